What follows belongs to an exercise in optimizing a design on an open flow for small area; a production flow would make more cautious choices.
At most, simulation tests tie the RTL to the original design; equivalence was not proved.
The runs stand in the order in which they began. Some may have run side by side, so a run need not build on the results above it, and the first need not be the original design.
The series may have gaps, and a smaller design here may also do less where the tests do not look.
No functional check of the RTL was part of runs 12 to 14.
No activity file was given, so power comes from the tool's default toggle rates.

### flow/design.v
    localparam integer BLOCK_W    = 64;
    localparam integer KEY_W      = 64;
    localparam integer HALF_W     = 32;
    localparam integer SUBKEY_W   = 48;
    localparam integer CD_W       = 28;
    localparam integer NUM_ROUNDS = 16;
    localparam logic [64*8-1:0] IP_TAB = {
        8'd58, 8'd50, 8'd42, 8'd34, 8'd26, 8'd18, 8'd10, 8'd2,
        8'd60, 8'd52, 8'd44, 8'd36, 8'd28, 8'd20, 8'd12, 8'd4,
        8'd62, 8'd54, 8'd46, 8'd38, 8'd30, 8'd22, 8'd14, 8'd6,
        8'd64, 8'd56, 8'd48, 8'd40, 8'd32, 8'd24, 8'd16, 8'd8,
        8'd57, 8'd49, 8'd41, 8'd33, 8'd25, 8'd17, 8'd9, 8'd1,
        8'd59, 8'd51, 8'd43, 8'd35, 8'd27, 8'd19, 8'd11, 8'd3,
        8'd61, 8'd53, 8'd45, 8'd37, 8'd29, 8'd21, 8'd13, 8'd5,
        8'd63, 8'd55, 8'd47, 8'd39, 8'd31, 8'd23, 8'd15, 8'd7
    };
    localparam logic [48*8-1:0] E_TAB = {
        8'd32, 8'd1, 8'd2, 8'd3, 8'd4, 8'd5, 8'd4, 8'd5,
        8'd6, 8'd7, 8'd8, 8'd9, 8'd8, 8'd9, 8'd10, 8'd11,
        8'd12, 8'd13, 8'd12, 8'd13, 8'd14, 8'd15, 8'd16, 8'd17,
        8'd16, 8'd17, 8'd18, 8'd19, 8'd20, 8'd21, 8'd20, 8'd21,
        8'd22, 8'd23, 8'd24, 8'd25, 8'd24, 8'd25, 8'd26, 8'd27,
        8'd28, 8'd29, 8'd28, 8'd29, 8'd30, 8'd31, 8'd32, 8'd1
    };
    localparam logic [32*8-1:0] P_TAB = {
        8'd16, 8'd7, 8'd20, 8'd21, 8'd29, 8'd12, 8'd28, 8'd17,
        8'd1, 8'd15, 8'd23, 8'd26, 8'd5, 8'd18, 8'd31, 8'd10,
        8'd2, 8'd8, 8'd24, 8'd14, 8'd32, 8'd27, 8'd3, 8'd9,
        8'd19, 8'd13, 8'd30, 8'd6, 8'd22, 8'd11, 8'd4, 8'd25
    };
    localparam logic [56*8-1:0] PC1_TAB = {
        8'd57, 8'd49, 8'd41, 8'd33, 8'd25, 8'd17, 8'd9, 8'd1,
        8'd58, 8'd50, 8'd42, 8'd34, 8'd26, 8'd18, 8'd10, 8'd2,
        8'd59, 8'd51, 8'd43, 8'd35, 8'd27, 8'd19, 8'd11, 8'd3,
        8'd60, 8'd52, 8'd44, 8'd36, 8'd63, 8'd55, 8'd47, 8'd39,
        8'd31, 8'd23, 8'd15, 8'd7, 8'd62, 8'd54, 8'd46, 8'd38,
        8'd30, 8'd22, 8'd14, 8'd6, 8'd61, 8'd53, 8'd45, 8'd37,
        8'd29, 8'd21, 8'd13, 8'd5, 8'd28, 8'd20, 8'd12, 8'd4
    };
    localparam logic [48*8-1:0] PC2_TAB = {
        8'd14, 8'd17, 8'd11, 8'd24, 8'd1, 8'd5, 8'd3, 8'd28,
        8'd15, 8'd6, 8'd21, 8'd10, 8'd23, 8'd19, 8'd12, 8'd4,
        8'd26, 8'd8, 8'd16, 8'd7, 8'd27, 8'd20, 8'd13, 8'd2,
        8'd41, 8'd52, 8'd31, 8'd37, 8'd47, 8'd55, 8'd30, 8'd40,
        8'd51, 8'd45, 8'd33, 8'd48, 8'd44, 8'd49, 8'd39, 8'd56,
        8'd34, 8'd53, 8'd46, 8'd42, 8'd50, 8'd36, 8'd29, 8'd32
    };
    localparam logic [8*256-1:0] SBOX_TAB = {
        256'hE4D12FB83A6C5907_0F74E2D1A6CB9538_41E8D62BFC973A50_FC8249175B3EA06D,
        256'hF18E6B34972DC05A_3D47F28EC01A69B5_0E7BA4D158C6932F_D8A13F42B67C05E9,
        256'hA09E63F51DC7B428_D709346A285ECBF1_D6498F30B12C5AE7_1AD069874FE3B52C,
        256'h7DE3069A1285BC4F_D8B56F03472C1AE9_A690CB7DF13E5284_3F06A1D8945BC72E,
        256'h2C417AB6853FD0E9_EB2C47D150FA3986_421BAD78F9C5630E_B8C71E2D6F09A453,
        256'hC1AF92680D34E75B_AF427C9561DE0B38_9EF528C3704A1DB6_432C95FABE17608D,
        256'h4B2EF08D3C975A61_D0B7491AE35C2F86_14BDC37EAF680592_6BD814A7950FE23C,
        256'hD2846FB1A93E50C7_1FD8A374C56B0E92_7B419CE206ADF358_21E74A8DFC90356B
    };
    function automatic logic [BLOCK_W-1:0] des_ip(input logic [BLOCK_W-1:0] x);
        integer i;
        logic [BLOCK_W-1:0] y;
        for (i = 0; i < BLOCK_W; i = i + 1)
            y[BLOCK_W-1-i] = x[BLOCK_W-IP_TAB[8*(64-1-i) +: 8]];
        des_ip = y;
    endfunction
    function automatic logic [BLOCK_W-1:0] des_fp(input logic [BLOCK_W-1:0] x);
        integer i;
        logic [BLOCK_W-1:0] y;
        for (i = 0; i < BLOCK_W; i = i + 1)
            y[BLOCK_W-IP_TAB[8*(64-1-i) +: 8]] = x[BLOCK_W-1-i];
        des_fp = y;
    endfunction
    function automatic logic [SUBKEY_W-1:0] des_expand(input logic [HALF_W-1:0] x);
        integer i;
        logic [SUBKEY_W-1:0] y;
        for (i = 0; i < SUBKEY_W; i = i + 1)
            y[SUBKEY_W-1-i] = x[HALF_W-E_TAB[8*(48-1-i) +: 8]];
        des_expand = y;
    endfunction
    function automatic logic [HALF_W-1:0] des_pbox(input logic [HALF_W-1:0] x);
        integer i;
        logic [HALF_W-1:0] y;
        for (i = 0; i < HALF_W; i = i + 1)
            y[HALF_W-1-i] = x[HALF_W-P_TAB[8*(32-1-i) +: 8]];
        des_pbox = y;
    endfunction
    function automatic logic [2*CD_W-1:0] des_pc1(input logic [KEY_W-1:0] x);
        integer i;
        logic [2*CD_W-1:0] y;
        for (i = 0; i < 2*CD_W; i = i + 1)
            y[2*CD_W-1-i] = x[KEY_W-PC1_TAB[8*(56-1-i) +: 8]];
        des_pc1 = y;
    endfunction
    function automatic logic [SUBKEY_W-1:0] des_pc2(input logic [2*CD_W-1:0] x);
        integer i;
        logic [SUBKEY_W-1:0] y;
        for (i = 0; i < SUBKEY_W; i = i + 1)
            y[SUBKEY_W-1-i] = x[2*CD_W-PC2_TAB[8*(48-1-i) +: 8]];
        des_pc2 = y;
    endfunction
    function automatic logic [HALF_W-1:0] des_sbox(input logic [SUBKEY_W-1:0] x);
        integer s;
        logic [HALF_W-1:0] y;
        logic [5:0]        grp;
        logic [5:0]        idx;
        for (s = 0; s < 8; s = s + 1)
        begin
            grp = x[SUBKEY_W-1-6*s -: 6];
            idx = {grp[5], grp[0], grp[4:1]};
            y[HALF_W-1-4*s -: 4] = SBOX_TAB[256*(7-s)+255-4*idx -: 4];
        end
        des_sbox = y;
    endfunction
    function automatic integer des_shift(input logic [4:0] round);
        case (round)
            5'd1, 5'd2, 5'd9, 5'd16: des_shift = 1;
            default: des_shift = 2;
        endcase
    endfunction
`timescale 1ns/100ps
module des_key_schedule
(
    input  logic        clk,
    input  logic        rst_n,
    input  logic        load,
    input  logic        advance,
    input  logic [4:0]  round,
    input  logic [63:0] key,
    output logic [47:0] subkey
);
    localparam integer BLOCK_W    = 64;
    localparam integer KEY_W      = 64;
    localparam integer HALF_W     = 32;
    localparam integer SUBKEY_W   = 48;
    localparam integer CD_W       = 28;
    localparam integer NUM_ROUNDS = 16;
    localparam logic [64*8-1:0] IP_TAB = {
        8'd58, 8'd50, 8'd42, 8'd34, 8'd26, 8'd18, 8'd10, 8'd2,
        8'd60, 8'd52, 8'd44, 8'd36, 8'd28, 8'd20, 8'd12, 8'd4,
        8'd62, 8'd54, 8'd46, 8'd38, 8'd30, 8'd22, 8'd14, 8'd6,
        8'd64, 8'd56, 8'd48, 8'd40, 8'd32, 8'd24, 8'd16, 8'd8,
        8'd57, 8'd49, 8'd41, 8'd33, 8'd25, 8'd17, 8'd9, 8'd1,
        8'd59, 8'd51, 8'd43, 8'd35, 8'd27, 8'd19, 8'd11, 8'd3,
        8'd61, 8'd53, 8'd45, 8'd37, 8'd29, 8'd21, 8'd13, 8'd5,
        8'd63, 8'd55, 8'd47, 8'd39, 8'd31, 8'd23, 8'd15, 8'd7
    };
    localparam logic [48*8-1:0] E_TAB = {
        8'd32, 8'd1, 8'd2, 8'd3, 8'd4, 8'd5, 8'd4, 8'd5,
        8'd6, 8'd7, 8'd8, 8'd9, 8'd8, 8'd9, 8'd10, 8'd11,
        8'd12, 8'd13, 8'd12, 8'd13, 8'd14, 8'd15, 8'd16, 8'd17,
        8'd16, 8'd17, 8'd18, 8'd19, 8'd20, 8'd21, 8'd20, 8'd21,
        8'd22, 8'd23, 8'd24, 8'd25, 8'd24, 8'd25, 8'd26, 8'd27,
        8'd28, 8'd29, 8'd28, 8'd29, 8'd30, 8'd31, 8'd32, 8'd1
    };
    localparam logic [32*8-1:0] P_TAB = {
        8'd16, 8'd7, 8'd20, 8'd21, 8'd29, 8'd12, 8'd28, 8'd17,
        8'd1, 8'd15, 8'd23, 8'd26, 8'd5, 8'd18, 8'd31, 8'd10,
        8'd2, 8'd8, 8'd24, 8'd14, 8'd32, 8'd27, 8'd3, 8'd9,
        8'd19, 8'd13, 8'd30, 8'd6, 8'd22, 8'd11, 8'd4, 8'd25
    };
    localparam logic [56*8-1:0] PC1_TAB = {
        8'd57, 8'd49, 8'd41, 8'd33, 8'd25, 8'd17, 8'd9, 8'd1,
        8'd58, 8'd50, 8'd42, 8'd34, 8'd26, 8'd18, 8'd10, 8'd2,
        8'd59, 8'd51, 8'd43, 8'd35, 8'd27, 8'd19, 8'd11, 8'd3,
        8'd60, 8'd52, 8'd44, 8'd36, 8'd63, 8'd55, 8'd47, 8'd39,
        8'd31, 8'd23, 8'd15, 8'd7, 8'd62, 8'd54, 8'd46, 8'd38,
        8'd30, 8'd22, 8'd14, 8'd6, 8'd61, 8'd53, 8'd45, 8'd37,
        8'd29, 8'd21, 8'd13, 8'd5, 8'd28, 8'd20, 8'd12, 8'd4
    };
    localparam logic [48*8-1:0] PC2_TAB = {
        8'd14, 8'd17, 8'd11, 8'd24, 8'd1, 8'd5, 8'd3, 8'd28,
        8'd15, 8'd6, 8'd21, 8'd10, 8'd23, 8'd19, 8'd12, 8'd4,
        8'd26, 8'd8, 8'd16, 8'd7, 8'd27, 8'd20, 8'd13, 8'd2,
        8'd41, 8'd52, 8'd31, 8'd37, 8'd47, 8'd55, 8'd30, 8'd40,
        8'd51, 8'd45, 8'd33, 8'd48, 8'd44, 8'd49, 8'd39, 8'd56,
        8'd34, 8'd53, 8'd46, 8'd42, 8'd50, 8'd36, 8'd29, 8'd32
    };
    localparam logic [8*256-1:0] SBOX_TAB = {
        256'hE4D12FB83A6C5907_0F74E2D1A6CB9538_41E8D62BFC973A50_FC8249175B3EA06D,
        256'hF18E6B34972DC05A_3D47F28EC01A69B5_0E7BA4D158C6932F_D8A13F42B67C05E9,
        256'hA09E63F51DC7B428_D709346A285ECBF1_D6498F30B12C5AE7_1AD069874FE3B52C,
        256'h7DE3069A1285BC4F_D8B56F03472C1AE9_A690CB7DF13E5284_3F06A1D8945BC72E,
        256'h2C417AB6853FD0E9_EB2C47D150FA3986_421BAD78F9C5630E_B8C71E2D6F09A453,
        256'hC1AF92680D34E75B_AF427C9561DE0B38_9EF528C3704A1DB6_432C95FABE17608D,
        256'h4B2EF08D3C975A61_D0B7491AE35C2F86_14BDC37EAF680592_6BD814A7950FE23C,
        256'hD2846FB1A93E50C7_1FD8A374C56B0E92_7B419CE206ADF358_21E74A8DFC90356B
    };
    function automatic logic [BLOCK_W-1:0] des_ip(input logic [BLOCK_W-1:0] x);
        integer i;
        logic [BLOCK_W-1:0] y;
        for (i = 0; i < BLOCK_W; i = i + 1)
            y[BLOCK_W-1-i] = x[BLOCK_W-IP_TAB[8*(64-1-i) +: 8]];
        des_ip = y;
    endfunction
    function automatic logic [BLOCK_W-1:0] des_fp(input logic [BLOCK_W-1:0] x);
        integer i;
        logic [BLOCK_W-1:0] y;
        for (i = 0; i < BLOCK_W; i = i + 1)
            y[BLOCK_W-IP_TAB[8*(64-1-i) +: 8]] = x[BLOCK_W-1-i];
        des_fp = y;
    endfunction
    function automatic logic [SUBKEY_W-1:0] des_expand(input logic [HALF_W-1:0] x);
        integer i;
        logic [SUBKEY_W-1:0] y;
        for (i = 0; i < SUBKEY_W; i = i + 1)
            y[SUBKEY_W-1-i] = x[HALF_W-E_TAB[8*(48-1-i) +: 8]];
        des_expand = y;
    endfunction
    function automatic logic [HALF_W-1:0] des_pbox(input logic [HALF_W-1:0] x);
        integer i;
        logic [HALF_W-1:0] y;
        for (i = 0; i < HALF_W; i = i + 1)
            y[HALF_W-1-i] = x[HALF_W-P_TAB[8*(32-1-i) +: 8]];
        des_pbox = y;
    endfunction
    function automatic logic [2*CD_W-1:0] des_pc1(input logic [KEY_W-1:0] x);
        integer i;
        logic [2*CD_W-1:0] y;
        for (i = 0; i < 2*CD_W; i = i + 1)
            y[2*CD_W-1-i] = x[KEY_W-PC1_TAB[8*(56-1-i) +: 8]];
        des_pc1 = y;
    endfunction
    function automatic logic [SUBKEY_W-1:0] des_pc2(input logic [2*CD_W-1:0] x);
        integer i;
        logic [SUBKEY_W-1:0] y;
        for (i = 0; i < SUBKEY_W; i = i + 1)
            y[SUBKEY_W-1-i] = x[2*CD_W-PC2_TAB[8*(48-1-i) +: 8]];
        des_pc2 = y;
    endfunction
    function automatic logic [HALF_W-1:0] des_sbox(input logic [SUBKEY_W-1:0] x);
        integer s;
        logic [HALF_W-1:0] y;
        logic [5:0]        grp;
        logic [5:0]        idx;
        for (s = 0; s < 8; s = s + 1)
        begin
            grp = x[SUBKEY_W-1-6*s -: 6];
            idx = {grp[5], grp[0], grp[4:1]};
            y[HALF_W-1-4*s -: 4] = SBOX_TAB[256*(7-s)+255-4*idx -: 4];
        end
        des_sbox = y;
    endfunction
    function automatic integer des_shift(input logic [4:0] round);
        case (round)
            5'd1, 5'd2, 5'd9, 5'd16: des_shift = 1;
            default: des_shift = 2;
        endcase
    endfunction
    logic [CD_W-1:0]   c_q;
    logic [CD_W-1:0]   d_q;
    logic [2*CD_W-1:0] pc1_key;
    logic [4:0]        mirror_round;
    assign pc1_key = des_pc1(key);
    assign mirror_round = 5'd17 - round;
    always_ff @(posedge clk or negedge rst_n)
    begin
        if (!rst_n)
        begin
            c_q <= '0;
            d_q <= '0;
        end
        else if (load)
        begin
            c_q <= pc1_key[2*CD_W-1:CD_W];
            d_q <= pc1_key[CD_W-1:0];
        end
        else if (advance)
        begin
            if (des_shift(mirror_round) == 1)
            begin
                c_q <= {c_q[0], c_q[CD_W-1:1]};
                d_q <= {d_q[0], d_q[CD_W-1:1]};
            end
            else
            begin
                c_q <= {c_q[1:0], c_q[CD_W-1:2]};
                d_q <= {d_q[1:0], d_q[CD_W-1:2]};
            end
        end
    end
    assign subkey = des_pc2({c_q, d_q});
endmodule
`timescale 1ns/100ps
module des_feistel_datapath
(
    input  logic        clk,
    input  logic        rst_n,
    input  logic        load,
    input  logic        advance,
    input  logic [63:0] block,
    input  logic [47:0] subkey,
    output logic [63:0] text
);
    localparam integer BLOCK_W    = 64;
    localparam integer KEY_W      = 64;
    localparam integer HALF_W     = 32;
    localparam integer SUBKEY_W   = 48;
    localparam integer CD_W       = 28;
    localparam integer NUM_ROUNDS = 16;
    localparam logic [64*8-1:0] IP_TAB = {
        8'd58, 8'd50, 8'd42, 8'd34, 8'd26, 8'd18, 8'd10, 8'd2,
        8'd60, 8'd52, 8'd44, 8'd36, 8'd28, 8'd20, 8'd12, 8'd4,
        8'd62, 8'd54, 8'd46, 8'd38, 8'd30, 8'd22, 8'd14, 8'd6,
        8'd64, 8'd56, 8'd48, 8'd40, 8'd32, 8'd24, 8'd16, 8'd8,
        8'd57, 8'd49, 8'd41, 8'd33, 8'd25, 8'd17, 8'd9, 8'd1,
        8'd59, 8'd51, 8'd43, 8'd35, 8'd27, 8'd19, 8'd11, 8'd3,
        8'd61, 8'd53, 8'd45, 8'd37, 8'd29, 8'd21, 8'd13, 8'd5,
        8'd63, 8'd55, 8'd47, 8'd39, 8'd31, 8'd23, 8'd15, 8'd7
    };
    localparam logic [48*8-1:0] E_TAB = {
        8'd32, 8'd1, 8'd2, 8'd3, 8'd4, 8'd5, 8'd4, 8'd5,
        8'd6, 8'd7, 8'd8, 8'd9, 8'd8, 8'd9, 8'd10, 8'd11,
        8'd12, 8'd13, 8'd12, 8'd13, 8'd14, 8'd15, 8'd16, 8'd17,
        8'd16, 8'd17, 8'd18, 8'd19, 8'd20, 8'd21, 8'd20, 8'd21,
        8'd22, 8'd23, 8'd24, 8'd25, 8'd24, 8'd25, 8'd26, 8'd27,
        8'd28, 8'd29, 8'd28, 8'd29, 8'd30, 8'd31, 8'd32, 8'd1
    };
    localparam logic [32*8-1:0] P_TAB = {
        8'd16, 8'd7, 8'd20, 8'd21, 8'd29, 8'd12, 8'd28, 8'd17,
        8'd1, 8'd15, 8'd23, 8'd26, 8'd5, 8'd18, 8'd31, 8'd10,
        8'd2, 8'd8, 8'd24, 8'd14, 8'd32, 8'd27, 8'd3, 8'd9,
        8'd19, 8'd13, 8'd30, 8'd6, 8'd22, 8'd11, 8'd4, 8'd25
    };
    localparam logic [56*8-1:0] PC1_TAB = {
        8'd57, 8'd49, 8'd41, 8'd33, 8'd25, 8'd17, 8'd9, 8'd1,
        8'd58, 8'd50, 8'd42, 8'd34, 8'd26, 8'd18, 8'd10, 8'd2,
        8'd59, 8'd51, 8'd43, 8'd35, 8'd27, 8'd19, 8'd11, 8'd3,
        8'd60, 8'd52, 8'd44, 8'd36, 8'd63, 8'd55, 8'd47, 8'd39,
        8'd31, 8'd23, 8'd15, 8'd7, 8'd62, 8'd54, 8'd46, 8'd38,
        8'd30, 8'd22, 8'd14, 8'd6, 8'd61, 8'd53, 8'd45, 8'd37,
        8'd29, 8'd21, 8'd13, 8'd5, 8'd28, 8'd20, 8'd12, 8'd4
    };
    localparam logic [48*8-1:0] PC2_TAB = {
        8'd14, 8'd17, 8'd11, 8'd24, 8'd1, 8'd5, 8'd3, 8'd28,
        8'd15, 8'd6, 8'd21, 8'd10, 8'd23, 8'd19, 8'd12, 8'd4,
        8'd26, 8'd8, 8'd16, 8'd7, 8'd27, 8'd20, 8'd13, 8'd2,
        8'd41, 8'd52, 8'd31, 8'd37, 8'd47, 8'd55, 8'd30, 8'd40,
        8'd51, 8'd45, 8'd33, 8'd48, 8'd44, 8'd49, 8'd39, 8'd56,
        8'd34, 8'd53, 8'd46, 8'd42, 8'd50, 8'd36, 8'd29, 8'd32
    };
    localparam logic [8*256-1:0] SBOX_TAB = {
        256'hE4D12FB83A6C5907_0F74E2D1A6CB9538_41E8D62BFC973A50_FC8249175B3EA06D,
        256'hF18E6B34972DC05A_3D47F28EC01A69B5_0E7BA4D158C6932F_D8A13F42B67C05E9,
        256'hA09E63F51DC7B428_D709346A285ECBF1_D6498F30B12C5AE7_1AD069874FE3B52C,
        256'h7DE3069A1285BC4F_D8B56F03472C1AE9_A690CB7DF13E5284_3F06A1D8945BC72E,
        256'h2C417AB6853FD0E9_EB2C47D150FA3986_421BAD78F9C5630E_B8C71E2D6F09A453,
        256'hC1AF92680D34E75B_AF427C9561DE0B38_9EF528C3704A1DB6_432C95FABE17608D,
        256'h4B2EF08D3C975A61_D0B7491AE35C2F86_14BDC37EAF680592_6BD814A7950FE23C,
        256'hD2846FB1A93E50C7_1FD8A374C56B0E92_7B419CE206ADF358_21E74A8DFC90356B
    };
    function automatic logic [BLOCK_W-1:0] des_ip(input logic [BLOCK_W-1:0] x);
        integer i;
        logic [BLOCK_W-1:0] y;
        for (i = 0; i < BLOCK_W; i = i + 1)
            y[BLOCK_W-1-i] = x[BLOCK_W-IP_TAB[8*(64-1-i) +: 8]];
        des_ip = y;
    endfunction
    function automatic logic [BLOCK_W-1:0] des_fp(input logic [BLOCK_W-1:0] x);
        integer i;
        logic [BLOCK_W-1:0] y;
        for (i = 0; i < BLOCK_W; i = i + 1)
            y[BLOCK_W-IP_TAB[8*(64-1-i) +: 8]] = x[BLOCK_W-1-i];
        des_fp = y;
    endfunction
    function automatic logic [SUBKEY_W-1:0] des_expand(input logic [HALF_W-1:0] x);
        integer i;
        logic [SUBKEY_W-1:0] y;
        for (i = 0; i < SUBKEY_W; i = i + 1)
            y[SUBKEY_W-1-i] = x[HALF_W-E_TAB[8*(48-1-i) +: 8]];
        des_expand = y;
    endfunction
    function automatic logic [HALF_W-1:0] des_pbox(input logic [HALF_W-1:0] x);
        integer i;
        logic [HALF_W-1:0] y;
        for (i = 0; i < HALF_W; i = i + 1)
            y[HALF_W-1-i] = x[HALF_W-P_TAB[8*(32-1-i) +: 8]];
        des_pbox = y;
    endfunction
    function automatic logic [2*CD_W-1:0] des_pc1(input logic [KEY_W-1:0] x);
        integer i;
        logic [2*CD_W-1:0] y;
        for (i = 0; i < 2*CD_W; i = i + 1)
            y[2*CD_W-1-i] = x[KEY_W-PC1_TAB[8*(56-1-i) +: 8]];
        des_pc1 = y;
    endfunction
    function automatic logic [SUBKEY_W-1:0] des_pc2(input logic [2*CD_W-1:0] x);
        integer i;
        logic [SUBKEY_W-1:0] y;
        for (i = 0; i < SUBKEY_W; i = i + 1)
            y[SUBKEY_W-1-i] = x[2*CD_W-PC2_TAB[8*(48-1-i) +: 8]];
        des_pc2 = y;
    endfunction
    function automatic logic [HALF_W-1:0] des_sbox(input logic [SUBKEY_W-1:0] x);
        integer s;
        logic [HALF_W-1:0] y;
        logic [5:0]        grp;
        logic [5:0]        idx;
        for (s = 0; s < 8; s = s + 1)
        begin
            grp = x[SUBKEY_W-1-6*s -: 6];
            idx = {grp[5], grp[0], grp[4:1]};
            y[HALF_W-1-4*s -: 4] = SBOX_TAB[256*(7-s)+255-4*idx -: 4];
        end
        des_sbox = y;
    endfunction
    function automatic integer des_shift(input logic [4:0] round);
        case (round)
            5'd1, 5'd2, 5'd9, 5'd16: des_shift = 1;
            default: des_shift = 2;
        endcase
    endfunction
    logic [HALF_W-1:0]  l_q;
    logic [HALF_W-1:0]  r_q;
    logic [HALF_W-1:0]  f_out;
    logic [HALF_W-1:0]  r_next;
    logic [BLOCK_W-1:0] ip_block;
    assign ip_block = des_ip(block);
    assign f_out  = des_pbox(des_sbox(des_expand(r_q) ^ subkey));
    assign r_next = l_q ^ f_out;
    always_ff @(posedge clk or negedge rst_n)
    begin
        if (!rst_n)
        begin
            l_q <= '0;
            r_q <= '0;
        end
        else if (load)
        begin
            l_q <= ip_block[BLOCK_W-1:HALF_W];
            r_q <= ip_block[HALF_W-1:0];
        end
        else if (advance)
        begin
            l_q <= r_q;
            r_q <= r_next;
        end
    end
    assign text = des_fp({r_next, r_q});
endmodule
`timescale 1ns/100ps
module des_decrypt_engine
(
    input  logic         clk,
    input  logic         rst_n,
    input  logic         start,
    input  logic [63:0]  job_key,
    input  logic [63:0]  job_block,
    output logic         busy,
    output logic         done,
    output logic [63:0]  result
);
    localparam logic [4:0] NUM_ROUNDS = 5'd16;
    logic        busy_q;
    logic        done_q;
    logic [4:0]  round_q;
    logic        last_round;
    logic [63:0] result_q;
    logic [47:0] subkey;
    logic [63:0] text;
    assign last_round = busy_q && (round_q == NUM_ROUNDS);
    des_key_schedule u_key_schedule (
        .clk     (clk),
        .rst_n   (rst_n),
        .load    (start),
        .advance (busy_q),
        .round   (round_q),
        .key     (job_key),
        .subkey  (subkey)
    );
    des_feistel_datapath u_datapath (
        .clk     (clk),
        .rst_n   (rst_n),
        .load    (start),
        .advance (busy_q),
        .block   (job_block),
        .subkey  (subkey),
        .text    (text)
    );
    always_ff @(posedge clk or negedge rst_n)
    begin
        if (!rst_n)
        begin
            busy_q   <= 1'b0;
            done_q   <= 1'b0;
            round_q  <= '0;
            result_q <= '0;
        end
        else if (start)
        begin
            busy_q  <= 1'b1;
            done_q  <= 1'b0;
            round_q <= 5'd1;
        end
        else if (last_round)
        begin
            busy_q   <= 1'b0;
            done_q   <= 1'b1;
            round_q  <= '0;
            result_q <= text;
        end
        else if (busy_q)
            round_q <= round_q + 5'd1;
    end
    assign busy   = busy_q;
    assign done   = done_q;
    assign result = result_q;
endmodule
`timescale 1ns/100ps
module des_apb_regs
#(
    parameter int ADDR_WIDTH = 8
)
(
    input  logic                  clk,
    input  logic                  rst_n,
    input  logic [ADDR_WIDTH-1:0] paddr,
    input  logic                  psel,
    input  logic                  penable,
    input  logic                  pwrite,
    input  logic [31:0]           pwdata,
    output logic [31:0]           prdata,
    output logic                  pready,
    output logic                  pslverr,
    output logic                  start,
    output logic [63:0]           job_key,
    output logic [63:0]           job_block,
    input  logic                  busy,
    input  logic                  done,
    input  logic [63:0]           result
);
    localparam logic [ADDR_WIDTH-1:0] A_KEY_LO  = 8'h00;
    localparam logic [ADDR_WIDTH-1:0] A_KEY_HI  = 8'h04;
    localparam logic [ADDR_WIDTH-1:0] A_DIN_LO  = 8'h08;
    localparam logic [ADDR_WIDTH-1:0] A_DIN_HI  = 8'h0C;
    localparam logic [ADDR_WIDTH-1:0] A_CTRL    = 8'h10;
    localparam logic [ADDR_WIDTH-1:0] A_STATUS  = 8'h14;
    localparam logic [ADDR_WIDTH-1:0] A_DOUT_LO = 8'h18;
    localparam logic [ADDR_WIDTH-1:0] A_DOUT_HI = 8'h1C;
    logic [31:0] key_lo_q;
    logic [31:0] key_hi_q;
    logic [31:0] din_lo_q;
    logic [31:0] din_hi_q;
    logic [31:0] rdata;
    logic        addr_hit;
    logic        access;
    logic        wr_en;
    assign access = psel && penable;
    assign wr_en  = access && pwrite;
    always_comb
    begin
        addr_hit = 1'b1;
        rdata    = '0;
        case (paddr)
            A_KEY_LO:  rdata = key_lo_q;
            A_KEY_HI:  rdata = key_hi_q;
            A_DIN_LO:  rdata = din_lo_q;
            A_DIN_HI:  rdata = din_hi_q;
            A_CTRL:    rdata = '0;
            A_STATUS:
            begin
                rdata[0] = busy;
                rdata[1] = done;
            end
            A_DOUT_LO: rdata = result[31:0];
            A_DOUT_HI: rdata = result[63:32];
            default:   addr_hit = 1'b0;
        endcase
    end
    always_ff @(posedge clk or negedge rst_n)
    begin
        if (!rst_n)
        begin
            key_lo_q <= '0;
            key_hi_q <= '0;
            din_lo_q <= '0;
            din_hi_q <= '0;
        end
        else if (wr_en)
        begin
            case (paddr)
                A_KEY_LO: key_lo_q <= pwdata;
                A_KEY_HI: key_hi_q <= pwdata;
                A_DIN_LO: din_lo_q <= pwdata;
                A_DIN_HI: din_hi_q <= pwdata;
                default: ;
            endcase
        end
    end
    always_ff @(posedge clk or negedge rst_n)
    begin
        if (!rst_n)
            prdata <= '0;
        else if (psel && !penable && !pwrite)
            prdata <= rdata;
    end
    assign start = wr_en && (paddr == A_CTRL)
                   && pwdata[0] && !busy;
    assign job_key   = {key_hi_q, key_lo_q};
    assign job_block = {din_hi_q, din_lo_q};
    assign pready    = 1'b1;
    assign pslverr   = access && !addr_hit;
endmodule
`timescale 1ns/100ps
module des_apb_top
#(
    parameter int ADDR_WIDTH = 8
)
(
    input  logic                  clk,
    input  logic                  rst_n,
    input  logic [ADDR_WIDTH-1:0] paddr,
    input  logic                  psel,
    input  logic                  penable,
    input  logic                  pwrite,
    input  logic [31:0]           pwdata,
    output logic [31:0]           prdata,
    output logic                  pready,
    output logic                  pslverr
);
    logic        start;
    logic [63:0] job_key;
    logic [63:0] job_block;
    logic        busy;
    logic        done;
    logic [63:0] result;
    des_apb_regs #(
        .ADDR_WIDTH (ADDR_WIDTH)
    ) u_regs (
        .clk       (clk),
        .rst_n     (rst_n),
        .paddr     (paddr),
        .psel      (psel),
        .penable   (penable),
        .pwrite    (pwrite),
        .pwdata    (pwdata),
        .prdata    (prdata),
        .pready    (pready),
        .pslverr   (pslverr),
        .start     (start),
        .job_key   (job_key),
        .job_block (job_block),
        .busy      (busy),
        .done      (done),
        .result    (result)
    );
    des_decrypt_engine u_engine (
        .clk       (clk),
        .rst_n     (rst_n),
        .start     (start),
        .job_key   (job_key),
        .job_block (job_block),
        .busy      (busy),
        .done      (done),
        .result    (result)
    );
endmodule
### flow/run.sh
#!/bin/bash
# synth_recipe.tcl (not shown) runs the flow's synth.tcl, then flattens the netlist and writes it again
# the make line also repeats each setting of config.mk as NAME=value (left out here)
make -C /OpenROAD-flow-scripts/flow DESIGN_CONFIG=/design/flow/config.mk WORK_HOME=/design/flow/orfs CLKGATE_MAP_FILE= SYNTH_SCRIPT=/design/flow/synth_recipe.tcl finish
### flow/config.mk
export PLATFORM = sky130hd
export DESIGN_NAME = des_apb_top
export DESIGN_NICKNAME = des_apb_top
export VERILOG_FILES = /design/flow/design.v
export SDC_FILE = /design/flow/constraint.sdc
export NUM_CORES = 4
export LEC_CHECK = 0
export CAP_MARGIN = 20
export CORE_MARGIN = 2
export CORE_UTILIZATION = 40
export SLEW_MARGIN = 20
### flow/constraint.sdc
create_clock -name core_clock -period 6.0 [get_ports {clk}]
set_input_delay 1.2000 -clock core_clock [delete_from_list [all_inputs] [get_ports {clk}]]
set_output_delay 1.2000 -clock core_clock [all_outputs]
set_load 0.01 [all_outputs]
==> results_dict.tcl, run 1 <==
set metrics [dict create \
    first_global_vias 24130 \
    h-tree-depth 2 \
    irDropWorstVdd_mv 0.3405 \
    drt-initial-drc-count 2499 \
    cts_buffer_depth 3 \
    seq_area_frac_synth_pct 33.15 \
    hpwl_um 63640 \
    cts_sinks 351 \
    end_kind "flip-flop" \
    slew_headroom_pct 25.44 \
    postCtsHoldBufs 0 \
    vias 25450 \
    synth.top_cell.area_share_pct 33.15 \
    critPathMaxStageDelay_ns 0.76 \
    synthFlopType "dfrtp_1" \
    postSynthCellCount 3136 \
    root_buffer "clkbuf_16" \
    drc_errors 0 \
    synth-edff-count 0 \
    nFillCells 6387 \
    fin_nets 3201 \
    tns_ns 0 \
    syn_area_um2 26500 \
    finalWeightedCongestion 0.9445 \
    ys_top_cells_by_area "dfrtp_1 33%, mux2_2 8.0%, mux2i_1 6.6%" \
    crit_fanout 20 \
    grtUsageTotal_pct 27.04 \
    fin_worst_skew_ns 0.01826 \
    pre_cts_ws_ns 1.078 \
    crit_buf_inv 3 \
    numPortBuffers 77 \
    syn-mean-instance-area_um2 8.450 \
    ys_ff_latch 351 \
    io_pins 79 \
    post_cts_buffers 0 \
    final_period_minus_worst_setup_slack_ns 5.077 \
    clk_pin_slew_worst_paths_ns 0.06 \
    cts_tree "built" \
    post_cts_resized 0 \
    ys_types 85 \
    power_density_nw_per_um2 502.9 \
    cp.arrival_ns 5.49 \
    crit_type "reg -> reg" \
    drt_wl_total_um 94020 \
    min_path_type "reg -> reg" \
    crit_slowest_cell "a2111oi_2" \
    min_period_over_period_pct 84.61 \
    finalSetupViolations 0 \
    clock_latency_ns 0.58 \
    drtPass1Iterations 6 \
    coreArea_um2 65630 \
    start_util_pct 40.38 \
    yosysMostFrequentCell "nand2_1" \
    grt_start_max_net_pins 128 \
    p_total_mw 14.92 \
    cp_top_family "compound AO/OA/AOI/OAI gates" \
    die-area_um2 68320 \
    antenna_left 0 \
    drive_gt1_share_pct 13.09 \
    rows 94 \
    path_cells "xor2_4 -> clkinv_1 -> ha_1 -> inv_1 -> ha_1 -> inv_1 -> a21boi_0 -> o311ai_0 -> nand4_1 -> o21bai_1 -> nor3_1 -> a2111oi_2 -> xnor2_1 -> o21ai_0" \
    layout_setup_ws_ns 0.9231 \
    synthArstFlopShare_pct 100.0 \
    leakagePower_nw 12.45 \
    max_slew.worst_pin.slew_ns 1.104 \
    die_y_um 261.4 \
    yosysTopAreaCell "dfrtp_1" \
    cts_made_buffers 40 \
    wire_per_inst_um 23.60 \
    max_cap_violations 0 \
    rsz0062_at_grt "no" \
    max_freq_mhz 197.0 \
    antenna_found_initial 2 \
    grt_pass1_wl_um 146600 \
    hold_viol 0 \
    ys.warnings.count 4 \
    start_kind "flip-flop" \
    drv_slew 0 \
    avgViaCountPerCell 6.389 \
    synth_common_cells "461 x nand2_1, 351 x dfrtp_1, 277 x o21ai_0, 222 x clkbuf_1, 195 x a21oi_1" \
    worstPathRequired_ns 6.41 \
    grt.overflow.total 0 \
    die-width_um 261.4 \
    syn_to_final_growth_pct 11.92 \
    status "timing/DRC/antenna clean" \
]
-- per-stage QoR --
stage	cell area, µm²	util, %	hold WS, ns	std cells
global placement	28210	42.98	0.4574	3910
finish	29660	45.19	0.4771	3984
CTS	29640	45.17	0.4768	3982
detailed placement	28210	42.98	0.4625	3910
floorplan	26500	-	0.4380	3136
global route	29660	45.19	0.5017	3984
-- layout by cell type (no fill, tap or decap), types with 23 or more instances in the layout --
cell type / count
nand2_1: 461
nand4_1: 24
ha_1: 68
clkdlybuf4s50_1: 75
a21oi_1: 195
nor2_1: 177
o22ai_1: 59
xor2_1: 50
nor3_1: 81
inv_1: 39
o21ai_0: 277
a221oi_1: 36
mux2_2: 188
a311oi_1: 23
nand3_1: 78
a211oi_1: 43
mux2i_1: 176
a31oi_1: 46
o31ai_1: 35
o211ai_1: 48
dfrtp_1: 350
buf_4: 85
and3_1: 26
clkbuf_16: 40
xnor2_1: 78
-- routing by layer --
layer  GRT usage [%]  part of all wire (%)  up-vias  wire (µm)
li1                -                     -    11470          -
met1           36.97                    43    12530      39970
met2           44.87                    48     1264      44750
met3           3.165                   7.1      182       6660
met4           8.112                   2.8        0       2645
met5               0                     0        -          0
-- where the power goes --
part | switching (mW) | leakage, nW | total [mW] | internal [mW]
Clock | 1.05 | 0.706 | 2.67 | 1.63
Combinational | 6.05 | 7.54 | 9.39 | 3.34
Sequential | 0.304 | 4.20 | 2.85 | 2.55
Total | 7.40 | 12.4 | 14.9 | 7.51
-- registers in the layout, summed over array words and instances (netlist names) --
register and cells:
u_engine.result_q 64, u_engine.u_datapath.l_q 32, u_engine.u_datapath.r_q 32, u_regs.din_hi_q 32, u_regs.din_lo_q 32, u_regs.key_hi_q 32
u_regs.key_lo_q 32, u_regs.prdata 32, u_engine.u_key_schedule.c_q 28, u_engine.u_key_schedule.d_q 28, u_engine.round_q 5, u_engine.busy_q 1
u_engine.done_q 1
-- layout make-up --
| class | instances | area, µm² | area share, % |
|---|---|---|---|
| antenna | 2 | 5.005 | 0.01688 |
| clock buffer | 61 | 1220 | 4.114 |
| clock inverter | 11 | 214.0 | 0.7215 |
| inverter | 51 | 192.7 | 0.6497 |
| multi-input combinational | 2480 | 16690 | 56.29 |
| sequential | 351 | 8787 | 29.63 |
| tap | 864 | 1081 | 3.645 |
| timing repair buffer | 164 | 1464 | 4.936 |
-- worst paths after layout --
kind / from / to / slack (ns) / depth (start not counted)
max: u_engine.u_datapath.r_q[4] / u_engine.u_datapath.r_q[20] / 0.92 / 14
min: u_engine.result_q[9] / u_engine.result_q[9] / 0.48 / 2
max reg2reg: u_engine.u_datapath.r_q[4] / u_engine.u_datapath.r_q[20] / 0.92 / 14
min reg2reg: u_engine.result_q[9] / u_engine.result_q[9] / 0.48 / 2
max in group asynchronous: rst_n / u_regs.key_hi_q[29] / 4.07 / 2
min in group asynchronous: rst_n / u_regs.prdata[25] / 0.66 / 1
-- worst register-to-register path, delay by kind of cell, from the launching register on --
kind / cells / cell delay (ns)
flops: 1 / 0.55
simple gates: 2 / 0.24
fa+ha+maj: 2 / 0.63
xor+xnor: 2 / 0.74
compound gates: 5 / 1.76
buf+inv: 3 / 1.01
-- cells by family after synthesis --
kind of cell,synth area share (%)
buf+inv,4.401
flops,33.15
simple gates,15.47
compound gates,23.20
fa+ha+maj,3.249
mux,15.20
xor+xnor,5.317
other cells,0.01415
==> run 2: changes to the inputs <==
--- a/flow/design.v
+++ b/flow/design.v
@@ -118,13 +118,1223 @@
     endfunction
 `timescale 1ns/100ps
-module des_key_schedule
+module des_sbox1 (input logic [5:0] x, output logic [3:0] y);
+    wire x5 = x[5];
+    wire x4 = x[4];
+    wire x3 = x[3];
+    wire x2 = x[2];
+    wire x1 = x[1];
+    wire x0 = x[0];
+    wire y3;
+    wire y2;
+    wire y1;
+    wire y0;
+    assign y[3] = y3;
+    assign y[2] = y2;
+    assign y[1] = y1;
+    assign y[0] = y0;
+    wire new_n11;
+    wire new_n12;
+    wire new_n13;
+    wire new_n14;
+    wire new_n15;
+    wire new_n16;
+    wire new_n17;
+    wire new_n18;
+    wire new_n19;
+    wire new_n20;
+    wire new_n21;
+    wire new_n22;
+    wire new_n23;
+    wire new_n24;
+    wire new_n25;
+    wire new_n26;
+    wire new_n27;
+    wire new_n28;
+    wire new_n29;
+    wire new_n30;
+    wire new_n31;
+    wire new_n32;
+    wire new_n33;
+    wire new_n34;
+    wire new_n35;
+    wire new_n36;
+    wire new_n37;
+    wire new_n38;
+    wire new_n39;
+    wire new_n40;
+    wire new_n41;
+    wire new_n42;
+    wire new_n43;
+    wire new_n45;
+    wire new_n46;
+    wire new_n47;
+    wire new_n48;
+    wire new_n49;
+    wire new_n50;
+    wire new_n51;
+    wire new_n52;
+    wire new_n53;
+    wire new_n54;
+    wire new_n55;
+    wire new_n56;
+    wire new_n57;
+    wire new_n58;
+    wire new_n59;
+    wire new_n61;
+    wire new_n62;
+    wire new_n63;
+    wire new_n64;
+    wire new_n65;
+    wire new_n66;
+    wire new_n67;
+    wire new_n68;
+    wire new_n69;
+    wire new_n70;
+    wire new_n72;
+    wire new_n73;
+    wire new_n74;
+    wire new_n75;
+    wire new_n76;
+    wire new_n77;
+    wire new_n78;
+    wire new_n79;
+    wire new_n80;
+    wire new_n81;
+    assign new_n11 = (~x5);
+    assign new_n12 = (~x2);
+    assign new_n13 = (~x1);
+    assign new_n14 = (x1&x0);
+    assign new_n15 = (~x1) | (~x0);
+    assign new_n16 = (~x4&~new_n12);
+    assign new_n17 = (x4) | (~x2);
+    assign new_n18 = (~x2) | (~x0);
+    assign new_n19 = (~x4&~new_n18);
+    assign new_n20 = (~new_n15&~new_n19) | (~new_n17&~new_n19);
+    assign new_n21 = (~new_n11&~x3);
+    assign new_n22 = (~x4) | (~new_n21);
+    assign new_n23 = (~x4&~new_n14) | (~x0&~new_n14) | (~new_n21&~new_n14);
+    assign new_n24 = (~x4) | (~x3);
+    assign new_n25 = (~x4) | (~x3) | (~x2);
+    assign new_n26 = (~x1&~new_n23) | (~x1&~new_n25) | (~x0&~new_n23) | (~new_n17&~new_n23) | (~x0&~new_n25) | (~new_n17&~new_n25);
+    assign new_n27 = (~x1&~x0);
+    assign new_n28 = (~new_n14&~new_n27);
+    assign new_n29 = (~x4&~x3);
+    assign new_n30 = (~x2&~x0) | (~x5);
+    assign new_n31 = (~x5&~new_n28) | (~new_n30);
+    assign new_n32 = (~x4&~x3&~new_n31);
+    assign new_n33 = (~new_n13&~x0);
+    assign new_n34 = (~x4) | (~new_n12);
+    assign new_n35 = (~new_n17) | (~new_n34);
+    assign new_n36 = (~x5) | (~new_n17) | (~new_n34);
+    assign new_n37 = (~new_n13&~x0&~new_n36);
+    assign new_n38 = (~new_n30&x3);
+    assign new_n39 = (new_n13&new_n34&new_n38) | (new_n37) | (new_n32);
+    assign new_n40 = (~x3) | (~new_n12);
+    assign new_n41 = (~x5&~new_n40);
+    assign new_n42 = (~x4&~new_n41) | (~new_n18&~new_n41);
+    assign new_n43 = (~new_n21&~new_n28&~new_n42);
+    assign y3 = (~new_n26&~new_n39&~new_n43);
+    assign new_n45 = (~x5&~x2) | (x5&x2);
+    assign new_n46 = (~x3&~new_n45);
+    assign new_n47 = (~x4&~new_n36) | (~new_n24);
+    assign new_n48 = (~x4&~new_n36) | (~new_n24&~new_n36);
+    assign new_n49 = (~new_n46&~new_n48) | (~new_n13);
+    assign new_n50 = (~x5&~new_n29) | (~x2&~new_n29);
+    assign new_n51 = (~new_n16&~new_n50&~new_n15) | (~new_n21&~new_n50&~new_n15);
+    assign new_n52 = (~x3&~x0);
+    assign new_n53 = (~x5&~new_n28&~new_n34&~new_n52);
+    assign new_n54 = (~x5&~new_n17);
+    assign new_n55 = (~new_n13&~new_n53&~new_n51) | (~x0&~new_n53&~new_n51) | (~new_n54&~new_n53&~new_n51);
+    assign new_n56 = (~x3&~x1&~x0);
+    assign new_n57 = (~x3&~new_n56) | (~new_n12&~new_n56) | (~new_n28&~new_n56);
+    assign new_n58 = (~x5&~new_n35) | (~new_n22);
+    assign new_n59 = (~new_n33) | (~new_n58);
+    assign y2 = (~x4&~new_n57) | (~new_n59) | (~new_n49) | (~new_n55);
+    assign new_n61 = (~new_n18) | (~new_n38);
+    assign new_n62 = (~new_n25) | (~new_n36);
+    assign new_n63 = (~new_n13) | (~x0) | (~new_n40);
+    assign new_n64 = (~x5&~x3);
+    assign new_n65 = (new_n35&new_n64) | (new_n63) | (new_n62);
+    assign new_n66 = (~new_n27) | (~new_n62);
+    assign new_n67 = (~new_n29&~new_n46) | (~new_n33);
+    assign new_n68 = (~x1&~new_n52) | (~new_n54);
+    assign new_n69 = (~x5&~x2&~new_n24) | (~new_n68);
+    assign new_n70 = (~new_n36&~new_n61) | (~new_n65) | (~new_n66) | (~new_n67);
+    assign y1 = (~new_n14&~new_n69&~new_n70) | (~new_n47&~new_n69&~new_n70);
+    assign new_n72 = (~new_n34) | (~new_n59) | (~new_n63);
+    assign new_n73 = (~new_n63&~new_n16) | (~new_n34&~new_n52);
+    assign new_n74 = (~new_n37&~new_n73) | (~new_n21);
+    assign new_n75 = (~x4&~new_n13) | (~new_n18&~new_n13);
+    assign new_n76 = (~new_n38) | (~new_n75);
+    assign new_n77 = (~new_n34&~x0&~new_n29) | (~new_n36&~x0&~new_n29);
+    assign new_n78 = (~new_n54&~new_n77) | (~new_n13);
+    assign new_n79 = (~new_n20&~new_n19) | (~new_n20&~x3) | (~new_n34&~new_n19) | (~new_n64&~new_n19) | (~new_n34&~x3) | (~new_n64&~x3);
+    assign new_n80 = (~new_n74) | (~new_n76) | (~new_n79);
+    assign new_n81 = (~new_n11&~new_n80) | (~x3&~new_n80) | (~new_n72&~new_n80);
+    assign y0 = (~new_n78) | (~new_n81);
+endmodule
+module des_sbox2 (input logic [5:0] x, output logic [3:0] y);
+    wire x5 = x[5];
+    wire x4 = x[4];
+    wire x3 = x[3];
+    wire x2 = x[2];
+    wire x1 = x[1];
+    wire x0 = x[0];
+    wire y3;
+    wire y2;
+    wire y1;
+    wire y0;
+    assign y[3] = y3;
+    assign y[2] = y2;
+    assign y[1] = y1;
+    assign y[0] = y0;
+    wire new_n11;
+    wire new_n12;
+    wire new_n13;
+    wire new_n14;
+    wire new_n15;
+    wire new_n16;
+    wire new_n17;
+    wire new_n18;
+    wire new_n19;
+    wire new_n20;
+    wire new_n21;
+    wire new_n22;
+    wire new_n23;
+    wire new_n24;
+    wire new_n25;
+    wire new_n26;
+    wire new_n27;
+    wire new_n28;
+    wire new_n29;
+    wire new_n30;
+    wire new_n31;
+    wire new_n32;
+    wire new_n33;
+    wire new_n34;
+    wire new_n35;
+    wire new_n36;
+    wire new_n37;
+    wire new_n39;
+    wire new_n40;
+    wire new_n41;
+    wire new_n42;
+    wire new_n43;
+    wire new_n44;
+    wire new_n45;
+    wire new_n46;
+    wire new_n47;
+    wire new_n48;
+    wire new_n49;
+    wire new_n51;
+    wire new_n52;
+    wire new_n53;
+    wire new_n54;
+    wire new_n55;
+    wire new_n56;
+    wire new_n57;
+    wire new_n58;
+    wire new_n59;
+    wire new_n60;
+    wire new_n62;
+    wire new_n63;
+    wire new_n64;
+    wire new_n65;
+    wire new_n66;
+    wire new_n67;
+    wire new_n68;
+    wire new_n69;
+    wire new_n70;
+    assign new_n11 = (~x5);
+    assign new_n12 = (x4) | (~x2);
+    assign new_n13 = (x3) | (x0);
+    assign new_n14 = (~x5&~x1) | (x5&x1);
+    assign new_n15 = (x3) | (~x0);
+    assign new_n16 = (~x4&~new_n15);
+    assign new_n17 = (~new_n15&~x4) | (~x2&~new_n14);
+    assign new_n18 = (~x2&~new_n17) | (~new_n14&~new_n17) | (~new_n15&~new_n17);
+    assign new_n19 = (~new_n13&~new_n18);
+    assign new_n20 = (~x2&x4);
+    assign new_n21 = (x4&~x2) | (~x4&x2);
+    assign new_n22 = (~x3) | (~x0);
+    assign new_n23 = (~x5&~new_n21&~new_n22);
+    assign new_n24 = (x5&new_n21) | (new_n22&new_n21);
+    assign new_n25 = (~new_n23&~new_n24) | (~x1) | (~new_n13);
+    assign new_n26 = (~x2&~x1);
+    assign new_n27 = (x1&x0) | (new_n26);
+    assign new_n28 = (x2) | (~x5);
+    assign new_n29 = (~new_n11&~x3);
+    assign new_n30 = (~x1&~new_n29);
+    assign new_n31 = (~x0) | (~new_n20) | (~new_n30);
+    assign new_n32 = (~new_n27&~new_n28) | (~new_n31);
+    assign new_n33 = (~x3) | (~new_n32);
+    assign new_n34 = (~new_n13) | (~new_n22);
+    assign new_n35 = (x4) | (~x5);
+    assign new_n36 = (~new_n34&~new_n35) | (new_n34&new_n35);
+    assign new_n37 = (~x1&~new_n20&~new_n36) | (~new_n33) | (~new_n25);
+    assign y3 = (~new_n12&~new_n37) | (~new_n19&~new_n37);
+    assign new_n39 = (~x0&x4);
+    assign new_n40 = (~new_n11&~x3) | (~new_n26);
+    assign new_n41 = (~x2&~x1) | (~x5);
+    assign new_n42 = (~new_n16&~new_n18&~new_n39) | (~new_n40&~new_n18&~new_n39) | (~new_n41&~new_n18&~new_n39);
+    assign new_n43 = (~x5&x4);
+    assign new_n44 = (~new_n13) | (~new_n22) | (~new_n43);
+    assign new_n45 = (x0) | (~x5);
+    assign new_n46 = (new_n45) | (~new_n21);
+    assign new_n47 = (~x5&~x0) | (~x4);
+    assign new_n48 = (~x1&new_n47);
+    assign new_n49 = (~new_n44&~new_n48&~new_n26) | (~new_n46&~new_n48&~new_n26);
+    assign y2 = (~new_n30&~new_n49&~new_n42) | (~new_n39&~new_n49&~new_n42) | (~new_n44&~new_n49&~new_n42);
+    assign new_n51 = (~new_n14) | (~new_n45);
+    assign new_n52 = (~x2&~new_n14) | (~new_n51);
+    assign new_n53 = (~new_n39&~new_n52) | (x3);
+    assign new_n54 = (~new_n52&~x0) | (~x1&x0);
+    assign new_n55 = (~new_n54&~x4) | (~new_n27&~new_n47) | (~x3);
+    assign new_n56 = (~x3&~new_n29) | (~new_n39&~new_n29);
+    assign new_n57 = (~x2) | (~x1);
+    assign new_n58 = (~x0&~new_n57);
+    assign new_n59 = (~x0&~new_n58) | (~new_n20&~new_n58);
+    assign new_n60 = (~new_n56&~new_n59) | (~new_n24&~new_n40);
+    assign y1 = (new_n53&new_n55) | (new_n19&new_n43) | (new_n60);
+    assign new_n62 = (~x2&~new_n25&~new_n21) | (~x2&~new_n45&~new_n21) | (~x1&~new_n25&~new_n21) | (~x1&~new_n45&~new_n21);
+    assign new_n63 = (~new_n20&~new_n26);
+    assign new_n64 = (~new_n57&~x5&~x0) | (~new_n63&~x5&~x0);
+    assign new_n65 = (~new_n11&~x1) | (~x4);
+    assign new_n66 = (~x3) | (~x2) | (~x0) | (~new_n65);
+    assign new_n67 = (~new_n31) | (~new_n66);
+    assign new_n68 = (~new_n28) | (~new_n47);
+    assign new_n69 = (~x2&~new_n68) | (~x2&~x1) | (~new_n45&~new_n68) | (~new_n48&~new_n68) | (~new_n45&~x1) | (~new_n48&~x1);
+    assign new_n70 = (~x3&~new_n69);
+    assign y0 = (~new_n53&~new_n67&~new_n70&~new_n62) | (~new_n64&~new_n67&~new_n70&~new_n62);
+endmodule
+module des_sbox3 (input logic [5:0] x, output logic [3:0] y);
+    wire x5 = x[5];
+    wire x4 = x[4];
+    wire x3 = x[3];
+    wire x2 = x[2];
+    wire x1 = x[1];
+    wire x0 = x[0];
+    wire y3;
+    wire y2;
+    wire y1;
+    wire y0;
+    assign y[3] = y3;
+    assign y[2] = y2;
+    assign y[1] = y1;
+    assign y[0] = y0;
+    wire new_n11;
+    wire new_n12;
+    wire new_n13;
+    wire new_n14;
+    wire new_n15;
+    wire new_n16;
+    wire new_n17;
+    wire new_n18;
+    wire new_n19;
+    wire new_n20;
+    wire new_n21;
+    wire new_n22;
+    wire new_n23;
+    wire new_n24;
+    wire new_n25;
+    wire new_n26;
+    wire new_n27;
+    wire new_n28;
+    wire new_n29;
+    wire new_n30;
+    wire new_n31;
+    wire new_n32;
+    wire new_n33;
+    wire new_n34;
+    wire new_n35;
+    wire new_n36;
+    wire new_n37;
+    wire new_n38;
+    wire new_n40;
+    wire new_n41;
+    wire new_n42;
+    wire new_n43;
+    wire new_n44;
+    wire new_n45;
+    wire new_n46;
+    wire new_n47;
+    wire new_n49;
+    wire new_n50;
+    wire new_n51;
+    wire new_n52;
+    wire new_n53;
+    wire new_n54;
+    wire new_n55;
+    wire new_n56;
+    wire new_n57;
+    wire new_n58;
+    wire new_n59;
+    wire new_n60;
+    wire new_n62;
+    wire new_n63;
+    wire new_n64;
+    wire new_n65;
+    assign new_n11 = (x1) | (~x5);
+    assign new_n12 = (~x4) | (~x3);
+    assign new_n13 = (new_n11) | (~new_n12);
+    assign new_n14 = (~x3) | (~x1);
+    assign new_n15 = (x5) | (~x4);
+    assign new_n16 = (~x3&~x1);
+    assign new_n17 = (x3) | (x1);
+    assign new_n18 = (~new_n14&~new_n15) | (~new_n17&~new_n15);
+    assign new_n19 = (x0) | (~x2);
+    assign new_n20 = (~new_n13&~new_n18&~new_n19) | (~new_n14&~new_n18&~new_n19) | (~new_n15&~new_n18&~new_n19);
+    assign new_n21 = (~x4&~new_n14);
+    assign new_n22 = (x4&~new_n14) | (~x4&new_n14);
+    assign new_n23 = (x5) | (~x1);
+    assign new_n24 = (~x3) | (~new_n22) | (~new_n23);
+    assign new_n25 = (~new_n13) | (~new_n24);
+    assign new_n26 = (~x2&x0);
+    assign new_n27 = (~new_n11) | (~new_n23);
+    assign new_n28 = (~x2) | (~new_n14);
+    assign new_n29 = (~new_n27&~new_n28) | (~x5&~new_n14);
+    assign new_n30 = (~x5&~new_n29) | (~new_n14&~new_n29) | (~new_n17&~new_n29);
+    assign new_n31 = (~x2&~x0);
+    assign new_n32 = (~new_n24) | (~new_n31);
+    assign new_n33 = (~new_n30&~new_n32);
+    assign new_n34 = (~x4&~x2&~x5) | (~new_n17&~x2&~x5);
+    assign new_n35 = (~x4&~new_n17) | (~new_n34);
+    assign new_n36 = (~x2) | (~x0);
+    assign new_n37 = (~new_n12&~new_n27) | (new_n12&new_n27);
+    assign new_n38 = (~new_n36&~new_n37) | (~new_n35);
+    assign y3 = (~new_n25&~new_n33&~new_n38&~new_n20) | (~new_n26&~new_n33&~new_n38&~new_n20);
+    assign new_n40 = (~x3&new_n38);
+    assign new_n41 = (~x1&~new_n16) | (~new_n19&~new_n16);
+    assign new_n42 = (~x4&new_n26);
+    assign new_n43 = (~x0&x4);
+    assign new_n44 = (~new_n42&~new_n43);
+    assign new_n45 = (~x5&~new_n44) | (x5&new_n44);
+    assign new_n46 = (~new_n41&~new_n45) | (new_n41&new_n45);
+    assign new_n47 = (~x4&~new_n42) | (~x2&~new_n42);
+    assign y2 = (~x5&~x3&~new_n47) | (~new_n46&~new_n40);
+    assign new_n49 = (~new_n25) | (~new_n43);
+    assign new_n50 = (~x1&~new_n19);
+    assign new_n51 = (~new_n15&~new_n50) | (~new_n26&~new_n50);
+    assign new_n52 = (~new_n16&~new_n51);
+    assign new_n53 = (~x5&~x1);
+    assign new_n54 = (~x4) | (~x2) | (~x0);
+    assign new_n55 = (~new_n53&~new_n54) | (~new_n19&~new_n23);
+    assign new_n56 = (~new_n52&~new_n55) | (~new_n14);
+    assign new_n57 = (~x4&~x2&~x0&~new_n27);
+    assign new_n58 = (~new_n19&~new_n53) | (~new_n19&~x3) | (~new_n21&~new_n53) | (~new_n21&~x3);
+    assign new_n59 = (~new_n26&~new_n58);
+    assign new_n60 = (~new_n18&~new_n57&~new_n59) | (~new_n26&~new_n57&~new_n59);
+    assign y1 = (~new_n49) | (~new_n56) | (~new_n60);
+    assign new_n62 = (x4&~x0) | (~x4&x0);
+    assign new_n63 = (~new_n11&~new_n32) | (~new_n22&~new_n32);
+    assign new_n64 = (~new_n29&~new_n52);
+    assign new_n65 = (~new_n62&~new_n64) | (~new_n19&~new_n24);
+    assign y0 = (new_n30&new_n49&new_n62) | (new_n63) | (new_n65);
+endmodule
+module des_sbox4 (input logic [5:0] x, output logic [3:0] y);
+    wire x5 = x[5];
+    wire x4 = x[4];
+    wire x3 = x[3];
+    wire x2 = x[2];
+    wire x1 = x[1];
+    wire x0 = x[0];
+    wire y3;
+    wire y2;
+    wire y1;
+    wire y0;
+    assign y[3] = y3;
+    assign y[2] = y2;
+    assign y[1] = y1;
+    assign y[0] = y0;
+    wire new_n11;
+    wire new_n12;
+    wire new_n13;
+    wire new_n14;
+    wire new_n15;
+    wire new_n16;
+    wire new_n17;
+    wire new_n18;
+    wire new_n19;
+    wire new_n20;
+    wire new_n21;
+    wire new_n22;
+    wire new_n23;
+    wire new_n24;
+    wire new_n25;
+    wire new_n26;
+    wire new_n27;
+    wire new_n28;
+    wire new_n29;
+    wire new_n30;
+    wire new_n31;
+    wire new_n32;
+    wire new_n33;
+    wire new_n34;
+    wire new_n35;
+    wire new_n36;
+    wire new_n37;
+    wire new_n38;
+    wire new_n39;
+    wire new_n40;
+    wire new_n41;
+    wire new_n42;
+    wire new_n43;
+    wire new_n44;
+    wire new_n45;
+    wire new_n46;
+    wire new_n47;
+    wire new_n48;
+    wire new_n49;
+    wire new_n50;
+    wire new_n51;
+    wire new_n52;
+    wire new_n54;
+    wire new_n55;
+    wire new_n56;
+    wire new_n57;
+    wire new_n58;
+    wire new_n59;
+    wire new_n60;
+    wire new_n61;
+    wire new_n62;
+    wire new_n63;
+    wire new_n64;
+    wire new_n65;
+    wire new_n66;
+    wire new_n67;
+    wire new_n68;
+    wire new_n69;
+    wire new_n70;
+    wire new_n72;
+    wire new_n73;
+    wire new_n74;
+    wire new_n75;
+    wire new_n76;
+    wire new_n77;
+    wire new_n78;
+    wire new_n79;
+    wire new_n80;
+    wire new_n82;
+    wire new_n83;
+    wire new_n84;
+    assign new_n11 = (~x0);
+    assign new_n12 = (~x2);
+    assign new_n13 = (~x1);
+    assign new_n14 = (~x5);
+    assign new_n15 = (~x3);
+    assign new_n16 = (~new_n14&~new_n15);
+    assign new_n17 = (~new_n13&~new_n16);
+    assign new_n18 = (~new_n17);
+    assign new_n19 = (~x5&~x3);
+    assign new_n20 = (~new_n19);
+    assign new_n21 = (~x0&~new_n13);
+    assign new_n22 = (~x1&~new_n11);
+    assign new_n23 = (~new_n20&~new_n21&~new_n22) | (~new_n13&~new_n21&~new_n22);
+    assign new_n24 = (~new_n23) | (~new_n18);
+    assign new_n25 = (~x2&~x1);
+    assign new_n26 = (~new_n25&~new_n17);
+    assign new_n27 = (~x4);
+    assign new_n28 = (~new_n20) | (~new_n27) | (~new_n11);
+    assign new_n29 = (~new_n27&~new_n12);
+    assign new_n30 = (~x4&~x2);
+    assign new_n31 = (~new_n30&~new_n29);
+    assign new_n32 = (~new_n31);
+    assign new_n33 = (~new_n32) | (~x3) | (~new_n13);
+    assign new_n34 = (~new_n12&~new_n24) | (~new_n26&~new_n28) | (~new_n33);
+    assign new_n35 = (~new_n29&~new_n23) | (~new_n18);
+    assign new_n36 = (~x5&~new_n12);
+    assign new_n37 = (~x2&~new_n14);
+    assign new_n38 = (~new_n36&~new_n37);
+    assign new_n39 = (~new_n38) | (~x4) | (~new_n22);
+    assign new_n40 = (~new_n12) | (~x1);
+    assign new_n41 = (~x4&~new_n11&~new_n16);
+    assign new_n42 = (~new_n15) | (~x1);
+    assign new_n43 = (~new_n42&~new_n32);
+    assign new_n44 = (~new_n20&~new_n43) | (~new_n40&~new_n43) | (~new_n41&~new_n43);
+    assign new_n45 = (~new_n35&~new_n34) | (~new_n39) | (~new_n44);
+    assign new_n46 = (~new_n14) | (~new_n27);
+    assign new_n47 = (~x5) | (~x4);
+    assign new_n48 = (new_n46&new_n47);
+    assign new_n49 = (~new_n48&~new_n12) | (~new_n13&~new_n12);
+    assign new_n50 = (~new_n48);
+    assign new_n51 = (~x2&~new_n50);
+    assign new_n52 = (~new_n15&~new_n49&~new_n51) | (~new_n38&~new_n42);
+    assign y3 = (~new_n11&~new_n45) | (~new_n52&~new_n45);
+    assign new_n54 = (~new_n21);
+    assign new_n55 = (~new_n15&~new_n38);
+    assign new_n56 = (~new_n54&~new_n55);
+    assign new_n57 = (~x2&~new_n56);
+    assign new_n58 = (~new_n43&~new_n57);
+    assign new_n59 = (~x0&~new_n58);
+    assign new_n60 = (~new_n43&~new_n56&~new_n52);
+    assign new_n61 = (~new_n38) | (~new_n21);
+    assign new_n62 = (~new_n27&~new_n15) | (~x0);
+    assign new_n63 = (~new_n61) | (~new_n62);
+    assign new_n64 = (~new_n22) | (~new_n19);
+    assign new_n65 = (~new_n63) | (~new_n26) | (~new_n64);
+    assign new_n66 = (~new_n65) | (~new_n54);
+    assign new_n67 = (~x0&~new_n16);
+    assign new_n68 = (~new_n11&~new_n19) | (~new_n25);
+    assign new_n69 = (~new_n67&~new_n68) | (~new_n47&~new_n68);
+    assign new_n70 = (~new_n66&~new_n69) | (~new_n29&~new_n69);
+    assign y2 = (~new_n59&~new_n60) | (~new_n24&~new_n48) | (~new_n70);
+    assign new_n72 = (~new_n65);
+    assign new_n73 = (~new_n22&~new_n58) | (~x4);
+    assign new_n74 = (~new_n50) | (~new_n40);
+    assign new_n75 = (~x3&~new_n51);
+    assign new_n76 = (~new_n13&~new_n75) | (~new_n13&~new_n74) | (~new_n55&~new_n75) | (~new_n55&~new_n74);
+    assign new_n77 = (~new_n22&~new_n76) | (~new_n64) | (~new_n73);
+    assign new_n78 = (~new_n76&~x0) | (~new_n33&~x0);
+    assign new_n79 = (~new_n13&~new_n36) | (~new_n23);
+    assign new_n80 = (~new_n27&~new_n79) | (~new_n42&~new_n79);
+    assign y1 = (~new_n77&~new_n72&~new_n78&~new_n80) | (~new_n12&~new_n72&~new_n78&~new_n80);
+    assign new_n82 = (~new_n27&~new_n40&~new_n45);
+    assign new_n83 = (~new_n11&~new_n76);
+    assign new_n84 = (~new_n61&~new_n27) | (~new_n64&~new_n27);
+    assign y0 = (~new_n34&~new_n83&~new_n84&~new_n82);
+endmodule
+module des_sbox5 (input logic [5:0] x, output logic [3:0] y);
+    wire x5 = x[5];
+    wire x4 = x[4];
+    wire x3 = x[3];
+    wire x2 = x[2];
+    wire x1 = x[1];
+    wire x0 = x[0];
+    wire y3;
+    wire y2;
+    wire y1;
+    wire y0;
+    assign y[3] = y3;
+    assign y[2] = y2;
+    assign y[1] = y1;
+    assign y[0] = y0;
+    wire new_n11;
+    wire new_n12;
+    wire new_n13;
+    wire new_n14;
+    wire new_n15;
+    wire new_n16;
+    wire new_n17;
+    wire new_n18;
+    wire new_n19;
+    wire new_n20;
+    wire new_n21;
+    wire new_n22;
+    wire new_n23;
+    wire new_n24;
+    wire new_n25;
+    wire new_n26;
+    wire new_n27;
+    wire new_n28;
+    wire new_n29;
+    wire new_n30;
+    wire new_n31;
+    wire new_n32;
+    wire new_n33;
+    wire new_n34;
+    wire new_n35;
+    wire new_n36;
+    wire new_n37;
+    wire new_n38;
+    wire new_n39;
+    wire new_n40;
+    wire new_n41;
+    wire new_n42;
+    wire new_n43;
+    wire new_n44;
+    wire new_n45;
+    wire new_n46;
+    wire new_n47;
+    wire new_n48;
+    wire new_n49;
+    wire new_n50;
+    wire new_n51;
+    wire new_n52;
+    wire new_n53;
+    wire new_n54;
+    wire new_n55;
+    wire new_n56;
+    wire new_n57;
+    wire new_n58;
+    wire new_n59;
+    wire new_n60;
+    wire new_n61;
+    wire new_n62;
+    wire new_n63;
+    wire new_n64;
+    wire new_n65;
+    wire new_n66;
+    wire new_n68;
+    wire new_n69;
+    wire new_n70;
+    wire new_n71;
+    wire new_n72;
+    wire new_n73;
+    wire new_n75;
+    wire new_n76;
+    wire new_n77;
+    wire new_n78;
+    wire new_n79;
+    wire new_n81;
+    wire new_n82;
+    wire new_n83;
+    wire new_n84;
+    wire new_n85;
+    wire new_n86;
+    wire new_n87;
+    wire new_n88;
+    assign new_n11 = (~x1&~x0);
+    assign new_n12 = (~x1) | (~x0);
+    assign new_n13 = (~x4) | (~new_n12);
+    assign new_n14 = (~x0&x1);
+    assign new_n15 = (~new_n11&~new_n13);
+    assign new_n16 = (~x3) | (~new_n15);
+    assign new_n17 = (~x5&~new_n16) | (~x2&~new_n16);
+    assign new_n18 = (~x3&~x0);
+    assign new_n19 = (~x1&~new_n18);
+    assign new_n20 = (~x4&x3);
+    assign new_n21 = (~x1&x3);
+    assign new_n22 = (~x0&~new_n19) | (~new_n20&~new_n19);
+    assign new_n23 = (~x1) | (~new_n18);
+    assign new_n24 = (~x5&~x2);
+    assign new_n25 = (~new_n22&~new_n17) | (~new_n23&~new_n17) | (~new_n24&~new_n17);
+    assign new_n26 = (~x2&x0);
+    assign new_n27 = (x2) | (~x0);
+    assign new_n28 = (~new_n27&~x3) | (~x2&~x1);
+    assign new_n29 = (~x5) | (~x4) | (~new_n28);
+    assign new_n30 = (~x5&~x0);
+    assign new_n31 = (~x5&~x2&~x1&~x0);
+    assign new_n32 = (~x4) | (~x2);
+    assign new_n33 = (x5) | (~x2);
+    assign new_n34 = (x5) | (new_n32);
+    assign new_n35 = (x2&x0) | (x1&x0);
+    assign new_n36 = (~new_n34) | (~new_n35);
+    assign new_n37 = (~x5&~new_n36) | (~new_n32&~new_n36);
+    assign new_n38 = (~new_n31&~new_n37) | (~x3);
+    assign new_n39 = (~new_n29&~new_n25) | (~new_n38&~new_n25);
+    assign new_n40 = (~x2) | (~x1);
+    assign new_n41 = (~x4&x5);
+    assign new_n42 = (~x0&x2);
+    assign new_n43 = (~new_n21&~new_n42) | (new_n21&new_n42);
+    assign new_n44 = (~x3&~new_n27) | (~new_n43);
+    assign new_n45 = (~new_n41) | (~new_n44);
+    assign new_n46 = (~new_n16&~new_n40) | (~new_n45&~new_n40);
+    assign new_n47 = (~x2) | (~new_n43);
+    assign new_n48 = (~new_n41&~new_n47);
+    assign new_n49 = (~x2&~x0);
+    assign new_n50 = (~x1&~new_n49);
+    assign new_n51 = (~x4&~x2);
+    assign new_n52 = (~x3&~new_n50&~new_n51);
+    assign new_n53 = (~x4&~x5) | (~x1&~x5);
+    assign new_n54 = (~x4&~x1) | (~new_n53);
+    assign new_n55 = (~x3) | (~new_n41);
+    assign new_n56 = (~new_n54) | (~new_n55);
+    assign new_n57 = (~new_n15&~new_n21);
+    assign new_n58 = (~x5) | (~x1);
+    assign new_n59 = (~x3&~new_n58) | (new_n21);
+    assign new_n60 = (~x0) | (~new_n41);
+    assign new_n61 = (~x4) | (~new_n58);
+    assign new_n62 = (~x4&~new_n27&~x3) | (~new_n58&~new_n27&~x3);
+    assign new_n63 = (~x5&~new_n62) | (~x4&~new_n62) | (~new_n18&~new_n62) | (~new_n40&~new_n62);
+    assign new_n64 = (~new_n59&~new_n60) | (~new_n63);
+    assign new_n65 = (new_n49&new_n56) | (new_n64);
+    assign new_n66 = (~new_n48&~new_n65&~new_n46&~new_n39) | (~new_n52&~new_n65&~new_n46&~new_n39);
+    assign y3 = (~new_n33&~new_n57) | (~new_n66);
+    assign new_n68 = (~x1) | (~new_n18) | (~new_n32);
+    assign new_n69 = (~x1&~new_n33);
+    assign new_n70 = (~new_n43) | (~new_n69);
+    assign new_n71 = (~x3&~new_n34) | (~new_n70);
+    assign new_n72 = (~x5&~new_n20) | (~new_n48);
+    assign new_n73 = (~new_n24&~new_n68) | (~new_n72) | (~new_n25) | (~new_n45);
+    assign y2 = (~new_n57&~new_n73) | (~new_n71&~new_n73);
+    assign new_n75 = (~x5&~new_n31&~new_n26) | (~new_n59&~new_n31&~new_n26);
+    assign new_n76 = (new_n26&new_n59) | (new_n75) | (x4);
+    assign new_n77 = (~x4&~new_n30) | (~x3);
+    assign new_n78 = (~new_n35&~new_n77) | (~new_n40&~new_n77);
+    assign new_n79 = (~x0&~new_n61) | (~new_n78);
+    assign y1 = (new_n71) | (~new_n76) | (~new_n79) | (~new_n29);
+    assign new_n81 = (~x5&~new_n14) | (~new_n52);
+    assign new_n82 = (~new_n58&~new_n18) | (~new_n26&~new_n42) | (~new_n41);
+    assign new_n83 = (~new_n27&~new_n54);
+    assign new_n84 = (~new_n13&~new_n21&~new_n33);
+    assign new_n85 = (~new_n18&~new_n26&~new_n42&~new_n58);
+    assign new_n86 = (~new_n83&~new_n84&~new_n85);
+    assign new_n87 = (~new_n81) | (~new_n82) | (~new_n86);
+    assign new_n88 = (~x2&~new_n87) | (~new_n20&~new_n87) | (~new_n43&~new_n87);
+    assign y0 = (~new_n38) | (~new_n88);
+endmodule
+module des_sbox6 (input logic [5:0] x, output logic [3:0] y);
+    wire x5 = x[5];
+    wire x4 = x[4];
+    wire x3 = x[3];
+    wire x2 = x[2];
+    wire x1 = x[1];
+    wire x0 = x[0];
+    wire y3;
+    wire y2;
+    wire y1;
+    wire y0;
+    assign y[3] = y3;
+    assign y[2] = y2;
+    assign y[1] = y1;
+    assign y[0] = y0;
+    wire new_n11;
+    wire new_n12;
+    wire new_n13;
+    wire new_n14;
+    wire new_n15;
+    wire new_n16;
+    wire new_n17;
+    wire new_n18;
+    wire new_n19;
+    wire new_n20;
+    wire new_n21;
+    wire new_n22;
+    wire new_n23;
+    wire new_n24;
+    wire new_n25;
+    wire new_n26;
+    wire new_n27;
+    wire new_n28;
+    wire new_n29;
+    wire new_n30;
+    wire new_n31;
+    wire new_n32;
+    wire new_n33;
+    wire new_n34;
+    wire new_n35;
+    wire new_n36;
+    wire new_n37;
+    wire new_n38;
+    wire new_n39;
+    wire new_n40;
+    wire new_n41;
+    wire new_n42;
+    wire new_n43;
+    wire new_n44;
+    wire new_n45;
+    wire new_n46;
+    wire new_n48;
+    wire new_n49;
+    wire new_n50;
+    wire new_n51;
+    wire new_n52;
+    wire new_n53;
+    wire new_n54;
+    wire new_n55;
+    wire new_n56;
+    wire new_n57;
+    wire new_n58;
+    wire new_n59;
+    wire new_n60;
+    wire new_n61;
+    wire new_n62;
+    wire new_n64;
+    wire new_n65;
+    wire new_n66;
+    wire new_n67;
+    wire new_n68;
+    wire new_n69;
+    wire new_n70;
+    wire new_n71;
+    wire new_n72;
+    wire new_n73;
+    wire new_n74;
+    wire new_n75;
+    wire new_n76;
+    wire new_n77;
+    wire new_n78;
+    wire new_n79;
+    wire new_n80;
+    wire new_n81;
+    wire new_n83;
+    wire new_n84;
+    wire new_n85;
+    wire new_n86;
+    wire new_n87;
+    wire new_n88;
+    wire new_n89;
+    assign new_n11 = (~x0);
+    assign new_n12 = (~x1);
+    assign new_n13 = (~new_n12) | (~x2);
+    assign new_n14 = (~x5&~x3);
+    assign new_n15 = (~new_n14);
+    assign new_n16 = (~x4&~x2);
+    assign new_n17 = (~x3);
+    assign new_n18 = (~x4&~new_n17);
+    assign new_n19 = (~new_n16&~new_n18);
+    assign new_n20 = (~new_n13&~new_n19) | (~new_n15&~new_n19);
+    assign new_n21 = (~new_n17) | (~x4);
+    assign new_n22 = (~x2);
+    assign new_n23 = (~x5&~new_n22);
+    assign new_n24 = (~x5);
+    assign new_n25 = (~x2&~new_n24);
+    assign new_n26 = (~new_n23&~new_n25);
+    assign new_n27 = (new_n21&~new_n26) | (~new_n21&new_n26);
+    assign new_n28 = (~new_n12&~new_n27) | (~new_n21&~new_n27);
+    assign new_n29 = (~new_n20&~new_n28);
+    assign new_n30 = (~new_n27) | (~x1) | (~new_n11);
+    assign new_n31 = (~new_n12) | (~x0);
+    assign new_n32 = (~new_n13) | (~new_n31);
+    assign new_n33 = (~x4);
+    assign new_n34 = (~new_n33&~new_n22);
+    assign new_n35 = (~new_n16&~new_n34);
+    assign new_n36 = (~new_n35) | (~new_n32);
+    assign new_n37 = (~new_n24&~new_n17);
+    assign new_n38 = (~x4&~new_n22);
+    assign new_n39 = (~new_n12&~new_n38) | (~new_n37) | (~new_n36);
+    assign new_n40 = (~new_n13&~new_n39) | (~new_n31&~new_n39);
+    assign new_n41 = (~new_n17&~new_n26);
+    assign new_n42 = (~new_n21) | (~new_n12) | (~new_n11);
+    assign new_n43 = (~new_n42&~new_n41);
+    assign new_n44 = (~new_n12&~new_n11&~new_n35);
+    assign new_n45 = (new_n44&x4&x3);
+    assign new_n46 = (~new_n43&~new_n45&~new_n40);
+    assign y3 = (~new_n11&~new_n29) | (~new_n30) | (~new_n46);
+    assign new_n48 = (~new_n18&~new_n34);
+    assign new_n49 = (~new_n48);
+    assign new_n50 = (~x0&~new_n24);
+    assign new_n51 = (~new_n50) | (~new_n12);
+    assign new_n52 = (~new_n51&~new_n49) | (~new_n17&~x0);
+    assign new_n53 = (~new_n52) | (~new_n16);
+    assign new_n54 = (~new_n15) | (~new_n21);
+    assign new_n55 = (~new_n11) | (~x1);
+    assign new_n56 = (~new_n55) | (~new_n31);
+    assign new_n57 = (~new_n23&~new_n54) | (~new_n15&~new_n16) | (~new_n56);
+    assign new_n58 = (~x5&~new_n11);
+    assign new_n59 = (~new_n50&~new_n58);
+    assign new_n60 = (~x3&~x1&~new_n16);
+    assign new_n61 = (~x4&~new_n59) | (~x4&~new_n60) | (~x3&~new_n59) | (~new_n58&~new_n59) | (~x3&~new_n60) | (~new_n58&~new_n60);
+    assign new_n62 = (~new_n53) | (~new_n39) | (~new_n57) | (~new_n61);
+    assign y2 = (~new_n29&~new_n62) | (~x1&~new_n62) | (~x0&~new_n62) | (~new_n48&~new_n62);
+    assign new_n64 = (~x3&~x2);
+    assign new_n65 = (~new_n18);
+    assign new_n66 = (~new_n22&~new_n65);
+    assign new_n67 = (~new_n66);
+    assign new_n68 = (~new_n21&~new_n44) | (~new_n24) | (~new_n67);
+    assign new_n69 = (~new_n34&~new_n64&~new_n66) | (~x5);
+    assign new_n70 = (~new_n68) | (~x1) | (~new_n69);
+    assign new_n71 = (~new_n11&~new_n24) | (~x3&~new_n24);
+    assign new_n72 = (~new_n23) | (~x3) | (~new_n11);
+    assign new_n73 = (~new_n22) | (~x1);
+    assign new_n74 = (~new_n72&~new_n71) | (~new_n13&~new_n71) | (~new_n73&~new_n71);
+    assign new_n75 = (~x3&~new_n11) | (~new_n74);
+    assign new_n76 = (~new_n17&~new_n59) | (~new_n22);
+    assign new_n77 = (~new_n75) | (~x4) | (~new_n12) | (~new_n76);
+    assign new_n78 = (~new_n37&~new_n42&~new_n35);
+    assign new_n79 = (~x4&~new_n31&~new_n26) | (~new_n51&~new_n67);
+    assign new_n80 = (~x3&~new_n78&~new_n79) | (~new_n44&~new_n78&~new_n79);
+    assign new_n81 = (~new_n80) | (~new_n70) | (~new_n77);
+    assign y1 = (~new_n11&~new_n81) | (~new_n62&~new_n81) | (~new_n64&~new_n81);
+    assign new_n83 = (~x5&~new_n74) | (~new_n31);
+    assign new_n84 = (~new_n83) | (~new_n18);
+    assign new_n85 = (~x3&~x1&~new_n24&~new_n11);
+    assign new_n86 = (~new_n85&~new_n74) | (~x4);
+    assign new_n87 = (~new_n51&~new_n49) | (~new_n15&~new_n73);
+    assign new_n88 = (~x4&~new_n22&~new_n55);
+    assign new_n89 = (~new_n44&~new_n72&~new_n87) | (~new_n44&~new_n88&~new_n87) | (~x5&~new_n72&~new_n87) | (~x5&~new_n88&~new_n87);
+    assign y0 = (~new_n89) | (~new_n84) | (~new_n86);
+endmodule
+module des_sbox7 (input logic [5:0] x, output logic [3:0] y);
+    wire x5 = x[5];
+    wire x4 = x[4];
+    wire x3 = x[3];
+    wire x2 = x[2];
+    wire x1 = x[1];
+    wire x0 = x[0];
+    wire y3;
+    wire y2;
+    wire y1;
+    wire y0;
+    assign y[3] = y3;
+    assign y[2] = y2;
+    assign y[1] = y1;
+    assign y[0] = y0;
+    wire new_n11;
+    wire new_n12;
+    wire new_n13;
+    wire new_n14;
+    wire new_n15;
+    wire new_n16;
+    wire new_n17;
+    wire new_n18;
+    wire new_n19;
+    wire new_n20;
+    wire new_n21;
+    wire new_n22;
+    wire new_n23;
+    wire new_n24;
+    wire new_n25;
+    wire new_n26;
+    wire new_n27;
+    wire new_n28;
+    wire new_n29;
+    wire new_n30;
+    wire new_n31;
+    wire new_n32;
+    wire new_n33;
+    wire new_n34;
+    wire new_n35;
+    wire new_n36;
+    wire new_n37;
+    wire new_n38;
+    wire new_n39;
+    wire new_n40;
+    wire new_n41;
+    wire new_n43;
+    wire new_n44;
+    wire new_n45;
+    wire new_n46;
+    wire new_n47;
+    wire new_n48;
+    wire new_n49;
+    wire new_n50;
+    wire new_n51;
+    wire new_n52;
+    wire new_n54;
+    wire new_n55;
+    wire new_n56;
+    wire new_n57;
+    wire new_n58;
+    wire new_n59;
+    wire new_n60;
+    wire new_n61;
+    wire new_n62;
+    wire new_n64;
+    wire new_n65;
+    wire new_n66;
+    wire new_n67;
+    wire new_n68;
+    wire new_n69;
+    wire new_n70;
+    assign new_n11 = (~x1);
+    assign new_n12 = (x3) | (x0);
+    assign new_n13 = (~x3) | (~x0);
+    assign new_n14 = (~new_n12) | (~new_n13);
+    assign new_n15 = (~new_n12&~x1) | (~new_n13&~x1);
+    assign new_n16 = (~new_n11) | (~new_n14);
+    assign new_n17 = (~x1) | (~new_n12) | (~new_n13);
+    assign new_n18 = (~new_n16) | (~new_n17);
+    assign new_n19 = (~x2&~x0);
+    assign new_n20 = (~x3&x5);
+    assign new_n21 = (~x2&~x0) | (~new_n20);
+    assign new_n22 = (~new_n16&~new_n21) | (~new_n17&~new_n21);
+    assign new_n23 = (~x1&x2);
+    assign new_n24 = (x2) | (~x1);
+    assign new_n25 = (~new_n23&new_n24);
+    assign new_n26 = (~x0&x3);
+    assign new_n27 = (~x5&~new_n25) | (~x5&~new_n26) | (~x0&~new_n25) | (~new_n23&~new_n25) | (~x0&~new_n26) | (~new_n23&~new_n26);
+    assign new_n28 = (~x5&~new_n18) | (~new_n27);
+    assign new_n29 = (~new_n22&~new_n28);
+    assign new_n30 = (~x0&~new_n24);
+    assign new_n31 = (~x0&~new_n30) | (~new_n25&~new_n30);
+    assign new_n32 = (~x5) | (~new_n25);
+    assign new_n33 = (x5&new_n23&new_n26) | (new_n19&new_n20);
+    assign new_n34 = (~x5&~new_n33) | (~x0&~new_n33) | (~new_n25&~new_n33);
+    assign new_n35 = (~x3&~new_n31) | (~new_n34);
+    assign new_n36 = (~x5&x3);
+    assign new_n37 = (new_n24) | (~new_n36);
+    assign new_n38 = (~x2&~new_n35) | (~new_n29&~new_n35);
+    assign new_n39 = (~x5&~x1) | (~x2);
+    assign new_n40 = (~new_n35&~new_n39) | (~new_n29);
+    assign new_n41 = (~x4&~new_n40);
+    assign y3 = (~x4&~new_n41) | (~new_n37&~new_n41) | (~new_n38&~new_n41);
+    assign new_n43 = (~x2&x0&new_n15&x5);
+    assign new_n44 = (~x5) | (~new_n30);
+    assign new_n45 = (~x1) | (~x0);
+    assign new_n46 = (~x2) | (~x1) | (~x0);
+    assign new_n47 = (~x4) | (~new_n44) | (~new_n46);
+    assign new_n48 = (~x2) | (~x1) | (~new_n13);
+    assign new_n49 = (~x5&~x2&~x1) | (~new_n20&~new_n48);
+    assign new_n50 = (~new_n22&~new_n43&~new_n47) | (~new_n49&~x4);
+    assign new_n51 = (~x4&x5);
+    assign new_n52 = (~x5&~x4) | (x5&x4);
+    assign y2 = (~new_n18&~new_n52) | (~new_n50);
+    assign new_n54 = (~x2&~new_n20&x0);
+    assign new_n55 = (~x5&~new_n54) | (~new_n15&~new_n54);
+    assign new_n56 = (~x5&~x0&~x3) | (~x2&~x0&~x3);
+    assign new_n57 = (~x5&~new_n25) | (~new_n56);
+    assign new_n58 = (~new_n17&~new_n32) | (~new_n55) | (~new_n57);
+    assign new_n59 = (~new_n16&~new_n58) | (~new_n27&~new_n58) | (~new_n36&~new_n58);
+    assign new_n60 = (~new_n16&~new_n36) | (~new_n16&~new_n45) | (~new_n20&~new_n36) | (~new_n20&~new_n45);
+    assign new_n61 = (~new_n11&~x2) | (~new_n60&~x2);
+    assign new_n62 = (~x2&~new_n61&~x4) | (~x2&~new_n59&~x4) | (~new_n60&~new_n61&~x4) | (~new_n60&~new_n59&~x4);
+    assign y1 = (~x4&~new_n62) | (~new_n59&~new_n62);
+    assign new_n64 = (~x5&~new_n24) | (~x0);
+    assign new_n65 = (new_n30) | (~new_n52) | (~new_n64);
+    assign new_n66 = (~x5&~x3) | (~x4&~x3) | (~new_n23&~x3);
+    assign new_n67 = (~new_n31&~new_n52) | (~new_n65) | (~new_n66);
+    assign new_n68 = (x5&~new_n25) | (~x5&new_n25);
+    assign new_n69 = (~new_n25&~new_n52&~new_n64) | (~new_n25&~new_n23&~new_n64) | (~new_n51&~new_n52&~new_n64) | (~new_n51&~new_n23&~new_n64);
+    assign new_n70 = (~x0&~new_n68) | (~x3);
+    assign y0 = (~new_n69&~new_n70) | (~new_n67);
+endmodule
+module des_sbox8 (input logic [5:0] x, output logic [3:0] y);
+    wire x5 = x[5];
+    wire x4 = x[4];
+    wire x3 = x[3];
+    wire x2 = x[2];
+    wire x1 = x[1];
+    wire x0 = x[0];
+    wire y3;
+    wire y2;
+    wire y1;
+    wire y0;
+    assign y[3] = y3;
+    assign y[2] = y2;
+    assign y[1] = y1;
+    assign y[0] = y0;
+    wire new_n11;
+    wire new_n12;
+    wire new_n13;
+    wire new_n14;
+    wire new_n15;
+    wire new_n16;
+    wire new_n17;
+    wire new_n18;
+    wire new_n19;
+    wire new_n20;
+    wire new_n21;
+    wire new_n22;
+    wire new_n23;
+    wire new_n24;
+    wire new_n25;
+    wire new_n26;
+    wire new_n27;
+    wire new_n28;
+    wire new_n29;
+    wire new_n30;
+    wire new_n31;
+    wire new_n32;
+    wire new_n33;
+    wire new_n34;
+    wire new_n35;
+    wire new_n36;
+    wire new_n37;
+    wire new_n38;
+    wire new_n39;
+    wire new_n40;
+    wire new_n41;
+    wire new_n42;
+    wire new_n43;
+    wire new_n44;
+    wire new_n45;
+    wire new_n46;
+    wire new_n47;
+    wire new_n48;
+    wire new_n49;
+    wire new_n50;
+    wire new_n51;
+    wire new_n52;
+    wire new_n53;
+    wire new_n54;
+    wire new_n55;
+    wire new_n56;
+    wire new_n57;
+    wire new_n58;
+    wire new_n59;
+    wire new_n60;
+    wire new_n61;
+    wire new_n62;
+    wire new_n63;
+    wire new_n64;
+    wire new_n65;
+    wire new_n66;
+    wire new_n67;
+    wire new_n68;
+    wire new_n69;
+    wire new_n70;
+    wire new_n71;
+    wire new_n72;
+    wire new_n73;
+    wire new_n74;
+    wire new_n77;
+    wire new_n78;
+    wire new_n80;
+    wire new_n81;
+    wire new_n82;
+    wire new_n83;
+    wire new_n84;
+    assign new_n11 = (~x1);
+    assign new_n12 = (~x3&~new_n11);
+    assign new_n13 = (~new_n12);
+    assign new_n14 = (~x5);
+    assign new_n15 = (~x4);
+    assign new_n16 = (~new_n14&~new_n15);
+    assign new_n17 = (~new_n16);
+    assign new_n18 = (~new_n13&~new_n17);
+    assign new_n19 = (~x2);
+    assign new_n20 = (~x1&~x0) | (x1&x0);
+    assign new_n21 = (~x5&~new_n19&~new_n20);
+    assign new_n22 = (~x3&~x1);
+    assign new_n23 = (~new_n22);
+    assign new_n24 = (~new_n15&~x0) | (~x2&~new_n14);
+    assign new_n25 = (~x0);
+    assign new_n26 = (~new_n19) | (~new_n25);
+    assign new_n27 = (~new_n26&~new_n17);
+    assign new_n28 = (~new_n27);
+    assign new_n29 = (~new_n28&~new_n23) | (~new_n24&~new_n23);
+    assign new_n30 = (~x2&~new_n14);
+    assign new_n31 = (~x3&~x0);
+    assign new_n32 = (~x2&~x5&~x4) | (~x1&~x5&~x4);
+    assign new_n33 = (~new_n30&~new_n22&~new_n32&~new_n27) | (~new_n31&~new_n22&~new_n32&~new_n27);
+    assign new_n34 = (~x3);
+    assign new_n35 = (~x1&~new_n34);
+    assign new_n36 = (~new_n35);
+    assign new_n37 = (~new_n15&~new_n19);
+    assign new_n38 = (~new_n34&~new_n25);
+    assign new_n39 = (~new_n31&~new_n38);
+    assign new_n40 = (~x4&~new_n14&~new_n19);
+    assign new_n41 = (~new_n36&~new_n39) | (~new_n36&~new_n40) | (~new_n14&~new_n39) | (~new_n37&~new_n39) | (~new_n14&~new_n40) | (~new_n37&~new_n40);
+    assign new_n42 = (~new_n29&~new_n33) | (~new_n41);
+    assign new_n43 = (~new_n12&~new_n42) | (~new_n21);
+    assign new_n44 = (~new_n12&~x4&~x2&~new_n25) | (~new_n14&~x4&~x2&~new_n25);
+    assign new_n45 = (~x2&~new_n25);
+    assign new_n46 = (~new_n13&~new_n45) | (~new_n15&~new_n45);
+    assign new_n47 = (~new_n19&~x0) | (~new_n36);
+    assign new_n48 = (~x4&~new_n18) | (~new_n35&~new_n18);
+    assign new_n49 = (~x0&~new_n48);
+    assign new_n50 = (~new_n20&~new_n49) | (~new_n40&~new_n49);
+    assign new_n51 = (new_n44&new_n50&new_n43) | (new_n46&new_n50&new_n43) | (new_n47&new_n50&new_n43);
+    assign new_n52 = (~new_n36&~new_n43);
+    assign new_n53 = (~x4&~new_n23);
+    assign new_n54 = (~new_n53);
+    assign new_n55 = (~new_n39);
+    assign new_n56 = (~new_n19) | (~x4) | (~x3);
+    assign new_n57 = (~x4&~new_n13) | (~new_n56);
+    assign new_n58 = (~new_n55&~new_n57) | (~x2&~new_n57) | (~x1&~new_n57);
+    assign new_n59 = (~x5&~new_n11) | (~new_n58);
+    assign new_n60 = (~x5&~new_n58) | (~new_n59);
+    assign new_n61 = (~new_n60) | (~new_n54);
+    assign new_n62 = (~new_n14&~new_n11) | (~new_n15&~new_n11);
+    assign new_n63 = (~x1&~new_n30);
+    assign new_n64 = (~new_n26&~new_n36);
+    assign new_n65 = (~new_n34&~new_n17) | (~new_n63);
+    assign new_n66 = (~new_n64&~new_n65) | (~new_n63&~new_n55);
+    assign new_n67 = (~new_n17&~new_n37) | (~new_n19&~new_n37);
+    assign new_n68 = (~new_n20) | (~x5) | (~new_n15) | (~new_n34);
+    assign new_n69 = (~new_n20&~new_n56) | (~new_n68);
+    assign new_n70 = (~new_n37) | (~new_n14);
+    assign new_n71 = (~new_n12&~new_n35&~new_n70);
+    assign new_n72 = (~x1&~new_n71&~new_n69) | (~new_n67&~new_n71&~new_n69) | (~new_n25&~new_n71&~new_n69);
+    assign new_n73 = (~new_n62&~new_n66) | (~new_n72);
+    assign new_n74 = (new_n45&new_n61) | (new_n73) | (new_n52);
+    assign y3 = (~new_n51&~new_n74) | (~new_n18&~new_n74);
+    assign y2 = (~x1&~new_n66&~new_n67) | (~new_n51);
+    assign new_n77 = (~new_n16) | (~new_n11);
+    assign new_n78 = (~new_n11&~new_n67) | (~new_n77);
+    assign y1 = (new_n38&new_n78) | (new_n42);
+    assign new_n80 = (~new_n64&~new_n71) | (~new_n24);
+    assign new_n81 = (~x2&~new_n36) | (~new_n32);
+    assign new_n82 = (~new_n81) | (~new_n77);
+    assign new_n83 = (~new_n26&~new_n54);
+    assign new_n84 = (~x3&~new_n82&~new_n83) | (~x3&~new_n39&~new_n83) | (~new_n21&~new_n82&~new_n83) | (~new_n21&~new_n39&~new_n83);
+    assign y0 = (~new_n60) | (~new_n80) | (~new_n84);
+endmodule
+module des_feistel_f
 (
-    input  logic        clk,
-    input  logic        rst_n,
-    input  logic        load,
-    input  logic        advance,
-    input  logic [4:0]  round,
-    input  logic [63:0] key,
-    output logic [47:0] subkey
+    input  logic [31:0] r,
+    input  logic [47:0] k,
+    output logic [31:0] f
 );
     localparam integer BLOCK_W    = 64;
@@ -246,48 +1456,33 @@
         endcase
     endfunction
-    logic [CD_W-1:0]   c_q;
-    logic [CD_W-1:0]   d_q;
-    logic [2*CD_W-1:0] pc1_key;
-    logic [4:0]        mirror_round;
-    assign pc1_key = des_pc1(key);
-    assign mirror_round = 5'd17 - round;
-    always_ff @(posedge clk or negedge rst_n)
-    begin
-        if (!rst_n)
-        begin
-            c_q <= '0;
-            d_q <= '0;
-        end
-        else if (load)
-        begin
-            c_q <= pc1_key[2*CD_W-1:CD_W];
-            d_q <= pc1_key[CD_W-1:0];
-        end
-        else if (advance)
-        begin
-            if (des_shift(mirror_round) == 1)
-            begin
-                c_q <= {c_q[0], c_q[CD_W-1:1]};
-                d_q <= {d_q[0], d_q[CD_W-1:1]};
-            end
-            else
-            begin
-                c_q <= {c_q[1:0], c_q[CD_W-1:2]};
-                d_q <= {d_q[1:0], d_q[CD_W-1:2]};
-            end
-        end
-    end
-    assign subkey = des_pc2({c_q, d_q});
+    logic [47:0] x;
+    logic [31:0] s;
+    assign x = des_expand(r) ^ k;
+    des_sbox1 u_s1 (.x(x[47:42]), .y(s[31:28]));
+    des_sbox2 u_s2 (.x(x[41:36]), .y(s[27:24]));
+    des_sbox3 u_s3 (.x(x[35:30]), .y(s[23:20]));
+    des_sbox4 u_s4 (.x(x[29:24]), .y(s[19:16]));
+    des_sbox5 u_s5 (.x(x[23:18]), .y(s[15:12]));
+    des_sbox6 u_s6 (.x(x[17:12]), .y(s[11:8]));
+    des_sbox7 u_s7 (.x(x[11:6]),  .y(s[7:4]));
+    des_sbox8 u_s8 (.x(x[5:0]),   .y(s[3:0]));
+    assign f = des_pbox(s);
 endmodule
 `timescale 1ns/100ps
-module des_feistel_datapath
+module des_apb_top
+#(
+    parameter int ADDR_WIDTH = 8
+)
 (
-    input  logic        clk,
-    input  logic        rst_n,
-    input  logic        load,
-    input  logic        advance,
-    input  logic [63:0] block,
-    input  logic [47:0] subkey,
-    output logic [63:0] text
+    input  logic                  clk,
+    input  logic                  rst_n,
+    input  logic [ADDR_WIDTH-1:0] paddr,
+    input  logic                  psel,
+    input  logic                  penable,
+    input  logic                  pwrite,
+    input  logic [31:0]           pwdata,
+    output logic [31:0]           prdata,
+    output logic                  pready,
+    output logic                  pslverr
 );
     localparam integer BLOCK_W    = 64;
@@ -409,247 +1604,121 @@
         endcase
     endfunction
-    logic [HALF_W-1:0]  l_q;
-    logic [HALF_W-1:0]  r_q;
-    logic [HALF_W-1:0]  f_out;
-    logic [HALF_W-1:0]  r_next;
-    logic [BLOCK_W-1:0] ip_block;
-    assign ip_block = des_ip(block);
-    assign f_out  = des_pbox(des_sbox(des_expand(r_q) ^ subkey));
-    assign r_next = l_q ^ f_out;
+    logic [31:0] key_lo_q;
+    logic [31:0] key_hi_q;
+    logic [31:0] din_lo_q;
+    logic [31:0] din_hi_q;
+    logic        busy_q;
+    logic        done_q;
+    logic        mapped;
+    logic        wr_en;
+    logic        start;
+    assign mapped = (paddr[1:0] == 2'b00) && (paddr[7:5] == 3'b000);
+    assign wr_en  = psel && penable && pwrite;
+    assign start  = wr_en && (paddr == 8'h10)
+                    && pwdata[0] && !busy_q;
     always_ff @(posedge clk or negedge rst_n)
     begin
         if (!rst_n)
         begin
-            l_q <= '0;
-            r_q <= '0;
-        end
-        else if (load)
-        begin
-            l_q <= ip_block[BLOCK_W-1:HALF_W];
-            r_q <= ip_block[HALF_W-1:0];
+            key_lo_q <= '0;
+            key_hi_q <= '0;
+            din_lo_q <= '0;
+            din_hi_q <= '0;
         end
-        else if (advance)
+        else if (wr_en)
         begin
-            l_q <= r_q;
-            r_q <= r_next;
+            case (paddr)
+                8'h00: key_lo_q <= pwdata;
+                8'h04: key_hi_q <= pwdata;
+                8'h08: din_lo_q <= pwdata;
+                8'h0C: din_hi_q <= pwdata;
+                default: ;
+            endcase
         end
     end
-    assign text = des_fp({r_next, r_q});
-endmodule
-`timescale 1ns/100ps
-module des_decrypt_engine
-(
-    input  logic         clk,
-    input  logic         rst_n,
-    input  logic         start,
-    input  logic [63:0]  job_key,
-    input  logic [63:0]  job_block,
-    output logic         busy,
-    output logic         done,
-    output logic [63:0]  result
-);
-    localparam logic [4:0] NUM_ROUNDS = 5'd16;
-    logic        busy_q;
-    logic        done_q;
-    logic [4:0]  round_q;
-    logic        last_round;
-    logic [63:0] result_q;
-    logic [47:0] subkey;
-    logic [63:0] text;
-    assign last_round = busy_q && (round_q == NUM_ROUNDS);
-    des_key_schedule u_key_schedule (
-        .clk     (clk),
-        .rst_n   (rst_n),
-        .load    (start),
-        .advance (busy_q),
-        .round   (round_q),
-        .key     (job_key),
-        .subkey  (subkey)
-    );
-    des_feistel_datapath u_datapath (
-        .clk     (clk),
-        .rst_n   (rst_n),
-        .load    (start),
-        .advance (busy_q),
-        .block   (job_block),
-        .subkey  (subkey),
-        .text    (text)
-    );
+    logic [3:0]        cnt_q;
+    logic [CD_W-1:0]   c_q;
+    logic [CD_W-1:0]   d_q;
+    logic [HALF_W-1:0] l_q;
+    logic [HALF_W-1:0] r_q;
+    logic [2*CD_W-1:0] pc1_key;
+    logic [BLOCK_W-1:0] ip_block;
+    logic [SUBKEY_W-1:0] subkey;
+    logic [HALF_W-1:0] f_out;
+    logic              shift1;
+    logic [BLOCK_W-1:0] dout;
+    assign pc1_key  = des_pc1({key_hi_q, key_lo_q});
+    assign ip_block = des_ip({din_hi_q, din_lo_q});
+    assign subkey   = des_pc2({c_q, d_q});
+    des_feistel_f u_f (.r(r_q), .k(subkey), .f(f_out));
+    assign shift1 = (cnt_q == 4'd0) || (cnt_q == 4'd7) || (cnt_q == 4'd14);
     always_ff @(posedge clk or negedge rst_n)
     begin
         if (!rst_n)
         begin
-            busy_q   <= 1'b0;
-            done_q   <= 1'b0;
-            round_q  <= '0;
-            result_q <= '0;
+            busy_q <= 1'b0;
+            done_q <= 1'b0;
         end
         else if (start)
         begin
-            busy_q  <= 1'b1;
-            done_q  <= 1'b0;
-            round_q <= 5'd1;
+            busy_q <= 1'b1;
+            done_q <= 1'b0;
         end
-        else if (last_round)
+        else if (busy_q && cnt_q == 4'd15)
         begin
-            busy_q   <= 1'b0;
-            done_q   <= 1'b1;
-            round_q  <= '0;
-            result_q <= text;
+            busy_q <= 1'b0;
+            done_q <= 1'b1;
         end
-        else if (busy_q)
-            round_q <= round_q + 5'd1;
-    end
-    assign busy   = busy_q;
-    assign done   = done_q;
-    assign result = result_q;
-endmodule
-`timescale 1ns/100ps
-module des_apb_regs
-#(
-    parameter int ADDR_WIDTH = 8
-)
-(
-    input  logic                  clk,
-    input  logic                  rst_n,
-    input  logic [ADDR_WIDTH-1:0] paddr,
-    input  logic                  psel,
-    input  logic                  penable,
-    input  logic                  pwrite,
-    input  logic [31:0]           pwdata,
-    output logic [31:0]           prdata,
-    output logic                  pready,
-    output logic                  pslverr,
-    output logic                  start,
-    output logic [63:0]           job_key,
-    output logic [63:0]           job_block,
-    input  logic                  busy,
-    input  logic                  done,
-    input  logic [63:0]           result
-);
-    localparam logic [ADDR_WIDTH-1:0] A_KEY_LO  = 8'h00;
-    localparam logic [ADDR_WIDTH-1:0] A_KEY_HI  = 8'h04;
-    localparam logic [ADDR_WIDTH-1:0] A_DIN_LO  = 8'h08;
-    localparam logic [ADDR_WIDTH-1:0] A_DIN_HI  = 8'h0C;
-    localparam logic [ADDR_WIDTH-1:0] A_CTRL    = 8'h10;
-    localparam logic [ADDR_WIDTH-1:0] A_STATUS  = 8'h14;
-    localparam logic [ADDR_WIDTH-1:0] A_DOUT_LO = 8'h18;
-    localparam logic [ADDR_WIDTH-1:0] A_DOUT_HI = 8'h1C;
-    logic [31:0] key_lo_q;
-    logic [31:0] key_hi_q;
-    logic [31:0] din_lo_q;
-    logic [31:0] din_hi_q;
-    logic [31:0] rdata;
-    logic        addr_hit;
-    logic        access;
-    logic        wr_en;
-    assign access = psel && penable;
-    assign wr_en  = access && pwrite;
-    always_comb
-    begin
-        addr_hit = 1'b1;
-        rdata    = '0;
-        case (paddr)
-            A_KEY_LO:  rdata = key_lo_q;
-            A_KEY_HI:  rdata = key_hi_q;
-            A_DIN_LO:  rdata = din_lo_q;
-            A_DIN_HI:  rdata = din_hi_q;
-            A_CTRL:    rdata = '0;
-            A_STATUS:
-            begin
-                rdata[0] = busy;
-                rdata[1] = done;
-            end
-            A_DOUT_LO: rdata = result[31:0];
-            A_DOUT_HI: rdata = result[63:32];
-            default:   addr_hit = 1'b0;
-        endcase
     end
-    always_ff @(posedge clk or negedge rst_n)
+    always_ff @(posedge clk)
     begin
-        if (!rst_n)
+        if (start)
         begin
-            key_lo_q <= '0;
-            key_hi_q <= '0;
-            din_lo_q <= '0;
-            din_hi_q <= '0;
+            cnt_q <= 4'd0;
+            c_q   <= pc1_key[2*CD_W-1:CD_W];
+            d_q   <= pc1_key[CD_W-1:0];
+            l_q   <= ip_block[BLOCK_W-1:HALF_W];
+            r_q   <= ip_block[HALF_W-1:0];
         end
-        else if (wr_en)
+        else
         begin
-            case (paddr)
-                A_KEY_LO: key_lo_q <= pwdata;
-                A_KEY_HI: key_hi_q <= pwdata;
-                A_DIN_LO: din_lo_q <= pwdata;
-                A_DIN_HI: din_hi_q <= pwdata;
-                default: ;
-            endcase
+            cnt_q <= cnt_q + 4'd1;
+            if (shift1)
+            begin
+                c_q <= {c_q[0], c_q[CD_W-1:1]};
+                d_q <= {d_q[0], d_q[CD_W-1:1]};
+            end
+            else
+            begin
+                c_q <= {c_q[1:0], c_q[CD_W-1:2]};
+                d_q <= {d_q[1:0], d_q[CD_W-1:2]};
+            end
+            if (busy_q)
+            begin
+                l_q <= r_q;
+                r_q <= l_q ^ f_out;
+            end
         end
     end
-    always_ff @(posedge clk or negedge rst_n)
+    assign dout = des_fp({r_q, l_q});
+    always_comb
     begin
-        if (!rst_n)
-            prdata <= '0;
-        else if (psel && !penable && !pwrite)
-            prdata <= rdata;
+        prdata = '0;
+        case (paddr)
+            8'h00:  prdata = key_lo_q;
+            8'h04:  prdata = key_hi_q;
+            8'h08:  prdata = din_lo_q;
+            8'h0C:  prdata = din_hi_q;
+            8'h14:
+            begin
+                prdata[0] = busy_q;
+                prdata[1] = done_q;
+            end
+            8'h18: prdata = dout[31:0];
+            8'h1C: prdata = dout[63:32];
+            default: ;
+        endcase
     end
-    assign start = wr_en && (paddr == A_CTRL)
-                   && pwdata[0] && !busy;
-    assign job_key   = {key_hi_q, key_lo_q};
-    assign job_block = {din_hi_q, din_lo_q};
-    assign pready    = 1'b1;
-    assign pslverr   = access && !addr_hit;
-endmodule
-`timescale 1ns/100ps
-module des_apb_top
-#(
-    parameter int ADDR_WIDTH = 8
-)
-(
-    input  logic                  clk,
-    input  logic                  rst_n,
-    input  logic [ADDR_WIDTH-1:0] paddr,
-    input  logic                  psel,
-    input  logic                  penable,
-    input  logic                  pwrite,
-    input  logic [31:0]           pwdata,
-    output logic [31:0]           prdata,
-    output logic                  pready,
-    output logic                  pslverr
-);
-    logic        start;
-    logic [63:0] job_key;
-    logic [63:0] job_block;
-    logic        busy;
-    logic        done;
-    logic [63:0] result;
-    des_apb_regs #(
-        .ADDR_WIDTH (ADDR_WIDTH)
-    ) u_regs (
-        .clk       (clk),
-        .rst_n     (rst_n),
-        .paddr     (paddr),
-        .psel      (psel),
-        .penable   (penable),
-        .pwrite    (pwrite),
-        .pwdata    (pwdata),
-        .prdata    (prdata),
-        .pready    (pready),
-        .pslverr   (pslverr),
-        .start     (start),
-        .job_key   (job_key),
-        .job_block (job_block),
-        .busy      (busy),
-        .done      (done),
-        .result    (result)
-    );
-    des_decrypt_engine u_engine (
-        .clk       (clk),
-        .rst_n     (rst_n),
-        .start     (start),
-        .job_key   (job_key),
-        .job_block (job_block),
-        .busy      (busy),
-        .done      (done),
-        .result    (result)
-    );
+    assign pready  = 1'b1;
+    assign pslverr = !mapped;
 endmodule
==> run 2 against run 1 <==
Effect of this change:
- via count is 45% lower
- clock power shrank 32%
- critical endpoint is now prdata[20]
- largest power group unchanged
- utilization increased by 1.1 points
- maximum frequency decreased by 2.5%
- wire length shrank 45%
- design area decreased by 38%
- sequential share of layout area grew 5.0 points
- first-iteration DRC count shrank 39%
- sequential power shrank 28%
- critical path type is now in -> out
- power shrank 59%
==> results_dict.tcl, run 2 <==
set metrics [dict create \
    drtPass1Iterations 6 \
    start_kind "input pin" \
    slew_headroom_pct 28.13 \
    switching_power_mw 2.253 \
    worstPathRequired_ns 4.80 \
    placed_cells 2233 \
    synth.area.mux_share_pct 13.24 \
    clock_latency_ns 0.58 \
    fin_worst_skew_ns 0.02875 \
    clkPwrFrac_pct 29.8 \
    post_cts_resized 0 \
    max_freq_mhz 192.0 \
    syn_to_final_growth_pct 14.18 \
    rsz0062_at_grt "no" \
    start_util_pct 40.54 \
    final_cell_mix "222 x nand2_1, 130 x dfrtp_1, 129 x mux2_2, 120 x o21ai_0, 103 x a22oi_1" \
    avgViaCountPerCell 6.128 \
    irDropWorstVdd_mv 0.2167 \
    syn_area_um2 16110 \
    synth-edff-count 64 \
    cp.arrival_ns 4.01 \
    nFillCells 3794 \
    fin_area_um2 18390 \
    synth_compound_area_share_pct 18.83 \
    yosysMostFrequentCell "nand2_1" \
    postCtsHoldBufs 0 \
    register_area_um2 6376 \
    die-area_um2 41890 \
    leakagePower_nw 7.460 \
    p_total_mw 6.090 \
    drv_slew 0 \
    synth_adder_area_share_pct 3.620 \
    seq_area_frac_synth_pct 39.59 \
    numPortBuffers 77 \
    grt.overflow.total 0 \
    power_density_nw_per_um2 331.2 \
    first_global_vias 13090 \
    multi_input_area_um2 9174 \
    n_antenna_cell 0 \
    fin_nets 1829 \
    synth-xor-area-share_pct 7.201 \
    tns_ns 0 \
    syn-mean-instance-area_um2 9.419 \
    hpwl_um 35120 \
    die_y_um 204.7 \
    ys_types 84 \
    crit_fanout 32 \
    synth-simple-area-share_pct 13.55 \
    grt_start_max_net_pins 76 \
    synth_common_cells "226 x nand2_1, 130 x dfrtp_1, 129 x mux2_2, 120 x o21ai_0, 103 x a22oi_1" \
    hold-worst-slack_ns 0.4606 \
    cts_sinks 254 \
    power.internal_mw 3.838 \
    finalSetupViolations 0 \
    drt-initial-drc-count 1514 \
    finalWeightedCongestion 0.9128 \
    coreArea_um2 39730 \
    drt_wl_total_um 51970 \
    synth_comb_area_leader "compound AO/OA/AOI/OAI gates" \
    post_cts_buffers 0 \
    crit_type "in -> out" \
    grtUsageTotal_pct 24.44 \
    ys_top_cells_by_area "dfrtp_1 20%, edfxtp_1 12%, mux2_2 9.0%" \
    switching_share_pct 36.99 \
    rows 73 \
    cts_tree "built" \
    placed_area_um2 17400 \
    drc_errors 0 \
    hold_viol 0 \
    h-tree-depth 1 \
    end_kind "output pin" \
    drive_gt1_share_pct 14.76 \
    synthArstFlopShare_pct 51.18 \
    grt_pass1_wl_um 79410 \
    antenna_left 0 \
    root_buffer "clkbuf_16" \
    ys.warnings.count 2 \
    layout_commonest_cell "nand2_1" \
    p_comb_share_pct 36.3 \
    min_period_over_period_pct 86.79 \
    cts_made_buffers 29 \
    instances_no_fill 2287 \
    status "timing/DRC/antenna clean" \
    wire_per_inst_um 22.72 \
    final_period_minus_worst_setup_slack_ns 5.207 \
    max_slew.worst_pin.slew_ns 1.070 \
    cts_buffer_depth 3 \
    postSynthCellCount 1710 \
    die-width_um 204.7 \
    antenna_found_initial 1 \
    clk_pin_slew_worst_paths_ns 0.05 \
    synthFlopType "dfrtp_1" \
    io_pins 79 \
    vias 14020 \
    ys_ff_latch 254 \
    synth.top_cell.area_share_pct 20.20 \
    yosysTopAreaCell "dfrtp_1" \
    min_path_type "reg -> reg" \
    max_cap_violations 0 \
    seqPwrFrac_pct 33.9 \
]
==> run 2: cell count changes in the layout (fill, tap and decap cells not counted), moves of 64 or more <==
cell and change:
dfrtp_1 -220, nor2_1 -96, nand2_1 -239, edfxtp_1 +64, mux2i_1 -108, a21oi_1 -113, a22oi_1 +96, o21ai_0 -157
==> run 2: layout make-up <==
type                       instances  area share [%]
clock buffer                      42           4.776
clock inverter                    12          0.5375
inverter                          44          0.8980
multi-input combinational       1302           49.88
sequential                       254           34.67
tap                              525           3.572
timing repair buffer             108           5.667
==> run 2: path summary, 6_finish.rpt <==
kind | slack [ns] | start | cells past startpoint | endpoint
hold / removal | 0.46 | cnt_q[0] | 1 | cnt_q[0]
min in group asynchronous | 0.63 | rst_n | 1 | din_hi_q[14]
setup reg to reg | 2.03 | r_q[8] | 9 | r_q[10]
hold reg to reg | 0.46 | cnt_q[0] | 1 | cnt_q[0]
setup / recovery | 0.79 | paddr[1] | 8 | prdata[20]
max in group asynchronous | 4.08 | rst_n | 2 | key_lo_q[1]
==> run 2: routing by layer <==
layer / routed length, µm / track usage (%)
met1: 23490 / 35.01
met5: 13 / 0
met2: 23190 / 38.03
met4: 1465 / 6.366
met3: 3805 / 4.184
==> run 2: logic make-up (layout without fill, tap and decap cells) <==
family	after synthesis	after routing
compound gates	462	462
simple gates	484	484
xor+xnor	111	111
buf+inv	154	206
flops	254	254
other cells	1	1
mux	197	197
fa+ha+maj	47	47
==> run 2: power by group through the flow <==
stage / Combinational [mW] / Clock [mW] / Sequential (mW)
floorplan: 1.61 / 0 / 2.04
global placement: 2.15 / 0 / 2.09
detailed placement: 2.17 / 0 / 2.09
CTS: 2.18 / 1.85 / 2.06
global route: 2.42 / 1.91 / 2.08
finish: 2.21 / 1.82 / 2.06
==> run 2: worst max-delay path, stage by stage <==
cell	delay (ns)
clkdlybuf4s50_1	0.41
nor4_2	0.43
nand3b_1	0.30
nor3_2	0.17
buf_4	0.54
a22oi_1	0.18
nand3_1	0.19
clkdlybuf4s50_1	0.57
==> run 2: stage by stage <==
step / util [%] / setup slack (ns)
2_1_floorplan: - / 2.145
3_3_place_gp: 43.79 / 0.8869
3_5_place_dp: 43.79 / 0.8713
4_1_cts: 46.25 / 0.8707
5_1_grt: 46.29 / 0.6719
6_report: 46.29 / 0.7927
==> run 3: changes to the inputs <==
--- a/flow/design.v
+++ b/flow/design.v
@@ -1617,23 +1617,32 @@
     assign start  = wr_en && (paddr == 8'h10)
                     && pwdata[0] && !busy_q;
+    logic        clr_q;
     always_ff @(posedge clk or negedge rst_n)
     begin
         if (!rst_n)
-        begin
-            key_lo_q <= '0;
-            key_hi_q <= '0;
-            din_lo_q <= '0;
-            din_hi_q <= '0;
-        end
-        else if (wr_en)
-        begin
-            case (paddr)
-                8'h00: key_lo_q <= pwdata;
-                8'h04: key_hi_q <= pwdata;
-                8'h08: din_lo_q <= pwdata;
-                8'h0C: din_hi_q <= pwdata;
-                default: ;
-            endcase
-        end
+            clr_q <= 1'b0;
+        else
+            clr_q <= 1'b1;
+    end
+    logic [31:0] wdata;
+    logic        we_key_lo;
+    logic        we_key_hi;
+    logic        we_din_lo;
+    logic        we_din_hi;
+    assign wdata     = clr_q ? pwdata : 32'd0;
+    assign we_key_lo = !clr_q || (wr_en && paddr == 8'h00);
+    assign we_key_hi = !clr_q || (wr_en && paddr == 8'h04);
+    assign we_din_lo = !clr_q || (wr_en && paddr == 8'h08);
+    assign we_din_hi = !clr_q || (wr_en && paddr == 8'h0C);
+    always_ff @(posedge clk)
+    begin
+        if (we_key_lo)
+            key_lo_q <= wdata;
+        if (we_key_hi)
+            key_hi_q <= wdata;
+        if (we_din_lo)
+            din_lo_q <= wdata;
+        if (we_din_hi)
+            din_hi_q <= wdata;
     end
     logic [3:0]        cnt_q;
==> run 3 against run 2 <==
Effect of this change:
- global-route usage shrank 0.81 points
- utilization grew 0.44 points
- flip-flop and latch count grew 1
- sequential share of layout area grew 5.2 points
- setup slack gained 0.021 ns
- worst hold slack gained 0.0081 ns
- critical path depth is the same
- first-iteration DRC count grew 6.6%
- critical path type unchanged
==> results_dict.tcl, run 3 <==
set metrics [dict create \
    status "timing/DRC/antenna clean" \
    fin_nets 1739 \
    critPathMaxStageDelay_ns 0.60 \
    ff2ff_setup_slack_ns 2.07 \
    max_slew.worst_pin.slew_ns 1.172 \
    synth-edff-count 192 \
    final_cell_mix "235 x nand2_1, 192 x edfxtp_1, 116 x o21ai_0, 113 x a21oi_1, 84 x nor2_1" \
    finalWeightedCongestion 0.9004 \
    syn_area_um2 15390 \
    syn-mean-instance-area_um2 9.529 \
    slew_headroom_pct 21.62 \
    start_util_pct 40.76 \
    nFillCells 3571 \
    post_cts_buffers 0 \
    end_kind "output pin" \
    placed_area_um2 16760 \
    max_freq_mhz 192.8 \
    die-width_um 200.2 \
    cts_buffer_depth 3 \
    synth.top_cell.area_share_pct 37.46 \
    power.internal_mw 3.916 \
    numPortBuffers 77 \
    grtUsageTotal_pct 23.63 \
    hold_viol 0 \
    antenna_left 0 \
    first_global_vias 12380 \
    path_cells "clkdlybuf4s50_1 -> nor4_1 -> nand3b_1 -> nor2_4 -> buf_12 -> a221oi_1 -> o21ai_1 -> clkdlybuf4s50_1" \
    crit_fanout 22 \
    power_density_nw_per_um2 352.3 \
    grt_pass1_wl_um 74550 \
    cpMostUsedCell "clkdlybuf4s50_1" \
    drv_slew 0 \
    leakagePower_nw 6.060 \
    start_kind "input pin" \
    drc_errors 0 \
    synthArstFlopShare_pct 1.176 \
    rows 71 \
    irDropWorstVdd_mv 0.3033 \
    drtPass1Iterations 6 \
    cts_tree "built" \
    syn_to_final_growth_pct 14.64 \
    cp.arrival_ns 3.99 \
    antenna_found_initial 0 \
    coreArea_um2 37760 \
    synthFlopType "edfxtp_1" \
    ys.warnings.count 2 \
    worstPathRequired_ns 4.80 \
    p_comb_share_pct 37.0 \
    seqPwrFrac_pct 36.8 \
    ys_top_cells_by_area "edfxtp_1 37%, dfxtp_1 7.8%, nand2_1 5.8%" \
    min_period_over_period_pct 86.45 \
    rsz0062_at_grt "no" \
    vias 13390 \
    fin_area_um2 17640 \
    drt-initial-drc-count 1614 \
    reg2reg_depth 11 \
    clock_latency_ns 0.55 \
    clkPwrFrac_pct 26.2 \
    crit_start "paddr[1]" \
    endpoint "prdata[16]" \
    switching_power_mw 2.299 \
    clk_pin_slew_worst_paths_ns 0.06 \
    root_buffer "clkbuf_16" \
    grt.overflow.total 0 \
    io_pins 79 \
    crit_buf_inv 3 \
    cts_sinks 255 \
    wire_per_inst_um 22.57 \
    final_period_minus_worst_setup_slack_ns 5.187 \
    finalSetupViolations 0 \
    avgViaCountPerCell 6.137 \
    ys_types 80 \
    die-area_um2 40060 \
    hpwl_um 33000 \
    yosysMostFrequentCell "nand2_1" \
    postCtsHoldBufs 0 \
    drive_gt1_share_pct 7.485 \
    postSynthCellCount 1615 \
    crit_type "in -> out" \
    die_y_um 200.2 \
    r2r_start "r_q[12]" \
    synth_common_cells "236 x nand2_1, 192 x edfxtp_1, 117 x o21ai_0, 113 x a21oi_1, 85 x nor2_1" \
    ys_ff_latch 255 \
    reg2reg_to "r_q[28]" \
    switching_share_pct 37.00 \
    seq_area_frac_synth_pct 45.76 \
    cts_made_buffers 27 \
    post_cts_resized 0 \
    crit_slowest_cell "clkdlybuf4s50_1" \
    layout_commonest_cell "nand2_1" \
    drt_wl_total_um 49230 \
    n_antenna_cell 0 \
    yosysTopAreaCell "edfxtp_1" \
    max_cap_violations 0 \
    grt_start_max_net_pins 174 \
    h-tree-depth 1 \
    min_path_type "reg -> reg" \
    fin_worst_skew_ns 0.01236 \
    path_depth 8 \
    tns_ns 0 \
    cp_top_family "buffers and inverters" \
]
## run 3: cell count changes after synthesis, moves of 13 or more
cell,before,now
a222oi_1,1,30
and2_1,4,34
dfrtp_1,130,3
a22oi_1,103,14
o21ai_1,4,49
a221oi_1,10,28
nand3_1,58,45
buf_2,28,15
edfxtp_1,64,192
mux2_2,129,1
a21oi_1,82,113
clkbuf_1,61,76
## run 3: power by group through the flow
stage | Clock, mW | Sequential [mW] | Combinational, mW
2_1_floorplan | 0 | 2.26 | 1.64
3_3_place_gp | 0 | 2.32 | 2.24
3_5_place_dp | 0 | 2.32 | 2.25
4_1_cts | 1.64 | 2.28 | 2.26
5_1_grt | 1.71 | 2.31 | 2.51
6_report | 1.63 | 2.29 | 2.30
## run 3: how the worst min path moves through the flow
stage | startpoint | to | slack (ns) | depth (start not counted)
after floorplan | cnt_q[0] | cnt_q[0] | 0.43 | 1
after global placement | cnt_q[0] | cnt_q[0] | 0.45 | 1
after detailed placement | cnt_q[0] | cnt_q[0] | 0.46 | 1
after CTS | cnt_q[0] | cnt_q[0] | 0.47 | 1
after global routing | cnt_q[0] | cnt_q[0] | 0.48 | 1
final | cnt_q[0] | cnt_q[0] | 0.47 | 1
## run 3: worst register-to-register path, stage by stage, from the launching register on
cell       delay [ns]
edfxtp_1         0.52
xor2_2           0.50
inv_1            0.25
ha_1             0.36
inv_1            0.07
ha_1             0.28
nor2_1           0.05
a2111oi_0        0.50
a21oi_1          0.12
nor3_1           0.71
xor2_1           0.21
a21oi_1          0.08
## run 3: cells by family (layout without fill, tap and decap cells)
group	count (synthesis)	count (layout)	synth area share [%]
fa+ha+maj	46	46	3.724
simple gates	478	478	13.71
other cells	1	2	0.02437
flops	255	255	45.76
mux	62	62	4.041
compound gates	513	513	21.67
xor+xnor	113	113	7.333
buf+inv	147	201	3.748
## run 3: metrics by stage
stage               utilization (%)  power [mW]  setup WS (ns)  hold WS, ns  instances
floorplan                         -       3.902         0.7759       0.4300       1616
global placement              44.39       4.560         0.8982       0.4450       2130
detailed placement            44.39       4.572         0.8394       0.4552       2130
CTS                           46.66       6.194         0.8489       0.4692       2180
global route                  46.73       6.528         0.6202       0.4823       2181
finish                        46.73       6.215         0.8133       0.4687       2181
## run 3: area by class of cell
class                           instances  area [µm²]  area share, %
Multi-Input combinational cell       1214        7895          44.75
Sequential cell                       255        7042          39.91
Timing Repair Buffer                  108        1046          5.929
Clock buffer                           42       814.5          4.617
Tap cell                              511       639.4          3.624
Inverter                               43       163.9         0.9290
Clock inverter                          8       42.54         0.2411
## run 3: metal layers
metal / track usage, % / routed length [µm] / vias up
met3: 3.384 / 4365 / 71
met4: 5.784 / 1094 / 0
met5: 0 / 0 / -
met2: 35.43 / 21160 / 704
met1: 35.74 / 22610 / 6481
li1: - / - / 6129
==> run 4: changes to the inputs <==
==> flow/flow/run.sh (new file) <==
#!/bin/bash
# Own layout flow: the standard flow (standard.sh), with two changes:
#  - synthesis maps the logic with an area-oriented ABC script (abc_area_map.script)
#    instead of ORFS's speed script; everything else in synthesis is unchanged,
#    so the registers keep the standard synthesis's names and cell types;
#  - the port buffers are the smallest buffer cell (buf_1).
# Each tool's output goes to a log file of its own in the work folder.
set -euo pipefail
WORK=$PWD
rm -rf "$WORK/own_scripts"
cp -r "$FLOW_HOME/scripts" "$WORK/own_scripts"
cp "$WORK/flow/abc_area_map.script" "$WORK/own_scripts/abc_speed.script"
export SCRIPTS_DIR="$WORK/own_scripts"
bash standard.sh synth > "$WORK/own_synth.log" 2>&1
bash standard.sh BUFFER_PORTS_ARGS="-buffer_cell sky130_fd_sc_hd__buf_1" finish > "$WORK/own_finish.log" 2>&1
==> flow/flow/abc_area_map.script (new file) <==
strash
&get -n
&dch
&nf -a -R 1000
&put
==> flow/standard.sh (new file) <==
#!/bin/bash
# synth_recipe.tcl (not shown) runs the flow's synth.tcl, then flattens the netlist and writes it again
# the make line also repeats each setting of config.mk as NAME=value (left out here)
make -C /OpenROAD-flow-scripts/flow DESIGN_CONFIG=/design/flow/config.mk WORK_HOME=/design/flow/orfs CLKGATE_MAP_FILE= SYNTH_SCRIPT=/design/flow/synth_recipe.tcl "${@:-finish}"
removed: flow/run.sh
==> run 4 against run 3 <==
Effect of this change:
- still clean on timing, DRC and antenna
- utilization fell by 0.55 points
- worst hold slack lost 0.011 ns
- sequential power about the same
- clock power is 5% higher
- synthesized cell count decreased by 18%
- power fell by 5.5%
- clock skew increased by 0.0021 ns
- critical endpoint is now prdata[31]
==> results_dict.tcl, run 4 <==
set metrics [dict create \
    status "timing/DRC/antenna clean" \
    grt_start_max_net_pins 214 \
    cts_tree "built" \
    cp.arrival_ns 3.04 \
    leakagePower_nw 5.390 \
    syn_to_final_growth_pct 14.07 \
    path_cells "buf_1 -> nor4_1 -> nor3b_2 -> buf_4 -> a222oi_1 -> nand2_1 -> buf_1" \
    yosysMostFrequentCell "nand2_1" \
    syn_area_um2 13950 \
    wire_per_inst_um 22.31 \
    vias 11680 \
    antenna_left 0 \
    ys_ff_latch 255 \
    slew_headroom_pct 26.12 \
    grt.overflow.total 0 \
    synth.top_cell.area_share_pct 41.33 \
    antenna_found_initial 0 \
    root_buffer "clkbuf_16" \
    reg2reg_to "r_q[5]" \
    avgViaCountPerCell 6.071 \
    crit_fanout 33 \
    io_pins 79 \
    drc_errors 0 \
    max_freq_mhz 235.7 \
    crit_slowest_cell "buf_4" \
    yosysTopAreaCell "edfxtp_1" \
    rsz0062_at_grt "no" \
    cpMostUsedCell "buf_1" \
    synth_common_cells "209 x nand2_1, 192 x edfxtp_1, 152 x o21ai_0, 76 x nor2_1, 62 x a222oi_1" \
    ys.warnings.count 2 \
    ff2ff_setup_slack_ns 1.82 \
    r2r_start "r_q[2]" \
    fin_nets 1538 \
    power_density_nw_per_um2 369.1 \
    irDropWorstVdd_mv 0.2019 \
    ys_top_cells_by_area "edfxtp_1 41%, dfxtp_1 8.6%, nand2_1 5.6%" \
    grtUsageTotal_pct 23.42 \
    synthArstFlopShare_pct 1.176 \
    hold_viol 0 \
    synth_adder_area_share_pct 4.037 \
    final_cell_mix "206 x nand2_1, 192 x edfxtp_1, 151 x o21ai_0, 77 x buf_1, 74 x nor2_1" \
    fin_util_pct 46.18 \
    rows 68 \
    finalSetupViolations 0 \
    endpoint "prdata[31]" \
    critPathMaxStageDelay_ns 0.49 \
    hold-worst-slack_ns 0.4576 \
    max_cap_violations 0 \
    synth_comb_area_leader "compound AO/OA/AOI/OAI gates" \
    drv_slew 0 \
    die-area_um2 36380 \
    drive_gt1_share_pct 4.561 \
    synth.area.mux_share_pct 6.674 \
    finalWeightedCongestion 0.9178 \
    synth_compound_area_share_pct 17.65 \
    syn-mean-instance-area_um2 10.50 \
    crit_start "paddr[4]" \
    max_slew.worst_pin.slew_ns 1.104 \
    tns_ns 0 \
    post_cts_resized 0 \
    min_period_over_period_pct 70.72 \
    synthFlopType "edfxtp_1" \
    first_global_vias 11200 \
    die-width_um 190.7 \
    cts_made_buffers 27 \
    clk_pin_slew_worst_paths_ns 0.06 \
    layout_commonest_cell "nand2_1" \
    drtPass1Iterations 6 \
    final_period_minus_worst_setup_slack_ns 4.243 \
    postCtsHoldBufs 0 \
    crit_type "in -> out" \
    drt-initial-drc-count 1308 \
    end_kind "output pin" \
    reg2reg_depth 9 \
    min_path_type "in -> async" \
    synth-simple-area-share_pct 13.32 \
    synth-edff-count 192 \
    seq_area_frac_synth_pct 50.48 \
    drt_wl_total_um 42930 \
    post_cts_buffers 0 \
    start_kind "input pin" \
    worstPathRequired_ns 4.80 \
    numPortBuffers 77 \
    synth-xor-area-share_pct 6.781 \
    n_antenna_cell 0 \
    cts_buffer_depth 3 \
    fin_worst_skew_ns 0.01448 \
    h-tree-depth 1 \
    p_total_mw 5.873 \
    coreArea_um2 34460 \
    hpwl_um 28700 \
    grt_pass1_wl_um 65910 \
    postSynthCellCount 1328 \
    ys_types 54 \
    die_y_um 190.7 \
    clock_latency_ns 0.54 \
    cts_sinks 255 \
    start_util_pct 40.48 \
]
## run 4: cell count changes after synthesis, sizes merged, moves of 14 or more
cell    change
a21oi      -54
nand2      -27
a222oi     +32
o21ai      -14
inv        -42
a221oi     -27
mux2       +31
buf        -27
clkbuf     -76
clkinv     +35
nand3      -16
## run 4: metal layers
metal / track usage, % / vias to the layer above / wire (µm)
met5: 0 / - / 0
met4: 5.665 / 0 / 912
met3: 2.356 / 72 / 3284
met2: 37.71 / 609 / 19540
met1: 33.91 / 5622 / 19190
li1: - / 5377 / -
## run 4: cells by family after synthesis
logic type | Yosys count
multiplexers | 89
AND/OR/NAND/NOR | 421
flip-flops | 255
buffers and inverters | 37
AO/OA/AOI/OAI | 372
other | 1
adder cells (fa/ha/maj) | 45
XOR/XNOR | 108
## run 4: where the power goes
group / total (mW) / switching, mW / internal (mW)
registers: 2.28 / 0.168 / 2.12
clock network: 1.71 / 0.700 / 1.01
logic: 1.87 / 1.18 / 0.699
total: 5.87 / 2.04 / 3.83
## run 4: cell type report
| cell class | instances | area (µm²) |
|---|---|---|
| well taps | 455 | 569.3 |
| inverters | 36 | 135.1 |
| fillers | 3233 | 18550 |
| repair buffers | 91 | 419.2 |
| multi-input cells | 1037 | 6830 |
| clock buffers | 39 | 802.0 |
| clock inverters | 11 | 113.9 |
| flip-flops and latches | 255 | 7042 |
## run 4: per-stage QoR
stage | setup WS [ns] | area, µm² | std cells
floorplan | 0.8707 | 13960 | 1329
global placement | 1.808 | 14990 | 1874
detailed placement | 1.806 | 15000 | 1874
CTS | 1.798 | 15910 | 1924
global route | 1.611 | 15910 | 1924
finish | 1.757 | 15910 | 1924
## run 4: critical path, delay by kind of cell
family / cells / cell delay, ns
buffers and inverters: 3 / 0.79
and+or+nand+nor: 3 / 0.82
AOI/OAI and AO/OA: 1 / 0.22
## run 4: worst min path at each step
stage	start	endpoint	slack, ns	depth (start not counted)
3_5_place_dp	key_lo_q[12]	c_q[2]	0.46	2
5_1_grt	rst_n	clr_q	0.45	1
4_1_cts	rst_n	clr_q	0.44	1
6_report	rst_n	clr_q	0.46	1
3_3_place_gp	cnt_q[0]	cnt_q[0]	0.45	1
2_1_floorplan	cnt_q[0]	cnt_q[0]	0.43	1
==> run 5: changes to the inputs <==
==> flow/run.sh (new file) <==
#!/bin/bash
# synth_recipe.tcl (not shown) runs the flow's synth.tcl, then flattens the netlist and writes it again
# the make line also repeats each setting of config.mk as NAME=value (left out here)
make -C /OpenROAD-flow-scripts/flow DESIGN_CONFIG=/design/flow/config.mk WORK_HOME=/design/flow/orfs CLKGATE_MAP_FILE= SYNTH_SCRIPT=/design/flow/synth_recipe.tcl finish
--- a/flow/config.mk
+++ b/flow/config.mk
@@ -8,4 +8,5 @@
 export CAP_MARGIN = 20
 export CORE_MARGIN = 2
-export CORE_UTILIZATION = 40
+export CORE_UTILIZATION = 60
+export CTS_BUF_LIST = sky130_fd_sc_hd__clkbuf_4
 export SLEW_MARGIN = 20
removed: flow/flow/run.sh
removed: flow/flow/abc_area_map.script
removed: flow/standard.sh
==> run 5 against run 4 <==
Effect of this change:
- critical path depth grew 2
- flip-flop and latch count is the same
- first-iteration DRC count up 96%
- register-to-register slack gained 0.14 ns
- critical endpoint is now prdata[21]
- highest routed layer unchanged
==> results_dict.tcl, run 5 <==
set metrics [dict create \
    die-width_um 164.2 \
    syn-mean-instance-area_um2 9.529 \
    start_kind "input pin" \
    seq_area_frac_synth_pct 45.76 \
    grt_pass1_wl_um 72210 \
    max_cap_violations 0 \
    p_total_mw 6.187 \
    irDropWorstVdd_mv 0.3547 \
    max_freq_mhz 194.2 \
    end_kind "output pin" \
    syn_area_um2 15390 \
    ys.warnings.count 2 \
    fin_nets 1782 \
    yosysTopAreaCell "edfxtp_1" \
    cpMostUsedCell "clkdlybuf4s50_1" \
    cts_made_buffers 66 \
    path_cells "clkdlybuf4s50_1 -> nor4_1 -> nand2b_1 -> nor4_2 -> buf_4 -> a222oi_1 -> o21ai_1 -> a31o_1 -> clkdlybuf4s50_1" \
    crit_fanout 33 \
    cts_buffer_depth 3 \
    drv_slew 0 \
    grt.overflow.total 0 \
    vias 13860 \
    tns_ns 0 \
    min_period_over_period_pct 85.83 \
    drtPass1Iterations 7 \
    rsz0062_at_grt "no" \
    drive_gt1_share_pct 11.70 \
    crit_slowest_cell "clkdlybuf4s50_1" \
    worstPathRequired_ns 4.80 \
    min_path_type "reg -> reg" \
    grt_start_max_net_pins 174 \
    coreArea_um2 25180 \
    post_cts_buffers 0 \
    status "timing/DRC/antenna clean" \
    synth-edff-count 192 \
    ff2ff_setup_slack_ns 1.96 \
    clock_latency_ns 0.67 \
    finalWeightedCongestion 0.9572 \
    ys_types 80 \
    worstHoldStart "cnt_q[0]" \
    ys_top_cells_by_area "edfxtp_1 37%, dfxtp_1 7.8%, nand2_1 5.8%" \
    cts_sinks 255 \
    layout_commonest_cell "nand2_1" \
    drt_wl_total_um 46790 \
    h-tree-depth 3 \
    clk_pin_slew_worst_paths_ns 0.06 \
    die_y_um 164.2 \
    grtUsageTotal_pct 34.83 \
    drc_errors 0 \
    hpwl_um 30940 \
    numPortBuffers 77 \
    final_period_minus_worst_setup_slack_ns 5.150 \
    power_density_nw_per_um2 354.1 \
    leakagePower_nw 6.201 \
    first_global_vias 12900 \
    antenna_found_initial 1 \
    ys_ff_latch 255 \
    root_buffer "clkbuf_4" \
    synthArstFlopShare_pct 1.176 \
    post_cts_resized 0 \
    final_cell_mix "235 x nand2_1, 192 x edfxtp_1, 116 x o21ai_0, 113 x a21oi_1, 106 x clkbuf_4" \
    postSynthCellCount 1615 \
    rows 58 \
    synth_common_cells "236 x nand2_1, 192 x edfxtp_1, 117 x o21ai_0, 113 x a21oi_1, 85 x nor2_1" \
    antenna_left 0 \
    reg2reg_to "r_q[28]" \
    crit_type "in -> out" \
    reg2reg_depth 11 \
    avgViaCountPerCell 6.681 \
    critPathMaxStageDelay_ns 0.55 \
    cts_tree "built" \
    hold_viol 0 \
    die-area_um2 26950 \
    synth.top_cell.area_share_pct 37.46 \
    slew_headroom_pct 28.60 \
    fin_worst_skew_ns 0.04068 \
    yosysMostFrequentCell "nand2_1" \
    min_to "cnt_q[0]" \
    postCtsHoldBufs 0 \
    finalSetupViolations 0 \
    r2r_start "r_q[12]" \
    start_util_pct 61.11 \
    synthFlopType "edfxtp_1" \
    holdPathStages 1 \
    syn_to_final_growth_pct 13.54 \
    max_slew.worst_pin.slew_ns 1.067 \
    cp.arrival_ns 3.95 \
    io_pins 79 \
    drt-initial-drc-count 2560 \
    wire_per_inst_um 22.55 \
]
-- run 5: kinds of logic (layout without fill, tap and decap cells) --
kind of cell | Yosys count | after routing | synth area share, %
AO/OA/AOI/OAI | 513 | 513 | 21.67
AND/OR/NAND/NOR | 478 | 478 | 13.71
flip-flops | 255 | 255 | 45.76
buffers and inverters | 147 | 275 | 3.748
XOR/XNOR | 113 | 113 | 7.333
multiplexers | 62 | 62 | 4.041
adder cells (fa/ha/maj) | 46 | 46 | 3.724
other | 1 | 3 | 0.02437
-- run 5: worst max-delay path by stage --
stage                   to  cells after the start     start
5_1_grt         prdata[21]                      9  paddr[1]
4_1_cts         prdata[21]                      9  paddr[1]
3_5_place_dp    prdata[21]                      9  paddr[1]
2_1_floorplan  key_lo_q[0]                      6  paddr[1]
6_report        prdata[21]                      9  paddr[1]
3_3_place_gp    prdata[21]                      9  paddr[1]
-- run 5: final cells by class --
type | count | area, µm²
clock buffers | 106 | 795.8
diodes | 1 | 2.502
clock inverters | 14 | 107.6
repair buffers | 112 | 1066
fillers | 1992 | 7709
multi-input cells | 1214 | 7883
inverters | 43 | 163.9
flip-flops and latches | 255 | 7042
well taps | 330 | 412.9
-- run 5: worst max-delay path: cells and delay by family --
kind                   cells  cell delay, ns
and+or+nand+nor            3            0.80
buffers and inverters      3            1.44
AOI/OAI and AO/OA          3            0.50
-- run 5: per-stage QoR --
| step | setup slack [ns] | std cells | util (%) | hold slack, ns | cell area, µm² |
|---|---|---|---|---|---|
| after floorplan | 0.7759 | 1616 | - | 0.4300 | 15390 |
| after global placement | 1.005 | 1954 | 65.73 | 0.4488 | 16550 |
| after detailed placement | 0.9326 | 1954 | 65.73 | 0.4548 | 16550 |
| after CTS | 0.8898 | 2074 | 69.32 | 0.4697 | 17460 |
| after global routing | 0.7161 | 2075 | 69.39 | 0.5022 | 17470 |
| final | 0.8500 | 2075 | 69.39 | 0.4677 | 17470 |
-- run 5: power by group --
| part | total [mW] | switching (mW) | internal (mW) |
|---|---|---|---|
| combinational | 2.28 | 1.41 | 0.873 |
| sequential | 2.30 | 0.185 | 2.11 |
| clock | 1.60 | 0.718 | 0.887 |
-- run 5: metal layers --
layer / GRT usage (%) / wire [µm] / vias up / part of all wire [%]
li1: - / - / 6254 / -
met1: 48.62 / 18530 / 6593 / 40
met2: 53.69 / 21270 / 917 / 45
met3: 7.323 / 5750 / 100 / 12
met4: 12.96 / 1253 / 0 / 2.7
met5: 0 / 0 / - / 0
==> run 6: changes to the inputs <==
==> flow/flow/run.sh (new file) <==
#!/bin/bash
# Own layout flow: the standard flow (standard.sh) with these changes:
#  - the port buffers are the smallest buffer cell (buf_1);
#  - clock tree: sink clusters of 16 on clkbuf_8 and no dummy loads.
# Each tool's output goes to a log file of its own in the work folder.
set -euo pipefail
WORK=$PWD
rm -rf "$WORK/own_scripts"
cp -r "$FLOW_HOME/scripts" "$WORK/own_scripts"
cp "$WORK/flow/abc_area_map.script" "$WORK/own_scripts/abc_speed.script"
export SCRIPTS_DIR="$WORK/own_scripts"
bash standard.sh ADDER_MAP_FILE= synth > "$WORK/own_synth.log" 2>&1
bash standard.sh ADDER_MAP_FILE= \
    BUFFER_PORTS_ARGS="-buffer_cell sky130_fd_sc_hd__buf_1" \
    CTS_ARGS="-sink_clustering_enable -repair_clock_nets -dont_use_dummy_load -buf_list sky130_fd_sc_hd__clkbuf_8 -sink_clustering_size 16 -sink_clustering_max_diameter 60" \
    finish > "$WORK/own_finish.log" 2>&1
==> flow/flow/abc_area_map.script (new file) <==
strash
&get -n
&dch
&nf -a -R 1000
&put
==> flow/standard.sh (new file) <==
#!/bin/bash
# synth_recipe.tcl (not shown) runs the flow's synth.tcl, then flattens the netlist and writes it again
# the make line also repeats each setting of config.mk as NAME=value (left out here)
make -C /OpenROAD-flow-scripts/flow DESIGN_CONFIG=/design/flow/config.mk WORK_HOME=/design/flow/orfs CLKGATE_MAP_FILE= SYNTH_SCRIPT=/design/flow/synth_recipe.tcl "${@:-finish}"
--- a/flow/config.mk
+++ b/flow/config.mk
@@ -8,5 +8,4 @@
 export CAP_MARGIN = 20
 export CORE_MARGIN = 2
-export CORE_UTILIZATION = 60
-export CTS_BUF_LIST = sky130_fd_sc_hd__clkbuf_4
+export CORE_UTILIZATION = 40
 export SLEW_MARGIN = 20
removed: flow/run.sh
==> run 6 against run 5 <==
Effect of this change:
- worst hold slack lost 0.0075 ns
- power shrank 18%
- utilization shrank 25 points
- non-clock buffer count shrank 16
- still clean
- highest routed layer unchanged
- largest cell class is now registers
==> results_dict.tcl, run 6 <==
set metrics [dict create \
    rows 68 \
    clk_pin_slew_worst_paths_ns 0.06 \
    clkPwrFrac_pct 17.2 \
    grt_start_max_net_pins 86 \
    switching_share_pct 38.10 \
    slew_headroom_pct 23.57 \
    seqPwrFrac_pct 45.6 \
    power.internal_mw 3.127 \
    io_pins 79 \
    power_density_nw_per_um2 332.3 \
    crit_fanout 6 \
    finalSetupViolations 0 \
    use_met1_pct 35.64 \
    max_cap_violations 0 \
    cts_tree "built" \
    drtPass1Iterations 6 \
    yosysTopAreaCell "edfxtp_1" \
    leakagePower_nw 5.140 \
    synth_common_cells "295 x nand2_1, 192 x edfxtp_1, 123 x nor2_1, 119 x o21ai_0, 95 x a21oi_1" \
    tns_ns 0 \
    max_slew.worst_pin.slew_ns 1.142 \
    finalWeightedCongestion 0.9373 \
    rsz0062_at_grt "no" \
    ys_top_cells_by_area "edfxtp_1 42%, dfxtp_1 8.7%, nand2_1 8.0%" \
    register_area_um2 7042 \
    drive_gt1_share_pct 3.272 \
    final_cell_mix "294 x nand2_1, 192 x edfxtp_1, 121 x nor2_1, 117 x o21ai_0, 95 x a21oi_1" \
    ys_types 51 \
    grt_pass1_wl_um 68900 \
    fin_util_pct 44.34 \
    grt.overflow.total 0 \
    n_antenna_cell 0 \
    final_period_minus_worst_setup_slack_ns 4.829 \
    wire_per_inst_um 22.77 \
    reg2reg_depth 10 \
    min_period_over_period_pct 80.49 \
    max_freq_mhz 207.1 \
    antenna_found_initial 0 \
    drt-initial-drc-count 1626 \
    r2r_start "r_q[24]" \
    cts_made_buffers 22 \
    first_global_vias 11560 \
    hpwl_um 31800 \
    syn_to_final_growth_pct 10.02 \
    die_y_um 189.9 \
    hold_viol 0 \
    syn_area_um2 13820 \
    grtUsageTotal_pct 24.75 \
    p_total_mw 5.051 \
    postSynthCellCount 1410 \
    grt_util_met2_pct 40.33 \
    start_kind "input pin" \
    reg2reg_to "r_q[14]" \
    start_util_pct 40.30 \
    grt_use_met3_pct 2.380 \
    worstPathRequired_ns 4.80 \
    drc_errors 0 \
    fin_nets 1575 \
    fin_worst_skew_ns 0.05756 \
    antenna_left 0 \
    die-area_um2 36040 \
    numPortBuffers 77 \
    synthArstFlopShare_pct 1.176 \
    clock_latency_ns 0.57 \
    cts_sinks 255 \
    switching_power_mw 1.924 \
    status "timing/DRC/antenna clean" \
    layout_commonest_cell "nand2_1" \
    multi_input_area_um2 6829 \
    seq_area_frac_synth_pct 50.96 \
    min_path_type "in -> async" \
    vias 12150 \
    postCtsHoldBufs 0 \
    post_cts_buffers 0 \
    post_cts_resized 0 \
    nFillCells 3297 \
    irDropWorstVdd_mv 0.1852 \
    synth.top_cell.area_share_pct 41.73 \
    synthFlopType "edfxtp_1" \
    crit_type "in -> out" \
    cts_buffer_depth 3 \
    yosysMostFrequentCell "nand2_1" \
    root_buffer "clkbuf_8" \
    end_kind "output pin" \
    die-width_um 189.9 \
    coreArea_um2 34290 \
    h-tree-depth 1 \
    cp.arrival_ns 3.63 \
    p_comb_share_pct 37.2 \
    avgViaCountPerCell 6.125 \
    ff2ff_setup_slack_ns 2.27 \
    drt_wl_total_um 45150 \
    ys.warnings.count 2 \
    ys_ff_latch 255 \
    grt-busiest-layer "met2" \
    synth-edff-count 192 \
    syn-mean-instance-area_um2 9.799 \
    drv_slew 0 \
]
run 6: worst max-delay path by stage:
stage	depth (start not counted)	slack, ns	startpoint	endpoint
2_1_floorplan	4	0.66	paddr[5]	key_hi_q[0]
3_3_place_gp	7	1.25	paddr[5]	prdata[30]
3_5_place_dp	7	1.20	paddr[5]	prdata[30]
4_1_cts	7	1.17	paddr[5]	prdata[30]
5_1_grt	7	1.03	paddr[5]	prdata[30]
6_report	7	1.17	paddr[5]	prdata[30]
run 6: logic make-up (layout without fill, tap and decap cells):
family	Yosys count	in the layout	share of synthesized area (%)
AO/OA/AOI/OAI	378	378	17.91
XOR/XNOR	141	141	8.938
other	1	2	0.02714
AND/OR/NAND/NOR	573	573	17.87
flip-flops	255	255	50.96
multiplexers	57	57	4.129
buffers and inverters	5	122	0.1630
run 6: cell type report:
type | count | share of cell area, %
flip-flops and latches | 255 | 46.32
well taps | 455 | 3.745
clock buffers | 22 | 1.992
repair buffers | 96 | 2.922
multi-input cells | 1151 | 44.92
inverters | 4 | 0.09877
run 6: metal layers:
metal,vias up,wire [µm]
li1,5590,-
met1,5855,19850
met2,628,20790
met3,72,3559
met4,0,954
met5,-,0
run 6: power by group through the flow:
stage | Sequential (mW) | Combinational, mW | Clock, mW
2_1_floorplan | 2.26 | 1.41 | 0
3_3_place_gp | 2.34 | 1.86 | 0
3_5_place_dp | 2.34 | 1.84 | 0
4_1_cts | 2.30 | 1.85 | 0.888
5_1_grt | 2.33 | 2.06 | 0.946
6_report | 2.30 | 1.88 | 0.870
run 6: critical path: stages:
cell      delay [ns]
buf_1           0.08
nor4_1          0.62
nand2_1         0.22
nor2_1          0.90
a222oi_1        0.28
nand2_1         0.15
buf_1           0.18
run 6: metrics by stage:
stage,std cells,area (µm²),setup slack (ns),hold slack [ns]
after floorplan,1411,13820,0.6565,0.4222
final,1983,15200,1.171,0.4602
after global placement,1961,14900,1.255,0.4632
after global routing,1983,15200,1.026,0.4724
after CTS,1983,15200,1.168,0.4512
after detailed placement,1961,14900,1.203,0.4601
==> run 7: changes to the inputs <==
--- a/flow/flow/run.sh
+++ b/flow/flow/run.sh
@@ -13,4 +13,4 @@
 bash standard.sh ADDER_MAP_FILE= \
     BUFFER_PORTS_ARGS="-buffer_cell sky130_fd_sc_hd__buf_1" \
-    CTS_ARGS="-sink_clustering_enable -repair_clock_nets -dont_use_dummy_load -buf_list sky130_fd_sc_hd__clkbuf_8 -sink_clustering_size 16 -sink_clustering_max_diameter 60" \
+    CTS_ARGS="-sink_clustering_enable -repair_clock_nets -dont_use_dummy_load -buf_list sky130_fd_sc_hd__clkbuf_4 -sink_clustering_size 10 -sink_clustering_max_diameter 50" \
     finish > "$WORK/own_finish.log" 2>&1
--- a/flow/config.mk
+++ b/flow/config.mk
@@ -6,6 +6,6 @@
 export NUM_CORES = 4
 export LEC_CHECK = 0
-export CAP_MARGIN = 20
+export CAP_MARGIN = 0
 export CORE_MARGIN = 2
 export CORE_UTILIZATION = 40
-export SLEW_MARGIN = 20
+export SLEW_MARGIN = 0
==> run 7 against run 6 <==
Effect of this change:
- still clean on timing, DRC and antenna
- power down 1.7%
- sequential power is essentially flat
- final cell count rose by 0.55%
- global-route usage grew 0.076 points
- utilization shrank 0.19 points
- setup slack got worse by 0.066 ns
- die area stayed put
- wire length grew 0.24%
- synthesized cell count unchanged
- flip-flop and latch count stayed put
- critical path depth stayed put
- combinational power hardly changed
- critical endpoint unchanged
- highest routed layer unchanged
==> results_dict.tcl, run 7 <==
set metrics [dict create \
    cts_sinks 255 \
    crit_type "in -> out" \
    rows 68 \
    antenna_left 0 \
    die_y_um 189.9 \
    cts_buffer_depth 3 \
    drtPass1Iterations 8 \
    synthFlopType "edfxtp_1" \
    first_global_vias 11610 \
    ys_types 51 \
    vias 12170 \
    grt_start_max_net_pins 86 \
    coreArea_um2 34290 \
    worstPathRequired_ns 4.80 \
    final_period_minus_worst_setup_slack_ns 4.895 \
    drc_errors 0 \
    die-width_um 189.9 \
    start_kind "input pin" \
    h-tree-depth 1 \
    final_cell_mix "294 x nand2_1, 192 x edfxtp_1, 121 x nor2_1, 117 x o21ai_0, 95 x a21oi_1" \
    fin_util_pct 44.15 \
    hpwl_um 31800 \
    layout_commonest_cell "nand2_1" \
    fin_worst_skew_ns 0.08370 \
    rsz0062_at_grt "no" \
    max_freq_mhz 204.3 \
    power_density_nw_per_um2 328.0 \
    end_kind "output pin" \
    clock_latency_ns 0.73 \
    grt_pass1_wl_um 69060 \
    drt-initial-drc-count 1619 \
    synth.top_cell.area_share_pct 41.73 \
    tns_ns 0 \
    min_period_over_period_pct 81.59 \
    max_cap_violations 0 \
    synthArstFlopShare_pct 1.176 \
    avgViaCountPerCell 6.105 \
    post_cts_buffers 0 \
    grtUsageTotal_pct 24.83 \
    status "timing/DRC/antenna clean" \
    placed_area_um2 14900 \
    fin_area_um2 15140 \
    critPathMaxStageDelay_ns 0.92 \
    cts_made_buffers 31 \
    start_util_pct 40.30 \
    leakagePower_nw 5.124 \
    path_cells "buf_1 -> nor4_1 -> nand2_1 -> nor2_1 -> a222oi_1 -> nand2_1 -> buf_1" \
    antenna_found_initial 2 \
    max_slew.worst_pin.slew_ns 1.169 \
    yosysMostFrequentCell "nand2_1" \
    finalSetupViolations 0 \
    min_path_type "in -> async" \
    syn_to_final_growth_pct 9.553 \
    die-area_um2 36040 \
    irDropWorstVdd_mv 0.2088 \
    ys.warnings.count 2 \
    cp.arrival_ns 3.70 \
    wire_per_inst_um 22.70 \
    seq_area_frac_synth_pct 50.96 \
    grt.overflow.total 0 \
    yosysTopAreaCell "edfxtp_1" \
    io_pins 79 \
    drv_slew 0 \
    postSynthCellCount 1410 \
    crit_fanout 6 \
    crit_slowest_cell "nor2_1" \
    slew_headroom_pct 21.76 \
    drive_gt1_share_pct 3.839 \
    syn-mean-instance-area_um2 9.799 \
    post_cts_resized 0 \
    numPortBuffers 77 \
    finalWeightedCongestion 0.9373 \
    synth-edff-count 192 \
    drt_wl_total_um 45260 \
    postCtsHoldBufs 0 \
    ys_ff_latch 255 \
    synth_common_cells "295 x nand2_1, 192 x edfxtp_1, 123 x nor2_1, 119 x o21ai_0, 95 x a21oi_1" \
    hold_viol 0 \
    root_buffer "clkbuf_4" \
    ys_top_cells_by_area "edfxtp_1 42%, dfxtp_1 8.7%, nand2_1 8.0%" \
    syn_area_um2 13820 \
    clk_pin_slew_worst_paths_ns 0.10 \
    cts_tree "built" \
    fin_nets 1584 \
]
run 7: power breakdown:
| part | switching [mW] | total [mW] | internal (mW) | leakage (nW) |
|---|---|---|---|---|
| clock | 0.543 | 0.778 | 0.235 | 0.143 |
| combinational | 1.20 | 1.88 | 0.688 | 2.65 |
| sequential | 0.192 | 2.30 | 2.11 | 2.33 |
| total | 1.93 | 4.96 | 3.03 | 5.12 |
run 7: kinds of logic after synthesis:
group                     Yosys count  share of synthesized area [%]
other                               1                        0.02714
AOI/OAI and AO/OA                 378                          17.91
DFF                               255                          50.96
buffers and inverters               5                         0.1630
and+or+nand+nor                   573                          17.87
xor gates and xnor gates          141                          8.938
muxes                              57                          4.129
run 7: cell type report:
| type | count | area (µm²) |
|---|---|---|
| clock buffer | 31 | 232.7 |
| fill | 3312 | 19150 |
| antenna | 2 | 5.005 |
| tap | 455 | 569.3 |
| timing repair buffer | 96 | 444.2 |
| inverter | 4 | 15.01 |
| sequential | 255 | 7042 |
| multi-input combinational | 1151 | 6829 |
run 7: path summary, 6_finish.rpt:
check                        startpoint          to  slack (ns)  depth (start not counted)
hold reg to reg            key_hi_q[26]     d_q[12]        0.49                          2
setup reg to reg                r_q[24]     r_q[14]        2.23                         10
min in group core_clock    key_hi_q[26]     d_q[12]        0.49                          2
setup / recovery               paddr[5]  prdata[30]        1.10                          7
max in group asynchronous         rst_n      busy_q        5.57                          1
hold / removal                    rst_n       clr_q        0.26                          1
run 7: through the flow:
stage | instances | total power, mW | hold WS (ns) | worst slack [ns]
after global routing | 1994 | 5.251 | 0.2386 | 1.026
after detailed placement | 1961 | 4.176 | 0.4601 | 1.203
after CTS | 1992 | 4.944 | 0.2340 | 1.168
after floorplan | 1411 | 3.674 | 0.4222 | 0.6565
after global placement | 1961 | 4.197 | 0.4632 | 1.255
final | 1994 | 4.965 | 0.2597 | 1.105
run 7: layer usage:
metal	up-vias	share of wire (%)	track usage, %
met5	-	0	0
met4	0	2.1	5.814
met3	76	8.8	2.767
met2	689	46	40.40
met1	5795	43	35.58
li1	5614	-	-
run 7: critical path, delay by kind of cell:
family / cells / cell delay, ns
simple gates: 4 / 1.94
compound gates: 1 / 0.28
buf+inv: 2 / 0.27
==> run 8: changes to the inputs <==
--- a/flow/flow/run.sh
+++ b/flow/flow/run.sh
@@ -13,4 +13,4 @@
 bash standard.sh ADDER_MAP_FILE= \
     BUFFER_PORTS_ARGS="-buffer_cell sky130_fd_sc_hd__buf_1" \
-    CTS_ARGS="-sink_clustering_enable -repair_clock_nets -dont_use_dummy_load -buf_list sky130_fd_sc_hd__clkbuf_4 -sink_clustering_size 10 -sink_clustering_max_diameter 50" \
+    CTS_ARGS="-sink_clustering_enable -repair_clock_nets -dont_use_dummy_load -buf_list sky130_fd_sc_hd__clkbuf_8 -sink_clustering_size 16 -sink_clustering_max_diameter 60" \
     finish > "$WORK/own_finish.log" 2>&1
--- a/flow/config.mk
+++ b/flow/config.mk
@@ -6,6 +6,6 @@
 export NUM_CORES = 4
 export LEC_CHECK = 0
-export CAP_MARGIN = 0
+export CAP_MARGIN = 20
 export CORE_MARGIN = 2
-export CORE_UTILIZATION = 40
-export SLEW_MARGIN = 0
+export CORE_UTILIZATION = 65
+export SLEW_MARGIN = 20
==> run 8 against run 7 <==
Effect of this change:
- maximum frequency up 3.4%
- sequential power about the same
- synthesized area unchanged
- worst hold slack better by 0.20 ns
- global-route usage up 13 points
- setup slack better by 0.16 ns
- critical endpoint is now prdata[17]
- still clean on timing, DRC and antenna
==> results_dict.tcl, run 8 <==
set metrics [dict create \
    status "timing/DRC/antenna clean" \
    wire_per_inst_um 23.46 \
    finalSetupViolations 0 \
    numPortBuffers 77 \
    drt_wl_total_um 42230 \
    hpwl_um 29510 \
    final_cell_mix "295 x nand2_1, 192 x edfxtp_1, 121 x nor2_1, 117 x o21ai_0, 95 x a21oi_1" \
    crit_slowest_cell "and3b_1" \
    drc_errors 0 \
    max_cap_violations 0 \
    min_path_type "reg -> reg" \
    syn-mean-instance-area_um2 9.799 \
    ys_ff_latch 255 \
    fin_worst_skew_ns 0.04617 \
    slew_headroom_pct 22.62 \
    grt_pass1_wl_um 64920 \
    seqPwrFrac_pct 45.8 \
    cts_made_buffers 22 \
    yosysMostFrequentCell "nand2_1" \
    ys.warnings.count 2 \
    grtUsageTotal_pct 37.74 \
    leakagePower_nw 5.132 \
    irDropWorstVdd_mv 0.4225 \
    rows 53 \
    path_cells "buf_1 -> nor4_1 -> and3b_1 -> buf_4 -> a222oi_1 -> nand2_1 -> buf_1" \
    cts_tree "built" \
    grt.overflow.total 0 \
    crit_type "in -> out" \
    antenna_found_initial 0 \
    clock_latency_ns 0.54 \
    syn_area_um2 13820 \
    fin_nets 1572 \
    tns_ns 0 \
    ys_top_cells_by_area "edfxtp_1 42%, dfxtp_1 8.7%, nand2_1 8.0%" \
    cp.arrival_ns 3.54 \
    drtPass1Iterations 10 \
    synthArstFlopShare_pct 1.176 \
    h-tree-depth 1 \
    coreArea_um2 20960 \
    seq_area_frac_synth_pct 50.96 \
    clkPwrFrac_pct 17.0 \
    switching_power_mw 1.912 \
    crit_buf_inv 3 \
    yosysTopAreaCell "edfxtp_1" \
    antenna_left 0 \
    final_period_minus_worst_setup_slack_ns 4.735 \
    syn_to_final_growth_pct 8.267 \
    grt_start_max_net_pins 99 \
    cts_buffer_depth 3 \
    cp_top_family "simple AND/OR/NAND/NOR gates" \
    drt-initial-drc-count 2135 \
    placed_cells 1777 \
    switching_share_pct 38.04 \
    die-width_um 149.8 \
    postCtsHoldBufs 0 \
    synth.top_cell.area_share_pct 41.73 \
    max_freq_mhz 211.2 \
    start_util_pct 65.94 \
    io_pins 79 \
    postSynthCellCount 1410 \
    die_y_um 149.8 \
    power_density_nw_per_um2 336.0 \
    post_cts_resized 0 \
    rsz0062_at_grt "no" \
    drv_slew 0 \
    synthFlopType "edfxtp_1" \
    synth-edff-count 192 \
    end_kind "output pin" \
    first_global_vias 11620 \
    layout_commonest_cell "nand2_1" \
    finalWeightedCongestion 1.010 \
    cts_sinks 255 \
    drive_gt1_share_pct 3.016 \
    instances_no_fill 1800 \
    p_comb_share_pct 37.2 \
    root_buffer "clkbuf_8" \
    start_kind "input pin" \
    vias 12500 \
    worstPathRequired_ns 4.80 \
    fin_util_pct 71.39 \
    cpMostUsedCell "buf_1" \
    max_slew.worst_pin.slew_ns 1.145 \
    min_period_over_period_pct 78.92 \
    hold_viol 0 \
    n_antenna_cell 0 \
    clk_pin_slew_worst_paths_ns 0.08 \
    critPathMaxStageDelay_ns 0.75 \
    p_total_mw 5.027 \
    die-area_um2 22440 \
    power.internal_mw 3.115 \
    avgViaCountPerCell 6.947 \
    crit_fanout 14 \
    post_cts_buffers 0 \
    synth_common_cells "295 x nand2_1, 192 x edfxtp_1, 123 x nor2_1, 119 x o21ai_0, 95 x a21oi_1" \
    ys_types 51 \
]
==> run 8: cell counts after synthesis <==
Identical to the previous run, type by type.
==> run 8: metal layers <==
metal | share of wire [%] | GRT usage (%) | vias up
met5 | 0 | 0 | -
met4 | 3.5 | 11.32 | 0
met3 | 13 | 7.378 | 112
met2 | 45 | 59.08 | 948
met1 | 39 | 53.91 | 5866
li1 | - | - | 5578
==> run 8: path summary, 6_finish.rpt <==
path                       cells past startpoint  slack [ns]          to    startpoint
max                                            7        1.26  prdata[17]      paddr[5]
min                                            2        0.46     d_q[20]  key_hi_q[25]
max reg2reg                                    9        2.33     r_q[21]       r_q[10]
min reg2reg                                    2        0.46     d_q[20]  key_hi_q[25]
max in group asynchronous                      1        5.36      done_q         rst_n
min in group asynchronous                      1        0.47       clr_q         rst_n
==> run 8: worst min-delay path, stage by stage (launching register included) <==
cell and delay, ns:
edfxtp_1 0.36, nand2_1 0.06, o21ai_0 0.06
==> run 8: stage by stage <==
| stage | instance area (µm²) | setup slack (ns) | hold slack, ns |
|---|---|---|---|
| finish | 14960 | 1.265 | 0.4608 |
| global route | 14960 | 1.159 | 0.4552 |
| CTS | 14930 | 1.384 | 0.4563 |
| detailed placement | 14630 | 1.369 | 0.4648 |
| global placement | 14630 | 1.439 | 0.4589 |
| floorplan | 13820 | 0.6565 | 0.4222 |
==> run 8: layout make-up <==
| cell class | count | area [µm²] |
|---|---|---|
| flip-flops and latches | 255 | 7042 |
| multi-input cells | 1151 | 6827 |
| fillers | 1602 | 5996 |
| repair buffers | 93 | 429.2 |
| well taps | 275 | 344.1 |
| clock buffers | 22 | 302.8 |
| inverters | 4 | 15.01 |
==> run 8: cell families (layout without fill, tap and decap cells) <==
family	Yosys count	in the layout	share of synthesized area, %
flip-flops	255	255	50.96
other	1	2	0.02714
AO/OA/AOI/OAI	378	378	17.91
XOR/XNOR	141	141	8.938
AND/OR/NAND/NOR	573	573	17.87
buffers and inverters	5	119	0.1630
multiplexers	57	57	4.129
==> run 8: power groups by stage <==
stage	Combinational, mW	Clock [mW]	Sequential, mW
6_report	1.87	0.854	2.30
5_1_grt	2.03	0.918	2.32
4_1_cts	1.81	0.854	2.29
3_5_place_dp	1.80	0	2.33
3_3_place_gp	1.80	0	2.32
2_1_floorplan	1.41	0	2.26
==> run 9: changes to the inputs <==
==> flow/flow/run.sh (replaced) <==
#!/bin/bash
# Own layout flow: the standard flow (standard.sh) with these changes:
#  - the port buffers are the smallest buffer cell (buf_1);
#  - clock tree: sink clusters of 10 on clkbuf_4, no dummy loads.
# Each tool's output goes to a log file of its own in the work folder.
set -euo pipefail
WORK=$PWD
SEEDS="0 1 2 3"
for s in $SEEDS; do
    rm -rf "$WORK/syn$s"
    mkdir -p "$WORK/syn$s"
    cp -r "$FLOW_HOME/scripts" "$WORK/syn$s/scripts"
    sed "s/@SEED@/$s/" "$WORK/flow/abc_area_map.script" > "$WORK/syn$s/scripts/abc_speed.script"
    sed "s#$WORK/orfs#$WORK/syn$s/orfs#g" "$WORK/standard.sh" > "$WORK/syn$s/standard.sh"
    ( SCRIPTS_DIR="$WORK/syn$s/scripts" bash "$WORK/syn$s/standard.sh" ADDER_MAP_FILE= synth \
        > "$WORK/own_synth_seed$s.log" 2>&1 ) &
done
wait
best=""
best_area=""
for s in $SEEDS; do
    stat="$WORK/syn$s/orfs/reports/$FLOW_PLATFORM/des_apb_top/base/synth_stat.txt"
    [[ -f "$stat" ]] || continue
    a=$(awk '/Chip area for module/ {print $NF}' "$stat" | tail -1)
    echo "seed $s: synthesized cell area $a" >> "$WORK/own_synth_pick.log"
    if [[ -n "$a" ]] && { [[ -z "$best" ]] || awk -v a="$a" -v b="$best_area" 'BEGIN{exit !(a<b)}'; }; then
        best=$s
        best_area=$a
    fi
done
echo "picked seed $best ($best_area)" >> "$WORK/own_synth_pick.log"
rm -rf "$WORK/orfs"
mv "$WORK/syn$best/orfs" "$WORK/orfs"
export SCRIPTS_DIR="$WORK/syn$best/scripts"
bash standard.sh ADDER_MAP_FILE= \
    BUFFER_PORTS_ARGS="-buffer_cell sky130_fd_sc_hd__buf_1" \
    CTS_ARGS="-sink_clustering_enable -repair_clock_nets -dont_use_dummy_load -buf_list sky130_fd_sc_hd__clkbuf_4 -sink_clustering_size 10 -sink_clustering_max_diameter 50" \
    finish > "$WORK/own_finish.log" 2>&1
==> flow/flow/abc_area_map.script (replaced) <==
strash
&get -n
&deepsyn -T 180 -S @SEED@
&dch -f
&nf -a -R 1000
&put
--- a/flow/config.mk
+++ b/flow/config.mk
@@ -6,6 +6,6 @@
 export NUM_CORES = 4
 export LEC_CHECK = 0
-export CAP_MARGIN = 20
+export CAP_MARGIN = 0
 export CORE_MARGIN = 2
-export CORE_UTILIZATION = 65
-export SLEW_MARGIN = 20
+export CORE_UTILIZATION = 40
+export SLEW_MARGIN = 0
==> run 9 against run 8 <==
Effect of this change:
- critical path type unchanged
- via count fell by 3.8%
- design area fell by 0.84%
- largest power group is now combinational cells
- first-iteration DRC count fell by 28%
- power grew 27%
- still clean on timing, DRC and antenna
- highest routed layer unchanged
- utilization decreased by 27 points
==> results_dict.tcl, run 9 <==
set metrics [dict create \
    status "timing/DRC/antenna clean" \
    grt_pass1_wl_um 67280 \
    hold-worst-slack_ns 0.3982 \
    final_period_minus_worst_setup_slack_ns 4.270 \
    ys_top_cells_by_area "edfxtp_1 43%, nor2_1 9.7%, dfxtp_1 8.9%" \
    leakagePower_nw 5.071 \
    reg2reg_to "r_q[24]" \
    antenna_found_initial 1 \
    power_density_nw_per_um2 431.0 \
    max_freq_mhz 234.2 \
    synth.area.mux_share_pct 0.2317 \
    first_global_vias 11320 \
    postCtsHoldBufs 0 \
    final_cell_mix "345 x nor2_1, 192 x edfxtp_1, 148 x nand2_1, 101 x a21oi_1, 80 x xnor2_1" \
    post_cts_resized 0 \
    avgViaCountPerCell 6.049 \
    min_path_type "in -> async" \
    synth_compound_area_share_pct 18.73 \
    path_cells "buf_1 -> nor4_1 -> nor3b_2 -> buf_4 -> a222oi_1 -> nand2_1 -> buf_1" \
    synth-xor-area-share_pct 9.276 \
    nFillCells 3255 \
    rsz0062_at_grt "no" \
    max_slew.worst_pin.slew_ns 1.224 \
    min_period_over_period_pct 71.17 \
    layout_setup_ws_ns 1.730 \
    die-area_um2 35240 \
    fin_nets 1586 \
    layout_commonest_cell "nor2_1" \
    seq_area_frac_synth_pct 52.15 \
    grt.overflow.total 0 \
    synth_adder_area_share_pct 0 \
    drt_wl_total_um 43800 \
    synth-simple-area-share_pct 19.44 \
    synthArstFlopShare_pct 1.176 \
    cts_made_buffers 34 \
    synth-edff-count 192 \
    io_pins 79 \
    pre_cts_ws_ns 1.746 \
    post_cts_buffers 0 \
    syn-mean-instance-area_um2 9.582 \
    drt-initial-drc-count 1542 \
    clk_pin_slew_worst_paths_ns 0.07 \
    drc_errors 0 \
    cp.arrival_ns 3.07 \
    register_area_um2 7042 \
    irDropWorstVdd_mv 0.1627 \
    ys.warnings.count 2 \
    ys_types 49 \
    slew_headroom_pct 18.10 \
    syn_to_final_growth_pct 9.860 \
    finalSetupViolations 0 \
    start_kind "input pin" \
    cts_tree "built" \
    max_cap_violations 0 \
    syn_area_um2 13500 \
    postSynthCellCount 1409 \
    placed_area_um2 14580 \
    fin_area_um2 14830 \
    die-width_um 187.7 \
    numPortBuffers 77 \
    synth.top_cell.area_share_pct 42.70 \
    die_y_um 187.7 \
    finalWeightedCongestion 0.9258 \
    reg2reg_depth 9 \
    synthFlopType "edfxtp_1" \
    yosysMostFrequentCell "nor2_1" \
    drv_slew 0 \
    cpMostUsedCell "buf_1" \
    tns_ns 0 \
    drive_gt1_share_pct 4.288 \
    drtPass1Iterations 9 \
    end_kind "output pin" \
    root_buffer "clkbuf_4" \
    worstPathRequired_ns 4.80 \
    vias 12030 \
    ff2ff_setup_slack_ns 2.25 \
    grt_start_max_net_pins 80 \
    hold_viol 0 \
    ys_ff_latch 255 \
    cts_buffer_depth 3 \
    hpwl_um 30200 \
    r2r_start "r_q[14]" \
    synth_common_cells "348 x nor2_1, 192 x edfxtp_1, 149 x nand2_1, 101 x a21oi_1, 80 x xnor2_1" \
    cts_sinks 255 \
    wire_per_inst_um 22.03 \
    clock_latency_ns 0.64 \
    yosysTopAreaCell "edfxtp_1" \
    fin_worst_skew_ns 0.05485 \
    antenna_left 0 \
    crit_type "in -> out" \
    rows 67 \
    crit_start "paddr[5]" \
    crit_fanout 33 \
    crit_slowest_cell "buf_4" \
    synth_comb_area_leader "simple AND/OR/NAND/NOR gates" \
    grtUsageTotal_pct 24.54 \
    h-tree-depth 2 \
    critPathMaxStageDelay_ns 0.49 \
    start_util_pct 40.47 \
    coreArea_um2 33360 \
    multi_input_area_um2 6530 \
]
## run 9: worst max-delay path, delay by kind of cell
kind | cells | cell delay, ns
compound gates | 1 | 0.23
buf+inv | 3 | 0.74
simple gates | 3 | 0.87
## run 9: metrics by stage
step           utilization (%)  total power [mW]  cells
2_1_floorplan                -             4.621   1410
3_3_place_gp             43.68             5.606   1953
3_5_place_dp             43.68             5.553   1953
4_1_cts                  44.45             6.380   1987
5_1_grt                  44.46             6.832   1988
6_report                 44.46             6.393   1988
## run 9: cell type report
type	instances	area share (%)
flip-flops and latches	255	47.47
repair buffers	96	2.910
clock buffers	34	1.721
multi-input cells	1151	44.02
diodes	1	0.01687
well taps	448	3.779
inverters	3	0.07592
## run 9: layer usage
metal	up-vias	track usage, %	part of all wire, %
met5	-	0	0
li1	5612	-	-
met4	0	6.390	2.1
met1	5747	35.05	44
met2	608	38.75	45
met3	59	4.099	8.9
## run 9: power by group
group,switching (mW),leakage (nW),internal [mW]
sequential,0.285,2.34,2.21
combinational,1.98,2.57,1.09
clock,0.567,0.156,0.262
total,2.83,5.07,3.56
## run 9: worst max path at each step
stage	endpoint	slack [ns]
global placement	prdata[3]	1.79
detailed placement	din_lo_q[28]	1.75
global route	prdata[3]	1.60
CTS	prdata[3]	1.75
finish	prdata[3]	1.73
floorplan	c_q[0]	0.004
## run 9: kinds of logic (layout without fill, tap and decap cells)
kind of cell / count (synthesis) / after routing
buffers and inverters: 4 / 133
AOI/OAI and AO/OA: 373 / 373
muxes: 3 / 3
other: 1 / 3
DFF: 255 / 255
xor gates and xnor gates: 143 / 143
and+or+nand+nor: 630 / 630
==> run 10: changes to the inputs <==
==> flow/design.v (replaced) <==
    localparam integer BLOCK_W    = 64;
    localparam integer KEY_W      = 64;
    localparam integer HALF_W     = 32;
    localparam integer SUBKEY_W   = 48;
    localparam integer CD_W       = 28;
    localparam integer NUM_ROUNDS = 16;
    localparam logic [64*8-1:0] IP_TAB = {
        8'd58, 8'd50, 8'd42, 8'd34, 8'd26, 8'd18, 8'd10, 8'd2,
        8'd60, 8'd52, 8'd44, 8'd36, 8'd28, 8'd20, 8'd12, 8'd4,
        8'd62, 8'd54, 8'd46, 8'd38, 8'd30, 8'd22, 8'd14, 8'd6,
        8'd64, 8'd56, 8'd48, 8'd40, 8'd32, 8'd24, 8'd16, 8'd8,
        8'd57, 8'd49, 8'd41, 8'd33, 8'd25, 8'd17, 8'd9, 8'd1,
        8'd59, 8'd51, 8'd43, 8'd35, 8'd27, 8'd19, 8'd11, 8'd3,
        8'd61, 8'd53, 8'd45, 8'd37, 8'd29, 8'd21, 8'd13, 8'd5,
        8'd63, 8'd55, 8'd47, 8'd39, 8'd31, 8'd23, 8'd15, 8'd7
    };
    localparam logic [48*8-1:0] E_TAB = {
        8'd32, 8'd1, 8'd2, 8'd3, 8'd4, 8'd5, 8'd4, 8'd5,
        8'd6, 8'd7, 8'd8, 8'd9, 8'd8, 8'd9, 8'd10, 8'd11,
        8'd12, 8'd13, 8'd12, 8'd13, 8'd14, 8'd15, 8'd16, 8'd17,
        8'd16, 8'd17, 8'd18, 8'd19, 8'd20, 8'd21, 8'd20, 8'd21,
        8'd22, 8'd23, 8'd24, 8'd25, 8'd24, 8'd25, 8'd26, 8'd27,
        8'd28, 8'd29, 8'd28, 8'd29, 8'd30, 8'd31, 8'd32, 8'd1
    };
    localparam logic [32*8-1:0] P_TAB = {
        8'd16, 8'd7, 8'd20, 8'd21, 8'd29, 8'd12, 8'd28, 8'd17,
        8'd1, 8'd15, 8'd23, 8'd26, 8'd5, 8'd18, 8'd31, 8'd10,
        8'd2, 8'd8, 8'd24, 8'd14, 8'd32, 8'd27, 8'd3, 8'd9,
        8'd19, 8'd13, 8'd30, 8'd6, 8'd22, 8'd11, 8'd4, 8'd25
    };
    localparam logic [56*8-1:0] PC1_TAB = {
        8'd57, 8'd49, 8'd41, 8'd33, 8'd25, 8'd17, 8'd9, 8'd1,
        8'd58, 8'd50, 8'd42, 8'd34, 8'd26, 8'd18, 8'd10, 8'd2,
        8'd59, 8'd51, 8'd43, 8'd35, 8'd27, 8'd19, 8'd11, 8'd3,
        8'd60, 8'd52, 8'd44, 8'd36, 8'd63, 8'd55, 8'd47, 8'd39,
        8'd31, 8'd23, 8'd15, 8'd7, 8'd62, 8'd54, 8'd46, 8'd38,
        8'd30, 8'd22, 8'd14, 8'd6, 8'd61, 8'd53, 8'd45, 8'd37,
        8'd29, 8'd21, 8'd13, 8'd5, 8'd28, 8'd20, 8'd12, 8'd4
    };
    localparam logic [48*8-1:0] PC2_TAB = {
        8'd14, 8'd17, 8'd11, 8'd24, 8'd1, 8'd5, 8'd3, 8'd28,
        8'd15, 8'd6, 8'd21, 8'd10, 8'd23, 8'd19, 8'd12, 8'd4,
        8'd26, 8'd8, 8'd16, 8'd7, 8'd27, 8'd20, 8'd13, 8'd2,
        8'd41, 8'd52, 8'd31, 8'd37, 8'd47, 8'd55, 8'd30, 8'd40,
        8'd51, 8'd45, 8'd33, 8'd48, 8'd44, 8'd49, 8'd39, 8'd56,
        8'd34, 8'd53, 8'd46, 8'd42, 8'd50, 8'd36, 8'd29, 8'd32
    };
    localparam logic [8*256-1:0] SBOX_TAB = {
        256'hE4D12FB83A6C5907_0F74E2D1A6CB9538_41E8D62BFC973A50_FC8249175B3EA06D,
        256'hF18E6B34972DC05A_3D47F28EC01A69B5_0E7BA4D158C6932F_D8A13F42B67C05E9,
        256'hA09E63F51DC7B428_D709346A285ECBF1_D6498F30B12C5AE7_1AD069874FE3B52C,
        256'h7DE3069A1285BC4F_D8B56F03472C1AE9_A690CB7DF13E5284_3F06A1D8945BC72E,
        256'h2C417AB6853FD0E9_EB2C47D150FA3986_421BAD78F9C5630E_B8C71E2D6F09A453,
        256'hC1AF92680D34E75B_AF427C9561DE0B38_9EF528C3704A1DB6_432C95FABE17608D,
        256'h4B2EF08D3C975A61_D0B7491AE35C2F86_14BDC37EAF680592_6BD814A7950FE23C,
        256'hD2846FB1A93E50C7_1FD8A374C56B0E92_7B419CE206ADF358_21E74A8DFC90356B
    };
    function automatic logic [BLOCK_W-1:0] des_ip(input logic [BLOCK_W-1:0] x);
        integer i;
        logic [BLOCK_W-1:0] y;
        for (i = 0; i < BLOCK_W; i = i + 1)
            y[BLOCK_W-1-i] = x[BLOCK_W-IP_TAB[8*(64-1-i) +: 8]];
        des_ip = y;
    endfunction
    function automatic logic [BLOCK_W-1:0] des_fp(input logic [BLOCK_W-1:0] x);
        integer i;
        logic [BLOCK_W-1:0] y;
        for (i = 0; i < BLOCK_W; i = i + 1)
            y[BLOCK_W-IP_TAB[8*(64-1-i) +: 8]] = x[BLOCK_W-1-i];
        des_fp = y;
    endfunction
    function automatic logic [SUBKEY_W-1:0] des_expand(input logic [HALF_W-1:0] x);
        integer i;
        logic [SUBKEY_W-1:0] y;
        for (i = 0; i < SUBKEY_W; i = i + 1)
            y[SUBKEY_W-1-i] = x[HALF_W-E_TAB[8*(48-1-i) +: 8]];
        des_expand = y;
    endfunction
    function automatic logic [HALF_W-1:0] des_pbox(input logic [HALF_W-1:0] x);
        integer i;
        logic [HALF_W-1:0] y;
        for (i = 0; i < HALF_W; i = i + 1)
            y[HALF_W-1-i] = x[HALF_W-P_TAB[8*(32-1-i) +: 8]];
        des_pbox = y;
    endfunction
    function automatic logic [2*CD_W-1:0] des_pc1(input logic [KEY_W-1:0] x);
        integer i;
        logic [2*CD_W-1:0] y;
        for (i = 0; i < 2*CD_W; i = i + 1)
            y[2*CD_W-1-i] = x[KEY_W-PC1_TAB[8*(56-1-i) +: 8]];
        des_pc1 = y;
    endfunction
    function automatic logic [SUBKEY_W-1:0] des_pc2(input logic [2*CD_W-1:0] x);
        integer i;
        logic [SUBKEY_W-1:0] y;
        for (i = 0; i < SUBKEY_W; i = i + 1)
            y[SUBKEY_W-1-i] = x[2*CD_W-PC2_TAB[8*(48-1-i) +: 8]];
        des_pc2 = y;
    endfunction
    function automatic logic [HALF_W-1:0] des_sbox(input logic [SUBKEY_W-1:0] x);
        integer s;
        logic [HALF_W-1:0] y;
        logic [5:0]        grp;
        logic [5:0]        idx;
        for (s = 0; s < 8; s = s + 1)
        begin
            grp = x[SUBKEY_W-1-6*s -: 6];
            idx = {grp[5], grp[0], grp[4:1]};
            y[HALF_W-1-4*s -: 4] = SBOX_TAB[256*(7-s)+255-4*idx -: 4];
        end
        des_sbox = y;
    endfunction
    function automatic integer des_shift(input logic [4:0] round);
        case (round)
            5'd1, 5'd2, 5'd9, 5'd16: des_shift = 1;
            default: des_shift = 2;
        endcase
    endfunction
`timescale 1ns/100ps
module des_sbox1 (input logic [5:0] x, output logic [3:0] y);
    wire x5 = x[5];
    wire x4 = x[4];
    wire x3 = x[3];
    wire x2 = x[2];
    wire x1 = x[1];
    wire x0 = x[0];
    wire y3;
    wire y2;
    wire y1;
    wire y0;
    assign y[3] = y3;
    assign y[2] = y2;
    assign y[1] = y1;
    assign y[0] = y0;
    wire new_n11;
    wire new_n12;
    wire new_n13;
    wire new_n14;
    wire new_n15;
    wire new_n16;
    wire new_n17;
    wire new_n18;
    wire new_n19;
    wire new_n20;
    wire new_n21;
    wire new_n22;
    wire new_n23;
    wire new_n24;
    wire new_n25;
    wire new_n26;
    wire new_n27;
    wire new_n28;
    wire new_n29;
    wire new_n30;
    wire new_n31;
    wire new_n32;
    wire new_n33;
    wire new_n34;
    wire new_n35;
    wire new_n36;
    wire new_n37;
    wire new_n38;
    wire new_n39;
    wire new_n40;
    wire new_n41;
    wire new_n42;
    wire new_n44;
    wire new_n45;
    wire new_n46;
    wire new_n47;
    wire new_n48;
    wire new_n49;
    wire new_n50;
    wire new_n51;
    wire new_n52;
    wire new_n53;
    wire new_n54;
    wire new_n56;
    wire new_n57;
    wire new_n58;
    wire new_n59;
    wire new_n60;
    wire new_n61;
    wire new_n62;
    wire new_n63;
    wire new_n64;
    wire new_n65;
    wire new_n66;
    wire new_n67;
    wire new_n69;
    wire new_n70;
    wire new_n71;
    wire new_n72;
    wire new_n73;
    wire new_n74;
    assign new_n11 = (~x0);
    assign new_n12 = (x2) | (~x4);
    assign new_n13 = (~x1) | (~new_n12);
    assign new_n14 = (x4) | (~x2);
    assign new_n15 = (~new_n11) | (~new_n14);
    assign new_n16 = (~x1) | (~new_n12) | (~new_n15);
    assign new_n17 = (~x5) | (~x3);
    assign new_n18 = (~x1) | (~new_n11);
    assign new_n19 = (~x1&~x0) | (x1&x0);
    assign new_n20 = (~x4&~x3);
    assign new_n21 = (~x5) | (~x2) | (~x0);
    assign new_n22 = (~new_n20) | (~new_n21);
    assign new_n23 = (~new_n19) | (~new_n22);
    assign new_n24 = (~new_n12) | (~new_n14);
    assign new_n25 = (~x5&~new_n24);
    assign new_n26 = (new_n15&new_n16) | (new_n15&new_n17) | (new_n23&new_n16) | (new_n25&new_n16) | (new_n23&new_n17) | (new_n25&new_n17);
    assign new_n27 = (~x5) | (~new_n12);
    assign new_n28 = (~new_n15&~new_n27);
    assign new_n29 = (~x5) | (~new_n11) | (~new_n12) | (~new_n14);
    assign new_n30 = (x2) | (~x3);
    assign new_n31 = (~new_n19&~new_n20);
    assign new_n32 = (new_n19&new_n30) | (new_n31) | (x5);
    assign new_n33 = (~x3&x5);
    assign new_n34 = (~x5&~new_n11) | (~x5&~x4) | (~x2&~new_n11) | (~x2&~x4);
    assign new_n35 = (~x4) | (~x3);
    assign new_n36 = (~x5) | (~x0) | (~new_n35);
    assign new_n37 = (new_n33&new_n36) | (new_n34&new_n36) | (new_n33&new_n20) | (new_n34&new_n20);
    assign new_n38 = (~x4) | (~new_n33);
    assign new_n39 = (~x1) | (~x0);
    assign new_n40 = (~x1) | (~x0) | (~new_n24) | (~new_n38);
    assign new_n41 = (~x4) | (~x3) | (~x2) | (~new_n39);
    assign new_n42 = (~x1&~new_n37) | (~new_n40) | (~new_n41) | (~new_n32);
    assign y3 = (~new_n26&~new_n42) | (~new_n28&~new_n42);
    assign new_n44 = (~x5&~new_n14) | (~new_n38);
    assign new_n45 = (x1) | (~new_n44);
    assign new_n46 = (~new_n30&~x4) | (~new_n45&~x4);
    assign new_n47 = (~new_n35&~x5&~x2) | (~new_n40&~x5&~x2);
    assign new_n48 = (~new_n20&~new_n21);
    assign new_n49 = (~new_n23&~new_n47&~new_n48) | (~new_n46&~new_n19);
    assign new_n50 = (~x4&~new_n25) | (~new_n33&~new_n25);
    assign new_n51 = (~new_n17&~new_n24);
    assign new_n52 = (~x5&~x2) | (x5&x2);
    assign new_n53 = (~x3&~new_n52);
    assign new_n54 = (~new_n51&~new_n53);
    assign y2 = (~new_n54&~x1) | (~new_n18&~new_n50) | (~new_n49);
    assign new_n56 = (x0&new_n30) | (new_n14&new_n30);
    assign new_n57 = (~x4&x3);
    assign new_n58 = (~x5&~new_n56&~new_n57);
    assign new_n59 = (~x4&~new_n16&~new_n52);
    assign new_n60 = (~x2&~x1) | (~new_n19) | (~x3) | (~x4);
    assign new_n61 = (~new_n20&~new_n53);
    assign new_n62 = (~new_n33&~new_n57) | (~new_n24);
    assign new_n63 = (~x5&~x3&~new_n24) | (~new_n62);
    assign new_n64 = (new_n17) | (new_n24) | (new_n37) | (~new_n21);
    assign new_n65 = (~x0) | (~new_n63);
    assign new_n66 = (~new_n29&~x1) | (~new_n65&~x1);
    assign new_n67 = (~new_n18&~new_n61) | (~new_n64) | (~new_n60);
    assign y1 = (~new_n58&~new_n59&~new_n66&~new_n67);
    assign new_n69 = (x2) | (~x0);
    assign new_n70 = (~new_n13) | (~new_n69);
    assign new_n71 = (~x5&~x3&~new_n24&~new_n39);
    assign new_n72 = (~x5&~new_n19) | (~new_n14);
    assign new_n73 = (~x0&~new_n14) | (~new_n69) | (~new_n72) | (~x3);
    assign new_n74 = (~new_n16&~new_n71&~new_n58) | (~new_n33&~new_n71&~new_n58) | (~new_n70&~new_n71&~new_n58);
    assign y0 = (~new_n26) | (~new_n45) | (~new_n73) | (~new_n74);
endmodule
module des_sbox2 (input logic [5:0] x, output logic [3:0] y);
    wire x5 = x[5];
    wire x4 = x[4];
    wire x3 = x[3];
    wire x2 = x[2];
    wire x1 = x[1];
    wire x0 = x[0];
    wire y3;
    wire y2;
    wire y1;
    wire y0;
    assign y[3] = y3;
    assign y[2] = y2;
    assign y[1] = y1;
    assign y[0] = y0;
    wire new_n11;
    wire new_n12;
    wire new_n13;
    wire new_n14;
    wire new_n15;
    wire new_n16;
    wire new_n17;
    wire new_n18;
    wire new_n19;
    wire new_n20;
    wire new_n21;
    wire new_n22;
    wire new_n23;
    wire new_n24;
    wire new_n25;
    wire new_n26;
    wire new_n27;
    wire new_n28;
    wire new_n29;
    wire new_n30;
    wire new_n31;
    wire new_n32;
    wire new_n33;
    wire new_n34;
    wire new_n35;
    wire new_n36;
    wire new_n37;
    wire new_n38;
    wire new_n39;
    wire new_n41;
    wire new_n42;
    wire new_n43;
    wire new_n44;
    wire new_n45;
    wire new_n46;
    wire new_n47;
    wire new_n48;
    wire new_n49;
    wire new_n50;
    wire new_n51;
    wire new_n52;
    wire new_n53;
    wire new_n55;
    wire new_n56;
    wire new_n57;
    wire new_n58;
    wire new_n59;
    wire new_n60;
    wire new_n61;
    wire new_n62;
    wire new_n63;
    wire new_n64;
    wire new_n65;
    wire new_n66;
    wire new_n67;
    wire new_n68;
    wire new_n69;
    wire new_n70;
    wire new_n72;
    wire new_n73;
    wire new_n74;
    wire new_n75;
    wire new_n76;
    wire new_n77;
    wire new_n78;
    wire new_n79;
    wire new_n80;
    wire new_n81;
    wire new_n82;
    assign new_n11 = (~x0);
    assign new_n12 = (~x3&~x1);
    assign new_n13 = (~x3);
    assign new_n14 = (~x1);
    assign new_n15 = (~new_n13&~new_n14);
    assign new_n16 = (~new_n12&~new_n15);
    assign new_n17 = (~x2&~new_n14);
    assign new_n18 = (~new_n12&~new_n17);
    assign new_n19 = (~x5&~new_n16);
    assign new_n20 = (~x5&~new_n13&~new_n17);
    assign new_n21 = (~new_n18&~new_n19) | (new_n20);
    assign new_n22 = (~new_n18&~new_n21);
    assign new_n23 = (~x5&~new_n22) | (~new_n16&~new_n22);
    assign new_n24 = (~new_n21&~x4) | (~x0&~x4);
    assign new_n25 = (~x0&~new_n23) | (~new_n24);
    assign new_n26 = (~x2&~x1);
    assign new_n27 = (~new_n26&~new_n15);
    assign new_n28 = (~new_n27);
    assign new_n29 = (~x5&~new_n28);
    assign new_n30 = (~x5);
    assign new_n31 = (~new_n11&~new_n16);
    assign new_n32 = (~x0&~new_n15);
    assign new_n33 = (~x3&~new_n11);
    assign new_n34 = (~new_n30&~new_n33&~new_n16) | (~new_n32&~new_n31);
    assign new_n35 = (~x4);
    assign new_n36 = (~new_n34&~new_n35) | (~x2&~new_n35);
    assign new_n37 = (~x2&~new_n34&~new_n29) | (~new_n36);
    assign new_n38 = (~x2);
    assign new_n39 = (~new_n38&~new_n14);
    assign y3 = (new_n11&new_n29&new_n39) | (new_n25&new_n37);
    assign new_n41 = (~x0&~new_n14);
    assign new_n42 = (~new_n41);
    assign new_n43 = (~new_n26) | (~x0);
    assign new_n44 = (~new_n42) | (~new_n43);
    assign new_n45 = (x5&~new_n44) | (~x5&new_n44);
    assign new_n46 = (~new_n11&~new_n45) | (~new_n35);
    assign new_n47 = (~new_n35&~new_n45);
    assign new_n48 = (~x3&~new_n47);
    assign new_n49 = (~new_n48) | (~new_n46);
    assign new_n50 = (~x5&~new_n26&~new_n39);
    assign new_n51 = (~new_n26&~new_n39);
    assign new_n52 = (~new_n30&~new_n51) | (~new_n35&~x0);
    assign new_n53 = (~new_n47) | (~new_n11) | (~new_n18);
    assign y2 = (~new_n33&~new_n50&~new_n52) | (~new_n53) | (~new_n49);
    assign new_n55 = (~new_n32&~new_n31);
    assign new_n56 = (~x1&~new_n26) | (~x0&~new_n26);
    assign new_n57 = (~new_n56) | (~x3);
    assign new_n58 = (~new_n38&~new_n14) | (~new_n33);
    assign new_n59 = (~new_n38&~new_n42) | (~new_n58) | (~new_n57);
    assign new_n60 = (~x5&~new_n28&~new_n59);
    assign new_n61 = (~x5&~new_n55&~new_n60) | (~x5&~new_n20&~new_n60) | (~new_n59&~new_n55&~new_n60) | (~new_n59&~new_n20&~new_n60);
    assign new_n62 = (~new_n14) | (~x0);
    assign new_n63 = (~new_n42) | (~new_n62);
    assign new_n64 = (~x4&~x3) | (~x0&~x3);
    assign new_n65 = (~new_n41&~new_n64) | (~new_n35&~new_n64);
    assign new_n66 = (~new_n57&~new_n63) | (~x2&~new_n65);
    assign new_n67 = (~new_n66&~new_n57) | (~new_n30&~new_n57);
    assign new_n68 = (~new_n30&~new_n56);
    assign new_n69 = (~new_n50&~new_n68) | (~new_n13);
    assign new_n70 = (~new_n69) | (~new_n35);
    assign y1 = (~new_n35&~new_n61) | (~new_n67&~new_n70);
    assign new_n72 = (~new_n63) | (~new_n27);
    assign new_n73 = (~new_n15) | (~x0);
    assign new_n74 = (~new_n72&~new_n35) | (~new_n73&~new_n35);
    assign new_n75 = (~new_n66&~new_n74) | (~new_n30);
    assign new_n76 = (~x4&~new_n38) | (~new_n31);
    assign new_n77 = (~x4&~new_n38);
    assign new_n78 = (~new_n28&~new_n77) | (~x4&~new_n77);
    assign new_n79 = (~x0&~new_n78) | (~new_n76);
    assign new_n80 = (~new_n39) | (~new_n33);
    assign new_n81 = (~new_n80&~x4) | (~new_n43&~x4);
    assign new_n82 = (~new_n79&~new_n81) | (~x5&~new_n81);
    assign y0 = (~new_n82) | (~new_n75);
endmodule
module des_sbox3 (input logic [5:0] x, output logic [3:0] y);
    wire x5 = x[5];
    wire x4 = x[4];
    wire x3 = x[3];
    wire x2 = x[2];
    wire x1 = x[1];
    wire x0 = x[0];
    wire y3;
    wire y2;
    wire y1;
    wire y0;
    assign y[3] = y3;
    assign y[2] = y2;
    assign y[1] = y1;
    assign y[0] = y0;
    wire new_n11;
    wire new_n12;
    wire new_n13;
    wire new_n14;
    wire new_n15;
    wire new_n16;
    wire new_n17;
    wire new_n18;
    wire new_n19;
    wire new_n20;
    wire new_n21;
    wire new_n22;
    wire new_n23;
    wire new_n24;
    wire new_n25;
    wire new_n26;
    wire new_n27;
    wire new_n28;
    wire new_n29;
    wire new_n30;
    wire new_n31;
    wire new_n32;
    wire new_n33;
    wire new_n34;
    wire new_n35;
    wire new_n37;
    wire new_n38;
    wire new_n39;
    wire new_n40;
    wire new_n41;
    wire new_n42;
    wire new_n43;
    wire new_n44;
    wire new_n45;
    wire new_n46;
    wire new_n48;
    wire new_n49;
    wire new_n50;
    wire new_n51;
    wire new_n52;
    wire new_n53;
    wire new_n54;
    wire new_n55;
    wire new_n56;
    wire new_n57;
    wire new_n59;
    wire new_n60;
    wire new_n61;
    wire new_n62;
    wire new_n63;
    wire new_n64;
    wire new_n65;
    wire new_n66;
    assign new_n11 = (~x3);
    assign new_n12 = (~x2);
    assign new_n13 = (~x0);
    assign new_n14 = (~x3) | (~x1);
    assign new_n15 = (~x5&~x4);
    assign new_n16 = (~x5&~x1);
    assign new_n17 = (~x5&~x1) | (x5&x1);
    assign new_n18 = (~x4) | (~x3);
    assign new_n19 = (new_n17&~new_n18) | (~new_n17&new_n18);
    assign new_n20 = (~x5&~x4) | (~new_n19);
    assign new_n21 = (~x4&~new_n14) | (~new_n20) | (~x2);
    assign new_n22 = (~x3&~x1);
    assign new_n23 = (x3) | (x1);
    assign new_n24 = (~new_n15&~new_n22);
    assign new_n25 = (~x4&~new_n14) | (~new_n20) | (~new_n24) | (~new_n13);
    assign new_n26 = (~x5&x4);
    assign new_n27 = (~new_n23&~new_n26);
    assign new_n28 = (~x2&~new_n24&~new_n27);
    assign new_n29 = (~x2) | (~new_n13);
    assign new_n30 = (~x2&~new_n24&~new_n27) | (~new_n29) | (~new_n25);
    assign new_n31 = (~x2) | (~x0);
    assign new_n32 = (~x2&~new_n19) | (~x0&~new_n19);
    assign new_n33 = (~new_n12) | (~x0);
    assign new_n34 = (x2) | (new_n13) | (new_n26);
    assign new_n35 = (~new_n19&~new_n32) | (~new_n34&~new_n32);
    assign y3 = (~new_n21&~new_n35) | (~new_n30&~new_n35);
    assign new_n37 = (~new_n12&~new_n22) | (~x1&~new_n22);
    assign new_n38 = (~x4&x5);
    assign new_n39 = (~new_n26&~new_n38);
    assign new_n40 = (~x0&~new_n39) | (x0&new_n39);
    assign new_n41 = (~x2&~new_n40) | (~x0&~new_n40);
    assign new_n42 = (~x3) | (~x2) | (~x0) | (~new_n17);
    assign new_n43 = (~x5&~x4&~new_n33);
    assign new_n44 = (~x2&~new_n43) | (~new_n26&~new_n43);
    assign new_n45 = (~x3&~new_n44) | (~new_n42);
    assign new_n46 = (~new_n37&~new_n45) | (~new_n41&~new_n45);
    assign y2 = (~new_n16&~new_n37&~new_n41) | (~new_n46);
    assign new_n48 = (~new_n16&~new_n28) | (~new_n33) | (~x3);
    assign new_n49 = (~new_n14) | (~new_n23);
    assign new_n50 = (~x4) | (~new_n41) | (~new_n49);
    assign new_n51 = (~new_n17&~new_n29) | (~new_n34);
    assign new_n52 = (~new_n14) | (~new_n23) | (~new_n51);
    assign new_n53 = (~new_n12) | (~new_n13);
    assign new_n54 = (~x4&~new_n53);
    assign new_n55 = (x4&~new_n14) | (~x4&new_n14);
    assign new_n56 = (~new_n16&~new_n31&~new_n55);
    assign new_n57 = (~new_n17&~new_n56) | (~new_n54&~new_n56);
    assign y1 = (~new_n48) | (~new_n50) | (~new_n52) | (~new_n57);
    assign new_n59 = (~x4&~x2) | (~new_n11&~x2);
    assign new_n60 = (new_n11&x1) | (new_n59);
    assign new_n61 = (~x4&~new_n14) | (~new_n40) | (~new_n53) | (~new_n60);
    assign new_n62 = (~x3&~new_n16) | (~x3&~x2) | (~x1&~new_n16) | (~new_n53&~new_n16) | (~x1&~x2) | (~new_n53&~x2);
    assign new_n63 = (~new_n53&~new_n55);
    assign new_n64 = (~x2) | (~new_n13) | (~new_n49);
    assign new_n65 = (~new_n23) | (~new_n29);
    assign new_n66 = (~new_n38&~new_n63) | (~new_n64&~new_n63) | (~new_n65&~new_n63);
    assign y0 = (~new_n40&~new_n62) | (~new_n66) | (~new_n61);
endmodule
module des_sbox4 (input logic [5:0] x, output logic [3:0] y);
    wire x5 = x[5];
    wire x4 = x[4];
    wire x3 = x[3];
    wire x2 = x[2];
    wire x1 = x[1];
    wire x0 = x[0];
    wire y3;
    wire y2;
    wire y1;
    wire y0;
    assign y[3] = y3;
    assign y[2] = y2;
    assign y[1] = y1;
    assign y[0] = y0;
    wire new_n11;
    wire new_n12;
    wire new_n13;
    wire new_n14;
    wire new_n15;
    wire new_n16;
    wire new_n17;
    wire new_n18;
    wire new_n19;
    wire new_n20;
    wire new_n21;
    wire new_n22;
    wire new_n23;
    wire new_n24;
    wire new_n25;
    wire new_n26;
    wire new_n27;
    wire new_n28;
    wire new_n29;
    wire new_n30;
    wire new_n31;
    wire new_n32;
    wire new_n33;
    wire new_n34;
    wire new_n35;
    wire new_n36;
    wire new_n37;
    wire new_n38;
    wire new_n39;
    wire new_n40;
    wire new_n41;
    wire new_n42;
    wire new_n43;
    wire new_n44;
    wire new_n46;
    wire new_n47;
    wire new_n48;
    wire new_n49;
    wire new_n50;
    wire new_n51;
    wire new_n52;
    wire new_n54;
    wire new_n55;
    wire new_n56;
    wire new_n57;
    wire new_n58;
    wire new_n59;
    wire new_n60;
    wire new_n61;
    wire new_n62;
    wire new_n63;
    wire new_n65;
    wire new_n66;
    assign new_n11 = (~x2);
    assign new_n12 = (~x1);
    assign new_n13 = (~x0);
    assign new_n14 = (x5&~x4) | (~x5&x4);
    assign new_n15 = (~x2&~new_n14);
    assign new_n16 = (x5&x4&x1) | (new_n15);
    assign new_n17 = (~x1&x3);
    assign new_n18 = (~x2) | (~new_n14) | (~new_n17);
    assign new_n19 = (~x4) | (~new_n11);
    assign new_n20 = (x4&~x2) | (~x4&x2);
    assign new_n21 = (~x3&~new_n12);
    assign new_n22 = (~x2&x5);
    assign new_n23 = (~x5&~x2) | (x5&x2);
    assign new_n24 = (x5&~x2) | (~x5&x2);
    assign new_n25 = (~new_n20&~new_n24) | (~new_n21);
    assign new_n26 = (~new_n18) | (~new_n25);
    assign new_n27 = (~x3&~new_n26) | (~new_n16&~new_n26);
    assign new_n28 = (~x0&~new_n27);
    assign new_n29 = (~x4&~x3);
    assign new_n30 = (~x2&~new_n22&~new_n29) | (~new_n14&~new_n22&~new_n29);
    assign new_n31 = (~x5&~new_n30) | (~new_n29&~new_n30);
    assign new_n32 = (~new_n12) | (~x0);
    assign new_n33 = (x5&x3);
    assign new_n34 = (~x1&~x0);
    assign new_n35 = (~x5&~x3&~x1&~x0);
    assign new_n36 = (~x1&~new_n35) | (~x0&~new_n35) | (~new_n33&~new_n35);
    assign new_n37 = (~new_n22&~new_n17) | (~new_n34&~new_n17);
    assign new_n38 = (~new_n37&~new_n20) | (~new_n11&~new_n36);
    assign new_n39 = (~x1&x4);
    assign new_n40 = (~x2) | (~new_n39);
    assign new_n41 = (~new_n38&~new_n40) | (~new_n31&~new_n32);
    assign new_n42 = (~x2&~new_n36);
    assign new_n43 = (~new_n20&~new_n42) | (~new_n21&~new_n42);
    assign new_n44 = (~x4&~new_n11&~new_n13&~new_n31) | (~new_n43);
    assign y3 = (~new_n28&~new_n41&~new_n44);
    assign new_n46 = (~new_n22&~new_n29) | (~new_n34);
    assign new_n47 = (x3) | (new_n24) | (new_n32);
    assign new_n48 = (new_n46&new_n47) | (x5&new_n29);
    assign new_n49 = (~new_n12&~x0);
    assign new_n50 = (~x1) | (~new_n13);
    assign new_n51 = (~new_n20&~new_n33&~new_n50);
    assign new_n52 = (~x3&~new_n51) | (~new_n23&~new_n51) | (~new_n49&~new_n51);
    assign y2 = (~new_n13&~new_n27) | (~new_n48) | (~new_n52) | (~new_n18);
    assign new_n54 = (~x2&~new_n39) | (~new_n14);
    assign new_n55 = (~new_n15) | (~new_n21);
    assign new_n56 = (~new_n14) | (~new_n23);
    assign new_n57 = (~new_n15&~new_n56) | (~new_n15&~new_n17) | (~new_n21&~new_n56) | (~new_n21&~new_n17);
    assign new_n58 = (~x3&~new_n54) | (~new_n57);
    assign new_n59 = (~x2&~new_n32) | (~new_n39&~new_n32);
    assign new_n60 = (~x3&~new_n59) | (~new_n23&~new_n59) | (~new_n49&~new_n59);
    assign new_n61 = (~x3&~x4) | (~x2&~x4);
    assign new_n62 = (~new_n60&~new_n61) | (~new_n47) | (~new_n55);
    assign new_n63 = (x1&x0&new_n19&new_n31) | (new_n62);
    assign y1 = (~new_n13&~new_n63) | (~new_n58&~new_n63);
    assign new_n65 = (~new_n31&~new_n50);
    assign new_n66 = (~x0&~new_n65&~new_n38) | (~new_n58&~new_n65&~new_n38);
    assign y0 = (new_n12&new_n66) | (new_n19&new_n66) | (new_n44&new_n66);
endmodule
module des_sbox5 (input logic [5:0] x, output logic [3:0] y);
    wire x5 = x[5];
    wire x4 = x[4];
    wire x3 = x[3];
    wire x2 = x[2];
    wire x1 = x[1];
    wire x0 = x[0];
    wire y3;
    wire y2;
    wire y1;
    wire y0;
    assign y[3] = y3;
    assign y[2] = y2;
    assign y[1] = y1;
    assign y[0] = y0;
    wire new_n11;
    wire new_n12;
    wire new_n13;
    wire new_n14;
    wire new_n15;
    wire new_n16;
    wire new_n17;
    wire new_n18;
    wire new_n19;
    wire new_n20;
    wire new_n21;
    wire new_n22;
    wire new_n23;
    wire new_n24;
    wire new_n25;
    wire new_n26;
    wire new_n27;
    wire new_n28;
    wire new_n29;
    wire new_n30;
    wire new_n31;
    wire new_n32;
    wire new_n33;
    wire new_n34;
    wire new_n35;
    wire new_n36;
    wire new_n37;
    wire new_n38;
    wire new_n39;
    wire new_n40;
    wire new_n41;
    wire new_n42;
    wire new_n43;
    wire new_n44;
    wire new_n45;
    wire new_n46;
    wire new_n47;
    wire new_n48;
    wire new_n49;
    wire new_n50;
    wire new_n51;
    wire new_n52;
    wire new_n53;
    wire new_n54;
    wire new_n55;
    wire new_n56;
    wire new_n57;
    wire new_n58;
    wire new_n59;
    wire new_n60;
    wire new_n61;
    wire new_n62;
    wire new_n64;
    wire new_n65;
    wire new_n66;
    wire new_n68;
    wire new_n69;
    wire new_n70;
    wire new_n71;
    wire new_n72;
    wire new_n73;
    wire new_n74;
    wire new_n75;
    wire new_n77;
    wire new_n78;
    wire new_n79;
    wire new_n80;
    wire new_n81;
    assign new_n11 = (~x3);
    assign new_n12 = (~x0);
    assign new_n13 = (x1&x0);
    assign new_n14 = (~new_n11) | (~x0);
    assign new_n15 = (~x3) | (~new_n12);
    assign new_n16 = (~new_n14&~x1) | (~new_n15&~x1);
    assign new_n17 = (~new_n13&~new_n16) | (~x2);
    assign new_n18 = (x4) | (~x5);
    assign new_n19 = (x3&~x1) | (~x3&x1);
    assign new_n20 = (~x2&~new_n19);
    assign new_n21 = (~new_n14&~new_n18) | (~new_n20&~new_n18);
    assign new_n22 = (~x5) | (~x4);
    assign new_n23 = (~x1&~new_n22&~x2) | (~new_n14&~new_n22&~x2);
    assign new_n24 = (~x2&~x0);
    assign new_n25 = (~new_n13&~new_n24);
    assign new_n26 = (~new_n11&~x1) | (~new_n25) | (~x4);
    assign new_n27 = (~x5&~x0);
    assign new_n28 = (~x5&~x2&~x0);
    assign new_n29 = (~x3&~new_n23&~new_n28&x1);
    assign new_n30 = (~new_n26&~new_n21) | (~new_n29&~new_n21);
    assign new_n31 = (x5) | (~x4);
    assign new_n32 = (~new_n18) | (~new_n31);
    assign new_n33 = (~x5&~x1);
    assign new_n34 = (~x2&~new_n12);
    assign new_n35 = (~new_n31&~new_n11) | (~new_n34&~new_n11);
    assign new_n36 = (~x0&~new_n33) | (~new_n35);
    assign new_n37 = (~x2&~new_n36) | (~new_n32&~new_n36);
    assign new_n38 = (~x5&~new_n37) | (~x4&~new_n37);
    assign new_n39 = (~new_n38&~new_n17) | (~new_n30&new_n17);
    assign new_n40 = (~x4) | (~x3);
    assign new_n41 = (~x5&~new_n40) | (~x2&~new_n40);
    assign new_n42 = (~x4&~x2);
    assign new_n43 = (~x5&x2);
    assign new_n44 = (~x1) | (~new_n18);
    assign new_n45 = (~x5&~x2);
    assign new_n46 = (~new_n44&~new_n45) | (~x4&~x2);
    assign new_n47 = (~x0) | (~new_n46);
    assign new_n48 = (~new_n12&~new_n46) | (new_n12&new_n46);
    assign new_n49 = (new_n41&new_n48) | (new_n20&new_n27) | (new_n39);
    assign new_n50 = (~x3&~x0);
    assign new_n51 = (~x4&~x3) | (~new_n33);
    assign new_n52 = (~x4&~new_n32) | (~x3&~new_n32);
    assign new_n53 = (~x1) | (~new_n12);
    assign new_n54 = (~new_n52&~new_n53) | (~new_n50&~new_n51);
    assign new_n55 = (~x5&~new_n40&~new_n54) | (~x2&~new_n40&~new_n54);
    assign new_n56 = (~new_n49) | (~new_n55);
    assign new_n57 = (~x2&~x0) | (~new_n19);
    assign new_n58 = (x4&~x1) | (~x4&x1);
    assign new_n59 = (~new_n28) | (~new_n58);
    assign new_n60 = (~x5) | (~x4) | (~new_n50);
    assign new_n61 = (~new_n18&~new_n50) | (~new_n59) | (~new_n60);
    assign new_n62 = (~x2&~new_n57) | (~x2&~new_n61) | (~new_n54&~new_n57) | (~new_n54&~new_n61);
    assign y3 = (~x3&~new_n47) | (~new_n56) | (~new_n62);
    assign new_n64 = (~x3&x4);
    assign new_n65 = (~new_n16&~new_n64) | (~new_n43);
    assign new_n66 = (~new_n54&~new_n65);
    assign y2 = (~new_n49&~new_n66);
    assign new_n68 = (~new_n34&new_n26) | (~new_n58&new_n26);
    assign new_n69 = (~new_n18) | (~new_n68);
    assign new_n70 = (~x0&~new_n33) | (~new_n42);
    assign new_n71 = (~new_n19) | (~new_n44) | (~new_n69) | (~new_n70);
    assign new_n72 = (~new_n19&~new_n70) | (~new_n44&~new_n70);
    assign new_n73 = (~x4&~new_n27) | (~x1&~new_n27);
    assign new_n74 = (~x4&~new_n34&~new_n73&~new_n11) | (~new_n27&~new_n34&~new_n73&~new_n11);
    assign new_n75 = (~new_n23&~new_n72&~new_n74);
    assign y1 = (~new_n65) | (~new_n71) | (~new_n75);
    assign new_n77 = (~x3&~new_n64) | (~x3&~new_n68) | (~new_n12&~new_n64) | (~new_n20&~new_n64) | (~new_n12&~new_n68) | (~new_n20&~new_n68);
    assign new_n78 = (~x4&~x1&~new_n48) | (~new_n77);
    assign new_n79 = (~x5&~new_n68);
    assign new_n80 = (~x5) | (~x2) | (~new_n13);
    assign new_n81 = (~x3&~new_n42&~new_n53) | (~new_n80);
    assign y0 = (x5&new_n78) | (new_n79) | (new_n81) | (new_n37);
endmodule
module des_sbox6 (input logic [5:0] x, output logic [3:0] y);
    wire x5 = x[5];
    wire x4 = x[4];
    wire x3 = x[3];
    wire x2 = x[2];
    wire x1 = x[1];
    wire x0 = x[0];
    wire y3;
    wire y2;
    wire y1;
    wire y0;
    assign y[3] = y3;
    assign y[2] = y2;
    assign y[1] = y1;
    assign y[0] = y0;
    wire new_n11;
    wire new_n12;
    wire new_n13;
    wire new_n14;
    wire new_n15;
    wire new_n16;
    wire new_n17;
    wire new_n18;
    wire new_n19;
    wire new_n20;
    wire new_n21;
    wire new_n22;
    wire new_n23;
    wire new_n24;
    wire new_n25;
    wire new_n26;
    wire new_n27;
    wire new_n28;
    wire new_n29;
    wire new_n30;
    wire new_n31;
    wire new_n32;
    wire new_n33;
    wire new_n35;
    wire new_n36;
    wire new_n37;
    wire new_n38;
    wire new_n39;
    wire new_n40;
    wire new_n41;
    wire new_n42;
    wire new_n43;
    wire new_n44;
    wire new_n45;
    wire new_n46;
    wire new_n47;
    wire new_n48;
    wire new_n49;
    wire new_n50;
    wire new_n51;
    wire new_n52;
    wire new_n53;
    wire new_n54;
    wire new_n55;
    wire new_n57;
    wire new_n58;
    wire new_n59;
    wire new_n60;
    wire new_n61;
    wire new_n62;
    wire new_n63;
    wire new_n64;
    wire new_n65;
    wire new_n66;
    wire new_n67;
    wire new_n68;
    wire new_n70;
    wire new_n71;
    wire new_n72;
    wire new_n73;
    wire new_n74;
    wire new_n75;
    wire new_n76;
    wire new_n77;
    assign new_n11 = (~x5);
    assign new_n12 = (~x4);
    assign new_n13 = (~x2);
    assign new_n14 = (x2&x0);
    assign new_n15 = (~x2&~x0);
    assign new_n16 = (~x4&~new_n14&~new_n15);
    assign new_n17 = (~x2&~new_n16);
    assign new_n18 = (x1) | (~x3);
    assign new_n19 = (~x2) | (~x1);
    assign new_n20 = (~x2&~x0) | (~x1&~x0);
    assign new_n21 = (x3) | (~x4);
    assign new_n22 = (~new_n14&~new_n20&~new_n21);
    assign new_n23 = (~new_n11&~new_n22);
    assign new_n24 = (~new_n18) | (~new_n21);
    assign new_n25 = (~x1) | (~new_n14);
    assign new_n26 = (~x1&~new_n20) | (~new_n14&~new_n20);
    assign new_n27 = (~new_n24&~new_n26) | (~new_n17&~new_n18) | (~new_n23);
    assign new_n28 = (~x3&~x1);
    assign new_n29 = (~x2&~x0&~new_n28);
    assign new_n30 = (~x4) | (~x3);
    assign new_n31 = (~new_n30);
    assign new_n32 = (~new_n14&~new_n29) | (~new_n30&~new_n29);
    assign new_n33 = (~new_n24&~new_n32) | (new_n24&new_n32);
    assign y3 = (~new_n11&new_n27) | (~new_n33&new_n27);
    assign new_n35 = (~x3&x1);
    assign new_n36 = (~x3&~x1) | (x3&x1);
    assign new_n37 = (~new_n12) | (~x3);
    assign new_n38 = (~x5&~new_n13) | (~new_n37);
    assign new_n39 = (~x2&~x1);
    assign new_n40 = (~x5&~new_n35);
    assign new_n41 = (~x4&~new_n40);
    assign new_n42 = (~new_n36&~new_n39) | (~new_n36&~new_n41) | (~new_n38&~new_n39) | (~new_n38&~new_n41);
    assign new_n43 = (~x3) | (~x1);
    assign new_n44 = (~x5&~new_n28) | (~new_n43);
    assign new_n45 = (~x5&~new_n28) | (~x4);
    assign new_n46 = (~x5&~new_n45) | (~new_n36&~new_n45);
    assign new_n47 = (~new_n12&~new_n46) | (~new_n13&~new_n46) | (~new_n44&~new_n46);
    assign new_n48 = (~new_n42&~x0) | (~new_n47&~x0);
    assign new_n49 = (~x3&~x1&~new_n42);
    assign new_n50 = (~new_n12) | (~x2);
    assign new_n51 = (~new_n36&~new_n50) | (~new_n19&~new_n30);
    assign new_n52 = (~x5) | (~new_n51);
    assign new_n53 = (x5&new_n21) | (x5&new_n19) | (x4&new_n21) | (new_n43&new_n21) | (x4&new_n19) | (new_n43&new_n19);
    assign new_n54 = (~x2&~new_n47) | (~new_n52) | (~new_n53) | (~x0);
    assign new_n55 = (~new_n49&~new_n54);
    assign y2 = (~new_n48&~new_n55);
    assign new_n57 = (~x0&~new_n18) | (new_n35);
    assign new_n58 = (~new_n39&~new_n57);
    assign new_n59 = (~new_n29&~new_n58) | (~x4);
    assign new_n60 = (~new_n12&~new_n11) | (~x2&~new_n11) | (~new_n57&~new_n11);
    assign new_n61 = (~x4&~x2&~new_n57) | (~new_n59) | (~new_n60);
    assign new_n62 = (~new_n14&~new_n15) | (~new_n31);
    assign new_n63 = (~new_n14&~new_n39);
    assign new_n64 = (~new_n36&~new_n16) | (~new_n63&~new_n16);
    assign new_n65 = (~new_n25&~x5) | (~new_n62&~x5) | (~new_n64&~x5);
    assign new_n66 = (~new_n17&~new_n43) | (~new_n65);
    assign new_n67 = (~x0&~new_n19&~new_n30);
    assign new_n68 = (~new_n22&~new_n67) | (~new_n39&~new_n67);
    assign y1 = (~new_n61) | (~new_n66) | (~new_n68);
    assign new_n70 = (~x3&~x1) | (~new_n19);
    assign new_n71 = (~new_n12&~x5) | (~x3&~x5);
    assign new_n72 = (~new_n19) | (~new_n71);
    assign new_n73 = (~new_n31&~new_n70) | (~new_n31&~new_n41) | (~new_n52&~new_n70) | (~new_n72&~new_n70) | (~new_n52&~new_n41) | (~new_n72&~new_n41);
    assign new_n74 = (~x5&~new_n63&~new_n71) | (~new_n21&~new_n63&~new_n71);
    assign new_n75 = (~new_n39&~new_n72);
    assign new_n76 = (~new_n50&~new_n74) | (~new_n75&~new_n74);
    assign new_n77 = (~x5) | (~x0) | (~new_n21) | (~new_n73);
    assign y0 = (~x0&~new_n73) | (~new_n76) | (~new_n77);
endmodule
module des_sbox7 (input logic [5:0] x, output logic [3:0] y);
    wire x5 = x[5];
    wire x4 = x[4];
    wire x3 = x[3];
    wire x2 = x[2];
    wire x1 = x[1];
    wire x0 = x[0];
    wire y3;
    wire y2;
    wire y1;
    wire y0;
    assign y[3] = y3;
    assign y[2] = y2;
    assign y[1] = y1;
    assign y[0] = y0;
    wire new_n11;
    wire new_n12;
    wire new_n13;
    wire new_n14;
    wire new_n15;
    wire new_n16;
    wire new_n17;
    wire new_n18;
    wire new_n19;
    wire new_n20;
    wire new_n21;
    wire new_n22;
    wire new_n23;
    wire new_n24;
    wire new_n25;
    wire new_n26;
    wire new_n27;
    wire new_n28;
    wire new_n29;
    wire new_n30;
    wire new_n31;
    wire new_n32;
    wire new_n33;
    wire new_n34;
    wire new_n35;
    wire new_n36;
    wire new_n37;
    wire new_n38;
    wire new_n39;
    wire new_n40;
    wire new_n41;
    wire new_n42;
    wire new_n43;
    wire new_n44;
    wire new_n45;
    wire new_n46;
    wire new_n48;
    wire new_n49;
    wire new_n50;
    wire new_n51;
    wire new_n52;
    wire new_n53;
    wire new_n54;
    wire new_n55;
    wire new_n56;
    wire new_n57;
    wire new_n59;
    wire new_n60;
    wire new_n61;
    wire new_n62;
    wire new_n63;
    wire new_n64;
    wire new_n65;
    wire new_n66;
    wire new_n67;
    wire new_n68;
    wire new_n70;
    wire new_n71;
    wire new_n72;
    wire new_n73;
    wire new_n74;
    wire new_n75;
    wire new_n76;
    assign new_n11 = (~x3);
    assign new_n12 = (~x0&~new_n11);
    assign new_n13 = (~x0);
    assign new_n14 = (~x3&~new_n13);
    assign new_n15 = (~new_n12&~new_n14);
    assign new_n16 = (~x2);
    assign new_n17 = (~new_n11&~new_n16);
    assign new_n18 = (~x5);
    assign new_n19 = (~x3&~new_n18);
    assign new_n20 = (~new_n17&~new_n19&~new_n15);
    assign new_n21 = (~x5&~new_n20) | (~new_n15&~new_n20);
    assign new_n22 = (~x1);
    assign new_n23 = (~new_n15);
    assign new_n24 = (~new_n23) | (~new_n22);
    assign new_n25 = (~new_n15) | (~x1);
    assign new_n26 = (new_n24&new_n25);
    assign new_n27 = (~new_n26) | (~new_n21);
    assign new_n28 = (~x1&~new_n16);
    assign new_n29 = (~x2&~new_n22);
    assign new_n30 = (~new_n28&~new_n29);
    assign new_n31 = (new_n18&~new_n30) | (~new_n18&new_n30);
    assign new_n32 = (~new_n31);
    assign new_n33 = (~new_n32) | (~x3);
    assign new_n34 = (~new_n29);
    assign new_n35 = (~x0&~new_n34);
    assign new_n36 = (~new_n30&~new_n35) | (~x0&~new_n35);
    assign new_n37 = (~new_n36);
    assign new_n38 = (~new_n28) | (~new_n13);
    assign new_n39 = (~new_n38&~new_n33) | (~new_n23&~new_n32);
    assign new_n40 = (~new_n33&~new_n39) | (~new_n37&~new_n39);
    assign new_n41 = (~new_n40&~x1&~new_n20) | (~new_n27&~x1&~new_n20);
    assign new_n42 = (~x4);
    assign new_n43 = (~new_n22&~new_n21) | (~new_n42);
    assign new_n44 = (~new_n31) | (~new_n13);
    assign new_n45 = (~x1&~x0) | (~new_n19);
    assign new_n46 = (new_n44&new_n42) | (new_n45&new_n42) | (new_n44&new_n40) | (new_n45&new_n40);
    assign y3 = (~new_n43&~new_n41) | (~new_n46);
    assign new_n48 = (~new_n38) | (~new_n34);
    assign new_n49 = (~new_n25) | (~new_n18) | (~x3);
    assign new_n50 = (~new_n11) | (~new_n16);
    assign new_n51 = (~new_n37&~new_n19) | (~new_n37&~new_n48) | (~new_n49&~new_n19) | (~new_n50&~new_n19) | (~new_n49&~new_n48) | (~new_n50&~new_n48);
    assign new_n52 = (~new_n26);
    assign new_n53 = (x5&~x4) | (~x5&x4);
    assign new_n54 = (~new_n52) | (~new_n53);
    assign new_n55 = (~x5&~new_n17);
    assign new_n56 = (~x1&~new_n55) | (~new_n12&~new_n55);
    assign new_n57 = (~new_n30) | (~new_n42);
    assign y2 = (~new_n42&~new_n51) | (~new_n56&~new_n57) | (~new_n54);
    assign new_n59 = (~new_n29&~new_n52) | (~x2&~new_n25);
    assign new_n60 = (~x2&~new_n35);
    assign new_n61 = (~new_n14&~new_n59) | (~new_n18);
    assign new_n62 = (~new_n49) | (~new_n45);
    assign new_n63 = (~new_n62&~x5) | (~new_n60&~x5);
    assign new_n64 = (~new_n60&~new_n61) | (~new_n59&~new_n63);
    assign new_n65 = (~new_n62) | (~new_n60);
    assign new_n66 = (~new_n65&~new_n59);
    assign new_n67 = (~new_n60&~new_n62) | (~new_n42);
    assign new_n68 = (~new_n67&~new_n66);
    assign y1 = (~new_n64&~new_n68) | (~x4&~new_n68);
    assign new_n70 = (~new_n18&~new_n57);
    assign new_n71 = (~x5&~new_n34) | (~x0);
    assign new_n72 = (~new_n16&~x1&~new_n53);
    assign new_n73 = (~new_n70&~new_n71&~new_n72) | (~new_n44);
    assign new_n74 = (~new_n35);
    assign new_n75 = (new_n74&new_n71) | (x4&new_n28) | (new_n53);
    assign new_n76 = (~new_n36&~x3) | (~new_n53&~x3);
    assign y0 = (~new_n75&~new_n73) | (~new_n75&~x3) | (~new_n76&~new_n73) | (~new_n76&~x3);
endmodule
module des_sbox8 (input logic [5:0] x, output logic [3:0] y);
    wire x5 = x[5];
    wire x4 = x[4];
    wire x3 = x[3];
    wire x2 = x[2];
    wire x1 = x[1];
    wire x0 = x[0];
    wire y3;
    wire y2;
    wire y1;
    wire y0;
    assign y[3] = y3;
    assign y[2] = y2;
    assign y[1] = y1;
    assign y[0] = y0;
    wire new_n11;
    wire new_n12;
    wire new_n13;
    wire new_n14;
    wire new_n15;
    wire new_n16;
    wire new_n17;
    wire new_n18;
    wire new_n19;
    wire new_n20;
    wire new_n21;
    wire new_n22;
    wire new_n23;
    wire new_n24;
    wire new_n25;
    wire new_n26;
    wire new_n27;
    wire new_n28;
    wire new_n29;
    wire new_n30;
    wire new_n31;
    wire new_n32;
    wire new_n33;
    wire new_n34;
    wire new_n35;
    wire new_n36;
    wire new_n37;
    wire new_n38;
    wire new_n39;
    wire new_n40;
    wire new_n41;
    wire new_n42;
    wire new_n43;
    wire new_n44;
    wire new_n45;
    wire new_n46;
    wire new_n47;
    wire new_n49;
    wire new_n50;
    wire new_n51;
    wire new_n52;
    wire new_n53;
    wire new_n54;
    wire new_n55;
    wire new_n56;
    wire new_n57;
    wire new_n58;
    wire new_n60;
    wire new_n61;
    wire new_n62;
    wire new_n63;
    wire new_n64;
    wire new_n65;
    wire new_n66;
    wire new_n67;
    wire new_n69;
    wire new_n70;
    wire new_n71;
    wire new_n72;
    wire new_n73;
    wire new_n74;
    wire new_n75;
    wire new_n76;
    wire new_n77;
    assign new_n11 = (~x4);
    assign new_n12 = (~x2);
    assign new_n13 = (~x1);
    assign new_n14 = (~x5) | (~x4);
    assign new_n15 = (x3) | (~x1);
    assign new_n16 = (~x4&~x3) | (~new_n13&~x3);
    assign new_n17 = (~x5&~x4);
    assign new_n18 = (x5) | (x4);
    assign new_n19 = (~x1) | (~new_n17);
    assign new_n20 = (~x5) | (~x4) | (~x3);
    assign new_n21 = (~new_n14) | (~new_n16) | (~new_n19);
    assign new_n22 = (~new_n20) | (~new_n21);
    assign new_n23 = (~new_n22);
    assign new_n24 = (~x3) | (~new_n13);
    assign new_n25 = (~new_n15) | (~new_n24);
    assign new_n26 = (x5) | (~x2);
    assign new_n27 = (~new_n13&~x0);
    assign new_n28 = (~x1&~x0) | (x1&x0);
    assign new_n29 = (~x2&~new_n28);
    assign new_n30 = (~x3) | (~new_n29);
    assign new_n31 = (~new_n25&~new_n26) | (~new_n30);
    assign new_n32 = (~x2) | (~x0);
    assign new_n33 = (~x5&~x3);
    assign new_n34 = (~new_n15&~new_n32&~new_n33) | (~new_n18&~new_n32&~new_n33);
    assign new_n35 = (~x4&~new_n34) | (~new_n31&~new_n34);
    assign new_n36 = (~x2&~x1);
    assign new_n37 = (~x1&~new_n36) | (~x1&~x5) | (~new_n17&~new_n36) | (~new_n17&~x5);
    assign new_n38 = (x2&new_n14) | (x0&new_n14);
    assign new_n39 = (~new_n24&~new_n38) | (~new_n37);
    assign new_n40 = (~x3&x0);
    assign new_n41 = (~x3&~x0) | (x3&x0);
    assign new_n42 = (~new_n37&~new_n41) | (~new_n39);
    assign new_n43 = (~x4&~new_n12) | (~new_n14&new_n12);
    assign new_n44 = (x3) | (~x5);
    assign new_n45 = (~x4&~new_n44);
    assign new_n46 = (~new_n27&~new_n45) | (~new_n27&~new_n28) | (~new_n43&~new_n45) | (~new_n43&~new_n28);
    assign new_n47 = (~new_n35) | (~new_n42) | (~new_n46);
    assign y3 = (~new_n12&~new_n47) | (~x0&~new_n47) | (~new_n22&~new_n47);
    assign new_n49 = (x3&new_n35) | (new_n28) | (new_n26);
    assign new_n50 = (x2&~x0) | (~x2&x0);
    assign new_n51 = (~x5) | (~new_n11) | (~x2) | (~new_n28);
    assign new_n52 = (~x5&~x2) | (~x0);
    assign new_n53 = (~x5&~x0) | (~x4&~x0);
    assign new_n54 = (~new_n15&~new_n53);
    assign new_n55 = (~new_n52) | (~new_n54);
    assign new_n56 = (~x4&~new_n25&~new_n50) | (~new_n51) | (~new_n55);
    assign new_n57 = (x3&new_n28) | (new_n40);
    assign new_n58 = (~x4&~new_n56) | (~new_n32&~new_n56) | (~new_n57&~new_n56);
    assign y2 = (~x1&~new_n42&~new_n43) | (~new_n49) | (~new_n58);
    assign new_n60 = (~new_n27&~new_n40) | (~new_n26);
    assign new_n61 = (~new_n18) | (~new_n60);
    assign new_n62 = (~x3&~new_n19&~new_n43) | (~x3&~new_n61&~new_n43) | (~new_n13&~new_n19&~new_n43) | (~new_n13&~new_n61&~new_n43);
    assign new_n63 = (~x2&~new_n20);
    assign new_n64 = (~x5&~new_n63) | (~new_n11&~new_n63) | (~x2&~new_n63);
    assign new_n65 = (~x5) | (~x4) | (~x0);
    assign new_n66 = (~new_n18&~new_n24) | (~new_n65&~new_n24);
    assign new_n67 = (~x2&~new_n28&~new_n44) | (~new_n64&~new_n41);
    assign y1 = (new_n62) | (new_n66) | (new_n67);
    assign new_n69 = (~new_n16&~new_n26&~new_n57);
    assign new_n70 = (~x1&~new_n17&~new_n38&~new_n41);
    assign new_n71 = (~x2) | (~x1);
    assign new_n72 = (x5&x2&x1&new_n41) | (new_n63);
    assign new_n73 = (~x3&~x0) | (~new_n71);
    assign new_n74 = (~new_n18&~new_n36&~new_n73);
    assign new_n75 = (~new_n69&~new_n70&~new_n72&~new_n74);
    assign new_n76 = (~x5&~x2) | (~x0&~x2);
    assign new_n77 = (~x1&~new_n76) | (~x0&~new_n76);
    assign y0 = (~new_n23&~new_n77) | (~new_n75);
endmodule
module des_feistel_f
(
    input  logic [31:0] r,
    input  logic [47:0] k,
    output logic [31:0] f
);
    localparam integer BLOCK_W    = 64;
    localparam integer KEY_W      = 64;
    localparam integer HALF_W     = 32;
    localparam integer SUBKEY_W   = 48;
    localparam integer CD_W       = 28;
    localparam integer NUM_ROUNDS = 16;
    localparam logic [64*8-1:0] IP_TAB = {
        8'd58, 8'd50, 8'd42, 8'd34, 8'd26, 8'd18, 8'd10, 8'd2,
        8'd60, 8'd52, 8'd44, 8'd36, 8'd28, 8'd20, 8'd12, 8'd4,
        8'd62, 8'd54, 8'd46, 8'd38, 8'd30, 8'd22, 8'd14, 8'd6,
        8'd64, 8'd56, 8'd48, 8'd40, 8'd32, 8'd24, 8'd16, 8'd8,
        8'd57, 8'd49, 8'd41, 8'd33, 8'd25, 8'd17, 8'd9, 8'd1,
        8'd59, 8'd51, 8'd43, 8'd35, 8'd27, 8'd19, 8'd11, 8'd3,
        8'd61, 8'd53, 8'd45, 8'd37, 8'd29, 8'd21, 8'd13, 8'd5,
        8'd63, 8'd55, 8'd47, 8'd39, 8'd31, 8'd23, 8'd15, 8'd7
    };
    localparam logic [48*8-1:0] E_TAB = {
        8'd32, 8'd1, 8'd2, 8'd3, 8'd4, 8'd5, 8'd4, 8'd5,
        8'd6, 8'd7, 8'd8, 8'd9, 8'd8, 8'd9, 8'd10, 8'd11,
        8'd12, 8'd13, 8'd12, 8'd13, 8'd14, 8'd15, 8'd16, 8'd17,
        8'd16, 8'd17, 8'd18, 8'd19, 8'd20, 8'd21, 8'd20, 8'd21,
        8'd22, 8'd23, 8'd24, 8'd25, 8'd24, 8'd25, 8'd26, 8'd27,
        8'd28, 8'd29, 8'd28, 8'd29, 8'd30, 8'd31, 8'd32, 8'd1
    };
    localparam logic [32*8-1:0] P_TAB = {
        8'd16, 8'd7, 8'd20, 8'd21, 8'd29, 8'd12, 8'd28, 8'd17,
        8'd1, 8'd15, 8'd23, 8'd26, 8'd5, 8'd18, 8'd31, 8'd10,
        8'd2, 8'd8, 8'd24, 8'd14, 8'd32, 8'd27, 8'd3, 8'd9,
        8'd19, 8'd13, 8'd30, 8'd6, 8'd22, 8'd11, 8'd4, 8'd25
    };
    localparam logic [56*8-1:0] PC1_TAB = {
        8'd57, 8'd49, 8'd41, 8'd33, 8'd25, 8'd17, 8'd9, 8'd1,
        8'd58, 8'd50, 8'd42, 8'd34, 8'd26, 8'd18, 8'd10, 8'd2,
        8'd59, 8'd51, 8'd43, 8'd35, 8'd27, 8'd19, 8'd11, 8'd3,
        8'd60, 8'd52, 8'd44, 8'd36, 8'd63, 8'd55, 8'd47, 8'd39,
        8'd31, 8'd23, 8'd15, 8'd7, 8'd62, 8'd54, 8'd46, 8'd38,
        8'd30, 8'd22, 8'd14, 8'd6, 8'd61, 8'd53, 8'd45, 8'd37,
        8'd29, 8'd21, 8'd13, 8'd5, 8'd28, 8'd20, 8'd12, 8'd4
    };
    localparam logic [48*8-1:0] PC2_TAB = {
        8'd14, 8'd17, 8'd11, 8'd24, 8'd1, 8'd5, 8'd3, 8'd28,
        8'd15, 8'd6, 8'd21, 8'd10, 8'd23, 8'd19, 8'd12, 8'd4,
        8'd26, 8'd8, 8'd16, 8'd7, 8'd27, 8'd20, 8'd13, 8'd2,
        8'd41, 8'd52, 8'd31, 8'd37, 8'd47, 8'd55, 8'd30, 8'd40,
        8'd51, 8'd45, 8'd33, 8'd48, 8'd44, 8'd49, 8'd39, 8'd56,
        8'd34, 8'd53, 8'd46, 8'd42, 8'd50, 8'd36, 8'd29, 8'd32
    };
    localparam logic [8*256-1:0] SBOX_TAB = {
        256'hE4D12FB83A6C5907_0F74E2D1A6CB9538_41E8D62BFC973A50_FC8249175B3EA06D,
        256'hF18E6B34972DC05A_3D47F28EC01A69B5_0E7BA4D158C6932F_D8A13F42B67C05E9,
        256'hA09E63F51DC7B428_D709346A285ECBF1_D6498F30B12C5AE7_1AD069874FE3B52C,
        256'h7DE3069A1285BC4F_D8B56F03472C1AE9_A690CB7DF13E5284_3F06A1D8945BC72E,
        256'h2C417AB6853FD0E9_EB2C47D150FA3986_421BAD78F9C5630E_B8C71E2D6F09A453,
        256'hC1AF92680D34E75B_AF427C9561DE0B38_9EF528C3704A1DB6_432C95FABE17608D,
        256'h4B2EF08D3C975A61_D0B7491AE35C2F86_14BDC37EAF680592_6BD814A7950FE23C,
        256'hD2846FB1A93E50C7_1FD8A374C56B0E92_7B419CE206ADF358_21E74A8DFC90356B
    };
    function automatic logic [BLOCK_W-1:0] des_ip(input logic [BLOCK_W-1:0] x);
        integer i;
        logic [BLOCK_W-1:0] y;
        for (i = 0; i < BLOCK_W; i = i + 1)
            y[BLOCK_W-1-i] = x[BLOCK_W-IP_TAB[8*(64-1-i) +: 8]];
        des_ip = y;
    endfunction
    function automatic logic [BLOCK_W-1:0] des_fp(input logic [BLOCK_W-1:0] x);
        integer i;
        logic [BLOCK_W-1:0] y;
        for (i = 0; i < BLOCK_W; i = i + 1)
            y[BLOCK_W-IP_TAB[8*(64-1-i) +: 8]] = x[BLOCK_W-1-i];
        des_fp = y;
    endfunction
    function automatic logic [SUBKEY_W-1:0] des_expand(input logic [HALF_W-1:0] x);
        integer i;
        logic [SUBKEY_W-1:0] y;
        for (i = 0; i < SUBKEY_W; i = i + 1)
            y[SUBKEY_W-1-i] = x[HALF_W-E_TAB[8*(48-1-i) +: 8]];
        des_expand = y;
    endfunction
    function automatic logic [HALF_W-1:0] des_pbox(input logic [HALF_W-1:0] x);
        integer i;
        logic [HALF_W-1:0] y;
        for (i = 0; i < HALF_W; i = i + 1)
            y[HALF_W-1-i] = x[HALF_W-P_TAB[8*(32-1-i) +: 8]];
        des_pbox = y;
    endfunction
    function automatic logic [2*CD_W-1:0] des_pc1(input logic [KEY_W-1:0] x);
        integer i;
        logic [2*CD_W-1:0] y;
        for (i = 0; i < 2*CD_W; i = i + 1)
            y[2*CD_W-1-i] = x[KEY_W-PC1_TAB[8*(56-1-i) +: 8]];
        des_pc1 = y;
    endfunction
    function automatic logic [SUBKEY_W-1:0] des_pc2(input logic [2*CD_W-1:0] x);
        integer i;
        logic [SUBKEY_W-1:0] y;
        for (i = 0; i < SUBKEY_W; i = i + 1)
            y[SUBKEY_W-1-i] = x[2*CD_W-PC2_TAB[8*(48-1-i) +: 8]];
        des_pc2 = y;
    endfunction
    function automatic logic [HALF_W-1:0] des_sbox(input logic [SUBKEY_W-1:0] x);
        integer s;
        logic [HALF_W-1:0] y;
        logic [5:0]        grp;
        logic [5:0]        idx;
        for (s = 0; s < 8; s = s + 1)
        begin
            grp = x[SUBKEY_W-1-6*s -: 6];
            idx = {grp[5], grp[0], grp[4:1]};
            y[HALF_W-1-4*s -: 4] = SBOX_TAB[256*(7-s)+255-4*idx -: 4];
        end
        des_sbox = y;
    endfunction
    function automatic integer des_shift(input logic [4:0] round);
        case (round)
            5'd1, 5'd2, 5'd9, 5'd16: des_shift = 1;
            default: des_shift = 2;
        endcase
    endfunction
    logic [47:0] x;
    logic [31:0] s;
    assign x = des_expand(r) ^ k;
    des_sbox1 u_s1 (.x(x[47:42]), .y(s[31:28]));
    des_sbox2 u_s2 (.x(x[41:36]), .y(s[27:24]));
    des_sbox3 u_s3 (.x(x[35:30]), .y(s[23:20]));
    des_sbox4 u_s4 (.x(x[29:24]), .y(s[19:16]));
    des_sbox5 u_s5 (.x(x[23:18]), .y(s[15:12]));
    des_sbox6 u_s6 (.x(x[17:12]), .y(s[11:8]));
    des_sbox7 u_s7 (.x(x[11:6]),  .y(s[7:4]));
    des_sbox8 u_s8 (.x(x[5:0]),   .y(s[3:0]));
    assign f = des_pbox(s);
endmodule
`timescale 1ns/100ps
module des_apb_top
#(
    parameter int ADDR_WIDTH = 8
)
(
    input  logic                  clk,
    input  logic                  rst_n,
    input  logic [ADDR_WIDTH-1:0] paddr,
    input  logic                  psel,
    input  logic                  penable,
    input  logic                  pwrite,
    input  logic [31:0]           pwdata,
    output logic [31:0]           prdata,
    output logic                  pready,
    output logic                  pslverr
);
    localparam integer BLOCK_W    = 64;
    localparam integer KEY_W      = 64;
    localparam integer HALF_W     = 32;
    localparam integer SUBKEY_W   = 48;
    localparam integer CD_W       = 28;
    localparam integer NUM_ROUNDS = 16;
    localparam logic [64*8-1:0] IP_TAB = {
        8'd58, 8'd50, 8'd42, 8'd34, 8'd26, 8'd18, 8'd10, 8'd2,
        8'd60, 8'd52, 8'd44, 8'd36, 8'd28, 8'd20, 8'd12, 8'd4,
        8'd62, 8'd54, 8'd46, 8'd38, 8'd30, 8'd22, 8'd14, 8'd6,
        8'd64, 8'd56, 8'd48, 8'd40, 8'd32, 8'd24, 8'd16, 8'd8,
        8'd57, 8'd49, 8'd41, 8'd33, 8'd25, 8'd17, 8'd9, 8'd1,
        8'd59, 8'd51, 8'd43, 8'd35, 8'd27, 8'd19, 8'd11, 8'd3,
        8'd61, 8'd53, 8'd45, 8'd37, 8'd29, 8'd21, 8'd13, 8'd5,
        8'd63, 8'd55, 8'd47, 8'd39, 8'd31, 8'd23, 8'd15, 8'd7
    };
    localparam logic [48*8-1:0] E_TAB = {
        8'd32, 8'd1, 8'd2, 8'd3, 8'd4, 8'd5, 8'd4, 8'd5,
        8'd6, 8'd7, 8'd8, 8'd9, 8'd8, 8'd9, 8'd10, 8'd11,
        8'd12, 8'd13, 8'd12, 8'd13, 8'd14, 8'd15, 8'd16, 8'd17,
        8'd16, 8'd17, 8'd18, 8'd19, 8'd20, 8'd21, 8'd20, 8'd21,
        8'd22, 8'd23, 8'd24, 8'd25, 8'd24, 8'd25, 8'd26, 8'd27,
        8'd28, 8'd29, 8'd28, 8'd29, 8'd30, 8'd31, 8'd32, 8'd1
    };
    localparam logic [32*8-1:0] P_TAB = {
        8'd16, 8'd7, 8'd20, 8'd21, 8'd29, 8'd12, 8'd28, 8'd17,
        8'd1, 8'd15, 8'd23, 8'd26, 8'd5, 8'd18, 8'd31, 8'd10,
        8'd2, 8'd8, 8'd24, 8'd14, 8'd32, 8'd27, 8'd3, 8'd9,
        8'd19, 8'd13, 8'd30, 8'd6, 8'd22, 8'd11, 8'd4, 8'd25
    };
    localparam logic [56*8-1:0] PC1_TAB = {
        8'd57, 8'd49, 8'd41, 8'd33, 8'd25, 8'd17, 8'd9, 8'd1,
        8'd58, 8'd50, 8'd42, 8'd34, 8'd26, 8'd18, 8'd10, 8'd2,
        8'd59, 8'd51, 8'd43, 8'd35, 8'd27, 8'd19, 8'd11, 8'd3,
        8'd60, 8'd52, 8'd44, 8'd36, 8'd63, 8'd55, 8'd47, 8'd39,
        8'd31, 8'd23, 8'd15, 8'd7, 8'd62, 8'd54, 8'd46, 8'd38,
        8'd30, 8'd22, 8'd14, 8'd6, 8'd61, 8'd53, 8'd45, 8'd37,
        8'd29, 8'd21, 8'd13, 8'd5, 8'd28, 8'd20, 8'd12, 8'd4
    };
    localparam logic [48*8-1:0] PC2_TAB = {
        8'd14, 8'd17, 8'd11, 8'd24, 8'd1, 8'd5, 8'd3, 8'd28,
        8'd15, 8'd6, 8'd21, 8'd10, 8'd23, 8'd19, 8'd12, 8'd4,
        8'd26, 8'd8, 8'd16, 8'd7, 8'd27, 8'd20, 8'd13, 8'd2,
        8'd41, 8'd52, 8'd31, 8'd37, 8'd47, 8'd55, 8'd30, 8'd40,
        8'd51, 8'd45, 8'd33, 8'd48, 8'd44, 8'd49, 8'd39, 8'd56,
        8'd34, 8'd53, 8'd46, 8'd42, 8'd50, 8'd36, 8'd29, 8'd32
    };
    localparam logic [8*256-1:0] SBOX_TAB = {
        256'hE4D12FB83A6C5907_0F74E2D1A6CB9538_41E8D62BFC973A50_FC8249175B3EA06D,
        256'hF18E6B34972DC05A_3D47F28EC01A69B5_0E7BA4D158C6932F_D8A13F42B67C05E9,
        256'hA09E63F51DC7B428_D709346A285ECBF1_D6498F30B12C5AE7_1AD069874FE3B52C,
        256'h7DE3069A1285BC4F_D8B56F03472C1AE9_A690CB7DF13E5284_3F06A1D8945BC72E,
        256'h2C417AB6853FD0E9_EB2C47D150FA3986_421BAD78F9C5630E_B8C71E2D6F09A453,
        256'hC1AF92680D34E75B_AF427C9561DE0B38_9EF528C3704A1DB6_432C95FABE17608D,
        256'h4B2EF08D3C975A61_D0B7491AE35C2F86_14BDC37EAF680592_6BD814A7950FE23C,
        256'hD2846FB1A93E50C7_1FD8A374C56B0E92_7B419CE206ADF358_21E74A8DFC90356B
    };
    function automatic logic [BLOCK_W-1:0] des_ip(input logic [BLOCK_W-1:0] x);
        integer i;
        logic [BLOCK_W-1:0] y;
        for (i = 0; i < BLOCK_W; i = i + 1)
            y[BLOCK_W-1-i] = x[BLOCK_W-IP_TAB[8*(64-1-i) +: 8]];
        des_ip = y;
    endfunction
    function automatic logic [BLOCK_W-1:0] des_fp(input logic [BLOCK_W-1:0] x);
        integer i;
        logic [BLOCK_W-1:0] y;
        for (i = 0; i < BLOCK_W; i = i + 1)
            y[BLOCK_W-IP_TAB[8*(64-1-i) +: 8]] = x[BLOCK_W-1-i];
        des_fp = y;
    endfunction
    function automatic logic [SUBKEY_W-1:0] des_expand(input logic [HALF_W-1:0] x);
        integer i;
        logic [SUBKEY_W-1:0] y;
        for (i = 0; i < SUBKEY_W; i = i + 1)
            y[SUBKEY_W-1-i] = x[HALF_W-E_TAB[8*(48-1-i) +: 8]];
        des_expand = y;
    endfunction
    function automatic logic [HALF_W-1:0] des_pbox(input logic [HALF_W-1:0] x);
        integer i;
        logic [HALF_W-1:0] y;
        for (i = 0; i < HALF_W; i = i + 1)
            y[HALF_W-1-i] = x[HALF_W-P_TAB[8*(32-1-i) +: 8]];
        des_pbox = y;
    endfunction
    function automatic logic [2*CD_W-1:0] des_pc1(input logic [KEY_W-1:0] x);
        integer i;
        logic [2*CD_W-1:0] y;
        for (i = 0; i < 2*CD_W; i = i + 1)
            y[2*CD_W-1-i] = x[KEY_W-PC1_TAB[8*(56-1-i) +: 8]];
        des_pc1 = y;
    endfunction
    function automatic logic [SUBKEY_W-1:0] des_pc2(input logic [2*CD_W-1:0] x);
        integer i;
        logic [SUBKEY_W-1:0] y;
        for (i = 0; i < SUBKEY_W; i = i + 1)
            y[SUBKEY_W-1-i] = x[2*CD_W-PC2_TAB[8*(48-1-i) +: 8]];
        des_pc2 = y;
    endfunction
    function automatic logic [HALF_W-1:0] des_sbox(input logic [SUBKEY_W-1:0] x);
        integer s;
        logic [HALF_W-1:0] y;
        logic [5:0]        grp;
        logic [5:0]        idx;
        for (s = 0; s < 8; s = s + 1)
        begin
            grp = x[SUBKEY_W-1-6*s -: 6];
            idx = {grp[5], grp[0], grp[4:1]};
            y[HALF_W-1-4*s -: 4] = SBOX_TAB[256*(7-s)+255-4*idx -: 4];
        end
        des_sbox = y;
    endfunction
    function automatic integer des_shift(input logic [4:0] round);
        case (round)
            5'd1, 5'd2, 5'd9, 5'd16: des_shift = 1;
            default: des_shift = 2;
        endcase
    endfunction
    logic [31:0] key_lo_q;
    logic [31:0] key_hi_q;
    logic [31:0] din_lo_q;
    logic [31:0] din_hi_q;
    logic        busy_q;
    logic        done_q;
    logic        mapped;
    logic        wr_en;
    logic        start;
    assign mapped = (paddr[1:0] == 2'b00) && (paddr[7:5] == 3'b000);
    assign wr_en  = psel && penable && pwrite;
    assign start  = wr_en && (paddr == 8'h10)
                    && pwdata[0] && !busy_q;
    logic        clr_q;
    always_ff @(posedge clk or negedge rst_n)
    begin
        if (!rst_n)
            clr_q <= 1'b0;
        else
            clr_q <= 1'b1;
    end
    logic [31:0] wdata;
    logic        we_key_lo;
    logic        we_key_hi;
    logic        we_din_lo;
    logic        we_din_hi;
    assign wdata     = clr_q ? pwdata : 32'd0;
    assign we_key_lo = !clr_q || (wr_en && paddr == 8'h00);
    assign we_key_hi = !clr_q || (wr_en && paddr == 8'h04);
    assign we_din_lo = !clr_q || (wr_en && paddr == 8'h08);
    assign we_din_hi = !clr_q || (wr_en && paddr == 8'h0C);
    always_ff @(posedge clk)
    begin
        if (we_key_lo)
            key_lo_q <= wdata;
        if (we_key_hi)
            key_hi_q <= wdata;
        if (we_din_lo)
            din_lo_q <= wdata;
        if (we_din_hi)
            din_hi_q <= wdata;
    end
    logic [3:0]        cnt_q;
    logic [CD_W-1:0]   c_q;
    logic [CD_W-1:0]   d_q;
    logic [HALF_W-1:0] l_q;
    logic [HALF_W-1:0] r_q;
    logic [2*CD_W-1:0] pc1_key;
    logic [BLOCK_W-1:0] ip_block;
    logic [SUBKEY_W-1:0] subkey;
    logic [HALF_W-1:0] f_out;
    logic              shift1;
    logic [BLOCK_W-1:0] dout;
    assign pc1_key  = des_pc1({key_hi_q, key_lo_q});
    assign ip_block = des_ip({din_hi_q, din_lo_q});
    assign subkey   = des_pc2({c_q, d_q});
    des_feistel_f u_f (.r(r_q), .k(subkey), .f(f_out));
    assign shift1 = (cnt_q == 4'd0) || (cnt_q == 4'd7) || (cnt_q == 4'd14);
    always_ff @(posedge clk or negedge rst_n)
    begin
        if (!rst_n)
        begin
            busy_q <= 1'b0;
            done_q <= 1'b0;
        end
        else if (start)
        begin
            busy_q <= 1'b1;
            done_q <= 1'b0;
        end
        else if (busy_q && cnt_q == 4'd15)
        begin
            busy_q <= 1'b0;
            done_q <= 1'b1;
        end
    end
    always_ff @(posedge clk)
    begin
        if (start)
        begin
            cnt_q <= 4'd0;
            c_q   <= pc1_key[2*CD_W-1:CD_W];
            d_q   <= pc1_key[CD_W-1:0];
            l_q   <= ip_block[BLOCK_W-1:HALF_W];
            r_q   <= ip_block[HALF_W-1:0];
        end
        else
        begin
            cnt_q <= cnt_q + 4'd1;
            if (shift1)
            begin
                c_q <= {c_q[0], c_q[CD_W-1:1]};
                d_q <= {d_q[0], d_q[CD_W-1:1]};
            end
            else
            begin
                c_q <= {c_q[1:0], c_q[CD_W-1:2]};
                d_q <= {d_q[1:0], d_q[CD_W-1:2]};
            end
            if (busy_q)
            begin
                l_q <= r_q;
                r_q <= l_q ^ f_out;
            end
        end
    end
    assign dout = des_fp({r_q, l_q});
    always_comb
    begin
        prdata = '0;
        case (paddr)
            8'h00:  prdata = key_lo_q;
            8'h04:  prdata = key_hi_q;
            8'h08:  prdata = din_lo_q;
            8'h0C:  prdata = din_hi_q;
            8'h14:
            begin
                prdata[0] = busy_q;
                prdata[1] = done_q;
            end
            8'h18: prdata = dout[31:0];
            8'h1C: prdata = dout[63:32];
            default: ;
        endcase
    end
    assign pready  = 1'b1;
    assign pslverr = !mapped;
endmodule
==> run 10 against run 9 <==
Effect of this change:
- clock skew increased by 0.029 ns
- final cell count down 1.0%
- first-iteration DRC count rose by 3.9%
- critical path depth unchanged
- synthesized area is 0.63% lower
- non-clock buffer count grew 1
- setup slack worse by 0.12 ns
- critical path type unchanged
- critical endpoint is now prdata[9]
- design area down 0.24%
==> results_dict.tcl, run 10 <==
set metrics [dict create \
    nFillCells 3258 \
    antenna_found_initial 1 \
    max_slew.worst_pin.slew_ns 1.115 \
    max_cap_violations 0 \
    cp.arrival_ns 3.19 \
    crit_buf_inv 3 \
    cp_top_family "simple AND/OR/NAND/NOR gates" \
    h-tree-depth 2 \
    final_cell_mix "356 x nor2_1, 192 x edfxtp_1, 123 x nand2_1, 90 x a21oi_1, 79 x xnor2_1" \
    grt_start_max_net_pins 84 \
    end_kind "output pin" \
    die_y_um 187.1 \
    post_cts_buffers 0 \
    slew_headroom_pct 25.70 \
    critPathMaxStageDelay_ns 0.60 \
    tns_ns 0 \
    cpMostUsedCell "buf_1" \
    start_kind "input pin" \
    hpwl_um 29560 \
    synth_common_cells "361 x nor2_1, 192 x edfxtp_1, 123 x nand2_1, 90 x a21oi_1, 79 x xnor2_1" \
    root_buffer "clkbuf_4" \
    seq_area_frac_synth_pct 52.49 \
    drv_slew 0 \
    syn_to_final_growth_pct 10.30 \
    start_util_pct 40.31 \
    fin_nets 1566 \
    worstPathRequired_ns 4.80 \
    first_global_vias 11070 \
    synthArstFlopShare_pct 1.176 \
    avgViaCountPerCell 6.057 \
    yosysTopAreaCell "edfxtp_1" \
    layout_setup_ws_ns 1.613 \
    ys.warnings.count 2 \
    post_cts_resized 0 \
    ys_top_cells_by_area "edfxtp_1 43%, nor2_1 10%, dfxtp_1 9.0%" \
    finalWeightedCongestion 0.9555 \
    rows 67 \
    vias 11920 \
    numPortBuffers 77 \
    min_path_type "in -> async" \
    grt_pass1_wl_um 65810 \
    antenna_left 0 \
    drive_gt1_share_pct 4.608 \
    min_period_over_period_pct 73.12 \
    drc_errors 0 \
    layout_commonest_cell "nor2_1" \
    cts_sinks 255 \
    ys_types 51 \
    io_pins 79 \
    final_period_minus_worst_setup_slack_ns 4.387 \
    p_total_mw 6.290 \
    yosysMostFrequentCell "nor2_1" \
    rsz0062_at_grt "no" \
    postCtsHoldBufs 0 \
    irDropWorstVdd_mv 0.1678 \
    crit_fanout 17 \
    cts_made_buffers 36 \
    status "timing/DRC/antenna clean" \
    path_cells "buf_1 -> or3_1 -> nor2_4 -> buf_4 -> a222oi_1 -> nand2_1 -> buf_1" \
    finalSetupViolations 0 \
    grt.overflow.total 0 \
    coreArea_um2 33280 \
    fin_worst_skew_ns 0.08364 \
    crit_slowest_cell "nor2_4" \
    clk_pin_slew_worst_paths_ns 0.11 \
    wire_per_inst_um 21.85 \
    synth-edff-count 192 \
    synth.top_cell.area_share_pct 42.97 \
    drt-initial-drc-count 1602 \
    hold_viol 0 \
    crit_type "in -> out" \
    postSynthCellCount 1386 \
    drtPass1Iterations 6 \
    cts_buffer_depth 3 \
    grtUsageTotal_pct 24.07 \
    power_density_nw_per_um2 425.1 \
    cts_tree "built" \
    pre_cts_ws_ns 1.629 \
    die-area_um2 35020 \
    die-width_um 187.1 \
    syn_area_um2 13420 \
    drt_wl_total_um 43000 \
    syn-mean-instance-area_um2 9.680 \
    ys_ff_latch 255 \
    max_freq_mhz 227.9 \
    synthFlopType "edfxtp_1" \
    clock_latency_ns 0.70 \
    leakagePower_nw 4.996 \
]
run 10: changes by cell type in the layout (fill, tap and decap cells not counted), sizes merged, moves of 5 or more:
cell    previous run  this run
a211oi             5        10
a21oi            101        90
a221oi             8         3
o32ai              2        10
nor2             348       361
nand2            149       123
nand4             13         8
run 10: cell type report:
cell class | instances | area [µm²] | area share [%]
Sequential cell | 255 | 7042 | 47.59
Multi-Input combinational cell | 1129 | 6464 | 43.68
Tap cell | 448 | 560.5 | 3.788
Timing Repair Buffer | 97 | 451.7 | 3.052
Clock buffer | 36 | 270.3 | 1.826
Inverter | 2 | 7.507 | 0.05073
Antenna cell | 1 | 2.502 | 0.01691
run 10: report_power, final:
| group | internal [mW] | total [mW] | switching, mW |
|---|---|---|---|
| sequential | 2.21 | 2.48 | 0.273 |
| combinational | 1.07 | 2.96 | 1.88 |
| clock | 0.277 | 0.849 | 0.572 |
run 10: worst reg2reg max path, cell delays in order (launching register included):
cell and delay (ns):
edfxtp_1 0.49, xnor2_1 0.75, nor2_1 0.30, a21oi_1 0.20, nor2_1 0.07, a21oi_1 0.16
o31ai_1 0.10, a221o_1 0.34, a31oi_1 0.24, o22ai_1 0.18, a211oi_1 0.68, xor2_1 0.20
a21oi_1 0.08
run 10: layer usage:
layer  GRT usage [%]  vias to the layer above  share of wire [%]
li1                -                     5549                  -
met1           34.58                     5698                 44
met2           37.19                      609                 45
met3           4.615                       64                9.3
met4           6.624                        0                2.0
met5               0                        -                  0
run 10: stage by stage:
step           utilization, %  std cells  hold slack, ns  instance area [µm²]
2_1_floorplan               -       1387          0.4505                13420
3_3_place_gp            43.64       1931          0.4710                14530
3_5_place_dp            43.64       1931          0.4827                14530
4_1_cts                 44.46       1967          0.2547                14800
5_1_grt                 44.46       1968          0.2899                14800
6_report                44.46       1968          0.3061                14800
run 10: logic make-up (layout without fill, tap and decap cells):
kind of cell	after synthesis	in the layout	share of synthesized area [%]
flip-flops	255	255	52.49
XOR/XNOR	138	138	9.009
AO/OA/AOI/OAI	375	375	19.25
AND/OR/NAND/NOR	614	614	19.12
buffers and inverters	3	135	0.1120
other	1	3	0.02795
run 10: worst paths after layout:
path,slack (ns),endpoint,cells past startpoint,startpoint
worst max-delay path,1.61,prdata[9],7,paddr[2]
worst min-delay path,0.31,busy_q,1,rst_n
worst max register to register,1.92,r_q[14],12,r_q[26]
worst min register to register,0.49,d_q[20],2,d_q[21]
max in group asynchronous,5.52,clr_q,1,rst_n
min in group core_clock,0.49,d_q[20],2,d_q[21]
==> run 11: changes to the inputs <==
--- a/flow/design.v
+++ b/flow/design.v
@@ -1616,53 +1616,61 @@
         end
     end
+    logic              sel_ld;
+    logic              sel_r1;
+    logic              sel_r2;
+    logic [CD_W-1:0]   c_d;
+    logic [CD_W-1:0]   d_d;
+    assign sel_ld = start;
+    assign sel_r1 = !start && shift1;
+    assign sel_r2 = !start && !shift1;
+    assign c_d = ({CD_W{sel_ld}} & pc1_key[2*CD_W-1:CD_W])
+               | ({CD_W{sel_r1}} & {c_q[0], c_q[CD_W-1:1]})
+               | ({CD_W{sel_r2}} & {c_q[1:0], c_q[CD_W-1:2]});
+    assign d_d = ({CD_W{sel_ld}} & pc1_key[CD_W-1:0])
+               | ({CD_W{sel_r1}} & {d_q[0], d_q[CD_W-1:1]})
+               | ({CD_W{sel_r2}} & {d_q[1:0], d_q[CD_W-1:2]});
     always_ff @(posedge clk)
     begin
-        if (start)
-        begin
-            cnt_q <= 4'd0;
-            c_q   <= pc1_key[2*CD_W-1:CD_W];
-            d_q   <= pc1_key[CD_W-1:0];
-            l_q   <= ip_block[BLOCK_W-1:HALF_W];
-            r_q   <= ip_block[HALF_W-1:0];
-        end
-        else
-        begin
-            cnt_q <= cnt_q + 4'd1;
-            if (shift1)
-            begin
-                c_q <= {c_q[0], c_q[CD_W-1:1]};
-                d_q <= {d_q[0], d_q[CD_W-1:1]};
-            end
-            else
-            begin
-                c_q <= {c_q[1:0], c_q[CD_W-1:2]};
-                d_q <= {d_q[1:0], d_q[CD_W-1:2]};
-            end
-            if (busy_q)
-            begin
-                l_q <= r_q;
-                r_q <= l_q ^ f_out;
-            end
-        end
+        cnt_q <= start ? 4'd0 : cnt_q + 4'd1;
+        c_q   <= c_d;
+        d_q   <= d_d;
     end
-    assign dout = des_fp({r_q, l_q});
-    always_comb
+    logic              hold;
+    logic [HALF_W-1:0] l_d;
+    logic [HALF_W-1:0] r_d;
+    assign hold = !start && !busy_q;
+    assign l_d  = ({HALF_W{start}}  & ip_block[BLOCK_W-1:HALF_W])
+                | ({HALF_W{busy_q}} & r_q)
+                | ({HALF_W{hold}}   & l_q);
+    assign r_d  = ({HALF_W{start}}  & ip_block[HALF_W-1:0])
+                | ({HALF_W{busy_q}} & (l_q ^ f_out))
+                | ({HALF_W{hold}}   & r_q);
+    always_ff @(posedge clk)
     begin
-        prdata = '0;
-        case (paddr)
-            8'h00:  prdata = key_lo_q;
-            8'h04:  prdata = key_hi_q;
-            8'h08:  prdata = din_lo_q;
-            8'h0C:  prdata = din_hi_q;
-            8'h14:
-            begin
-                prdata[0] = busy_q;
-                prdata[1] = done_q;
-            end
-            8'h18: prdata = dout[31:0];
-            8'h1C: prdata = dout[63:32];
-            default: ;
-        endcase
+        l_q <= l_d;
+        r_q <= r_d;
     end
+    assign dout = des_fp({r_q, l_q});
+    logic sel_key_lo;
+    logic sel_key_hi;
+    logic sel_din_lo;
+    logic sel_din_hi;
+    logic sel_status;
+    logic sel_dout_lo;
+    logic sel_dout_hi;
+    assign sel_key_lo  = (paddr == 8'h00);
+    assign sel_key_hi  = (paddr == 8'h04);
+    assign sel_din_lo  = (paddr == 8'h08);
+    assign sel_din_hi  = (paddr == 8'h0C);
+    assign sel_status  = (paddr == 8'h14);
+    assign sel_dout_lo = (paddr == 8'h18);
+    assign sel_dout_hi = (paddr == 8'h1C);
+    assign prdata = ({32{sel_key_lo}}  & key_lo_q)
+                  | ({32{sel_key_hi}}  & key_hi_q)
+                  | ({32{sel_din_lo}}  & din_lo_q)
+                  | ({32{sel_din_hi}}  & din_hi_q)
+                  | ({32{sel_dout_lo}} & dout[31:0])
+                  | ({32{sel_dout_hi}} & dout[63:32])
+                  | ({32{sel_status}}  & {30'd0, done_q, busy_q});
     assign pready  = 1'b1;
     assign pslverr = !mapped;
==> run 11 against run 10 <==
Effect of this change:
- via count fell by 0.41%
- worst hold slack worse by 0.044 ns
- critical path type unchanged
- non-clock buffer count up 1
- wire length rose by 1.1%
- first-iteration DRC count rose by 35%
- global-route usage up 1.3 points
- still clean
==> results_dict.tcl, run 11 <==
set metrics [dict create \
    status "timing/DRC/antenna clean" \
    hpwl_um 29470 \
    fin_worst_skew_ns 0.04976 \
    layout_commonest_cell "a222oi_1" \
    start_util_pct 40.76 \
    max_slew.worst_pin.slew_ns 1.091 \
    coreArea_um2 31640 \
    root_buffer "clkbuf_4" \
    grtUsageTotal_pct 25.40 \
    grt_start_max_net_pins 75 \
    die-width_um 183.5 \
    cts_tree "built" \
    fin_area_um2 14200 \
    yosysTopAreaCell "edfxtp_1" \
    grt_pass1_wl_um 66070 \
    numPortBuffers 77 \
    ys_top_cells_by_area "edfxtp_1 30%, dfxtp_1 19%, a222oi_1 14%" \
    postCtsHoldBufs 0 \
    slew_headroom_pct 26.72 \
    ys.warnings.count 2 \
    final_cell_mix "181 x a222oi_1, 129 x nand2_1, 128 x edfxtp_1, 124 x dfxtp_1, 122 x clkinv_1" \
    cts_buffer_depth 3 \
    placed_area_um2 13960 \
    syn-mean-instance-area_um2 10.03 \
    syn_area_um2 12890 \
    synth-edff-count 128 \
    ff2ff_setup_slack_ns 1.93 \
    syn_to_final_growth_pct 10.10 \
    clk_pin_slew_worst_paths_ns 0.10 \
    synth.top_cell.area_share_pct 29.81 \
    fin_nets 1462 \
    worstPathRequired_ns 4.80 \
    finalWeightedCongestion 0.9341 \
    power_density_nw_per_um2 479.5 \
    synth_common_cells "181 x a222oi_1, 129 x nand2_1, 128 x edfxtp_1, 124 x dfxtp_1, 122 x clkinv_1" \
    reg2reg_depth 15 \
    final_period_minus_worst_setup_slack_ns 4.674 \
    yosysMostFrequentCell "a222oi_1" \
    ys_ff_latch 255 \
    antenna_left 0 \
    drive_gt1_share_pct 4.806 \
    cts_sinks 255 \
    irDropWorstVdd_mv 0.2921 \
    die_y_um 183.5 \
    drv_slew 0 \
    avgViaCountPerCell 6.530 \
    wire_per_inst_um 23.91 \
    hold-worst-slack_ns 0.2618 \
    reg2reg_to "r_q[30]" \
    min_period_over_period_pct 77.90 \
    leakagePower_nw 4.901 \
    io_pins 79 \
    crit_type "in -> out" \
    finalSetupViolations 0 \
    crit_fanout 22 \
    seq_area_frac_synth_pct 49.65 \
    r2r_start "r_q[25]" \
    post_cts_buffers 0 \
    drc_errors 0 \
    grt.overflow.total 0 \
    vias 11870 \
    drt_wl_total_um 43470 \
    min_path_type "in -> async" \
    rsz0062_at_grt "no" \
    cts_made_buffers 31 \
    synthFlopType "edfxtp_1" \
    cp.arrival_ns 3.47 \
    post_cts_resized 0 \
    end_kind "output pin" \
    clock_latency_ns 0.72 \
    rows 65 \
    ys_types 48 \
    h-tree-depth 1 \
    max_freq_mhz 213.9 \
    drtPass1Iterations 8 \
    first_global_vias 11210 \
    die-area_um2 33690 \
    drt-initial-drc-count 2157 \
    fin_util_pct 44.87 \
    max_cap_violations 0 \
    hold_viol 0 \
    postSynthCellCount 1286 \
    synthArstFlopShare_pct 1.176 \
    antenna_found_initial 2 \
    start_kind "input pin" \
]
==> run 11: cell count changes after synthesis, sizes merged, moves of 8 or more <==
| cell | change |
|---|---|
| nor3 | +13 |
| nor2 | -250 |
| a21oi | -29 |
| clkinv | +120 |
| o22ai | -54 |
| o21ai | -8 |
| edfxtp | -64 |
| dfxtp | +64 |
| nor4 | +9 |
| a222oi | +115 |
| xnor2 | +9 |
==> run 11: routing by layer <==
layer	vias up	global-route usage, %	part of all wire, %
li1	5357	-	-
met1	5723	35.91	41
met2	709	38.52	44
met3	82	5.210	12
met4	0	9.120	3.2
met5	-	0	0
==> run 11: cell type report <==
class | instances | area (µm²)
flip-flops and latches | 255 | 6402
multi-input cells | 909 | 6151
repair buffers | 98 | 446.7
well taps | 402 | 503.0
inverters | 122 | 457.9
clock buffers | 31 | 232.7
diodes | 1 | 2.502
fillers | 3053 | 17440
==> run 11: power breakdown <==
group	leakage [nW]	switching (mW)	total [mW]	internal, mW
clock	0.143	0.545	0.781	0.235
combinational	2.49	2.33	3.61	1.29
sequential	2.27	0.359	2.41	2.05
==> run 11: worst max-delay path, stage by stage <==
cell and delay, ns:
buf_1 0.07, nor3_1 0.28, nand2b_1 0.40, nor2_4 0.79, buf_4 0.34, a222oi_1 0.11, nand2_1 0.10, buf_1 0.16
==> run 11: kinds of logic (layout without fill, tap and decap cells) <==
kind of cell,Yosys count,after routing,share of synthesized area (%)
flops,255,255,49.65
buf+inv,123,251,3.610
other cells,1,3,0.02908
simple gates,386,386,13.49
compound gates,381,381,23.72
xor+xnor,140,140,9.510
==> run 11: worst max-delay path by stage <==
stage                   from    endpoint  slack [ns]  cells past startpoint
floorplan           paddr[2]      c_q[0]       -1.47                      6
global placement    paddr[5]  prdata[21]        1.40                      8
detailed placement  paddr[5]  prdata[21]        1.40                      8
CTS                 paddr[5]  prdata[21]        1.40                      8
global route        paddr[5]  prdata[28]        1.16                      8
finish              paddr[5]  prdata[13]        1.33                      8
==> run 11: per-stage QoR <==
step / total power [mW] / std cells / worst slack (ns) / TNS (ns)
after floorplan: 4.895 / 1287 / -1.471 / -81.74
after global placement: 6.019 / 1786 / 1.403 / 0
after detailed placement: 5.962 / 1786 / 1.397 / 0
after CTS: 6.746 / 1817 / 1.398 / 0
after global routing: 7.278 / 1818 / 1.157 / 0
final: 6.807 / 1818 / 1.326 / 0
==> run 12: changes to the inputs <==
--- a/flow/design.v
+++ b/flow/design.v
@@ -1553,32 +1553,47 @@
     assign start  = wr_en && (paddr == 8'h10)
                     && pwdata[0] && !busy_q;
-    logic        clr_q;
+    logic        we_key_lo;
+    logic        we_key_hi;
+    logic        we_din_lo;
+    logic        we_din_hi;
+    logic        v_key_lo_q;
+    logic        v_key_hi_q;
+    logic        v_din_lo_q;
+    logic        v_din_hi_q;
+    assign we_key_lo = wr_en && (paddr == 8'h00);
+    assign we_key_hi = wr_en && (paddr == 8'h04);
+    assign we_din_lo = wr_en && (paddr == 8'h08);
+    assign we_din_hi = wr_en && (paddr == 8'h0C);
     always_ff @(posedge clk or negedge rst_n)
     begin
         if (!rst_n)
-            clr_q <= 1'b0;
+        begin
+            v_key_lo_q <= 1'b0;
+            v_key_hi_q <= 1'b0;
+            v_din_lo_q <= 1'b0;
+            v_din_hi_q <= 1'b0;
+        end
         else
-            clr_q <= 1'b1;
+        begin
+            if (we_key_lo)
+                v_key_lo_q <= 1'b1;
+            if (we_key_hi)
+                v_key_hi_q <= 1'b1;
+            if (we_din_lo)
+                v_din_lo_q <= 1'b1;
+            if (we_din_hi)
+                v_din_hi_q <= 1'b1;
+        end
     end
-    logic [31:0] wdata;
-    logic        we_key_lo;
-    logic        we_key_hi;
-    logic        we_din_lo;
-    logic        we_din_hi;
-    assign wdata     = clr_q ? pwdata : 32'd0;
-    assign we_key_lo = !clr_q || (wr_en && paddr == 8'h00);
-    assign we_key_hi = !clr_q || (wr_en && paddr == 8'h04);
-    assign we_din_lo = !clr_q || (wr_en && paddr == 8'h08);
-    assign we_din_hi = !clr_q || (wr_en && paddr == 8'h0C);
     always_ff @(posedge clk)
     begin
         if (we_key_lo)
-            key_lo_q <= wdata;
+            key_lo_q <= pwdata;
         if (we_key_hi)
-            key_hi_q <= wdata;
+            key_hi_q <= pwdata;
         if (we_din_lo)
-            din_lo_q <= wdata;
+            din_lo_q <= pwdata;
         if (we_din_hi)
-            din_hi_q <= wdata;
+            din_hi_q <= pwdata;
     end
     logic [3:0]        cnt_q;
@@ -1593,6 +1608,10 @@
     logic              shift1;
     logic [BLOCK_W-1:0] dout;
-    assign pc1_key  = des_pc1({key_hi_q, key_lo_q});
-    assign ip_block = des_ip({din_hi_q, din_lo_q});
+    logic [2*CD_W-1:0]  pc1_valid;
+    logic [BLOCK_W-1:0] ip_valid;
+    assign pc1_key   = des_pc1({key_hi_q, key_lo_q});
+    assign ip_block  = des_ip({din_hi_q, din_lo_q});
+    assign pc1_valid = des_pc1({{32{v_key_hi_q}}, {32{v_key_lo_q}}});
+    assign ip_valid  = des_ip({{32{v_din_hi_q}}, {32{v_din_lo_q}}});
     assign subkey   = des_pc2({c_q, d_q});
     des_feistel_f u_f (.r(r_q), .k(subkey), .f(f_out));
@@ -1624,8 +1643,8 @@
     assign sel_r1 = !start && shift1;
     assign sel_r2 = !start && !shift1;
-    assign c_d = ({CD_W{sel_ld}} & pc1_key[2*CD_W-1:CD_W])
+    assign c_d = ({CD_W{sel_ld}} & pc1_valid[2*CD_W-1:CD_W] & pc1_key[2*CD_W-1:CD_W])
                | ({CD_W{sel_r1}} & {c_q[0], c_q[CD_W-1:1]})
                | ({CD_W{sel_r2}} & {c_q[1:0], c_q[CD_W-1:2]});
-    assign d_d = ({CD_W{sel_ld}} & pc1_key[CD_W-1:0])
+    assign d_d = ({CD_W{sel_ld}} & pc1_valid[CD_W-1:0] & pc1_key[CD_W-1:0])
                | ({CD_W{sel_r1}} & {d_q[0], d_q[CD_W-1:1]})
                | ({CD_W{sel_r2}} & {d_q[1:0], d_q[CD_W-1:2]});
@@ -1640,8 +1659,8 @@
     logic [HALF_W-1:0] r_d;
     assign hold = !start && !busy_q;
-    assign l_d  = ({HALF_W{start}}  & ip_block[BLOCK_W-1:HALF_W])
+    assign l_d  = ({HALF_W{start}}  & ip_valid[BLOCK_W-1:HALF_W] & ip_block[BLOCK_W-1:HALF_W])
                 | ({HALF_W{busy_q}} & r_q)
                 | ({HALF_W{hold}}   & l_q);
-    assign r_d  = ({HALF_W{start}}  & ip_block[HALF_W-1:0])
+    assign r_d  = ({HALF_W{start}}  & ip_valid[HALF_W-1:0] & ip_block[HALF_W-1:0])
                 | ({HALF_W{busy_q}} & (l_q ^ f_out))
                 | ({HALF_W{hold}}   & r_q);
@@ -1659,8 +1678,8 @@
     logic sel_dout_lo;
     logic sel_dout_hi;
-    assign sel_key_lo  = (paddr == 8'h00);
-    assign sel_key_hi  = (paddr == 8'h04);
-    assign sel_din_lo  = (paddr == 8'h08);
-    assign sel_din_hi  = (paddr == 8'h0C);
+    assign sel_key_lo  = (paddr == 8'h00) && v_key_lo_q;
+    assign sel_key_hi  = (paddr == 8'h04) && v_key_hi_q;
+    assign sel_din_lo  = (paddr == 8'h08) && v_din_lo_q;
+    assign sel_din_hi  = (paddr == 8'h0C) && v_din_hi_q;
     assign sel_status  = (paddr == 8'h14);
     assign sel_dout_lo = (paddr == 8'h18);
==> run 12 against run 11 <==
Effect of this change:
- worst hold slack better by 0.17 ns
- critical path type unchanged
- first-iteration DRC count shrank 22%
- register-to-register slack improved by 0.22 ns
- synthesized cell count grew 6.5%
- die area grew 0.22%
- combinational power is 25% lower
- clock power grew 8.1%
- still clean on timing, DRC and antenna
- design area decreased by 0.14%
- sequential share of layout area rose by 0.59 points
==> results_dict.tcl, run 12 <==
set metrics [dict create \
    yosysMostFrequentCell "nand2_1" \
    fin_worst_skew_ns 0.09814 \
    fin_util_pct 44.69 \
    placed_cells 1868 \
    antenna_found_initial 2 \
    post_cts_resized 0 \
    fin_nets 1548 \
    cpMostUsedCell "buf_1" \
    worstPathRequired_ns 4.80 \
    hpwl_um 30060 \
    rsz0062_at_grt "no" \
    post_cts_buffers 0 \
    h-tree-depth 2 \
    ys_ff_latch 258 \
    tns_ns 0 \
    syn_to_final_growth_pct 9.691 \
    crit_fanout 20 \
    syn-mean-instance-area_um2 9.440 \
    synth_common_cells "325 x nand2_1, 132 x nor2_1, 130 x a22oi_1, 128 x edfxtp_1, 124 x dfxtp_1" \
    ys.warnings.count 2 \
    layout_setup_ws_ns 1.224 \
    numPortBuffers 77 \
    multi_input_area_um2 6465 \
    cp.arrival_ns 3.58 \
    min_period_over_period_pct 79.60 \
    crit_type "in -> out" \
    register_area_um2 6477 \
    end_kind "output pin" \
    status "timing/DRC/antenna clean" \
    wire_per_inst_um 23.16 \
    die-width_um 183.7 \
    max_slew.worst_pin.slew_ns 1.238 \
    vias 11970 \
    crit_slowest_cell "nor2_2" \
    instances_no_fill 1904 \
    clock_latency_ns 0.64 \
    nFillCells 3097 \
    postCtsHoldBufs 0 \
    final_period_minus_worst_setup_slack_ns 4.776 \
    max_freq_mhz 209.4 \
    start_kind "input pin" \
    drc_errors 0 \
    crit_buf_inv 3 \
    finalWeightedCongestion 0.9587 \
    start_util_pct 40.75 \
    drv_slew 0 \
    drt_wl_total_um 44100 \
    cts_sinks 258 \
    cts_buffer_depth 3 \
    path_cells "buf_1 -> nor2_1 -> nand3b_1 -> nor2_2 -> buf_4 -> a222oi_1 -> nand3_1 -> buf_1" \
    first_global_vias 11230 \
    cts_tree "built" \
    die_y_um 183.7 \
    grt.overflow.total 0 \
    final_cell_mix "325 x nand2_1, 130 x a22oi_1, 128 x edfxtp_1, 126 x nor2_1, 124 x dfxtp_1" \
    layout_commonest_cell "nand2_1" \
    grt_start_max_net_pins 66 \
    synthArstFlopShare_pct 2.326 \
    cp_top_family "simple AND/OR/NAND/NOR gates" \
    ys_top_cells_by_area "edfxtp_1 30%, dfxtp_1 19%, nand2_1 9.4%" \
    ys_types 56 \
    drtPass1Iterations 7 \
    grtUsageTotal_pct 26.14 \
    leakagePower_nw 5.202 \
    synth.top_cell.area_share_pct 29.74 \
    rows 65 \
    slew_headroom_pct 17.39 \
    min_path_type "in -> async" \
    drt-initial-drc-count 1693 \
    seq_area_frac_synth_pct 50.11 \
    pre_cts_ws_ns 1.271 \
    yosysTopAreaCell "edfxtp_1" \
    placed_area_um2 13910 \
    grt_pass1_wl_um 67590 \
    synthFlopType "edfxtp_1" \
    drive_gt1_share_pct 4.597 \
    irDropWorstVdd_mv 0.1554 \
    die-area_um2 33760 \
    avgViaCountPerCell 6.289 \
    hold-worst-slack_ns 0.4279 \
    fin_area_um2 14180 \
    p_total_mw 5.841 \
    clk_pin_slew_worst_paths_ns 0.11 \
    syn_area_um2 12920 \
    coreArea_um2 31720 \
    postSynthCellCount 1369 \
    power_density_nw_per_um2 412.0 \
    critPathMaxStageDelay_ns 1.00 \
    hold_viol 0 \
    io_pins 79 \
    max_cap_violations 0 \
    finalSetupViolations 0 \
    antenna_left 0 \
    root_buffer "clkbuf_4" \
    synth-edff-count 128 \
    cts_made_buffers 35 \
]
## run 12: final cells by class
| cell class | count | share of cell area (%) |
|---|---|---|
| inverters | 5 | 0.1324 |
| flip-flops and latches | 258 | 45.69 |
| well taps | 402 | 3.548 |
| diodes | 1 | 0.01765 |
| multi-input cells | 1105 | 45.60 |
| repair buffers | 98 | 3.151 |
| clock buffers | 35 | 1.853 |
## run 12: worst paths after layout
check | to | from | cells after the start | slack [ns]
worst max register to register | r_q[14] | r_q[28] | 11 | 2.15
worst min register to register | c_q[8] | c_q[10] | 2 | 0.43
min in group core_clock | c_q[8] | c_q[10] | 2 | 0.43
worst max-delay path | prdata[2] | paddr[1] | 8 | 1.22
max in group asynchronous | busy_q | rst_n | 1 | 5.26
worst min-delay path | v_din_hi_q | rst_n | 1 | 0.43
## run 12: logic make-up after synthesis
kind of cell / count (synthesis) / synth area share, %
simple gates: 562 / 17.95
flops: 258 / 50.11
buf+inv: 6 / 0.2033
mux: 1 / 0.07745
compound gates: 406 / 22.48
xor+xnor: 135 / 9.149
other cells: 1 / 0.02902
## run 12: where the power goes
part	internal [mW]	total, mW	switching [mW]	leakage (nW)
clock network	0.270	0.844	0.574	0.161
logic	0.941	2.70	1.76	2.80
registers	2.01	2.30	0.292	2.25
## run 12: worst reg2reg max path, delay by kind of cell (launching register included)
kind	cells	cell delay, ns
xor+xnor	2	0.97
flops	1	0.43
compound gates	7	2.15
simple gates	2	0.19
## run 12: layer usage
| metal | share of wire [%] | track usage [%] | up-vias |
|---|---|---|---|
| li1 | - | - | 5508 |
| met2 | 44 | 39.67 | 645 |
| met3 | 9.7 | 5.329 | 69 |
| met1 | 43 | 37.60 | 5750 |
| met4 | 2.7 | 7.744 | 2 |
| met5 | 0.029 | 0 | - |
==> run 13: changes to the inputs <==
==> flow/flow/run.sh (replaced) <==
#!/bin/bash
# Own layout flow: the standard flow (standard.sh) with these changes:
#  - the port buffers are the smallest buffer cell (buf_1);
#  - clock tree: sink clusters of 10 on clkbuf_4, no dummy loads.
# Each tool's output goes to a log file of its own in the work folder.
set -euo pipefail
WORK=$PWD
CANDS=""
for f in "$WORK"/flow/abc_*.script; do
    c=$(basename "$f" .script)
    c=${c#abc_}
    CANDS="$CANDS $c"
    rm -rf "$WORK/syn_$c"
    mkdir -p "$WORK/syn_$c"
    cp -r "$FLOW_HOME/scripts" "$WORK/syn_$c/scripts"
    cp "$f" "$WORK/syn_$c/scripts/abc_speed.script"
    sed "s#$WORK/orfs#$WORK/syn_$c/orfs#g" "$WORK/standard.sh" > "$WORK/syn_$c/standard.sh"
    ( SCRIPTS_DIR="$WORK/syn_$c/scripts" bash "$WORK/syn_$c/standard.sh" ADDER_MAP_FILE= synth \
        > "$WORK/own_synth_$c.log" 2>&1 ) &
done
wait
best=""
best_area=""
for c in $CANDS; do
    stat="$WORK/syn_$c/orfs/reports/$FLOW_PLATFORM/des_apb_top/base/synth_stat.txt"
    [[ -f "$stat" ]] || continue
    a=$(awk '/Chip area for module/ {print $NF}' "$stat" | tail -1)
    echo "$c: synthesized cell area $a" >> "$WORK/own_synth_pick.log"
    if [[ -n "$a" ]] && { [[ -z "$best" ]] || awk -v a="$a" -v b="$best_area" 'BEGIN{exit !(a<b)}'; }; then
        best=$c
        best_area=$a
    fi
done
echo "picked $best ($best_area)" >> "$WORK/own_synth_pick.log"
rm -rf "$WORK/orfs"
mv "$WORK/syn_$best/orfs" "$WORK/orfs"
export SCRIPTS_DIR="$WORK/syn_$best/scripts"
bash standard.sh ADDER_MAP_FILE= \
    BUFFER_PORTS_ARGS="-buffer_cell sky130_fd_sc_hd__buf_1" \
    CTS_ARGS="-sink_clustering_enable -repair_clock_nets -dont_use_dummy_load -buf_list sky130_fd_sc_hd__clkbuf_4 -sink_clustering_size 10 -sink_clustering_max_diameter 50" \
    finish > "$WORK/own_finish.log" 2>&1
==> flow/flow/abc_d0.script (new file) <==
strash
&get -n
&deepsyn -T 180 -S 0
&dch -f
&nf -a -R 1000
&put
==> flow/flow/abc_d1.script (new file) <==
strash
&get -n
&deepsyn -T 180 -S 1
&dch -f
&nf -a -R 1000
&put
==> flow/flow/abc_d2.script (new file) <==
strash
&get -n
&deepsyn -T 180 -S 2
&dch -f
&nf -a -R 1000
&put
==> flow/flow/abc_d3.script (new file) <==
strash
&get -n
&deepsyn -T 180 -S 3
&dch -f
&nf -a -R 1000
&put
==> flow/flow/abc_e.script (new file) <==
strash
dch -f
map -a
mfs2 -a
strash
&get -n
&dch -f
&nf -a -R 1000
&put
==> flow/flow/abc_h.script (new file) <==
strash
&get -n
&dc2
&dch -f
&nf -a -R 1000
&put
==> flow/flow/abc_m.script (new file) <==
strash
&get -n
&dc2
&dch -f
&nf -a -R 2000
&put
strash
&get -n
&dc2
&dch -f
&nf -a -R 2000
&put
removed: flow/flow/abc_area_map.script
==> run 13 against run 12 <==
Effect of this change:
- still clean
- sequential share of layout area hardly changed
- global-route usage barely moved
- design area about the same
- power decreased by 7.2%
- worst hold slack got worse by 0.051 ns
- wire length rose by 0.53%
- register-to-register slack lost 0.22 ns
- critical endpoint is now prdata[21]
- largest cell class unchanged
- highest routed layer is now met4
==> results_dict.tcl, run 13 <==
set metrics [dict create \
    wire_per_inst_um 24.39 \
    vias 11850 \
    ys_top_cells_by_area "edfxtp_1 30%, dfxtp_1 19%, a222oi_1 14%" \
    pre_cts_ws_ns 1.639 \
    synth.top_cell.area_share_pct 29.89 \
    power_density_nw_per_um2 382.0 \
    worstPathRequired_ns 4.80 \
    ff2ff_setup_slack_ns 1.93 \
    post_cts_resized 0 \
    fin_nets 1462 \
    seq_area_frac_synth_pct 50.37 \
    die_y_um 183.3 \
    max_freq_mhz 227.9 \
    rows 65 \
    syn-mean-instance-area_um2 10.06 \
    finalSetupViolations 0 \
    die-width_um 183.3 \
    ys_types 51 \
    avgViaCountPerCell 6.515 \
    hold_viol 0 \
    nFillCells 2994 \
    grtUsageTotal_pct 26.11 \
    syn_to_final_growth_pct 10.33 \
    rsz0062_at_grt "no" \
    postCtsHoldBufs 0 \
    numPortBuffers 77 \
    drtPass1Iterations 12 \
    max_slew.worst_pin.slew_ns 1.084 \
    postSynthCellCount 1278 \
    coreArea_um2 31640 \
    tns_ns 0 \
    post_cts_buffers 0 \
    status "timing/DRC/antenna clean" \
    min_path_type "in -> async" \
    instances_no_fill 1818 \
    final_period_minus_worst_setup_slack_ns 4.388 \
    grt_start_max_net_pins 66 \
    ys_ff_latch 258 \
    cts_buffer_depth 3 \
    cts_tree "built" \
    synthFlopType "edfxtp_1" \
    drt_wl_total_um 44340 \
    fin_worst_skew_ns 0.06493 \
    clk_pin_slew_worst_paths_ns 0.11 \
    cts_made_buffers 36 \
    drc_errors 0 \
    synth-edff-count 128 \
    start_util_pct 40.64 \
    drive_gt1_share_pct 5.442 \
    synthArstFlopShare_pct 2.326 \
    fin_area_um2 14180 \
    drv_slew 0 \
    cts_sinks 258 \
    layout_commonest_cell "a222oi_1" \
    antenna_left 0 \
    antenna_found_initial 1 \
    finalWeightedCongestion 0.9302 \
    hpwl_um 30300 \
    grt.overflow.total 0 \
    placed_area_um2 13910 \
    cp.arrival_ns 3.19 \
    clock_latency_ns 0.67 \
    end_kind "output pin" \
    syn_area_um2 12860 \
    root_buffer "clkbuf_4" \
    placed_cells 1781 \
    h-tree-depth 2 \
    crit_type "in -> out" \
    drt-initial-drc-count 1916 \
    yosysTopAreaCell "edfxtp_1" \
    crit_fanout 32 \
    final_cell_mix "182 x a222oi_1, 128 x edfxtp_1, 127 x clkinv_1, 127 x nor2_1, 124 x dfxtp_1" \
    start_kind "input pin" \
    max_cap_violations 0 \
    slew_headroom_pct 27.75 \
    reg2reg_depth 13 \
    ys.warnings.count 2 \
    synth_common_cells "182 x a222oi_1, 130 x nor2_1, 128 x edfxtp_1, 127 x clkinv_1, 124 x dfxtp_1" \
    yosysMostFrequentCell "a222oi_1" \
    irDropWorstVdd_mv 0.1528 \
    min_period_over_period_pct 73.13 \
    reg2reg_to "r_q[24]" \
    r2r_start "r_q[16]" \
    leakagePower_nw 4.889 \
    grt_pass1_wl_um 67390 \
    first_global_vias 11380 \
    io_pins 79 \
    fin_util_pct 44.84 \
    layout_setup_ws_ns 1.612 \
    die-area_um2 33590 \
]
[run 13: cell types whose count changed in the layout (fill, tap and decap cells not counted), sizes merged, moves of 17 or more]
cell / change
nand2: -205
a22oi: -125
a222oi: +122
clkinv: +122
xnor2: +23
o21ai: -21
xor2: -17
[run 13: kinds of logic after synthesis]
kind of cell | share of synthesized area [%]
flops | 50.37
mux | 0.07785
buf+inv | 3.766
compound gates | 24.18
simple gates | 11.97
xor+xnor | 9.605
other cells | 0.02917
[run 13: worst max-delay path: stages]
cell,delay (ns)
buf_1,0.08
nor3_1,0.41
nand2b_1,0.30
nor3_2,0.22
buf_4,0.48
a222oi_1,0.18
nand2_1,0.13
buf_1,0.16
[run 13: worst max path at each step]
stage | startpoint | end | slack (ns) | cells after the start
global route | paddr[5] | prdata[21] | 1.47 | 8
finish | paddr[5] | prdata[21] | 1.61 | 8
detailed placement | paddr[2] | prdata[2] | 1.64 | 7
CTS | paddr[2] | prdata[2] | 1.63 | 7
global placement | paddr[2] | prdata[8] | 1.70 | 7
floorplan | paddr[5] | prdata[0] | 0.93 | 5
[run 13: report_power, final]
group	total (mW)	internal (mW)	switching [mW]
clock	0.854	0.277	0.576
sequential	2.13	1.94	0.200
combinational	2.43	0.848	1.58
[run 13: final cells by class]
cell class / count / area (µm²) / area share [%]
Sequential cell: 258 / 6477 / 45.66
Multi-Input combinational cell: 892 / 5978 / 42.15
Clock buffer: 36 / 270.3 / 1.905
Tap cell: 402 / 503.0 / 3.546
Timing Repair Buffer: 102 / 476.7 / 3.361
Inverter: 127 / 476.7 / 3.361
Antenna cell: 1 / 2.502 / 0.01764
[run 13: metrics by stage]
stage / power [mW] / hold WS, ns
2_1_floorplan: 3.815 / 0.4505
3_3_place_gp: 4.552 / 0.4643
3_5_place_dp: 4.532 / 0.4658
4_1_cts: 5.385 / 0.3482
5_1_grt: 5.751 / 0.3809
6_report: 5.419 / 0.3771
[run 13: routing by layer]
layer | vias to the layer above | global-route usage [%] | wire length, µm
li1 | 5340 | - | -
met1 | 5627 | 35.07 | 17910
met2 | 765 | 40.89 | 19610
met3 | 113 | 5.977 | 5165
met4 | 0 | 10.34 | 1648
met5 | - | 0 | 0
==> run 14: changes to the inputs <==
--- a/flow/design.v
+++ b/flow/design.v
@@ -1616,5 +1616,5 @@
     assign subkey   = des_pc2({c_q, d_q});
     des_feistel_f u_f (.r(r_q), .k(subkey), .f(f_out));
-    assign shift1 = (cnt_q == 4'd0) || (cnt_q == 4'd7) || (cnt_q == 4'd14);
+    assign shift1 = (cnt_q == 4'd0) || (cnt_q[2:0] == 3'd7) || (cnt_q == 4'd14);
     always_ff @(posedge clk or negedge rst_n)
     begin
==> flow/flow/run.sh (replaced) <==
#!/bin/bash
# Own layout flow: the standard flow (standard.sh) with these changes:
#  - the port buffers are the smallest buffer cell (buf_1);
#  - clock tree: sink clusters of 10 on clkbuf_4, no dummy loads.
# Each tool's output goes to a log file of its own in the work folder.
set -euo pipefail
WORK=$PWD
PORTS="-buffer_cell sky130_fd_sc_hd__buf_1"
CTS="-sink_clustering_enable -repair_clock_nets -dont_use_dummy_load -buf_list sky130_fd_sc_hd__clkbuf_4 -sink_clustering_size 10 -sink_clustering_max_diameter 50"
CANDS=""
for f in "$WORK"/flow/abc_*.script; do
    c=$(basename "$f" .script)
    c=${c#abc_}
    CANDS="$CANDS $c"
    rm -rf "$WORK/syn_$c"
    mkdir -p "$WORK/syn_$c"
    cp -r "$FLOW_HOME/scripts" "$WORK/syn_$c/scripts"
    cp "$f" "$WORK/syn_$c/scripts/abc_speed.script"
    sed "s#$WORK/orfs#$WORK/syn_$c/orfs#g" "$WORK/standard.sh" > "$WORK/syn_$c/standard.sh"
    ( SCRIPTS_DIR="$WORK/syn_$c/scripts" bash "$WORK/syn_$c/standard.sh" ADDER_MAP_FILE= synth \
        > "$WORK/own_synth_$c.log" 2>&1 || true ) &
done
wait
for c in $CANDS; do
    ( SCRIPTS_DIR="$WORK/syn_$c/scripts" bash "$WORK/syn_$c/standard.sh" ADDER_MAP_FILE= \
        BUFFER_PORTS_ARGS="$PORTS" place > "$WORK/own_place_$c.log" 2>&1 || true ) &
done
wait
best=""
best_area=""
for c in $CANDS; do
    logs="$WORK/syn_$c/orfs/logs/$FLOW_PLATFORM/des_apb_top/base"
    [[ -f "$logs/3_5_place_dp.log" && -f "$WORK/syn_$c/orfs/results/$FLOW_PLATFORM/des_apb_top/base/3_place.odb" ]] || continue
    da=$(awk '/^Design area/ {print $3}' "$logs/3_5_place_dp.log" | tail -1)
    taps=$(sed -n 's/.*Inserted \([0-9]*\) tapcells.*/\1/p' "$logs/2_3_floorplan_tapcell.log" | tail -1)
    [[ -n "$da" && -n "$taps" ]] || continue
    a=$(awk -v d="$da" -v t="$taps" 'BEGIN{printf "%.1f", d - t * 1.2512}')
    sa=$(awk '/Chip area for module/ {print $NF}' "$WORK/syn_$c/orfs/reports/$FLOW_PLATFORM/des_apb_top/base/synth_stat.txt" | tail -1)
    echo "$c: synthesized $sa, placed $a (design area $da, $taps taps)" >> "$WORK/own_pick.log"
    if [[ -z "$best" ]] || awk -v a="$a" -v b="$best_area" 'BEGIN{exit !(a<b)}'; then
        best=$c
        best_area=$a
    fi
done
echo "picked $best ($best_area)" >> "$WORK/own_pick.log"
rm -rf "$WORK/orfs"
mv "$WORK/syn_$best/orfs" "$WORK/orfs"
export SCRIPTS_DIR="$WORK/syn_$best/scripts"
bash standard.sh ADDER_MAP_FILE= BUFFER_PORTS_ARGS="$PORTS" CTS_ARGS="$CTS" \
    finish > "$WORK/own_finish.log" 2>&1
==> flow/flow/abc_h1.script (new file) <==
strash
&get -n
&dc2
&dch
&nf -a -R 1000
&put
==> flow/flow/abc_h4.script (new file) <==
strash
&get -n
&dc2
&dch -f
&nf -a -R 1000
&put
strash
&get -n
&dch -f
&nf -a -R 1000
&put
==> flow/flow/abc_h7.script (new file) <==
strash
&get -n
&dc2
&dch -f
&nf -a -p -R 1000
&put
removed: flow/flow/abc_e.script
removed: flow/flow/abc_m.script
==> run 14 against run 13 <==
Effect of this change:
- critical path type unchanged
- die area about the same
- largest cell class unchanged
- final cell count down 0.33%
- synthesized cell count about the same
- sequential power about the same
- largest power group unchanged
- non-clock buffer count down 8
- synthesized area about the same
- power up 0.17%
- clock skew up 0.022 ns
==> results_dict.tcl, run 14 <==
set metrics [dict create \
    status "timing/DRC/antenna clean" \
    first_global_vias 11050 \
    start_kind "input pin" \
    power_density_nw_per_um2 385.0 \
    yosysMostFrequentCell "a222oi_1" \
    vias 11910 \
    max_cap_violations 0 \
    ys_top_cells_by_area "edfxtp_1 30%, dfxtp_1 19%, a222oi_1 14%" \
    slew_headroom_pct 23.84 \
    hpwl_um 29680 \
    synthArstFlopShare_pct 2.326 \
    drt-initial-drc-count 2025 \
    tns_ns 0 \
    cts_tree "built" \
    grt_start_max_net_pins 68 \
    coreArea_um2 31560 \
    yosysTopAreaCell "edfxtp_1" \
    worstPathRequired_ns 4.80 \
    antenna_found_initial 1 \
    hold-worst-slack_ns 0.4052 \
    synth.top_cell.area_share_pct 29.92 \
    crit_buf_inv 3 \
    cts_sinks 258 \
    layout_commonest_cell "a222oi_1" \
    synthFlopType "edfxtp_1" \
    h-tree-depth 2 \
    antenna_left 0 \
    die-area_um2 33570 \
    hold_viol 0 \
    rows 65 \
    irDropWorstVdd_mv 0.1600 \
    nFillCells 3020 \
    numPortBuffers 77 \
    crit_slowest_cell "nor4_1" \
    critPathMaxStageDelay_ns 0.63 \
    finalSetupViolations 0 \
    crit_type "in -> out" \
    postSynthCellCount 1279 \
    drive_gt1_share_pct 4.542 \
    fin_worst_skew_ns 0.08735 \
    end_kind "output pin" \
    min_path_type "in -> async" \
    ys.warnings.count 2 \
    clk_pin_slew_worst_paths_ns 0.08 \
    max_slew.worst_pin.slew_ns 1.142 \
    drc_errors 0 \
    layout_setup_ws_ns 1.363 \
    rsz0062_at_grt "no" \
    syn_area_um2 12850 \
    start_util_pct 40.71 \
    grtUsageTotal_pct 25.97 \
    final_cell_mix "180 x a222oi_1, 129 x nor2_1, 128 x edfxtp_1, 124 x dfxtp_1, 121 x clkinv_1" \
    crit_fanout 32 \
    postCtsHoldBufs 0 \
    cpMostUsedCell "buf_1" \
    syn_to_final_growth_pct 9.729 \
    post_cts_resized 0 \
    syn-mean-instance-area_um2 10.04 \
    seq_area_frac_synth_pct 50.41 \
    wire_per_inst_um 24.47 \
    avgViaCountPerCell 6.571 \
    cp_top_family "simple AND/OR/NAND/NOR gates" \
    pre_cts_ws_ns 1.372 \
    drtPass1Iterations 10 \
    finalWeightedCongestion 0.9095 \
    grt.overflow.total 0 \
    synth-edff-count 128 \
    leakagePower_nw 4.889 \
    p_total_mw 5.428 \
    min_period_over_period_pct 77.29 \
    cts_made_buffers 37 \
    ff2ff_setup_slack_ns 2.53 \
    fin_util_pct 44.67 \
    max_freq_mhz 215.6 \
    path_cells "buf_1 -> nor4_1 -> nand4_1 -> nor2b_2 -> buf_4 -> a222oi_1 -> nand2_1 -> buf_1" \
    clock_latency_ns 0.68 \
    post_cts_buffers 0 \
    ys_types 49 \
    synth_common_cells "180 x a222oi_1, 132 x nor2_1, 128 x edfxtp_1, 124 x dfxtp_1, 121 x clkinv_1" \
    io_pins 79 \
    cts_buffer_depth 3 \
    drt_wl_total_um 44340 \
    fin_nets 1456 \
    grt_pass1_wl_um 66750 \
    root_buffer "clkbuf_4" \
    final_period_minus_worst_setup_slack_ns 4.637 \
    die_y_um 183.2 \
    die-width_um 183.2 \
    drv_slew 0 \
    ys_ff_latch 258 \
    cp.arrival_ns 3.44 \
]
run 14: logic make-up after synthesis:
group	Yosys count	share of synthesized area, %
AOI/OAI and AO/OA	395	24.20
xor gates and xnor gates	137	9.340
buffers and inverters	122	3.594
DFF	258	50.41
other	1	0.02919
and+or+nand+nor	366	12.43
run 14: final timing paths:
path / from / endpoint / cells after the start
worst max-delay path: paddr[5] / prdata[23] / 8
worst min-delay path: rst_n / v_key_lo_q / 1
worst max register to register: r_q[4] / r_q[0] / 13
worst min register to register: key_lo_q[23] / c_q[25] / 2
max in group asynchronous: rst_n / busy_q / 1
min in group core_clock: key_lo_q[23] / c_q[25] / 2
run 14: power breakdown:
part	leakage, nW	total [mW]	switching, mW	internal (mW)
clock network	0.170	0.862	0.579	0.283
logic	2.49	2.43	1.59	0.842
registers	2.23	2.14	0.202	1.94
run 14: area by class of cell:
type                    instances  area, µm²  area share [%]
flip-flops and latches        258       6477           45.95
multi-input cells             899       5966           42.32
well taps                     402      503.0           3.568
inverters                     121      454.2           3.222
repair buffers                 94      416.7           2.956
clock buffers                  37      277.8           1.970
diodes                          1      2.502         0.01775
run 14: per-stage QoR:
stage | std cells | instance area, µm²
CTS | 1811 | 14090
floorplan | 1279 | 12850
finish | 1812 | 14100
detailed placement | 1774 | 13820
global route | 1812 | 14100
global placement | 1774 | 13820
run 14: routing by layer:
layer / track usage [%] / share of wire [%] / vias up
met5: 0 / 0 / -
met4: 8.576 / 3.1 / 0
met3: 5.540 / 12 / 99
met2: 39.59 / 43 / 788
met1: 36.72 / 42 / 5701
li1: - / - / 5319
==> run 15: changes to the inputs <==
--- a/flow/design.v
+++ b/flow/design.v
@@ -160,9 +160,9 @@
     wire new_n36;
     wire new_n37;
-    wire new_n38;
     wire new_n39;
     wire new_n40;
     wire new_n41;
     wire new_n42;
+    wire new_n43;
     wire new_n44;
     wire new_n45;
@@ -194,69 +194,75 @@
     wire new_n73;
     wire new_n74;
-    assign new_n11 = (~x0);
-    assign new_n12 = (x2) | (~x4);
-    assign new_n13 = (~x1) | (~new_n12);
-    assign new_n14 = (x4) | (~x2);
-    assign new_n15 = (~new_n11) | (~new_n14);
-    assign new_n16 = (~x1) | (~new_n12) | (~new_n15);
-    assign new_n17 = (~x5) | (~x3);
-    assign new_n18 = (~x1) | (~new_n11);
-    assign new_n19 = (~x1&~x0) | (x1&x0);
-    assign new_n20 = (~x4&~x3);
-    assign new_n21 = (~x5) | (~x2) | (~x0);
-    assign new_n22 = (~new_n20) | (~new_n21);
-    assign new_n23 = (~new_n19) | (~new_n22);
-    assign new_n24 = (~new_n12) | (~new_n14);
-    assign new_n25 = (~x5&~new_n24);
-    assign new_n26 = (new_n15&new_n16) | (new_n15&new_n17) | (new_n23&new_n16) | (new_n25&new_n16) | (new_n23&new_n17) | (new_n25&new_n17);
-    assign new_n27 = (~x5) | (~new_n12);
-    assign new_n28 = (~new_n15&~new_n27);
-    assign new_n29 = (~x5) | (~new_n11) | (~new_n12) | (~new_n14);
-    assign new_n30 = (x2) | (~x3);
-    assign new_n31 = (~new_n19&~new_n20);
-    assign new_n32 = (new_n19&new_n30) | (new_n31) | (x5);
-    assign new_n33 = (~x3&x5);
-    assign new_n34 = (~x5&~new_n11) | (~x5&~x4) | (~x2&~new_n11) | (~x2&~x4);
-    assign new_n35 = (~x4) | (~x3);
-    assign new_n36 = (~x5) | (~x0) | (~new_n35);
-    assign new_n37 = (new_n33&new_n36) | (new_n34&new_n36) | (new_n33&new_n20) | (new_n34&new_n20);
-    assign new_n38 = (~x4) | (~new_n33);
-    assign new_n39 = (~x1) | (~x0);
-    assign new_n40 = (~x1) | (~x0) | (~new_n24) | (~new_n38);
-    assign new_n41 = (~x4) | (~x3) | (~x2) | (~new_n39);
-    assign new_n42 = (~x1&~new_n37) | (~new_n40) | (~new_n41) | (~new_n32);
-    assign y3 = (~new_n26&~new_n42) | (~new_n28&~new_n42);
-    assign new_n44 = (~x5&~new_n14) | (~new_n38);
-    assign new_n45 = (x1) | (~new_n44);
-    assign new_n46 = (~new_n30&~x4) | (~new_n45&~x4);
-    assign new_n47 = (~new_n35&~x5&~x2) | (~new_n40&~x5&~x2);
-    assign new_n48 = (~new_n20&~new_n21);
-    assign new_n49 = (~new_n23&~new_n47&~new_n48) | (~new_n46&~new_n19);
-    assign new_n50 = (~x4&~new_n25) | (~new_n33&~new_n25);
-    assign new_n51 = (~new_n17&~new_n24);
-    assign new_n52 = (~x5&~x2) | (x5&x2);
-    assign new_n53 = (~x3&~new_n52);
-    assign new_n54 = (~new_n51&~new_n53);
-    assign y2 = (~new_n54&~x1) | (~new_n18&~new_n50) | (~new_n49);
-    assign new_n56 = (x0&new_n30) | (new_n14&new_n30);
-    assign new_n57 = (~x4&x3);
-    assign new_n58 = (~x5&~new_n56&~new_n57);
-    assign new_n59 = (~x4&~new_n16&~new_n52);
-    assign new_n60 = (~x2&~x1) | (~new_n19) | (~x3) | (~x4);
-    assign new_n61 = (~new_n20&~new_n53);
-    assign new_n62 = (~new_n33&~new_n57) | (~new_n24);
-    assign new_n63 = (~x5&~x3&~new_n24) | (~new_n62);
-    assign new_n64 = (new_n17) | (new_n24) | (new_n37) | (~new_n21);
-    assign new_n65 = (~x0) | (~new_n63);
-    assign new_n66 = (~new_n29&~x1) | (~new_n65&~x1);
-    assign new_n67 = (~new_n18&~new_n61) | (~new_n64) | (~new_n60);
-    assign y1 = (~new_n58&~new_n59&~new_n66&~new_n67);
-    assign new_n69 = (x2) | (~x0);
-    assign new_n70 = (~new_n13) | (~new_n69);
-    assign new_n71 = (~x5&~x3&~new_n24&~new_n39);
-    assign new_n72 = (~x5&~new_n19) | (~new_n14);
-    assign new_n73 = (~x0&~new_n14) | (~new_n69) | (~new_n72) | (~x3);
-    assign new_n74 = (~new_n16&~new_n71&~new_n58) | (~new_n33&~new_n71&~new_n58) | (~new_n70&~new_n71&~new_n58);
-    assign y0 = (~new_n26) | (~new_n45) | (~new_n73) | (~new_n74);
+    wire new_n75;
+    wire new_n76;
+    wire new_n77;
+    assign new_n11 = (~x5);
+    assign new_n12 = (~x1);
+    assign new_n13 = (~x1&x0);
+    assign new_n14 = (~new_n12&~x0);
+    assign new_n15 = (~new_n13&~new_n14);
+    assign new_n16 = (~x5&~new_n15);
+    assign new_n17 = (~x2&~x0);
+    assign new_n18 = (~x5&~new_n16) | (~new_n12&~new_n16) | (~new_n17&~new_n16);
+    assign new_n19 = (~x3&~new_n18);
+    assign new_n20 = (~x2&~new_n19) | (~x1&~new_n19) | (~x0&~new_n19);
+    assign new_n21 = (~new_n11&~x3);
+    assign new_n22 = (x3) | (~x5);
+    assign new_n23 = (~x4) | (~new_n15) | (~new_n20) | (~new_n22);
+    assign new_n24 = (x2) | (~x4);
+    assign new_n25 = (~x4&~x2) | (x4&x2);
+    assign new_n26 = (x5&new_n25) | (x0&new_n25);
+    assign new_n27 = (~x5) | (~x3) | (~new_n24);
+    assign new_n28 = (~x4) | (~new_n21);
+    assign new_n29 = (~x4) | (~x3);
+    assign new_n30 = (~x4) | (~x3) | (~x2);
+    assign new_n31 = (~x1&~new_n30) | (~x0&~new_n30);
+    assign new_n32 = (~x4&~new_n31) | (~new_n13&~new_n31) | (~new_n21&~new_n31);
+    assign new_n33 = (~x1&~new_n17&~new_n27) | (~new_n32);
+    assign new_n34 = (~new_n14&~new_n33) | (~new_n26&~new_n33);
+    assign new_n35 = (~x4&~new_n20) | (~new_n23) | (~new_n34);
+    assign new_n36 = (x2) | (~x3);
+    assign new_n37 = (~x5&~new_n36);
+    assign y3 = (~new_n15&~new_n35) | (~new_n37&~new_n35);
+    assign new_n39 = (new_n12&new_n36);
+    assign new_n40 = (~x5) | (~x2) | (~x1) | (~x0);
+    assign new_n41 = (~x4&~x3);
+    assign new_n42 = (~new_n40) | (~new_n41);
+    assign new_n43 = (~x5&x2);
+    assign new_n44 = (~x4&~new_n43) | (~new_n12);
+    assign new_n45 = (~new_n36&~x4) | (~new_n44&~x4);
+    assign new_n46 = (~new_n11) | (~new_n25);
+    assign new_n47 = (~new_n14&~new_n13) | (~new_n28&~new_n13) | (~new_n46&~new_n13);
+    assign new_n48 = (~new_n45&~new_n47);
+    assign new_n49 = (~new_n15&~new_n48) | (~new_n42&~new_n48);
+    assign new_n50 = (~x5&~x2) | (x5&x2);
+    assign new_n51 = (~x3&~new_n50);
+    assign new_n52 = (~x5&~new_n51) | (~x3&~new_n51) | (~new_n25&~new_n51);
+    assign new_n53 = (~new_n52&~x1) | (~new_n40&~new_n41);
+    assign new_n54 = (~new_n49&~new_n53);
+    assign y2 = (~x5&~new_n23&~new_n39) | (~new_n54);
+    assign new_n56 = (~x5&~x3) | (~x0);
+    assign new_n57 = (~new_n26) | (~new_n56);
+    assign new_n58 = (~x1&~new_n57);
+    assign new_n59 = (~x4&~x3) | (~new_n50&~x3);
+    assign new_n60 = (~new_n14&~new_n58) | (~new_n59&~new_n58);
+    assign new_n61 = (~new_n56&~new_n25&new_n39);
+    assign new_n62 = (~x5&~new_n25);
+    assign new_n63 = (~x4&~x3&~x0) | (~new_n36);
+    assign new_n64 = (~new_n62) | (~new_n63);
+    assign new_n65 = (new_n13) | (new_n16) | (new_n17) | (new_n29);
+    assign new_n66 = (~x4&~new_n17&~new_n39&~new_n50);
+    assign new_n67 = (~new_n61&~new_n66);
+    assign y1 = (new_n60&new_n64&new_n65&new_n67);
+    assign new_n69 = (~x4&~new_n17) | (~new_n16);
+    assign new_n70 = (~new_n27&~new_n35) | (~new_n69);
+    assign new_n71 = (~x3) | (~new_n70);
+    assign new_n72 = (~x2&~new_n22);
+    assign new_n73 = (~x3&~new_n12&~new_n57);
+    assign new_n74 = (x0&new_n22&x4) | (new_n43&new_n22&x4);
+    assign new_n75 = (x4) | (~x3) | (~x2) | (~x0);
+    assign new_n76 = (~new_n44&~new_n74) | (~new_n75);
+    assign new_n77 = (~y1&~new_n73&~new_n76) | (~new_n72&~new_n73&~new_n76);
+    assign y0 = (~new_n64) | (~new_n71) | (~new_n77);
 endmodule
 module des_sbox2 (input logic [5:0] x, output logic [3:0] y);
@@ -302,6 +308,6 @@
     wire new_n36;
     wire new_n37;
-    wire new_n38;
     wire new_n39;
+    wire new_n40;
     wire new_n41;
     wire new_n42;
@@ -316,5 +322,5 @@
     wire new_n51;
     wire new_n52;
-    wire new_n53;
+    wire new_n54;
     wire new_n55;
     wire new_n56;
@@ -326,5 +332,4 @@
     wire new_n62;
     wire new_n63;
-    wire new_n64;
     wire new_n65;
     wire new_n66;
@@ -333,88 +338,73 @@
     wire new_n69;
     wire new_n70;
+    wire new_n71;
     wire new_n72;
     wire new_n73;
     wire new_n74;
-    wire new_n75;
-    wire new_n76;
-    wire new_n77;
-    wire new_n78;
-    wire new_n79;
-    wire new_n80;
-    wire new_n81;
-    wire new_n82;
-    assign new_n11 = (~x0);
-    assign new_n12 = (~x3&~x1);
-    assign new_n13 = (~x3);
-    assign new_n14 = (~x1);
-    assign new_n15 = (~new_n13&~new_n14);
-    assign new_n16 = (~new_n12&~new_n15);
-    assign new_n17 = (~x2&~new_n14);
-    assign new_n18 = (~new_n12&~new_n17);
-    assign new_n19 = (~x5&~new_n16);
-    assign new_n20 = (~x5&~new_n13&~new_n17);
-    assign new_n21 = (~new_n18&~new_n19) | (new_n20);
-    assign new_n22 = (~new_n18&~new_n21);
-    assign new_n23 = (~x5&~new_n22) | (~new_n16&~new_n22);
-    assign new_n24 = (~new_n21&~x4) | (~x0&~x4);
-    assign new_n25 = (~x0&~new_n23) | (~new_n24);
-    assign new_n26 = (~x2&~x1);
-    assign new_n27 = (~new_n26&~new_n15);
-    assign new_n28 = (~new_n27);
-    assign new_n29 = (~x5&~new_n28);
-    assign new_n30 = (~x5);
-    assign new_n31 = (~new_n11&~new_n16);
-    assign new_n32 = (~x0&~new_n15);
-    assign new_n33 = (~x3&~new_n11);
-    assign new_n34 = (~new_n30&~new_n33&~new_n16) | (~new_n32&~new_n31);
-    assign new_n35 = (~x4);
-    assign new_n36 = (~new_n34&~new_n35) | (~x2&~new_n35);
-    assign new_n37 = (~x2&~new_n34&~new_n29) | (~new_n36);
-    assign new_n38 = (~x2);
-    assign new_n39 = (~new_n38&~new_n14);
-    assign y3 = (new_n11&new_n29&new_n39) | (new_n25&new_n37);
-    assign new_n41 = (~x0&~new_n14);
-    assign new_n42 = (~new_n41);
-    assign new_n43 = (~new_n26) | (~x0);
-    assign new_n44 = (~new_n42) | (~new_n43);
-    assign new_n45 = (x5&~new_n44) | (~x5&new_n44);
-    assign new_n46 = (~new_n11&~new_n45) | (~new_n35);
-    assign new_n47 = (~new_n35&~new_n45);
-    assign new_n48 = (~x3&~new_n47);
-    assign new_n49 = (~new_n48) | (~new_n46);
-    assign new_n50 = (~x5&~new_n26&~new_n39);
-    assign new_n51 = (~new_n26&~new_n39);
-    assign new_n52 = (~new_n30&~new_n51) | (~new_n35&~x0);
-    assign new_n53 = (~new_n47) | (~new_n11) | (~new_n18);
-    assign y2 = (~new_n33&~new_n50&~new_n52) | (~new_n53) | (~new_n49);
-    assign new_n55 = (~new_n32&~new_n31);
-    assign new_n56 = (~x1&~new_n26) | (~x0&~new_n26);
-    assign new_n57 = (~new_n56) | (~x3);
-    assign new_n58 = (~new_n38&~new_n14) | (~new_n33);
-    assign new_n59 = (~new_n38&~new_n42) | (~new_n58) | (~new_n57);
-    assign new_n60 = (~x5&~new_n28&~new_n59);
-    assign new_n61 = (~x5&~new_n55&~new_n60) | (~x5&~new_n20&~new_n60) | (~new_n59&~new_n55&~new_n60) | (~new_n59&~new_n20&~new_n60);
-    assign new_n62 = (~new_n14) | (~x0);
-    assign new_n63 = (~new_n42) | (~new_n62);
-    assign new_n64 = (~x4&~x3) | (~x0&~x3);
-    assign new_n65 = (~new_n41&~new_n64) | (~new_n35&~new_n64);
-    assign new_n66 = (~new_n57&~new_n63) | (~x2&~new_n65);
-    assign new_n67 = (~new_n66&~new_n57) | (~new_n30&~new_n57);
-    assign new_n68 = (~new_n30&~new_n56);
-    assign new_n69 = (~new_n50&~new_n68) | (~new_n13);
-    assign new_n70 = (~new_n69) | (~new_n35);
-    assign y1 = (~new_n35&~new_n61) | (~new_n67&~new_n70);
-    assign new_n72 = (~new_n63) | (~new_n27);
-    assign new_n73 = (~new_n15) | (~x0);
-    assign new_n74 = (~new_n72&~new_n35) | (~new_n73&~new_n35);
-    assign new_n75 = (~new_n66&~new_n74) | (~new_n30);
-    assign new_n76 = (~x4&~new_n38) | (~new_n31);
-    assign new_n77 = (~x4&~new_n38);
-    assign new_n78 = (~new_n28&~new_n77) | (~x4&~new_n77);
-    assign new_n79 = (~x0&~new_n78) | (~new_n76);
-    assign new_n80 = (~new_n39) | (~new_n33);
-    assign new_n81 = (~new_n80&~x4) | (~new_n43&~x4);
-    assign new_n82 = (~new_n79&~new_n81) | (~x5&~new_n81);
-    assign y0 = (~new_n82) | (~new_n75);
+    assign new_n11 = (~x4);
+    assign new_n12 = (~x3);
+    assign new_n13 = (~x0);
+    assign new_n14 = (~x3) | (~x0);
+    assign new_n15 = (~x3&~x0);
+    assign new_n16 = (~x1&~new_n15);
+    assign new_n17 = (x1&x0);
+    assign new_n18 = (~x1) | (~x0);
+    assign new_n19 = (~x1&~x0);
+    assign new_n20 = (~new_n17&~new_n19);
+    assign new_n21 = (~x3&x1);
+    assign new_n22 = (~x5) | (~x1);
+    assign new_n23 = (~x3&~x0&~new_n22);
+    assign new_n24 = (~new_n14&~new_n23) | (~new_n16&~new_n23);
+    assign new_n25 = (~x5&~new_n20&~new_n21) | (~new_n24);
+    assign new_n26 = (~x2&~new_n25);
+    assign new_n27 = (~x2) | (~x0);
+    assign new_n28 = (~x2&~new_n26) | (~x0&~new_n26);
+    assign new_n29 = (~new_n17) | (~new_n26);
+    assign new_n30 = (~x5&~new_n15) | (~new_n25);
+    assign new_n31 = (x5&new_n29&new_n30) | (new_n12&new_n29&new_n30) | (new_n28&new_n29&new_n30);
+    assign new_n32 = (x5) | (x1);
+    assign new_n33 = (~x2) | (~new_n22) | (~new_n32);
+    assign new_n34 = (~x3&~new_n33);
+    assign new_n35 = (x2&new_n25);
+    assign new_n36 = (~new_n11&~new_n26&~new_n35);
+    assign new_n37 = (~x1&~new_n36) | (~new_n13&~new_n36) | (~new_n34&~new_n36);
+    assign y3 = (~x4&~new_n31) | (~new_n37);
+    assign new_n39 = (x2&new_n20);
+    assign new_n40 = (~x5) | (~new_n39);
+    assign new_n41 = (~x3&~x2);
+    assign new_n42 = (~x3&~x0) | (~new_n41&x0);
+    assign new_n43 = (~new_n15) | (~new_n22) | (~new_n32);
+    assign new_n44 = (~new_n40) | (~new_n43);
+    assign new_n45 = (~x5&~new_n44) | (~new_n12&~new_n44) | (~new_n17&~new_n44);
+    assign new_n46 = (~new_n32&~new_n42) | (~new_n45);
+    assign new_n47 = (~x4) | (~new_n46);
+    assign new_n48 = (~x4&~x0) | (~new_n14);
+    assign new_n49 = (~x4&~new_n46);
+    assign new_n50 = (~new_n22&~x2) | (~new_n32&~x2);
+    assign new_n51 = (~new_n33) | (~new_n48);
+    assign new_n52 = (~new_n50&~new_n51) | (~new_n48&~new_n49);
+    assign y2 = (~new_n47) | (~new_n52);
+    assign new_n54 = (~new_n22&~new_n12&~x0) | (~new_n33&~new_n12&~x0);
+    assign new_n55 = (~x1&~x2) | (~new_n13&~x2);
+    assign new_n56 = (~x1&~new_n13);
+    assign new_n57 = (~x5) | (~x0) | (~new_n41);
+    assign new_n58 = (~new_n14&~new_n32) | (~new_n40) | (~new_n57);
+    assign new_n59 = (~x5&~x3&~new_n39&~new_n55);
+    assign new_n60 = (~new_n54&~new_n58&~new_n59);
+    assign new_n61 = (~x4&~new_n23);
+    assign new_n62 = (~new_n33&~x3) | (~x2&~new_n32) | (~new_n61);
+    assign new_n63 = (~x3&~new_n62) | (~new_n60&~new_n62);
+    assign y1 = (~x4&~new_n63) | (~new_n60&~new_n63);
+    assign new_n65 = (new_n15) | (~new_n27) | (~x4);
+    assign new_n66 = (~x4&~new_n19) | (~x4&~x2) | (~new_n17&~new_n19) | (~new_n17&~x2);
+    assign new_n67 = (~new_n17&~new_n19) | (~x3);
+    assign new_n68 = (~new_n65&~x5) | (~new_n66&~x5) | (~new_n67&~x5);
+    assign new_n69 = (new_n48&new_n18) | (x2&new_n19) | (new_n21);
+    assign new_n70 = (~new_n11&~new_n69&~new_n68) | (~new_n11&~x5&~new_n68) | (~x2&~new_n69&~new_n68) | (~x2&~x5&~new_n68);
+    assign new_n71 = (~x2&~new_n56) | (~x5);
+    assign new_n72 = (~new_n21&~new_n27) | (~new_n11);
+    assign new_n73 = (~new_n27&~new_n72) | (~new_n71&~new_n72);
+    assign new_n74 = (~x5&~new_n12&~new_n66);
+    assign y0 = (new_n70) | (new_n73) | (new_n74);
 endmodule
 module des_sbox3 (input logic [5:0] x, output logic [3:0] y);
@@ -726,5 +716,4 @@
     wire new_n50;
     wire new_n51;
-    wire new_n52;
     wire new_n53;
     wire new_n54;
@@ -737,10 +726,11 @@
     wire new_n61;
     wire new_n62;
+    wire new_n63;
     wire new_n64;
     wire new_n65;
     wire new_n66;
+    wire new_n67;
     wire new_n68;
     wire new_n69;
-    wire new_n70;
     wire new_n71;
     wire new_n72;
@@ -748,81 +738,93 @@
     wire new_n74;
     wire new_n75;
+    wire new_n76;
     wire new_n77;
     wire new_n78;
-    wire new_n79;
     wire new_n80;
     wire new_n81;
-    assign new_n11 = (~x3);
-    assign new_n12 = (~x0);
-    assign new_n13 = (x1&x0);
-    assign new_n14 = (~new_n11) | (~x0);
-    assign new_n15 = (~x3) | (~new_n12);
-    assign new_n16 = (~new_n14&~x1) | (~new_n15&~x1);
-    assign new_n17 = (~new_n13&~new_n16) | (~x2);
-    assign new_n18 = (x4) | (~x5);
-    assign new_n19 = (x3&~x1) | (~x3&x1);
-    assign new_n20 = (~x2&~new_n19);
-    assign new_n21 = (~new_n14&~new_n18) | (~new_n20&~new_n18);
-    assign new_n22 = (~x5) | (~x4);
-    assign new_n23 = (~x1&~new_n22&~x2) | (~new_n14&~new_n22&~x2);
-    assign new_n24 = (~x2&~x0);
-    assign new_n25 = (~new_n13&~new_n24);
-    assign new_n26 = (~new_n11&~x1) | (~new_n25) | (~x4);
-    assign new_n27 = (~x5&~x0);
-    assign new_n28 = (~x5&~x2&~x0);
-    assign new_n29 = (~x3&~new_n23&~new_n28&x1);
-    assign new_n30 = (~new_n26&~new_n21) | (~new_n29&~new_n21);
-    assign new_n31 = (x5) | (~x4);
-    assign new_n32 = (~new_n18) | (~new_n31);
-    assign new_n33 = (~x5&~x1);
-    assign new_n34 = (~x2&~new_n12);
-    assign new_n35 = (~new_n31&~new_n11) | (~new_n34&~new_n11);
-    assign new_n36 = (~x0&~new_n33) | (~new_n35);
-    assign new_n37 = (~x2&~new_n36) | (~new_n32&~new_n36);
-    assign new_n38 = (~x5&~new_n37) | (~x4&~new_n37);
-    assign new_n39 = (~new_n38&~new_n17) | (~new_n30&new_n17);
-    assign new_n40 = (~x4) | (~x3);
-    assign new_n41 = (~x5&~new_n40) | (~x2&~new_n40);
-    assign new_n42 = (~x4&~x2);
-    assign new_n43 = (~x5&x2);
-    assign new_n44 = (~x1) | (~new_n18);
-    assign new_n45 = (~x5&~x2);
-    assign new_n46 = (~new_n44&~new_n45) | (~x4&~x2);
-    assign new_n47 = (~x0) | (~new_n46);
-    assign new_n48 = (~new_n12&~new_n46) | (new_n12&new_n46);
-    assign new_n49 = (new_n41&new_n48) | (new_n20&new_n27) | (new_n39);
-    assign new_n50 = (~x3&~x0);
-    assign new_n51 = (~x4&~x3) | (~new_n33);
-    assign new_n52 = (~x4&~new_n32) | (~x3&~new_n32);
-    assign new_n53 = (~x1) | (~new_n12);
-    assign new_n54 = (~new_n52&~new_n53) | (~new_n50&~new_n51);
-    assign new_n55 = (~x5&~new_n40&~new_n54) | (~x2&~new_n40&~new_n54);
-    assign new_n56 = (~new_n49) | (~new_n55);
-    assign new_n57 = (~x2&~x0) | (~new_n19);
-    assign new_n58 = (x4&~x1) | (~x4&x1);
-    assign new_n59 = (~new_n28) | (~new_n58);
-    assign new_n60 = (~x5) | (~x4) | (~new_n50);
-    assign new_n61 = (~new_n18&~new_n50) | (~new_n59) | (~new_n60);
-    assign new_n62 = (~x2&~new_n57) | (~x2&~new_n61) | (~new_n54&~new_n57) | (~new_n54&~new_n61);
-    assign y3 = (~x3&~new_n47) | (~new_n56) | (~new_n62);
-    assign new_n64 = (~x3&x4);
-    assign new_n65 = (~new_n16&~new_n64) | (~new_n43);
-    assign new_n66 = (~new_n54&~new_n65);
-    assign y2 = (~new_n49&~new_n66);
-    assign new_n68 = (~new_n34&new_n26) | (~new_n58&new_n26);
-    assign new_n69 = (~new_n18) | (~new_n68);
-    assign new_n70 = (~x0&~new_n33) | (~new_n42);
-    assign new_n71 = (~new_n19) | (~new_n44) | (~new_n69) | (~new_n70);
-    assign new_n72 = (~new_n19&~new_n70) | (~new_n44&~new_n70);
-    assign new_n73 = (~x4&~new_n27) | (~x1&~new_n27);
-    assign new_n74 = (~x4&~new_n34&~new_n73&~new_n11) | (~new_n27&~new_n34&~new_n73&~new_n11);
-    assign new_n75 = (~new_n23&~new_n72&~new_n74);
-    assign y1 = (~new_n65) | (~new_n71) | (~new_n75);
-    assign new_n77 = (~x3&~new_n64) | (~x3&~new_n68) | (~new_n12&~new_n64) | (~new_n20&~new_n64) | (~new_n12&~new_n68) | (~new_n20&~new_n68);
-    assign new_n78 = (~x4&~x1&~new_n48) | (~new_n77);
-    assign new_n79 = (~x5&~new_n68);
-    assign new_n80 = (~x5) | (~x2) | (~new_n13);
-    assign new_n81 = (~x3&~new_n42&~new_n53) | (~new_n80);
-    assign y0 = (x5&new_n78) | (new_n79) | (new_n81) | (new_n37);
+    wire new_n82;
+    wire new_n83;
+    wire new_n84;
+    wire new_n85;
+    wire new_n86;
+    wire new_n87;
+    assign new_n11 = (~x2);
+    assign new_n12 = (~x1);
+    assign new_n13 = (~x0&~new_n12);
+    assign new_n14 = (~x3);
+    assign new_n15 = (~x1&~new_n14);
+    assign new_n16 = (~x5&~new_n15) | (~new_n14&~new_n15);
+    assign new_n17 = (~new_n16);
+    assign new_n18 = (~new_n14&~x4) | (~new_n12&~x4);
+    assign new_n19 = (~new_n17) | (~new_n18);
+    assign new_n20 = (~new_n16) | (~x4);
+    assign new_n21 = (~x0);
+    assign new_n22 = (~x5);
+    assign new_n23 = (~x4&~new_n22);
+    assign new_n24 = (~x4);
+    assign new_n25 = (~x5&~new_n24);
+    assign new_n26 = (~new_n23&~new_n25) | (~new_n21);
+    assign new_n27 = (~new_n19) | (~new_n20) | (~new_n26);
+    assign new_n28 = (~x4&~x3);
+    assign new_n29 = (~new_n28);
+    assign new_n30 = (~new_n22) | (~new_n12);
+    assign new_n31 = (~new_n14&~new_n30) | (~new_n21&~new_n30);
+    assign new_n32 = (~new_n29&~new_n27&~new_n11) | (~new_n29&~new_n13&~new_n11) | (~new_n31&~new_n27&~new_n11) | (~new_n31&~new_n13&~new_n11);
+    assign new_n33 = (~new_n24&~new_n12);
+    assign new_n34 = (~x4&~x1);
+    assign new_n35 = (~x5&~new_n34&~new_n33);
+    assign new_n36 = (~x2&~new_n21);
+    assign new_n37 = (~new_n29) | (~new_n36);
+    assign new_n38 = (~x3&~new_n12);
+    assign new_n39 = (~new_n15&~new_n38);
+    assign new_n40 = (~new_n39) | (~new_n22) | (~new_n33);
+    assign new_n41 = (~new_n22&~new_n34&~new_n39) | (~new_n40);
+    assign new_n42 = (~x2&~x0&~new_n35) | (~new_n37&~new_n41);
+    assign new_n43 = (~new_n38);
+    assign new_n44 = (~x2&~x0);
+    assign new_n45 = (~new_n44&~new_n39);
+    assign new_n46 = (~new_n23) | (~x3);
+    assign new_n47 = (~x4&~x0) | (x4&x0);
+    assign new_n48 = (new_n22&new_n46) | (x3&new_n46) | (new_n47&new_n46);
+    assign new_n49 = (~new_n11&~new_n21);
+    assign new_n50 = (~new_n49);
+    assign new_n51 = (new_n23&new_n45) | (new_n23&new_n48) | (new_n43&new_n45) | (new_n50&new_n45) | (new_n43&new_n48) | (new_n50&new_n48);
+    assign y3 = (~new_n42&~new_n32) | (~new_n51);
+    assign new_n53 = (~new_n14&~x5) | (~new_n21&~x5);
+    assign new_n54 = (~new_n14&~new_n21) | (~new_n53);
+    assign new_n55 = (~new_n54&~new_n31) | (~new_n30&~new_n31);
+    assign new_n56 = (~x2&~new_n25);
+    assign new_n57 = (~new_n25) | (~x2);
+    assign new_n58 = (~new_n57) | (~x3) | (~x0);
+    assign new_n59 = (~new_n23&~new_n56&~new_n58);
+    assign new_n60 = (~new_n15) | (~x5);
+    assign new_n61 = (~new_n22&~new_n29) | (~new_n60);
+    assign new_n62 = (~x0&~new_n18) | (~new_n61);
+    assign new_n63 = (~new_n22&~new_n12);
+    assign new_n64 = (~new_n63) | (~x4);
+    assign new_n65 = (~x0&~new_n64) | (~new_n11) | (~new_n62);
+    assign new_n66 = (~new_n39) | (~new_n22);
+    assign new_n67 = (~new_n66&~new_n47) | (~new_n60&~new_n47);
+    assign new_n68 = (~new_n66) | (~new_n47) | (~new_n60);
+    assign new_n69 = (~new_n68) | (~x2);
+    assign y2 = (~new_n55&~new_n59&~new_n65) | (~new_n67&~new_n69);
+    assign new_n71 = (~new_n54&~x1) | (~new_n46&~x1);
+    assign new_n72 = (~x3&~new_n20) | (~new_n21&~new_n20);
+    assign new_n73 = (~new_n71&~new_n72) | (~x2);
+    assign new_n74 = (~new_n63);
+    assign new_n75 = (~new_n74) | (~new_n24);
+    assign new_n76 = (~new_n75&~new_n14&~x0) | (~new_n64&~new_n14&~x0);
+    assign new_n77 = (~new_n29&~new_n36&~new_n74);
+    assign new_n78 = (~new_n77&~new_n76);
+    assign y1 = (~x2&~new_n13&~new_n27) | (~new_n73) | (~new_n78);
+    assign new_n80 = (~x1&~new_n44);
+    assign new_n81 = (~new_n23&~new_n76) | (~new_n50) | (~new_n80);
+    assign new_n82 = (~new_n14&~new_n13) | (~new_n12&~new_n13);
+    assign new_n83 = (~new_n43&~new_n82) | (~new_n57&~new_n82);
+    assign new_n84 = (~x4&~x2) | (~new_n83);
+    assign new_n85 = (~new_n35&~new_n59) | (~new_n36&~new_n59);
+    assign new_n86 = (~x3&~new_n49) | (~new_n44&~new_n49);
+    assign new_n87 = (new_n16&new_n74) | (new_n16&new_n86) | (new_n80&new_n74) | (new_n61&new_n74) | (new_n80&new_n86) | (new_n61&new_n86);
+    assign y0 = (~new_n81) | (~new_n84) | (~new_n85) | (~new_n87);
 endmodule
 module des_sbox6 (input logic [5:0] x, output logic [3:0] y);
--- a/flow/flow/run.sh
+++ b/flow/flow/run.sh
@@ -22,7 +22,13 @@
 done
 wait
+# placements two at a time (each uses the flow's cores)
+n=0
 for c in $CANDS; do
     ( SCRIPTS_DIR="$WORK/syn_$c/scripts" bash "$WORK/syn_$c/standard.sh" ADDER_MAP_FILE= \
         BUFFER_PORTS_ARGS="$PORTS" place > "$WORK/own_place_$c.log" 2>&1 || true ) &
+    n=$((n + 1))
+    if (( n % 2 == 0 )); then
+        wait
+    fi
 done
 wait
removed: flow/flow/abc_d1.script
removed: flow/flow/abc_d2.script
removed: flow/flow/abc_d3.script
==> run 15 against run 14 <==
Effect of this change:
- utilization increased by 0.055 points
- synthesized area barely moved
- global-route usage shrank 1.2 points
- die area barely moved
- largest cell class unchanged
- worst hold slack better by 0.017 ns
- still clean on timing, DRC and antenna
- register-to-register slack worse by 0.36 ns
- highest routed layer unchanged
- flip-flop and latch count unchanged
- clock-buffer cell count fell by 1
==> results_dict.tcl, run 15 <==
set metrics [dict create \
    antenna_left 0 \
    r2r_start "r_q[27]" \
    clock_latency_ns 0.65 \
    final_period_minus_worst_setup_slack_ns 4.616 \
    crit_type "in -> out" \
    synth_common_cells "177 x a222oi_1, 141 x nand2_1, 128 x edfxtp_1, 124 x dfxtp_1, 122 x clkinv_1" \
    synth-edff-count 128 \
    coreArea_um2 31560 \
    synth.top_cell.area_share_pct 29.92 \
    ys_ff_latch 258 \
    finalWeightedCongestion 0.9631 \
    ff2ff_setup_slack_ns 2.17 \
    drc_errors 0 \
    die-width_um 183.2 \
    drt_wl_total_um 42260 \
    end_kind "output pin" \
    final_cell_mix "177 x a222oi_1, 141 x nand2_1, 128 x edfxtp_1, 124 x dfxtp_1, 122 x clkinv_1" \
    cts_tree "built" \
    cts_made_buffers 36 \
    io_pins 79 \
    max_cap_violations 0 \
    ys_types 48 \
    avgViaCountPerCell 6.389 \
    min_path_type "in -> async" \
    first_global_vias 10910 \
    seq_area_frac_synth_pct 50.42 \
    grt_use_met3_pct 3.832 \
    start_util_pct 40.71 \
    layout_commonest_cell "a222oi_1" \
    status "timing/DRC/antenna clean" \
    post_cts_buffers 0 \
    instances_no_fill 1816 \
    grt-busiest-layer "met2" \
    start_kind "input pin" \
    drive_gt1_share_pct 4.678 \
    die_y_um 183.2 \
    grt_pass1_wl_um 64330 \
    grt.overflow.total 0 \
    drt-initial-drc-count 1790 \
    nFillCells 3077 \
    hold_viol 0 \
    post_cts_resized 0 \
    die-area_um2 33560 \
    worstPathRequired_ns 4.80 \
    drtPass1Iterations 10 \
    syn-mean-instance-area_um2 10.04 \
    postSynthCellCount 1279 \
    max_freq_mhz 216.6 \
    fin_worst_skew_ns 0.08562 \
    grt_start_max_net_pins 68 \
    ys.warnings.count 2 \
    syn_area_um2 12840 \
    grt_util_met2_pct 40.41 \
    yosysTopAreaCell "edfxtp_1" \
    fin_nets 1458 \
    power_density_nw_per_um2 378.5 \
    reg2reg_depth 12 \
    numPortBuffers 77 \
    root_buffer "clkbuf_4" \
    wire_per_inst_um 23.27 \
    placed_cells 1777 \
    max_slew.worst_pin.slew_ns 1.195 \
    reg2reg_to "r_q[1]" \
    grtUsageTotal_pct 24.80 \
    clk_pin_slew_worst_paths_ns 0.10 \
    antenna_found_initial 2 \
    synthFlopType "edfxtp_1" \
    finalSetupViolations 0 \
    postCtsHoldBufs 0 \
    cp.arrival_ns 3.42 \
    cts_buffer_depth 3 \
    tns_ns 0 \
    yosysMostFrequentCell "a222oi_1" \
    min_period_over_period_pct 76.94 \
    synthArstFlopShare_pct 2.326 \
    syn_to_final_growth_pct 9.887 \
    ys_top_cells_by_area "edfxtp_1 30%, dfxtp_1 19%, a222oi_1 14%" \
    cts_sinks 258 \
    crit_fanout 32 \
    slew_headroom_pct 20.32 \
    h-tree-depth 2 \
    rows 65 \
    drv_slew 0 \
    hpwl_um 29740 \
    vias 11600 \
    irDropWorstVdd_mv 0.2274 \
    use_met1_pct 33.46 \
    rsz0062_at_grt "no" \
    leakagePower_nw 4.894 \
]
run 15: cell types whose count changed in the layout (fill, tap and decap cells not counted), sizes merged, moves of 4 or more:
cell,previous run,this run
nor3,24,33
nand2,120,141
a311oi,1,5
nand3,36,31
nor2,132,109
a32oi,7,2
o32ai,2,7
a21oi,69,65
a22oi,7,12
a211oi,11,7
run 15: critical path, stage by stage:
cell	delay, ns
buf_1	0.08
nor4_1	0.74
nand4_1	0.30
nor2b_2	0.16
buf_4	0.45
a222oi_1	0.21
nand2_1	0.11
buf_1	0.16
run 15: per-stage QoR:
step | utilization, % | instance area (µm²) | hold slack, ns | total power, mW | worst slack [ns]
final | 44.73 | 14110 | 0.4223 | 5.342 | 1.384
after detailed placement | 43.85 | 13840 | 0.4676 | 4.505 | 1.386
after floorplan | - | 12840 | 0.4498 | 3.817 | 1.313
after global routing | 44.72 | 14110 | 0.3920 | 5.700 | 1.126
after CTS | 44.71 | 14110 | 0.3879 | 5.338 | 1.380
after global placement | 43.85 | 13840 | 0.4618 | 4.516 | 1.485
run 15: where the power goes:
group | switching (mW) | total, mW | internal, mW
registers | 0.195 | 2.13 | 1.94
clock network | 0.555 | 0.832 | 0.277
logic | 1.54 | 2.38 | 0.840
total | 2.29 | 5.34 | 3.05
run 15: worst max path at each step:
stage / startpoint / to / cells after the start
floorplan: paddr[5] / prdata[0] / 5
global placement: paddr[5] / prdata[21] / 8
detailed placement: paddr[5] / prdata[2] / 8
CTS: paddr[5] / prdata[2] / 8
global route: paddr[5] / prdata[16] / 8
finish: paddr[5] / prdata[2] / 8
run 15: layer usage:
metal	routed length, µm	up-vias	share of wire, %
met5	0	-	0
met4	1388	0	3.3
met3	3773	85	8.9
met2	19420	668	46
met1	17680	5528	42
li1	-	5321	-
run 15: kinds of logic (layout without fill, tap and decap cells):
family / Yosys count / count (layout) / share of synthesized area (%)
compound gates: 390 / 390 / 23.96
flops: 258 / 258 / 50.42
simple gates: 370 / 370 / 12.62
other cells: 1 / 4 / 0.02919
buf+inv: 123 / 255 / 3.624
xor+xnor: 137 / 137 / 9.342
run 15: area by class of cell:
class | count | area, µm² | share of cell area [%]
diodes | 3 | 7.507 | 0.05319
clock buffers | 36 | 270.3 | 1.915
inverters | 122 | 457.9 | 3.244
multi-input cells | 898 | 5959 | 42.22
flip-flops and latches | 258 | 6477 | 45.89
well taps | 402 | 503.0 | 3.564
repair buffers | 97 | 439.2 | 3.111
==> run 16: changes to the inputs <==
--- a/flow/config.mk
+++ b/flow/config.mk
@@ -9,3 +9,4 @@
 export CORE_MARGIN = 2
 export CORE_UTILIZATION = 40
+export GPL_TIMING_DRIVEN = 0
 export SLEW_MARGIN = 0
==> run 16 against run 15 <==
Effect of this change:
- combinational power grew 2%
- still clean on timing, DRC and antenna
- largest power group unchanged
- global-route usage up 0.45 points
- power increased by 1.1%
==> results_dict.tcl, run 16 <==
set metrics [dict create \
    min_path_type "in -> async" \
    placed_area_um2 14000 \
    r2r_start "r_q[31]" \
    postSynthCellCount 1279 \
    final_cell_mix "177 x a222oi_1, 141 x nand2_1, 128 x edfxtp_1, 124 x dfxtp_1, 122 x clkinv_1" \
    layout_commonest_cell "a222oi_1" \
    start_kind "input pin" \
    drv_slew 0 \
    min_period_over_period_pct 83.03 \
    io_pins 79 \
    syn-mean-instance-area_um2 10.04 \
    cts_buffer_depth 3 \
    reg2reg_depth 12 \
    grt_pass1_wl_um 65320 \
    synthArstFlopShare_pct 2.326 \
    post_cts_resized 0 \
    root_buffer "clkbuf_4" \
    drtPass1Iterations 9 \
    drive_gt1_share_pct 4.630 \
    synth-edff-count 128 \
    seq_area_frac_synth_pct 50.42 \
    postCtsHoldBufs 0 \
    finalWeightedCongestion 0.9480 \
    hpwl_um 29710 \
    slew_headroom_pct 32.46 \
    max_slew.worst_pin.slew_ns 1.013 \
    fin_area_um2 14270 \
    antenna_found_initial 1 \
    reg2reg_to "r_q[1]" \
    synth.top_cell.area_share_pct 29.92 \
    first_global_vias 10990 \
    grt.overflow.total 0 \
    p_total_mw 5.399 \
    drt-initial-drc-count 2230 \
    post_cts_buffers 0 \
    ys_ff_latch 258 \
    cts_sinks 258 \
    worstPathRequired_ns 4.80 \
    crit_type "in -> out" \
    instances_no_fill 1807 \
    rsz0062_at_grt "no" \
    clk_pin_slew_worst_paths_ns 0.11 \
    grt_start_max_net_pins 43 \
    ff2ff_setup_slack_ns 2.14 \
    cp.arrival_ns 3.78 \
    antenna_left 0 \
    end_kind "output pin" \
    rows 65 \
    cts_made_buffers 35 \
    ys_top_cells_by_area "edfxtp_1 30%, dfxtp_1 19%, a222oi_1 14%" \
    final_period_minus_worst_setup_slack_ns 4.982 \
    cts_tree "built" \
    drc_errors 0 \
    leakagePower_nw 4.917 \
    syn_to_final_growth_pct 11.09 \
    avgViaCountPerCell 6.468 \
    fin_worst_skew_ns 0.09423 \
    start_util_pct 40.71 \
    die-width_um 183.2 \
    h-tree-depth 2 \
    yosysMostFrequentCell "a222oi_1" \
    grtUsageTotal_pct 25.25 \
    wire_per_inst_um 23.68 \
    power_density_nw_per_um2 378.4 \
    placed_cells 1771 \
    die-area_um2 33560 \
    vias 11690 \
    synthFlopType "edfxtp_1" \
    synth_common_cells "177 x a222oi_1, 141 x nand2_1, 128 x edfxtp_1, 124 x dfxtp_1, 122 x clkinv_1" \
    finalSetupViolations 0 \
    ys_types 48 \
    hold_viol 0 \
    max_cap_violations 0 \
    ys.warnings.count 2 \
    syn_area_um2 12840 \
    max_freq_mhz 200.7 \
    crit_fanout 18 \
    drt_wl_total_um 42790 \
    coreArea_um2 31560 \
    clock_latency_ns 0.66 \
    hold-worst-slack_ns 0.4187 \
    status "timing/DRC/antenna clean" \
    die_y_um 183.2 \
    irDropWorstVdd_mv 0.1813 \
    yosysTopAreaCell "edfxtp_1" \
    numPortBuffers 77 \
    fin_nets 1451 \
]
[run 16: logic make-up (layout without fill, tap and decap cells)]
group                  count (synthesis)  in the layout  share of synthesized area [%]
AO/OA/AOI/OAI                        390            390                          23.96
AND/OR/NAND/NOR                      370            370                          12.62
flip-flops                           258            258                          50.42
XOR/XNOR                             137            137                          9.342
buffers and inverters                123            248                          3.624
other                                  1              2                        0.02919
[run 16: layout make-up]
cell class / instances / area (µm²)
plain buffers: 1 / 7.507
flip-flops and latches: 258 / 6477
clock buffers: 35 / 262.8
inverters: 122 / 457.9
multi-input cells: 898 / 5977
fillers: 3042 / 17290
diodes: 1 / 2.502
well taps: 402 / 503.0
repair buffers: 90 / 581.8
[run 16: worst max-delay path by stage]
stage | startpoint | end | slack, ns | depth (start not counted)
after global routing | paddr[5] | prdata[26] | 0.87 | 8
after floorplan | paddr[5] | prdata[0] | 1.31 | 5
final | paddr[5] | prdata[26] | 1.02 | 8
after CTS | paddr[5] | prdata[26] | 1.12 | 8
after detailed placement | paddr[5] | prdata[26] | 1.12 | 8
after global placement | paddr[5] | r_q[1] | -1.45 | 6
[run 16: power breakdown]
part / switching (mW) / internal [mW] / total [mW]
logic: 1.57 / 0.862 / 2.43
registers: 0.198 / 1.94 / 2.13
clock network: 0.563 / 0.270 / 0.832
total: 2.33 / 3.07 / 5.40
[run 16: layer usage]
layer | up-vias | share of wire [%] | GRT usage, %
met1 | 5628 | 41 | 34.52
met2 | 695 | 46 | 41.58
met5 | - | 0 | 0
li1 | 5291 | - | -
met4 | 0 | 2.4 | 7.360
met3 | 74 | 9.7 | 3.832
[run 16: critical path: stages]
cell and delay [ns]:
buf_1 0.08, nor4_1 0.75, nand3_1 0.36, nor2b_4 0.64, buf_16 0.24, a222oi_1 0.12
nand2_1 0.20, buf_1 0.17
[run 16: through the flow]
step                utilization [%]  setup WS [ns]  TNS, ns
floorplan                         -          1.313        0
global placement              43.22         -1.449  -176.63
detailed placement            44.38          1.122        0
CTS                           45.21          1.122        0
global route                  45.22         0.8673        0
finish                        45.22          1.018        0
==> run 17: changes to the inputs <==
--- a/flow/config.mk
+++ b/flow/config.mk
@@ -8,5 +8,4 @@
 export CAP_MARGIN = 0
 export CORE_MARGIN = 2
-export CORE_UTILIZATION = 40
-export GPL_TIMING_DRIVEN = 0
+export CORE_UTILIZATION = 50
 export SLEW_MARGIN = 0
==> run 17 against run 16 <==
Effect of this change:
- wire length is 0.23% lower
- synthesized cell count stayed put
- synthesized area is 0.27% higher
- setup slack better by 0.59 ns
- sequential power hardly changed
- global-route usage is 6.2 points higher
- register-to-register slack better by 0.26 ns
- worst hold slack better by 0.0022 ns
- maximum frequency is 13% higher
- clock-buffer cell count is 1 higher
- flip-flop and latch count stayed put
==> results_dict.tcl, run 17 <==
set metrics [dict create \
    min_period_over_period_pct 73.28 \
    die-width_um 164.5 \
    coreArea_um2 25250 \
    hold-worst-slack_ns 0.4210 \
    r2r_start "r_q[0]" \
    final_cell_mix "176 x a222oi_1, 150 x nand2_1, 128 x edfxtp_1, 124 x dfxtp_1, 121 x clkinv_1" \
    first_global_vias 11030 \
    drt-initial-drc-count 2294 \
    nFillCells 2265 \
    ys_types 51 \
    cts_made_buffers 36 \
    start_util_pct 51.00 \
    cts_sinks 258 \
    end_kind "output pin" \
    layout_setup_ws_ns 1.603 \
    ys_ff_latch 258 \
    reg2reg_depth 11 \
    grt_start_max_net_pins 69 \
    drc_errors 0 \
    power_density_nw_per_um2 384.9 \
    multi_input_area_um2 5973 \
    seq_area_frac_synth_pct 50.28 \
    min_path_type "in -> async" \
    syn_to_final_growth_pct 8.656 \
    cp.arrival_ns 3.20 \
    die_y_um 164.5 \
    seqPwrFrac_pct 39.8 \
    yosysMostFrequentCell "a222oi_1" \
    hpwl_um 28980 \
    postCtsHoldBufs 0 \
    crit_fanout 24 \
    synth_common_cells "176 x a222oi_1, 150 x nand2_1, 128 x edfxtp_1, 124 x dfxtp_1, 121 x clkinv_1" \
    ff2ff_setup_slack_ns 2.40 \
    synth-edff-count 128 \
    max_freq_mhz 227.4 \
    critPathMaxStageDelay_ns 0.45 \
    syn-mean-instance-area_um2 10.07 \
    leakagePower_nw 4.958 \
    p_total_mw 5.387 \
    power.internal_mw 3.046 \
    crit_type "in -> out" \
    post_cts_buffers 0 \
    synthArstFlopShare_pct 2.326 \
    postSynthCellCount 1279 \
    worstPathRequired_ns 4.80 \
    ys.warnings.count 2 \
    antenna_found_initial 1 \
    die-area_um2 27060 \
    grt_pass1_wl_um 65100 \
    drive_gt1_share_pct 4.339 \
    clk_pin_slew_worst_paths_ns 0.10 \
    grtUsageTotal_pct 31.47 \
    clock_latency_ns 0.66 \
    avgViaCountPerCell 6.833 \
    hold_viol 0 \
    synthFlopType "edfxtp_1" \
    drv_slew 0 \
    ys_top_cells_by_area "edfxtp_1 30%, dfxtp_1 19%, a222oi_1 14%" \
    fin_util_pct 55.42 \
    finalSetupViolations 0 \
    final_period_minus_worst_setup_slack_ns 4.397 \
    irDropWorstVdd_mv 0.2381 \
    vias 11880 \
    drt_wl_total_um 42690 \
    slew_headroom_pct 21.94 \
    numPortBuffers 77 \
    post_cts_resized 0 \
    syn_area_um2 12880 \
    fin_worst_skew_ns 0.1071 \
    drtPass1Iterations 12 \
    clkPwrFrac_pct 15.4 \
    synth.top_cell.area_share_pct 29.84 \
    reg2reg_to "r_q[1]" \
    rsz0062_at_grt "no" \
    register_area_um2 6477 \
    fin_area_um2 13990 \
    start_kind "input pin" \
    wire_per_inst_um 24.56 \
    cpMostUsedCell "buf_1" \
    switching_power_mw 2.341 \
    h-tree-depth 2 \
    max_cap_violations 0 \
    placed_area_um2 13720 \
    layout_commonest_cell "a222oi_1" \
    switching_share_pct 43.46 \
    placed_cells 1700 \
    crit_slowest_cell "buf_4" \
    finalWeightedCongestion 0.9662 \
    pre_cts_ws_ns 1.600 \
    grt.overflow.total 0 \
    tns_ns 0 \
    p_comb_share_pct 44.7 \
    fin_nets 1453 \
    path_cells "buf_1 -> nor3_1 -> nand2b_1 -> nor2_1 -> and2_1 -> buf_4 -> a222oi_1 -> nand2_1 -> buf_1" \
    antenna_left 0 \
    instances_no_fill 1738 \
    rows 58 \
    root_buffer "clkbuf_4" \
    cts_buffer_depth 3 \
    io_pins 79 \
    yosysTopAreaCell "edfxtp_1" \
    max_slew.worst_pin.slew_ns 1.171 \
    cts_tree "built" \
    status "timing/DRC/antenna clean" \
]
## run 17: cell count changes in the layout (fill, tap and decap cells not counted), moves of 5 or more
cell	change
buf_4	+14
nand2_1	+9
a21oi_1	-8
a22oi_1	+7
buf_12	-7
a211oi_1	+5
a21o_1	+5
a311oi_1	-5
buf_16	-5
nor2_1	-5
nor3_1	-5
## run 17: final cells by class
| class | count | area share (%) |
|---|---|---|
| Timing Repair Buffer | 92 | 2.870 |
| Clock buffer | 36 | 1.931 |
| Sequential cell | 258 | 46.29 |
| Multi-Input combinational cell | 899 | 42.68 |
| Tap cell | 330 | 2.950 |
| Antenna cell | 2 | 0.03576 |
| Inverter | 121 | 3.245 |
## run 17: critical path, delay by kind of cell
| family | cells | cell delay, ns |
|---|---|---|
| AOI/OAI and AO/OA | 1 | 0.18 |
| buffers and inverters | 3 | 0.69 |
| and+or+nand+nor | 5 | 1.12 |
## run 17: kinds of logic (layout without fill, tap and decap cells)
logic type | count (synthesis) | in the layout | synth area share [%]
AOI/OAI and AO/OA | 396 | 396 | 24.52
xor gates and xnor gates | 138 | 138 | 9.384
buffers and inverters | 122 | 249 | 3.585
DFF | 258 | 258 | 50.28
muxes | 1 | 1 | 0.07772
other | 1 | 3 | 0.02912
and+or+nand+nor | 363 | 363 | 12.12
## run 17: how the worst max path moves through the flow
stage | startpoint | end | slack [ns] | depth (start not counted)
after floorplan | busy_q | c_q[0] | 0.86 | 4
after global placement | paddr[5] | prdata[31] | 1.65 | 9
after detailed placement | paddr[5] | prdata[31] | 1.60 | 9
after CTS | paddr[5] | prdata[31] | 1.61 | 9
after global routing | paddr[5] | prdata[31] | 1.34 | 9
final | paddr[5] | prdata[31] | 1.60 | 9
## run 17: layer usage
metal	wire (µm)	share of wire, %	GRT usage (%)	vias to the layer above
met5	0	0	0	-
met4	1061	2.5	9.447	0
met3	5045	12	5.927	87
met2	19020	45	48.90	773
met1	17560	41	44.82	5686
li1	-	-	-	5330
## run 17: power by group through the flow
stage               clock network [mW]  logic (mW)  registers, mW
floorplan                            0        1.70           2.10
global placement                     0        2.39           2.18
detailed placement                   0        2.36           2.18
CTS                              0.853        2.36           2.14
global route                     0.914        2.64           2.16
finish                           0.831        2.41           2.15
## Run 18: large edit since run 17, in outline
flow/design.v: 1698 -> 1714 lines; modules unchanged: 2
  des_sbox1: edited, 148 -> 140 lines
  des_sbox2: edited, 142 -> 126 lines
  des_sbox3: edited, 126 -> 148 lines
  des_sbox4: edited, 126 -> 130 lines
  des_sbox5: edited, 168 -> 174 lines, shown in part
  des_sbox6: edited, 148 -> 162 lines, not shown
  des_sbox7: edited, 146 -> 140 lines
  des_sbox8: edited, 148 -> 148 lines
==> module des_sbox1 as of run 18 <==
module des_sbox1 (input logic [5:0] x, output logic [3:0] y);
    wire x5 = x[5];
    wire x4 = x[4];
    wire x3 = x[3];
    wire x2 = x[2];
    wire x1 = x[1];
    wire x0 = x[0];
    wire y3;
    wire y2;
    wire y1;
    wire y0;
    assign y[3] = y3;
    assign y[2] = y2;
    assign y[1] = y1;
    assign y[0] = y0;
    wire new_n11;
    wire new_n12;
    wire new_n13;
    wire new_n14;
    wire new_n15;
    wire new_n16;
    wire new_n17;
    wire new_n18;
    wire new_n19;
    wire new_n20;
    wire new_n21;
    wire new_n22;
    wire new_n23;
    wire new_n24;
    wire new_n25;
    wire new_n26;
    wire new_n27;
    wire new_n28;
    wire new_n29;
    wire new_n30;
    wire new_n31;
    wire new_n32;
    wire new_n33;
    wire new_n34;
    wire new_n35;
    wire new_n36;
    wire new_n38;
    wire new_n39;
    wire new_n40;
    wire new_n41;
    wire new_n42;
    wire new_n43;
    wire new_n44;
    wire new_n45;
    wire new_n46;
    wire new_n47;
    wire new_n48;
    wire new_n49;
    wire new_n50;
    wire new_n51;
    wire new_n52;
    wire new_n54;
    wire new_n55;
    wire new_n56;
    wire new_n57;
    wire new_n58;
    wire new_n59;
    wire new_n60;
    wire new_n61;
    wire new_n62;
    wire new_n63;
    wire new_n65;
    wire new_n66;
    wire new_n67;
    wire new_n68;
    wire new_n69;
    wire new_n70;
    wire new_n71;
    wire new_n72;
    wire new_n73;
    assign new_n11 = (~x4);
    assign new_n12 = (~x2);
    assign new_n13 = (x0) | (~x1);
    assign new_n14 = (x1) | (~x0);
    assign new_n15 = (new_n13&new_n14);
    assign new_n16 = (~x3) | (~new_n12);
    assign new_n17 = (~x5&~new_n16);
    assign new_n18 = (~x4&~x3);
    assign new_n19 = (~x5&~new_n15);
    assign new_n20 = (~x2&~x0);
    assign new_n21 = (~x5&~new_n19) | (~new_n20&~new_n19);
    assign new_n22 = (~x4&~x3&~new_n21);
    assign new_n23 = (~new_n11&~x2) | (~x3) | (~x5);
    assign new_n24 = (~x2) | (~x1) | (~x0);
    assign new_n25 = (~x1&~new_n20&~new_n23) | (~new_n24&~x4);
    assign new_n26 = (x5&x0) | (x3&x0);
    assign new_n27 = (~x3&~new_n26);
    assign new_n28 = (~x4) | (~new_n16);
    assign new_n29 = (~x1&~new_n27&~new_n28) | (~x0&~new_n27&~new_n28);
    assign new_n30 = (x3) | (~x5);
    assign new_n31 = (~x4) | (~new_n15) | (~new_n24) | (~new_n30);
    assign new_n32 = (~x4&~x2) | (x4&x2);
    assign new_n33 = (x4&~x2) | (~x4&x2);
    assign new_n34 = (~x5&~x0) | (~new_n32);
    assign new_n35 = (~new_n13&~new_n34) | (~new_n31);
    assign new_n36 = (new_n22) | (new_n25) | (new_n29) | (new_n35);
    assign y3 = (~new_n15&~new_n36) | (~new_n17&~new_n36);
    assign new_n38 = (~x5&~new_n12);
    assign new_n39 = (~x4&~new_n38);
    assign new_n40 = (~x1&~new_n39);
    assign new_n41 = (~x3&~x1) | (~new_n12&~x1);
    assign new_n42 = (~x5&~x2) | (x5&x2);
    assign new_n43 = (~x4) | (~x3) | (~new_n14);
    assign new_n44 = (x4&new_n43) | (x4&new_n19) | (new_n41&new_n43) | (new_n42&new_n43) | (new_n41&new_n19) | (new_n42&new_n19);
    assign new_n45 = (~new_n20&~new_n44);
    assign new_n46 = (~x1&~new_n26&~new_n34);
    assign new_n47 = (~x3&~new_n42);
    assign new_n48 = (~x4&~new_n13&~x3) | (~new_n42&~new_n13&~x3);
    assign new_n49 = (~x5&~x4&~x3&~x0);
    assign new_n50 = (~new_n17&~new_n49) | (~new_n33);
    assign new_n51 = (~new_n26) | (~new_n33) | (~new_n41);
    assign new_n52 = (~new_n50) | (~new_n51);
    assign y1 = (~new_n45&~new_n46&~new_n48&~new_n52);
    assign new_n54 = (~new_n12&~new_n40) | (~y1&~new_n40);
    assign new_n55 = (~x4&~new_n54);
    assign new_n56 = (~new_n33&~x5) | (~new_n11&~new_n30);
    assign new_n57 = (~x1&~new_n55) | (~new_n56&~new_n55);
    assign new_n58 = (~x5) | (~x2) | (~x1) | (~x0);
    assign new_n59 = (~new_n18&~new_n58);
    assign new_n60 = (new_n15&new_n18&new_n58);
    assign new_n61 = (~x5&~new_n47) | (~x3&~new_n47) | (~new_n32&~new_n47);
    assign new_n62 = (~x5&~new_n31&~new_n41) | (~new_n61&~x1);
    assign new_n63 = (~new_n59&~new_n60&~new_n62);
    assign y2 = (~new_n15&~new_n57) | (~new_n63);
    assign new_n65 = (~x4&~new_n20) | (~new_n19);
    assign new_n66 = (~new_n23&~new_n36) | (~new_n65);
    assign new_n67 = (~new_n11) | (~x3) | (~x2) | (~x0);
    assign new_n68 = (~x1) | (~new_n27);
    assign new_n69 = (~new_n34&~new_n68);
    assign new_n70 = (~x0&~new_n38) | (~x4);
    assign new_n71 = (~new_n40&~new_n69) | (~new_n70&~new_n69);
    assign new_n72 = (~new_n50) | (~new_n67) | (~new_n71);
    assign new_n73 = (~x3&~new_n72) | (~new_n66&~new_n72);
    assign y0 = (~new_n30&~new_n54) | (~new_n73);
endmodule
==> module des_sbox2 as of run 18 <==
module des_sbox2 (input logic [5:0] x, output logic [3:0] y);
    wire x5 = x[5];
    wire x4 = x[4];
    wire x3 = x[3];
    wire x2 = x[2];
    wire x1 = x[1];
    wire x0 = x[0];
    wire y3;
    wire y2;
    wire y1;
    wire y0;
    assign y[3] = y3;
    assign y[2] = y2;
    assign y[1] = y1;
    assign y[0] = y0;
    wire new_n11;
    wire new_n12;
    wire new_n13;
    wire new_n14;
    wire new_n15;
    wire new_n16;
    wire new_n17;
    wire new_n18;
    wire new_n19;
    wire new_n20;
    wire new_n21;
    wire new_n22;
    wire new_n23;
    wire new_n24;
    wire new_n25;
    wire new_n26;
    wire new_n27;
    wire new_n28;
    wire new_n29;
    wire new_n30;
    wire new_n31;
    wire new_n32;
    wire new_n33;
    wire new_n34;
    wire new_n35;
    wire new_n36;
    wire new_n38;
    wire new_n39;
    wire new_n40;
    wire new_n41;
    wire new_n42;
    wire new_n43;
    wire new_n44;
    wire new_n46;
    wire new_n47;
    wire new_n48;
    wire new_n49;
    wire new_n50;
    wire new_n51;
    wire new_n52;
    wire new_n53;
    wire new_n54;
    wire new_n55;
    wire new_n57;
    wire new_n58;
    wire new_n59;
    wire new_n60;
    wire new_n61;
    wire new_n62;
    wire new_n63;
    wire new_n64;
    wire new_n65;
    wire new_n66;
    assign new_n11 = (~x4);
    assign new_n12 = (x5) | (~x3);
    assign new_n13 = (~x1) | (~x0);
    assign new_n14 = (~x3&~x0);
    assign new_n15 = (~x5) | (~x1);
    assign new_n16 = (x5&~x1) | (~x5&x1);
    assign new_n17 = (~x3&~x0&~new_n16);
    assign new_n18 = (x3&x0);
    assign new_n19 = (~x3) | (~x0);
    assign new_n20 = (~x1&~new_n14&~new_n18);
    assign new_n21 = (~x0&x1);
    assign new_n22 = (~x1&x0);
    assign new_n23 = (new_n21) | (new_n22);
    assign new_n24 = (~new_n12&~new_n23);
    assign new_n25 = (new_n17) | (new_n20) | (new_n24);
    assign new_n26 = (~new_n12&~new_n25&~x2) | (~new_n13&~new_n25&~x2);
    assign new_n27 = (~x5&~new_n14);
    assign new_n28 = (~x5&~new_n14) | (~new_n25);
    assign new_n29 = (~x2) | (~x0);
    assign new_n30 = (~new_n12&~new_n29) | (~new_n28);
    assign new_n31 = (~new_n26&~new_n30);
    assign new_n32 = (~x2) | (~new_n16);
    assign new_n33 = (~x3&~new_n32);
    assign new_n34 = (~x2&~new_n25) | (~x4);
    assign new_n35 = (~x2&~new_n34) | (~new_n25&~new_n34);
    assign new_n36 = (~new_n21&~new_n35) | (~new_n33&~new_n35);
    assign y3 = (~x4&~new_n31) | (~new_n36);
    assign new_n38 = (~x2&~x5) | (~x0&~x5);
    assign new_n39 = (~new_n20) | (~new_n38);
    assign new_n40 = (~x5) | (~x2) | (~new_n23);
    assign new_n41 = (~x3&~new_n25&~new_n27) | (~new_n39) | (~new_n40);
    assign new_n42 = (~x4&~x0) | (~new_n19);
    assign new_n43 = (~x4&~new_n41&~new_n42);
    assign new_n44 = (~x2&~new_n16) | (x2&new_n16);
    assign y2 = (new_n42&new_n44) | (x4&new_n41) | (new_n43);
    assign new_n46 = (~x2&~new_n21);
    assign new_n47 = (~x2&~new_n46&~x5) | (~new_n23&~new_n46&~x5);
    assign new_n48 = (~x3&~new_n47);
    assign new_n49 = (~x3&~new_n48&~new_n18) | (~new_n15&~new_n48&~new_n18) | (~new_n32&~new_n48&~new_n18);
    assign new_n50 = (~x3&~x2&~new_n27);
    assign new_n51 = (~x5&~x1&~new_n19) | (~new_n40);
    assign new_n52 = (~x0&~new_n51&~new_n49) | (~new_n50&~new_n51&~new_n49);
    assign new_n53 = (~x5) | (~x1) | (~new_n14);
    assign new_n54 = (~x5&~x2&~x1) | (~new_n53);
    assign new_n55 = (~x3&~new_n54&~new_n33&~x4) | (~new_n52&~new_n54&~new_n33&~x4);
    assign y1 = (~x4&~new_n55) | (~new_n52&~new_n55);
    assign new_n57 = (~x3&x1);
    assign new_n58 = (~x1&~x0&x2);
    assign new_n59 = (new_n13&new_n42) | (new_n57) | (new_n58);
    assign new_n60 = (~x5) | (~new_n59);
    assign new_n61 = (~x4&~new_n58) | (~x1&~new_n58) | (~x0&~new_n58);
    assign new_n62 = (~new_n11&~new_n24) | (~x2&~new_n24);
    assign new_n63 = (new_n14) | (~new_n38) | (~x4);
    assign new_n64 = (~x5&~new_n61) | (~new_n62) | (~new_n63) | (~new_n60);
    assign new_n65 = (~new_n29&~new_n57) | (~x2&~new_n22);
    assign new_n66 = (x4&new_n61) | (x4&new_n12) | (new_n38&new_n61) | (new_n65&new_n61) | (new_n38&new_n12) | (new_n65&new_n12);
    assign y0 = (~new_n64) | (~new_n66);
endmodule
==> module des_sbox3 as of run 18 <==
module des_sbox3 (input logic [5:0] x, output logic [3:0] y);
    wire x5 = x[5];
    wire x4 = x[4];
    wire x3 = x[3];
    wire x2 = x[2];
    wire x1 = x[1];
    wire x0 = x[0];
    wire y3;
    wire y2;
    wire y1;
    wire y0;
    assign y[3] = y3;
    assign y[2] = y2;
    assign y[1] = y1;
    assign y[0] = y0;
    wire new_n11;
    wire new_n12;
    wire new_n13;
    wire new_n14;
    wire new_n15;
    wire new_n16;
    wire new_n17;
    wire new_n18;
    wire new_n19;
    wire new_n20;
    wire new_n21;
    wire new_n22;
    wire new_n23;
    wire new_n24;
    wire new_n25;
    wire new_n26;
    wire new_n27;
    wire new_n28;
    wire new_n29;
    wire new_n30;
    wire new_n31;
    wire new_n32;
    wire new_n33;
    wire new_n34;
    wire new_n35;
    wire new_n36;
    wire new_n37;
    wire new_n38;
    wire new_n39;
    wire new_n41;
    wire new_n42;
    wire new_n43;
    wire new_n44;
    wire new_n45;
    wire new_n46;
    wire new_n47;
    wire new_n48;
    wire new_n49;
    wire new_n50;
    wire new_n51;
    wire new_n52;
    wire new_n53;
    wire new_n55;
    wire new_n56;
    wire new_n57;
    wire new_n58;
    wire new_n59;
    wire new_n60;
    wire new_n61;
    wire new_n62;
    wire new_n63;
    wire new_n64;
    wire new_n65;
    wire new_n66;
    wire new_n67;
    wire new_n68;
    wire new_n70;
    wire new_n71;
    wire new_n72;
    wire new_n73;
    wire new_n74;
    wire new_n75;
    wire new_n76;
    wire new_n77;
    assign new_n11 = (~x5&~x1);
    assign new_n12 = (~x5);
    assign new_n13 = (~x1);
    assign new_n14 = (~new_n12&~new_n13);
    assign new_n15 = (~new_n11&~new_n14);
    assign new_n16 = (~x4) | (~x3);
    assign new_n17 = (new_n16&~new_n15) | (~new_n16&new_n15);
    assign new_n18 = (~x5&~x4);
    assign new_n19 = (~new_n18&~new_n17);
    assign new_n20 = (~x3);
    assign new_n21 = (~new_n20&~new_n13);
    assign new_n22 = (~new_n21);
    assign new_n23 = (~x4&~new_n22);
    assign new_n24 = (~new_n23&~new_n19);
    assign new_n25 = (~new_n24) | (~x2);
    assign new_n26 = (~x0);
    assign new_n27 = (~new_n18);
    assign new_n28 = (~x3&~x1);
    assign new_n29 = (~new_n28);
    assign new_n30 = (~new_n24) | (~new_n26) | (~new_n27) | (~new_n29);
    assign new_n31 = (~new_n12) | (~x4);
    assign new_n32 = (~new_n31&~x2) | (~new_n28&~x2);
    assign new_n33 = (~new_n18&~new_n28) | (~new_n32);
    assign new_n34 = (~new_n26) | (~x2);
    assign new_n35 = (~new_n30) | (~new_n33) | (~new_n34);
    assign new_n36 = (~x2);
    assign new_n37 = (~new_n36&~new_n26);
    assign new_n38 = (~new_n31) | (~new_n36) | (~x0);
    assign new_n39 = (~new_n38&~new_n17);
    assign y3 = (~new_n17&~new_n35&~new_n39) | (~new_n17&~new_n25&~new_n39) | (~new_n37&~new_n35&~new_n39) | (~new_n37&~new_n25&~new_n39);
    assign new_n41 = (~new_n36&~new_n28) | (~x1&~new_n28);
    assign new_n42 = (~x4);
    assign new_n43 = (~new_n42) | (~x5);
    assign new_n44 = (~new_n31) | (~new_n43);
    assign new_n45 = (x0&~new_n44) | (~x0&new_n44);
    assign new_n46 = (~new_n37&~new_n45);
    assign new_n47 = (~new_n46) | (~new_n41);
    assign new_n48 = (new_n11) | (new_n41) | (new_n46);
    assign new_n49 = (~new_n36) | (~x0);
    assign new_n50 = (~new_n49&~new_n27) | (~new_n36&~new_n31);
    assign new_n51 = (~new_n50) | (~new_n20);
    assign new_n52 = (~new_n15);
    assign new_n53 = (~new_n52) | (~x3) | (~new_n37);
    assign y2 = (~new_n48) | (~new_n47) | (~new_n51) | (~new_n53);
    assign new_n55 = (~new_n28&~new_n21);
    assign new_n56 = (~new_n46) | (~x4);
    assign new_n57 = (~new_n11);
    assign new_n58 = (~new_n33) | (~new_n57);
    assign new_n59 = (~new_n58) | (~x3) | (~new_n49);
    assign new_n60 = (~new_n34&~new_n52) | (~new_n38);
    assign new_n61 = (~x2&~x0);
    assign new_n62 = (~new_n52) | (~new_n42) | (~new_n61);
    assign new_n63 = (~new_n23);
    assign new_n64 = (~new_n22) | (~x4);
    assign new_n65 = (~new_n63) | (~new_n64);
    assign new_n66 = (~new_n65) | (~new_n57) | (~new_n37);
    assign new_n67 = (~new_n66) | (~new_n62);
    assign new_n68 = (~new_n55&~new_n67) | (~new_n60&~new_n67);
    assign y1 = (~new_n55&~new_n56) | (~new_n59) | (~new_n68);
    assign new_n70 = (~new_n29&~new_n43) | (~new_n34&~new_n43);
    assign new_n71 = (~new_n65&~new_n70) | (~new_n61&~new_n70);
    assign new_n72 = (~new_n34&~new_n55);
    assign new_n73 = (~x2&~new_n21&~new_n45) | (~new_n11&~new_n21&~new_n45);
    assign new_n74 = (~new_n20&~x2) | (~x4&~x2);
    assign new_n75 = (~new_n20&~new_n74) | (~x1&~new_n74);
    assign new_n76 = (~new_n23&~new_n75) | (~new_n45);
    assign new_n77 = (~x2&~x0) | (~new_n76);
    assign y0 = (~new_n73&~new_n77) | (~new_n72&~new_n71);
endmodule
==> module des_sbox4 as of run 18 <==
module des_sbox4 (input logic [5:0] x, output logic [3:0] y);
    wire x5 = x[5];
    wire x4 = x[4];
    wire x3 = x[3];
    wire x2 = x[2];
    wire x1 = x[1];
    wire x0 = x[0];
    wire y3;
    wire y2;
    wire y1;
    wire y0;
    assign y[3] = y3;
    assign y[2] = y2;
    assign y[1] = y1;
    assign y[0] = y0;
    wire new_n11;
    wire new_n12;
    wire new_n13;
    wire new_n14;
    wire new_n15;
    wire new_n16;
    wire new_n17;
    wire new_n18;
    wire new_n19;
    wire new_n20;
    wire new_n21;
    wire new_n22;
    wire new_n23;
    wire new_n24;
    wire new_n25;
    wire new_n26;
    wire new_n27;
    wire new_n28;
    wire new_n29;
    wire new_n30;
    wire new_n31;
    wire new_n32;
    wire new_n33;
    wire new_n34;
    wire new_n35;
    wire new_n36;
    wire new_n37;
    wire new_n38;
    wire new_n39;
    wire new_n40;
    wire new_n41;
    wire new_n43;
    wire new_n44;
    wire new_n45;
    wire new_n46;
    wire new_n47;
    wire new_n48;
    wire new_n49;
    wire new_n50;
    wire new_n51;
    wire new_n53;
    wire new_n54;
    wire new_n55;
    wire new_n56;
    wire new_n57;
    wire new_n58;
    wire new_n59;
    wire new_n60;
    wire new_n61;
    wire new_n62;
    wire new_n63;
    wire new_n64;
    wire new_n65;
    wire new_n67;
    wire new_n68;
    assign new_n11 = (~x2);
    assign new_n12 = (~x0);
    assign new_n13 = (~x4&~x3);
    assign new_n14 = (x5&~x4) | (~x5&x4);
    assign new_n15 = (~x2) | (~new_n14);
    assign new_n16 = (~x2&x5);
    assign new_n17 = (~new_n13&~new_n16);
    assign new_n18 = (new_n15&new_n17) | (x5&new_n13);
    assign new_n19 = (~x0) | (~new_n18);
    assign new_n20 = (x4) | (new_n11) | (new_n19);
    assign new_n21 = (~x3&x1);
    assign new_n22 = (x3) | (~x1);
    assign new_n23 = (~x4&~x2) | (x4&x2);
    assign new_n24 = (~x5) | (~x3);
    assign new_n25 = (x1&x0);
    assign new_n26 = (~x5&~x3&~x1&~x0);
    assign new_n27 = (~x5&~new_n26) | (~x3&~new_n26) | (~new_n25&~new_n26);
    assign new_n28 = (~new_n27&~x2) | (~new_n22&~new_n23) | (~new_n20);
    assign new_n29 = (~x1&x3);
    assign new_n30 = (x1) | (~x3);
    assign new_n31 = (~x2) | (~new_n14) | (~new_n29);
    assign new_n32 = (~x2&~new_n14);
    assign new_n33 = (x5&x4&x1) | (new_n32);
    assign new_n34 = (~x5&~x2) | (x5&x2);
    assign new_n35 = (~new_n23&~new_n22) | (~new_n34&~new_n22);
    assign new_n36 = (~x3&~new_n35) | (~new_n33&~new_n35);
    assign new_n37 = (~new_n31) | (~new_n36);
    assign new_n38 = (~x1&~x0&new_n16);
    assign new_n39 = (~new_n29&~new_n38) | (~new_n23);
    assign new_n40 = (~x4) | (~x2) | (~new_n27) | (~new_n30);
    assign new_n41 = (~new_n19&~x1) | (~new_n40&~x1);
    assign y3 = (~new_n12&~new_n41&~new_n28) | (~new_n37&~new_n41&~new_n28);
    assign new_n43 = (~x1&~x0&~new_n17);
    assign new_n44 = (x1) | (~x0);
    assign new_n45 = (~x3&~new_n44);
    assign new_n46 = (~new_n34&~new_n43) | (~new_n45&~new_n43);
    assign new_n47 = (~x5&~new_n46) | (~new_n13&~new_n46);
    assign new_n48 = (~x0&x1);
    assign new_n49 = (~new_n23) | (~new_n24) | (~new_n48);
    assign new_n50 = (~x3&~new_n47) | (~new_n34&~new_n47) | (~new_n48&~new_n47);
    assign new_n51 = (~x0) | (~new_n37);
    assign y2 = (~new_n31) | (~new_n49) | (~new_n50) | (~new_n51);
    assign new_n53 = (~new_n14&~new_n30) | (~new_n34&~new_n30);
    assign new_n54 = (~x2&x4);
    assign new_n55 = (~x1) | (~new_n54);
    assign new_n56 = (~x4&~x2) | (~new_n14) | (~new_n55);
    assign new_n57 = (~new_n21&~new_n53) | (~new_n32&~new_n53);
    assign new_n58 = (x3&new_n57) | (new_n56&new_n57);
    assign new_n59 = (~x0&~new_n58);
    assign new_n60 = (~new_n18&~new_n54);
    assign new_n61 = (~x4&~new_n44) | (~x2&~new_n44);
    assign new_n62 = (~x3&~new_n61) | (~new_n34&~new_n61) | (~new_n48&~new_n61);
    assign new_n63 = (~x3&~x4) | (~x2&~x4);
    assign new_n64 = (~new_n21&~new_n34) | (~new_n21&~new_n45) | (~new_n32&~new_n34) | (~new_n32&~new_n45);
    assign new_n65 = (~new_n62&~new_n63) | (~new_n64);
    assign y1 = (~new_n25&~new_n65&~new_n59) | (~new_n60&~new_n65&~new_n59);
    assign new_n67 = (~new_n28&~new_n55);
    assign new_n68 = (~new_n58&~new_n12) | (~new_n11&~new_n27) | (~new_n39);
    assign y0 = (~new_n18&~new_n67&~new_n68) | (~new_n48&~new_n67&~new_n68);
endmodule
==> module des_sbox5, changes in run 18, first 64 of 189 lines <==
@@ -55,9 +55,9 @@
     wire new_n50;
     wire new_n51;
+    wire new_n52;
     wire new_n53;
     wire new_n54;
     wire new_n55;
     wire new_n56;
-    wire new_n57;
     wire new_n58;
     wire new_n59;
@@ -72,7 +72,7 @@
     wire new_n68;
     wire new_n69;
+    wire new_n70;
     wire new_n71;
     wire new_n72;
-    wire new_n73;
     wire new_n74;
     wire new_n75;
@@ -80,7 +80,7 @@
     wire new_n77;
     wire new_n78;
+    wire new_n79;
     wire new_n80;
     wire new_n81;
-    wire new_n82;
     wire new_n83;
     wire new_n84;
@@ -88,81 +88,87 @@
     wire new_n86;
     wire new_n87;
+    wire new_n88;
+    wire new_n89;
+    wire new_n90;
     assign new_n11 = (~x2);
     assign new_n12 = (~x1);
     assign new_n13 = (~x0&~new_n12);
-    assign new_n14 = (~x3);
-    assign new_n15 = (~x1&~new_n14);
-    assign new_n16 = (~x5&~new_n15) | (~new_n14&~new_n15);
-    assign new_n17 = (~new_n16);
-    assign new_n18 = (~new_n14&~x4) | (~new_n12&~x4);
-    assign new_n19 = (~new_n17) | (~new_n18);
-    assign new_n20 = (~new_n16) | (~x4);
-    assign new_n21 = (~x0);
-    assign new_n22 = (~x5);
-    assign new_n23 = (~x4&~new_n22);
+    assign new_n14 = (~x5);
+    assign new_n15 = (~x3&~new_n14);
+    assign new_n16 = (~x3);
+    assign new_n17 = (~x1&~new_n16);
+    assign new_n18 = (~x3&~x1);
+    assign new_n19 = (~x4&~new_n18);
+    assign new_n20 = (~new_n15&~new_n17) | (~new_n19);
+    assign new_n21 = (~new_n15&~new_n17);
+    assign new_n22 = (~new_n21) | (~x4);
+    assign new_n23 = (~x0);
     assign new_n24 = (~x4);
     assign new_n25 = (~x5&~new_n24);
-    assign new_n26 = (~new_n23&~new_n25) | (~new_n21);
-    assign new_n27 = (~new_n19) | (~new_n20) | (~new_n26);
-    assign new_n28 = (~x4&~x3);
-    assign new_n29 = (~new_n28);
==> module des_sbox7 as of run 18 <==
module des_sbox7 (input logic [5:0] x, output logic [3:0] y);
    wire x5 = x[5];
    wire x4 = x[4];
    wire x3 = x[3];
    wire x2 = x[2];
    wire x1 = x[1];
    wire x0 = x[0];
    wire y3;
    wire y2;
    wire y1;
    wire y0;
    assign y[3] = y3;
    assign y[2] = y2;
    assign y[1] = y1;
    assign y[0] = y0;
    wire new_n11;
    wire new_n12;
    wire new_n13;
    wire new_n14;
    wire new_n15;
    wire new_n16;
    wire new_n17;
    wire new_n18;
    wire new_n19;
    wire new_n20;
    wire new_n21;
    wire new_n22;
    wire new_n23;
    wire new_n24;
    wire new_n25;
    wire new_n26;
    wire new_n27;
    wire new_n28;
    wire new_n29;
    wire new_n30;
    wire new_n31;
    wire new_n32;
    wire new_n33;
    wire new_n34;
    wire new_n35;
    wire new_n36;
    wire new_n37;
    wire new_n38;
    wire new_n39;
    wire new_n40;
    wire new_n41;
    wire new_n42;
    wire new_n44;
    wire new_n45;
    wire new_n46;
    wire new_n47;
    wire new_n48;
    wire new_n49;
    wire new_n50;
    wire new_n51;
    wire new_n52;
    wire new_n53;
    wire new_n55;
    wire new_n56;
    wire new_n57;
    wire new_n58;
    wire new_n59;
    wire new_n60;
    wire new_n61;
    wire new_n62;
    wire new_n63;
    wire new_n65;
    wire new_n66;
    wire new_n67;
    wire new_n68;
    wire new_n69;
    wire new_n70;
    wire new_n71;
    wire new_n72;
    wire new_n73;
    assign new_n11 = (~x2);
    assign new_n12 = (~x1&~new_n11);
    assign new_n13 = (~x1);
    assign new_n14 = (~x2&~new_n13);
    assign new_n15 = (~new_n12&~new_n14);
    assign new_n16 = (x5&~new_n15) | (~x5&new_n15);
    assign new_n17 = (~new_n16) | (~x3);
    assign new_n18 = (~new_n14);
    assign new_n19 = (~x0&~new_n18);
    assign new_n20 = (~new_n15&~new_n19) | (~x0&~new_n19);
    assign new_n21 = (~new_n20);
    assign new_n22 = (~new_n17) | (~new_n21);
    assign new_n23 = (~x0);
    assign new_n24 = (~new_n12) | (~new_n23);
    assign new_n25 = (~x3&~new_n23);
    assign new_n26 = (~x3);
    assign new_n27 = (~x0&~new_n26);
    assign new_n28 = (~new_n25&~new_n27);
    assign new_n29 = (~new_n28);
    assign new_n30 = (~new_n17&~new_n24) | (~new_n16&~new_n29) | (~new_n22);
    assign new_n31 = (~x3) | (~x2);
    assign new_n32 = (~x5);
    assign new_n33 = (~x3&~new_n32);
    assign new_n34 = (~new_n33);
    assign new_n35 = (~new_n29) | (~new_n31) | (~new_n34);
    assign new_n36 = (~new_n11&~new_n30) | (~new_n13) | (~new_n35);
    assign new_n37 = (~new_n32&~new_n29) | (~new_n35);
    assign new_n38 = (~new_n37&~x4) | (~x1&~x4);
    assign new_n39 = (x0) | (new_n16);
    assign new_n40 = (~new_n28) | (~new_n13);
    assign new_n41 = (~new_n40) | (~new_n33);
    assign new_n42 = (~new_n41&~new_n39);
    assign y3 = (new_n36&new_n38) | (x4&new_n30) | (new_n42);
    assign new_n44 = (~new_n26&~new_n20) | (~new_n11&~new_n20);
    assign new_n45 = (~new_n24&~new_n34) | (~new_n18&~new_n34);
    assign new_n46 = (~new_n13&~new_n23) | (~new_n32) | (~x3);
    assign new_n47 = (~new_n45&~new_n44) | (~x4) | (~new_n46);
    assign new_n48 = (~x4);
    assign new_n49 = (~new_n31) | (~new_n32);
    assign new_n50 = (~new_n13&~x0) | (~new_n49);
    assign new_n51 = (~x5&~x4) | (x5&x4);
    assign new_n52 = (~new_n29&~new_n51) | (~x1&~new_n51);
    assign new_n53 = (~new_n48&~new_n52) | (~new_n48&~new_n40) | (~new_n15&~new_n52) | (~new_n50&~new_n52) | (~new_n15&~new_n40) | (~new_n50&~new_n40);
    assign y2 = (~new_n47) | (~new_n53);
    assign new_n55 = (~new_n25);
    assign new_n56 = (~x2) | (~x1);
    assign new_n57 = (new_n56&~new_n28) | (~new_n56&new_n28);
    assign new_n58 = (~new_n23&~x2) | (~x1&~x2);
    assign new_n59 = (new_n57&new_n55) | (x5) | (new_n58);
    assign new_n60 = (~new_n41) | (~new_n46);
    assign new_n61 = (~new_n60) | (~new_n29) | (~new_n58);
    assign new_n62 = (~new_n58&~new_n60) | (~new_n61);
    assign new_n63 = (~new_n57&~new_n48) | (~x5&~new_n48);
    assign y1 = (new_n59&new_n61&new_n63) | (new_n48&new_n62);
    assign new_n65 = (~new_n15) | (~x5) | (~new_n48);
    assign new_n66 = (~new_n51) | (~new_n12);
    assign new_n67 = (~new_n14&~new_n23) | (~new_n32&~new_n23);
    assign new_n68 = (~new_n65) | (~new_n66) | (~new_n67);
    assign new_n69 = (~new_n39&~new_n26) | (~new_n68&~new_n26);
    assign new_n70 = (~new_n51);
    assign new_n71 = (~new_n20) | (~new_n70);
    assign new_n72 = (~x4&~new_n70) | (~new_n12&~new_n70);
    assign new_n73 = (~new_n19&~new_n67) | (~new_n72);
    assign y0 = (~new_n26&~new_n69) | (~new_n71&~new_n69) | (~new_n73&~new_n69);
endmodule
==> module des_sbox8 as of run 18 <==
module des_sbox8 (input logic [5:0] x, output logic [3:0] y);
    wire x5 = x[5];
    wire x4 = x[4];
    wire x3 = x[3];
    wire x2 = x[2];
    wire x1 = x[1];
    wire x0 = x[0];
    wire y3;
    wire y2;
    wire y1;
    wire y0;
    assign y[3] = y3;
    assign y[2] = y2;
    assign y[1] = y1;
    assign y[0] = y0;
    wire new_n11;
    wire new_n12;
    wire new_n13;
    wire new_n14;
    wire new_n15;
    wire new_n16;
    wire new_n17;
    wire new_n18;
    wire new_n19;
    wire new_n20;
    wire new_n21;
    wire new_n22;
    wire new_n23;
    wire new_n24;
    wire new_n25;
    wire new_n26;
    wire new_n27;
    wire new_n28;
    wire new_n29;
    wire new_n30;
    wire new_n31;
    wire new_n32;
    wire new_n33;
    wire new_n34;
    wire new_n35;
    wire new_n36;
    wire new_n37;
    wire new_n38;
    wire new_n39;
    wire new_n40;
    wire new_n41;
    wire new_n42;
    wire new_n43;
    wire new_n44;
    wire new_n45;
    wire new_n46;
    wire new_n47;
    wire new_n48;
    wire new_n50;
    wire new_n51;
    wire new_n52;
    wire new_n53;
    wire new_n54;
    wire new_n55;
    wire new_n56;
    wire new_n57;
    wire new_n58;
    wire new_n60;
    wire new_n61;
    wire new_n62;
    wire new_n63;
    wire new_n64;
    wire new_n65;
    wire new_n66;
    wire new_n68;
    wire new_n69;
    wire new_n70;
    wire new_n71;
    wire new_n72;
    wire new_n73;
    wire new_n74;
    wire new_n75;
    wire new_n76;
    wire new_n77;
    assign new_n11 = (~x2);
    assign new_n12 = (~x5&~new_n11);
    assign new_n13 = (x1) | (~x3);
    assign new_n14 = (~x3&x1);
    assign new_n15 = (~x3&~x1) | (x3&x1);
    assign new_n16 = (~x1&~x0) | (x1&x0);
    assign new_n17 = (~new_n16);
    assign new_n18 = (x3&new_n11&new_n17) | (new_n15&new_n12);
    assign new_n19 = (~x3) | (~x0);
    assign new_n20 = (~x1&~x0) | (~x5&~new_n11) | (~new_n19);
    assign new_n21 = (~new_n13) | (~new_n20);
    assign new_n22 = (~x5&~x4);
    assign new_n23 = (~x1&~new_n22);
    assign new_n24 = (~x2) | (~x0);
    assign new_n25 = (~new_n13&~new_n23&~new_n24) | (~new_n20&~new_n23&~new_n24);
    assign new_n26 = (~x4&~new_n25) | (~new_n18&~new_n25);
    assign new_n27 = (x1&new_n22);
    assign new_n28 = (~x2&~x1);
    assign new_n29 = (~x5&~new_n27) | (~new_n28&~new_n27);
    assign new_n30 = (x5&x4);
    assign new_n31 = (~x5) | (~x4);
    assign new_n32 = (~x2&~x0);
    assign new_n33 = (~new_n30&~new_n32);
    assign new_n34 = (~new_n13&~new_n33) | (~new_n29);
    assign new_n35 = (~x3&~x0);
    assign new_n36 = (~x3&~x0) | (x3&x0);
    assign new_n37 = (~new_n29&~new_n36) | (~new_n34);
    assign new_n38 = (x4) | (~x2);
    assign new_n39 = (~x2&~new_n31) | (~new_n38);
    assign new_n40 = (x0) | (~new_n39) | (~x1);
    assign new_n41 = (~x4&~x3);
    assign new_n42 = (~x5) | (~new_n16) | (~new_n41);
    assign new_n43 = (~new_n37) | (~new_n40) | (~new_n42);
    assign new_n44 = (~new_n14&~new_n41);
    assign new_n45 = (~new_n27&~new_n44) | (~new_n31);
    assign new_n46 = (~x3&~new_n31) | (~new_n45);
    assign new_n47 = (new_n46) | (~x0);
    assign new_n48 = (~x2&~new_n47) | (~new_n26);
    assign y3 = (~new_n43&~new_n48);
    assign new_n50 = (~x3) | (~new_n26);
    assign new_n51 = (~new_n12) | (~new_n17) | (~new_n50);
    assign new_n52 = (~x3&~new_n35) | (~new_n17&~new_n35);
    assign new_n53 = (~x4) | (~new_n24) | (~new_n52);
    assign new_n54 = (~x5&~x2) | (~x0);
    assign new_n55 = (~x0&~new_n30) | (~new_n54) | (~new_n14);
    assign new_n56 = (~x2&~x0) | (x2&x0);
    assign new_n57 = (~x5&~new_n56) | (~x5&~new_n15) | (~x2&~new_n56) | (~new_n16&~new_n56) | (~x2&~new_n15) | (~new_n16&~new_n15);
    assign new_n58 = (x1&new_n57) | (x1&x4) | (new_n37&new_n57) | (new_n39&new_n57) | (new_n37&x4) | (new_n39&x4);
    assign y2 = (~new_n51) | (~new_n53) | (~new_n55) | (~new_n58);
    assign new_n60 = (~x3) | (~new_n11) | (~new_n30);
    assign new_n61 = (~new_n38&~new_n36) | (~new_n60&~new_n36);
    assign new_n62 = (~x3&~x2&~new_n16);
    assign new_n63 = (~new_n61&~new_n62) | (~x5);
    assign new_n64 = (~x0&~new_n22) | (~new_n30&~new_n22);
    assign new_n65 = (~new_n21&~new_n22);
    assign new_n66 = (~new_n27&~new_n65);
    assign y1 = (~new_n66&~new_n39) | (~new_n13&~new_n64) | (~new_n63);
    assign new_n68 = (~x5&~x2) | (~x0&~x2);
    assign new_n69 = (~x1&~new_n68) | (~x0&~new_n68);
    assign new_n70 = (~new_n46&~new_n69);
    assign new_n71 = (~new_n12) | (~new_n44);
    assign new_n72 = (~new_n52&~new_n71);
    assign new_n73 = (~x1&~new_n22&~new_n33&~new_n36);
    assign new_n74 = (~x2&~new_n35) | (~x1&~new_n35);
    assign new_n75 = (new_n28) | (~new_n74) | (~new_n22);
    assign new_n76 = (~x5) | (~x2) | (~x1) | (~new_n36);
    assign new_n77 = (~new_n60) | (~new_n75) | (~new_n76);
    assign y0 = (new_n70) | (new_n72) | (new_n73) | (new_n77);
endmodule
==> run 18 against run 17 <==
Effect of this change:
- die area is 0.46% lower
- clock power hardly changed
- maximum frequency is 6.3% lower
- combinational power hardly changed
- clock-buffer cell count is 1 lower
- synthesized cell count is 1.6% lower
- critical path type unchanged
- power is 0.11% higher
- largest power group unchanged
- register-to-register slack worse by 0.27 ns
- setup slack worse by 0.30 ns
- non-clock buffer count is 6 higher
- still clean
- via count is 1.1% lower
==> results_dict.tcl, run 18 <==
set metrics [dict create \
    crit_fanout 18 \
    leakagePower_nw 4.863 \
    power_density_nw_per_um2 385.0 \
    start_util_pct 50.91 \
    drv_slew 0 \
    ys_types 52 \
    grt_pass1_wl_um 62900 \
    first_global_vias 10680 \
    drive_gt1_share_pct 4.748 \
    cp.arrival_ns 3.49 \
    final_period_minus_worst_setup_slack_ns 4.692 \
    synthArstFlopShare_pct 2.326 \
    end_kind "output pin" \
    yosysTopAreaCell "edfxtp_1" \
    avgViaCountPerCell 6.826 \
    max_cap_violations 0 \
    fin_worst_skew_ns 0.09415 \
    min_period_over_period_pct 78.20 \
    coreArea_um2 25180 \
    drt-initial-drc-count 2102 \
    synthFlopType "edfxtp_1" \
    placed_cells 1685 \
    syn-mean-instance-area_um2 10.19 \
    io_pins 79 \
    clk_pin_slew_worst_paths_ns 0.11 \
    seq_area_frac_synth_pct 50.52 \
    grt_start_max_net_pins 68 \
    p_total_mw 5.393 \
    cts_sinks 258 \
    die_y_um 164.1 \
    syn_to_final_growth_pct 9.262 \
    fin_util_pct 55.62 \
    drt_wl_total_um 41890 \
    h-tree-depth 2 \
    rsz0062_at_grt "no" \
    cts_buffer_depth 3 \
    cts_made_buffers 35 \
    synth.top_cell.area_share_pct 29.98 \
    synth_common_cells "175 x a222oi_1, 128 x edfxtp_1, 127 x nand2_1, 124 x dfxtp_1, 120 x clkinv_1" \
    vias 11750 \
    final_cell_mix "175 x a222oi_1, 128 x edfxtp_1, 127 x nand2_1, 124 x dfxtp_1, 120 x clkinv_1" \
    drtPass1Iterations 10 \
    crit_type "in -> out" \
    postCtsHoldBufs 0 \
    tns_ns 0 \
    status "timing/DRC/antenna clean" \
    fin_nets 1437 \
    instances_no_fill 1721 \
    cts_tree "built" \
    worstPathRequired_ns 4.80 \
    die-area_um2 26940 \
    yosysMostFrequentCell "a222oi_1" \
    post_cts_buffers 0 \
    layout_commonest_cell "a222oi_1" \
    finalWeightedCongestion 0.9543 \
    finalSetupViolations 0 \
    drc_errors 0 \
    min_path_type "in -> async" \
    path_cells "buf_1 -> nor3_1 -> and2_0 -> and3b_1 -> buf_12 -> a222oi_1 -> nand2_1 -> buf_1" \
    crit_slowest_cell "and3b_1" \
    slew_headroom_pct 21.79 \
    clock_latency_ns 0.66 \
    post_cts_resized 0 \
    hpwl_um 28950 \
    root_buffer "clkbuf_4" \
    rows 58 \
    max_freq_mhz 213.1 \
    grtUsageTotal_pct 30.85 \
    antenna_found_initial 1 \
    fin_area_um2 14010 \
    nFillCells 2282 \
    critPathMaxStageDelay_ns 0.94 \
    cpMostUsedCell "buf_1" \
    grt.overflow.total 0 \
    antenna_left 0 \
    ys.warnings.count 2 \
    start_kind "input pin" \
    max_slew.worst_pin.slew_ns 1.173 \
    synth-edff-count 128 \
    numPortBuffers 77 \
    placed_area_um2 13740 \
    hold_viol 0 \
    ys_top_cells_by_area "edfxtp_1 30%, dfxtp_1 19%, a222oi_1 14%" \
    irDropWorstVdd_mv 0.2782 \
    syn_area_um2 12820 \
    ys_ff_latch 258 \
    postSynthCellCount 1258 \
    wire_per_inst_um 24.34 \
    die-width_um 164.1 \
]
[run 18: cell count changes after synthesis, moves of 3 or more]
| cell | previous run | this run |
|---|---|---|
| a32oi_1 | 2 | 5 |
| nor4_1 | 10 | 6 |
| o31ai_1 | 3 | 7 |
| a311oi_1 | 0 | 3 |
| a31oi_1 | 17 | 13 |
| nor4b_1 | 0 | 3 |
| nand2_1 | 150 | 127 |
| nor2b_1 | 0 | 5 |
| o311ai_0 | 4 | 0 |
| a21o_1 | 6 | 1 |
[run 18: worst paths after layout]
| check | start | slack [ns] | cells after the start | end |
|---|---|---|---|---|
| worst min-delay path | rst_n | 0.40 | 1 | v_din_hi_q |
| worst max-delay path | paddr[5] | 1.31 | 8 | prdata[28] |
| min in group core_clock | din_lo_q[16] | 0.45 | 2 | l_q[5] |
| worst max register to register | r_q[27] | 2.13 | 12 | r_q[15] |
| worst min register to register | din_lo_q[16] | 0.45 | 2 | l_q[5] |
| max in group asynchronous | rst_n | 5.31 | 1 | busy_q |
[run 18: metrics by stage]
stage                     setup WS (ns)  hold slack [ns]
after floorplan                   1.385           0.4498
after global placement            1.441           0.4629
after detailed placement          1.382           0.4679
after CTS                         1.376           0.3737
after global routing              1.191           0.4080
final                             1.308           0.3976
[run 18: power breakdown]
group,internal (mW),switching (mW),leakage [nW]
logic,0.851,1.58,2.47
registers,1.94,0.195,2.23
clock network,0.270,0.563,0.161
[run 18: final cells by class]
cell class / instances / area (µm²) / area share [%]
diodes: 1 / 2.502 / 0.01787
repair buffers: 98 / 459.2 / 3.278
well taps: 330 / 412.9 / 2.948
inverters: 120 / 450.4 / 3.216
multi-input cells: 879 / 5942 / 42.42
clock buffers: 35 / 262.8 / 1.876
flip-flops and latches: 258 / 6477 / 46.24
[run 18: kinds of logic (layout without fill, tap and decap cells)]
kind of cell | count (synthesis) | after routing | share of synthesized area [%]
compound gates | 389 | 389 | 24.19
xor+xnor | 139 | 139 | 9.496
buf+inv | 121 | 253 | 3.572
flops | 258 | 258 | 50.52
mux | 1 | 1 | 0.07808
other cells | 1 | 2 | 0.02925
simple gates | 349 | 349 | 12.12
[run 18: critical path: cells and delay by family]
kind                   cells  cell delay, ns
buffers and inverters      3            0.50
and+or+nand+nor            4            1.67
AOI/OAI and AO/OA          1            0.10
[run 18: layer usage]
metal  vias up  global-route usage [%]  wire length (µm)
li1       5276                       -                 -
met1      5630                   43.09             16970
met2       760                   47.43             18770
met3        82                   6.465              4916
met4         0                   11.16              1235
met5         -                       0                 0
==> run 19: changes to the inputs <==
--- a/flow/design.v
+++ b/flow/design.v
@@ -298,5 +298,5 @@
     wire new_n34;
     wire new_n35;
-    wire new_n36;
+    wire new_n37;
     wire new_n38;
     wire new_n39;
@@ -305,5 +305,5 @@
     wire new_n42;
     wire new_n43;
-    wire new_n44;
+    wire new_n45;
     wire new_n46;
     wire new_n47;
@@ -315,5 +315,5 @@
     wire new_n53;
     wire new_n54;
-    wire new_n55;
+    wire new_n56;
     wire new_n57;
     wire new_n58;
@@ -326,61 +326,63 @@
     wire new_n65;
     wire new_n66;
-    assign new_n11 = (~x4);
-    assign new_n12 = (x5) | (~x3);
-    assign new_n13 = (~x1) | (~x0);
-    assign new_n14 = (~x3&~x0);
-    assign new_n15 = (~x5) | (~x1);
-    assign new_n16 = (x5&~x1) | (~x5&x1);
-    assign new_n17 = (~x3&~x0&~new_n16);
-    assign new_n18 = (x3&x0);
-    assign new_n19 = (~x3) | (~x0);
-    assign new_n20 = (~x1&~new_n14&~new_n18);
-    assign new_n21 = (~x0&x1);
-    assign new_n22 = (~x1&x0);
-    assign new_n23 = (new_n21) | (new_n22);
-    assign new_n24 = (~new_n12&~new_n23);
-    assign new_n25 = (new_n17) | (new_n20) | (new_n24);
-    assign new_n26 = (~new_n12&~new_n25&~x2) | (~new_n13&~new_n25&~x2);
-    assign new_n27 = (~x5&~new_n14);
-    assign new_n28 = (~x5&~new_n14) | (~new_n25);
-    assign new_n29 = (~x2) | (~x0);
-    assign new_n30 = (~new_n12&~new_n29) | (~new_n28);
-    assign new_n31 = (~new_n26&~new_n30);
-    assign new_n32 = (~x2) | (~new_n16);
-    assign new_n33 = (~x3&~new_n32);
-    assign new_n34 = (~x2&~new_n25) | (~x4);
-    assign new_n35 = (~x2&~new_n34) | (~new_n25&~new_n34);
-    assign new_n36 = (~new_n21&~new_n35) | (~new_n33&~new_n35);
-    assign y3 = (~x4&~new_n31) | (~new_n36);
+    wire new_n67;
+    assign new_n11 = (x3&x0);
+    assign new_n12 = (~x3) | (~x0);
+    assign new_n13 = (~x3&~x0);
+    assign new_n14 = (~x1&~new_n11&~new_n13);
+    assign new_n15 = (x5) | (~x3);
+    assign new_n16 = (~x1&x0);
+    assign new_n17 = (~x0&x1);
+    assign new_n18 = (new_n16) | (new_n17);
+    assign new_n19 = (~new_n15&~new_n18);
+    assign new_n20 = (~x5) | (~x1);
+    assign new_n21 = (x5&~x1) | (~x5&x1);
+    assign new_n22 = (~x3&~x0&~new_n21);
+    assign new_n23 = (new_n14) | (new_n19) | (new_n22);
+    assign new_n24 = (~x1) | (~x0);
+    assign new_n25 = (~new_n15&~new_n23&~x2) | (~new_n24&~new_n23&~x2);
+    assign new_n26 = (~x5&~new_n13);
+    assign new_n27 = (~x5&~new_n13) | (~new_n23);
+    assign new_n28 = (~x2) | (~x0);
+    assign new_n29 = (~new_n15&~new_n28) | (~new_n27);
+    assign new_n30 = (~new_n25&~new_n29);
+    assign new_n31 = (~x2) | (~new_n21);
+    assign new_n32 = (~x3&~new_n31);
+    assign new_n33 = (~x2&~new_n23) | (~x4);
+    assign new_n34 = (~x2&~new_n33) | (~new_n23&~new_n33);
+    assign new_n35 = (~new_n17&~new_n34) | (~new_n32&~new_n34);
+    assign y3 = (~x4&~new_n30) | (~new_n35);
+    assign new_n37 = (x5&x2&new_n18);
     assign new_n38 = (~x2&~x5) | (~x0&~x5);
-    assign new_n39 = (~new_n20) | (~new_n38);
-    assign new_n40 = (~x5) | (~x2) | (~new_n23);
-    assign new_n41 = (~x3&~new_n25&~new_n27) | (~new_n39) | (~new_n40);
-    assign new_n42 = (~x4&~x0) | (~new_n19);
-    assign new_n43 = (~x4&~new_n41&~new_n42);
-    assign new_n44 = (~x2&~new_n16) | (x2&new_n16);
-    assign y2 = (new_n42&new_n44) | (x4&new_n41) | (new_n43);
-    assign new_n46 = (~x2&~new_n21);
-    assign new_n47 = (~x2&~new_n46&~x5) | (~new_n23&~new_n46&~x5);
-    assign new_n48 = (~x3&~new_n47);
-    assign new_n49 = (~x3&~new_n48&~new_n18) | (~new_n15&~new_n48&~new_n18) | (~new_n32&~new_n48&~new_n18);
-    assign new_n50 = (~x3&~x2&~new_n27);
-    assign new_n51 = (~x5&~x1&~new_n19) | (~new_n40);
-    assign new_n52 = (~x0&~new_n51&~new_n49) | (~new_n50&~new_n51&~new_n49);
-    assign new_n53 = (~x5) | (~x1) | (~new_n14);
-    assign new_n54 = (~x5&~x2&~x1) | (~new_n53);
-    assign new_n55 = (~x3&~new_n54&~new_n33&~x4) | (~new_n52&~new_n54&~new_n33&~x4);
-    assign y1 = (~x4&~new_n55) | (~new_n52&~new_n55);
+    assign new_n39 = (~new_n14&~new_n37) | (~new_n38&~new_n37);
+    assign new_n40 = (~x3&~new_n23&~new_n26) | (~new_n39);
+    assign new_n41 = (~x4&~x0) | (~new_n12);
+    assign new_n42 = (~x4&~new_n40&~new_n41);
+    assign new_n43 = (~x2&~new_n21) | (x2&new_n21);
+    assign y2 = (new_n41&new_n43) | (x4&new_n40) | (new_n42);
+    assign new_n45 = (~x2&~new_n17);
+    assign new_n46 = (~x2&~new_n45&~x5) | (~new_n18&~new_n45&~x5);
+    assign new_n47 = (~x3&~new_n46);
+    assign new_n48 = (~x3&~new_n47&~new_n11) | (~new_n20&~new_n47&~new_n11) | (~new_n31&~new_n47&~new_n11);
+    assign new_n49 = (~x3&~x2&~new_n26);
+    assign new_n50 = (~x5&~x1&~new_n12);
+    assign new_n51 = (~x0&~new_n50&~new_n37&~new_n48) | (~new_n49&~new_n50&~new_n37&~new_n48);
+    assign new_n52 = (~x5) | (~x1) | (~new_n13);
+    assign new_n53 = (~x5&~x2&~x1) | (~new_n52);
+    assign new_n54 = (~x3&~new_n53&~new_n32&~x4) | (~new_n51&~new_n53&~new_n32&~x4);
+    assign y1 = (~x4&~new_n54) | (~new_n51&~new_n54);
+    assign new_n56 = (~x1&~x0&x2);
     assign new_n57 = (~x3&x1);
-    assign new_n58 = (~x1&~x0&x2);
-    assign new_n59 = (new_n13&new_n42) | (new_n57) | (new_n58);
-    assign new_n60 = (~x5) | (~new_n59);
-    assign new_n61 = (~x4&~new_n58) | (~x1&~new_n58) | (~x0&~new_n58);
-    assign new_n62 = (~new_n11&~new_n24) | (~x2&~new_n24);
-    assign new_n63 = (new_n14) | (~new_n38) | (~x4);
-    assign new_n64 = (~x5&~new_n61) | (~new_n62) | (~new_n63) | (~new_n60);
-    assign new_n65 = (~new_n29&~new_n57) | (~x2&~new_n22);
-    assign new_n66 = (x4&new_n61) | (x4&new_n12) | (new_n38&new_n61) | (new_n65&new_n61) | (new_n38&new_n12) | (new_n65&new_n12);
-    assign y0 = (~new_n64) | (~new_n66);
+    assign new_n58 = (new_n24&new_n41) | (new_n56) | (new_n57);
+    assign new_n59 = (~x4&~x2);
+    assign new_n60 = (~new_n26) | (~new_n28);
+    assign new_n61 = (~x4&~new_n59) | (~new_n60&~new_n59);
+    assign new_n62 = (~x4&~new_n56) | (~x1&~new_n56) | (~x0&~new_n56);
+    assign new_n63 = (~x5&~new_n62);
+    assign new_n64 = (new_n19) | (new_n61) | (new_n63);
+    assign new_n65 = (~x5&~new_n64) | (~new_n58&~new_n64);
+    assign new_n66 = (~new_n28&~new_n57) | (~x2&~new_n16);
+    assign new_n67 = (~new_n62&~x4&~new_n38) | (~new_n66&~x4&~new_n38);
+    assign y0 = (x3&new_n63) | (new_n65) | (new_n67);
 endmodule
 module des_sbox3 (input logic [5:0] x, output logic [3:0] y);
@@ -428,6 +430,6 @@
     wire new_n38;
     wire new_n39;
+    wire new_n40;
     wire new_n41;
-    wire new_n42;
     wire new_n43;
     wire new_n44;
@@ -440,5 +442,5 @@
     wire new_n51;
     wire new_n52;
-    wire new_n53;
+    wire new_n54;
     wire new_n55;
     wire new_n56;
@@ -451,8 +453,8 @@
     wire new_n63;
     wire new_n64;
-    wire new_n65;
     wire new_n66;
     wire new_n67;
     wire new_n68;
+    wire new_n69;
     wire new_n70;
     wire new_n71;
@@ -461,74 +463,70 @@
     wire new_n74;
     wire new_n75;
-    wire new_n76;
-    wire new_n77;
-    assign new_n11 = (~x5&~x1);
-    assign new_n12 = (~x5);
-    assign new_n13 = (~x1);
-    assign new_n14 = (~new_n12&~new_n13);
-    assign new_n15 = (~new_n11&~new_n14);
-    assign new_n16 = (~x4) | (~x3);
-    assign new_n17 = (new_n16&~new_n15) | (~new_n16&new_n15);
-    assign new_n18 = (~x5&~x4);
-    assign new_n19 = (~new_n18&~new_n17);
+    assign new_n11 = (~x2);
+    assign new_n12 = (~x0);
+    assign new_n13 = (~new_n11&~new_n12);
+    assign new_n14 = (~x5);
+    assign new_n15 = (~x1);
+    assign new_n16 = (~new_n14&~new_n15);
+    assign new_n17 = (~x5&~x1);
+    assign new_n18 = (~new_n17&~new_n16);
+    assign new_n19 = (~x4);
     assign new_n20 = (~x3);
-    assign new_n21 = (~new_n20&~new_n13);
-    assign new_n22 = (~new_n21);
-    assign new_n23 = (~x4&~new_n22);
-    assign new_n24 = (~new_n23&~new_n19);
-    assign new_n25 = (~new_n24) | (~x2);
-    assign new_n26 = (~x0);
-    assign new_n27 = (~new_n18);
-    assign new_n28 = (~x3&~x1);
-    assign new_n29 = (~new_n28);
-    assign new_n30 = (~new_n24) | (~new_n26) | (~new_n27) | (~new_n29);
-    assign new_n31 = (~new_n12) | (~x4);
-    assign new_n32 = (~new_n31&~x2) | (~new_n28&~x2);
-    assign new_n33 = (~new_n18&~new_n28) | (~new_n32);
-    assign new_n34 = (~new_n26) | (~x2);
-    assign new_n35 = (~new_n30) | (~new_n33) | (~new_n34);
-    assign new_n36 = (~x2);
-    assign new_n37 = (~new_n36&~new_n26);
-    assign new_n38 = (~new_n31) | (~new_n36) | (~x0);
-    assign new_n39 = (~new_n38&~new_n17);
-    assign y3 = (~new_n17&~new_n35&~new_n39) | (~new_n17&~new_n25&~new_n39) | (~new_n37&~new_n35&~new_n39) | (~new_n37&~new_n25&~new_n39);
-    assign new_n41 = (~new_n36&~new_n28) | (~x1&~new_n28);
-    assign new_n42 = (~x4);
-    assign new_n43 = (~new_n42) | (~x5);
-    assign new_n44 = (~new_n31) | (~new_n43);
-    assign new_n45 = (x0&~new_n44) | (~x0&new_n44);
-    assign new_n46 = (~new_n37&~new_n45);
-    assign new_n47 = (~new_n46) | (~new_n41);
-    assign new_n48 = (new_n11) | (new_n41) | (new_n46);
-    assign new_n49 = (~new_n36) | (~x0);
-    assign new_n50 = (~new_n49&~new_n27) | (~new_n36&~new_n31);
-    assign new_n51 = (~new_n50) | (~new_n20);
-    assign new_n52 = (~new_n15);
-    assign new_n53 = (~new_n52) | (~x3) | (~new_n37);
-    assign y2 = (~new_n48) | (~new_n47) | (~new_n51) | (~new_n53);
-    assign new_n55 = (~new_n28&~new_n21);
-    assign new_n56 = (~new_n46) | (~x4);
-    assign new_n57 = (~new_n11);
-    assign new_n58 = (~new_n33) | (~new_n57);
-    assign new_n59 = (~new_n58) | (~x3) | (~new_n49);
-    assign new_n60 = (~new_n34&~new_n52) | (~new_n38);
-    assign new_n61 = (~x2&~x0);
-    assign new_n62 = (~new_n52) | (~new_n42) | (~new_n61);
-    assign new_n63 = (~new_n23);
-    assign new_n64 = (~new_n22) | (~x4);
-    assign new_n65 = (~new_n63) | (~new_n64);
-    assign new_n66 = (~new_n65) | (~new_n57) | (~new_n37);
-    assign new_n67 = (~new_n66) | (~new_n62);
-    assign new_n68 = (~new_n55&~new_n67) | (~new_n60&~new_n67);
-    assign y1 = (~new_n55&~new_n56) | (~new_n59) | (~new_n68);
-    assign new_n70 = (~new_n29&~new_n43) | (~new_n34&~new_n43);
-    assign new_n71 = (~new_n65&~new_n70) | (~new_n61&~new_n70);
-    assign new_n72 = (~new_n34&~new_n55);
-    assign new_n73 = (~x2&~new_n21&~new_n45) | (~new_n11&~new_n21&~new_n45);
-    assign new_n74 = (~new_n20&~x2) | (~x4&~x2);
-    assign new_n75 = (~new_n20&~new_n74) | (~x1&~new_n74);
-    assign new_n76 = (~new_n23&~new_n75) | (~new_n45);
-    assign new_n77 = (~x2&~x0) | (~new_n76);
-    assign y0 = (~new_n73&~new_n77) | (~new_n72&~new_n71);
+    assign new_n21 = (~new_n19&~new_n20);
+    assign new_n22 = (~new_n21&~new_n18) | (new_n21&new_n18);
+    assign new_n23 = (~new_n22);
+    assign new_n24 = (~new_n20&~new_n15);
+    assign new_n25 = (~new_n24);
+    assign new_n26 = (~x4&~new_n25);
+    assign new_n27 = (~new_n14) | (~new_n19);
+    assign new_n28 = (~new_n23&~new_n26) | (~new_n27&~new_n26);
+    assign new_n29 = (~new_n28) | (~x2);
+    assign new_n30 = (~x3&~x1);
+    assign new_n31 = (~new_n30);
+    assign new_n32 = (~new_n28) | (~new_n12) | (~new_n27) | (~new_n31);
+    assign new_n33 = (~x5&~new_n19);
+    assign new_n34 = (~x2&~new_n12);
+    assign new_n35 = (~new_n34);
+    assign new_n36 = (~new_n33&~new_n35);
+    assign new_n37 = (~new_n36);
+    assign new_n38 = (~new_n31&~x2) | (~new_n27&~x2);
+    assign new_n39 = (~new_n31&~new_n33) | (~new_n38);
+    assign new_n40 = (~new_n12) | (~x2);
+    assign new_n41 = (~new_n22&~new_n37) | (~new_n39) | (~new_n40) | (~new_n32);
+    assign y3 = (~new_n13&~new_n41) | (~new_n13&~new_n29) | (~new_n22&~new_n41) | (~new_n22&~new_n29);
+    assign new_n43 = (~new_n11&~new_n30) | (~x1&~new_n30);
+    assign new_n44 = (~x4&~new_n14);
+    assign new_n45 = (~new_n33&~new_n44);
+    assign new_n46 = (new_n12&~new_n45) | (~new_n12&new_n45);
+    assign new_n47 = (~new_n13&~new_n46);
+    assign new_n48 = (~new_n33) | (~x2);
+    assign new_n49 = (~new_n27&~new_n35) | (~new_n48);
+    assign new_n50 = (~new_n49) | (~new_n20);
+    assign new_n51 = (~new_n18);
+    assign new_n52 = (~x3&~new_n47) | (~x3&~new_n43) | (~new_n13&~new_n47) | (~new_n51&~new_n47) | (~new_n13&~new_n43) | (~new_n51&~new_n43);
+    assign y2 = (~new_n17&~new_n43&~new_n47) | (~new_n50) | (~new_n52);
+    assign new_n54 = (~new_n30&~new_n24);
+    assign new_n55 = (~x5&~x1) | (~new_n39);
+    assign new_n56 = (~x2&~x0);
+    assign new_n57 = (~new_n56);
+    assign new_n58 = (~new_n40&~new_n51) | (~new_n37);
+    assign new_n59 = (~new_n19&~new_n24);
+    assign new_n60 = (~new_n59&~new_n26);
+    assign new_n61 = (~new_n11&~new_n12&~new_n17&~new_n60);
+    assign new_n62 = (~new_n54&~new_n61) | (~new_n58&~new_n61);
+    assign new_n63 = (~x4&~new_n18&~new_n57) | (~new_n62);
+    assign new_n64 = (~x3&~new_n63) | (~new_n35&~new_n63) | (~new_n55&~new_n63);
+    assign y1 = (~new_n19&~new_n13&~new_n46&~new_n54) | (~new_n64);
+    assign new_n66 = (~new_n40&~new_n54);
+    assign new_n67 = (~new_n31) | (~new_n40);
+    assign new_n68 = (~new_n57&~new_n60);
+    assign new_n69 = (~new_n44&~new_n68) | (~new_n67&~new_n68);
+    assign new_n70 = (~x2&~new_n24) | (~new_n17&~new_n24);
+    assign new_n71 = (~x3&~new_n19) | (~new_n11);
+    assign new_n72 = (~x3&~new_n15) | (~new_n71);
+    assign new_n73 = (~x4&~new_n25) | (~new_n72) | (~new_n46);
+    assign new_n74 = (~new_n46&~new_n70) | (~new_n73);
+    assign new_n75 = (~new_n74) | (~new_n57);
+    assign y0 = (~new_n66&~new_n69) | (~new_n75);
 endmodule
 module des_sbox4 (input logic [5:0] x, output logic [3:0] y);
@@ -714,5 +712,4 @@
     wire new_n46;
     wire new_n47;
-    wire new_n48;
     wire new_n49;
     wire new_n50;
@@ -723,4 +720,5 @@
     wire new_n55;
     wire new_n56;
+    wire new_n57;
     wire new_n58;
     wire new_n59;
@@ -730,5 +728,4 @@
     wire new_n63;
     wire new_n64;
-    wire new_n65;
     wire new_n66;
     wire new_n67;
@@ -738,7 +735,7 @@
     wire new_n71;
     wire new_n72;
+    wire new_n73;
     wire new_n74;
     wire new_n75;
-    wire new_n76;
     wire new_n77;
     wire new_n78;
@@ -746,93 +743,78 @@
     wire new_n80;
     wire new_n81;
-    wire new_n83;
-    wire new_n84;
-    wire new_n85;
-    wire new_n86;
-    wire new_n87;
-    wire new_n88;
-    wire new_n89;
-    wire new_n90;
-    assign new_n11 = (~x2);
-    assign new_n12 = (~x1);
-    assign new_n13 = (~x0&~new_n12);
-    assign new_n14 = (~x5);
-    assign new_n15 = (~x3&~new_n14);
-    assign new_n16 = (~x3);
-    assign new_n17 = (~x1&~new_n16);
-    assign new_n18 = (~x3&~x1);
-    assign new_n19 = (~x4&~new_n18);
-    assign new_n20 = (~new_n15&~new_n17) | (~new_n19);
-    assign new_n21 = (~new_n15&~new_n17);
-    assign new_n22 = (~new_n21) | (~x4);
-    assign new_n23 = (~x0);
-    assign new_n24 = (~x4);
-    assign new_n25 = (~x5&~new_n24);
-    assign new_n26 = (~x4&~new_n14);
-    assign new_n27 = (~new_n25&~new_n26) | (~new_n23);
-    assign new_n28 = (~new_n22) | (~new_n20) | (~new_n27);
-    assign new_n29 = (~new_n24) | (~new_n16);
-    assign new_n30 = (~x3&~x0);
-    assign new_n31 = (~new_n30);
-    assign new_n32 = (~new_n31) | (~new_n14);
-    assign new_n33 = (~x1&~new_n32);
-    assign new_n34 = (~new_n29&~new_n28&~new_n11) | (~new_n29&~new_n13&~new_n11) | (~new_n33&~new_n28&~new_n11) | (~new_n33&~new_n13&~new_n11);
-    assign new_n35 = (~x4&~x1) | (~new_n14);
-    assign new_n36 = (~x4&~new_n35) | (~x1&~new_n35);
-    assign new_n37 = (~new_n14&~new_n12);
-    assign new_n38 = (~x5&~x1) | (~x3);
-    assign new_n39 = (~new_n24&~new_n38&~new_n37);
-    assign new_n40 = (~x2&~new_n23);
-    assign new_n41 = (~new_n24&~new_n37);
-    assign new_n42 = (~x3&~new_n41) | (~new_n40);
-    assign new_n43 = (~x2&~x0&~new_n36) | (~new_n39&~new_n42);
-    assign new_n44 = (~new_n26);
-    assign new_n45 = (~new_n16&~new_n44);
-    assign new_n46 = (~x4&~x0) | (x4&x0);
-    assign new_n47 = (~new_n46);
-    assign new_n48 = (~new_n47&~new_n45) | (~new_n15&~new_n45);
-    assign new_n49 = (~x3&~new_n12);
-    assign new_n50 = (~new_n49);
-    assign new_n51 = (~x2&~x0);
-    assign new_n52 = (~new_n17&~new_n49);
-    assign new_n53 = (~new_n51&~new_n52);
-    assign new_n54 = (~new_n11&~new_n23);
-    assign new_n55 = (~new_n51&~new_n54) | (~new_n31);
-    assign new_n56 = (new_n26&new_n53) | (new_n26&new_n48) | (new_n50&new_n53) | (new_n55&new_n53) | (new_n50&new_n48) | (new_n55&new_n48);
-    assign y3 = (~new_n43&~new_n34) | (~new_n56);
-    assign new_n58 = (~x3&~new_n32) | (~x0&~new_n32);
-    assign new_n59 = (~new_n14&~new_n58) | (~new_n12&~new_n58);
-    assign new_n60 = (~new_n17);
-    assign new_n61 = (~new_n60&~new_n14) | (~new_n29&~new_n14);
-    assign new_n62 = (~x0&~new_n19) | (~new_n61);
-    assign new_n63 = (~x2&~new_n25);
-    assign new_n64 = (~new_n25) | (~x2);
-    assign new_n65 = (~new_n64) | (~new_n44) | (~x3) | (~x0);
-    assign new_n66 = (~new_n63&~new_n65);
-    assign new_n67 = (~x4&~new_n66) | (~new_n23&~new_n66) | (~new_n37&~new_n66);
-    assign new_n68 = (~new_n33&~new_n59) | (~new_n11) | (~new_n62) | (~new_n67);
-    assign new_n69 = (~new_n52) | (~new_n14);
-    assign new_n70 = (~new_n14&~new_n60) | (~new_n69);
-    assign new_n71 = (~new_n70&~new_n11) | (~new_n47&~new_n11);
-    assign new_n72 = (~new_n47&~new_n70) | (~new_n71);
-    assign y2 = (~new_n68) | (~new_n72);
-    assign new_n74 = (~new_n45&~new_n58);
-    assign new_n75 = (~x0&~new_n16);
-    assign new_n76 = (~x1&~new_n74) | (~new_n22&~new_n75);
-    assign new_n77 = (~new_n76) | (~x2);
-    assign new_n78 = (~new_n16&~new_n41);
-    assign new_n79 = (~new_n26&~x0) | (~x1&~x0);
-    assign new_n80 = (~new_n40&~new_n44&~new_n50);
-    assign new_n81 = (~new_n79&~new_n80) | (~new_n78&~new_n80);
-    assign y1 = (~x2&~new_n13&~new_n28) | (~new_n81) | (~new_n77);
-    assign new_n83 = (~new_n14&~new_n12&~new_n55);
-    assign new_n84 = (~new_n21&~new_n61);
-    assign new_n85 = (~new_n83&~new_n84) | (~x1&~new_n51);
-    assign new_n86 = (~new_n51&~new_n54);
-    assign new_n87 = (~x5&~new_n75) | (~new_n24) | (~new_n12) | (~new_n86);
-    assign new_n88 = (~new_n18&~new_n13) | (~x4&~x2);
-    assign new_n89 = (~new_n50&~new_n88) | (~new_n64&~new_n88);
-    assign new_n90 = (~new_n36&~new_n89&~new_n66) | (~new_n40&~new_n89&~new_n66);
-    assign y0 = (~new_n90) | (~new_n85) | (~new_n87);
+    wire new_n82;
+    assign new_n11 = (~x3);
+    assign new_n12 = (~x2&~x0);
+    assign new_n13 = (~x0&x1);
+    assign new_n14 = (~x5&x4);
+    assign new_n15 = (x4) | (~x5);
+    assign new_n16 = (~new_n14&new_n15);
+    assign new_n17 = (~x5) | (~new_n11);
+    assign new_n18 = (~new_n11&~x1);
+    assign new_n19 = (~x5&~new_n18) | (~new_n11&~new_n18);
+    assign new_n20 = (~x4) | (~new_n19);
+    assign new_n21 = (~x3&~x1);
+    assign new_n22 = (~x4&~new_n21);
+    assign new_n23 = (x4&x0) | (x4&new_n16) | (new_n19&x0) | (new_n21&x0) | (new_n19&new_n16) | (new_n21&new_n16);
+    assign new_n24 = (~new_n20) | (~new_n23);
+    assign new_n25 = (~x5) | (~x1);
+    assign new_n26 = (~x4) | (~new_n25);
+    assign new_n27 = (~x5&~x1);
+    assign new_n28 = (~x3&~x0) | (x5);
+    assign new_n29 = (~x3&~x0) | (~new_n27);
+    assign new_n30 = (~x4&~x3);
+    assign new_n31 = (~new_n29&~new_n30);
+    assign new_n32 = (~x3&x1);
+    assign new_n33 = (~new_n18&~new_n32);
+    assign new_n34 = (new_n18) | (new_n32);
+    assign new_n35 = (~x4&~x0) | (x4&x0);
+    assign new_n36 = (~new_n15&~new_n35) | (~new_n15&~new_n11) | (~new_n17&~new_n35) | (~new_n17&~new_n11);
+    assign new_n37 = (~new_n12&~new_n33) | (~new_n36);
+    assign new_n38 = (~x2&~x0) | (x2&x0);
+    assign new_n39 = (~x3&~x0) | (~new_n38);
+    assign new_n40 = (~x2) | (~x0) | (~new_n15) | (~new_n32);
+    assign new_n41 = (~x4&~x1) | (x4&x1);
+    assign new_n42 = (~x5&~new_n41);
+    assign new_n43 = (~new_n11&~new_n26&~new_n27) | (~x0);
+    assign new_n44 = (~new_n11&~new_n43) | (~new_n26&~new_n43);
+    assign new_n45 = (~new_n13&~new_n31) | (~new_n13&~x2) | (~new_n24&~new_n31) | (~new_n24&~x2);
+    assign new_n46 = (~x2&~new_n44) | (~new_n45);
+    assign new_n47 = (~x2&~x0&~new_n42) | (~new_n46);
+    assign y3 = (~new_n37) | (~new_n40) | (~new_n47);
+    assign new_n49 = (x2&new_n14);
+    assign new_n50 = (~x3) | (~x0) | (~new_n15);
+    assign new_n51 = (~new_n49&~new_n50);
+    assign new_n52 = (~x2&~new_n14) | (~new_n51);
+    assign new_n53 = (~x0&~new_n25&x4);
+    assign new_n54 = (~x2&~new_n53);
+    assign new_n55 = (~x3&~new_n28) | (~x0&~new_n28);
+    assign new_n56 = (new_n27&new_n29) | (new_n55&new_n29);
+    assign new_n57 = (~x5) | (~new_n18);
+    assign new_n58 = (~x5) | (~new_n30);
+    assign new_n59 = (~new_n57) | (~new_n58);
+    assign new_n60 = (~x0&~new_n22) | (~new_n59);
+    assign new_n61 = (~new_n52) | (~new_n54) | (~new_n60);
+    assign new_n62 = (~x5&~new_n34) | (~new_n57);
+    assign new_n63 = (~new_n35&~new_n62) | (new_n35&new_n62);
+    assign new_n64 = (~x2) | (~new_n63);
+    assign y2 = (~new_n56&~new_n61) | (~new_n64);
+    assign new_n66 = (~new_n11&~x0);
+    assign new_n67 = (~new_n26) | (~new_n66);
+    assign new_n68 = (~x4&~new_n25);
+    assign new_n69 = (~new_n20&~new_n66);
+    assign new_n70 = (~x3&~new_n29) | (~x0&~new_n29);
+    assign new_n71 = (~new_n69&~new_n70) | (~x2);
+    assign new_n72 = (~x2&~new_n13);
+    assign new_n73 = (~new_n60&~new_n72);
+    assign new_n74 = (~x2&~new_n13&~new_n24) | (~new_n67&~new_n68);
+    assign new_n75 = (~new_n24&~new_n74) | (~new_n73&~new_n74);
+    assign y1 = (~new_n71) | (~new_n75);
+    assign new_n77 = (~new_n15&~x1) | (~new_n67&~x1);
+    assign new_n78 = (~x0&~new_n77) | (~new_n42&~new_n77);
+    assign new_n79 = (~new_n59&~new_n19) | (~new_n25&~new_n39);
+    assign new_n80 = (~x1&~new_n12) | (~new_n79);
+    assign new_n81 = (x4&new_n13) | (x2&new_n13) | (x4&new_n21) | (x2&new_n21);
+    assign new_n82 = (~new_n32&~new_n49) | (~new_n81);
+    assign y0 = (~new_n38&~new_n78) | (~new_n80) | (~new_n82) | (~new_n52);
 endmodule
 module des_sbox6 (input logic [5:0] x, output logic [3:0] y);
==> flow/flow/abc_h5.script (new file) <==
strash
dc2
&get -n
&dch -f
&nf -a -R 1000
&put
==> flow/flow/abc_h6.script (new file) <==
strash
&get -n
&b
&dc2
&dch -f
&nf -a -R 1000
&put
removed: flow/flow/abc_h4.script
==> run 19 against run 18 <==
Effect of this change:
- critical path type unchanged
- die area fell by 0.21%
- final cell count rose by 0.58%
- clock power is 1% lower
- synthesized cell count rose by 0.64%
- combinational power barely moved
- still clean on timing, DRC and antenna
- critical path depth did not move
==> results_dict.tcl, run 19 <==
set metrics [dict create \
    min_period_over_period_pct 74.17 \
    die-width_um 164.0 \
    crit_fanout 32 \
    start_kind "input pin" \
    drc_errors 0 \
    rsz0062_at_grt "no" \
    path_cells "buf_1 -> nor4_1 -> nand2_1 -> nor2_2 -> buf_4 -> a222oi_1 -> nand2_1 -> buf_1" \
    finalSetupViolations 0 \
    yosysTopAreaCell "edfxtp_1" \
    wire_per_inst_um 24.76 \
    io_pins 79 \
    syn_area_um2 12790 \
    post_cts_buffers 0 \
    pre_cts_ws_ns 1.634 \
    layout_commonest_cell "a222oi_1" \
    die_y_um 164.0 \
    grt.overflow.total 0 \
    start_util_pct 50.80 \
    worstPathRequired_ns 4.80 \
    drt-initial-drc-count 2533 \
    drt_wl_total_um 42860 \
    ys_types 46 \
    synth.top_cell.area_share_pct 30.05 \
    syn-mean-instance-area_um2 10.10 \
    numPortBuffers 77 \
    grt_start_max_net_pins 68 \
    drtPass1Iterations 10 \
    syn_to_final_growth_pct 9.282 \
    clock_latency_ns 0.64 \
    avgViaCountPerCell 6.806 \
    drive_gt1_share_pct 5.004 \
    cts_tree "built" \
    cp.arrival_ns 3.25 \
    ys_ff_latch 258 \
    power_density_nw_per_um2 386.6 \
    h-tree-depth 2 \
    placed_area_um2 13710 \
    slew_headroom_pct 22.64 \
    tns_ns 0 \
    drv_slew 0 \
    ys.warnings.count 2 \
    seqPwrFrac_pct 39.6 \
    vias 11780 \
    layout_setup_ws_ns 1.550 \
    p_comb_share_pct 45.2 \
    postCtsHoldBufs 0 \
    post_cts_resized 0 \
    p_total_mw 5.405 \
    fin_worst_skew_ns 0.06992 \
    grt_pass1_wl_um 64470 \
    postSynthCellCount 1266 \
    switching_power_mw 2.357 \
    fin_nets 1446 \
    first_global_vias 10710 \
    clk_pin_slew_worst_paths_ns 0.11 \
    synthArstFlopShare_pct 2.326 \
    nFillCells 2313 \
    finalWeightedCongestion 0.9780 \
    status "timing/DRC/antenna clean" \
    synthFlopType "edfxtp_1" \
    crit_slowest_cell "nor4_1" \
    grtUsageTotal_pct 31.46 \
    antenna_left 0 \
    antenna_found_initial 2 \
    min_path_type "in -> async" \
    crit_type "in -> out" \
    yosysMostFrequentCell "a222oi_1" \
    end_kind "output pin" \
    hold-worst-slack_ns 0.4139 \
    critPathMaxStageDelay_ns 0.73 \
    switching_share_pct 43.61 \
    rows 58 \
    root_buffer "clkbuf_4" \
    max_cap_violations 0 \
    power.internal_mw 3.048 \
    die-area_um2 26880 \
    ys_top_cells_by_area "edfxtp_1 30%, dfxtp_1 19%, a222oi_1 14%" \
    leakagePower_nw 4.887 \
    cts_buffer_depth 3 \
    coreArea_um2 25180 \
    final_period_minus_worst_setup_slack_ns 4.450 \
    cts_sinks 258 \
    irDropWorstVdd_mv 0.2904 \
    hold_viol 0 \
    max_slew.worst_pin.slew_ns 1.160 \
    cts_made_buffers 35 \
    max_freq_mhz 224.7 \
    synth_common_cells "181 x a222oi_1, 128 x edfxtp_1, 128 x nor2_1, 124 x dfxtp_1, 122 x nand2_1" \
    hpwl_um 29470 \
    synth-edff-count 128 \
    seq_area_frac_synth_pct 50.63 \
    clkPwrFrac_pct 15.2 \
    fin_area_um2 13980 \
    final_cell_mix "181 x a222oi_1, 128 x edfxtp_1, 124 x dfxtp_1, 122 x nand2_1, 120 x clkinv_1" \
]
## run 19: metrics by stage
| stage | utilization [%] | instances |
|---|---|---|
| finish | 55.52 | 1731 |
| global route | 55.51 | 1730 |
| CTS | 55.50 | 1729 |
| detailed placement | 54.45 | 1694 |
| global placement | 54.45 | 1694 |
| floorplan | - | 1266 |
## run 19: cells by family after synthesis
| family | after synthesis | synth area share (%) |
|---|---|---|
| AO/OA/AOI/OAI | 385 | 24.04 |
| AND/OR/NAND/NOR | 366 | 12.48 |
| other | 1 | 0.02931 |
| XOR/XNOR | 135 | 9.243 |
| buffers and inverters | 121 | 3.580 |
| flip-flops | 258 | 50.63 |
## run 19: worst max-delay path: cells and delay by family
kind	cells	cell delay, ns
AO/OA/AOI/OAI	1	0.20
buffers and inverters	3	0.70
AND/OR/NAND/NOR	4	1.14
## run 19: layout make-up
class / instances / area (µm²) / area share (%)
sequential: 258 / 6477 / 46.33
multi-input combinational: 887 / 5917 / 42.33
timing repair buffer: 99 / 454.2 / 3.249
inverter: 120 / 450.4 / 3.222
tap: 330 / 412.9 / 2.954
clock buffer: 35 / 262.8 / 1.880
antenna: 2 / 5.005 / 0.03580
## run 19: layer usage
metal / track usage [%] / part of all wire [%]
met1: 44.98 / 43
met2: 48.03 / 44
met3: 6.818 / 11
met4: 9.290 / 2.4
met5: 0 / 0
## run 19: path summary, 6_finish.rpt
check	startpoint	cells past startpoint	to	slack [ns]
worst max-delay path	paddr[5]	8	prdata[26]	1.55
worst min register to register	din_lo_q[13]	2	r_q[22]	0.43
max in group asynchronous	rst_n	1	busy_q	5.31
worst min-delay path	rst_n	1	v_din_hi_q	0.41
min in group core_clock	din_lo_q[13]	2	r_q[22]	0.43
worst max register to register	r_q[31]	13	r_q[1]	1.89
## run 19: power groups by stage
stage / clock (mW) / combinational [mW] / sequential, mW
after CTS: 0.847 / 2.38 / 2.13
after global routing: 0.910 / 2.66 / 2.15
final: 0.823 / 2.44 / 2.14
after floorplan: 0 / 1.72 / 2.10
after global placement: 0 / 2.40 / 2.17
after detailed placement: 0 / 2.37 / 2.17

==> afterwards: timing with drivers on the ports <==
Ports are ideal in the flow. The routed layouts listed here were re-timed in OpenROAD. Step 1, drivers: a clkbuf_16 drives clk and a buf_2 each remaining input, both assumed. Step 2 also shifts input and output timing later by t, the mid clock arrival at the registers, as if the neighbouring blocks saw the same clock. a / b / c = no drivers / after step 1 / after step 2; a / b = the first two.
| run | shift t [ns] | setup WS [ns] | worst setup path at the end | slew at the worst register clock pin (ns) |
|---|---|---|---|---|
| run 1 | 0.631 | 0.923 / 0.923 / 0.923 | register to register | 0.06 / 0.06 |
| run 2 | 0.621 | 0.793 / 0.768 / 0.768 | input to output | 0.07 / 0.07 |
| run 3 | 0.593 | 0.813 / 0.792 / 0.792 | input to output | 0.06 / 0.06 |
| run 4 | 0.587 | 1.757 / 1.737 / 1.737 | input to output | 0.07 / 0.07 |
| run 5 | 0.702 | 0.850 / 0.827 / 0.827 | input to output | 0.08 / 0.08 |
| run 6 | 0.591 | 1.171 / 1.149 / 1.149 | input to output | 0.10 / 0.10 |
| run 7 | 0.738 | 1.105 / 1.084 / 1.084 | input to output | 0.12 / 0.12 |
| run 8 | 0.562 | 1.265 / 1.234 / 1.234 | input to output | 0.10 / 0.10 |
| run 9 | 0.655 | 1.730 / 1.709 / 1.709 | input to output | 0.12 / 0.12 |
| run 10 | 0.704 | 1.613 / 1.593 / 1.593 | input to output | 0.11 / 0.11 |
| run 11 | 0.746 | 1.326 / 1.305 / 1.305 | input to output | 0.12 / 0.12 |
| run 12 | 0.631 | 1.224 / 1.203 / 1.203 | input to output | 0.12 / 0.12 |
| run 13 | 0.680 | 1.612 / 1.592 / 1.592 | input to output | 0.11 / 0.11 |
| run 14 | 0.675 | 1.363 / 1.342 / 1.342 | input to output | 0.12 / 0.12 |
| run 15 | 0.658 | 1.384 / 1.362 / 1.362 | input to output | 0.11 / 0.11 |
| run 16 | 0.661 | 1.018 / 0.998 / 0.998 | input to output | 0.12 / 0.12 |
| run 17 | 0.651 | 1.603 / 1.583 / 1.583 | input to output | 0.11 / 0.11 |
| run 18 | 0.661 | 1.308 / 1.288 / 1.288 | input to output | 0.11 / 0.11 |
| run 19 | 0.644 | 1.550 / 1.529 / 1.529 | input to output | 0.12 / 0.12 |
After both steps setup and hold are still met in every run listed. The setup slack of run 8, which loses most, moves by -0.031 ns with the drivers and by -0.031 ns with both steps.
